Context: an optimization exercise on an open-source flow, tuned for small area, a short achievable clock period and few clock cycles per item. The choices shown serve that exercise and are no tape-out recipe. Function was checked by simulation only, so behaviour that the tests miss may differ from the original. The runs stand in the order in which they began. Some may have run side by side, so a run need not build on the results above it, and the first need not be the original design. The series may have gaps, and a smaller design here may also do less where the tests do not look. The flow treats the clock pin as an ideal source, which a real chip does not have.

## flow/constraint.sdc

```tcl
create_clock -name core_clock -period 8.0 [get_ports {CLK}]
set_input_delay 1.6000 -clock core_clock [delete_from_list [all_inputs] [get_ports {CLK}]]
set_output_delay 1.6000 -clock core_clock [all_outputs]
set_load 0.01 [all_outputs]
```

## flow/run.sh

```bash
#!/bin/bash
# synth_recipe.tcl (not shown) runs the flow's synth.tcl, then flattens the netlist and writes it again
# the make line also repeats each setting of config.mk as NAME=value (left out here)
make -C /OpenROAD-flow-scripts/flow DESIGN_CONFIG=/design/flow/config.mk WORK_HOME=/design/flow/orfs CLKGATE_MAP_FILE= SYNTH_SCRIPT=/design/flow/synth_recipe.tcl finish
```

## flow/design.v

```verilog
module sys_matmul_stream #(
  parameter int N      = 3,
  parameter int DW     = 8,
  parameter int ACC_W  = 2*DW + $clog2(N),
  parameter int SIGNED = 0
) (
  input  logic             CLK,
  input  logic             rst_n,
  input  logic             vld_in,
  output logic             rdy_in,
  input  logic [DW-1:0]    a,
  input  logic [DW-1:0]    b,
  input  logic             keep,
  output logic             vld_out,
  input  logic             rdy_out,
  output logic [ACC_W-1:0] c,
  output logic             last_out,
  output logic             busy,
  output logic [1:0]       dbg_state
);
  logic [3:0] ph;           
  logic [3:0] lb;           
  logic       lpar;         
  logic       lkeep;        
  logic       have_prev;    
  logic       cact;         
  logic       cfull;        
  logic [3:0] cp;           
  logic       cpar;
  logic       ckeep;
  logic [4:0] outst;        
  logic [3:0] op;           
  logic       fv;           
  logic       fkeep;
  logic [ACC_W-1:0] psum;   
  logic       r_rdy, r_vld, r_last, r_busy, r_dbg0;
  logic [DW-1:0] a_q, b_q;
  logic          v_q, wpar_q;
  logic [DW-1:0] A00, A01, A02, A11, A12, A21, A22;
  logic [DW-1:0] A10 [2];
  logic [DW-1:0] A20 [2];
  logic [DW-1:0] B10, B11, B12, B20, B21, B22;
  logic [DW-1:0] B00 [2];
  logic [DW-1:0] B01 [2];
  logic [DW-1:0] B02 [2];
  logic [ACC_W-1:0] L [9];
  function automatic logic [3:0] inc9(input logic [3:0] x);
    inc9 = (x == 4'd8) ? 4'd0 : x + 4'd1;
  endfunction
  function automatic logic [3:0] elem_at(input logic [3:0] p);
    elem_at = (p >= 4'd7) ? p - 4'd7 : p + 4'd2;
  endfunction
  logic hs_in, hs_out;
  assign hs_in  = vld_in && r_rdy;
  assign hs_out = r_vld && rdy_out;
  logic [3:0] e_m;
  assign e_m = elem_at(ph);
  logic m_ready, m_fire;
  always_comb begin
    case (e_m)
      4'd0:                m_ready = 1'b1;
      4'd1, 4'd3, 4'd4:    m_ready = cfull || (lb == 4'd8);
      default:             m_ready = cfull;
    endcase
  end
  assign m_fire = cact && (cp == e_m) && m_ready && (outst <= 5'd8);
  logic [3:0] ph_n, lb_n, cp_n, op_n;
  logic       lpar_n, lkeep_n, have_prev_n, cact_n, cfull_n, cpar_n, ckeep_n;
  logic [4:0] outst_n;
  logic       vld_n, rdy_n;
  logic       idle;
  assign idle = (lb == 4'd0) && !cact && (outst == 5'd0) && !hs_in;
  always_comb begin
    ph_n        = (!have_prev && idle) ? 4'd0 : inc9(ph);
    lb_n        = hs_in ? ((lb == 4'd8) ? 4'd0 : lb + 4'd1) : lb;
    lpar_n      = lpar ^ (hs_in && (lb == 4'd8));
    lkeep_n     = (hs_in && (lb == 4'd0)) ? (keep && have_prev) : lkeep;
    have_prev_n = have_prev || (hs_in && (lb == 4'd8));
    cact_n      = cact;
    cp_n        = cp;
    cfull_n     = cfull;
    cpar_n      = cpar;
    ckeep_n     = ckeep;
    if (m_fire) begin
      cp_n = cp + 4'd1;
      if (cp == 4'd8) cact_n = 1'b0;
    end
    if (hs_in && (lb == 4'd6)) begin
      cact_n  = 1'b1;
      cp_n    = 4'd0;
      cfull_n = 1'b0;
      cpar_n  = lpar;
      ckeep_n = lkeep;
    end
    if (hs_in && (lb == 4'd8)) cfull_n = 1'b1;
    outst_n = outst + {4'd0, m_fire} - {4'd0, hs_out};
    op_n    = hs_out ? inc9(op) : op;
    vld_n   = (ph_n == op_n) && (outst_n > {4'd0, m_fire}) &&
              !(cact_n && !cfull_n && (outst_n == {1'b0, cp_n}));
    rdy_n   = (ph_n == lb_n) &&
              (!cact_n || !cfull_n || ((cp_n == elem_at(ph_n)) && (outst_n <= {1'b0, cp_n})));
  end
  always_ff @(posedge CLK) begin
    if (!rst_n) begin
      ph        <= '0;
      lb        <= '0;
      lpar      <= 1'b0;
      lkeep     <= 1'b0;
      have_prev <= 1'b0;
      cact      <= 1'b0;
      cfull     <= 1'b0;
      cp        <= '0;
      cpar      <= 1'b0;
      ckeep     <= 1'b0;
      outst     <= '0;
      op        <= '0;
      fv        <= 1'b0;
      fkeep     <= 1'b0;
      v_q       <= 1'b0;
      r_rdy     <= 1'b1;
      r_vld     <= 1'b0;
      r_last    <= 1'b0;
      r_busy    <= 1'b0;
      r_dbg0    <= 1'b0;
    end else begin
      ph        <= ph_n;
      lb        <= lb_n;
      lpar      <= lpar_n;
      lkeep     <= lkeep_n;
      have_prev <= have_prev_n;
      cact      <= cact_n;
      cfull     <= cfull_n;
      cp        <= cp_n;
      cpar      <= cpar_n;
      ckeep     <= ckeep_n;
      outst     <= outst_n;
      op        <= op_n;
      fv        <= m_fire;
      fkeep     <= ckeep;
      v_q       <= hs_in;
      r_rdy     <= rdy_n;
      r_vld     <= vld_n;
      r_last    <= vld_n && (op_n == 4'd8);
      r_busy    <= (lb_n != 4'd0) || cact_n || (outst_n != 5'd0);
      r_dbg0    <= !rdy_n && !vld_n;
    end
  end
  logic [3:0] k_q;    
  assign k_q = (ph == 4'd0) ? 4'd8 : ph - 4'd1;
  always_ff @(posedge CLK) begin
    a_q    <= a;
    b_q    <= b;
    wpar_q <= lpar;
    if (v_q) begin
      case (k_q)
        4'd0: begin A00 <= a_q;         B00[wpar_q] <= b_q; end
        4'd1: begin A10[wpar_q] <= a_q; B01[wpar_q] <= b_q; end
        4'd2: begin A20[wpar_q] <= a_q; B02[wpar_q] <= b_q; end
        4'd3: begin A01 <= a_q;         B10 <= b_q; end
        4'd4: begin A11 <= a_q;         B11 <= b_q; end
        4'd5: begin A21 <= a_q;         B12 <= b_q; end
        4'd6: begin A02 <= a_q;         B20 <= b_q; end
        4'd7: begin A12 <= a_q;         B21 <= b_q; end
        default: begin A22 <= a_q;      B22 <= b_q; end
      endcase
    end
  end
  logic [1:0] rr, ss;
  always_comb begin
    case (e_m)
      4'd0: begin rr = 2'd0; ss = 2'd0; end
      4'd1: begin rr = 2'd0; ss = 2'd1; end
      4'd2: begin rr = 2'd0; ss = 2'd2; end
      4'd3: begin rr = 2'd1; ss = 2'd0; end
      4'd4: begin rr = 2'd1; ss = 2'd1; end
      4'd5: begin rr = 2'd1; ss = 2'd2; end
      4'd6: begin rr = 2'd2; ss = 2'd0; end
      4'd7: begin rr = 2'd2; ss = 2'd1; end
      default: begin rr = 2'd2; ss = 2'd2; end
    endcase
  end
  logic [DW-1:0] x0, x1, x2, y0, y1, y2;
  logic fwd_a, fwd_b;
  assign fwd_a = v_q && (ph == 4'd7);
  assign fwd_b = v_q && ((ph == 4'd7) || (ph == 4'd8) || (ph == 4'd0));
  always_comb begin
    case (rr)
      2'd0:    begin x0 = A00;       x1 = A01; x2 = A02; end
      2'd1:    begin x0 = A10[cpar]; x1 = A11; x2 = A12; end
      default: begin x0 = A20[cpar]; x1 = A21; x2 = A22; end
    endcase
    if (fwd_a) x2 = a_q;
    case (ss)
      2'd0:    begin y0 = B00[cpar]; y1 = B10; y2 = B20; end
      2'd1:    begin y0 = B01[cpar]; y1 = B11; y2 = B21; end
      default: begin y0 = B02[cpar]; y1 = B12; y2 = B22; end
    endcase
    if (fwd_b) y2 = b_q;
  end
  always_ff @(posedge CLK) begin
    psum <= ACC_W'(x0) * ACC_W'(y0) + ACC_W'(x1) * ACC_W'(y1) + ACC_W'(x2) * ACC_W'(y2);
  end
  always_ff @(posedge CLK) begin
    L[0] <= fv ? ((fkeep ? L[8] : '0) + psum) : L[8];
    for (int i = 1; i < 9; i++) L[i] <= L[i-1];
  end
  assign rdy_in    = r_rdy;
  assign vld_out   = r_vld;
  assign last_out  = r_last;
  assign busy      = r_busy;
  assign dbg_state = {r_vld, r_dbg0};
  assign c         = r_vld ? L[0] : '0;
endmodule
```

## flow/config.mk

```make
export PLATFORM = sky130hd
export DESIGN_NAME = sys_matmul_stream
export DESIGN_NICKNAME = sys_matmul_stream
export VERILOG_FILES = /design/flow/design.v
export SDC_FILE = /design/flow/constraint.sdc
export NUM_CORES = 4
export LEC_CHECK = 0
export CAP_MARGIN = 20
export CORE_MARGIN = 2
export CORE_UTILIZATION = 40
export SLEW_MARGIN = 20
```

==> run summary, run 1 <==
- Failing Checks: negative setup slack
- Filler cells: between 4000 and 5000
- Final #Nets: approximately 2400
- Post-layout min period: between 8000 and 9000 ps
- Proportion of synthesized flip-flops having asynchronous set or reset: 0%
- CP Data Required Time: 8470 ps
- CP startpoint kind: flop
- Worst-Margin Slew: about 950 ps
- RD Place Congestion: 0.907
- Syn avg cell area: roughly 12 um2
- Final-report setup violation count: 2
- Initial antenna violation count: 0
- Post-DP Area: between 20000 and 25000 um2
- Via count: about 14000
- Antenna cells: 0
- Via density: roughly 5
- Run status: failed layout checks
- Row count: 85
- # port buffers: 44
- Die Height: 237 um
- Post-route ant nets: 0
- CTS Hold Bufs: 0
- Starting Density: around two fifths
- Synth unique cells: 78
- Relative slew slack: between 30% and 40%
- Tcrit/Tclk final: 100%
- Max_cap viols: 0
- CP max FO: 6
- Vias in the first global route: around 15000
- H-tree levels: 2
- Fmax: approximately 120 MHz
- Fin worst setup slack: -36.4 ps
- CTS root buf: clkbuf_16
- Share of layout cells above drive strength 1: a little under a fifth
- Dominant synthesized flop cell: dfxtp_1
- Synth area leader: edfxtp_1
- Final hold violations: 0
- Min-Delay Path Class: flop to flop
- Kind of critical path: flop to flop
- Clk buf depth: 3
- DRC errors left: 0
- Area delta synth->final: 21.6%
- DP Wirelength: approximately 37000 um
- Setup Skew: ~23 ps
- Total I/O pin count: 45
- Worst-Skew Late Latency: ~570 ps
- Area contributors post-synth: edfxtp_1 25%, dfxtp_1 22%, fa_1 15%, ha_1 8.4%, inv_1 5.0%
- Most common cell in the synthesized netlist: inv_1
- DRT Wirelength: between 40000 and 50000 um
- CTS tree: done
- RSZ-0062 raised after global routing: yes
- TritonCTS buffer count: 44
- Global Route Usage Sum: between 15 and 20%
- Post-Syn Nets: 2199
- Slew Limit Fails: 0
- Total number of yosys warnings: 2
- Largest net degree at the start of global routing: 33
- Seq/Total Area, Yosys: between 40 and 50%
- Number of synthesized flops with an enable pin: ~180
- Wire per inst: around 17 um
- # clock sinks: ~420
- Hold path depth: 0
- Global-route wire length before repair: approximately 80000 um
- Mapped Area: roughly 22000 um2
- Crit-path slowest cell: fa_1
- Drt pass-1 iters: 7
- #FFs+latches synth: roughly 420
- Commonest cells in the netlist: 290 x inv_1, 234 x dfxtp_1, 184 x edfxtp_1
- Arr. time, crit path: 8510 ps
- CP max stage delay: 550 ps
- Yosys top cell area share: 25.5%
- Die ar.: between 50000 and 60000 um2
- Grt total ovfl: 0
- Worst-path clk slew: ~60 ps
- Syn Inst Count: ~1900
- Die Wd: between 200 and 250 um
- Fin area: about 26000 um2
- Iteration-0 DRC Markers: between 900 and 1000
- Worst Setup End Kind: flop
- Worst r2r path cells: 35
- Core Area: around 54000 um2
-- logic make-up (layout without fill, tap and decap cells) --
group	after synthesis	count (layout)	share of synthesized area, %
XOR/XNOR	48	48	1.97
multiplexers	75	75	4.07
AO/OA/AOI/OAI	201	201	6.65
flip-flops	418	418	47.1
adder cells (fa/ha/maj)	308	308	23.4
buffers and inverters	333	619	6.00
AND/OR/NAND/NOR	487	487	10.8
-- sequential cells by signal (all words and copies together), names as in the netlist, 16 cells and up, named ones only --
register / cells
L: 162
psum: 18
A10: 16
A20: 16
B00: 16
B01: 16
B02: 16
-- per-stage QoR --
step	utilization, %	hold slack [ps]	TNS (ps)	setup WS (ps)	std cells
after global placement	45.0	312	-501	-201	2738
after floorplan	-	310	0	9.97	1870
final	49.1	321	-53.3	-36.4	2852
after global routing	49.1	320	-734	-298	2852
after detailed placement	45.0	312	-1110	-432	2738
after CTS	48.4	321	-117	-66.7	2833
-- cell type report --
class                           count  area, um2  share of cell area [%]
Inverter                          291       1090                    4.15
Multi-Input combinational cell   1119      10600                    40.2
Clock inverter                     29        324                    1.23
Clock buffer                       53       1160                    4.42
Tap cell                          696        871                    3.30
Timing Repair Buffer              246       2100                    7.98
Sequential cell                   418      10200                    38.7
-- cell usage in the layout, fill, tap and decap left out, types with 8 or more instances in the layout --
master / instances
nor3_1: 18
nand2b_1: 12
edfxtp_1: 184
a211oi_1: 8
and3_1: 13
or2_1: 25
clkdlybuf4s50_1: 44
mux4_2: 8
a222oi_1: 18
fa_1: 157
mux2_2: 25
and2_1: 55
o21ai_1: 10
nor2b_1: 29
buf_4: 183
ha_1: 136
o21ai_0: 25
xnor2_1: 38
dfxtp_1: 231
o21a_1: 8
clkbuf_16: 45
a21o_1: 8
nand2_1: 98
o21ai_2: 8
inv_1: 282
nand3_1: 19
nor2_1: 169
xor2_1: 9
mux2i_1: 35
buf_6: 10
ha_4: 9
a21oi_1: 39
-- routing by layer --
layer	wire length [um]	global-route usage, %	share of wire (%)
met4	1530	5.83	3.1
met2	22900	28.9	47
met3	2290	2.54	4.7
met5	0	0	0
met1	22200	24.3	45
-- path summary, 6_finish.rpt --
kind / start / endpoint / slack, ps
hold / removal: L[7][8] / L[8][8] / 320
setup reg to reg: ph[1] / psum[16] / -40
hold reg to reg: L[7][8] / L[8][8] / 320
setup / recovery: ph[1] / psum[16] / -40
-- critical path, delay by kind of cell (launching register included) --
kind            cells  cell delay (ps)
compound gates      8             1590
xor+xnor            1              150
fa+ha+maj           9             3670
buf+inv            13             1370
flops               1              370
mux                 1              250
simple gates        3              530
-- timing repair --
action	CTS	global route
gates cloned	1	2
setup buffers	12	18
pin swaps	11	39
endpoints found under the setup margin	3	5
resized for setup	40	61
Testbench counts, summed over its fixed seeds: cycles 14,472, items 1,600.
Power of run 1 is not shown: default switching activity piles up to over one toggle a cycle in this logic, so the estimate is an artifact.
==> run 2, diff against run 1 <==
--- a/flow/design.v
+++ b/flow/design.v
@@ -30,9 +30,8 @@
   logic       ckeep;
   logic [4:0] outst;        
   logic [3:0] op;           
-  logic       fv;           
-  logic       fkeep;
-  logic [ACC_W-1:0] psum;   
+  logic       av, bv;       
+  logic       akeep;
   logic       r_rdy, r_vld, r_last, r_busy, r_dbg0;
   logic [DW-1:0] a_q, b_q;
   logic          v_q, wpar_q;
@@ -69,6 +68,7 @@
   logic [4:0] outst_n;
   logic       vld_n, rdy_n;
   logic       idle;
+  logic [3:0] lastuse;
   assign idle = (lb == 4'd0) && !cact && (outst == 5'd0) && !hs_in;
   always_comb begin
     ph_n        = (!have_prev && idle) ? 4'd0 : inc9(ph);
@@ -95,10 +95,18 @@
     if (hs_in && (lb == 4'd8)) cfull_n = 1'b1;
     outst_n = outst + {4'd0, m_fire} - {4'd0, hs_out};
     op_n    = hs_out ? inc9(op) : op;
-    vld_n   = (ph_n == op_n) && (outst_n > {4'd0, m_fire}) &&
+    vld_n   = (ph_n == inc9(op_n)) && (outst_n > {4'd0, m_fire} + {4'd0, av}) &&
               !(cact_n && !cfull_n && (outst_n == {1'b0, cp_n}));
+    case (lb_n)
+      4'd0:          lastuse = 4'd2;
+      4'd3, 4'd6:    lastuse = 4'd6;
+      4'd4, 4'd7:    lastuse = 4'd7;
+      4'd5, 4'd8:    lastuse = 4'd8;
+      default:       lastuse = 4'd15;    
+    endcase
     rdy_n   = (ph_n == lb_n) &&
-              (!cact_n || !cfull_n || ((cp_n == elem_at(ph_n)) && (outst_n <= {1'b0, cp_n})));
+              (!cact_n || !cfull_n || (lastuse == 4'd15) || (cp_n > lastuse) ||
+               ((cp_n == elem_at(ph_n)) && ({1'b0, outst_n} <= {2'b0, cp_n} + 6'd8 - {2'b0, lastuse})));
   end
   always_ff @(posedge CLK) begin
     if (!rst_n) begin
@@ -114,8 +122,9 @@
       ckeep     <= 1'b0;
       outst     <= '0;
       op        <= '0;
-      fv        <= 1'b0;
-      fkeep     <= 1'b0;
+      av        <= 1'b0;
+      bv        <= 1'b0;
+      akeep     <= 1'b0;
       v_q       <= 1'b0;
       r_rdy     <= 1'b1;
       r_vld     <= 1'b0;
@@ -135,8 +144,9 @@
       ckeep     <= ckeep_n;
       outst     <= outst_n;
       op        <= op_n;
-      fv        <= m_fire;
-      fkeep     <= ckeep;
+      av        <= m_fire;
+      bv        <= av;
+      akeep     <= ckeep;
       v_q       <= hs_in;
       r_rdy     <= rdy_n;
       r_vld     <= vld_n;
@@ -197,11 +207,818 @@
     endcase
     if (fwd_b) y2 = b_q;
   end
+  logic [DW-1:0] X0, X1, X2, Y0, Y1, Y2;
+  always_ff @(posedge CLK) begin
+    X0 <= x0; X1 <= x1; X2 <= x2;
+    Y0 <= y0; Y1 <= y1; Y2 <= y2;
+  end
+  logic [DW-1:0] pp0 [DW];
+  logic [DW-1:0] pp1 [DW];
+  logic [DW-1:0] pp2 [DW];
+  logic [ACC_W-1:0] cpm;
+  always_comb begin
+    for (int i = 0; i < DW; i++) begin
+      pp0[i] = X0[i] ? Y0 : '0;
+      pp1[i] = X1[i] ? Y1 : '0;
+      pp2[i] = X2[i] ? Y2 : '0;
+    end
+    cpm = akeep ? L[7] : '0;
+  end
+  logic [ACC_W-1:0] sum_r0, sum_r1;
+  logic [3:0] ra0;
+  logic [5:0] ra1;
+  logic [5:0] ra2;
+  logic [5:0] ra3;
+  logic [5:0] ra4;
+  logic [5:0] ra5;
+  logic [5:0] ra6;
+  logic [5:0] ra7;
+  logic [5:0] ra8;
+  logic [5:0] ra9;
+  logic [5:0] ra10;
+  logic [5:0] ra11;
+  logic [5:0] ra12;
+  logic [5:0] ra13;
+  logic [5:0] ra14;
+  logic [1:0] ra15;
+  logic [0:0] ra16;
+  logic [0:0] ra17;
+  logic tas1;
+  logic tac2;
+  logic tas3;
+  logic tac4;
+  logic tas5;
+  logic tac6;
+  logic tas7;
+  logic tac8;
+  logic tas9;
+  logic tac10;
+  logic tas11;
+  logic tac12;
+  logic tas13;
+  logic tac14;
+  logic tas15;
+  logic tac16;
+  logic tas17;
+  logic tac18;
+  logic tas19;
+  logic tac20;
+  logic tas21;
+  logic tac22;
+  logic tas23;
+  logic tac24;
+  logic tas25;
+  logic tac26;
+  logic tas27;
+  logic tac28;
+  logic tas29;
+  logic tac30;
+  logic tas31;
+  logic tac32;
+  logic tas33;
+  logic tac34;
+  logic tas35;
+  logic tac36;
+  logic tas37;
+  logic tac38;
+  logic tas39;
+  logic tac40;
+  logic tas41;
+  logic tac42;
+  logic tas43;
+  logic tac44;
+  logic tas45;
+  logic tac46;
+  logic tas47;
+  logic tac48;
+  logic tas49;
+  logic tac50;
+  logic tas51;
+  logic tac52;
+  logic tas53;
+  logic tac54;
+  logic tas55;
+  logic tac56;
+  logic tas57;
+  logic tac58;
+  logic tas59;
+  logic tac60;
+  logic tas61;
+  logic tac62;
+  logic tas63;
+  logic tac64;
+  logic tas65;
+  logic tac66;
+  logic tas67;
+  logic tac68;
+  logic tas69;
+  logic tac70;
+  logic tas71;
+  logic tac72;
+  logic tas73;
+  logic tac74;
+  logic tas75;
+  logic tac76;
+  logic tas77;
+  logic tac78;
+  logic tas79;
+  logic tac80;
+  logic tas81;
+  logic tac82;
+  logic tas83;
+  logic tac84;
+  logic tas85;
+  logic tac86;
+  logic tas87;
+  logic tac88;
+  logic tas89;
+  logic tac90;
+  logic tas91;
+  logic tac92;
+  logic tas93;
+  logic tac94;
+  logic tas95;
+  logic tac96;
+  logic tas97;
+  logic tac98;
+  logic tas99;
+  logic tac100;
+  logic tas101;
+  logic tac102;
+  logic tas103;
+  logic tac104;
+  logic tas105;
+  logic tac106;
+  logic tas107;
+  logic tac108;
+  logic tas109;
+  logic tac110;
+  logic tas111;
+  logic tac112;
+  logic tas113;
+  logic tac114;
+  logic tas115;
+  logic tac116;
+  logic tas117;
+  logic tac118;
+  logic tas119;
+  logic tac120;
+  logic tas121;
+  logic tac122;
+  logic tas123;
+  logic tac124;
+  logic tas125;
+  logic tac126;
+  logic tas127;
+  logic tac128;
+  logic tas129;
+  logic tac130;
+  logic tas131;
+  logic tac132;
+  logic tas133;
+  logic tac134;
+  logic tas135;
+  logic tac136;
+  logic tas137;
+  logic tac138;
+  logic tas139;
+  logic tac140;
+  logic tas141;
+  logic tac142;
+  logic tas143;
+  logic tac144;
+  logic tas145;
+  logic tac146;
+  logic tas147;
+  logic tac148;
+  logic tas149;
+  logic tac150;
+  logic tas151;
+  logic tac152;
+  logic tas153;
+  logic tac154;
+  logic tas155;
+  logic tac156;
+  logic tas157;
+  logic tac158;
+  logic tas159;
+  logic tac160;
+  logic tas161;
+  logic tac162;
+  logic tas163;
+  logic tac164;
+  logic tas165;
+  logic tac166;
+  logic tas167;
+  logic tac168;
+  logic tas169;
+  logic tac170;
+  logic tas171;
+  logic tac172;
+  logic tas173;
+  logic tac174;
+  logic tas175;
+  logic tac176;
+  logic tas177;
+  logic tac178;
+  logic tas179;
+  logic tac180;
+  logic tas181;
+  logic tac182;
+  logic tas183;
+  logic tac184;
+  logic tas185;
+  logic tac186;
+  logic tas187;
+  logic tac188;
+  logic tas189;
+  logic tac190;
+  logic tas191;
+  logic tac192;
+  logic tas193;
+  logic tac194;
+  logic tas195;
+  logic tac196;
+  logic tas197;
+  logic tac198;
+  logic tas199;
+  logic tac200;
+  logic tas201;
+  logic tac202;
+  logic tas203;
+  logic tac204;
+  logic tas205;
+  logic tac206;
+  logic tas207;
+  logic tac208;
+  logic tas209;
+  logic tac210;
+  logic tas211;
+  logic tac212;
+  logic tas213;
+  logic tac214;
+  logic tas215;
+  logic tac216;
+  logic tas217;
+  logic tac218;
+  logic tas219;
+  logic tac220;
+  logic tas221;
+  logic tac222;
+  logic tas223;
+  logic tac224;
+  logic tas225;
+  logic tac226;
+  logic tas227;
+  logic tac228;
+  logic tas229;
+  logic tac230;
+  logic tas231;
+  logic tac232;
+  logic tas233;
+  logic tac234;
+  logic tas235;
+  logic tac236;
+  logic tas237;
+  logic tac238;
+  logic tas239;
+  logic tac240;
+  logic tas241;
+  logic tac242;
+  logic tas243;
+  logic tac244;
+  logic tas245;
+  logic tac246;
+  logic tas247;
+  logic tac248;
+  logic tas249;
+  logic tac250;
+  logic tas251;
+  logic tac252;
+  logic tas253;
+  logic tac254;
+  logic tas255;
+  logic tac256;
+  logic tbs257;
+  logic tbc258;
+  logic tbs259;
+  logic tbc260;
+  logic tbs261;
+  logic tbc262;
+  logic tbs263;
+  logic tbc264;
+  logic tbs265;
+  logic tbc266;
+  logic tbs267;
+  logic tbc268;
+  logic tbs269;
+  logic tbc270;
+  logic tbs271;
+  logic tbc272;
+  logic tbs273;
+  logic tbc274;
+  logic tbs275;
+  logic tbc276;
+  logic tbs277;
+  logic tbc278;
+  logic tbs279;
+  logic tbc280;
+  logic tbs281;
+  logic tbc282;
+  logic tbs283;
+  logic tbc284;
+  logic tbs285;
+  logic tbc286;
+  logic tbs287;
+  logic tbc288;
+  logic tbs289;
+  logic tbc290;
+  logic tbs291;
+  logic tbc292;
+  logic tbs293;
+  logic tbc294;
+  logic tbs295;
+  logic tbc296;
+  logic tbs297;
+  logic tbc298;
+  logic tbs299;
+  logic tbc300;
+  logic tbs301;
+  logic tbc302;
+  logic tbs303;
+  logic tbc304;
+  logic tbs305;
+  logic tbc306;
+  logic tbs307;
+  logic tbc308;
+  logic tbs309;
+  logic tbc310;
+  logic tbs311;
+  logic tbc312;
+  logic tbs313;
+  logic tbc314;
+  logic tbs315;
+  logic tbc316;
+  logic tbs317;
+  logic tbc318;
+  logic tbs319;
+  logic tbc320;
+  logic tbs321;
+  logic tbc322;
+  logic tbs323;
+  logic tbc324;
+  logic tbs325;
+  logic tbc326;
+  logic tbs327;
+  logic tbc328;
+  logic tbs329;
+  logic tbc330;
+  logic tbs331;
+  logic tbc332;
+  logic tbs333;
+  logic tbc334;
+  logic tbs335;
+  logic tbc336;
+  logic tbs337;
+  logic tbc338;
+  logic tbs339;
+  logic tbc340;
+  logic tbs341;
+  logic tbc342;
+  logic tbs343;
+  logic tbc344;
+  logic tbs345;
+  logic tbc346;
+  logic tbs347;
+  logic tbc348;
+  logic tbs349;
+  logic tbc350;
+  logic tbs351;
+  logic tbc352;
+  logic tbs353;
+  logic tbc354;
+  logic tbs355;
+  logic tbc356;
+  logic tbs357;
+  logic tbc358;
+  logic tbs359;
+  logic tbc360;
+  logic tbs361;
+  logic tbc362;
+  logic tbs363;
+  logic tbc364;
+  logic tbs365;
+  logic tbc366;
+  logic tbs367;
+  logic tbc368;
+  logic tbs369;
+  logic tbc370;
+  logic tbs371;
+  logic tbc372;
+  logic tbs373;
+  logic tbc374;
+  logic tbs375;
+  logic tbc376;
+  assign tas1 = pp0[0][6] ^ pp0[1][5] ^ pp0[2][4];
+  assign tac2 = (pp0[0][6] & pp0[1][5]) | (pp0[0][6] & pp0[2][4]) | (pp0[1][5] & pp0[2][4]);
+  assign tas3 = pp0[3][3] ^ pp0[4][2];
+  assign tac4 = pp0[3][3] & pp0[4][2];
+  assign tas5 = pp0[0][7] ^ pp0[1][6] ^ pp0[2][5];
+  assign tac6 = (pp0[0][7] & pp0[1][6]) | (pp0[0][7] & pp0[2][5]) | (pp0[1][6] & pp0[2][5]);
+  assign tas7 = pp0[3][4] ^ pp0[4][3] ^ pp0[5][2];
+  assign tac8 = (pp0[3][4] & pp0[4][3]) | (pp0[3][4] & pp0[5][2]) | (pp0[4][3] & pp0[5][2]);
+  assign tas9 = pp0[6][1] ^ pp0[7][0] ^ pp1[0][7];
+  assign tac10 = (pp0[6][1] & pp0[7][0]) | (pp0[6][1] & pp1[0][7]) | (pp0[7][0] & pp1[0][7]);
+  assign tas11 = pp1[1][6] ^ pp1[2][5] ^ pp1[3][4];
+  assign tac12 = (pp1[1][6] & pp1[2][5]) | (pp1[1][6] & pp1[3][4]) | (pp1[2][5] & pp1[3][4]);
+  assign tas13 = pp0[1][7] ^ pp0[2][6] ^ pp0[3][5];
+  assign tac14 = (pp0[1][7] & pp0[2][6]) | (pp0[1][7] & pp0[3][5]) | (pp0[2][6] & pp0[3][5]);
+  assign tas15 = pp0[4][4] ^ pp0[5][3] ^ pp0[6][2];
+  assign tac16 = (pp0[4][4] & pp0[5][3]) | (pp0[4][4] & pp0[6][2]) | (pp0[5][3] & pp0[6][2]);
+  assign tas17 = pp0[7][1] ^ pp1[1][7] ^ pp1[2][6];
+  assign tac18 = (pp0[7][1] & pp1[1][7]) | (pp0[7][1] & pp1[2][6]) | (pp1[1][7] & pp1[2][6]);
+  assign tas19 = pp1[3][5] ^ pp1[4][4];
+  assign tac20 = pp1[3][5] & pp1[4][4];
+  assign tas21 = pp0[2][7] ^ pp0[3][6] ^ pp0[4][5];
+  assign tac22 = (pp0[2][7] & pp0[3][6]) | (pp0[2][7] & pp0[4][5]) | (pp0[3][6] & pp0[4][5]);
+  assign tas23 = pp0[5][4] ^ pp0[6][3] ^ pp0[7][2];
+  assign tac24 = (pp0[5][4] & pp0[6][3]) | (pp0[5][4] & pp0[7][2]) | (pp0[6][3] & pp0[7][2]);
+  assign tas25 = pp0[0][4] ^ pp0[1][3] ^ pp0[2][2];
+  assign tac26 = (pp0[0][4] & pp0[1][3]) | (pp0[0][4] & pp0[2][2]) | (pp0[1][3] & pp0[2][2]);
+  assign tas27 = pp0[3][1] ^ pp0[4][0];
+  assign tac28 = pp0[3][1] & pp0[4][0];
+  assign tas29 = pp0[0][5] ^ pp0[1][4] ^ pp0[2][3];
+  assign tac30 = (pp0[0][5] & pp0[1][4]) | (pp0[0][5] & pp0[2][3]) | (pp0[1][4] & pp0[2][3]);
+  assign tas31 = pp0[3][2] ^ pp0[4][1] ^ pp0[5][0];
+  assign tac32 = (pp0[3][2] & pp0[4][1]) | (pp0[3][2] & pp0[5][0]) | (pp0[4][1] & pp0[5][0]);
+  assign tas33 = pp1[0][5] ^ pp1[1][4] ^ pp1[2][3];
+  assign tac34 = (pp1[0][5] & pp1[1][4]) | (pp1[0][5] & pp1[2][3]) | (pp1[1][4] & pp1[2][3]);
+  assign tas35 = pp1[3][2] ^ pp1[4][1] ^ pp1[5][0];
+  assign tac36 = (pp1[3][2] & pp1[4][1]) | (pp1[3][2] & pp1[5][0]) | (pp1[4][1] & pp1[5][0]);
+  assign tas37 = pp0[5][1] ^ pp0[6][0] ^ pp1[0][6];
+  assign tac38 = (pp0[5][1] & pp0[6][0]) | (pp0[5][1] & pp1[0][6]) | (pp0[6][0] & pp1[0][6]);
+  assign tas39 = pp1[1][5] ^ pp1[2][4] ^ pp1[3][3];
+  assign tac40 = (pp1[1][5] & pp1[2][4]) | (pp1[1][5] & pp1[3][3]) | (pp1[2][4] & pp1[3][3]);
+  assign tas41 = pp1[4][2] ^ pp1[5][1] ^ pp1[6][0];
+  assign tac42 = (pp1[4][2] & pp1[5][1]) | (pp1[4][2] & pp1[6][0]) | (pp1[5][1] & pp1[6][0]);
+  assign tas43 = pp2[0][6] ^ pp2[1][5] ^ pp2[2][4];
+  assign tac44 = (pp2[0][6] & pp2[1][5]) | (pp2[0][6] & pp2[2][4]) | (pp2[1][5] & pp2[2][4]);
+  assign tas45 = pp2[3][3] ^ pp2[4][2] ^ pp2[5][1];
+  assign tac46 = (pp2[3][3] & pp2[4][2]) | (pp2[3][3] & pp2[5][1]) | (pp2[4][2] & pp2[5][1]);
+  assign tas47 = pp1[4][3] ^ pp1[5][2] ^ pp1[6][1];
+  assign tac48 = (pp1[4][3] & pp1[5][2]) | (pp1[4][3] & pp1[6][1]) | (pp1[5][2] & pp1[6][1]);
+  assign tas49 = pp1[7][0] ^ pp2[0][7] ^ pp2[1][6];
+  assign tac50 = (pp1[7][0] & pp2[0][7]) | (pp1[7][0] & pp2[1][6]) | (pp2[0][7] & pp2[1][6]);
+  assign tas51 = pp2[2][5] ^ pp2[3][4] ^ pp2[4][3];
+  assign tac52 = (pp2[2][5] & pp2[3][4]) | (pp2[2][5] & pp2[4][3]) | (pp2[3][4] & pp2[4][3]);
+  assign tas53 = pp2[5][2] ^ pp2[6][1] ^ pp2[7][0];
+  assign tac54 = (pp2[5][2] & pp2[6][1]) | (pp2[5][2] & pp2[7][0]) | (pp2[6][1] & pp2[7][0]);
+  assign tas55 = cpm[7] ^ tas5 ^ tas7;
+  assign tac56 = (cpm[7] & tas5) | (cpm[7] & tas7) | (tas5 & tas7);
+  assign tas57 = tas9 ^ tas11;
+  assign tac58 = tas9 & tas11;
+  assign tas59 = pp1[5][3] ^ pp1[6][2] ^ pp1[7][1];
+  assign tac60 = (pp1[5][3] & pp1[6][2]) | (pp1[5][3] & pp1[7][1]) | (pp1[6][2] & pp1[7][1]);
+  assign tas61 = pp2[1][7] ^ pp2[2][6] ^ pp2[3][5];
+  assign tac62 = (pp2[1][7] & pp2[2][6]) | (pp2[1][7] & pp2[3][5]) | (pp2[2][6] & pp2[3][5]);
+  assign tas63 = pp2[4][4] ^ pp2[5][3] ^ pp2[6][2];
+  assign tac64 = (pp2[4][4] & pp2[5][3]) | (pp2[4][4] & pp2[6][2]) | (pp2[5][3] & pp2[6][2]);
+  assign tas65 = pp2[7][1] ^ cpm[8] ^ tas13;
+  assign tac66 = (pp2[7][1] & cpm[8]) | (pp2[7][1] & tas13) | (cpm[8] & tas13);
+  assign tas67 = tas15 ^ tas17 ^ tas19;
+  assign tac68 = (tas15 & tas17) | (tas15 & tas19) | (tas17 & tas19);
+  assign tas69 = tac6 ^ tac8 ^ tac10;
+  assign tac70 = (tac6 & tac8) | (tac6 & tac10) | (tac8 & tac10);
+  assign tas71 = pp1[2][7] ^ pp1[3][6] ^ pp1[4][5];
+  assign tac72 = (pp1[2][7] & pp1[3][6]) | (pp1[2][7] & pp1[4][5]) | (pp1[3][6] & pp1[4][5]);
+  assign tas73 = pp1[5][4] ^ pp1[6][3] ^ pp1[7][2];
+  assign tac74 = (pp1[5][4] & pp1[6][3]) | (pp1[5][4] & pp1[7][2]) | (pp1[6][3] & pp1[7][2]);
+  assign tas75 = pp2[2][7] ^ pp2[3][6] ^ pp2[4][5];
+  assign tac76 = (pp2[2][7] & pp2[3][6]) | (pp2[2][7] & pp2[4][5]) | (pp2[3][6] & pp2[4][5]);
+  assign tas77 = pp2[5][4] ^ pp2[6][3] ^ pp2[7][2];
+  assign tac78 = (pp2[5][4] & pp2[6][3]) | (pp2[5][4] & pp2[7][2]) | (pp2[6][3] & pp2[7][2]);
+  assign tas79 = cpm[9] ^ tas21 ^ tas23;
+  assign tac80 = (cpm[9] & tas21) | (cpm[9] & tas23) | (tas21 & tas23);
+  assign tas81 = tac14 ^ tac16 ^ tac18;
+  assign tac82 = (tac14 & tac16) | (tac14 & tac18) | (tac16 & tac18);
+  assign tas83 = pp0[3][7] ^ pp0[4][6] ^ pp0[5][5];
+  assign tac84 = (pp0[3][7] & pp0[4][6]) | (pp0[3][7] & pp0[5][5]) | (pp0[4][6] & pp0[5][5]);
+  assign tas85 = pp0[6][4] ^ pp0[7][3] ^ pp1[3][7];
+  assign tac86 = (pp0[6][4] & pp0[7][3]) | (pp0[6][4] & pp1[3][7]) | (pp0[7][3] & pp1[3][7]);
+  assign tas87 = pp1[4][6] ^ pp1[5][5] ^ pp1[6][4];
+  assign tac88 = (pp1[4][6] & pp1[5][5]) | (pp1[4][6] & pp1[6][4]) | (pp1[5][5] & pp1[6][4]);
+  assign tas89 = pp1[7][3] ^ pp2[3][7] ^ pp2[4][6];
+  assign tac90 = (pp1[7][3] & pp2[3][7]) | (pp1[7][3] & pp2[4][6]) | (pp2[3][7] & pp2[4][6]);
+  assign tas91 = pp2[5][5] ^ pp2[6][4] ^ pp2[7][3];
+  assign tac92 = (pp2[5][5] & pp2[6][4]) | (pp2[5][5] & pp2[7][3]) | (pp2[6][4] & pp2[7][3]);
+  assign tas93 = cpm[10] ^ tac22;
+  assign tac94 = cpm[10] & tac22;
+  assign tas95 = pp0[4][7] ^ pp0[5][6] ^ pp0[6][5];
+  assign tac96 = (pp0[4][7] & pp0[5][6]) | (pp0[4][7] & pp0[6][5]) | (pp0[5][6] & pp0[6][5]);
+  assign tas97 = pp0[7][4] ^ pp1[4][7] ^ pp1[5][6];
+  assign tac98 = (pp0[7][4] & pp1[4][7]) | (pp0[7][4] & pp1[5][6]) | (pp1[4][7] & pp1[5][6]);
+  assign tas99 = pp1[6][5] ^ pp1[7][4] ^ pp2[4][7];
+  assign tac100 = (pp1[6][5] & pp1[7][4]) | (pp1[6][5] & pp2[4][7]) | (pp1[7][4] & pp2[4][7]);
+  assign tas101 = pp0[0][2] ^ pp0[1][1];
+  assign tac102 = pp0[0][2] & pp0[1][1];
+  assign tas103 = pp0[0][3] ^ pp0[1][2] ^ pp0[2][1];
+  assign tac104 = (pp0[0][3] & pp0[1][2]) | (pp0[0][3] & pp0[2][1]) | (pp0[1][2] & pp0[2][1]);
+  assign tas105 = pp0[3][0] ^ pp1[0][3] ^ pp1[1][2];
+  assign tac106 = (pp0[3][0] & pp1[0][3]) | (pp0[3][0] & pp1[1][2]) | (pp1[0][3] & pp1[1][2]);
+  assign tas107 = pp1[2][1] ^ pp1[3][0];
+  assign tac108 = pp1[2][1] & pp1[3][0];
+  assign tas109 = pp1[0][4] ^ pp1[1][3] ^ pp1[2][2];
+  assign tac110 = (pp1[0][4] & pp1[1][3]) | (pp1[0][4] & pp1[2][2]) | (pp1[1][3] & pp1[2][2]);
+  assign tas111 = pp1[3][1] ^ pp1[4][0] ^ pp2[0][4];
+  assign tac112 = (pp1[3][1] & pp1[4][0]) | (pp1[3][1] & pp2[0][4]) | (pp1[4][0] & pp2[0][4]);
+  assign tas113 = pp2[1][3] ^ pp2[2][2] ^ pp2[3][1];
+  assign tac114 = (pp2[1][3] & pp2[2][2]) | (pp2[1][3] & pp2[3][1]) | (pp2[2][2] & pp2[3][1]);
+  assign tas115 = pp2[4][0] ^ cpm[4];
+  assign tac116 = pp2[4][0] & cpm[4];
+  assign tas117 = pp2[0][5] ^ pp2[1][4] ^ pp2[2][3];
+  assign tac118 = (pp2[0][5] & pp2[1][4]) | (pp2[0][5] & pp2[2][3]) | (pp2[1][4] & pp2[2][3]);
+  assign tas119 = pp2[3][2] ^ pp2[4][1] ^ pp2[5][0];
+  assign tac120 = (pp2[3][2] & pp2[4][1]) | (pp2[3][2] & pp2[5][0]) | (pp2[4][1] & pp2[5][0]);
+  assign tas121 = cpm[5] ^ tas29 ^ tas31;
+  assign tac122 = (cpm[5] & tas29) | (cpm[5] & tas31) | (tas29 & tas31);
+  assign tas123 = tas33 ^ tas35 ^ tac26;
+  assign tac124 = (tas33 & tas35) | (tas33 & tac26) | (tas35 & tac26);
+  assign tas125 = pp2[6][0] ^ cpm[6] ^ tas1;
+  assign tac126 = (pp2[6][0] & cpm[6]) | (pp2[6][0] & tas1) | (cpm[6] & tas1);
+  assign tas127 = tas3 ^ tas37 ^ tas39;
+  assign tac128 = (tas3 & tas37) | (tas3 & tas39) | (tas37 & tas39);
+  assign tas129 = tas41 ^ tas43 ^ tas45;
+  assign tac130 = (tas41 & tas43) | (tas41 & tas45) | (tas43 & tas45);
+  assign tas131 = tac30 ^ tac32 ^ tac34;
+  assign tac132 = (tac30 & tac32) | (tac30 & tac34) | (tac32 & tac34);
+  assign tas133 = tac2 ^ tac4 ^ tas47;
+  assign tac134 = (tac2 & tac4) | (tac2 & tas47) | (tac4 & tas47);
+  assign tas135 = tas49 ^ tas51 ^ tas53;
+  assign tac136 = (tas49 & tas51) | (tas49 & tas53) | (tas51 & tas53);
+  assign tas137 = tas55 ^ tas57 ^ tac38;
+  assign tac138 = (tas55 & tas57) | (tas55 & tac38) | (tas57 & tac38);
+  assign tas139 = tac40 ^ tac42 ^ tac44;
+  assign tac140 = (tac40 & tac42) | (tac40 & tac44) | (tac42 & tac44);
+  assign tas141 = tac12 ^ tas59 ^ tas61;
+  assign tac142 = (tac12 & tas59) | (tac12 & tas61) | (tas59 & tas61);
+  assign tas143 = tas63 ^ tas65 ^ tas67;
+  assign tac144 = (tas63 & tas65) | (tas63 & tas67) | (tas65 & tas67);
+  assign tas145 = tas69 ^ tac48 ^ tac50;
+  assign tac146 = (tas69 & tac48) | (tas69 & tac50) | (tac48 & tac50);
+  assign tas147 = tac52 ^ tac54 ^ tac56;
+  assign tac148 = (tac52 & tac54) | (tac52 & tac56) | (tac54 & tac56);
+  assign tas149 = tac20 ^ tas71 ^ tas73;
+  assign tac150 = (tac20 & tas71) | (tac20 & tas73) | (tas71 & tas73);
+  assign tas151 = tas75 ^ tas77 ^ tas79;
+  assign tac152 = (tas75 & tas77) | (tas75 & tas79) | (tas77 & tas79);
+  assign tas153 = tas81 ^ tac60 ^ tac62;
+  assign tac154 = (tas81 & tac60) | (tas81 & tac62) | (tac60 & tac62);
+  assign tas155 = tac64 ^ tac66 ^ tac68;
+  assign tac156 = (tac64 & tac66) | (tac64 & tac68) | (tac66 & tac68);
+  assign tas157 = tac24 ^ tas83 ^ tas85;
+  assign tac158 = (tac24 & tas83) | (tac24 & tas85) | (tas83 & tas85);
+  assign tas159 = tas87 ^ tas89 ^ tas91;
+  assign tac160 = (tas87 & tas89) | (tas87 & tas91) | (tas89 & tas91);
+  assign tas161 = tas93 ^ tac72 ^ tac74;
+  assign tac162 = (tas93 & tac72) | (tas93 & tac74) | (tac72 & tac74);
+  assign tas163 = tac76 ^ tac78 ^ tac80;
+  assign tac164 = (tac76 & tac78) | (tac76 & tac80) | (tac78 & tac80);
+  assign tas165 = pp2[5][6] ^ pp2[6][5] ^ pp2[7][4];
+  assign tac166 = (pp2[5][6] & pp2[6][5]) | (pp2[5][6] & pp2[7][4]) | (pp2[6][5] & pp2[7][4]);
+  assign tas167 = cpm[11] ^ tas95 ^ tas97;
+  assign tac168 = (cpm[11] & tas95) | (cpm[11] & tas97) | (tas95 & tas97);
+  assign tas169 = tas99 ^ tac84 ^ tac86;
+  assign tac170 = (tas99 & tac84) | (tas99 & tac86) | (tac84 & tac86);
+  assign tas171 = tac88 ^ tac90 ^ tac92;
+  assign tac172 = (tac88 & tac90) | (tac88 & tac92) | (tac90 & tac92);
+  assign tas173 = pp0[5][7] ^ pp0[6][6] ^ pp0[7][5];
+  assign tac174 = (pp0[5][7] & pp0[6][6]) | (pp0[5][7] & pp0[7][5]) | (pp0[6][6] & pp0[7][5]);
+  assign tas175 = pp1[5][7] ^ pp1[6][6] ^ pp1[7][5];
+  assign tac176 = (pp1[5][7] & pp1[6][6]) | (pp1[5][7] & pp1[7][5]) | (pp1[6][6] & pp1[7][5]);
+  assign tas177 = pp2[5][7] ^ pp2[6][6] ^ pp2[7][5];
+  assign tac178 = (pp2[5][7] & pp2[6][6]) | (pp2[5][7] & pp2[7][5]) | (pp2[6][6] & pp2[7][5]);
+  assign tas179 = cpm[12] ^ tac96 ^ tac98;
+  assign tac180 = (cpm[12] & tac96) | (cpm[12] & tac98) | (tac96 & tac98);
+  assign tas181 = pp0[6][7] ^ pp0[7][6] ^ pp1[6][7];
+  assign tac182 = (pp0[6][7] & pp0[7][6]) | (pp0[6][7] & pp1[6][7]) | (pp0[7][6] & pp1[6][7]);
+  assign tas183 = pp0[0][1] ^ pp0[1][0];
+  assign tac184 = pp0[0][1] & pp0[1][0];
+  assign tas185 = pp0[2][0] ^ pp1[0][2] ^ pp1[1][1];
+  assign tac186 = (pp0[2][0] & pp1[0][2]) | (pp0[2][0] & pp1[1][1]) | (pp1[0][2] & pp1[1][1]);
+  assign tas187 = pp1[2][0] ^ pp2[0][2] ^ pp2[1][1];
+  assign tac188 = (pp1[2][0] & pp2[0][2]) | (pp1[2][0] & pp2[1][1]) | (pp2[0][2] & pp2[1][1]);
+  assign tas189 = pp2[0][3] ^ pp2[1][2] ^ pp2[2][1];
+  assign tac190 = (pp2[0][3] & pp2[1][2]) | (pp2[0][3] & pp2[2][1]) | (pp2[1][2] & pp2[2][1]);
+  assign tas191 = pp2[3][0] ^ cpm[3] ^ tas103;
+  assign tac192 = (pp2[3][0] & cpm[3]) | (pp2[3][0] & tas103) | (cpm[3] & tas103);
+  assign tas193 = tas105 ^ tas107;
+  assign tac194 = tas105 & tas107;
+  assign tas195 = tas25 ^ tas27 ^ tas109;
+  assign tac196 = (tas25 & tas27) | (tas25 & tas109) | (tas27 & tas109);
+  assign tas197 = tas111 ^ tas113 ^ tas115;
+  assign tac198 = (tas111 & tas113) | (tas111 & tas115) | (tas113 & tas115);
+  assign tas199 = tac104 ^ tac106 ^ tac108;
+  assign tac200 = (tac104 & tac106) | (tac104 & tac108) | (tac106 & tac108);
+  assign tas201 = tac28 ^ tas117 ^ tas119;
+  assign tac202 = (tac28 & tas117) | (tac28 & tas119) | (tas117 & tas119);
+  assign tas203 = tas121 ^ tas123 ^ tac110;
+  assign tac204 = (tas121 & tas123) | (tas121 & tac110) | (tas123 & tac110);
+  assign tas205 = tac112 ^ tac114 ^ tac116;
+  assign tac206 = (tac112 & tac114) | (tac112 & tac116) | (tac114 & tac116);
+  assign tas207 = tac36 ^ tas125 ^ tas127;
+  assign tac208 = (tac36 & tas125) | (tac36 & tas127) | (tas125 & tas127);
+  assign tas209 = tas129 ^ tas131 ^ tac118;
+  assign tac210 = (tas129 & tas131) | (tas129 & tac118) | (tas131 & tac118);
+  assign tas211 = tac120 ^ tac122 ^ tac124;
+  assign tac212 = (tac120 & tac122) | (tac120 & tac124) | (tac122 & tac124);
+  assign tas213 = tac46 ^ tas133 ^ tas135;
+  assign tac214 = (tac46 & tas133) | (tac46 & tas135) | (tas133 & tas135);
+  assign tas215 = tas137 ^ tas139 ^ tac126;
+  assign tac216 = (tas137 & tas139) | (tas137 & tac126) | (tas139 & tac126);
+  assign tas217 = tac128 ^ tac130 ^ tac132;
+  assign tac218 = (tac128 & tac130) | (tac128 & tac132) | (tac130 & tac132);
+  assign tas219 = tac58 ^ tas141 ^ tas143;
+  assign tac220 = (tac58 & tas141) | (tac58 & tas143) | (tas141 & tas143);
+  assign tas221 = tas145 ^ tas147 ^ tac134;
+  assign tac222 = (tas145 & tas147) | (tas145 & tac134) | (tas147 & tac134);
+  assign tas223 = tac136 ^ tac138 ^ tac140;
+  assign tac224 = (tac136 & tac138) | (tac136 & tac140) | (tac138 & tac140);
+  assign tas225 = tac70 ^ tas149 ^ tas151;
+  assign tac226 = (tac70 & tas149) | (tac70 & tas151) | (tas149 & tas151);
+  assign tas227 = tas153 ^ tas155 ^ tac142;
+  assign tac228 = (tas153 & tas155) | (tas153 & tac142) | (tas155 & tac142);
+  assign tas229 = tac144 ^ tac146 ^ tac148;
+  assign tac230 = (tac144 & tac146) | (tac144 & tac148) | (tac146 & tac148);
+  assign tas231 = tac82 ^ tas157 ^ tas159;
+  assign tac232 = (tac82 & tas157) | (tac82 & tas159) | (tas157 & tas159);
+  assign tas233 = tas161 ^ tas163 ^ tac150;
+  assign tac234 = (tas161 & tas163) | (tas161 & tac150) | (tas163 & tac150);
+  assign tas235 = tac152 ^ tac154 ^ tac156;
+  assign tac236 = (tac152 & tac154) | (tac152 & tac156) | (tac154 & tac156);
+  assign tas237 = tac94 ^ tas165 ^ tas167;
+  assign tac238 = (tac94 & tas165) | (tac94 & tas167) | (tas165 & tas167);
+  assign tas239 = tas169 ^ tas171 ^ tac158;
+  assign tac240 = (tas169 & tas171) | (tas169 & tac158) | (tas171 & tac158);
+  assign tas241 = tac160 ^ tac162 ^ tac164;
+  assign tac242 = (tac160 & tac162) | (tac160 & tac164) | (tac162 & tac164);
+  assign tas243 = tac100 ^ tas173 ^ tas175;
+  assign tac244 = (tac100 & tas173) | (tac100 & tas175) | (tas173 & tas175);
+  assign tas245 = tas177 ^ tas179 ^ tac166;
+  assign tac246 = (tas177 & tas179) | (tas177 & tac166) | (tas179 & tac166);
+  assign tas247 = tac168 ^ tac170 ^ tac172;
+  assign tac248 = (tac168 & tac170) | (tac168 & tac172) | (tac170 & tac172);
+  assign tas249 = pp1[7][6] ^ pp2[6][7] ^ pp2[7][6];
+  assign tac250 = (pp1[7][6] & pp2[6][7]) | (pp1[7][6] & pp2[7][6]) | (pp2[6][7] & pp2[7][6]);
+  assign tas251 = cpm[13] ^ tas181 ^ tac174;
+  assign tac252 = (cpm[13] & tas181) | (cpm[13] & tac174) | (tas181 & tac174);
+  assign tas253 = tac176 ^ tac178 ^ tac180;
+  assign tac254 = (tac176 & tac178) | (tac176 & tac180) | (tac178 & tac180);
+  assign tas255 = pp0[7][7] ^ pp1[7][7] ^ pp2[7][7];
+  assign tac256 = (pp0[7][7] & pp1[7][7]) | (pp0[7][7] & pp2[7][7]) | (pp1[7][7] & pp2[7][7]);
   always_ff @(posedge CLK) begin
-    psum <= ACC_W'(x0) * ACC_W'(y0) + ACC_W'(x1) * ACC_W'(y1) + ACC_W'(x2) * ACC_W'(y2);
+    ra0 <= {cpm[0], pp2[0][0], pp1[0][0], pp0[0][0]};
+    ra1 <= {tas183, cpm[1], pp2[1][0], pp2[0][1], pp1[1][0], pp1[0][1]};
+    ra2 <= {tac184, tas187, tas185, tas101, cpm[2], pp2[2][0]};
+    ra3 <= {tac188, tac186, tas193, tas191, tas189, tac102};
+    ra4 <= {tac194, tac192, tac190, tas199, tas197, tas195};
+    ra5 <= {tac200, tac198, tac196, tas205, tas203, tas201};
+    ra6 <= {tac206, tac204, tac202, tas211, tas209, tas207};
+    ra7 <= {tac212, tac210, tac208, tas217, tas215, tas213};
+    ra8 <= {tac218, tac216, tac214, tas223, tas221, tas219};
+    ra9 <= {tac224, tac222, tac220, tas229, tas227, tas225};
+    ra10 <= {tac230, tac228, tac226, tas235, tas233, tas231};
+    ra11 <= {tac236, tac234, tac232, tas241, tas239, tas237};
+    ra12 <= {tac242, tac240, tac238, tas247, tas245, tas243};
+    ra13 <= {tac248, tac246, tac244, tas253, tas251, tas249};
+    ra14 <= {tac254, tac252, tac250, tas255, tac182, cpm[14]};
+    ra15 <= {tac256, cpm[15]};
+    ra16 <= {cpm[16]};
+    ra17 <= {cpm[17]};
   end
+  assign tbs257 = ra1[0] ^ ra1[1] ^ ra1[2];
+  assign tbc258 = (ra1[0] & ra1[1]) | (ra1[0] & ra1[2]) | (ra1[1] & ra1[2]);
+  assign tbs259 = ra2[0] ^ ra2[1] ^ ra2[2];
+  assign tbc260 = (ra2[0] & ra2[1]) | (ra2[0] & ra2[2]) | (ra2[1] & ra2[2]);
+  assign tbs261 = ra2[3] ^ ra2[4];
+  assign tbc262 = ra2[3] & ra2[4];
+  assign tbs263 = ra3[0] ^ ra3[1] ^ ra3[2];
+  assign tbc264 = (ra3[0] & ra3[1]) | (ra3[0] & ra3[2]) | (ra3[1] & ra3[2]);
+  assign tbs265 = ra3[3] ^ ra3[4] ^ ra3[5];
+  assign tbc266 = (ra3[3] & ra3[4]) | (ra3[3] & ra3[5]) | (ra3[4] & ra3[5]);
+  assign tbs267 = ra4[0] ^ ra4[1] ^ ra4[2];
+  assign tbc268 = (ra4[0] & ra4[1]) | (ra4[0] & ra4[2]) | (ra4[1] & ra4[2]);
+  assign tbs269 = ra4[3] ^ ra4[4] ^ ra4[5];
+  assign tbc270 = (ra4[3] & ra4[4]) | (ra4[3] & ra4[5]) | (ra4[4] & ra4[5]);
+  assign tbs271 = ra5[0] ^ ra5[1] ^ ra5[2];
+  assign tbc272 = (ra5[0] & ra5[1]) | (ra5[0] & ra5[2]) | (ra5[1] & ra5[2]);
+  assign tbs273 = ra5[3] ^ ra5[4] ^ ra5[5];
+  assign tbc274 = (ra5[3] & ra5[4]) | (ra5[3] & ra5[5]) | (ra5[4] & ra5[5]);
+  assign tbs275 = ra6[0] ^ ra6[1] ^ ra6[2];
+  assign tbc276 = (ra6[0] & ra6[1]) | (ra6[0] & ra6[2]) | (ra6[1] & ra6[2]);
+  assign tbs277 = ra6[3] ^ ra6[4] ^ ra6[5];
+  assign tbc278 = (ra6[3] & ra6[4]) | (ra6[3] & ra6[5]) | (ra6[4] & ra6[5]);
+  assign tbs279 = ra7[0] ^ ra7[1] ^ ra7[2];
+  assign tbc280 = (ra7[0] & ra7[1]) | (ra7[0] & ra7[2]) | (ra7[1] & ra7[2]);
+  assign tbs281 = ra7[3] ^ ra7[4] ^ ra7[5];
+  assign tbc282 = (ra7[3] & ra7[4]) | (ra7[3] & ra7[5]) | (ra7[4] & ra7[5]);
+  assign tbs283 = ra8[0] ^ ra8[1] ^ ra8[2];
+  assign tbc284 = (ra8[0] & ra8[1]) | (ra8[0] & ra8[2]) | (ra8[1] & ra8[2]);
+  assign tbs285 = ra8[3] ^ ra8[4] ^ ra8[5];
+  assign tbc286 = (ra8[3] & ra8[4]) | (ra8[3] & ra8[5]) | (ra8[4] & ra8[5]);
+  assign tbs287 = ra9[0] ^ ra9[1] ^ ra9[2];
+  assign tbc288 = (ra9[0] & ra9[1]) | (ra9[0] & ra9[2]) | (ra9[1] & ra9[2]);
+  assign tbs289 = ra9[3] ^ ra9[4] ^ ra9[5];
+  assign tbc290 = (ra9[3] & ra9[4]) | (ra9[3] & ra9[5]) | (ra9[4] & ra9[5]);
+  assign tbs291 = ra10[0] ^ ra10[1] ^ ra10[2];
+  assign tbc292 = (ra10[0] & ra10[1]) | (ra10[0] & ra10[2]) | (ra10[1] & ra10[2]);
+  assign tbs293 = ra10[3] ^ ra10[4] ^ ra10[5];
+  assign tbc294 = (ra10[3] & ra10[4]) | (ra10[3] & ra10[5]) | (ra10[4] & ra10[5]);
+  assign tbs295 = ra11[0] ^ ra11[1] ^ ra11[2];
+  assign tbc296 = (ra11[0] & ra11[1]) | (ra11[0] & ra11[2]) | (ra11[1] & ra11[2]);
+  assign tbs297 = ra11[3] ^ ra11[4] ^ ra11[5];
+  assign tbc298 = (ra11[3] & ra11[4]) | (ra11[3] & ra11[5]) | (ra11[4] & ra11[5]);
+  assign tbs299 = ra12[0] ^ ra12[1] ^ ra12[2];
+  assign tbc300 = (ra12[0] & ra12[1]) | (ra12[0] & ra12[2]) | (ra12[1] & ra12[2]);
+  assign tbs301 = ra12[3] ^ ra12[4] ^ ra12[5];
+  assign tbc302 = (ra12[3] & ra12[4]) | (ra12[3] & ra12[5]) | (ra12[4] & ra12[5]);
+  assign tbs303 = ra13[0] ^ ra13[1] ^ ra13[2];
+  assign tbc304 = (ra13[0] & ra13[1]) | (ra13[0] & ra13[2]) | (ra13[1] & ra13[2]);
+  assign tbs305 = ra13[3] ^ ra13[4] ^ ra13[5];
+  assign tbc306 = (ra13[3] & ra13[4]) | (ra13[3] & ra13[5]) | (ra13[4] & ra13[5]);
+  assign tbs307 = ra14[0] ^ ra14[1] ^ ra14[2];
+  assign tbc308 = (ra14[0] & ra14[1]) | (ra14[0] & ra14[2]) | (ra14[1] & ra14[2]);
+  assign tbs309 = ra14[3] ^ ra14[4] ^ ra14[5];
+  assign tbc310 = (ra14[3] & ra14[4]) | (ra14[3] & ra14[5]) | (ra14[4] & ra14[5]);
+  assign tbs311 = ra0[0] ^ ra0[1];
+  assign tbc312 = ra0[0] & ra0[1];
+  assign tbs313 = ra1[3] ^ ra1[4] ^ ra1[5];
+  assign tbc314 = (ra1[3] & ra1[4]) | (ra1[3] & ra1[5]) | (ra1[4] & ra1[5]);
+  assign tbs315 = ra2[5] ^ tbs259 ^ tbs261;
+  assign tbc316 = (ra2[5] & tbs259) | (ra2[5] & tbs261) | (tbs259 & tbs261);
+  assign tbs317 = tbs263 ^ tbs265 ^ tbc260;
+  assign tbc318 = (tbs263 & tbs265) | (tbs263 & tbc260) | (tbs265 & tbc260);
+  assign tbs319 = tbs267 ^ tbs269 ^ tbc264;
+  assign tbc320 = (tbs267 & tbs269) | (tbs267 & tbc264) | (tbs269 & tbc264);
+  assign tbs321 = tbs271 ^ tbs273 ^ tbc268;
+  assign tbc322 = (tbs271 & tbs273) | (tbs271 & tbc268) | (tbs273 & tbc268);
+  assign tbs323 = tbs275 ^ tbs277 ^ tbc272;
+  assign tbc324 = (tbs275 & tbs277) | (tbs275 & tbc272) | (tbs277 & tbc272);
+  assign tbs325 = tbs279 ^ tbs281 ^ tbc276;
+  assign tbc326 = (tbs279 & tbs281) | (tbs279 & tbc276) | (tbs281 & tbc276);
+  assign tbs327 = tbs283 ^ tbs285 ^ tbc280;
+  assign tbc328 = (tbs283 & tbs285) | (tbs283 & tbc280) | (tbs285 & tbc280);
+  assign tbs329 = tbs287 ^ tbs289 ^ tbc284;
+  assign tbc330 = (tbs287 & tbs289) | (tbs287 & tbc284) | (tbs289 & tbc284);
+  assign tbs331 = tbs291 ^ tbs293 ^ tbc288;
+  assign tbc332 = (tbs291 & tbs293) | (tbs291 & tbc288) | (tbs293 & tbc288);
+  assign tbs333 = tbs295 ^ tbs297 ^ tbc292;
+  assign tbc334 = (tbs295 & tbs297) | (tbs295 & tbc292) | (tbs297 & tbc292);
+  assign tbs335 = tbs299 ^ tbs301 ^ tbc296;
+  assign tbc336 = (tbs299 & tbs301) | (tbs299 & tbc296) | (tbs301 & tbc296);
+  assign tbs337 = tbs303 ^ tbs305 ^ tbc300;
+  assign tbc338 = (tbs303 & tbs305) | (tbs303 & tbc300) | (tbs305 & tbc300);
+  assign tbs339 = tbs307 ^ tbs309 ^ tbc304;
+  assign tbc340 = (tbs307 & tbs309) | (tbs307 & tbc304) | (tbs309 & tbc304);
+  assign tbs341 = ra15[0] ^ ra15[1] ^ tbc308;
+  assign tbc342 = (ra15[0] & ra15[1]) | (ra15[0] & tbc308) | (ra15[1] & tbc308);
+  assign tbs343 = ra0[2] ^ ra0[3];
+  assign tbc344 = ra0[2] & ra0[3];
+  assign tbs345 = tbs257 ^ tbs313 ^ tbc312;
+  assign tbc346 = (tbs257 & tbs313) | (tbs257 & tbc312) | (tbs313 & tbc312);
+  assign tbs347 = tbc258 ^ tbs315 ^ tbc314;
+  assign tbc348 = (tbc258 & tbs315) | (tbc258 & tbc314) | (tbs315 & tbc314);
+  assign tbs349 = tbc262 ^ tbs317 ^ tbc316;
+  assign tbc350 = (tbc262 & tbs317) | (tbc262 & tbc316) | (tbs317 & tbc316);
+  assign tbs351 = tbc266 ^ tbs319 ^ tbc318;
+  assign tbc352 = (tbc266 & tbs319) | (tbc266 & tbc318) | (tbs319 & tbc318);
+  assign tbs353 = tbc270 ^ tbs321 ^ tbc320;
+  assign tbc354 = (tbc270 & tbs321) | (tbc270 & tbc320) | (tbs321 & tbc320);
+  assign tbs355 = tbc274 ^ tbs323 ^ tbc322;
+  assign tbc356 = (tbc274 & tbs323) | (tbc274 & tbc322) | (tbs323 & tbc322);
+  assign tbs357 = tbc278 ^ tbs325 ^ tbc324;
+  assign tbc358 = (tbc278 & tbs325) | (tbc278 & tbc324) | (tbs325 & tbc324);
+  assign tbs359 = tbc282 ^ tbs327 ^ tbc326;
+  assign tbc360 = (tbc282 & tbs327) | (tbc282 & tbc326) | (tbs327 & tbc326);
+  assign tbs361 = tbc286 ^ tbs329 ^ tbc328;
+  assign tbc362 = (tbc286 & tbs329) | (tbc286 & tbc328) | (tbs329 & tbc328);
+  assign tbs363 = tbc290 ^ tbs331 ^ tbc330;
+  assign tbc364 = (tbc290 & tbs331) | (tbc290 & tbc330) | (tbs331 & tbc330);
+  assign tbs365 = tbc294 ^ tbs333 ^ tbc332;
+  assign tbc366 = (tbc294 & tbs333) | (tbc294 & tbc332) | (tbs333 & tbc332);
+  assign tbs367 = tbc298 ^ tbs335 ^ tbc334;
+  assign tbc368 = (tbc298 & tbs335) | (tbc298 & tbc334) | (tbs335 & tbc334);
+  assign tbs369 = tbc302 ^ tbs337 ^ tbc336;
+  assign tbc370 = (tbc302 & tbs337) | (tbc302 & tbc336) | (tbs337 & tbc336);
+  assign tbs371 = tbc306 ^ tbs339 ^ tbc338;
+  assign tbc372 = (tbc306 & tbs339) | (tbc306 & tbc338) | (tbs339 & tbc338);
+  assign tbs373 = tbc310 ^ tbs341 ^ tbc340;
+  assign tbc374 = (tbc310 & tbs341) | (tbc310 & tbc340) | (tbs341 & tbc340);
+  assign tbs375 = ra16[0] ^ tbc342;
+  assign tbc376 = ra16[0] & tbc342;
+  assign sum_r0 = {ra17[0], tbs375, tbs373, tbs371, tbs369, tbs367, tbs365, tbs363, tbs361, tbs359, tbs357, tbs355, tbs353, tbs351, tbs349, tbs347, tbs345, tbs311};
+  assign sum_r1 = {tbc376, tbc374, tbc372, tbc370, tbc368, tbc366, tbc364, tbc362, tbc360, tbc358, tbc356, tbc354, tbc352, tbc350, tbc348, tbc346, tbc344, tbs343};
   always_ff @(posedge CLK) begin
-    L[0] <= fv ? ((fkeep ? L[8] : '0) + psum) : L[8];
+    L[0] <= bv ? (sum_r0 + sum_r1) : L[8];
     for (int i = 1; i < 9; i++) L[i] <= L[i-1];
   end
   assign rdy_in    = r_rdy;
==> run 2 against run 1 <==
Compared with the run above:
- non-clock buffer count fell by 193
- critical path type unchanged
- register-to-register slack improved by 2100 ps
- area after synthesis rose by 6.8%
- count of clock-buffer cells in the layout rose by 25
- critical endpoint is now r_rdy
- worst hold slack improved by 3.1 ps
- wire length fell by 2.5%
- sequential cell count rose by 123
- the run now finishes clean
- utilization fell by 3.2 points
- sequential share of layout area rose by 9.4 points
- die area rose by 6.7%
==> run summary, run 2 <==
- Run status: complete, no violations
- DRT Wirelength: 47700 um (-2.5%)
- H-tree levels: 2 (unchanged)
- Mapped Area: 23200 um2 (+6.8%)
- Die Wd: 245 um (+3.3%)
- Synth area leader: dfxtp_1
- Starting Density: 40.3% (-0.083 points)
- Most common cell in the synthesized netlist: dfxtp_1
- Worst-path clk slew: 60 ps (about the same)
- Synth unique cells: 76 (-2.6%)
- Slew Limit Fails: 0 (unchanged)
- # clock sinks: 541 (+29%)
- Core Area: 57500 um2 (+7.0%)
- Commonest cells after routing, fill and taps aside: 356 x dfxtp_1, 233 x inv_1, 189 x and2_1, 184 x edfxtp_1, 179 x fa_1
- Number of synthesized flops with an enable pin: 184 (unchanged)
- Global-route wire length before repair: 76800 um (-2.8%)
- Proportion of synthesized flip-flops having asynchronous set or reset: 0% (unchanged)
- # port buffers: 44 (unchanged)
- Setup bufs post-CTS: 0 (-12)
- Kind of critical path: flop to flop
- Total I/O pin count: 45 (unchanged)
- Max reg flops: 162 (unchanged)
- CTS tree: done
- Setup_tns: 0 ps (+53.3 ps)
- Final hold violations: 0 (unchanged)
- DRC errors left: 0 (unchanged)
- Dominant synthesized flop cell: dfxtp_1
- Via density: 4.83 (-1.6%)
- CTS Hold Bufs: 0 (unchanged)
- Drt pass-1 iters: 5 (-2)
- Post-layout min period: 5950 ps (-2090 ps)
- Syn avg cell area: 12.6 um2 (+8.7%)
- Max_cap viols: 0 (unchanged)
- Relative slew slack: 22.4% (-15 points)
- Via count: 13162 (-6.1%)
- #FFs+latches synth: 541 (+29%)
- Yosys top cell area share: 30.9% (+5.4 points)
- Fmax: 168 MHz (+35%)
- Syn Inst Count: 1837 (-1.8%)
- Initial antenna violation count: 1 (+1)
- Worst Setup End Kind: flop
- Area contributors post-synth: dfxtp_1 31%, edfxtp_1 24%, fa_1 15%, and2_1 5.1%, ha_1 3.9%
- Setup Skew: 24.9 ps (+1.43 ps)
- CP max stage delay: 750 ps (+200 ps)
- Grt total ovfl: 0 (unchanged)
- CTS root buf: clkbuf_16
- Row count: 88 (+3.5%)
- CP startpoint kind: flop
- Total number of yosys warnings: 5 (+3)
- Min-Delay Path Class: flop to flop
- Final-report setup violation count: 0 (-2)
- Arr. time, crit path: 6460 ps (-2050 ps)
- Die Height: 245 um (+3.3%)
- Global Route Usage Sum: 16.4% (-1.4 points)
- Wire per inst: 17.5 um (+2.1%)
- TritonCTS buffer count: 54 (+23%)
- Post-route ant nets: 0 (unchanged)
- Final #Nets: 2185 (-11%)
- Crit path cell chain: inv_1 -> ha_1 -> and3_1 -> nor4_1 -> nand4_1 -> nor2_1 -> inv_1 -> ha_1 -> inv_1 -> ha_1 -> fa_1 -> a21oi_1 -> o21bai_1 -> xor2_1 -> inv_1 -> ha_1 -> and4_1 -> a221oi_1 -> nor2b_1 -> a21oi_1 -> o41ai_2 -> and2_1
- Crit-path slowest cell: dfxtp_1
- Largest net degree at the start of global routing: 41 (+24%)
- Clk buf depth: 3 (unchanged)
- CP top delay family: adder cells
- Area delta synth->final: 13.8%
- DP Wirelength: 35000 um (-4.4%)
- Iteration-0 DRC Markers: 945 (+3.1%)
- Post-Syn Nets: 2109 (-4.1%)
- Vias in the first global route: 13829 (-5.4%)
- Die ar.: 59800 um2 (+6.7%)
- RD Place Congestion: 0.908 (+0.11%)
- RSZ-0062 raised after global routing: no
- Post-CTS sizing: 0 (-100%)
- Critical path buffers and inverters: 4 (-9)
- CP max FO: 17 (+11)
- Worst-Margin Slew: 1140 ps (+190 ps)
- Share of layout cells above drive strength 1: 7.77% (-11 points)
- Most flops, register: L
- Worst-Skew Late Latency: 610 ps (+40 ps)
- Filler cells: 5229 (+11%)
- CP Data Required Time: 8510 ps (+40 ps)
- Commonest cells in the netlist: 357 x dfxtp_1, 233 x inv_1, 189 x and2_1
- Tcrit/Tclk final: 74.4% (-26 points)
- Commonest non-fill, non-tap cell in the layout: dfxtp_1
- Seq/Total Area, Yosys: 54.7% (+7.6 points)
## run 2: layout make-up
| class | instances | area (um2) | area share, % |
|---|---|---|---|
| sequential | 541 | 12700 | 48.1 |
| multi-input combinational | 1029 | 9500 | 36.0 |
| clock buffer | 78 | 1550 | 5.88 |
| tap | 765 | 957 | 3.63 |
| inverter | 234 | 878 | 3.33 |
| timing repair buffer | 53 | 505 | 1.92 |
| clock inverter | 22 | 285 | 1.08 |
| antenna | 1 | 2.50 | 0.00950 |
## run 2: stage by stage
step / hold slack [ps] / util (%) / setup WS (ps) / std cells / area (um2)
after global routing: 329 / 45.8 / 1590 / 2722 / 26400
after global placement: 311 / 42.6 / 1760 / 2620 / 24500
final: 324 / 45.9 / 2050 / 2723 / 26400
after CTS: 325 / 45.8 / 2050 / 2722 / 26300
after floorplan: 310 / - / 2730 / 1837 / 23200
after detailed placement: 312 / 42.6 / 1650 / 2622 / 24500
## run 2: worst paths after layout
kind / start / to / slack (ps) / cells past startpoint
setup / recovery: ph[0] / r_rdy / 2050 / 22
hold / removal: L[3][4] / L[4][4] / 320 / 0
setup reg to reg: ph[0] / r_rdy / 2050 / 22
hold reg to reg: L[3][4] / L[4][4] / 320 / 0
## run 2: cell families (layout without fill, tap and decap cells)
group / after synthesis / in the layout / share of synthesized area, %
AOI/OAI and AO/OA: 214 / 214 / 6.49
muxes: 63 / 63 / 2.93
buffers and inverters: 267 / 387 / 4.38
xor gates and xnor gates: 46 / 46 / 1.81
adders and majority gates: 251 / 251 / 19.4
DFF: 541 / 541 / 54.7
and+or+nand+nor: 455 / 455 / 10.3
other: 0 / 1 / 0
## run 2: per-layer routing
layer	global-route usage [%]	share of wire [%]
met1	23.3	48
met5	0	0
met2	25.7	45
met3	2.41	3.7
met4	5.43	2.7
Testbench counts for the RTL of run 2, summed over its fixed seeds: cycles 14,480, items 1,600.
Power of run 2 is left out for the same reason.
==> run 3, diff against run 2 <==
--- a/flow/design.v
+++ b/flow/design.v
@@ -18,21 +18,31 @@
   output logic             busy,
   output logic [1:0]       dbg_state
 );
-  logic [3:0] ph;           
-  logic [3:0] lb;           
+  function automatic logic [8:0] rot1(input logic [8:0] x);
+    rot1 = {x[7:0], x[8]};
+  endfunction
+  function automatic logic [8:0] rot2(input logic [8:0] x);
+    rot2 = {x[6:0], x[8:7]};
+  endfunction
+  function automatic logic [8:0] rotm2(input logic [8:0] x);
+    rotm2 = {x[1:0], x[8:2]};
+  endfunction
+  logic [8:0] ph;           
+  logic [8:0] lb;           
   logic       lpar;         
   logic       lkeep;        
   logic       have_prev;    
   logic       cact;         
   logic       cfull;        
-  logic [3:0] cp;           
+  logic [8:0] cp;           
   logic       cpar;
   logic       ckeep;
-  logic [4:0] outst;        
-  logic [3:0] op;           
+  logic [8:0] op;           
+  logic [8:0] U;            
   logic       av, bv;       
   logic       akeep;
   logic       r_rdy, r_vld, r_last, r_busy, r_dbg0;
+  logic [ACC_W-1:0] c_r;
   logic [DW-1:0] a_q, b_q;
   logic          v_q, wpar_q;
   logic [DW-1:0] A00, A01, A02, A11, A12, A21, A22;
@@ -42,95 +52,95 @@
   logic [DW-1:0] B00 [2];
   logic [DW-1:0] B01 [2];
   logic [DW-1:0] B02 [2];
-  logic [ACC_W-1:0] L [9];
-  function automatic logic [3:0] inc9(input logic [3:0] x);
-    inc9 = (x == 4'd8) ? 4'd0 : x + 4'd1;
-  endfunction
-  function automatic logic [3:0] elem_at(input logic [3:0] p);
-    elem_at = (p >= 4'd7) ? p - 4'd7 : p + 4'd2;
-  endfunction
+  logic [ACC_W-1:0] L0s, L0c;
+  logic [ACC_W-1:0] L [1:8];
   logic hs_in, hs_out;
   assign hs_in  = vld_in && r_rdy;
   assign hs_out = r_vld && rdy_out;
-  logic [3:0] e_m;
-  assign e_m = elem_at(ph);
-  logic m_ready, m_fire;
-  always_comb begin
-    case (e_m)
-      4'd0:                m_ready = 1'b1;
-      4'd1, 4'd3, 4'd4:    m_ready = cfull || (lb == 4'd8);
-      default:             m_ready = cfull;
-    endcase
-  end
-  assign m_fire = cact && (cp == e_m) && m_ready && (outst <= 5'd8);
-  logic [3:0] ph_n, lb_n, cp_n, op_n;
+  logic [8:0] e_m;          
+  logic       m_ready, m_fire;
+  assign e_m = rot2(ph);
+  assign m_ready = cfull || e_m[0] || ((e_m[1] || e_m[3] || e_m[4]) && lb[8]);
+  assign m_fire  = cact && |(cp & e_m) && m_ready && !U[6];
+  logic [8:0] ph_n, lb_n, cp_n, op_n, U_n;
   logic       lpar_n, lkeep_n, have_prev_n, cact_n, cfull_n, cpar_n, ckeep_n;
-  logic [4:0] outst_n;
-  logic       vld_n, rdy_n;
-  logic       idle;
-  logic [3:0] lastuse;
-  assign idle = (lb == 4'd0) && !cact && (outst == 5'd0) && !hs_in;
+  logic       idle, hold;
+  logic       vld_n, rdy_n, busy_n;
+  logic [ACC_W-1:0] L1_n;
+  assign idle = lb[0] && !cact && !(|U) && !av && !bv;
+  function automatic logic rdy_calc(input logic [8:0] ph_x, input logic [8:0] lb_x,
+                                    input logic cact_x, input logic cfull_x,
+                                    input logic [8:0] cp_x, input logic u4, input logic u5);
+    logic [8:0] done_b;    
+    logic [8:0] at_b;      
+    logic [8:0] at_b1;     
+    logic       none, ontrack, ok;
+    none  = lb_x[1] || lb_x[2];    
+    done_b = 9'd0; at_b = 9'd0; at_b1 = 9'd0;
+    if (lb_x[0])           begin done_b = 9'b111111000; at_b = 9'b000000100; at_b1 = 9'b000000010; end
+    if (lb_x[3] || lb_x[6]) begin done_b = 9'b110000000; at_b = 9'b001000000; at_b1 = 9'b000100000; end
+    if (lb_x[4] || lb_x[7]) begin done_b = 9'b100000000; at_b = 9'b010000000; at_b1 = 9'b001000000; end
+    if (lb_x[5] || lb_x[8]) begin done_b = 9'b000000000; at_b = 9'b100000000; at_b1 = 9'b010000000; end
+    ontrack = |(cp_x & rot2(ph_x));
+    ok = !cact_x || !cfull_x || none || |(cp_x & done_b) ||
+         (ontrack && |(cp_x & at_b) && !u5) ||
+         (ontrack && |(cp_x & at_b1) && !u5 && !u4);
+    rdy_calc = |(ph_x & lb_x) && ok;
+  endfunction
   always_comb begin
-    ph_n        = (!have_prev && idle) ? 4'd0 : inc9(ph);
-    lb_n        = hs_in ? ((lb == 4'd8) ? 4'd0 : lb + 4'd1) : lb;
-    lpar_n      = lpar ^ (hs_in && (lb == 4'd8));
-    lkeep_n     = (hs_in && (lb == 4'd0)) ? (keep && have_prev) : lkeep;
-    have_prev_n = have_prev || (hs_in && (lb == 4'd8));
+    hold        = !have_prev && idle && !hs_in;
+    ph_n        = hold ? 9'd1 : rot1(ph);
+    lb_n        = hs_in ? rot1(lb) : lb;
+    lpar_n      = lpar ^ (hs_in && lb[8]);
+    lkeep_n     = (hs_in && lb[0]) ? (keep && have_prev) : lkeep;
+    have_prev_n = have_prev || (hs_in && lb[8]);
     cact_n      = cact;
     cp_n        = cp;
     cfull_n     = cfull;
     cpar_n      = cpar;
     ckeep_n     = ckeep;
     if (m_fire) begin
-      cp_n = cp + 4'd1;
-      if (cp == 4'd8) cact_n = 1'b0;
+      cp_n = rot1(cp);
+      if (cp[8]) cact_n = 1'b0;
     end
-    if (hs_in && (lb == 4'd6)) begin
+    if (hs_in && lb[6]) begin
       cact_n  = 1'b1;
-      cp_n    = 4'd0;
+      cp_n    = 9'd1;
       cfull_n = 1'b0;
       cpar_n  = lpar;
       ckeep_n = lkeep;
     end
-    if (hs_in && (lb == 4'd8)) cfull_n = 1'b1;
-    outst_n = outst + {4'd0, m_fire} - {4'd0, hs_out};
-    op_n    = hs_out ? inc9(op) : op;
-    vld_n   = (ph_n == inc9(op_n)) && (outst_n > {4'd0, m_fire} + {4'd0, av}) &&
-              !(cact_n && !cfull_n && (outst_n == {1'b0, cp_n}));
-    case (lb_n)
-      4'd0:          lastuse = 4'd2;
-      4'd3, 4'd6:    lastuse = 4'd6;
-      4'd4, 4'd7:    lastuse = 4'd7;
-      4'd5, 4'd8:    lastuse = 4'd8;
-      default:       lastuse = 4'd15;    
-    endcase
-    rdy_n   = (ph_n == lb_n) &&
-              (!cact_n || !cfull_n || (lastuse == 4'd15) || (cp_n > lastuse) ||
-               ((cp_n == elem_at(ph_n)) && ({1'b0, outst_n} <= {2'b0, cp_n} + 6'd8 - {2'b0, lastuse})));
+    if (hs_in && lb[8]) cfull_n = 1'b1;
+    op_n = hs_out ? rot1(op) : op;
+    U_n  = {U[7:2], U[1] && !hs_out, U[0], bv || U[8]};
+    vld_n  = |(op_n & rotm2(ph_n)) && U_n[1] &&
+             !(cact_n && !cfull_n && ((op_n[0] && !cp_n[0]) || (op_n[1] && cp_n[2])));
+    rdy_n  = rdy_calc(ph_n, lb_n, cact_n, cfull_n, cp_n, U[4], U[5]);
+    busy_n = !lb_n[0] || cact_n || (|U_n) || m_fire || av;
   end
   always_ff @(posedge CLK) begin
     if (!rst_n) begin
-      ph        <= '0;
-      lb        <= '0;
+      ph        <= 9'd1;
+      lb        <= 9'd1;
       lpar      <= 1'b0;
       lkeep     <= 1'b0;
       have_prev <= 1'b0;
       cact      <= 1'b0;
       cfull     <= 1'b0;
-      cp        <= '0;
+      cp        <= 9'd1;
       cpar      <= 1'b0;
       ckeep     <= 1'b0;
-      outst     <= '0;
-      op        <= '0;
+      op        <= 9'd1;
+      U         <= '0;
       av        <= 1'b0;
       bv        <= 1'b0;
-      akeep     <= 1'b0;
       v_q       <= 1'b0;
       r_rdy     <= 1'b1;
       r_vld     <= 1'b0;
       r_last    <= 1'b0;
       r_busy    <= 1'b0;
       r_dbg0    <= 1'b0;
+      c_r       <= '0;
     end else begin
       ph        <= ph_n;
       lb        <= lb_n;
@@ -142,69 +152,51 @@
       cp        <= cp_n;
       cpar      <= cpar_n;
       ckeep     <= ckeep_n;
-      outst     <= outst_n;
       op        <= op_n;
+      U         <= U_n;
       av        <= m_fire;
       bv        <= av;
-      akeep     <= ckeep;
       v_q       <= hs_in;
       r_rdy     <= rdy_n;
       r_vld     <= vld_n;
-      r_last    <= vld_n && (op_n == 4'd8);
-      r_busy    <= (lb_n != 4'd0) || cact_n || (outst_n != 5'd0);
+      r_last    <= vld_n && op_n[8];
+      r_busy    <= busy_n;
       r_dbg0    <= !rdy_n && !vld_n;
+      c_r       <= vld_n ? L1_n : '0;
     end
   end
-  logic [3:0] k_q;    
-  assign k_q = (ph == 4'd0) ? 4'd8 : ph - 4'd1;
   always_ff @(posedge CLK) begin
     a_q    <= a;
     b_q    <= b;
     wpar_q <= lpar;
-    if (v_q) begin
-      case (k_q)
-        4'd0: begin A00 <= a_q;         B00[wpar_q] <= b_q; end
-        4'd1: begin A10[wpar_q] <= a_q; B01[wpar_q] <= b_q; end
-        4'd2: begin A20[wpar_q] <= a_q; B02[wpar_q] <= b_q; end
-        4'd3: begin A01 <= a_q;         B10 <= b_q; end
-        4'd4: begin A11 <= a_q;         B11 <= b_q; end
-        4'd5: begin A21 <= a_q;         B12 <= b_q; end
-        4'd6: begin A02 <= a_q;         B20 <= b_q; end
-        4'd7: begin A12 <= a_q;         B21 <= b_q; end
-        default: begin A22 <= a_q;      B22 <= b_q; end
-      endcase
-    end
-  end
-  logic [1:0] rr, ss;
-  always_comb begin
-    case (e_m)
-      4'd0: begin rr = 2'd0; ss = 2'd0; end
-      4'd1: begin rr = 2'd0; ss = 2'd1; end
-      4'd2: begin rr = 2'd0; ss = 2'd2; end
-      4'd3: begin rr = 2'd1; ss = 2'd0; end
-      4'd4: begin rr = 2'd1; ss = 2'd1; end
-      4'd5: begin rr = 2'd1; ss = 2'd2; end
-      4'd6: begin rr = 2'd2; ss = 2'd0; end
-      4'd7: begin rr = 2'd2; ss = 2'd1; end
-      default: begin rr = 2'd2; ss = 2'd2; end
-    endcase
+    akeep  <= ckeep;
+    if (v_q && ph[1]) begin A00 <= a_q;         B00[wpar_q] <= b_q; end
+    if (v_q && ph[2]) begin A10[wpar_q] <= a_q; B01[wpar_q] <= b_q; end
+    if (v_q && ph[3]) begin A20[wpar_q] <= a_q; B02[wpar_q] <= b_q; end
+    if (v_q && ph[4]) begin A01 <= a_q;         B10 <= b_q; end
+    if (v_q && ph[5]) begin A11 <= a_q;         B11 <= b_q; end
+    if (v_q && ph[6]) begin A21 <= a_q;         B12 <= b_q; end
+    if (v_q && ph[7]) begin A02 <= a_q;         B20 <= b_q; end
+    if (v_q && ph[8]) begin A12 <= a_q;         B21 <= b_q; end
+    if (v_q && ph[0]) begin A22 <= a_q;         B22 <= b_q; end
   end
   logic [DW-1:0] x0, x1, x2, y0, y1, y2;
+  logic row0, row1, col0, col1;
   logic fwd_a, fwd_b;
-  assign fwd_a = v_q && (ph == 4'd7);
-  assign fwd_b = v_q && ((ph == 4'd7) || (ph == 4'd8) || (ph == 4'd0));
+  assign row0  = e_m[0] || e_m[1] || e_m[2];
+  assign row1  = e_m[3] || e_m[4] || e_m[5];
+  assign col0  = e_m[0] || e_m[3] || e_m[6];
+  assign col1  = e_m[1] || e_m[4] || e_m[7];
+  assign fwd_a = v_q && ph[7];
+  assign fwd_b = v_q && (ph[7] || ph[8] || ph[0]);
   always_comb begin
-    case (rr)
-      2'd0:    begin x0 = A00;       x1 = A01; x2 = A02; end
-      2'd1:    begin x0 = A10[cpar]; x1 = A11; x2 = A12; end
-      default: begin x0 = A20[cpar]; x1 = A21; x2 = A22; end
-    endcase
+    if (row0)      begin x0 = A00;       x1 = A01; x2 = A02; end
+    else if (row1) begin x0 = A10[cpar]; x1 = A11; x2 = A12; end
+    else           begin x0 = A20[cpar]; x1 = A21; x2 = A22; end
     if (fwd_a) x2 = a_q;
-    case (ss)
-      2'd0:    begin y0 = B00[cpar]; y1 = B10; y2 = B20; end
-      2'd1:    begin y0 = B01[cpar]; y1 = B11; y2 = B21; end
-      default: begin y0 = B02[cpar]; y1 = B12; y2 = B22; end
-    endcase
+    if (col0)      begin y0 = B00[cpar]; y1 = B10; y2 = B20; end
+    else if (col1) begin y0 = B01[cpar]; y1 = B11; y2 = B21; end
+    else           begin y0 = B02[cpar]; y1 = B12; y2 = B22; end
     if (fwd_b) y2 = b_q;
   end
   logic [DW-1:0] X0, X1, X2, Y0, Y1, Y2;
@@ -1017,14 +1009,17 @@
   assign tbc376 = ra16[0] & tbc342;
   assign sum_r0 = {ra17[0], tbs375, tbs373, tbs371, tbs369, tbs367, tbs365, tbs363, tbs361, tbs359, tbs357, tbs355, tbs353, tbs351, tbs349, tbs347, tbs345, tbs311};
   assign sum_r1 = {tbc376, tbc374, tbc372, tbc370, tbc368, tbc366, tbc364, tbc362, tbc360, tbc358, tbc356, tbc354, tbc352, tbc350, tbc348, tbc346, tbc344, tbs343};
+  assign L1_n = L0s + L0c;
   always_ff @(posedge CLK) begin
-    L[0] <= bv ? (sum_r0 + sum_r1) : L[8];
-    for (int i = 1; i < 9; i++) L[i] <= L[i-1];
+    L0s  <= bv ? sum_r0 : L[8];
+    L0c  <= bv ? sum_r1 : '0;
+    L[1] <= L1_n;
+    for (int i = 2; i <= 8; i++) L[i] <= L[i-1];
   end
   assign rdy_in    = r_rdy;
   assign vld_out   = r_vld;
   assign last_out  = r_last;
   assign busy      = r_busy;
   assign dbg_state = {r_vld, r_dbg0};
-  assign c         = r_vld ? L[0] : '0;
+  assign c         = c_r;
 endmodule
==> run 3 against run 2 <==
Compared with the run above:
- first-iteration DRC count fell by 23%
- final area up 2.8%
- sequential share of layout area grew 3.1 points
- synthesized cell count is 0.11% lower
- highest routed layer unchanged
- via count shrank 3.9%
- non-clock buffer count grew 2
- clock skew shrank 3.6 ps
- area after synthesis increased by 2.7%
- register-to-register slack better by 2600 ps
==> run summary, run 3 <==
- Worst-Margin Slew: 869 ps (-266 ps)
- Starting Density: 40.3% (+0.063 points)
- Die Height: 248 um (+1.3%)
- Core Area: 58900 um2 (+2.5%)
- Via count: 12643 (-3.9%)
- TritonCTS buffer count: 60 (+11%)
- Post-route ant nets: 0 (unchanged)
- Syn avg cell area: 13.0 um2 (+2.8%)
- Total number of yosys warnings: 5 (unchanged)
- Max_cap viols: 0 (unchanged)
- Proportion of synthesized flip-flops having asynchronous set or reset: 0% (unchanged)
- Adder-Cell Fraction of Synth Area: 16.4% (-3.0 points)
- Commonest cells after routing, fill and taps aside: 417 x dfxtp_1, 224 x inv_1, 218 x and2_1, 184 x edfxtp_1, 175 x fa_1
- Area delta synth->final: 14.0%
- Min-Delay Path Class: flop to flop
- Number of synthesized flops with an enable pin: 184 (unchanged)
- Crit-path slowest cell: clkdlybuf4s50_1
- Final hold violations: 0 (unchanged)
- Seq/Total Area, Yosys: 58.4% (+3.6 points)
- Antenna cells: 0 (-1)
- Total I/O pin count: 45 (unchanged)
- Max reg flops: 144 (-11%)
- # clock sinks: 601 (+11%)
- CP Data Required Time: 8480 ps (-30 ps)
- Main combinational cell family by area after synthesis: adder cells
- DRC errors left: 0 (unchanged)
- Via density: 4.64 (-3.9%)
- Worst Setup End Kind: flop
- CTS Hold Bufs: 0 (unchanged)
- Die Wd: 248 um (+1.3%)
- Post-synthesis xor/xnor area fraction: 0.516% (-1.3 points)
- CP max stage delay: 680 ps (-70 ps)
- Share of layout cells above drive strength 1: 8.26% (+0.49 points)
- CP top delay family: compound AO/OA/AOI/OAI gates
- Crit path cell chain: clkdlybuf4s50_1 -> nand2_1 -> mux2i_1 -> mux2i_1 -> a221oi_1 -> o32ai_1 -> nor4_1 -> o311ai_1 -> a31oi_1
- Drt pass-1 iters: 5 (unchanged)
- Grt total ovfl: 0 (unchanged)
- Tcrit/Tclk final: 53.2% (-21 points)
- Post-CTS sizing: 0 (unchanged)
- Global-route wire length before repair: 74100 um (-3.5%)
- Mapped Area: 23800 um2 (+2.7%)
- CTS tree: done
- Complex-gate fraction of the synthesized area: 4.11% (-2.4 points)
- Run status: complete, no violations
- CP max FO: 12 (-5)
- Arr. time, crit path: 4740 ps (-1720 ps)
- Row count: 89 (+1.1%)
- Critical path buffers and inverters: 1 (-3)
- CTS root buf: clkbuf_16
- Largest net degree at the start of global routing: 49 (+20%)
- Dominant synthesized flop cell: dfxtp_1
- Post-Syn Nets: 2062 (-2.2%)
- Slew Limit Fails: 0 (unchanged)
- # port buffers: 44 (unchanged)
- Initial antenna violation count: 0 (-1)
- Commonest cells in the netlist: 417 x dfxtp_1, 224 x inv_1, 218 x and2_1
- Most common cell in the synthesized netlist: dfxtp_1
- Yosys top cell area share: 35.1% (+4.3 points)
- DP Wirelength: 33000 um (-5.7%)
- Setup_tns: 0 ps (unchanged)
- Area contributors post-synth: dfxtp_1 35%, edfxtp_1 23%, fa_1 15%, and2_1 5.7%, inv_1 3.5%
- RSZ-0062 raised after global routing: no
- Iteration-0 DRC Markers: 724 (-23%)
- Worst-path clk slew: 60 ps (about the same)
- Post-layout min period: 4260 ps (-1690 ps)
- Syn Inst Count: 1835 (-0.11%)
- Filler cells: 5248 (+0.36%)
- Global Route Usage Sum: 15.5% (-0.87 points)
- Top cell by count, worst path: mux2i_1
- #FFs+latches synth: 601 (+11%)
- Wire per inst: 16.8 um (-4.1%)
- Kind of critical path: primary input to flop
- H-tree levels: 2 (unchanged)
- DRT Wirelength: 45700 um (-4.1%)
- Simple-gate share of the synthesized area: 10.8% (+0.56 points)
- Final #Nets: 2133 (-2.4%)
- Clk buf depth: 3 (unchanged)
- Final-report setup violation count: 0 (unchanged)
- Worst-Skew Late Latency: 620 ps (about the same)
- Synth area leader: dfxtp_1
- Setup bufs post-CTS: 0 (unchanged)
- Vias in the first global route: 13536 (-2.1%)
- Relative slew slack: 42.0% (+20 points)
- Most flops, register: L
- Synth unique cells: 61 (-20%)
- Setup Skew: 21.3 ps (-3.65 ps)
- Commonest non-fill, non-tap cell in the layout: dfxtp_1
- Die ar.: 61400 um2 (+2.6%)
- Fmax: 235 MHz (+40%)
- Post-synthesis mux area share: 5.36% (+2.4 points)
- RD Place Congestion: 0.926 (+2.0%)
- CP startpoint kind: primary input
run 3: routing by layer:
layer / wire [um] / track usage, %
met5: 0 / 0
met4: 1180 / 4.95
met3: 1590 / 2.39
met2: 20500 / 24.5
met1: 22500 / 22.0
run 3: final timing paths:
check / startpoint / to / slack (ps) / cells after the start
setup / recovery: vld_in / r_dbg0 / 3740 / 9
hold / removal: L[3][10] / L[4][10] / 320 / 0
setup reg to reg: ph[1] / r_dbg0 / 4640 / 8
hold reg to reg: L[3][10] / L[4][10] / 320 / 0
run 3: cell families after synthesis:
logic type / after synthesis
AO/OA/AOI/OAI: 160
XOR/XNOR: 14
adder cells (fa/ha/maj): 206
buffers and inverters: 272
flip-flops: 601
multiplexers: 103
AND/OR/NAND/NOR: 479
run 3: worst register-to-register path: cells and delay by family (launching register included):
kind / cells / cell delay [ps]
buffers and inverters: 1 / 120
flip-flops: 1 / 470
AO/OA/AOI/OAI: 7 / 2700
run 3: area by class of cell:
type	instances	area [um2]	share of cell area, %
flip-flops and latches	601	13900	51.2
multi-input cells	962	8860	32.7
clock buffers	89	1830	6.74
well taps	773	967	3.57
inverters	226	848	3.13
repair buffers	55	523	1.93
clock inverters	17	200	0.739
run 3: per-stage QoR:
step | worst slack [ps] | cell area, um2 | utilization [%] | hold slack, ps | cells
after floorplan | 4590 | 23800 | - | 310 | 1835
after detailed placement | 3290 | 25100 | 42.6 | 312 | 2617
after global routing | 3610 | 27100 | 46.0 | 328 | 2723
final | 3740 | 27100 | 46.0 | 324 | 2723
after global placement | 3210 | 25100 | 42.6 | 310 | 2617
after CTS | 3940 | 27100 | 46.0 | 324 | 2723
Testbench counts for the RTL of run 3, summed over its fixed seeds: cycles 14,488, items 1,600.
Power of run 3 is not shown: the default activity estimate is doubtful for this run.
==> run 4, diff against run 3 <==
--- a/flow/config.mk
+++ b/flow/config.mk
@@ -5,7 +5,9 @@
 export SDC_FILE = /design/flow/constraint.sdc
 export NUM_CORES = 4
 export LEC_CHECK = 0
+export ABC_CLOCK_PERIOD_IN_PS = 2800
 export CAP_MARGIN = 20
 export CORE_MARGIN = 2
 export CORE_UTILIZATION = 40
+export SETUP_SLACK_MARGIN = 5
 export SLEW_MARGIN = 20
==> run 4 against run 3 <==
Compared with the run above:
- register-to-register slack better by 470 ps
- sequential share of layout area is 0.56 points lower
- final cell count grew 0.62%
- sequential cell count unchanged
- first-iteration DRC count decreased by 28%
- critical path depth did not move
- global-route usage is 0.35 points higher
- die area stayed put
- wire length increased by 2.6%
- final area grew 1.2%
- via count increased by 1.2%
- critical path type unchanged
- critical endpoint unchanged
- highest routed layer unchanged
==> run summary, run 4 <==
- Clk buf depth: 3 (unchanged)
- Placed insts: 2618 (+0.038%)
- Die ar.: 61400 um2 (unchanged)
- Arr. time, crit path: 3430 ps (-1310 ps)
- Crit path cell chain: clkbuf_4 -> nor4bb_4 -> or2_2 -> nor3_1 -> a211oi_1 -> o32ai_2 -> nor4_2 -> o311ai_2 -> a31oi_1
- Largest net degree at the start of global routing: 49 (unchanged)
- RD Place Congestion: 0.898 (-3.0%)
- CP max FO: 11 (-1)
- Iteration-0 DRC Markers: 524 (-28%)
- Global Route Usage Sum: 15.8% (+0.35 points)
- CP Data Required Time: 8490 ps (about the same)
- Post-route ant nets: 0 (unchanged)
- Post-Syn Nets: 2062 (unchanged)
- Proportion of synthesized flip-flops having asynchronous set or reset: 0% (unchanged)
- #FFs+latches synth: 601 (unchanged)
- Slew Limit Fails: 0 (unchanged)
- Via count: 12797 (+1.2%)
- Setup Skew: 24.5 ps (+3.26 ps)
- DRT Wirelength: 46900 um (+2.6%)
- Vias in the first global route: 13623 (+0.64%)
- Row count: 89 (unchanged)
- CP startpoint kind: primary input
- Yosys top cell area share: 35.1% (unchanged)
- Area contributors post-synth: dfxtp_1 35%, edfxtp_1 23%, fa_1 15%, and2_1 5.7%, inv_1 3.5%
- Most common cell in the synthesized netlist: dfxtp_1
- Number of synthesized flops with an enable pin: 184 (unchanged)
- Area delta synth->final: 15.4%
- Synth unique cells: 61 (unchanged)
- Via density: 4.67 (+0.59%)
- CTS tree: done
- Die Wd: 248 um (unchanged)
- Worst-Margin Slew: 880 ps (+10.7 ps)
- Max_cap viols: 0 (unchanged)
- Commonest cells after routing, fill and taps aside: 411 x dfxtp_1, 224 x inv_1, 218 x and2_1, 184 x edfxtp_1, 175 x fa_1
- Fmax: 340 MHz (+45%)
- Grt total ovfl: 0 (unchanged)
- Total I/O pin count: 45 (unchanged)
- Run status: complete, no violations
- Worst-path clk slew: 60 ps (about the same)
- Share of layout cells above drive strength 1: 11.0% (+2.7 points)
- Critical path buffers and inverters: 1 (unchanged)
- Relative slew slack: 41.3% (-0.71 points)
- # port buffers: 44 (unchanged)
- Non-filler instance count after layout: 2740 (+0.62%)
- Min-Delay Path Class: flop to flop
- CP top delay family: simple AND/OR/NAND/NOR gates
- Post-layout min period: 2940 ps (-1320 ps)
- Fin worst setup slack: 5060 ps (+1320 ps)
- Drt pass-1 iters: 5 (unchanged)
- Total number of yosys warnings: 5 (unchanged)
- Synth area leader: dfxtp_1
- Commonest non-fill, non-tap cell in the layout: dfxtp_1
- Mapped Area: 23800 um2 (unchanged)
- Seq/Total Area, Yosys: 58.4% (unchanged)
- Dominant synthesized flop cell: dfxtp_1
- Syn avg cell area: 13.0 um2 (unchanged)
- Worst Setup End Kind: flop
- RSZ-0062 raised after global routing: yes
- Final #Nets: 2149 (+0.75%)
- Crit-path slowest cell: or2_2
- Starting Density: 40.3% (unchanged)
- Kind of critical path: primary input to flop
- Core Area: 58900 um2 (unchanged)
- Final hold violations: 0 (unchanged)
- # clock sinks: 601 (unchanged)
- Initial antenna violation count: 0 (unchanged)
- Wire per inst: 17.1 um (+1.9%)
- Setup_tns: 0 ps (unchanged)
- DRC errors left: 0 (unchanged)
- Setup slack, reg-to-reg: 5110 ps (+470 ps)
- Max reg flops: 144 (unchanged)
- CTS root buf: clkbuf_16
- H-tree levels: 2 (unchanged)
- Dpl ws: 3600 ps (+309 ps)
- Global-route wire length before repair: 75300 um (+1.6%)
- Syn Inst Count: 1835 (unchanged)
- CP max stage delay: 360 ps (-320 ps)
- TritonCTS buffer count: 58 (-3.3%)
- Worst-Skew Late Latency: 630 ps (about the same)
- Final-report setup violation count: 0 (unchanged)
- Tcrit/Tclk final: 36.7% (-16 points)
- Most flops, register: L
- DP Wirelength: 33500 um (+1.5%)
- Commonest cells in the netlist: 417 x dfxtp_1, 224 x inv_1, 218 x and2_1
- Die Height: 248 um (unchanged)
==> run 4: worst register-to-register path, stage by stage (launching register included) <==
cell and delay (ps):
dfxtp_1 420, and2_1 230, fa_1 530, inv_1 50, fa_1 490, inv_1 70, fa_1 500, fa_1 480
==> run 4: layer usage <==
metal	vias to the layer above	track usage [%]	part of all wire [%]
met1	6351	21.5	47
met2	216	26.3	47
li1	6155	-	-
met5	-	0	0
met4	0	4.60	2.1
met3	75	2.53	3.6
==> run 4: stage by stage <==
step | utilization [%] | cell area, um2 | hold WS, ps
floorplan | - | 23900 | 310
finish | 46.5 | 27400 | 321
global placement | 42.7 | 25200 | 310
detailed placement | 42.7 | 25200 | 312
global route | 46.5 | 27400 | 321
CTS | 46.4 | 27300 | 323
==> run 4: cell type report <==
type                       count  area [um2]
fill                        5196       31500
sequential                   601       13900
clock inverter                34         470
timing repair buffer          73         621
antenna                        1        2.50
tap                          773         967
multi-input combinational    962        9060
clock buffer                  70        1570
inverter                     226         851
==> run 4: worst paths after layout <==
path                 from      end  cells past startpoint
setup / recovery   vld_in   r_dbg0                      9
hold / removal    L[1][7]  L[2][7]                      0
setup reg to reg    Y0[2]   ra8[0]                      7
hold reg to reg   L[1][7]  L[2][7]                      0
==> run 4: cells by family after synthesis <==
family / Yosys count / synth area share [%]
AND/OR/NAND/NOR: 479 / 10.8
adder cells (fa/ha/maj): 206 / 16.4
XOR/XNOR: 14 / 0.516
flip-flops: 601 / 58.4
AO/OA/AOI/OAI: 160 / 4.11
buffers and inverters: 272 / 4.43
multiplexers: 103 / 5.36
==> run 4: repair_timing <==
item	4_1_cts	5_1_grt
setup buffers	15	2
gates cloned	0	0
resized for setup	44	22
pin swaps	5	5
hold buffers	0	0
setup endpoints to repair	46	23
hold endpoints to repair	0	0
Power of run 4 is not shown: the default activity estimate is doubtful for this run.
==> run 5, diff against run 4 <==
--- a/flow/design.v
+++ b/flow/design.v
@@ -45,13 +45,14 @@
   logic [ACC_W-1:0] c_r;
   logic [DW-1:0] a_q, b_q;
   logic          v_q, wpar_q;
-  logic [DW-1:0] A00, A01, A02, A11, A12, A21, A22;
-  logic [DW-1:0] A10 [2];
-  logic [DW-1:0] A20 [2];
-  logic [DW-1:0] B10, B11, B12, B20, B21, B22;
-  logic [DW-1:0] B00 [2];
-  logic [DW-1:0] B01 [2];
-  logic [DW-1:0] B02 [2];
+  logic [DW-1:0] R [9];
+  logic [DW-1:0] E;
+  logic [DW-1:0] W0b0 [2];      
+  logic [DW-1:0] W0b1, W0b2;
+  logic [DW-1:0] W1b0 [2];
+  logic [DW-1:0] W1b1, W1b2;
+  logic [DW-1:0] W2b0 [2];
+  logic [DW-1:0] W2b1, W2b2;
   logic [ACC_W-1:0] L0s, L0c;
   logic [ACC_W-1:0] L [1:8];
   logic hs_in, hs_out;
@@ -70,21 +71,26 @@
   assign idle = lb[0] && !cact && !(|U) && !av && !bv;
   function automatic logic rdy_calc(input logic [8:0] ph_x, input logic [8:0] lb_x,
                                     input logic cact_x, input logic cfull_x,
-                                    input logic [8:0] cp_x, input logic u4, input logic u5);
+                                    input logic [8:0] cp_x, input logic u3,
+                                    input logic u4, input logic u5);
     logic [8:0] done_b;    
     logic [8:0] at_b;      
     logic [8:0] at_b1;     
-    logic       none, ontrack, ok;
-    none  = lb_x[1] || lb_x[2];    
-    done_b = 9'd0; at_b = 9'd0; at_b1 = 9'd0;
-    if (lb_x[0])           begin done_b = 9'b111111000; at_b = 9'b000000100; at_b1 = 9'b000000010; end
+    logic [8:0] at_b2;     
+    logic       ontrack, ok;
+    done_b = 9'd0; at_b = 9'd0; at_b1 = 9'd0; at_b2 = 9'd0;
+    if (lb_x[0])            begin done_b = 9'b111111110; at_b = 9'b000000001; end
+    if (lb_x[1])            begin done_b = 9'b111110000; at_b = 9'b000001000; at_b1 = 9'b000000100; end
+    if (lb_x[2])            begin done_b = 9'b110000000; at_b = 9'b001000000; at_b1 = 9'b000100000;
+                                  at_b2 = 9'b000010000; end
     if (lb_x[3] || lb_x[6]) begin done_b = 9'b110000000; at_b = 9'b001000000; at_b1 = 9'b000100000; end
     if (lb_x[4] || lb_x[7]) begin done_b = 9'b100000000; at_b = 9'b010000000; at_b1 = 9'b001000000; end
     if (lb_x[5] || lb_x[8]) begin done_b = 9'b000000000; at_b = 9'b100000000; at_b1 = 9'b010000000; end
     ontrack = |(cp_x & rot2(ph_x));
-    ok = !cact_x || !cfull_x || none || |(cp_x & done_b) ||
+    ok = !cact_x || !cfull_x || |(cp_x & done_b) ||
          (ontrack && |(cp_x & at_b) && !u5) ||
-         (ontrack && |(cp_x & at_b1) && !u5 && !u4);
+         (ontrack && |(cp_x & at_b1) && !u5 && !u4) ||
+         (ontrack && |(cp_x & at_b2) && !u5 && !u4 && !u3);
     rdy_calc = |(ph_x & lb_x) && ok;
   endfunction
   always_comb begin
@@ -115,7 +121,7 @@
     U_n  = {U[7:2], U[1] && !hs_out, U[0], bv || U[8]};
     vld_n  = |(op_n & rotm2(ph_n)) && U_n[1] &&
              !(cact_n && !cfull_n && ((op_n[0] && !cp_n[0]) || (op_n[1] && cp_n[2])));
-    rdy_n  = rdy_calc(ph_n, lb_n, cact_n, cfull_n, cp_n, U[4], U[5]);
+    rdy_n  = rdy_calc(ph_n, lb_n, cact_n, cfull_n, cp_n, U[3], U[4], U[5]);
     busy_n = !lb_n[0] || cact_n || (|U_n) || m_fire || av;
   end
   always_ff @(posedge CLK) begin
@@ -165,43 +171,52 @@
       c_r       <= vld_n ? L1_n : '0;
     end
   end
+  logic wb0, wb1, wb2;      
+  assign wb0 = v_q && (ph[1] || ph[2] || ph[3]);
+  assign wb1 = v_q && (ph[4] || ph[5] || ph[6]);
+  assign wb2 = v_q && (ph[7] || ph[8] || ph[0]);
   always_ff @(posedge CLK) begin
     a_q    <= a;
     b_q    <= b;
     wpar_q <= lpar;
     akeep  <= ckeep;
-    if (v_q && ph[1]) begin A00 <= a_q;         B00[wpar_q] <= b_q; end
-    if (v_q && ph[2]) begin A10[wpar_q] <= a_q; B01[wpar_q] <= b_q; end
-    if (v_q && ph[3]) begin A20[wpar_q] <= a_q; B02[wpar_q] <= b_q; end
-    if (v_q && ph[4]) begin A01 <= a_q;         B10 <= b_q; end
-    if (v_q && ph[5]) begin A11 <= a_q;         B11 <= b_q; end
-    if (v_q && ph[6]) begin A21 <= a_q;         B12 <= b_q; end
-    if (v_q && ph[7]) begin A02 <= a_q;         B20 <= b_q; end
-    if (v_q && ph[8]) begin A12 <= a_q;         B21 <= b_q; end
-    if (v_q && ph[0]) begin A22 <= a_q;         B22 <= b_q; end
+    R[0]   <= v_q ? a_q : R[8];
+    for (int i = 1; i < 9; i++) R[i] <= R[i-1];
+    E      <= R[8];
+    W0b0[0] <= W1b0[0];
+    W0b0[1] <= W1b0[1];
+    W0b1   <= W1b1;
+    W0b2   <= W1b2;
+    W1b0[0] <= W2b0[0];
+    W1b0[1] <= W2b0[1];
+    W1b1   <= W2b1;
+    W1b2   <= W2b2;
+    W2b0[0] <= (wb0 && !wpar_q) ? b_q : W0b0[0];
+    W2b0[1] <= (wb0 &&  wpar_q) ? b_q : W0b0[1];
+    W2b1    <= wb1 ? b_q : W0b1;
+    W2b2    <= wb2 ? b_q : W0b2;
   end
   logic [DW-1:0] x0, x1, x2, y0, y1, y2;
-  logic row0, row1, col0, col1;
+  logic rs0, rs1, rs2;      
   logic fwd_a, fwd_b;
-  assign row0  = e_m[0] || e_m[1] || e_m[2];
-  assign row1  = e_m[3] || e_m[4] || e_m[5];
-  assign col0  = e_m[0] || e_m[3] || e_m[6];
-  assign col1  = e_m[1] || e_m[4] || e_m[7];
+  assign rs0   = m_fire && ph[7];
+  assign rs1   = m_fire && ph[1];
+  assign rs2   = m_fire && ph[4];
   assign fwd_a = v_q && ph[7];
   assign fwd_b = v_q && (ph[7] || ph[8] || ph[0]);
   always_comb begin
-    if (row0)      begin x0 = A00;       x1 = A01; x2 = A02; end
-    else if (row1) begin x0 = A10[cpar]; x1 = A11; x2 = A12; end
-    else           begin x0 = A20[cpar]; x1 = A21; x2 = A22; end
-    if (fwd_a) x2 = a_q;
-    if (col0)      begin y0 = B00[cpar]; y1 = B10; y2 = B20; end
-    else if (col1) begin y0 = B01[cpar]; y1 = B11; y2 = B21; end
-    else           begin y0 = B02[cpar]; y1 = B12; y2 = B22; end
-    if (fwd_b) y2 = b_q;
+    if (ph[7])      begin x0 = R[5]; x1 = R[2]; x2 = fwd_a ? a_q : R[8]; end
+    else if (ph[1]) begin x0 = R[7]; x1 = R[4]; x2 = R[1]; end
+    else            begin x0 = E;    x1 = R[6]; x2 = R[3]; end
+    y0 = W0b0[cpar];
+    y1 = W0b1;
+    y2 = fwd_b ? b_q : W0b2;
   end
   logic [DW-1:0] X0, X1, X2, Y0, Y1, Y2;
   always_ff @(posedge CLK) begin
-    X0 <= x0; X1 <= x1; X2 <= x2;
+    if (rs0 || rs1 || rs2) begin
+      X0 <= x0; X1 <= x1; X2 <= x2;
+    end
     Y0 <= y0; Y1 <= y1; Y2 <= y2;
   end
   logic [DW-1:0] pp0 [DW];
==> run 5 against run 4 <==
Compared with the run above:
- still clean on timing, DRC and antenna
- sequential cell count is 17 lower
- register-to-register slack worse by 40 ps
- setup slack worse by 170 ps
- sequential share of layout area is 3.2 points lower
- area after synthesis is 9.2% lower
- wire length is 2.3% higher
- via count is 2.8% lower
- final area is 8.1% lower
- clock skew is 14 ps higher
- maximum frequency is 5.6% lower
- largest cell class unchanged
- highest routed layer unchanged
==> run summary, run 5 <==
- Run status: complete, no violations
- Die Height: 236 um (-4.6%)
- Post-Syn Nets: 1994 (-3.3%)
- H-tree levels: 2 (unchanged)
- Antenna cells: 0 (-1)
- CP max FO: 7 (-4)
- DP Wirelength: 33900 um (+1.3%)
- Initial antenna violation count: 1 (+1)
- Total I/O pin count: 45 (unchanged)
- TritonCTS buffer count: 57 (-1.7%)
- Via count: 12434 (-2.8%)
- CP max stage delay: 440 ps (+80 ps)
- Simple-gate share of the synthesized area: 11.2% (+0.35 points)
- CP Data Required Time: 8480 ps (about the same)
- Post-synthesis xor/xnor area fraction: 0.568% (+0.052 points)
- Max reg flops: 144 (unchanged)
- CP startpoint kind: primary input
- Dominant synthesized flop cell: dfxtp_1
- Wire per inst: 18.4 um (+7.2%)
- CTS Hold Bufs: 0 (unchanged)
- Commonest cells after routing, fill and taps aside: 553 x dfxtp_1, 218 x inv_1, 185 x and2_1, 175 x fa_1, 103 x nand2_1
- CP top delay family: compound AO/OA/AOI/OAI gates
- Seq/Total Area, Yosys: 55.3% (-3.1 points)
- Area delta synth->final: 16.8%
- Vias in the first global route: 13472 (-1.1%)
- # port buffers: 44 (unchanged)
- Syn Inst Count: 1767 (-3.7%)
- Worst r2r path cells: 7 (unchanged)
- DRC errors left: 0 (unchanged)
- Final-report setup violation count: 0 (unchanged)
- Crit path cell chain: buf_12 -> a211o_1 -> buf_6 -> a2111oi_4 -> and3_1 -> nor3_1 -> a32o_2 -> a2111oi_4 -> a221oi_1
- Grt total ovfl: 0 (unchanged)
- CTS tree: done
- Adder-Cell Fraction of Synth Area: 18.0% (+1.7 points)
- #FFs+latches synth: 584 (-2.8%)
- Final #Nets: 2097 (-2.4%)
- Complex-gate fraction of the synthesized area: 4.93% (+0.83 points)
- Crit-path slowest cell: a2111oi_4
- RD Place Congestion: 0.894 (-0.47%)
- Mapped Area: 21600 um2 (-9.2%)
- Post-layout min period: 3110 ps (+174 ps)
- Most flops, register: L
- Worst-Skew Late Latency: 620 ps (about the same)
- Worst Setup End Kind: flop
- Min-Delay Path Class: flop to flop
- Critical Path Start: vld_in
- Setup_tns: 0 ps (unchanged)
- Tcrit/Tclk final: 38.9% (+2.2 points)
- Top cell by count, worst path: a2111oi_4
- Most common cell in the synthesized netlist: dfxtp_1
- Row count: 85 (-4.5%)
- Fmax: 321 MHz (-5.6%)
- Area contributors post-synth: dfxtp_1 52%, fa_1 16%, and2_1 5.6%, inv_1 3.8%, mux2_2 3.8%
- Top flop regs: L (144), R (72)
- Syn avg cell area: 12.2 um2 (-5.7%)
- Drt pass-1 iters: 5 (unchanged)
- Hold Path Origin: W1b1[1]
- Worst-path clk slew: 70 ps (about the same)
- CTS root buf: clkbuf_16
- Synth area leader: dfxtp_1
- Slew Limit Fails: 0 (unchanged)
- Post-synthesis mux area share: 5.24% (-0.12 points)
- Setup slack, reg-to-reg: 5070 ps (-40 ps)
- Number of synthesized flops with an enable pin: 24 (-87%)
- RSZ-0062 raised after global routing: yes
- Filler cells: 4916 (-5.4%)
- Critical path buffers and inverters: 2 (+1)
- Proportion of synthesized flip-flops having asynchronous set or reset: 0% (unchanged)
- Hold EP: W0b1[1]
- Final hold violations: 0 (unchanged)
- Core Area: 53600 um2 (-9.0%)
- Worst-Margin Slew: 1010 ps (+131 ps)
- Setup Skew: 38.6 ps (+14.1 ps)
- Hold path depth: 0 (unchanged)
- Worst hold slack: 306 ps (-14.8 ps)
- Synth unique cells: 69 (+13%)
- Worst reg2reg path startpoint: X0[7]
- Largest net degree at the start of global routing: 54 (+10%)
- Total number of yosys warnings: 9 (+4)
- # clock sinks: 584 (-2.8%)
- Relative slew slack: 32.4% (-9.0 points)
- Commonest cells in the netlist: 560 x dfxtp_1, 218 x inv_1, 192 x and2_1
- Arr. time, crit path: 3590 ps (+160 ps)
- Via density: 4.76 (+1.8%)
- R2r endpoint: ra8[0]
- Max_cap viols: 0 (unchanged)
- Clk buf depth: 3 (unchanged)
- Yosys top cell area share: 51.9% (+17 points)
- Global-route wire length before repair: 75900 um (+0.90%)
- Die Wd: 236 um (-4.6%)
- Kind of critical path: primary input to flop
- DRT Wirelength: 48000 um (+2.3%)
- Share of layout cells above drive strength 1: 13.5% (+2.5 points)
- Iteration-0 DRC Markers: 785 (+50%)
- Main combinational cell family by area after synthesis: adder cells
- Starting Density: 40.3% (-0.075 points)
- Global Route Usage Sum: 17.6% (+1.8 points)
- Post-route ant nets: 0 (unchanged)
- Commonest non-fill, non-tap cell in the layout: dfxtp_1
- Die ar.: 55800 um2 (-9.0%)
## run 5: cell count changes after synthesis, sizes merged, moves of 14 or more
cell    delta
mux4      -16
edfxtp   -160
o21ai     -14
nand2     -18
dfxtp    +143
mux2i     -21
nor2b     -18
and3      +18
and2      -26
a21oi     -22
mux2      +38
## run 5: how the worst max path moves through the flow
stage	end	cells after the start	slack, ps
floorplan	r_dbg0	8	4310
global placement	c_r[15]	8	3110
detailed placement	c_r[11]	8	3050
CTS	r_dbg0	8	4880
global route	r_dbg0	9	4820
finish	r_dbg0	9	4890
## run 5: area by class of cell
cell class              count  area [um2]  area share (%)
repair buffers             87         771            3.06
clock buffers              80        1630            6.48
multi-input cells         921        8790            34.9
clock inverters            27         369            1.46
inverters                 219         823            3.27
well taps                 696         871            3.46
flip-flops and latches    584       11900            47.4
## run 5: worst register-to-register path, delay by kind of cell (launching register included)
family / cells / cell delay [ps]
and+or+nand+nor: 1 / 210
DFF: 1 / 530
buffers and inverters: 2 / 130
adders and majority gates: 4 / 1970
## run 5: per-layer routing
layer | part of all wire [%] | GRT usage [%] | vias to the layer above
met5 | 0 | 0 | -
met4 | 2.4 | 5.39 | 0
met3 | 5.3 | 3.59 | 83
met2 | 48 | 29.4 | 337
met1 | 45 | 23.1 | 6144
li1 | - | - | 5870
## run 5: kinds of logic (layout without fill, tap and decap cells)
| logic type | after synthesis | after routing |
|---|---|---|
| flops | 584 | 584 |
| simple gates | 444 | 444 |
| buf+inv | 262 | 413 |
| fa+ha+maj | 206 | 206 |
| compound gates | 153 | 153 |
| mux | 104 | 104 |
| xor+xnor | 14 | 14 |
## run 5: timing repair
action	in CTS	in global routing
resized for setup	54	23
cloned	0	0
setup endpoints to repair	58	28
pin swaps	4	19
setup buffers	19	15
endpoints found under the hold margin	0	0
## run 5: metrics by stage
step,std cells,setup slack [ps],util (%),cell area (um2)
final,2614,4890,47.0,25200
after global routing,2614,4820,47.0,25200
after CTS,2599,4880,46.7,25000
after detailed placement,2473,3050,42.5,22800
after global placement,2473,3110,42.5,22800
after floorplan,1767,4310,-,21600
Testbench counts for the RTL of run 5, summed over its fixed seeds: cycles 14,488, items 1,600.
Power of run 5 is not shown: the default activity estimate is doubtful for this run.
==> run 6, diff against run 5 <==
==> flow/design.v: back to that of run 3 <==
==> flow/flow/run.sh (new file) <==
#!/bin/bash
# Probe flow: standard layout with a tighter repair target.
cp standard.sh standard_copy.log
cp config.mk config_orig.log
echo "export SETUP_SLACK_MARGIN = 5.5" >> config.mk
echo "export ABC_CLOCK_PERIOD_IN_PS = 2500" >> config.mk
bash standard.sh > standard_run.log 2>&1
==> flow/standard.sh (new file) <==
#!/bin/bash
# synth_recipe.tcl (not shown) runs the flow's synth.tcl, then flattens the netlist and writes it again
# the make line also repeats each setting of config.mk as NAME=value (left out here)
make -C /OpenROAD-flow-scripts/flow DESIGN_CONFIG=/design/flow/config.mk WORK_HOME=/design/flow/orfs CLKGATE_MAP_FILE= SYNTH_SCRIPT=/design/flow/synth_recipe.tcl "${@:-finish}"
--- a/flow/config.mk
+++ b/flow/config.mk
@@ -5,9 +5,9 @@
 export SDC_FILE = /design/flow/constraint.sdc
 export NUM_CORES = 4
 export LEC_CHECK = 0
-export ABC_CLOCK_PERIOD_IN_PS = 2800
 export CAP_MARGIN = 20
 export CORE_MARGIN = 2
 export CORE_UTILIZATION = 40
-export SETUP_SLACK_MARGIN = 5
 export SLEW_MARGIN = 20
+export SETUP_SLACK_MARGIN = 5.5
+export ABC_CLOCK_PERIOD_IN_PS = 2500
removed: flow/run.sh
==> run 6 against run 5 <==
Compared with the run above:
- worst hold slack better by 17 ps
- wire length is 0.31% lower
- still clean on timing, DRC and antenna
- critical path depth is 2 higher
- synthesized cell count is 3.8% higher
==> run summary, run 6 <==
- Run status: complete, no violations
- Placed insts: 2618 (+5.9%)
- Main combinational cell family by area after synthesis: adder cells
- Critical path buffers and inverters: 3 (+1)
- Hold Path Origin: L[1][16]
- Commonest cells in the netlist: 417 x dfxtp_1, 224 x inv_1, 218 x and2_1
- DP Wirelength: 33500 um (-1.2%)
- Total I/O pin count: 45 (unchanged)
- CP top delay family: compound AO/OA/AOI/OAI gates
- Antenna cells: 0 (unchanged)
- Proportion of synthesized flip-flops having asynchronous set or reset: 0% (unchanged)
- Die Wd: 248 um (+4.8%)
- Post-synthesis mux area share: 5.36% (+0.12 points)
- Setup slack, reg-to-reg: 5240 ps (+170 ps)
- Final core occ: 48.2% (+1.2 points)
- Global Route Usage Sum: 16.0% (-1.6 points)
- Final-report setup violation count: 0 (unchanged)
- RD Place Congestion: 0.904 (+1.1%)
- Tcrit/Tclk final: 34.8% (-4.1 points)
- Synth unique cells: 61 (-12%)
- Complex-gate fraction of the synthesized area: 4.11% (-0.83 points)
- CTS tree: done
- Synth area leader: dfxtp_1
- DRT Wirelength: 47800 um (-0.31%)
- Crit-path slowest cell: a31oi_1
- Most flops, register: L
- Total number of yosys warnings: 5 (-4)
- Via density: 4.69 (-1.3%)
- # port buffers: 44 (unchanged)
- Worst-path clk slew: 60 ps (about the same)
- Most common cell in the synthesized netlist: dfxtp_1
- Worst reg2reg path startpoint: X1[2]
- CP max stage delay: 300 ps (-140 ps)
- Largest net degree at the start of global routing: 49 (-9.3%)
- CP max FO: 8 (+1)
- TritonCTS buffer count: 57 (unchanged)
- Worst-Margin Slew: 922 ps (-88.5 ps)
- # clock sinks: 601 (+2.9%)
- CP startpoint kind: primary input
- Area contributors post-synth: dfxtp_1 35%, edfxtp_1 23%, fa_1 15%, and2_1 5.7%, inv_1 3.5%
- Vias in the first global route: 13721 (+1.8%)
- Syn Inst Count: 1835 (+3.8%)
- CP Data Required Time: 8470 ps (about the same)
- Row count: 89 (+4.7%)
- Crit path cell chain: buf_12 -> nand2_8 -> mux2i_4 -> buf_4 -> buf_12 -> nor2b_4 -> nand2_1 -> a31oi_1 -> nor4_4 -> o311ai_4 -> a31oi_1
- #FFs+latches synth: 601 (+2.9%)
- Worst-Skew Late Latency: 620 ps (about the same)
- Fmax: 360 MHz (+12%)
- Worst Setup End Kind: flop
- H-tree levels: 2 (unchanged)
- DRC errors left: 0 (unchanged)
- Global-route wire length before repair: 76000 um (about the same)
- Share of layout cells above drive strength 1: 21.1% (+7.6 points)
- Setup_tns: 0 ps (unchanged)
- Final hold violations: 0 (unchanged)
- Commonest non-fill, non-tap cell in the layout: dfxtp_1
- Max reg flops: 144 (unchanged)
- Drt pass-1 iters: 5 (unchanged)
- Non-filler instance count after layout: 2794 (+6.9%)
- Min-Delay Path Class: flop to flop
- Slew Limit Fails: 0 (unchanged)
- Hold EP: L[2][16]
- Number of synthesized flops with an enable pin: 184 (+670%)
- Adder-Cell Fraction of Synth Area: 16.4% (-1.7 points)
- Simple-gate share of the synthesized area: 10.8% (-0.35 points)
- RSZ-0062 raised after global routing: yes
- Die Height: 248 um (+4.8%)
- Worst r2r path cells: 7 (unchanged)
- CTS root buf: clkbuf_16
- Relative slew slack: 38.4% (+6.0 points)
- Post-synthesis xor/xnor area fraction: 0.516% (-0.052 points)
- Post-layout min period: 2780 ps (-331 ps)
- R2r endpoint: ra8[0]
- Kind of critical path: primary input to flop
- Setup Skew: 24.7 ps (-13.9 ps)
- Final #Nets: 2199 (+4.9%)
- Commonest cells after routing, fill and taps aside: 372 x dfxtp_1, 211 x inv_1, 189 x and2_1, 184 x edfxtp_1, 155 x fa_1
- Area delta synth->final: 19.5%
- Seq/Total Area, Yosys: 58.4% (+3.1 points)
- Dominant synthesized flop cell: dfxtp_1
- Initial antenna violation count: 0 (-1)
- Yosys top cell area share: 35.1% (-17 points)
- Hold path depth: 0 (unchanged)
- Post-route ant nets: 0 (unchanged)
- Wire per inst: 17.1 um (-6.7%)
- Syn avg cell area: 13.0 um2 (+6.0%)
- Clk buf depth: 3 (unchanged)
- Arr. time, crit path: 3250 ps (-340 ps)
- Mapped Area: 23800 um2 (+10%)
- Post-Syn Nets: 2062 (+3.4%)
- Via count: 13117 (+5.5%)
- Iteration-0 DRC Markers: 661 (-16%)
- Die ar.: 61400 um2 (+9.9%)
- Grt total ovfl: 0 (unchanged)
- Max_cap viols: 0 (unchanged)
- Starting Density: 40.3% (+0.075 points)
- Core Area: 58900 um2 (+9.9%)
run 6: cell types whose count changed in the layout (fill, tap and decap cells not counted), sizes merged, moves of 24 or more:
| cell | delta |
|---|---|
| edfxtp | +160 |
| dfxtp | -143 |
| buf | +61 |
| mux2 | -38 |
| and2 | +26 |
| dlygate4sd2 | -24 |
run 6: layout make-up:
type / count / area, um2
clock buffer: 72 / 1550
clock inverter: 36 / 453
fill: 5131 / 30500
inverter: 226 / 861
multi-input combinational: 962 / 9400
sequential: 601 / 14000
tap: 773 / 967
timing repair buffer: 123 / 1180
timing repair inverter: 1 / 11.3
run 6: routing by layer:
metal / track usage [%] / share of wire (%) / vias to the layer above
met5: 0 / 0 / -
met4: 5.28 / 2.8 / 0
met3: 2.51 / 3.2 / 101
met2: 26.2 / 47 / 219
met1: 21.8 / 47 / 6538
li1: - / - / 6259
run 6: timing repair:
action,in CTS,in global routing
gates resized for setup,275,68
setup buffers,49,18
gates cloned,1,0
pin swaps,34,35
setup endpoints to repair,93,75
hold buffers,0,0
run 6: worst max path at each step:
| stage | start | to | slack, ps | depth (start not counted) |
|---|---|---|---|---|
| floorplan | rdy_out | c_r[10] | 4820 | 10 |
| global placement | vld_in | c_r[0] | 3600 | 8 |
| detailed placement | vld_in | c_r[9] | 3570 | 8 |
| CTS | vld_in | r_dbg0 | 5170 | 9 |
| global route | X1[2] | ra8[0] | 5170 | 7 |
| finish | vld_in | r_dbg0 | 5220 | 11 |
run 6: kinds of logic (layout without fill, tap and decap cells):
logic type / Yosys count / in the layout
multiplexers: 103 / 103
adder cells (fa/ha/maj): 206 / 206
AO/OA/AOI/OAI: 160 / 160
XOR/XNOR: 14 / 14
buffers and inverters: 272 / 458
flip-flops: 601 / 601
AND/OR/NAND/NOR: 479 / 479
run 6: metrics by stage:
stage	area, um2	hold WS (ps)	worst slack [ps]
CTS	28000	323	5170
floorplan	23900	310	4820
detailed placement	25200	312	3570
global placement	25200	310	3600
finish	28400	323	5220
global route	28400	321	5170
Testbench counts for the RTL of run 6, summed over its fixed seeds: cycles 14,488, items 1,600.
Power of run 6 is not shown: the default activity estimate is doubtful for this run.
==> run 7, diff against run 6 <==
--- a/flow/design.v
+++ b/flow/design.v
@@ -45,13 +45,14 @@
   logic [ACC_W-1:0] c_r;
   logic [DW-1:0] a_q, b_q;
   logic          v_q, wpar_q;
-  logic [DW-1:0] A00, A01, A02, A11, A12, A21, A22;
-  logic [DW-1:0] A10 [2];
-  logic [DW-1:0] A20 [2];
-  logic [DW-1:0] B10, B11, B12, B20, B21, B22;
-  logic [DW-1:0] B00 [2];
-  logic [DW-1:0] B01 [2];
-  logic [DW-1:0] B02 [2];
+  logic [DW-1:0] R [9];
+  logic [DW-1:0] E;
+  logic [DW-1:0] W0b0 [2];      
+  logic [DW-1:0] W0b1, W0b2;
+  logic [DW-1:0] W1b0 [2];
+  logic [DW-1:0] W1b1, W1b2;
+  logic [DW-1:0] W2b0 [2];
+  logic [DW-1:0] W2b1, W2b2;
   logic [ACC_W-1:0] L0s, L0c;
   logic [ACC_W-1:0] L [1:8];
   logic hs_in, hs_out;
@@ -70,23 +71,50 @@
   assign idle = lb[0] && !cact && !(|U) && !av && !bv;
   function automatic logic rdy_calc(input logic [8:0] ph_x, input logic [8:0] lb_x,
                                     input logic cact_x, input logic cfull_x,
-                                    input logic [8:0] cp_x, input logic u4, input logic u5);
+                                    input logic [8:0] cp_x, input logic u3,
+                                    input logic u4, input logic u5);
     logic [8:0] done_b;    
     logic [8:0] at_b;      
     logic [8:0] at_b1;     
-    logic       none, ontrack, ok;
-    none  = lb_x[1] || lb_x[2];    
-    done_b = 9'd0; at_b = 9'd0; at_b1 = 9'd0;
-    if (lb_x[0])           begin done_b = 9'b111111000; at_b = 9'b000000100; at_b1 = 9'b000000010; end
+    logic [8:0] at_b2;     
+    logic       ontrack, ok;
+    done_b = 9'd0; at_b = 9'd0; at_b1 = 9'd0; at_b2 = 9'd0;
+    if (lb_x[0])            begin done_b = 9'b111111110; at_b = 9'b000000001; end
+    if (lb_x[1])            begin done_b = 9'b111110000; at_b = 9'b000001000; at_b1 = 9'b000000100; end
+    if (lb_x[2])            begin done_b = 9'b110000000; at_b = 9'b001000000; at_b1 = 9'b000100000;
+                                  at_b2 = 9'b000010000; end
     if (lb_x[3] || lb_x[6]) begin done_b = 9'b110000000; at_b = 9'b001000000; at_b1 = 9'b000100000; end
     if (lb_x[4] || lb_x[7]) begin done_b = 9'b100000000; at_b = 9'b010000000; at_b1 = 9'b001000000; end
     if (lb_x[5] || lb_x[8]) begin done_b = 9'b000000000; at_b = 9'b100000000; at_b1 = 9'b010000000; end
     ontrack = |(cp_x & rot2(ph_x));
-    ok = !cact_x || !cfull_x || none || |(cp_x & done_b) ||
+    ok = !cact_x || !cfull_x || |(cp_x & done_b) ||
          (ontrack && |(cp_x & at_b) && !u5) ||
-         (ontrack && |(cp_x & at_b1) && !u5 && !u4);
+         (ontrack && |(cp_x & at_b1) && !u5 && !u4) ||
+         (ontrack && |(cp_x & at_b2) && !u5 && !u4 && !u3);
     rdy_calc = |(ph_x & lb_x) && ok;
   endfunction
+  logic [8:0] cp_m;         
+  logic       cact_m;
+  logic [8:0] ph_h0;        
+  logic       rdy_h1, rdy_h0, vld_o1, vld_o0, blk_o1, blk_o0, clr, busy_b;
+  logic       cact_h1, cfull_h1;
+  logic [8:0] cp_h1;
+  always_comb begin
+    cp_m   = m_fire ? rot1(cp) : cp;
+    cact_m = cact && !(m_fire && cp[8]);
+    cact_h1  = cact_m || lb[6];
+    cfull_h1 = lb[6] ? 1'b0 : (cfull || lb[8]);
+    cp_h1    = lb[6] ? 9'd1 : cp_m;
+    rdy_h1   = rdy_calc(rot1(ph), rot1(lb), cact_h1, cfull_h1, cp_h1, U[3], U[4], U[5]);
+    ph_h0    = (!have_prev && idle) ? 9'd1 : rot1(ph);
+    rdy_h0   = rdy_calc(ph_h0, lb, cact_m, cfull, cp_m, U[3], U[4], U[5]);
+    blk_o1 = cact_m && !cfull && ((op[8] && !cp_m[0]) || (op[0] && cp_m[2]));
+    blk_o0 = cact_m && !cfull && ((op[0] && !cp_m[0]) || (op[1] && cp_m[2]));
+    vld_o1 = |(rot1(op) & rotm2(rot1(ph))) && U[0];
+    vld_o0 = |(op & rotm2(rot1(ph))) && U[0];
+    clr    = hs_in && (lb[6] || lb[8]);
+    busy_b = !lb[0] || cact_m || (|U[8:2]) || U[0] || bv || m_fire || av;
+  end
   always_comb begin
     hold        = !have_prev && idle && !hs_in;
     ph_n        = hold ? 9'd1 : rot1(ph);
@@ -94,15 +122,11 @@
     lpar_n      = lpar ^ (hs_in && lb[8]);
     lkeep_n     = (hs_in && lb[0]) ? (keep && have_prev) : lkeep;
     have_prev_n = have_prev || (hs_in && lb[8]);
-    cact_n      = cact;
-    cp_n        = cp;
+    cact_n      = cact_m;
+    cp_n        = cp_m;
     cfull_n     = cfull;
     cpar_n      = cpar;
     ckeep_n     = ckeep;
-    if (m_fire) begin
-      cp_n = rot1(cp);
-      if (cp[8]) cact_n = 1'b0;
-    end
     if (hs_in && lb[6]) begin
       cact_n  = 1'b1;
       cp_n    = 9'd1;
@@ -111,12 +135,11 @@
       ckeep_n = lkeep;
     end
     if (hs_in && lb[8]) cfull_n = 1'b1;
-    op_n = hs_out ? rot1(op) : op;
-    U_n  = {U[7:2], U[1] && !hs_out, U[0], bv || U[8]};
-    vld_n  = |(op_n & rotm2(ph_n)) && U_n[1] &&
-             !(cact_n && !cfull_n && ((op_n[0] && !cp_n[0]) || (op_n[1] && cp_n[2])));
-    rdy_n  = rdy_calc(ph_n, lb_n, cact_n, cfull_n, cp_n, U[4], U[5]);
-    busy_n = !lb_n[0] || cact_n || (|U_n) || m_fire || av;
+    op_n   = hs_out ? rot1(op) : op;
+    U_n    = {U[7:2], U[1] && !hs_out, U[0], bv || U[8]};
+    vld_n  = hs_out ? (vld_o1 && (!blk_o1 || clr)) : (vld_o0 && (!blk_o0 || clr));
+    rdy_n  = hs_in ? rdy_h1 : rdy_h0;
+    busy_n = hs_in || busy_b || (U[1] && !hs_out);
   end
   always_ff @(posedge CLK) begin
     if (!rst_n) begin
@@ -159,49 +182,58 @@
       v_q       <= hs_in;
       r_rdy     <= rdy_n;
       r_vld     <= vld_n;
-      r_last    <= vld_n && op_n[8];
+      r_last    <= hs_out ? (vld_o1 && (!blk_o1 || clr) && op[7]) : (vld_o0 && (!blk_o0 || clr) && op[8]);
       r_busy    <= busy_n;
       r_dbg0    <= !rdy_n && !vld_n;
       c_r       <= vld_n ? L1_n : '0;
     end
   end
+  logic wb0, wb1, wb2;      
+  assign wb0 = v_q && (ph[1] || ph[2] || ph[3]);
+  assign wb1 = v_q && (ph[4] || ph[5] || ph[6]);
+  assign wb2 = v_q && (ph[7] || ph[8] || ph[0]);
   always_ff @(posedge CLK) begin
     a_q    <= a;
     b_q    <= b;
     wpar_q <= lpar;
     akeep  <= ckeep;
-    if (v_q && ph[1]) begin A00 <= a_q;         B00[wpar_q] <= b_q; end
-    if (v_q && ph[2]) begin A10[wpar_q] <= a_q; B01[wpar_q] <= b_q; end
-    if (v_q && ph[3]) begin A20[wpar_q] <= a_q; B02[wpar_q] <= b_q; end
-    if (v_q && ph[4]) begin A01 <= a_q;         B10 <= b_q; end
-    if (v_q && ph[5]) begin A11 <= a_q;         B11 <= b_q; end
-    if (v_q && ph[6]) begin A21 <= a_q;         B12 <= b_q; end
-    if (v_q && ph[7]) begin A02 <= a_q;         B20 <= b_q; end
-    if (v_q && ph[8]) begin A12 <= a_q;         B21 <= b_q; end
-    if (v_q && ph[0]) begin A22 <= a_q;         B22 <= b_q; end
+    R[0]   <= v_q ? a_q : R[8];
+    for (int i = 1; i < 9; i++) R[i] <= R[i-1];
+    E      <= R[8];
+    W0b0[0] <= W1b0[0];
+    W0b0[1] <= W1b0[1];
+    W0b1   <= W1b1;
+    W0b2   <= W1b2;
+    W1b0[0] <= W2b0[0];
+    W1b0[1] <= W2b0[1];
+    W1b1   <= W2b1;
+    W1b2   <= W2b2;
+    W2b0[0] <= (wb0 && !wpar_q) ? b_q : W0b0[0];
+    W2b0[1] <= (wb0 &&  wpar_q) ? b_q : W0b0[1];
+    W2b1    <= wb1 ? b_q : W0b1;
+    W2b2    <= wb2 ? b_q : W0b2;
   end
   logic [DW-1:0] x0, x1, x2, y0, y1, y2;
-  logic row0, row1, col0, col1;
+  logic rs0, rs1, rs2;      
   logic fwd_a, fwd_b;
-  assign row0  = e_m[0] || e_m[1] || e_m[2];
-  assign row1  = e_m[3] || e_m[4] || e_m[5];
-  assign col0  = e_m[0] || e_m[3] || e_m[6];
-  assign col1  = e_m[1] || e_m[4] || e_m[7];
+  assign rs0   = m_fire && ph[7];
+  assign rs1   = m_fire && ph[1];
+  assign rs2   = m_fire && ph[4];
   assign fwd_a = v_q && ph[7];
   assign fwd_b = v_q && (ph[7] || ph[8] || ph[0]);
   always_comb begin
-    if (row0)      begin x0 = A00;       x1 = A01; x2 = A02; end
-    else if (row1) begin x0 = A10[cpar]; x1 = A11; x2 = A12; end
-    else           begin x0 = A20[cpar]; x1 = A21; x2 = A22; end
-    if (fwd_a) x2 = a_q;
-    if (col0)      begin y0 = B00[cpar]; y1 = B10; y2 = B20; end
-    else if (col1) begin y0 = B01[cpar]; y1 = B11; y2 = B21; end
-    else           begin y0 = B02[cpar]; y1 = B12; y2 = B22; end
-    if (fwd_b) y2 = b_q;
+    if (ph[7])      begin x0 = R[5]; x1 = R[2]; x2 = fwd_a ? a_q : R[8]; end
+    else if (ph[1]) begin x0 = R[7]; x1 = R[4]; x2 = R[1]; end
+    else            begin x0 = E;    x1 = R[6]; x2 = R[3]; end
+    y0 = W0b0[cpar];
+    y1 = W0b1;
+    y2 = fwd_b ? b_q : W0b2;
   end
   logic [DW-1:0] X0, X1, X2, Y0, Y1, Y2;
   always_ff @(posedge CLK) begin
-    X0 <= x0; X1 <= x1; X2 <= x2;
+    if (rs0 || rs1 || rs2) begin
+      X0 <= x0; X1 <= x1; X2 <= x2;
+    end
     Y0 <= y0; Y1 <= y1; Y2 <= y2;
   end
   logic [DW-1:0] pp0 [DW];
==> flow/run.sh (new file) <==
#!/bin/bash
# synth_recipe.tcl (not shown) runs the flow's synth.tcl, then flattens the netlist and writes it again
# the make line also repeats each setting of config.mk as NAME=value (left out here)
make -C /OpenROAD-flow-scripts/flow DESIGN_CONFIG=/design/flow/config.mk WORK_HOME=/design/flow/orfs CLKGATE_MAP_FILE= SYNTH_SCRIPT=/design/flow/synth_recipe.tcl finish
--- a/flow/config.mk
+++ b/flow/config.mk
@@ -5,9 +5,9 @@
 export SDC_FILE = /design/flow/constraint.sdc
 export NUM_CORES = 4
 export LEC_CHECK = 0
+export ABC_CLOCK_PERIOD_IN_PS = 2800
 export CAP_MARGIN = 20
 export CORE_MARGIN = 2
 export CORE_UTILIZATION = 40
+export SETUP_SLACK_MARGIN = 5
 export SLEW_MARGIN = 20
-export SETUP_SLACK_MARGIN = 5.5
-export ABC_CLOCK_PERIOD_IN_PS = 2500
removed: flow/flow/run.sh
removed: flow/standard.sh
==> run 7 against run 6 <==
Compared with the run above:
- still clean
- clock skew rose by 5.4 ps
- area after synthesis fell by 7.9%
- non-clock buffer count fell by 38
- sequential share of layout area fell by 2.6 points
- die area fell by 7.7%
- final cell count fell by 4.3%
- synthesized cell count rose by 0.16%
- setup slack got worse by 190 ps
- first-iteration DRC count rose by 9.8%
- largest cell class unchanged
==> run summary, run 7 <==
- Worst-Margin Slew: 988 ps (+65.3 ps)
- CP Data Required Time: 8500 ps (+30 ps)
- Setup slack, reg-to-reg: 5030 ps (-210 ps)
- Commonest cells after routing, fill and taps aside: 543 x dfxtp_1, 213 x inv_1, 197 x and2_1, 174 x fa_1, 152 x nand2_1
- Dpl ws: 3920 ps (+352 ps)
- Worst r2r path cells: 7 (unchanged)
- Setup Skew: 30.1 ps (+5.39 ps)
- Max_cap viols: 0 (unchanged)
- Hold Path Origin: L[2][6]
- Proportion of synthesized flip-flops having asynchronous set or reset: 0% (unchanged)
- Global-route wire length before repair: 78000 um (+2.7%)
- Dominant synthesized flop cell: dfxtp_1
- Yosys top cell area share: 51.2% (+16 points)
- DRT Wirelength: 49100 um (+2.6%)
- Final hold violations: 0 (unchanged)
- Worst Setup End Kind: flop
- Commonest cells in the netlist: 560 x dfxtp_1, 215 x inv_1, 203 x and2_1
- Share of layout cells above drive strength 1: 13.9% (-7.1 points)
- Final #Nets: 2156 (-2.0%)
- Die Height: 238 um (-3.9%)
- CTS tree: done
- Antenna cells: 0 (unchanged)
- Synth unique cells: 74 (+21%)
- Row count: 85 (-4.5%)
- Relative slew slack: 33.9% (-4.5 points)
- Setup_tns: 0 ps (unchanged)
- Worst hold slack: 307 ps (-16.6 ps)
- Die Wd: 238 um (-3.9%)
- Area delta synth->final: 17.2%
- Clk buf depth: 3 (unchanged)
- Fin worst setup slack: 5030 ps (-185 ps)
- Synth area leader: dfxtp_1
- # clock sinks: 584 (-2.8%)
- Seq/Total Area, Yosys: 54.5% (-3.9 points)
- Tcrit/Tclk final: 37.1% (+2.3 points)
- Most common cell in the synthesized netlist: dfxtp_1
- H-tree levels: 2 (unchanged)
- RSZ-0062 raised after global routing: yes
- Most flops, register: L
- Top flop regs: L (144), R (72)
- Crit path cell chain: and2_4 -> fa_1 -> inv_1 -> fa_2 -> inv_2 -> fa_1 -> fa_1
- Top cell by count, worst path: fa_1
- TritonCTS buffer count: 58 (+1.8%)
- Die ar.: 56600 um2 (-7.7%)
- CP max FO: 8 (unchanged)
- R2r endpoint: ra8[0]
- Starting Density: 40.6% (+0.26 points)
- Kind of critical path: flop to flop
- Arr. time, crit path: 3460 ps (+210 ps)
- Max reg flops: 144 (unchanged)
- Wire per inst: 18.4 um (+7.2%)
- Iteration-0 DRC Markers: 726 (+9.8%)
- Number of synthesized flops with an enable pin: 24 (-87%)
- RD Place Congestion: 0.878 (-2.9%)
- Min-Delay Path Class: flop to flop
- CTS root buf: clkbuf_16
- Worst-Skew Late Latency: 630 ps (about the same)
- # port buffers: 44 (unchanged)
- CTS Hold Bufs: 0 (unchanged)
- Largest net degree at the start of global routing: 60 (+22%)
- Core Area: 53900 um2 (-8.5%)
- #FFs+latches synth: 584 (-2.8%)
- Via density: 4.88 (+3.8%)
- Metal2 WL: 24300 um (+8.9%)
- Slew Limit Fails: 0 (unchanged)
- Area contributors post-synth: dfxtp_1 51%, fa_1 16%, and2_1 5.8%, inv_1 3.7%, mux2_2 3.4%
- Crit-path slowest cell: edfxtp_1
- Run status: complete, no violations
- Post-layout min period: 2970 ps (+185 ps)
- Worst reg2reg path startpoint: X0[7]
- Hold path depth: 0 (unchanged)
- Total I/O pin count: 45 (unchanged)
- Commonest non-fill, non-tap cell in the layout: dfxtp_1
- CP top delay family: adder cells
- Uppermost routed layer: met4
- DRC errors left: 0 (unchanged)
- Worst-path clk slew: 60 ps (about the same)
- Global Route Usage Sum: 17.8% (+1.8 points)
- Hold EP: L[3][6]
- Critical path buffers and inverters: 2 (-1)
- Syn Inst Count: 1838 (+0.16%)
- Grt total ovfl: 0 (unchanged)
- WL met1: 21200 um (-6.4%)
- Post-DP Area: 23100 um2 (-8.6%)
- Total number of yosys warnings: 9 (+4)
- Fmax: 337 MHz (-6.2%)
- Mapped Area: 21900 um2 (-7.9%)
- Post-Syn Nets: 2065 (+0.15%)
- DP Wirelength: 34100 um (+1.6%)
- Post-route ant nets: 0 (unchanged)
- CP max stage delay: 540 ps (+240 ps)
- Fin area: 25700 um2 (-9.7%)
- Final-report setup violation count: 0 (unchanged)
- Via count: 13041 (-0.58%)
- Syn avg cell area: 11.9 um2 (-8.0%)
- CP startpoint kind: flop
- Vias in the first global route: 13886 (+1.2%)
- Initial antenna violation count: 0 (unchanged)
- DR WL met3: 2070 um (+35%)
- Drt pass-1 iters: 6 (+1)
## run 7: cell types whose count changed after synthesis, sizes merged, moves of 15 or more
cell / before / now
nor2b: 22 / 6
dfxtp: 417 / 560
edfxtp: 184 / 24
mux4: 16 / 0
mux2i: 53 / 29
nand2: 127 / 153
mux2: 34 / 67
a21oi: 45 / 23
and2: 218 / 203
## run 7: worst reg2reg max path, cell delays in order, from the launching register on
cell and delay, ps:
edfxtp_1 540, and2_4 240, fa_1 480, inv_1 60, fa_2 530, inv_2 50
fa_1 530, fa_1 410
## run 7: worst max-delay path by stage
stage / to / from / depth (start not counted) / slack [ps]
floorplan: c_r[10] / vld_in / 8 / 5100
CTS: r_dbg0 / cp[3] / 10 / 4990
detailed placement: c_r[12] / vld_in / 10 / 3920
finish: ra8[0] / X0[7] / 7 / 5030
global placement: c_r[14] / vld_in / 10 / 3960
global route: ra8[0] / X0[7] / 7 / 4960
## run 7: final cells by class
type | count | area, um2
repair buffers | 85 | 810
inverters | 215 | 807
multi-input cells | 985 | 9070
clock inverters | 35 | 443
flip-flops and latches | 584 | 12000
well taps | 696 | 871
clock buffers | 75 | 1690
fillers | 4806 | 28300
## run 7: metal layers
metal | up-vias | GRT usage, %
met5 | - | 0
met4 | 0 | 6.59
met3 | 110 | 2.68
met2 | 310 | 31.0
met1 | 6525 | 22.3
li1 | 6096 | -
## run 7: through the flow
step | std cells | util, %
2_1_floorplan | 1838 | -
3_3_place_gp | 2535 | 42.8
3_5_place_dp | 2535 | 42.8
4_1_cts | 2661 | 47.1
5_1_grt | 2675 | 47.6
6_report | 2675 | 47.6
## run 7: what timing repair did
action	4_1_cts	5_1_grt
endpoints found under the hold margin	0	0
endpoints found under the setup margin	51	17
setup buffers	15	12
pin swaps	4	14
resized for setup	42	44
cloned	1	2
## run 7: logic make-up (layout without fill, tap and decap cells)
family / Yosys count / count (layout) / synth area share, %
flops: 584 / 584 / 54.5
mux: 96 / 96 / 4.77
xor+xnor: 13 / 13 / 0.520
buf+inv: 269 / 410 / 4.73
fa+ha+maj: 206 / 206 / 17.8
simple gates: 483 / 483 / 11.6
compound gates: 187 / 187 / 6.08
Testbench counts for the RTL of run 7, summed over its fixed seeds: cycles 14,488, items 1,600.
Power of run 7 is not shown: the default activity estimate is doubtful for this run.
==> run 8, diff against run 7 <==
==> flow/flow/run.sh (new file) <==
#!/bin/bash
# Standard layout with a tighter timing-repair target.
echo "export SETUP_SLACK_MARGIN = 5.4" >> config.mk
echo "export ABC_CLOCK_PERIOD_IN_PS = 2500" >> config.mk
bash standard.sh > standard_run.log 2>&1
==> flow/standard.sh (new file) <==
#!/bin/bash
# synth_recipe.tcl (not shown) runs the flow's synth.tcl, then flattens the netlist and writes it again
# the make line also repeats each setting of config.mk as NAME=value (left out here)
make -C /OpenROAD-flow-scripts/flow DESIGN_CONFIG=/design/flow/config.mk WORK_HOME=/design/flow/orfs CLKGATE_MAP_FILE= SYNTH_SCRIPT=/design/flow/synth_recipe.tcl "${@:-finish}"
--- a/flow/config.mk
+++ b/flow/config.mk
@@ -5,9 +5,9 @@
 export SDC_FILE = /design/flow/constraint.sdc
 export NUM_CORES = 4
 export LEC_CHECK = 0
-export ABC_CLOCK_PERIOD_IN_PS = 2800
 export CAP_MARGIN = 20
 export CORE_MARGIN = 2
 export CORE_UTILIZATION = 40
-export SETUP_SLACK_MARGIN = 5
 export SLEW_MARGIN = 20
+export SETUP_SLACK_MARGIN = 5.4
+export ABC_CLOCK_PERIOD_IN_PS = 2500
removed: flow/run.sh
==> run 8 against run 7 <==
Compared with the run above:
- still clean
- setup slack better by 65 ps
- synthesized cell count unchanged
- die area unchanged
- utilization up 0.68 points
- worst hold slack better by 7.7 ps
- final cell count up 1.0%
- first-iteration DRC count up 0.96%
- maximum frequency up 2.3%
- area after synthesis unchanged
- via count up 0.49%
==> run summary, run 8 <==
- Run status: complete, no violations
- Setup_tns: 0 ps (unchanged)
- #FFs+latches synth: 584 (unchanged)
- Commonest non-fill, non-tap cell in the layout: dfxtp_1
- Total number of yosys warnings: 9 (unchanged)
- Global routing usage on met1: 22.5% (+0.24 points)
- Final-report setup violation count: 0 (unchanged)
- Vias in the first global route: 14083 (+1.4%)
- RSZ-0062 raised after global routing: yes
- Worst r2r path cells: 6 (-1)
- CP max FO: 5 (-3)
- Global-route wire length before repair: 78100 um (+0.15%)
- Arr. time, crit path: 3380 ps (-80 ps)
- Final #Nets: 2186 (+1.4%)
- Max_cap viols: 0 (unchanged)
- Largest net degree at the start of global routing: 57 (-5.0%)
- Grt total ovfl: 0 (unchanged)
- Row count: 85 (unchanged)
- Setup slack, reg-to-reg: 5100 ps (+70 ps)
- Starting Density: 40.6% (unchanged)
- CP Data Required Time: 8480 ps (-20 ps)
- Share of layout cells above drive strength 1: 19.6% (+5.7 points)
- Syn avg cell area: 11.9 um2 (unchanged)
- Die Wd: 238 um (unchanged)
- Core Area: 53900 um2 (unchanged)
- Dominant synthesized flop cell: dfxtp_1
- Post-Syn Nets: 2065 (unchanged)
- R2r endpoint: ra7[1]
- RD Place Congestion: 0.852 (-3.0%)
- Via count: 13105 (+0.49%)
- Mapped Area: 21900 um2 (unchanged)
- Syn Inst Count: 1838 (unchanged)
- # port buffers: 44 (unchanged)
- Antenna cells: 0 (unchanged)
- Final hold violations: 0 (unchanged)
- Worst-Skew Late Latency: 620 ps (about the same)
- Area contributors post-synth: dfxtp_1 51%, fa_1 16%, and2_1 5.8%, inv_1 3.7%, mux2_2 3.4%
- TritonCTS buffer count: 57 (-1.7%)
- CTS tree: done
- Worst-path clk slew: 60 ps (about the same)
- Yosys top cell area share: 51.2% (unchanged)
- Area delta synth->final: 18.8%
- Commonest cells in the netlist: 560 x dfxtp_1, 215 x inv_1, 203 x and2_1
- Placed insts: 2531 (-0.16%)
- Setup Skew: 22.8 ps (-7.35 ps)
- Critical Path End: ra7[1]
- Commonest cells after routing, fill and taps aside: 519 x dfxtp_1, 206 x inv_1, 186 x and2_1, 162 x fa_1, 151 x nand2_1
- Clk buf depth: 3 (unchanged)
- DRT Wirelength: 49100 um (about the same)
- Number of synthesized flops with an enable pin: 24 (unchanged)
- Worst Setup End Kind: flop
- DRC errors left: 0 (unchanged)
- Min-Delay Path Class: flop to flop
- Kind of critical path: flop to flop
- Tcrit/Tclk final: 36.3% (-0.82 points)
- Most flops, register: L
- Seq/Total Area, Yosys: 54.5% (unchanged)
- Relative slew slack: 38.3% (+4.4 points)
- # clock sinks: 584 (unchanged)
- Wire per inst: 18.2 um (-0.95%)
- Max reg flops: 144 (unchanged)
- Total I/O pin count: 45 (unchanged)
- Fmax: 345 MHz (+2.3%)
- Worst-Margin Slew: 922 ps (-65.6 ps)
- Post-route ant nets: 0 (unchanged)
- Die ar.: 56600 um2 (unchanged)
- DP Wirelength: 33900 um (-0.40%)
- H-tree levels: 2 (unchanged)
- Synth unique cells: 74 (unchanged)
- Iteration-0 DRC Markers: 733 (+0.96%)
- Synth area leader: dfxtp_1
- Most Crowded Layer GR: met2
- Met3 Usage GRT: 2.42% (-0.27 points)
- CTS root buf: clkbuf_16
- Worst reg2reg path startpoint: X0[5]
- Drt pass-1 iters: 5 (-1)
- Die Height: 238 um (unchanged)
- CTS Hold Bufs: 0 (unchanged)
- Post-layout min period: 2900 ps (-65.5 ps)
- Most common cell in the synthesized netlist: dfxtp_1
- Critical Path Start: X0[5]
- GRT met2 Usage: 31.3% (+0.24 points)
- Top flop regs: L (144), R (72)
- Via density: 4.85 (-0.51%)
- Initial antenna violation count: 0 (unchanged)
- Proportion of synthesized flip-flops having asynchronous set or reset: 0% (unchanged)
- CP startpoint kind: flop
- Slew Limit Fails: 0 (unchanged)
- Global Route Usage Sum: 17.9% (+0.090 points)
- Non-filler instance count after layout: 2702 (+1.0%)
## run 8: layer usage
metal	vias to the layer above	wire [um]
met3	95	1900
met2	294	24300
met5	-	0
met1	6578	21400
li1	6138	-
met4	0	1560
## run 8: layout make-up
cell class                      instances  area [um2]
Fill cell                            4808       27900
Sequential cell                       584       12000
Multi-Input combinational cell        985        9250
Clock buffer                           81        1690
Timing Repair Buffer                  116        1110
Tap cell                              696         871
Inverter                              215         807
Clock inverter                         25         299
## run 8: what timing repair did
action / 4_1_cts / 5_1_grt
gates cloned: 2 / 0
endpoints found under the setup margin: 98 / 79
pin swaps: 26 / 28
resized for setup: 199 / 52
endpoints found under the hold margin: 0 / 0
setup buffers: 44 / 19
## run 8: kinds of logic (layout without fill, tap and decap cells)
group | Yosys count | in the layout | synth area share (%)
buffers and inverters | 269 | 437 | 4.73
adders and majority gates | 206 | 206 | 17.8
and+or+nand+nor | 483 | 483 | 11.6
xor gates and xnor gates | 13 | 13 | 0.520
AOI/OAI and AO/OA | 187 | 187 | 6.08
muxes | 96 | 96 | 4.77
DFF | 584 | 584 | 54.5
## run 8: per-stage QoR
stage	setup slack (ps)	hold WS, ps	util (%)	cell area, um2
after CTS	5120	314	47.7	25700
after global routing	5030	321	48.3	26000
after floorplan	5210	310	-	22000
after global placement	4230	310	42.8	23100
after detailed placement	4150	312	42.8	23100
final	5100	314	48.3	26000
## run 8: worst max-delay path, cell delays in order (launching register included)
cell and delay (ps):
edfxtp_1 470, buf_4 200, and2_4 150, fa_1 530, fa_1 440, fa_1 540
fa_2 440
## run 8: how the worst min path moves through the flow
stage	end	startpoint	cells after the start	slack (ps)
floorplan	L[2][0]	L[1][0]	0	310
global placement	W1b1[0]	W2b1[0]	0	310
detailed placement	L[2][11]	L[1][11]	0	310
CTS	L[3][2]	L[2][2]	0	310
global route	L[3][2]	L[2][2]	0	320
finish	L[3][2]	L[2][2]	0	310
Power of run 8 is not shown: the default activity estimate is doubtful for this run.
==> run 9, diff against run 8 <==
==> flow/run.sh (new file) <==
#!/bin/bash
# synth_recipe.tcl (not shown) runs the flow's synth.tcl, then flattens the netlist and writes it again
# the make line also repeats each setting of config.mk as NAME=value (left out here)
make -C /OpenROAD-flow-scripts/flow DESIGN_CONFIG=/design/flow/config.mk WORK_HOME=/design/flow/orfs CLKGATE_MAP_FILE= SYNTH_SCRIPT=/design/flow/synth_recipe.tcl finish
--- a/flow/config.mk
+++ b/flow/config.mk
@@ -5,9 +5,11 @@
 export SDC_FILE = /design/flow/constraint.sdc
 export NUM_CORES = 4
 export LEC_CHECK = 0
+export ABC_CLOCK_PERIOD_IN_PS = 2800
 export CAP_MARGIN = 20
 export CORE_MARGIN = 2
 export CORE_UTILIZATION = 40
+export CTS_CLUSTER_DIAMETER = 100
+export CTS_CLUSTER_SIZE = 25
+export SETUP_SLACK_MARGIN = 5
 export SLEW_MARGIN = 20
-export SETUP_SLACK_MARGIN = 5.4
-export ABC_CLOCK_PERIOD_IN_PS = 2500
removed: flow/flow/run.sh
removed: flow/standard.sh
==> run 9 against run 8 <==
Compared with the run above:
- wire length is 2.7% lower
- synthesized cell count stayed put
- critical endpoint is now ra8[0]
- still clean on timing, DRC and antenna
- maximum frequency is 1.8% lower
- setup slack worse by 53 ps
- critical path depth is 1 higher
- utilization is 3.1 points lower
- highest routed layer unchanged
- critical path type unchanged
- sequential share of layout area is 3.0 points higher
- area after synthesis stayed put
- worst hold slack better by 12 ps
- register-to-register slack worse by 50 ps
- final area is 6.4% lower
- via count is 3.3% lower
==> run summary, run 9 <==
- Yosys top cell area share: 51.2% (unchanged)
- Total number of yosys warnings: 9 (unchanged)
- Synth area leader: dfxtp_1
- Final #Nets: 2127 (-2.7%)
- Antenna cells: 0 (unchanged)
- Total I/O pin count: 45 (unchanged)
- Max_cap viols: 0 (unchanged)
- Run status: complete, no violations
- Worst hold slack: 327 ps (+12.3 ps)
- Area delta synth->final: 11.3%
- Die ar.: 56600 um2 (unchanged)
- Setup slack, reg-to-reg: 5050 ps (-50 ps)
- Via density: 4.86 (+0.18%)
- Iteration-0 DRC Markers: 634 (-14%)
- Commonest non-fill, non-tap cell in the layout: dfxtp_1
- Synth unique cells: 74 (unchanged)
- Setup_tns: 0 ps (unchanged)
- TritonCTS buffer count: 28 (-51%)
- Seq/Total Area, Yosys: 54.5% (unchanged)
- CTS tree: done
- Share of layout cells above drive strength 1: 10.9% (-8.8 points)
- Via count: 12672 (-3.3%)
- Core Area: 53900 um2 (unchanged)
- DP Wirelength: 34100 um (+0.40%)
- Syn avg cell area: 11.9 um2 (unchanged)
- Final-report setup violation count: 0 (unchanged)
- Final hold violations: 0 (unchanged)
- Worst Setup End Kind: flop
- # clock sinks: 584 (unchanged)
- Drt pass-1 iters: 5 (unchanged)
- Wire per inst: 18.3 um (+0.78%)
- Fmax: 339 MHz (-1.8%)
- R2r endpoint: ra8[0]
- Min-Delay Path Class: flop to flop
- Hold Path Origin: W1b1[5]
- Kind of critical path: flop to flop
- # port buffers: 44 (unchanged)
- Commonest cells after routing, fill and taps aside: 544 x dfxtp_1, 213 x inv_1, 197 x and2_1, 173 x fa_1, 151 x nand2_1
- H-tree levels: 1 (-1)
- Post-route ant nets: 0 (unchanged)
- Syn Inst Count: 1838 (unchanged)
- RD Place Congestion: 0.878 (+3.1%)
- Global Route Usage Sum: 17.3% (-0.56 points)
- Area contributors post-synth: dfxtp_1 51%, fa_1 16%, and2_1 5.8%, inv_1 3.7%, mux2_2 3.4%
- DRC errors left: 0 (unchanged)
- Slew Limit Fails: 0 (unchanged)
- Starting Density: 40.6% (unchanged)
- Most flops, register: L
- Dominant synthesized flop cell: dfxtp_1
- Relative slew slack: 32.3% (-6.0 points)
- Hold path depth: 0 (unchanged)
- CP startpoint kind: flop
- Die Height: 238 um (unchanged)
- Max reg flops: 144 (unchanged)
- Vias in the first global route: 13552 (-3.8%)
- Worst r2r path cells: 7 (+1)
- Setup Skew: 33.5 ps (+10.7 ps)
- Top flop regs: L (144), R (72)
- Worst reg2reg path startpoint: X0[6]
- Post-layout min period: 2950 ps (+52.6 ps)
- Hold EP: W0b1[5]
- Worst-Skew Late Latency: 610 ps (about the same)
- Grt total ovfl: 0 (unchanged)
- Worst-path clk slew: 100 ps (+40 ps)
- Die Wd: 238 um (unchanged)
- #FFs+latches synth: 584 (unchanged)
- Post-Syn Nets: 2065 (unchanged)
- Worst-Margin Slew: 1010 ps (+89.4 ps)
- Number of synthesized flops with an enable pin: 24 (unchanged)
- CTS root buf: clkbuf_16
- RSZ-0062 raised after global routing: yes
- Largest net degree at the start of global routing: 60 (+5.3%)
- Arr. time, crit path: 3420 ps (+40 ps)
- Initial antenna violation count: 0 (unchanged)
- Global-route wire length before repair: 76600 um (-2.0%)
- Filler cells: 4940 (+2.7%)
- Most common cell in the synthesized netlist: dfxtp_1
- Mapped Area: 21900 um2 (unchanged)
- Tcrit/Tclk final: 36.9% (+0.66 points)
- Commonest cells in the netlist: 560 x dfxtp_1, 215 x inv_1, 203 x and2_1
- CP max FO: 7 (+2)
- Clk buf depth: 3 (unchanged)
- DRT Wirelength: 47800 um (-2.7%)
- Proportion of synthesized flip-flops having asynchronous set or reset: 0% (unchanged)
- Row count: 85 (unchanged)
- CP Data Required Time: 8470 ps (about the same)
## run 9: worst max-delay path by stage
stage | start | endpoint | slack [ps]
final | X0[6] | ra8[0] | 5050
after global placement | vld_in | c_r[14] | 3960
after detailed placement | vld_in | c_r[12] | 3920
after CTS | lb[0] | r_dbg0 | 4980
after floorplan | vld_in | c_r[10] | 5100
after global routing | ph[4] | r_dbg0 | 4960
## run 9: worst max-delay path, stage by stage (launching register included)
cell	delay [ps]
edfxtp_1	520
and2_4	200
fa_1	530
inv_1	50
fa_1	510
inv_2	50
fa_1	530
fa_1	410
## run 9: repair_timing
| action | CTS | global route |
|---|---|---|
| setup buffers | 17 | 12 |
| endpoints found under the setup margin | 52 | 17 |
| pin swaps | 4 | 13 |
| resized for setup | 44 | 45 |
| cloned | 1 | 1 |
| hold endpoints to repair | 0 | 0 |
| hold buffers | 0 | 0 |
## run 9: stage by stage
step / setup slack, ps / util, % / cells / cell area [um2]
6_report: 5050 / 45.2 / 2608 / 24400
5_1_grt: 4960 / 45.2 / 2608 / 24400
4_1_cts: 4980 / 44.7 / 2595 / 24100
3_5_place_dp: 3920 / 42.8 / 2535 / 23100
3_3_place_gp: 3960 / 42.8 / 2535 / 23100
2_1_floorplan: 5100 / - / 1838 / 21900
## run 9: area by class of cell
type	instances	area (um2)	area share, %
inverter	215	807	3.31
clock buffer	37	766	3.14
clock inverter	5	47.5	0.195
multi-input combinational	985	9090	37.3
sequential	584	12000	49.1
tap	696	871	3.57
timing repair buffer	86	823	3.38
## run 9: cell families (layout without fill, tap and decap cells)
logic type,Yosys count,count (layout),share of synthesized area [%]
AND/OR/NAND/NOR,483,483,11.6
buffers and inverters,269,343,4.73
adder cells (fa/ha/maj),206,206,17.8
AO/OA/AOI/OAI,187,187,6.08
flip-flops,584,584,54.5
XOR/XNOR,13,13,0.520
multiplexers,96,96,4.77
## run 9: layer usage
layer	track usage [%]	vias up	share of wire, %
met1	22.2	6352	44
met2	30.6	262	49
met4	4.76	0	2.8
met3	2.24	75	3.8
met5	0	-	0
li1	-	5983	-
Power of run 9 is not shown: the default activity estimate is doubtful for this run.
==> run 10, diff against run 9 <==
--- a/flow/config.mk
+++ b/flow/config.mk
@@ -9,7 +9,7 @@
 export CAP_MARGIN = 20
 export CORE_MARGIN = 2
 export CORE_UTILIZATION = 40
-export CTS_CLUSTER_DIAMETER = 100
-export CTS_CLUSTER_SIZE = 25
+export CTS_CLUSTER_DIAMETER = 60
+export CTS_CLUSTER_SIZE = 30
 export SETUP_SLACK_MARGIN = 5
 export SLEW_MARGIN = 20
==> run 10 against run 9 <==
Compared with the run above:
- global-route usage up 0.25 points
- wire length about the same
- die area did not move
- largest cell class unchanged
==> run summary, run 10 <==
- Global-route wire length before repair: 77000 um (+0.59%)
- H-tree levels: 2 (+1)
- CP Data Required Time: 8460 ps (about the same)
- Total number of yosys warnings: 9 (unchanged)
- Row count: 85 (unchanged)
- DRC errors left: 0 (unchanged)
- Setup Skew: 34.9 ps (+1.42 ps)
- Final hold violations: 0 (unchanged)
- Die Height: 238 um (unchanged)
- Relative slew slack: 32.2% (-0.13 points)
- Proportion of synthesized flip-flops having asynchronous set or reset: 0% (unchanged)
- Via density: 4.85 (-0.20%)
- Worst-Skew Late Latency: 600 ps (about the same)
- Post-route ant nets: 0 (unchanged)
- Max_cap viols: 0 (unchanged)
- Die ar.: 56600 um2 (unchanged)
- Antenna cells: 0 (unchanged)
- Via count: 12749 (+0.61%)
- Fin worst setup slack: 5020 ps (-22.5 ps)
- Worst-Margin Slew: 1010 ps (+1.89 ps)
- Most flops, register: L
- Core Area: 53900 um2 (unchanged)
- Syn avg cell area: 11.9 um2 (unchanged)
- Tcrit/Tclk final: 37.2% (+0.28 points)
- Wire per inst: 18.2 um (-0.81%)
- Clk buf depth: 3 (unchanged)
- Synth unique cells: 74 (unchanged)
- Drt pass-1 iters: 5 (unchanged)
- Run status: complete, no violations
- #FFs+latches synth: 584 (unchanged)
- Initial antenna violation count: 0 (unchanged)
- Iteration-0 DRC Markers: 664 (+4.7%)
- CTS tree: done
- Final core occ: 46.2% (+1.0 points)
- # port buffers: 44 (unchanged)
- Dominant synthesized flop cell: dfxtp_1
- Max reg flops: 144 (unchanged)
- Global Route Usage Sum: 17.5% (+0.25 points)
- Final-report setup violation count: 0 (unchanged)
- CP startpoint kind: flop
- Commonest cells in the netlist: 560 x dfxtp_1, 215 x inv_1, 203 x and2_1
- Area contributors post-synth: dfxtp_1 51%, fa_1 16%, and2_1 5.8%, inv_1 3.7%, mux2_2 3.4%
- Syn Inst Count: 1838 (unchanged)
- Grt total ovfl: 0 (unchanged)
- Largest net degree at the start of global routing: 60 (unchanged)
- Starting Density: 40.6% (unchanged)
- Commonest cells after routing, fill and taps aside: 545 x dfxtp_1, 213 x inv_1, 196 x and2_1, 175 x fa_1, 152 x nand2_1
- Number of synthesized flops with an enable pin: 24 (unchanged)
- RSZ-0062 raised after global routing: yes
- Worst-path clk slew: 110 ps (about the same)
- Share of layout cells above drive strength 1: 11.8% (+0.97 points)
- Total I/O pin count: 45 (unchanged)
- Die Wd: 238 um (unchanged)
- Kind of critical path: flop to flop
- Min-Delay Path Class: flop to flop
- Seq/Total Area, Yosys: 54.5% (unchanged)
- Dpl ws: 3920 ps (unchanged)
- Area delta synth->final: 13.8%
- CTS root buf: clkbuf_16
- Arr. time, crit path: 3430 ps (about the same)
- TritonCTS buffer count: 38 (+36%)
- RD Place Congestion: 0.878 (unchanged)
- DRT Wirelength: 47800 um (about the same)
- Vias in the first global route: 13701 (+1.1%)
- Mapped Area: 21900 um2 (unchanged)
- DP Wirelength: 34100 um (unchanged)
- Non-filler instance count after layout: 2629 (+0.81%)
- Commonest non-fill, non-tap cell in the layout: dfxtp_1
- Post-Syn Nets: 2065 (unchanged)
- Top flop regs: L (144), R (72)
- Fmax: 336 MHz (-0.76%)
- Yosys top cell area share: 51.2% (unchanged)
- Worst Setup End Kind: flop
- Slew Limit Fails: 0 (unchanged)
- CP max FO: 5 (-2)
- Setup_tns: 0 ps (unchanged)
- Synth area leader: dfxtp_1
- Final #Nets: 2131 (+0.19%)
- Placed insts: 2535 (unchanged)
- Post-layout min period: 2980 ps (+22.5 ps)
- Most common cell in the synthesized netlist: dfxtp_1
- # clock sinks: 584 (unchanged)
## run 10: cell counts after synthesis
No cell type changed its count.
## run 10: metal layers
layer  GRT usage, %  vias to the layer above  part of all wire [%]
met2           30.7                      276                    49
met4           6.75                        0                   3.5
met1           21.8                     6364                    43
li1               -                     6014                     -
met3           2.73                       95                   4.2
met5              0                        -                     0
## run 10: path summary, 6_finish.rpt
kind / start / to / slack [ps] / depth (start not counted)
hold reg to reg: W1b1[5] / W0b1[5] / 310 / 0
setup / recovery: X0[4] / ra8[0] / 5020 / 7
hold / removal: W1b1[5] / W0b1[5] / 310 / 0
setup reg to reg: X0[4] / ra8[0] / 5020 / 7
## run 10: layout make-up
cell class / count / area, um2
multi-input cells: 985 / 9070
fillers: 4863 / 29000
well taps: 696 / 871
clock buffers: 45 / 1070
repair buffers: 80 / 748
flip-flops and latches: 584 / 12000
clock inverters: 24 / 404
inverters: 215 / 807
## run 10: repair_timing
action | 4_1_cts | 5_1_grt
pin swaps | 3 | 13
cloned | 1 | 0
setup buffers | 21 | 3
setup endpoints to repair | 52 | 20
gates resized for setup | 45 | 36
hold buffers | 0 | 0
## run 10: logic make-up after synthesis
family          synth area share [%]
flops                           54.5
simple gates                    11.6
buf+inv                         4.73
fa+ha+maj                       17.8
compound gates                  6.08
mux                             4.77
xor+xnor                       0.520
## run 10: metrics by stage
| step | instance area (um2) | hold WS [ps] |
|---|---|---|
| 2_1_floorplan | 21900 | 310 |
| 3_3_place_gp | 23100 | 310 |
| 3_5_place_dp | 23100 | 312 |
| 4_1_cts | 24800 | 322 |
| 5_1_grt | 24900 | 314 |
| 6_report | 24900 | 312 |
## run 10: worst max-delay path: stages, from the launching register on
cell      delay, ps
edfxtp_1        510
and2_4          210
fa_1            530
inv_1            50
fa_1            530
inv_2            50
fa_1            530
fa_1            410
Power of run 10 is not shown: the default activity estimate is doubtful for this run.
==> run 11, diff against run 10 <==
--- a/flow/config.mk
+++ b/flow/config.mk
@@ -8,8 +8,8 @@
 export ABC_CLOCK_PERIOD_IN_PS = 2800
 export CAP_MARGIN = 20
 export CORE_MARGIN = 2
-export CORE_UTILIZATION = 40
-export CTS_CLUSTER_DIAMETER = 60
-export CTS_CLUSTER_SIZE = 30
+export CORE_UTILIZATION = 55
+export CTS_CLUSTER_DIAMETER = 100
+export CTS_CLUSTER_SIZE = 25
 export SETUP_SLACK_MARGIN = 5
 export SLEW_MARGIN = 20
==> run 11 against run 10 <==
Compared with the run above:
- setup slack improved by 40 ps
- first-iteration DRC count rose by 32%
- die area fell by 27%
- critical path depth fell by 2
- still clean
- critical path type unchanged
- utilization rose by 14 points
- area after synthesis did not move
- final cell count fell by 7.4%
- wire length fell by 2.4%
- clock skew fell by 14 ps
- non-clock buffer count rose by 11
==> run summary, run 11 <==
- Number of synthesized flops with an enable pin: 24 (unchanged)
- Placed insts: 2361 (-6.9%)
- Top flop regs: L (144), R (72)
- Mapped Area: 21900 um2 (unchanged)
- GRT met2 Usage: 41.2% (+11 points)
- # clock sinks: 584 (unchanged)
- DRT Wirelength: 46700 um (-2.4%)
- Area occupied by registers: 12000 um2 (about the same)
- RD Place Congestion: 0.854 (-2.7%)
- Max reg flops: 144 (unchanged)
- RSZ-0062 raised after global routing: yes
- Initial antenna violation count: 0 (unchanged)
- Syn avg cell area: 11.9 um2 (unchanged)
- Area contributors post-synth: dfxtp_1 51%, fa_1 16%, and2_1 5.8%, inv_1 3.7%, mux2_2 3.4%
- Met3 Usage GRT: 2.86% (+0.13 points)
- Most flops, register: L
- Most Crowded Layer GR: met2
- Vias in the first global route: 13295 (-3.0%)
- Worst-Skew Late Latency: 580 ps (-20 ps)
- CTS Hold Bufs: 0 (unchanged)
- R2r endpoint: ra9[0]
- Proportion of synthesized flip-flops having asynchronous set or reset: 0% (unchanged)
- Commonest non-fill, non-tap cell in the layout: dfxtp_1
- CTS tree: done
- Post-route ant nets: 0 (unchanged)
- Top cell by count, worst path: fa_1
- Crit path cell chain: and2_4 -> fa_1 -> fa_1 -> fa_1 -> fa_1
- Total I/O pin count: 45 (unchanged)
- Final #Nets: 2132 (+0.047%)
- Setup slack, reg-to-reg: 5060 ps (+40 ps)
- Hold EP: L[5][12]
- Clk buf depth: 3 (unchanged)
- Die Height: 204 um (-14%)
- Total number of yosys warnings: 9 (unchanged)
- Antenna cells: 0 (unchanged)
- Post-layout min period: 2940 ps (-40.1 ps)
- Share of layout cells above drive strength 1: 10.3% (-1.6 points)
- Row count: 73 (-14%)
- DP Wirelength: 33900 um (-0.42%)
- Via density: 5.18 (+6.8%)
- Seq/Total Area, Yosys: 54.5% (unchanged)
- #FFs+latches synth: 584 (unchanged)
- Via count: 12611 (-1.1%)
- Post-Syn Nets: 2065 (unchanged)
- Final hold violations: 0 (unchanged)
- H-tree levels: 1 (-1)
- Most common cell in the synthesized netlist: dfxtp_1
- Worst Setup End Kind: flop
- Non-filler instance count after layout: 2434 (-7.4%)
- Synth unique cells: 74 (unchanged)
- Relative slew slack: 31.0% (-1.2 points)
- Syn Inst Count: 1838 (unchanged)
- Setup Skew: 20.9 ps (-14.0 ps)
- TritonCTS buffer count: 27 (-29%)
- CP max FO: 5 (unchanged)
- Worst reg2reg path startpoint: X0[7]
- Hold Path Origin: L[4][12]
- Die ar.: 41400 um2 (-27%)
- Dominant synthesized flop cell: dfxtp_1
- Arr. time, crit path: 3390 ps (-40 ps)
- Fmax: 341 MHz (+1.4%)
- Setup_tns: 0 ps (unchanged)
- CTS root buf: clkbuf_16
- Global routing usage on met1: 30.4% (+8.6 points)
- Tcrit/Tclk final: 36.7% (-0.50 points)
- Worst-path clk slew: 90 ps (-20 ps)
- Area of the multi-input gates: 9040 um2 (-0.39%)
- Kind of critical path: flop to flop
- Worst hold slack: 322 ps (+10.4 ps)
- Area delta synth->final: 9.41%
- Yosys top cell area share: 51.2% (unchanged)
- Filler cells: 3284 (-32%)
- Die Wd: 204 um (-14%)
- CP max stage delay: 600 ps (+70 ps)
- Max_cap viols: 0 (unchanged)
- CP startpoint kind: flop
- Grt total ovfl: 0 (unchanged)
- Global Route Usage Sum: 23.4% (+5.8 points)
- Global-route wire length before repair: 74300 um (-3.6%)
- Crit-path slowest cell: fa_1
- Worst-Margin Slew: 1030 ps (+17.5 ps)
- Core Area: 39500 um2 (-27%)
- Worst r2r path cells: 5 (-2)
- Hold path depth: 0 (unchanged)
- Commonest cells in the netlist: 560 x dfxtp_1, 215 x inv_1, 203 x and2_1
- Largest net degree at the start of global routing: 57 (-5.0%)
- Starting Density: 55.4% (+15 points)
- Synth area leader: dfxtp_1
- Run status: complete, no violations
- CP Data Required Time: 8460 ps (about the same)
- Final-report setup violation count: 0 (unchanged)
- Commonest cells after routing, fill and taps aside: 541 x dfxtp_1, 214 x inv_1, 198 x and2_1, 175 x fa_1, 153 x nand2_1
- # port buffers: 44 (unchanged)
- Iteration-0 DRC Markers: 879 (+32%)
- Min-Delay Path Class: flop to flop
- Wire per inst: 19.2 um (+5.5%)
- Slew Limit Fails: 0 (unchanged)
- Drt pass-1 iters: 10 (+5)
- DRC errors left: 0 (unchanged)
## run 11: stage by stage
stage	cell area, um2	setup slack [ps]	utilization (%)
3_5_place_dp	22800	4020	57.7
2_1_floorplan	21900	5100	-
4_1_cts	23600	4980	59.7
5_1_grt	24000	4960	60.6
3_3_place_gp	22800	4110	57.7
6_report	24000	5060	60.6
## run 11: worst max-delay path by stage
stage               startpoint      end  slack [ps]  cells after the start
detailed placement       ph[1]   r_dbg0        4020                      8
finish                   X0[7]   ra9[0]        5060                      5
global placement         ph[1]   r_dbg0        4110                      8
CTS                      ph[4]   r_dbg0        4980                      8
floorplan               vld_in  c_r[10]        5100                      8
global route             ph[6]   r_dbg0        4960                      9
## run 11: cells by family (layout without fill, tap and decap cells)
group	after synthesis	after routing	synth area share (%)
buf+inv	269	339	4.73
xor+xnor	13	13	0.520
flops	584	584	54.5
fa+ha+maj	206	206	17.8
mux	96	96	4.77
compound gates	187	188	6.08
simple gates	483	483	11.6
## run 11: worst max-delay path: cells and delay by family, from the launching register on
family / cells / cell delay, ps
adder cells (fa/ha/maj): 4 / 2100
flip-flops: 1 / 530
AND/OR/NAND/NOR: 1 / 200
## run 11: timing repair
item,4_1_cts,5_1_grt
setup endpoints to repair,76,30
endpoints found under the hold margin,0,0
setup buffers,10,29
pin swaps,3,10
cloned,1,0
resized for setup,32,37
## run 11: cell type report
cell class / instances / share of cell area, %
Multi-Input combinational cell: 986 / 37.7
Inverter: 215 / 3.37
Tap cell: 525 / 2.74
Clock inverter: 2 / 0.0836
Timing Repair Buffer: 91 / 3.26
Sequential cell: 584 / 49.9
Clock buffer: 31 / 2.88
## run 11: layer usage
metal	up-vias	wire length (um)
li1	5986	-
met1	6281	20200
met2	264	23200
met3	80	1840
met4	0	1340
met5	-	0
Power of run 11 is not shown: the default activity estimate is doubtful for this run.
==> run 12, diff against run 11 <==
==> flow/flow/run.sh (new file) <==
#!/bin/bash
set -euo pipefail
cat >> config.mk <<'CFG'
export SETUP_SLACK_MARGIN = 5.6
export BUFFER_PORTS_ARGS = -buffer_cell sky130_fd_sc_hd__buf_4
CFG
bash standard.sh > standard_run.log 2>&1
==> flow/standard.sh (new file) <==
#!/bin/bash
# synth_recipe.tcl (not shown) runs the flow's synth.tcl, then flattens the netlist and writes it again
# the make line also repeats each setting of config.mk as NAME=value (left out here)
make -C /OpenROAD-flow-scripts/flow DESIGN_CONFIG=/design/flow/config.mk WORK_HOME=/design/flow/orfs CLKGATE_MAP_FILE= SYNTH_SCRIPT=/design/flow/synth_recipe.tcl "${@:-finish}"
--- a/flow/config.mk
+++ b/flow/config.mk
@@ -10,6 +10,7 @@
 export CORE_MARGIN = 2
 export CORE_UTILIZATION = 55
 export CTS_CLUSTER_DIAMETER = 100
-export CTS_CLUSTER_SIZE = 25
-export SETUP_SLACK_MARGIN = 5
+export CTS_CLUSTER_SIZE = 30
 export SLEW_MARGIN = 20
+export SETUP_SLACK_MARGIN = 5.6
+export BUFFER_PORTS_ARGS = -buffer_cell sky130_fd_sc_hd__buf_4
removed: flow/run.sh
==> run 12 against run 11 <==
Compared with the run above:
- die area unchanged
- setup slack improved by 27 ps
- clock skew up 11 ps
- first-iteration DRC count is 21% lower
- largest cell class unchanged
==> run summary, run 12 <==
- Area occupied by registers: 12000 um2 (+0.49%)
- Antenna cells: 0 (unchanged)
- Worst reg2reg path startpoint: X0[5]
- Via density: 5.18 (about the same)
- Most flops, register: L
- Global Route Usage Sum: 24.2% (+0.84 points)
- Relative slew slack: 47.4% (+16 points)
- Die ar.: 41400 um2 (unchanged)
- Max_cap viols: 0 (unchanged)
- Final hold violations: 0 (unchanged)
- Yosys top cell area share: 51.2% (unchanged)
- Final #Nets: 2176 (+2.1%)
- H-tree levels: 1 (unchanged)
- Hold Path Origin: L[1][13]
- Total number of yosys warnings: 9 (unchanged)
- Fin area: 24900 um2 (+3.8%)
- DRT Wirelength: 48700 um (+4.4%)
- Fin worst setup slack: 5090 ps (+27.1 ps)
- TritonCTS buffer count: 24 (-11%)
- Final core occ: 62.9% (+2.3 points)
- Number of synthesized flops with an enable pin: 24 (unchanged)
- Commonest cells after routing, fill and taps aside: 502 x dfxtp_1, 197 x inv_1, 172 x and2_1, 150 x nand2_1, 141 x fa_1
- Filler cells: 3190 (-2.9%)
- Syn Inst Count: 1838 (unchanged)
- Die Height: 204 um (unchanged)
- Max reg flops: 144 (unchanged)
- Row count: 73 (unchanged)
- Most Crowded Layer GR: met2
- GRT met2 Usage: 42.2% (+1.0 points)
- Met3 Usage GRT: 2.67% (-0.19 points)
- CP max FO: 6 (+1)
- Share of layout cells above drive strength 1: 22.4% (+12 points)
- Dominant synthesized flop cell: dfxtp_1
- Worst Setup End Kind: flop
- R2r endpoint: ra7[1]
- Setup Skew: 32.3 ps (+11.5 ps)
- DRC errors left: 0 (unchanged)
- Post-DP Area: 22800 um2 (-0.11%)
- Tcrit/Tclk final: 36.4% (-0.34 points)
- Post-Syn Nets: 2065 (unchanged)
- Die Wd: 204 um (unchanged)
- Starting Density: 55.4% (unchanged)
- Area delta synth->final: 13.6%
- Critical Path Start: X0[5]
- Synth area leader: dfxtp_1
- #FFs+latches synth: 584 (unchanged)
- CP Data Required Time: 8460 ps (about the same)
- Via count: 12857 (+2.0%)
- Synth unique cells: 74 (unchanged)
- Commonest cells in the netlist: 560 x dfxtp_1, 215 x inv_1, 203 x and2_1
- Drt pass-1 iters: 7 (-3)
- Run status: complete, no violations
- Worst-Margin Slew: 783 ps (-248 ps)
- Area of the multi-input gates: 9430 um2 (+4.3%)
- Worst-path clk slew: 110 ps (+20 ps)
- Global-route wire length before repair: 76600 um (+3.2%)
- Post-route ant nets: 0 (unchanged)
- Dpl ws: 4240 ps (+217 ps)
- Post-layout min period: 2910 ps (-27.1 ps)
- Vias in the first global route: 13545 (+1.9%)
- Commonest non-fill, non-tap cell in the layout: dfxtp_1
- Setup slack, reg-to-reg: 5090 ps (+30 ps)
- Initial antenna violation count: 0 (unchanged)
- Iteration-0 DRC Markers: 696 (-21%)
- Most common cell in the synthesized netlist: dfxtp_1
- Proportion of synthesized flip-flops having asynchronous set or reset: 0% (unchanged)
- Total I/O pin count: 45 (unchanged)
- Final-report setup violation count: 0 (unchanged)
- # port buffers: 44 (unchanged)
- Slew Limit Fails: 0 (unchanged)
- Grt total ovfl: 0 (unchanged)
- Mapped Area: 21900 um2 (unchanged)
- Worst r2r path cells: 6 (+1)
- CP startpoint kind: flop
- Kind of critical path: flop to flop
- Largest net degree at the start of global routing: 57 (unchanged)
- Worst-Skew Late Latency: 590 ps (about the same)
- Global routing usage on met1: 32.0% (+1.5 points)
- Fmax: 344 MHz (+0.93%)
- Syn avg cell area: 11.9 um2 (unchanged)
- CTS tree: done
- RSZ-0062 raised after global routing: yes
- Hold path depth: 0 (unchanged)
- Clk buf depth: 3 (unchanged)
- RD Place Congestion: 0.863 (+1.1%)
- Setup_tns: 0 ps (unchanged)
- Arr. time, crit path: 3370 ps (-20 ps)
- CTS Hold Bufs: 0 (unchanged)
- Min-Delay Path Class: flop to flop
- # clock sinks: 584 (unchanged)
- CTS root buf: clkbuf_16
- Wire per inst: 19.6 um (+2.4%)
- Top flop regs: L (144), R (72)
- DP Wirelength: 34000 um (about the same)
- Seq/Total Area, Yosys: 54.5% (unchanged)
- Area contributors post-synth: dfxtp_1 51%, fa_1 16%, and2_1 5.8%, inv_1 3.7%, mux2_2 3.4%
- Critical Path End: ra7[1]
- Core Area: 39500 um2 (unchanged)
run 12: cell count changes in the layout (fill, tap and decap cells not counted), sizes merged:
cell,delta
o21ai,-1
nor2,+1
clkinv,+2
clkbuf,-2
dlygate4sd2,-24
clkdlybuf4s50,-19
buf,+91
run 12: cells by family after synthesis:
family          share of synthesized area [%]
compound gates                           6.08
xor+xnor                                0.520
fa+ha+maj                                17.8
buf+inv                                  4.73
flops                                    54.5
mux                                      4.77
simple gates                             11.6
run 12: stage by stage:
| step | hold WS, ps | cells |
|---|---|---|
| after global placement | 310 | 2360 |
| after global routing | 335 | 2482 |
| after floorplan | 310 | 1838 |
| final | 332 | 2482 |
| after detailed placement | 312 | 2360 |
| after CTS | 337 | 2469 |
run 12: layer usage:
metal | routed length, um | vias to the layer above
met5 | 0 | -
met4 | 1320 | 0
met3 | 1740 | 82
met2 | 24300 | 273
met1 | 21400 | 6423
li1 | - | 6079
run 12: how the worst min path moves through the flow:
stage	to	slack [ps]
2_1_floorplan	L[2][0]	310
3_3_place_gp	R[1][0]	310
3_5_place_dp	L[2][15]	310
4_1_cts	L[2][13]	340
5_1_grt	L[2][13]	340
6_report	L[2][13]	330
run 12: critical path, stage by stage, from the launching register on:
cell	delay, ps
edfxtp_1	500
buf_4	190
and2_4	150
fa_2	550
fa_1	410
fa_2	550
fa_2	430
run 12: area by class of cell:
| cell class | count | area share (%) |
|---|---|---|
| clock buffer | 30 | 2.51 |
| clock inverter | 4 | 0.297 |
| inverter | 215 | 3.26 |
| multi-input combinational | 986 | 37.9 |
| sequential | 584 | 48.3 |
| tap | 525 | 2.64 |
| timing repair buffer | 138 | 5.04 |
run 12: what timing repair did:
item,in CTS,in global routing
pin swaps,39,39
gates cloned,0,1
setup endpoints to repair,133,118
setup buffers,75,12
endpoints found under the hold margin,0,0
gates resized for setup,164,69
Power of run 12 is not shown: the default activity estimate is doubtful for this run.
==> run 13, diff against run 12 <==
==> flow/flow/run.sh (replaced) <==
#!/bin/bash
set -euo pipefail
cat >> config.mk <<'CFG'
export SETUP_SLACK_MARGIN = 5.3
export BUFFER_PORTS_ARGS = -buffer_cell sky130_fd_sc_hd__buf_2
CFG
bash standard.sh > standard_run.log 2>&1
--- a/flow/config.mk
+++ b/flow/config.mk
@@ -12,5 +12,5 @@
 export CTS_CLUSTER_DIAMETER = 100
 export CTS_CLUSTER_SIZE = 30
 export SLEW_MARGIN = 20
-export SETUP_SLACK_MARGIN = 5.6
-export BUFFER_PORTS_ARGS = -buffer_cell sky130_fd_sc_hd__buf_4
+export SETUP_SLACK_MARGIN = 5.3
+export BUFFER_PORTS_ARGS = -buffer_cell sky130_fd_sc_hd__buf_2
==> run 13 against run 12 <==
Compared with the run above:
- largest cell class unchanged
- setup slack better by 24 ps
- utilization fell by 2.1 points
- final cell count shrank 1.7%
- die area unchanged
- wire length shrank 1.6%
- register-to-register slack improved by 20 ps
==> run summary, run 13 <==
- Most flops, register: L
- Worst Setup End Kind: flop
- Top flop regs: L (144), R (72)
- Wire per inst: 19.6 um (about the same)
- Worst-path clk slew: 110 ps (about the same)
- Synth unique cells: 74 (unchanged)
- Max reg flops: 144 (unchanged)
- CP max FO: 7 (+1)
- Antenna cells: 0 (unchanged)
- Final #Nets: 2137 (-1.8%)
- Number of synthesized flops with an enable pin: 24 (unchanged)
- Most common cell in the synthesized netlist: dfxtp_1
- DR WL met3: 2100 um (+20%)
- Post-synthesis mux area share: 4.77% (unchanged)
- Die Wd: 204 um (unchanged)
- Arr. time, crit path: 3350 ps (-20 ps)
- Yosys top cell area share: 51.2% (unchanged)
- WL met1: 20800 um (-2.9%)
- Syn avg cell area: 11.9 um2 (unchanged)
- Proportion of synthesized flip-flops having asynchronous set or reset: 0% (unchanged)
- Commonest cells after routing, fill and taps aside: 528 x dfxtp_1, 203 x inv_1, 187 x and2_1, 157 x fa_1, 150 x nand2_1
- Core Area: 39500 um2 (unchanged)
- Filler cells: 3190 (unchanged)
- Die ar.: 41400 um2 (unchanged)
- Worst-Margin Slew: 934 ps (+151 ps)
- Main combinational cell family by area after synthesis: adder cells
- Uppermost routed layer: met4
- Post-DP Area: 22600 um2 (-0.77%)
- Post-route ant nets: 0 (unchanged)
- Setup_tns: 0 ps (unchanged)
- Setup Skew: 15.2 ps (-17.1 ps)
- Fin area: 24100 um2 (-3.3%)
- Total number of yosys warnings: 9 (unchanged)
- Min-Delay Path Class: flop to flop
- Final core occ: 60.8% (-2.1 points)
- Final-report setup violation count: 0 (unchanged)
- Slew Limit Fails: 0 (unchanged)
- Share of layout cells above drive strength 1: 16.6% (-5.8 points)
- CP Data Required Time: 8460 ps (about the same)
- Area delta synth->final: 9.85%
- DRC errors left: 0 (unchanged)
- DP Wirelength: 33900 um (-0.29%)
- H-tree levels: 1 (unchanged)
- Relative slew slack: 37.5% (-9.9 points)
- # port buffers: 44 (unchanged)
- Starting Density: 55.4% (unchanged)
- Fmax: 347 MHz (+0.83%)
- Largest net degree at the start of global routing: 57 (unchanged)
- #FFs+latches synth: 584 (unchanged)
- CTS tree: done
- Area of the multi-input gates: 9240 um2 (-1.9%)
- Worst-Skew Late Latency: 570 ps (-20 ps)
- DRT Wirelength: 47900 um (-1.6%)
- Global Route Usage Sum: 23.9% (-0.31 points)
- Grt total ovfl: 0 (unchanged)
- Simple-gate share of the synthesized area: 11.6% (unchanged)
- Row count: 73 (unchanged)
- Complex-gate fraction of the synthesized area: 6.08% (unchanged)
- Dominant synthesized flop cell: dfxtp_1
- Commonest non-fill, non-tap cell in the layout: dfxtp_1
- Seq/Total Area, Yosys: 54.5% (unchanged)
- CTS root buf: clkbuf_16
- Final hold violations: 0 (unchanged)
- Via count: 12817 (-0.31%)
- Mapped Area: 21900 um2 (unchanged)
- Commonest cells in the netlist: 560 x dfxtp_1, 215 x inv_1, 203 x and2_1
- Clk buf depth: 3 (unchanged)
- Worst hold slack: 330 ps (-2.43 ps)
- Via density: 5.25 (+1.4%)
- Post-layout min period: 2890 ps (-24.1 ps)
- Global-route wire length before repair: 75700 um (-1.3%)
- Vias in the first global route: 13573 (+0.21%)
- Tcrit/Tclk final: 36.1% (-0.30 points)
- Synth area leader: dfxtp_1
- TritonCTS buffer count: 23 (-4.2%)
- Die Height: 204 um (unchanged)
- Kind of critical path: flop to flop
- Metal2 WL: 23700 um (-2.4%)
- Area contributors post-synth: dfxtp_1 51%, fa_1 16%, and2_1 5.8%, inv_1 3.7%, mux2_2 3.4%
- Max_cap viols: 0 (unchanged)
- # clock sinks: 584 (unchanged)
- CP startpoint kind: flop
- Run status: complete, no violations
- Post-synthesis xor/xnor area fraction: 0.520% (unchanged)
- CTS Hold Bufs: 0 (unchanged)
- Syn Inst Count: 1838 (unchanged)
- RD Place Congestion: 0.853 (-1.2%)
- RSZ-0062 raised after global routing: yes
- Initial antenna violation count: 0 (unchanged)
- Post-Syn Nets: 2065 (unchanged)
- Total I/O pin count: 45 (unchanged)
- Iteration-0 DRC Markers: 938 (+35%)
- Adder-Cell Fraction of Synth Area: 17.8% (unchanged)
- Area occupied by registers: 12000 um2 (-0.23%)
- Drt pass-1 iters: 5 (-2)
## run 13: kinds of logic after synthesis
group	after synthesis
DFF	584
and+or+nand+nor	483
buffers and inverters	269
adders and majority gates	206
AOI/OAI and AO/OA	187
muxes	96
xor gates and xnor gates	13
## run 13: critical path: stages (launching register included)
cell,delay (ps)
edfxtp_1,530
and2_4,200
fa_1,480
inv_2,50
fa_2,530
inv_1,50
fa_2,520
fa_1,410
## run 13: cell type report
cell class	instances	share of cell area, %
clock buffers	29	2.49
clock inverters	2	0.0988
well taps	525	2.73
multi-input cells	985	38.4
inverters	215	3.36
repair buffers	101	3.03
flip-flops and latches	584	49.9
## run 13: worst paths after layout
check           start        to  slack, ps  cells past startpoint
max reg2reg     X0[5]    ra8[0]       5110                      7
min reg2reg  L[6][15]  L[7][15]        330                      0
min          L[6][15]  L[7][15]        330                      0
max             X0[5]    ra8[0]       5110                      7
## run 13: stage by stage
stage               setup slack [ps]  std cells
floorplan                       5210       1838
global placement                4210       2359
detailed placement              4120       2359
CTS                             5110       2426
global route                    5060       2441
finish                          5110       2441
## run 13: routing by layer
layer | vias up | track usage, %
met4 | 0 | 7.59
met5 | - | 0
li1 | 5995 | -
met3 | 88 | 3.39
met2 | 310 | 41.3
met1 | 6424 | 31.2
## run 13: timing repair
item / 4_1_cts / 5_1_grt
pin swaps: 30 / 37
endpoints found under the hold margin: 0 / 0
gates resized for setup: 69 / 62
setup buffers: 36 / 15
setup endpoints to repair: 73 / 50
Power of run 13 is not shown: the default activity estimate is doubtful for this run.
==> run 14, diff against run 13 <==
==> flow/run.sh (new file) <==
#!/bin/bash
# synth_recipe.tcl (not shown) runs the flow's synth.tcl, then flattens the netlist and writes it again
# the make line also repeats each setting of config.mk as NAME=value (left out here)
make -C /OpenROAD-flow-scripts/flow DESIGN_CONFIG=/design/flow/config.mk WORK_HOME=/design/flow/orfs CLKGATE_MAP_FILE= SYNTH_SCRIPT=/design/flow/synth_recipe.tcl finish
--- a/flow/config.mk
+++ b/flow/config.mk
@@ -8,9 +8,8 @@
 export ABC_CLOCK_PERIOD_IN_PS = 2800
 export CAP_MARGIN = 20
 export CORE_MARGIN = 2
-export CORE_UTILIZATION = 55
+export CORE_UTILIZATION = 40
 export CTS_CLUSTER_DIAMETER = 100
 export CTS_CLUSTER_SIZE = 30
+export SETUP_SLACK_MARGIN = 5
 export SLEW_MARGIN = 20
-export SETUP_SLACK_MARGIN = 5.3
-export BUFFER_PORTS_ARGS = -buffer_cell sky130_fd_sc_hd__buf_2
removed: flow/flow/run.sh
removed: flow/standard.sh
==> run 14 against run 13 <==
Compared with the run above:
- count of clock-buffer cells in the layout is 1 lower
- via count is 1.1% lower
- non-clock buffer count is 22 lower
- global-route usage is 6.7 points lower
- first-iteration DRC count is 28% lower
- final area is 0.48% higher
- maximum frequency is 2.4% lower
- worst hold slack worse by 1.7 ps
- critical path depth stayed put
- largest cell class unchanged
==> run summary, run 14 <==
- Yosys top cell area share: 51.2% (unchanged)
- # port buffers: 44 (unchanged)
- Mapped Area: 21900 um2 (unchanged)
- Tcrit/Tclk final: 37.0% (+0.89 points)
- Largest net degree at the start of global routing: 60 (+5.3%)
- CTS Hold Bufs: 0 (unchanged)
- Crit path cell chain: and2_1 -> fa_1 -> inv_1 -> fa_1 -> inv_2 -> fa_1 -> fa_1
- Global Route Usage Sum: 17.2% (-6.7 points)
- Total number of yosys warnings: 9 (unchanged)
- Via density: 4.89 (-6.9%)
- Synth area leader: dfxtp_1
- Top cell by count, worst path: fa_1
- # clock sinks: 584 (unchanged)
- Vias in the first global route: 13464 (-0.80%)
- Final #Nets: 2117 (-0.94%)
- Synth unique cells: 74 (unchanged)
- Top flop regs: L (144), R (72)
- Slew Limit Fails: 0 (unchanged)
- Post-layout min period: 2960 ps (+71.5 ps)
- Critical path buffers and inverters: 2 (unchanged)
- Min-Delay Path Class: flop to flop
- Setup Skew: 21.0 ps (+5.85 ps)
- Core Area: 53900 um2 (+36%)
- Arr. time, crit path: 3430 ps (+80 ps)
- Worst Setup End Kind: flop
- Syn Inst Count: 1838 (unchanged)
- DRC errors left: 0 (unchanged)
- Die ar.: 56600 um2 (+37%)
- Die Wd: 238 um (+17%)
- Worst-path clk slew: 100 ps (about the same)
- Kind of critical path: flop to flop
- Post-synthesis mux area share: 4.77% (unchanged)
- Setup slack, reg-to-reg: 5040 ps (-70 ps)
- Starting Density: 40.6% (-15 points)
- CP max FO: 8 (+1)
- CP max stage delay: 550 ps (+20 ps)
- Proportion of synthesized flip-flops having asynchronous set or reset: 0% (unchanged)
- Complex-gate fraction of the synthesized area: 6.08% (unchanged)
- Main combinational cell family by area after synthesis: adder cells
- Area delta synth->final: 10.4%
- Run status: complete, no violations
- CP Data Required Time: 8470 ps (about the same)
- Initial antenna violation count: 0 (unchanged)
- Worst r2r path cells: 7 (unchanged)
- Final hold violations: 0 (unchanged)
- Dominant synthesized flop cell: dfxtp_1
- Max_cap viols: 0 (unchanged)
- Die Height: 238 um (+17%)
- Post-synthesis xor/xnor area fraction: 0.520% (unchanged)
- Simple-gate share of the synthesized area: 11.6% (unchanged)
- Relative slew slack: 33.5% (-4.0 points)
- CTS root buf: clkbuf_16
- DRT Wirelength: 47400 um (-1.1%)
- R2r endpoint: ra8[0]
- Most common cell in the synthesized netlist: dfxtp_1
- Hold EP: W0b1[3]
- Max reg flops: 144 (unchanged)
- CP top delay family: adder cells
- Most flops, register: L
- Area contributors post-synth: dfxtp_1 51%, fa_1 16%, and2_1 5.8%, inv_1 3.7%, mux2_2 3.4%
- RSZ-0062 raised after global routing: yes
- Commonest cells in the netlist: 560 x dfxtp_1, 215 x inv_1, 203 x and2_1
- Antenna cells: 0 (unchanged)
- Crit-path slowest cell: fa_1
- Number of synthesized flops with an enable pin: 24 (unchanged)
- Row count: 85 (+16%)
- Iteration-0 DRC Markers: 671 (-28%)
- RD Place Congestion: 0.878 (+2.9%)
- Via count: 12674 (-1.1%)
- CP startpoint kind: flop
- TritonCTS buffer count: 25 (+8.7%)
- Hold path depth: 0 (unchanged)
- CTS tree: done
- Setup_tns: 0 ps (unchanged)
- #FFs+latches synth: 584 (unchanged)
- Adder-Cell Fraction of Synth Area: 17.8% (unchanged)
- Commonest non-fill, non-tap cell in the layout: dfxtp_1
- Share of layout cells above drive strength 1: 10.1% (-6.5 points)
- Final core occ: 44.8% (-16 points)
- Drt pass-1 iters: 5 (unchanged)
- Worst-Margin Slew: 994 ps (+60.0 ps)
- Hold Path Origin: W1b1[3]
- Final-report setup violation count: 0 (unchanged)
- DP Wirelength: 34100 um (+0.63%)
- Commonest cells after routing, fill and taps aside: 544 x dfxtp_1, 213 x inv_1, 198 x and2_1, 175 x fa_1, 152 x nand2_1
- Worst reg2reg path startpoint: Y1[6]
- Grt total ovfl: 0 (unchanged)
- Syn avg cell area: 11.9 um2 (unchanged)
- Wire per inst: 18.3 um (-7.0%)
- Post-Syn Nets: 2065 (unchanged)
- H-tree levels: 1 (unchanged)
- Total I/O pin count: 45 (unchanged)
- Seq/Total Area, Yosys: 54.5% (unchanged)
- Clk buf depth: 3 (unchanged)
- Post-route ant nets: 0 (unchanged)
- Global-route wire length before repair: 76200 um (+0.65%)
- Fmax: 338 MHz (-2.4%)
- Worst-Skew Late Latency: 580 ps (about the same)
run 14: layer usage:
metal,track usage (%),routed length (um),up-vias
met5,0,0,-
met4,4.38,1220,0
met3,2.24,2020,62
met2,30.5,23600,298
met1,22.1,20600,6358
li1,-,-,5956
run 14: per-stage QoR:
stage / setup WS (ps) / hold slack (ps) / std cells / area (um2)
2_1_floorplan: 5100 / 310 / 1838 / 21900
3_3_place_gp: 3960 / 310 / 2535 / 23100
3_5_place_dp: 3920 / 312 / 2535 / 23100
4_1_cts: 4990 / 331 / 2587 / 24000
5_1_grt: 4960 / 333 / 2594 / 24200
6_report: 5040 / 328 / 2594 / 24200
run 14: how the worst max path moves through the flow:
stage                       from       to  cells after the start
final                      Y1[6]   ra8[0]                      7
after global routing       ph[7]   r_dbg0                     11
after CTS                  ph[7]   r_dbg0                     11
after detailed placement  vld_in  c_r[12]                     10
after global placement    vld_in  c_r[14]                     10
after floorplan           vld_in  c_r[10]                      8
run 14: what timing repair did:
| action | CTS | global route |
|---|---|---|
| setup endpoints to repair | 51 | 17 |
| pin swaps | 5 | 9 |
| setup buffers | 16 | 7 |
| gates resized for setup | 45 | 38 |
| gates cloned | 1 | 0 |
run 14: area by class of cell:
type,count,area (um2)
Clock inverter,7,90.1
Sequential cell,584,12000
Multi-Input combinational cell,985,9080
Fill cell,4953,29800
Timing Repair Buffer,79,729
Inverter,215,807
Tap cell,696,871
Clock buffer,28,637
run 14: logic make-up after synthesis:
logic type	count (synthesis)
simple gates	483
compound gates	187
xor+xnor	13
mux	96
fa+ha+maj	206
flops	584
buf+inv	269
Power of run 14 is not shown: the default activity estimate is doubtful for this run.
==> run 15, diff against run 14 <==
==> flow/design.v (replaced) <==
module sys_matmul_stream #(
  parameter int N      = 3,
  parameter int DW     = 8,
  parameter int ACC_W  = 2*DW + $clog2(N),
  parameter int SIGNED = 0
) (
  input  logic             CLK,
  input  logic             rst_n,
  input  logic             vld_in,
  output logic             rdy_in,
  input  logic [DW-1:0]    a,
  input  logic [DW-1:0]    b,
  input  logic             keep,
  output logic             vld_out,
  input  logic             rdy_out,
  output logic [ACC_W-1:0] c,
  output logic             last_out,
  output logic             busy,
  output logic [1:0]       dbg_state
);
  function automatic logic [8:0] rot1(input logic [8:0] x);
    rot1 = {x[7:0], x[8]};
  endfunction
  function automatic logic [8:0] rot2(input logic [8:0] x);
    rot2 = {x[6:0], x[8:7]};
  endfunction
  function automatic logic [8:0] rotm2(input logic [8:0] x);
    rotm2 = {x[1:0], x[8:2]};
  endfunction
  logic [8:0] ph;           
  logic [8:0] lb;           
  logic       lpar;         
  logic       lkeep;        
  logic       have_prev;    
  logic       cact;         
  logic       ot;           
  logic       cfull;        
  logic [8:0] cp;           
  logic       cpar;
  logic       ckeep;
  logic [8:0] op;           
  logic [8:0] U;            
  logic       av, bv;       
  logic       akeep;
  logic       r_rdy, r_vld, r_last, r_busy, r_dbg0;
  logic [ACC_W-1:0] c_r;
  logic [DW-1:0] a_q, b_q;
  logic          v_q, wpar_q;
  logic [DW-1:0] R [9];
  logic [DW-1:0] E;
  logic [DW-1:0] W0b0 [2];      
  logic [DW-1:0] W0b1, W0b2;
  logic [DW-1:0] W1b0 [2];
  logic [DW-1:0] W1b1, W1b2;
  logic [DW-1:0] W2b0 [2];
  logic [DW-1:0] W2b1, W2b2;
  logic [ACC_W-1:0] L0s, L0c;
  logic [ACC_W-1:0] L [1:8];
  logic hs_in, hs_out;
  assign hs_in  = vld_in && r_rdy;
  assign hs_out = r_vld && rdy_out;
  logic [8:0] e_m;          
  logic       m_ready, m_fire;
  assign e_m = rot2(ph);
  assign m_ready = cfull || e_m[0] || ((e_m[1] || e_m[3] || e_m[4]) && lb[8]);
  assign m_fire  = cact && ot && m_ready && !U[6];
  logic [8:0] ph_n, lb_n, cp_n, op_n, U_n;
  logic       lpar_n, lkeep_n, have_prev_n, cact_n, cfull_n, cpar_n, ckeep_n;
  logic       idle, hold;
  logic       vld_n, rdy_n, busy_n;
  logic [ACC_W-1:0] L1_n;
  assign idle = lb[0] && !cact && !(|U) && !av && !bv;
  function automatic logic rdy_calc(input logic [8:0] ph_x, input logic [8:0] lb_x,
                                    input logic cact_x, input logic cfull_x,
                                    input logic [8:0] cp_x, input logic ot_x,
                                    input logic u3, input logic u4, input logic u5);
    logic [8:0] done_b;    
    done_b = 9'd0;
    if (lb_x[0])            done_b = 9'b111111110;
    if (lb_x[1])            done_b = 9'b111110000;
    if (lb_x[2])            done_b = 9'b110000000;
    if (lb_x[3] || lb_x[6]) done_b = 9'b110000000;
    if (lb_x[4] || lb_x[7]) done_b = 9'b100000000;
    rdy_calc = |(ph_x & lb_x) &&
               (!cact_x || !cfull_x || |(cp_x & done_b) || (ot_x && !u3 && !u4 && !u5));
  endfunction
  logic [8:0] cp_m;         
  logic       cact_m;
  logic [8:0] ph_h0;        
  logic       rdy_h1, rdy_h0, vld_o1, vld_o0, blk_o1, blk_o0, clr, busy_b;
  logic       cact_h1, cfull_h1;
  logic       ot_h;         
  logic [8:0] cp_h1;
  always_comb begin
    cp_m   = m_fire ? rot1(cp) : cp;
    ot_h   = m_fire || |(cp & rot1(rot2(ph)));
    cact_m = cact && !(m_fire && cp[8]);
    cact_h1  = cact_m || lb[6];
    cfull_h1 = lb[6] ? 1'b0 : (cfull || lb[8]);
    cp_h1    = lb[6] ? 9'd1 : cp_m;
    rdy_h1   = rdy_calc(rot1(ph), rot1(lb), cact_h1, cfull_h1, cp_h1, ot_h, U[3], U[4], U[5]);
    ph_h0    = (!have_prev && idle) ? 9'd1 : rot1(ph);
    rdy_h0   = rdy_calc(ph_h0, lb, cact_m, cfull, cp_m, ot_h, U[3], U[4], U[5]);
    blk_o1 = cact_m && !cfull && ((op[8] && !cp_m[0]) || (op[0] && cp_m[2]));
    blk_o0 = cact_m && !cfull && ((op[0] && !cp_m[0]) || (op[1] && cp_m[2]));
    vld_o1 = |(rot1(op) & rotm2(rot1(ph))) && U[0];
    vld_o0 = |(op & rotm2(rot1(ph))) && U[0];
    clr    = hs_in && (lb[6] || lb[8]);
    busy_b = !lb[0] || cact_m || (|U[8:2]) || U[0] || bv || m_fire || av;
  end
  always_comb begin
    hold        = !have_prev && idle && !hs_in;
    ph_n        = hold ? 9'd1 : rot1(ph);
    lb_n        = hs_in ? rot1(lb) : lb;
    lpar_n      = lpar ^ (hs_in && lb[8]);
    lkeep_n     = (hs_in && lb[0]) ? (keep && have_prev) : lkeep;
    have_prev_n = have_prev || (hs_in && lb[8]);
    cact_n      = cact_m;
    cp_n        = cp_m;
    cfull_n     = cfull;
    cpar_n      = cpar;
    ckeep_n     = ckeep;
    if (hs_in && lb[6]) begin
      cact_n  = 1'b1;
      cp_n    = 9'd1;
      cfull_n = 1'b0;
      cpar_n  = lpar;
      ckeep_n = lkeep;
    end
    if (hs_in && lb[8]) cfull_n = 1'b1;
    op_n   = hs_out ? rot1(op) : op;
    U_n    = {U[7:2], U[1] && !hs_out, U[0], bv || U[8]};
    vld_n  = hs_out ? (vld_o1 && (!blk_o1 || clr)) : (vld_o0 && (!blk_o0 || clr));
    rdy_n  = hs_in ? rdy_h1 : rdy_h0;
    busy_n = hs_in || busy_b || (U[1] && !hs_out);
  end
  always_ff @(posedge CLK) begin
    if (!rst_n) begin
      ph        <= 9'd1;
      lb        <= 9'd1;
      lpar      <= 1'b0;
      lkeep     <= 1'b0;
      have_prev <= 1'b0;
      cact      <= 1'b0;
      ot        <= 1'b0;
      cfull     <= 1'b0;
      cp        <= 9'd1;
      cpar      <= 1'b0;
      ckeep     <= 1'b0;
      op        <= 9'd1;
      U         <= '0;
      av        <= 1'b0;
      bv        <= 1'b0;
      v_q       <= 1'b0;
      r_rdy     <= 1'b1;
      r_vld     <= 1'b0;
      r_last    <= 1'b0;
      r_busy    <= 1'b0;
      r_dbg0    <= 1'b0;
      c_r       <= '0;
    end else begin
      ph        <= ph_n;
      lb        <= lb_n;
      lpar      <= lpar_n;
      lkeep     <= lkeep_n;
      have_prev <= have_prev_n;
      cact      <= cact_n;
      ot        <= (hs_in && lb[6]) || ot_h;
      cfull     <= cfull_n;
      cp        <= cp_n;
      cpar      <= cpar_n;
      ckeep     <= ckeep_n;
      op        <= op_n;
      U         <= U_n;
      av        <= m_fire;
      bv        <= av;
      v_q       <= hs_in;
      r_rdy     <= rdy_n;
      r_vld     <= vld_n;
      r_last    <= hs_out ? (vld_o1 && (!blk_o1 || clr) && op[7]) : (vld_o0 && (!blk_o0 || clr) && op[8]);
      r_busy    <= busy_n;
      r_dbg0    <= !rdy_n && !vld_n;
      c_r       <= vld_n ? L1_n : '0;
    end
  end
  logic wb0, wb1, wb2;      
  assign wb0 = v_q && (ph[1] || ph[2] || ph[3]);
  assign wb1 = v_q && (ph[4] || ph[5] || ph[6]);
  assign wb2 = v_q && (ph[7] || ph[8] || ph[0]);
  always_ff @(posedge CLK) begin
    a_q    <= a;
    b_q    <= b;
    wpar_q <= lpar;
    akeep  <= ckeep;
    R[0]   <= v_q ? a_q : R[8];
    for (int i = 1; i < 9; i++) R[i] <= R[i-1];
    E      <= R[8];
    W0b0[0] <= W1b0[0];
    W0b0[1] <= W1b0[1];
    W0b1   <= W1b1;
    W0b2   <= W1b2;
    W1b0[0] <= W2b0[0];
    W1b0[1] <= W2b0[1];
    W1b1   <= W2b1;
    W1b2   <= W2b2;
    W2b0[0] <= (wb0 && !wpar_q) ? b_q : W0b0[0];
    W2b0[1] <= (wb0 &&  wpar_q) ? b_q : W0b0[1];
    W2b1    <= wb1 ? b_q : W0b1;
    W2b2    <= wb2 ? b_q : W0b2;
  end
  logic [DW-1:0] x0, x1, x2, y0, y1, y2;
  logic rs0, rs1, rs2;      
  logic fwd_a, fwd_b;
  assign rs0   = m_fire && ph[7];
  assign rs1   = m_fire && ph[1];
  assign rs2   = m_fire && ph[4];
  assign fwd_a = v_q && ph[7];
  assign fwd_b = v_q && (ph[7] || ph[8] || ph[0]);
  always_comb begin
    if (ph[7])      begin x0 = R[5]; x1 = R[2]; x2 = fwd_a ? a_q : R[8]; end
    else if (ph[1]) begin x0 = R[7]; x1 = R[4]; x2 = R[1]; end
    else            begin x0 = E;    x1 = R[6]; x2 = R[3]; end
    y0 = W0b0[cpar];
    y1 = W0b1;
    y2 = fwd_b ? b_q : W0b2;
  end
  logic [DW-1:0] X0, X1, X2, Y0, Y1, Y2;
  always_ff @(posedge CLK) begin
    if (rs0 || rs1 || rs2) begin
      X0 <= x0; X1 <= x1; X2 <= x2;
    end
    Y0 <= y0; Y1 <= y1; Y2 <= y2;
  end
  logic [DW-1:0] pp0 [DW];
  logic [DW-1:0] pp1 [DW];
  logic [DW-1:0] pp2 [DW];
  logic [ACC_W-1:0] cpm;
  always_comb begin
    for (int i = 0; i < DW; i++) begin
      pp0[i] = X0[i] ? Y0 : '0;
      pp1[i] = X1[i] ? Y1 : '0;
      pp2[i] = X2[i] ? Y2 : '0;
    end
    cpm = akeep ? L[7] : '0;
  end
  logic [ACC_W-1:0] sum_r0, sum_r1;
  logic [1:0] ra0;
  logic [1:0] ra1;
  logic [0:0] ra2;
  logic [2:0] ra3;
  logic [3:0] ra4;
  logic [4:0] ra5;
  logic [5:0] ra6;
  logic [6:0] ra7;
  logic [7:0] ra8;
  logic [7:0] ra9;
  logic [6:0] ra10;
  logic [5:0] ra11;
  logic [4:0] ra12;
  logic [3:0] ra13;
  logic [2:0] ra14;
  logic [1:0] ra15;
  logic [1:0] ra16;
  logic [0:0] ra17;
  logic tas1;
  logic tac2;
  logic tas3;
  logic tac4;
  logic tas5;
  logic tac6;
  logic tas7;
  logic tac8;
  logic tas9;
  logic tac10;
  logic tas11;
  logic tac12;
  logic tas13;
  logic tac14;
  logic tas15;
  logic tac16;
  logic tas17;
  logic tac18;
  logic tas19;
  logic tac20;
  logic tas21;
  logic tac22;
  logic tas23;
  logic tac24;
  logic tas25;
  logic tac26;
  logic tas27;
  logic tac28;
  logic tas29;
  logic tac30;
  logic tas31;
  logic tac32;
  logic tas33;
  logic tac34;
  logic tas35;
  logic tac36;
  logic tas37;
  logic tac38;
  logic tas39;
  logic tac40;
  logic tas41;
  logic tac42;
  logic tas43;
  logic tac44;
  logic tas45;
  logic tac46;
  logic tas47;
  logic tac48;
  logic tas49;
  logic tac50;
  logic tas51;
  logic tac52;
  logic tas53;
  logic tac54;
  logic tas55;
  logic tac56;
  logic tas57;
  logic tac58;
  logic tas59;
  logic tac60;
  logic tas61;
  logic tac62;
  logic tas63;
  logic tac64;
  logic tas65;
  logic tac66;
  logic tas67;
  logic tac68;
  logic tas69;
  logic tac70;
  logic tas71;
  logic tac72;
  logic tas73;
  logic tac74;
  logic tas75;
  logic tac76;
  logic tas77;
  logic tac78;
  logic tas79;
  logic tac80;
  logic tas81;
  logic tac82;
  logic tas83;
  logic tac84;
  logic tas85;
  logic tac86;
  logic tas87;
  logic tac88;
  logic tas89;
  logic tac90;
  logic tas91;
  logic tac92;
  logic tas93;
  logic tac94;
  logic tas95;
  logic tac96;
  logic tas97;
  logic tac98;
  logic tas99;
  logic tac100;
  logic tas101;
  logic tac102;
  logic tas103;
  logic tac104;
  logic tas105;
  logic tac106;
  logic tas107;
  logic tac108;
  logic tas109;
  logic tac110;
  logic tas111;
  logic tac112;
  logic tas113;
  logic tac114;
  logic tas115;
  logic tac116;
  logic tas117;
  logic tac118;
  logic tas119;
  logic tac120;
  logic tas121;
  logic tac122;
  logic tas123;
  logic tac124;
  logic tas125;
  logic tac126;
  logic tas127;
  logic tac128;
  logic tas129;
  logic tac130;
  logic tas131;
  logic tac132;
  logic tas133;
  logic tac134;
  logic tas135;
  logic tac136;
  logic tas137;
  logic tac138;
  logic tas139;
  logic tac140;
  logic tas141;
  logic tac142;
  logic tas143;
  logic tac144;
  logic tas145;
  logic tac146;
  logic tas147;
  logic tac148;
  logic tas149;
  logic tac150;
  logic tas151;
  logic tac152;
  logic tas153;
  logic tac154;
  logic tas155;
  logic tac156;
  logic tas157;
  logic tac158;
  logic tas159;
  logic tac160;
  logic tas161;
  logic tac162;
  logic tas163;
  logic tac164;
  logic tas165;
  logic tac166;
  logic tas167;
  logic tac168;
  logic tas169;
  logic tac170;
  logic tas171;
  logic tac172;
  logic tas173;
  logic tac174;
  logic tas175;
  logic tac176;
  logic tas177;
  logic tac178;
  logic tas179;
  logic tac180;
  logic tas181;
  logic tac182;
  logic tas183;
  logic tac184;
  logic tas185;
  logic tac186;
  logic tas187;
  logic tac188;
  logic tas189;
  logic tac190;
  logic tas191;
  logic tac192;
  logic tas193;
  logic tac194;
  logic tas195;
  logic tac196;
  logic tas197;
  logic tac198;
  logic tas199;
  logic tac200;
  logic tas201;
  logic tac202;
  logic tas203;
  logic tac204;
  logic tas205;
  logic tac206;
  logic tas207;
  logic tac208;
  logic tas209;
  logic tac210;
  logic tas211;
  logic tac212;
  logic tas213;
  logic tac214;
  logic tas215;
  logic tac216;
  logic tas217;
  logic tac218;
  logic tas219;
  logic tac220;
  logic tas221;
  logic tac222;
  logic tas223;
  logic tac224;
  logic tas225;
  logic tac226;
  logic tas227;
  logic tac228;
  logic tas229;
  logic tac230;
  logic tas231;
  logic tac232;
  logic tas233;
  logic tac234;
  logic tas235;
  logic tac236;
  logic tas237;
  logic tac238;
  logic tas239;
  logic tac240;
  logic tas241;
  logic tac242;
  logic tas243;
  logic tac244;
  logic tas245;
  logic tac246;
  logic tas247;
  logic tac248;
  logic tas249;
  logic tac250;
  logic tas251;
  logic tac252;
  logic tas253;
  logic tac254;
  logic tas255;
  logic tac256;
  logic tas257;
  logic tac258;
  logic tas259;
  logic tac260;
  logic tas261;
  logic tac262;
  logic tas263;
  logic tac264;
  logic tas265;
  logic tac266;
  logic tas267;
  logic tac268;
  logic tbs269;
  logic tbc270;
  logic tbs271;
  logic tbc272;
  logic tbs273;
  logic tbc274;
  logic tbs275;
  logic tbc276;
  logic tbs277;
  logic tbc278;
  logic tbs279;
  logic tbc280;
  logic tbs281;
  logic tbc282;
  logic tbs283;
  logic tbc284;
  logic tbs285;
  logic tbc286;
  logic tbs287;
  logic tbc288;
  logic tbs289;
  logic tbc290;
  logic tbs291;
  logic tbc292;
  logic tbs293;
  logic tbc294;
  logic tbs295;
  logic tbc296;
  logic tbs297;
  logic tbc298;
  logic tbs299;
  logic tbc300;
  logic tbs301;
  logic tbc302;
  logic tbs303;
  logic tbc304;
  logic tbs305;
  logic tbc306;
  logic tbs307;
  logic tbc308;
  logic tbs309;
  logic tbc310;
  logic tbs311;
  logic tbc312;
  logic tbs313;
  logic tbc314;
  logic tbs315;
  logic tbc316;
  logic tbs317;
  logic tbc318;
  logic tbs319;
  logic tbc320;
  logic tbs321;
  logic tbc322;
  logic tbs323;
  logic tbc324;
  logic tbs325;
  logic tbc326;
  logic tbs327;
  logic tbc328;
  logic tbs329;
  logic tbc330;
  logic tbs331;
  logic tbc332;
  logic tbs333;
  logic tbc334;
  logic tbs335;
  logic tbc336;
  logic tbs337;
  logic tbc338;
  logic tbs339;
  logic tbc340;
  logic tbs341;
  logic tbc342;
  logic tbs343;
  logic tbc344;
  logic tbs345;
  logic tbc346;
  logic tbs347;
  logic tbc348;
  logic tbs349;
  logic tbc350;
  logic tbs351;
  logic tbc352;
  logic tbs353;
  logic tbc354;
  logic tbs355;
  logic tbc356;
  logic tbs357;
  logic tbc358;
  logic tbs359;
  logic tbc360;
  logic tbs361;
  logic tbc362;
  logic tbs363;
  logic tbc364;
  logic tbs365;
  logic tbc366;
  assign tas1 = pp0[0][0] ^ pp1[0][0] ^ pp2[0][0];
  assign tac2 = (pp0[0][0] & pp1[0][0]) | (pp0[0][0] & pp2[0][0]) | (pp1[0][0] & pp2[0][0]);
  assign tas3 = pp0[0][1] ^ pp0[1][0] ^ pp1[0][1];
  assign tac4 = (pp0[0][1] & pp0[1][0]) | (pp0[0][1] & pp1[0][1]) | (pp0[1][0] & pp1[0][1]);
  assign tas5 = pp1[1][0] ^ pp2[0][1] ^ pp2[1][0];
  assign tac6 = (pp1[1][0] & pp2[0][1]) | (pp1[1][0] & pp2[1][0]) | (pp2[0][1] & pp2[1][0]);
  assign tas7 = cpm[1] ^ tac2 ^ tas3;
  assign tac8 = (cpm[1] & tac2) | (cpm[1] & tas3) | (tac2 & tas3);
  assign tas9 = pp0[0][2] ^ pp0[1][1] ^ pp0[2][0];
  assign tac10 = (pp0[0][2] & pp0[1][1]) | (pp0[0][2] & pp0[2][0]) | (pp0[1][1] & pp0[2][0]);
  assign tas11 = pp1[0][2] ^ pp1[1][1] ^ pp1[2][0];
  assign tac12 = (pp1[0][2] & pp1[1][1]) | (pp1[0][2] & pp1[2][0]) | (pp1[1][1] & pp1[2][0]);
  assign tas13 = pp2[0][2] ^ pp2[1][1] ^ pp2[2][0];
  assign tac14 = (pp2[0][2] & pp2[1][1]) | (pp2[0][2] & pp2[2][0]) | (pp2[1][1] & pp2[2][0]);
  assign tas15 = cpm[2] ^ tac4 ^ tac6;
  assign tac16 = (cpm[2] & tac4) | (cpm[2] & tac6) | (tac4 & tac6);
  assign tas17 = tas9 ^ tas11 ^ tas13;
  assign tac18 = (tas9 & tas11) | (tas9 & tas13) | (tas11 & tas13);
  assign tas19 = tac8 ^ tas15 ^ tas17;
  assign tac20 = (tac8 & tas15) | (tac8 & tas17) | (tas15 & tas17);
  assign tas21 = pp0[0][3] ^ pp0[1][2] ^ pp0[2][1];
  assign tac22 = (pp0[0][3] & pp0[1][2]) | (pp0[0][3] & pp0[2][1]) | (pp0[1][2] & pp0[2][1]);
  assign tas23 = pp0[3][0] ^ pp1[0][3] ^ pp1[1][2];
  assign tac24 = (pp0[3][0] & pp1[0][3]) | (pp0[3][0] & pp1[1][2]) | (pp1[0][3] & pp1[1][2]);
  assign tas25 = pp1[2][1] ^ pp1[3][0] ^ pp2[0][3];
  assign tac26 = (pp1[2][1] & pp1[3][0]) | (pp1[2][1] & pp2[0][3]) | (pp1[3][0] & pp2[0][3]);
  assign tas27 = pp2[1][2] ^ pp2[2][1] ^ pp2[3][0];
  assign tac28 = (pp2[1][2] & pp2[2][1]) | (pp2[1][2] & pp2[3][0]) | (pp2[2][1] & pp2[3][0]);
  assign tas29 = cpm[3] ^ tac10 ^ tac12;
  assign tac30 = (cpm[3] & tac10) | (cpm[3] & tac12) | (tac10 & tac12);
  assign tas31 = tac14 ^ tas21 ^ tas23;
  assign tac32 = (tac14 & tas21) | (tac14 & tas23) | (tas21 & tas23);
  assign tas33 = tas25 ^ tas27 ^ tac16;
  assign tac34 = (tas25 & tas27) | (tas25 & tac16) | (tas27 & tac16);
  assign tas35 = tac18 ^ tas29 ^ tas31;
  assign tac36 = (tac18 & tas29) | (tac18 & tas31) | (tas29 & tas31);
  assign tas37 = pp0[0][4] ^ pp0[1][3] ^ pp0[2][2];
  assign tac38 = (pp0[0][4] & pp0[1][3]) | (pp0[0][4] & pp0[2][2]) | (pp0[1][3] & pp0[2][2]);
  assign tas39 = pp0[3][1] ^ pp0[4][0] ^ pp1[0][4];
  assign tac40 = (pp0[3][1] & pp0[4][0]) | (pp0[3][1] & pp1[0][4]) | (pp0[4][0] & pp1[0][4]);
  assign tas41 = pp1[1][3] ^ pp1[2][2] ^ pp1[3][1];
  assign tac42 = (pp1[1][3] & pp1[2][2]) | (pp1[1][3] & pp1[3][1]) | (pp1[2][2] & pp1[3][1]);
  assign tas43 = pp1[4][0] ^ pp2[0][4] ^ pp2[1][3];
  assign tac44 = (pp1[4][0] & pp2[0][4]) | (pp1[4][0] & pp2[1][3]) | (pp2[0][4] & pp2[1][3]);
  assign tas45 = pp2[2][2] ^ pp2[3][1] ^ pp2[4][0];
  assign tac46 = (pp2[2][2] & pp2[3][1]) | (pp2[2][2] & pp2[4][0]) | (pp2[3][1] & pp2[4][0]);
  assign tas47 = cpm[4] ^ tac22 ^ tac24;
  assign tac48 = (cpm[4] & tac22) | (cpm[4] & tac24) | (tac22 & tac24);
  assign tas49 = tac26 ^ tac28 ^ tas37;
  assign tac50 = (tac26 & tac28) | (tac26 & tas37) | (tac28 & tas37);
  assign tas51 = tas39 ^ tas41 ^ tas43;
  assign tac52 = (tas39 & tas41) | (tas39 & tas43) | (tas41 & tas43);
  assign tas53 = tas45 ^ tac30 ^ tac32;
  assign tac54 = (tas45 & tac30) | (tas45 & tac32) | (tac30 & tac32);
  assign tas55 = tas47 ^ tas49 ^ tas51;
  assign tac56 = (tas47 & tas49) | (tas47 & tas51) | (tas49 & tas51);
  assign tas57 = pp0[0][5] ^ pp0[1][4] ^ pp0[2][3];
  assign tac58 = (pp0[0][5] & pp0[1][4]) | (pp0[0][5] & pp0[2][3]) | (pp0[1][4] & pp0[2][3]);
  assign tas59 = pp0[3][2] ^ pp0[4][1] ^ pp0[5][0];
  assign tac60 = (pp0[3][2] & pp0[4][1]) | (pp0[3][2] & pp0[5][0]) | (pp0[4][1] & pp0[5][0]);
  assign tas61 = pp1[0][5] ^ pp1[1][4] ^ pp1[2][3];
  assign tac62 = (pp1[0][5] & pp1[1][4]) | (pp1[0][5] & pp1[2][3]) | (pp1[1][4] & pp1[2][3]);
  assign tas63 = pp1[3][2] ^ pp1[4][1] ^ pp1[5][0];
  assign tac64 = (pp1[3][2] & pp1[4][1]) | (pp1[3][2] & pp1[5][0]) | (pp1[4][1] & pp1[5][0]);
  assign tas65 = pp2[0][5] ^ pp2[1][4] ^ pp2[2][3];
  assign tac66 = (pp2[0][5] & pp2[1][4]) | (pp2[0][5] & pp2[2][3]) | (pp2[1][4] & pp2[2][3]);
  assign tas67 = pp2[3][2] ^ pp2[4][1] ^ pp2[5][0];
  assign tac68 = (pp2[3][2] & pp2[4][1]) | (pp2[3][2] & pp2[5][0]) | (pp2[4][1] & pp2[5][0]);
  assign tas69 = cpm[5] ^ tac38 ^ tac40;
  assign tac70 = (cpm[5] & tac38) | (cpm[5] & tac40) | (tac38 & tac40);
  assign tas71 = tac42 ^ tac44 ^ tac46;
  assign tac72 = (tac42 & tac44) | (tac42 & tac46) | (tac44 & tac46);
  assign tas73 = tas57 ^ tas59 ^ tas61;
  assign tac74 = (tas57 & tas59) | (tas57 & tas61) | (tas59 & tas61);
  assign tas75 = tas63 ^ tas65 ^ tas67;
  assign tac76 = (tas63 & tas65) | (tas63 & tas67) | (tas65 & tas67);
  assign tas77 = tac48 ^ tac50 ^ tac52;
  assign tac78 = (tac48 & tac50) | (tac48 & tac52) | (tac50 & tac52);
  assign tas79 = tas69 ^ tas71 ^ tas73;
  assign tac80 = (tas69 & tas71) | (tas69 & tas73) | (tas71 & tas73);
  assign tas81 = pp0[0][6] ^ pp0[1][5] ^ pp0[2][4];
  assign tac82 = (pp0[0][6] & pp0[1][5]) | (pp0[0][6] & pp0[2][4]) | (pp0[1][5] & pp0[2][4]);
  assign tas83 = pp0[3][3] ^ pp0[4][2] ^ pp0[5][1];
  assign tac84 = (pp0[3][3] & pp0[4][2]) | (pp0[3][3] & pp0[5][1]) | (pp0[4][2] & pp0[5][1]);
  assign tas85 = pp0[6][0] ^ pp1[0][6] ^ pp1[1][5];
  assign tac86 = (pp0[6][0] & pp1[0][6]) | (pp0[6][0] & pp1[1][5]) | (pp1[0][6] & pp1[1][5]);
  assign tas87 = pp1[2][4] ^ pp1[3][3] ^ pp1[4][2];
  assign tac88 = (pp1[2][4] & pp1[3][3]) | (pp1[2][4] & pp1[4][2]) | (pp1[3][3] & pp1[4][2]);
  assign tas89 = pp1[5][1] ^ pp1[6][0] ^ pp2[0][6];
  assign tac90 = (pp1[5][1] & pp1[6][0]) | (pp1[5][1] & pp2[0][6]) | (pp1[6][0] & pp2[0][6]);
  assign tas91 = pp2[1][5] ^ pp2[2][4] ^ pp2[3][3];
  assign tac92 = (pp2[1][5] & pp2[2][4]) | (pp2[1][5] & pp2[3][3]) | (pp2[2][4] & pp2[3][3]);
  assign tas93 = pp2[4][2] ^ pp2[5][1] ^ pp2[6][0];
  assign tac94 = (pp2[4][2] & pp2[5][1]) | (pp2[4][2] & pp2[6][0]) | (pp2[5][1] & pp2[6][0]);
  assign tas95 = cpm[6] ^ tac58 ^ tac60;
  assign tac96 = (cpm[6] & tac58) | (cpm[6] & tac60) | (tac58 & tac60);
  assign tas97 = tac62 ^ tac64 ^ tac66;
  assign tac98 = (tac62 & tac64) | (tac62 & tac66) | (tac64 & tac66);
  assign tas99 = tac68 ^ tas81 ^ tas83;
  assign tac100 = (tac68 & tas81) | (tac68 & tas83) | (tas81 & tas83);
  assign tas101 = tas85 ^ tas87 ^ tas89;
  assign tac102 = (tas85 & tas87) | (tas85 & tas89) | (tas87 & tas89);
  assign tas103 = tas91 ^ tas93 ^ tac70;
  assign tac104 = (tas91 & tas93) | (tas91 & tac70) | (tas93 & tac70);
  assign tas105 = tac72 ^ tac74 ^ tac76;
  assign tac106 = (tac72 & tac74) | (tac72 & tac76) | (tac74 & tac76);
  assign tas107 = tas95 ^ tas97 ^ tas99;
  assign tac108 = (tas95 & tas97) | (tas95 & tas99) | (tas97 & tas99);
  assign tas109 = pp0[0][7] ^ pp0[1][6] ^ pp0[2][5];
  assign tac110 = (pp0[0][7] & pp0[1][6]) | (pp0[0][7] & pp0[2][5]) | (pp0[1][6] & pp0[2][5]);
  assign tas111 = pp0[3][4] ^ pp0[4][3] ^ pp0[5][2];
  assign tac112 = (pp0[3][4] & pp0[4][3]) | (pp0[3][4] & pp0[5][2]) | (pp0[4][3] & pp0[5][2]);
  assign tas113 = pp0[6][1] ^ pp0[7][0] ^ pp1[0][7];
  assign tac114 = (pp0[6][1] & pp0[7][0]) | (pp0[6][1] & pp1[0][7]) | (pp0[7][0] & pp1[0][7]);
  assign tas115 = pp1[1][6] ^ pp1[2][5] ^ pp1[3][4];
  assign tac116 = (pp1[1][6] & pp1[2][5]) | (pp1[1][6] & pp1[3][4]) | (pp1[2][5] & pp1[3][4]);
  assign tas117 = pp1[4][3] ^ pp1[5][2] ^ pp1[6][1];
  assign tac118 = (pp1[4][3] & pp1[5][2]) | (pp1[4][3] & pp1[6][1]) | (pp1[5][2] & pp1[6][1]);
  assign tas119 = pp1[7][0] ^ pp2[0][7] ^ pp2[1][6];
  assign tac120 = (pp1[7][0] & pp2[0][7]) | (pp1[7][0] & pp2[1][6]) | (pp2[0][7] & pp2[1][6]);
  assign tas121 = pp2[2][5] ^ pp2[3][4] ^ pp2[4][3];
  assign tac122 = (pp2[2][5] & pp2[3][4]) | (pp2[2][5] & pp2[4][3]) | (pp2[3][4] & pp2[4][3]);
  assign tas123 = pp2[5][2] ^ pp2[6][1] ^ pp2[7][0];
  assign tac124 = (pp2[5][2] & pp2[6][1]) | (pp2[5][2] & pp2[7][0]) | (pp2[6][1] & pp2[7][0]);
  assign tas125 = cpm[7] ^ tac82 ^ tac84;
  assign tac126 = (cpm[7] & tac82) | (cpm[7] & tac84) | (tac82 & tac84);
  assign tas127 = tac86 ^ tac88 ^ tac90;
  assign tac128 = (tac86 & tac88) | (tac86 & tac90) | (tac88 & tac90);
  assign tas129 = tac92 ^ tac94 ^ tas109;
  assign tac130 = (tac92 & tac94) | (tac92 & tas109) | (tac94 & tas109);
  assign tas131 = tas111 ^ tas113 ^ tas115;
  assign tac132 = (tas111 & tas113) | (tas111 & tas115) | (tas113 & tas115);
  assign tas133 = tas117 ^ tas119 ^ tas121;
  assign tac134 = (tas117 & tas119) | (tas117 & tas121) | (tas119 & tas121);
  assign tas135 = tas123 ^ tac96 ^ tac98;
  assign tac136 = (tas123 & tac96) | (tas123 & tac98) | (tac96 & tac98);
  assign tas137 = tac100 ^ tac102 ^ tas125;
  assign tac138 = (tac100 & tac102) | (tac100 & tas125) | (tac102 & tas125);
  assign tas139 = tas127 ^ tas129 ^ tas131;
  assign tac140 = (tas127 & tas129) | (tas127 & tas131) | (tas129 & tas131);
  assign tas141 = pp0[1][7] ^ pp0[2][6] ^ pp0[3][5];
  assign tac142 = (pp0[1][7] & pp0[2][6]) | (pp0[1][7] & pp0[3][5]) | (pp0[2][6] & pp0[3][5]);
  assign tas143 = pp0[4][4] ^ pp0[5][3] ^ pp0[6][2];
  assign tac144 = (pp0[4][4] & pp0[5][3]) | (pp0[4][4] & pp0[6][2]) | (pp0[5][3] & pp0[6][2]);
  assign tas145 = pp0[7][1] ^ pp1[1][7] ^ pp1[2][6];
  assign tac146 = (pp0[7][1] & pp1[1][7]) | (pp0[7][1] & pp1[2][6]) | (pp1[1][7] & pp1[2][6]);
  assign tas147 = pp1[3][5] ^ pp1[4][4] ^ pp1[5][3];
  assign tac148 = (pp1[3][5] & pp1[4][4]) | (pp1[3][5] & pp1[5][3]) | (pp1[4][4] & pp1[5][3]);
  assign tas149 = pp1[6][2] ^ pp1[7][1] ^ pp2[1][7];
  assign tac150 = (pp1[6][2] & pp1[7][1]) | (pp1[6][2] & pp2[1][7]) | (pp1[7][1] & pp2[1][7]);
  assign tas151 = pp2[2][6] ^ pp2[3][5] ^ pp2[4][4];
  assign tac152 = (pp2[2][6] & pp2[3][5]) | (pp2[2][6] & pp2[4][4]) | (pp2[3][5] & pp2[4][4]);
  assign tas153 = pp2[5][3] ^ pp2[6][2] ^ pp2[7][1];
  assign tac154 = (pp2[5][3] & pp2[6][2]) | (pp2[5][3] & pp2[7][1]) | (pp2[6][2] & pp2[7][1]);
  assign tas155 = cpm[8] ^ tac110 ^ tac112;
  assign tac156 = (cpm[8] & tac110) | (cpm[8] & tac112) | (tac110 & tac112);
  assign tas157 = tac114 ^ tac116 ^ tac118;
  assign tac158 = (tac114 & tac116) | (tac114 & tac118) | (tac116 & tac118);
  assign tas159 = tac120 ^ tac122 ^ tac124;
  assign tac160 = (tac120 & tac122) | (tac120 & tac124) | (tac122 & tac124);
  assign tas161 = tas141 ^ tas143 ^ tas145;
  assign tac162 = (tas141 & tas143) | (tas141 & tas145) | (tas143 & tas145);
  assign tas163 = tas147 ^ tas149 ^ tas151;
  assign tac164 = (tas147 & tas149) | (tas147 & tas151) | (tas149 & tas151);
  assign tas165 = tas153 ^ tac126 ^ tac128;
  assign tac166 = (tas153 & tac126) | (tas153 & tac128) | (tac126 & tac128);
  assign tas167 = tac130 ^ tac132 ^ tac134;
  assign tac168 = (tac130 & tac132) | (tac130 & tac134) | (tac132 & tac134);
  assign tas169 = tas155 ^ tas157 ^ tas159;
  assign tac170 = (tas155 & tas157) | (tas155 & tas159) | (tas157 & tas159);
  assign tas171 = pp0[2][7] ^ pp0[3][6] ^ pp0[4][5];
  assign tac172 = (pp0[2][7] & pp0[3][6]) | (pp0[2][7] & pp0[4][5]) | (pp0[3][6] & pp0[4][5]);
  assign tas173 = pp0[5][4] ^ pp0[6][3] ^ pp0[7][2];
  assign tac174 = (pp0[5][4] & pp0[6][3]) | (pp0[5][4] & pp0[7][2]) | (pp0[6][3] & pp0[7][2]);
  assign tas175 = pp1[2][7] ^ pp1[3][6] ^ pp1[4][5];
  assign tac176 = (pp1[2][7] & pp1[3][6]) | (pp1[2][7] & pp1[4][5]) | (pp1[3][6] & pp1[4][5]);
  assign tas177 = pp1[5][4] ^ pp1[6][3] ^ pp1[7][2];
  assign tac178 = (pp1[5][4] & pp1[6][3]) | (pp1[5][4] & pp1[7][2]) | (pp1[6][3] & pp1[7][2]);
  assign tas179 = pp2[2][7] ^ pp2[3][6] ^ pp2[4][5];
  assign tac180 = (pp2[2][7] & pp2[3][6]) | (pp2[2][7] & pp2[4][5]) | (pp2[3][6] & pp2[4][5]);
  assign tas181 = pp2[5][4] ^ pp2[6][3] ^ pp2[7][2];
  assign tac182 = (pp2[5][4] & pp2[6][3]) | (pp2[5][4] & pp2[7][2]) | (pp2[6][3] & pp2[7][2]);
  assign tas183 = cpm[9] ^ tac142 ^ tac144;
  assign tac184 = (cpm[9] & tac142) | (cpm[9] & tac144) | (tac142 & tac144);
  assign tas185 = tac146 ^ tac148 ^ tac150;
  assign tac186 = (tac146 & tac148) | (tac146 & tac150) | (tac148 & tac150);
  assign tas187 = tac152 ^ tac154 ^ tas171;
  assign tac188 = (tac152 & tac154) | (tac152 & tas171) | (tac154 & tas171);
  assign tas189 = tas173 ^ tas175 ^ tas177;
  assign tac190 = (tas173 & tas175) | (tas173 & tas177) | (tas175 & tas177);
  assign tas191 = tas179 ^ tas181 ^ tac156;
  assign tac192 = (tas179 & tas181) | (tas179 & tac156) | (tas181 & tac156);
  assign tas193 = tac158 ^ tac160 ^ tac162;
  assign tac194 = (tac158 & tac160) | (tac158 & tac162) | (tac160 & tac162);
  assign tas195 = tac164 ^ tas183 ^ tas185;
  assign tac196 = (tac164 & tas183) | (tac164 & tas185) | (tas183 & tas185);
  assign tas197 = pp0[3][7] ^ pp0[4][6] ^ pp0[5][5];
  assign tac198 = (pp0[3][7] & pp0[4][6]) | (pp0[3][7] & pp0[5][5]) | (pp0[4][6] & pp0[5][5]);
  assign tas199 = pp0[6][4] ^ pp0[7][3] ^ pp1[3][7];
  assign tac200 = (pp0[6][4] & pp0[7][3]) | (pp0[6][4] & pp1[3][7]) | (pp0[7][3] & pp1[3][7]);
  assign tas201 = pp1[4][6] ^ pp1[5][5] ^ pp1[6][4];
  assign tac202 = (pp1[4][6] & pp1[5][5]) | (pp1[4][6] & pp1[6][4]) | (pp1[5][5] & pp1[6][4]);
  assign tas203 = pp1[7][3] ^ pp2[3][7] ^ pp2[4][6];
  assign tac204 = (pp1[7][3] & pp2[3][7]) | (pp1[7][3] & pp2[4][6]) | (pp2[3][7] & pp2[4][6]);
  assign tas205 = pp2[5][5] ^ pp2[6][4] ^ pp2[7][3];
  assign tac206 = (pp2[5][5] & pp2[6][4]) | (pp2[5][5] & pp2[7][3]) | (pp2[6][4] & pp2[7][3]);
  assign tas207 = cpm[10] ^ tac172 ^ tac174;
  assign tac208 = (cpm[10] & tac172) | (cpm[10] & tac174) | (tac172 & tac174);
  assign tas209 = tac176 ^ tac178 ^ tac180;
  assign tac210 = (tac176 & tac178) | (tac176 & tac180) | (tac178 & tac180);
  assign tas211 = tac182 ^ tas197 ^ tas199;
  assign tac212 = (tac182 & tas197) | (tac182 & tas199) | (tas197 & tas199);
  assign tas213 = tas201 ^ tas203 ^ tas205;
  assign tac214 = (tas201 & tas203) | (tas201 & tas205) | (tas203 & tas205);
  assign tas215 = tac184 ^ tac186 ^ tac188;
  assign tac216 = (tac184 & tac186) | (tac184 & tac188) | (tac186 & tac188);
  assign tas217 = tac190 ^ tas207 ^ tas209;
  assign tac218 = (tac190 & tas207) | (tac190 & tas209) | (tas207 & tas209);
  assign tas219 = pp0[4][7] ^ pp0[5][6] ^ pp0[6][5];
  assign tac220 = (pp0[4][7] & pp0[5][6]) | (pp0[4][7] & pp0[6][5]) | (pp0[5][6] & pp0[6][5]);
  assign tas221 = pp0[7][4] ^ pp1[4][7] ^ pp1[5][6];
  assign tac222 = (pp0[7][4] & pp1[4][7]) | (pp0[7][4] & pp1[5][6]) | (pp1[4][7] & pp1[5][6]);
  assign tas223 = pp1[6][5] ^ pp1[7][4] ^ pp2[4][7];
  assign tac224 = (pp1[6][5] & pp1[7][4]) | (pp1[6][5] & pp2[4][7]) | (pp1[7][4] & pp2[4][7]);
  assign tas225 = pp2[5][6] ^ pp2[6][5] ^ pp2[7][4];
  assign tac226 = (pp2[5][6] & pp2[6][5]) | (pp2[5][6] & pp2[7][4]) | (pp2[6][5] & pp2[7][4]);
  assign tas227 = cpm[11] ^ tac198 ^ tac200;
  assign tac228 = (cpm[11] & tac198) | (cpm[11] & tac200) | (tac198 & tac200);
  assign tas229 = tac202 ^ tac204 ^ tac206;
  assign tac230 = (tac202 & tac204) | (tac202 & tac206) | (tac204 & tac206);
  assign tas231 = tas219 ^ tas221 ^ tas223;
  assign tac232 = (tas219 & tas221) | (tas219 & tas223) | (tas221 & tas223);
  assign tas233 = tas225 ^ tac208 ^ tac210;
  assign tac234 = (tas225 & tac208) | (tas225 & tac210) | (tac208 & tac210);
  assign tas235 = tac212 ^ tac214 ^ tas227;
  assign tac236 = (tac212 & tac214) | (tac212 & tas227) | (tac214 & tas227);
  assign tas237 = pp0[5][7] ^ pp0[6][6] ^ pp0[7][5];
  assign tac238 = (pp0[5][7] & pp0[6][6]) | (pp0[5][7] & pp0[7][5]) | (pp0[6][6] & pp0[7][5]);
  assign tas239 = pp1[5][7] ^ pp1[6][6] ^ pp1[7][5];
  assign tac240 = (pp1[5][7] & pp1[6][6]) | (pp1[5][7] & pp1[7][5]) | (pp1[6][6] & pp1[7][5]);
  assign tas241 = pp2[5][7] ^ pp2[6][6] ^ pp2[7][5];
  assign tac242 = (pp2[5][7] & pp2[6][6]) | (pp2[5][7] & pp2[7][5]) | (pp2[6][6] & pp2[7][5]);
  assign tas243 = cpm[12] ^ tac220 ^ tac222;
  assign tac244 = (cpm[12] & tac220) | (cpm[12] & tac222) | (tac220 & tac222);
  assign tas245 = tac224 ^ tac226 ^ tas237;
  assign tac246 = (tac224 & tac226) | (tac224 & tas237) | (tac226 & tas237);
  assign tas247 = tas239 ^ tas241 ^ tac228;
  assign tac248 = (tas239 & tas241) | (tas239 & tac228) | (tas241 & tac228);
  assign tas249 = tac230 ^ tac232 ^ tas243;
  assign tac250 = (tac230 & tac232) | (tac230 & tas243) | (tac232 & tas243);
  assign tas251 = pp0[6][7] ^ pp0[7][6] ^ pp1[6][7];
  assign tac252 = (pp0[6][7] & pp0[7][6]) | (pp0[6][7] & pp1[6][7]) | (pp0[7][6] & pp1[6][7]);
  assign tas253 = pp1[7][6] ^ pp2[6][7] ^ pp2[7][6];
  assign tac254 = (pp1[7][6] & pp2[6][7]) | (pp1[7][6] & pp2[7][6]) | (pp2[6][7] & pp2[7][6]);
  assign tas255 = cpm[13] ^ tac238 ^ tac240;
  assign tac256 = (cpm[13] & tac238) | (cpm[13] & tac240) | (tac238 & tac240);
  assign tas257 = tac242 ^ tas251 ^ tas253;
  assign tac258 = (tac242 & tas251) | (tac242 & tas253) | (tas251 & tas253);
  assign tas259 = tac244 ^ tac246 ^ tas255;
  assign tac260 = (tac244 & tac246) | (tac244 & tas255) | (tac246 & tas255);
  assign tas261 = pp0[7][7] ^ pp1[7][7] ^ pp2[7][7];
  assign tac262 = (pp0[7][7] & pp1[7][7]) | (pp0[7][7] & pp2[7][7]) | (pp1[7][7] & pp2[7][7]);
  assign tas263 = cpm[14] ^ tac252 ^ tac254;
  assign tac264 = (cpm[14] & tac252) | (cpm[14] & tac254) | (tac252 & tac254);
  assign tas265 = tas261 ^ tac256 ^ tac258;
  assign tac266 = (tas261 & tac256) | (tas261 & tac258) | (tac256 & tac258);
  assign tas267 = cpm[15] ^ tac262 ^ tac264;
  assign tac268 = (cpm[15] & tac262) | (cpm[15] & tac264) | (tac262 & tac264);
  always_ff @(posedge CLK) begin
    ra0 <= {tas1, cpm[0]};
    ra1 <= {tas7, tas5};
    ra2 <= {tas19};
    ra3 <= {tas35, tas33, tac20};
    ra4 <= {tas55, tas53, tac36, tac34};
    ra5 <= {tas79, tas77, tac56, tac54, tas75};
    ra6 <= {tas107, tas105, tas103, tac80, tac78, tas101};
    ra7 <= {tas139, tas137, tas135, tac108, tac106, tac104, tas133};
    ra8 <= {tas169, tas167, tas165, tac140, tac138, tac136, tas163, tas161};
    ra9 <= {tas195, tas193, tas191, tac170, tac168, tac166, tas189, tas187};
    ra10 <= {tas217, tas215, tac196, tac194, tac192, tas213, tas211};
    ra11 <= {tas235, tas233, tac218, tac216, tas231, tas229};
    ra12 <= {tas249, tas247, tac236, tac234, tas245};
    ra13 <= {tas259, tac250, tac248, tas257};
    ra14 <= {tas265, tac260, tas263};
    ra15 <= {tas267, tac266};
    ra16 <= {tac268, cpm[16]};
    ra17 <= {cpm[17]};
  end
  assign tbs269 = ra7[0] ^ ra7[1];
  assign tbc270 = ra7[0] & ra7[1];
  assign tbs271 = ra8[0] ^ ra8[1] ^ ra8[2];
  assign tbc272 = (ra8[0] & ra8[1]) | (ra8[0] & ra8[2]) | (ra8[1] & ra8[2]);
  assign tbs273 = ra8[3] ^ ra8[4];
  assign tbc274 = ra8[3] & ra8[4];
  assign tbs275 = ra9[0] ^ ra9[1] ^ ra9[2];
  assign tbc276 = (ra9[0] & ra9[1]) | (ra9[0] & ra9[2]) | (ra9[1] & ra9[2]);
  assign tbs277 = ra9[3] ^ ra9[4] ^ ra9[5];
  assign tbc278 = (ra9[3] & ra9[4]) | (ra9[3] & ra9[5]) | (ra9[4] & ra9[5]);
  assign tbs279 = ra10[0] ^ ra10[1] ^ ra10[2];
  assign tbc280 = (ra10[0] & ra10[1]) | (ra10[0] & ra10[2]) | (ra10[1] & ra10[2]);
  assign tbs281 = ra10[3] ^ ra10[4];
  assign tbc282 = ra10[3] & ra10[4];
  assign tbs283 = ra11[0] ^ ra11[1] ^ ra11[2];
  assign tbc284 = (ra11[0] & ra11[1]) | (ra11[0] & ra11[2]) | (ra11[1] & ra11[2]);
  assign tbs285 = ra5[0] ^ ra5[1];
  assign tbc286 = ra5[0] & ra5[1];
  assign tbs287 = ra6[0] ^ ra6[1] ^ ra6[2];
  assign tbc288 = (ra6[0] & ra6[1]) | (ra6[0] & ra6[2]) | (ra6[1] & ra6[2]);
  assign tbs289 = ra6[3] ^ ra6[4];
  assign tbc290 = ra6[3] & ra6[4];
  assign tbs291 = ra7[2] ^ ra7[3] ^ ra7[4];
  assign tbc292 = (ra7[2] & ra7[3]) | (ra7[2] & ra7[4]) | (ra7[3] & ra7[4]);
  assign tbs293 = ra7[5] ^ ra7[6] ^ tbs269;
  assign tbc294 = (ra7[5] & ra7[6]) | (ra7[5] & tbs269) | (ra7[6] & tbs269);
  assign tbs295 = ra8[5] ^ ra8[6] ^ ra8[7];
  assign tbc296 = (ra8[5] & ra8[6]) | (ra8[5] & ra8[7]) | (ra8[6] & ra8[7]);
  assign tbs297 = tbs271 ^ tbs273 ^ tbc270;
  assign tbc298 = (tbs271 & tbs273) | (tbs271 & tbc270) | (tbs273 & tbc270);
  assign tbs299 = ra9[6] ^ ra9[7] ^ tbs275;
  assign tbc300 = (ra9[6] & ra9[7]) | (ra9[6] & tbs275) | (ra9[7] & tbs275);
  assign tbs301 = tbs277 ^ tbc272 ^ tbc274;
  assign tbc302 = (tbs277 & tbc272) | (tbs277 & tbc274) | (tbc272 & tbc274);
  assign tbs303 = ra10[5] ^ ra10[6] ^ tbs279;
  assign tbc304 = (ra10[5] & ra10[6]) | (ra10[5] & tbs279) | (ra10[6] & tbs279);
  assign tbs305 = tbs281 ^ tbc276 ^ tbc278;
  assign tbc306 = (tbs281 & tbc276) | (tbs281 & tbc278) | (tbc276 & tbc278);
  assign tbs307 = ra11[3] ^ ra11[4] ^ ra11[5];
  assign tbc308 = (ra11[3] & ra11[4]) | (ra11[3] & ra11[5]) | (ra11[4] & ra11[5]);
  assign tbs309 = tbs283 ^ tbc280 ^ tbc282;
  assign tbc310 = (tbs283 & tbc280) | (tbs283 & tbc282) | (tbc280 & tbc282);
  assign tbs311 = ra12[0] ^ ra12[1] ^ ra12[2];
  assign tbc312 = (ra12[0] & ra12[1]) | (ra12[0] & ra12[2]) | (ra12[1] & ra12[2]);
  assign tbs313 = ra12[3] ^ ra12[4] ^ tbc284;
  assign tbc314 = (ra12[3] & ra12[4]) | (ra12[3] & tbc284) | (ra12[4] & tbc284);
  assign tbs315 = ra13[0] ^ ra13[1] ^ ra13[2];
  assign tbc316 = (ra13[0] & ra13[1]) | (ra13[0] & ra13[2]) | (ra13[1] & ra13[2]);
  assign tbs317 = ra4[0] ^ ra4[1];
  assign tbc318 = ra4[0] & ra4[1];
  assign tbs319 = ra5[2] ^ ra5[3] ^ ra5[4];
  assign tbc320 = (ra5[2] & ra5[3]) | (ra5[2] & ra5[4]) | (ra5[3] & ra5[4]);
  assign tbs321 = ra6[5] ^ tbs287 ^ tbs289;
  assign tbc322 = (ra6[5] & tbs287) | (ra6[5] & tbs289) | (tbs287 & tbs289);
  assign tbs323 = tbs291 ^ tbs293 ^ tbc288;
  assign tbc324 = (tbs291 & tbs293) | (tbs291 & tbc288) | (tbs293 & tbc288);
  assign tbs325 = tbs295 ^ tbs297 ^ tbc292;
  assign tbc326 = (tbs295 & tbs297) | (tbs295 & tbc292) | (tbs297 & tbc292);
  assign tbs327 = tbs299 ^ tbs301 ^ tbc296;
  assign tbc328 = (tbs299 & tbs301) | (tbs299 & tbc296) | (tbs301 & tbc296);
  assign tbs329 = tbs303 ^ tbs305 ^ tbc300;
  assign tbc330 = (tbs303 & tbs305) | (tbs303 & tbc300) | (tbs305 & tbc300);
  assign tbs331 = tbs307 ^ tbs309 ^ tbc304;
  assign tbc332 = (tbs307 & tbs309) | (tbs307 & tbc304) | (tbs309 & tbc304);
  assign tbs333 = tbs311 ^ tbs313 ^ tbc308;
  assign tbc334 = (tbs311 & tbs313) | (tbs311 & tbc308) | (tbs313 & tbc308);
  assign tbs335 = ra13[3] ^ tbs315 ^ tbc312;
  assign tbc336 = (ra13[3] & tbs315) | (ra13[3] & tbc312) | (tbs315 & tbc312);
  assign tbs337 = ra14[0] ^ ra14[1] ^ ra14[2];
  assign tbc338 = (ra14[0] & ra14[1]) | (ra14[0] & ra14[2]) | (ra14[1] & ra14[2]);
  assign tbs339 = ra3[0] ^ ra3[1];
  assign tbc340 = ra3[0] & ra3[1];
  assign tbs341 = ra4[2] ^ ra4[3] ^ tbs317;
  assign tbc342 = (ra4[2] & ra4[3]) | (ra4[2] & tbs317) | (ra4[3] & tbs317);
  assign tbs343 = tbs285 ^ tbs319 ^ tbc318;
  assign tbc344 = (tbs285 & tbs319) | (tbs285 & tbc318) | (tbs319 & tbc318);
  assign tbs345 = tbc286 ^ tbs321 ^ tbc320;
  assign tbc346 = (tbc286 & tbs321) | (tbc286 & tbc320) | (tbs321 & tbc320);
  assign tbs347 = tbc290 ^ tbs323 ^ tbc322;
  assign tbc348 = (tbc290 & tbs323) | (tbc290 & tbc322) | (tbs323 & tbc322);
  assign tbs349 = tbc294 ^ tbs325 ^ tbc324;
  assign tbc350 = (tbc294 & tbs325) | (tbc294 & tbc324) | (tbs325 & tbc324);
  assign tbs351 = tbc298 ^ tbs327 ^ tbc326;
  assign tbc352 = (tbc298 & tbs327) | (tbc298 & tbc326) | (tbs327 & tbc326);
  assign tbs353 = tbc302 ^ tbs329 ^ tbc328;
  assign tbc354 = (tbc302 & tbs329) | (tbc302 & tbc328) | (tbs329 & tbc328);
  assign tbs355 = tbc306 ^ tbs331 ^ tbc330;
  assign tbc356 = (tbc306 & tbs331) | (tbc306 & tbc330) | (tbs331 & tbc330);
  assign tbs357 = tbc310 ^ tbs333 ^ tbc332;
  assign tbc358 = (tbc310 & tbs333) | (tbc310 & tbc332) | (tbs333 & tbc332);
  assign tbs359 = tbc314 ^ tbs335 ^ tbc334;
  assign tbc360 = (tbc314 & tbs335) | (tbc314 & tbc334) | (tbs335 & tbc334);
  assign tbs361 = tbc316 ^ tbs337 ^ tbc336;
  assign tbc362 = (tbc316 & tbs337) | (tbc316 & tbc336) | (tbs337 & tbc336);
  assign tbs363 = ra15[0] ^ ra15[1] ^ tbc338;
  assign tbc364 = (ra15[0] & ra15[1]) | (ra15[0] & tbc338) | (ra15[1] & tbc338);
  assign tbs365 = ra16[0] ^ ra16[1];
  assign tbc366 = ra16[0] & ra16[1];
  assign sum_r0 = {ra17[0], tbs365, tbs363, tbs361, tbs359, tbs357, tbs355, tbs353, tbs351, tbs349, tbs347, tbs345, tbs343, tbs341, ra3[2], ra2[0], ra1[0], ra0[0]};
  assign sum_r1 = {tbc366, tbc364, tbc362, tbc360, tbc358, tbc356, tbc354, tbc352, tbc350, tbc348, tbc346, tbc344, tbc342, tbc340, tbs339, 1'b0, ra1[1], ra0[1]};
  assign L1_n = L0s + L0c;
  always_ff @(posedge CLK) begin
    L0s  <= bv ? sum_r0 : L[8];
    L0c  <= bv ? sum_r1 : '0;
    L[1] <= L1_n;
    for (int i = 2; i <= 8; i++) L[i] <= L[i-1];
  end
  assign rdy_in    = r_rdy;
  assign vld_out   = r_vld;
  assign last_out  = r_last;
  assign busy      = r_busy;
  assign dbg_state = {r_vld, r_dbg0};
  assign c         = c_r;
endmodule
==> flow/flow/run.sh (new file) <==
#!/bin/bash
set -euo pipefail
cat >> config.mk <<'CFG'
export SETUP_SLACK_MARGIN = 5.3
export BUFFER_PORTS_ARGS = -buffer_cell sky130_fd_sc_hd__buf_2
CFG
bash standard.sh > standard_run.log 2>&1
==> flow/standard.sh (new file) <==
#!/bin/bash
# synth_recipe.tcl (not shown) runs the flow's synth.tcl, then flattens the netlist and writes it again
# the make line also repeats each setting of config.mk as NAME=value (left out here)
make -C /OpenROAD-flow-scripts/flow DESIGN_CONFIG=/design/flow/config.mk WORK_HOME=/design/flow/orfs CLKGATE_MAP_FILE= SYNTH_SCRIPT=/design/flow/synth_recipe.tcl "${@:-finish}"
--- a/flow/config.mk
+++ b/flow/config.mk
@@ -8,8 +8,9 @@
 export ABC_CLOCK_PERIOD_IN_PS = 2800
 export CAP_MARGIN = 20
 export CORE_MARGIN = 2
-export CORE_UTILIZATION = 40
+export CORE_UTILIZATION = 55
 export CTS_CLUSTER_DIAMETER = 100
 export CTS_CLUSTER_SIZE = 30
-export SETUP_SLACK_MARGIN = 5
 export SLEW_MARGIN = 20
+export SETUP_SLACK_MARGIN = 5.3
+export BUFFER_PORTS_ARGS = -buffer_cell sky130_fd_sc_hd__buf_2
removed: flow/run.sh
==> run 15 against run 14 <==
Compared with the run above:
- setup slack improved by 160 ps
- worst hold slack improved by 0.54 ps
- sequential share of layout area increased by 3.4 points
- die area decreased by 31%
- maximum frequency increased by 5.9%
- critical endpoint is now L0s[11]
==> run summary, run 15 <==
- RD Place Congestion: 0.863 (-1.7%)
- CTS Hold Bufs: 0 (unchanged)
- #FFs+latches synth: 568 (-2.7%)
- CTS tree: done
- Yosys top cell area share: 53.0% (+1.8 points)
- Final-report setup violation count: 0 (unchanged)
- Max reg flops: 144 (unchanged)
- Total I/O pin count: 45 (unchanged)
- Die Height: 197 um (-17%)
- Grt total ovfl: 0 (unchanged)
- Most flops, register: L
- Most common cell in the synthesized netlist: dfxtp_1
- Iteration-0 DRC Markers: 643 (-4.2%)
- Die Wd: 197 um (-17%)
- Number of synthesized flops with an enable pin: 24 (unchanged)
- Fmax: 358 MHz (+5.9%)
- Post-route ant nets: 0 (unchanged)
- Final hold violations: 0 (unchanged)
- Area contributors post-synth: dfxtp_1 53%, fa_1 17%, and2_1 6.4%, edfxtp_1 3.5%, mux2_2 3.5%
- Worst reg2reg path startpoint: ra11[0]
- CP max stage delay: 520 ps (-30 ps)
- Commonest cells in the netlist: 544 x dfxtp_1, 210 x and2_1, 176 x fa_1
- Seq/Total Area, Yosys: 56.6% (+2.1 points)
- Slew Limit Fails: 0 (unchanged)
- Wire per inst: 17.5 um (-4.3%)
- Die ar.: 38900 um2 (-31%)
- Setup_tns: 0 ps (unchanged)
- Starting Density: 55.9% (+15 points)
- Top flop regs: L (144), R (72)
- # port buffers: 44 (unchanged)
- Via density: 5.02 (+2.6%)
- Via count: 10853 (-14%)
- Global-route wire length before repair: 61800 um (-19%)
- Setup Skew: 19.3 ps (-1.77 ps)
- Arr. time, crit path: 3250 ps (-180 ps)
- Min-Delay Path Class: flop to flop
- Hold path depth: 0 (unchanged)
- Hold Path Origin: W2b0[0][6]
- RSZ-0062 raised after global routing: yes
- Crit path cell chain: inv_2 -> fa_1 -> inv_1 -> fa_1 -> inv_1 -> fa_2 -> inv_1 -> fa_1 -> mux2_4
- Drt pass-1 iters: 5 (unchanged)
- Initial antenna violation count: 0 (unchanged)
- Area delta synth->final: 7.23%
- Tcrit/Tclk final: 34.9% (-2.1 points)
- Post-Syn Nets: 1873 (-9.3%)
- Syn Inst Count: 1652 (-10%)
- Relative slew slack: 34.8% (+1.3 points)
- Synth area leader: dfxtp_1
- Clk buf depth: 3 (unchanged)
- Final #Nets: 1912 (-9.7%)
- # clock sinks: 568 (-2.7%)
- CP top delay family: adder cells
- DP Wirelength: 28500 um (-16%)
- Worst-Margin Slew: 977 ps (-16.7 ps)
- Proportion of synthesized flip-flops having asynchronous set or reset: 0% (unchanged)
- Max_cap viols: 0 (unchanged)
- CP Data Required Time: 8460 ps (about the same)
- R2r endpoint: L0s[11]
- Share of layout cells above drive strength 1: 11.0% (+0.85 points)
- Kind of critical path: flop to flop
- Crit-path slowest cell: fa_1
- Filler cells: 3039 (-39%)
- Vias in the first global route: 11453 (-15%)
- Mapped Area: 20500 um2 (-6.2%)
- H-tree levels: 1 (unchanged)
- Commonest cells after routing, fill and taps aside: 531 x dfxtp_1, 209 x and2_1, 172 x fa_1, 155 x inv_1, 140 x nand2_1
- Post-layout min period: 2790 ps (-165 ps)
- Worst-path clk slew: 110 ps (about the same)
- Core Area: 36700 um2 (-32%)
- Hold EP: W1b0[0][6]
- CP startpoint kind: flop
- CP max FO: 1 (-7)
- Commonest non-fill, non-tap cell in the layout: dfxtp_1
- Largest net degree at the start of global routing: 57 (-5.0%)
- DRT Wirelength: 37800 um (-20%)
- Run status: complete, no violations
- Total number of yosys warnings: 9 (unchanged)
- Worst-Skew Late Latency: 550 ps (-30 ps)
- Synth unique cells: 58 (-22%)
- Worst Setup End Kind: flop
- Worst r2r path cells: 9 (+2)
- Row count: 70 (-18%)
- Antenna cells: 0 (unchanged)
- Setup slack, reg-to-reg: 5210 ps (+160 ps)
- Global Route Usage Sum: 20.3% (+3.1 points)
- DRC errors left: 0 (unchanged)
- Critical path buffers and inverters: 4 (+2)
- Syn avg cell area: 12.4 um2 (+4.3%)
- TritonCTS buffer count: 23 (-8.0%)
- CTS root buf: clkbuf_16
- Dominant synthesized flop cell: dfxtp_1
==> run 15: changes by cell type in the layout (fill, tap and decap cells not counted), moves of 19 or more <==
| cell | previous run | this run |
|---|---|---|
| a21boi_0 | 22 | 1 |
| a21oi_1 | 19 | 46 |
| buf_2 | 1 | 41 |
| buf_4 | 30 | 8 |
| clkdlybuf4s50_1 | 19 | 0 |
| dlygate4sd2_1 | 24 | 0 |
| inv_1 | 213 | 155 |
==> run 15: repair_timing <==
item / CTS / global route
pin swaps: 2 / 3
gates resized for setup: 19 / 21
endpoints found under the setup margin: 28 / 39
cloned: 0 / 0
setup buffers: 1 / 2
hold endpoints to repair: 0 / 0
==> run 15: layout make-up <==
class,count,area (um2),share of cell area (%)
flip-flops and latches,568,11600,52.8
inverters,163,617,2.80
clock buffers,27,591,2.68
multi-input cells,883,8260,37.5
repair buffers,52,299,1.36
clock inverters,3,36.3,0.165
well taps,468,586,2.66
==> run 15: cells by family after synthesis <==
kind of cell | count (synthesis) | share of synthesized area, %
buffers and inverters | 201 | 3.79
adders and majority gates | 200 | 18.6
and+or+nand+nor | 427 | 10.9
DFF | 568 | 56.6
AOI/OAI and AO/OA | 153 | 4.81
muxes | 90 | 4.80
xor gates and xnor gates | 13 | 0.555
==> run 15: metal layers <==
layer | vias up | share of wire (%) | GRT usage (%)
met4 | 0 | 1.5 | 3.95
met1 | 5335 | 51 | 30.2
met2 | 180 | 45 | 32.3
li1 | 5294 | - | -
met3 | 44 | 3.2 | 2.51
met5 | - | 0 | 0
==> run 15: worst register-to-register path: stages (launching register included) <==
cell     delay, ps
dfxtp_2        340
inv_2           30
fa_1           520
inv_1           50
fa_1           470
inv_1           50
fa_2           510
inv_1           50
fa_1           420
mux2_4         260
==> run 15: how the worst max path moves through the flow <==
stage                        from  slack [ps]  endpoint  cells after the start
after floorplan            vld_in        5050   c_r[10]                      9
after global placement     vld_in        4730    c_r[0]                      8
after detailed placement   vld_in        4670    c_r[2]                      8
after CTS                  ra8[2]        5190    L0s[8]                      9
after global routing       ra9[3]        5120    L0s[9]                      9
final                     ra11[0]        5210   L0s[11]                      9
==> run 15: per-stage QoR <==
step	hold WS [ps]	instances	setup slack (ps)	instance area [um2]	utilization (%)
after floorplan	310	1652	5050	20600	-
after global placement	310	2131	4730	21300	57.9
after detailed placement	312	2131	4670	21300	57.9
after CTS	333	2162	5190	21900	59.8
after global routing	331	2164	5120	22000	60.0
final	329	2164	5210	22000	60.0
Testbench counts for the RTL of run 15, summed over its fixed seeds: cycles 14,488, items 1,600.
Power of run 15 is not shown: the default activity estimate is doubtful for this run.
==> run 16, diff against run 15 <==
--- a/flow/design.v
+++ b/flow/design.v
@@ -41,7 +41,7 @@
   logic [8:0] op;           
   logic [8:0] U;            
   logic       av, bv;       
-  logic       akeep;
+  logic       cpass;        
   logic       r_rdy, r_vld, r_last, r_busy, r_dbg0;
   logic [ACC_W-1:0] c_r;
   logic [DW-1:0] a_q, b_q;
@@ -191,7 +191,7 @@
     a_q    <= a;
     b_q    <= b;
     wpar_q <= lpar;
-    akeep  <= ckeep;
+    cpass  <= ckeep || !m_fire;
     R[0]   <= v_q ? a_q : R[8];
     for (int i = 1; i < 9; i++) R[i] <= R[i-1];
     E      <= R[8];
@@ -229,7 +229,9 @@
     if (rs0 || rs1 || rs2) begin
       X0 <= x0; X1 <= x1; X2 <= x2;
     end
-    Y0 <= y0; Y1 <= y1; Y2 <= y2;
+    Y0 <= m_fire ? y0 : '0;
+    Y1 <= m_fire ? y1 : '0;
+    Y2 <= m_fire ? y2 : '0;
   end
   logic [DW-1:0] pp0 [DW];
   logic [DW-1:0] pp1 [DW];
@@ -241,7 +243,7 @@
       pp1[i] = X1[i] ? Y1 : '0;
       pp2[i] = X2[i] ? Y2 : '0;
     end
-    cpm = akeep ? L[7] : '0;
+    cpm = cpass ? L[7] : '0;
   end
   logic [ACC_W-1:0] sum_r0, sum_r1;
   logic [1:0] ra0;
@@ -1018,8 +1020,8 @@
   assign sum_r1 = {tbc366, tbc364, tbc362, tbc360, tbc358, tbc356, tbc354, tbc352, tbc350, tbc348, tbc346, tbc344, tbc342, tbc340, tbs339, 1'b0, ra1[1], ra0[1]};
   assign L1_n = L0s + L0c;
   always_ff @(posedge CLK) begin
-    L0s  <= bv ? sum_r0 : L[8];
-    L0c  <= bv ? sum_r1 : '0;
+    L0s  <= sum_r0;
+    L0c  <= sum_r1;
     L[1] <= L1_n;
     for (int i = 2; i <= 8; i++) L[i] <= L[i-1];
   end
==> run 16 against run 15 <==
Compared with the run above:
- maximum frequency increased by 4.9%
- still clean
- critical endpoint is now dbg_state[1]
- non-clock buffer count grew 5
- area after synthesis fell by 1.5%
- register-to-register slack improved by 180 ps
- utilization down 0.50 points
- setup slack better by 130 ps
- worst hold slack got worse by 8.6 ps
- via count down 0.85%
==> run summary, run 16 <==
- Run status: complete, no violations
- Simple-gate share of the synthesized area: 11.5% (+0.61 points)
- Via density: 5.04 (+0.55%)
- Synth unique cells: 57 (-1.7%)
- Row count: 70 (unchanged)
- Complex-gate fraction of the synthesized area: 4.75% (-0.061 points)
- Adder-Cell Fraction of Synth Area: 18.9% (+0.29 points)
- Vias in the first global route: 11141 (-2.7%)
- Yosys top cell area share: 52.9% (-0.17 points)
- H-tree levels: 1 (unchanged)
- Global Route Usage Sum: 20.7% (+0.42 points)
- Commonest non-fill, non-tap cell in the layout: dfxtp_1
- Setup Skew: 22.3 ps (+3.02 ps)
- Crit path cell chain: buf_2
- Arr. time, crit path: 1060 ps (-2190 ps)
- Setup_tns: 0 ps (unchanged)
- Syn avg cell area: 12.5 um2 (+0.48%)
- # port buffers: 44 (unchanged)
- RD Place Congestion: 0.866 (+0.41%)
- Die Wd: 196 um (-0.75%)
- Clk buf depth: 3 (unchanged)
- Worst Setup End Kind: primary output
- Worst-Margin Slew: 869 ps (-108 ps)
- Number of synthesized flops with an enable pin: 24 (unchanged)
- Post-layout min period: 2660 ps (-130 ps)
- Synth area leader: dfxtp_1
- #FFs+latches synth: 558 (-1.8%)
- Commonest cells in the netlist: 534 x dfxtp_1, 199 x and2_1, 176 x fa_1
- CTS root buf: clkbuf_16
- RSZ-0062 raised after global routing: yes
- Post-synthesis xor/xnor area fraction: 0.693% (+0.14 points)
- Global-route wire length before repair: 61700 um (-0.10%)
- Via count: 10761 (-0.85%)
- Area contributors post-synth: dfxtp_1 53%, fa_1 17%, and2_1 6.2%, edfxtp_1 3.6%, inv_1 3.0%
- CP startpoint kind: flop
- DRT Wirelength: 38400 um (+1.5%)
- Most flops, register: L
- Crit-path slowest cell: dfxtp_2
- Wire per inst: 18.0 um (+3.0%)
- Share of layout cells above drive strength 1: 8.89% (-2.1 points)
- Starting Density: 55.5% (-0.46 points)
- Largest net degree at the start of global routing: 59 (+3.5%)
- Slew Limit Fails: 0 (unchanged)
- CP top delay family: flip-flops
- Seq/Total Area, Yosys: 56.4% (-0.11 points)
- Filler cells: 2995 (-1.4%)
- Dominant synthesized flop cell: dfxtp_1
- Max_cap viols: 0 (unchanged)
- Total number of yosys warnings: 9 (unchanged)
- Final-report setup violation count: 0 (unchanged)
- Min-Delay Path Class: flop to flop
- Syn Inst Count: 1619 (-2.0%)
- Total I/O pin count: 45 (unchanged)
- DP Wirelength: 28700 um (+0.81%)
- Area delta synth->final: 7.21% (about the same)
- Final hold violations: 0 (unchanged)
- CP max stage delay: 370 ps (-150 ps)
- Proportion of synthesized flip-flops having asynchronous set or reset: 0% (unchanged)
- Critical path buffers and inverters: 1 (-3)
- Top flop regs: L (126), R (72)
- Most common cell in the synthesized netlist: dfxtp_1
- Worst-path clk slew: 110 ps (about the same)
- DRC errors left: 0 (unchanged)
- TritonCTS buffer count: 22 (-4.3%)
- Drt pass-1 iters: 5 (unchanged)
- Post-synthesis mux area share: 3.89% (-0.92 points)
- Kind of critical path: flop to primary output
- Grt total ovfl: 0 (unchanged)
- Die ar.: 38300 um2 (-1.5%)
- Area of the multi-input gates: 8130 um2 (-1.6%)
- Commonest cells after routing, fill and taps aside: 527 x dfxtp_1, 199 x and2_1, 176 x fa_1, 161 x inv_1, 129 x nand2_1
- CTS tree: done
- Max reg flops: 126 (-13%)
- Relative slew slack: 41.8% (+7.0 points)
- Tcrit/Tclk final: 33.3% (-1.6 points)
- CTS Hold Bufs: 0 (unchanged)
- Initial antenna violation count: 0 (unchanged)
- # clock sinks: 558 (-1.8%)
- Main combinational cell family by area after synthesis: adder cells
- Core Area: 36400 um2 (-0.72%)
- Final #Nets: 1881 (-1.6%)
- Iteration-0 DRC Markers: 650 (+1.1%)
- Area occupied by registers: 11400 um2 (-1.8%)
- Worst-Skew Late Latency: 570 ps (+20 ps)
- Fmax: 376 MHz (+4.9%)
- CP max FO: 3 (+2)
- Mapped Area: 20200 um2 (-1.5%)
- Post-route ant nets: 0 (unchanged)
- Die Height: 196 um (-0.75%)
- Post-Syn Nets: 1840 (-1.8%)
- CP Data Required Time: 6400 ps (-2060 ps)
-- run 16: cell count changes in the layout (fill, tap and decap cells not counted), moves of 8 or more --
| cell | change |
|---|---|
| a21oi_1 | -23 |
| a21boi_0 | +21 |
| mux2_2 | -21 |
| and3b_1 | +12 |
| nand2_1 | -11 |
| and2_1 | -10 |
| o21a_1 | +8 |
-- run 16: stage by stage --
step	util (%)	hold WS [ps]	std cells	cell area [um2]	setup WS, ps
floorplan	-	310	1619	20300	5300
global placement	57.5	310	2099	20900	4520
detailed placement	57.5	312	2099	20900	4400
CTS	59.3	336	2129	21600	5310
global route	59.5	339	2133	21700	5280
finish	59.5	320	2134	21700	5340
-- run 16: cell families after synthesis --
kind of cell               Yosys count
DFF                                558
muxes                               73
adders and majority gates          200
xor gates and xnor gates            16
and+or+nand+nor                    433
buffers and inverters              201
AOI/OAI and AO/OA                  138
-- run 16: cell type report --
cell class	instances	area share [%]
Sequential cell	558	52.7
Multi-Input combinational cell	860	37.5
Inverter	161	2.79
Clock buffer	27	2.72
Tap cell	468	2.70
Timing Repair Buffer	57	1.52
Clock inverter	2	0.0750
Antenna cell	1	0.0115
-- run 16: timing repair --
| item | in CTS | in global routing |
|---|---|---|
| setup endpoints to repair | 29 | 24 |
| gates resized for setup | 15 | 7 |
| pin swaps | 0 | 1 |
| hold endpoints to repair | 0 | 0 |
| setup buffers | 1 | 4 |
-- run 16: worst reg2reg max path: stages, from the launching register on --
cell and delay [ps]:
edfxtp_1 560, and2_1 240, fa_1 540, inv_1 60, fa_1 570, inv_1 70
fa_1 530
-- run 16: per-layer routing --
layer  vias to the layer above  wire length, um  part of all wire (%)  GRT usage [%]
met2                       223            17300                    45           33.1
li1                       5167                -                     -              -
met4                         0              782                   2.0           4.55
met1                      5320            18900                    49           30.6
met5                         -                0                     0              0
met3                        51             1470                   3.8           2.65
-- run 16: final timing paths --
path                            slack [ps]  startpoint  cells after the start      endpoint
worst max register to register        5390       X2[1]                      6        ra4[3]
worst min-delay path                   320     W1b2[1]                      0       W0b2[1]
worst max-delay path                  5340       r_vld                      1  dbg_state[1]
worst min register to register         320     W1b2[1]                      0       W0b2[1]
Testbench counts for the RTL of run 16, summed over its fixed seeds: cycles 14,488, items 1,600.
Power of run 16 is not shown: the default activity estimate is doubtful for this run.
==> run 17, diff against run 16 <==
==> flow/flow/run.sh (replaced) <==
#!/bin/bash
set -euo pipefail
cat >> config.mk <<'CFG'
export SETUP_SLACK_MARGIN = 5.45
export BUFFER_PORTS_ARGS = -buffer_cell sky130_fd_sc_hd__buf_2
CFG
bash standard.sh > standard_run.log 2>&1
--- a/flow/config.mk
+++ b/flow/config.mk
@@ -12,5 +12,5 @@
 export CTS_CLUSTER_DIAMETER = 100
 export CTS_CLUSTER_SIZE = 30
 export SLEW_MARGIN = 20
-export SETUP_SLACK_MARGIN = 5.3
+export SETUP_SLACK_MARGIN = 5.45
 export BUFFER_PORTS_ARGS = -buffer_cell sky130_fd_sc_hd__buf_2
==> run 17 against run 16 <==
Compared with the run above:
- still clean on timing, DRC and antenna
- area after synthesis is the same
- final area up 2.0%
- setup slack gained 8.8 ps
- synthesized cell count did not move
- critical path type unchanged
- critical endpoint unchanged
- largest cell class unchanged
==> run summary, run 17 <==
- Run status: complete, no violations
- Die Height: 196 um (unchanged)
- Number of synthesized flops with an enable pin: 24 (unchanged)
- Post-route ant nets: 0 (unchanged)
- Post-Syn Nets: 1840 (unchanged)
- R2r endpoint: ra7[5]
- Post-layout min period: 2650 ps (-8.84 ps)
- Max reg flops: 126 (unchanged)
- Max_cap viols: 0 (unchanged)
- Synth unique cells: 57 (unchanged)
- CP max FO: 4 (+1)
- Fin worst setup slack: 5350 ps (+8.84 ps)
- DP Wirelength: 28700 um (about the same)
- Final-report setup violation count: 0 (unchanged)
- Arr. time, crit path: 1050 ps (about the same)
- Top flop regs: L (126), R (72)
- TritonCTS buffer count: 22 (unchanged)
- Iteration-0 DRC Markers: 642 (-1.2%)
- RSZ-0062 raised after global routing: yes
- Clk buf depth: 3 (unchanged)
- Worst Setup End Kind: primary output
- Relative slew slack: 40.0% (-1.8 points)
- DRT Wirelength: 38800 um (+1.0%)
- Critical Path Start: r_vld
- Syn Inst Count: 1619 (unchanged)
- Area delta synth->final: 9.36%
- Core Area: 36400 um2 (unchanged)
- Final #Nets: 1903 (+1.2%)
- # clock sinks: 558 (unchanged)
- CP Depth: 1 (unchanged)
- CP max stage delay: 380 ps (about the same)
- Grt total ovfl: 0 (unchanged)
- RD Place Congestion: 0.869 (+0.37%)
- Worst-Skew Late Latency: 570 ps (about the same)
- Antenna cells: 0 (-1)
- CTS tree: done
- Mapped Area: 20200 um2 (unchanged)
- Row count: 70 (unchanged)
- #FFs+latches synth: 558 (unchanged)
- CTS Hold Bufs: 0 (unchanged)
- Fmax: 377 MHz (+0.33%)
- Commonest non-fill, non-tap cell in the layout: dfxtp_1
- Min-Delay Path Class: flop to flop
- CP startpoint kind: flop
- Seq/Total Area, Yosys: 56.4% (unchanged)
- Worst hold slack: 330 ps (+9.91 ps)
- Commonest cells after routing, fill and taps aside: 512 x dfxtp_1, 190 x and2_1, 176 x fa_1, 156 x inv_1, 129 x nand2_1
- Share of layout cells above drive strength 1: 12.3% (+3.4 points)
- Synth area leader: dfxtp_1
- Total number of yosys warnings: 9 (unchanged)
- Commonest cells in the netlist: 534 x dfxtp_1, 199 x and2_1, 176 x fa_1
- Worst reg2reg path startpoint: X2[0]
- Via count: 10841 (+0.74%)
- Die ar.: 38300 um2 (unchanged)
- Setup slack, reg-to-reg: 5490 ps (+100 ps)
- Largest net degree at the start of global routing: 59 (unchanged)
- Dominant synthesized flop cell: dfxtp_1
- Initial antenna violation count: 0 (unchanged)
- Proportion of synthesized flip-flops having asynchronous set or reset: 0% (unchanged)
- Most flops, register: L
- CP top delay family: flip-flops
- H-tree levels: 1 (unchanged)
- CTS root buf: clkbuf_16
- Via density: 5.03 (-0.24%)
- Die Wd: 196 um (unchanged)
- DRC errors left: 0 (unchanged)
- Final hold violations: 0 (unchanged)
- Kind of critical path: flop to primary output
- Most common cell in the synthesized netlist: dfxtp_1
- Critical path buffers and inverters: 1 (unchanged)
- Crit-path slowest cell: dfxtp_4
- Total I/O pin count: 45 (unchanged)
- Worst r2r path cells: 6 (unchanged)
- Syn avg cell area: 12.5 um2 (unchanged)
- # port buffers: 44 (unchanged)
- Tcrit/Tclk final: 33.2% (-0.11 points)
- Worst-Margin Slew: 897 ps (+27.6 ps)
- Yosys top cell area share: 52.9% (unchanged)
- Global Route Usage Sum: 20.8% (+0.11 points)
- Drt pass-1 iters: 6 (+1)
- Area contributors post-synth: dfxtp_1 53%, fa_1 17%, and2_1 6.2%, edfxtp_1 3.6%, inv_1 3.0%
- Wire per inst: 18.0 um (about the same)
- Crit path cell chain: buf_6
- Setup Skew: 16.5 ps (-5.80 ps)
- CP Data Required Time: 6400 ps (about the same)
- Starting Density: 55.5% (unchanged)
- Critical Path End: dbg_state[1]
- Vias in the first global route: 11178 (+0.33%)
- Global-route wire length before repair: 62400 um (+1.1%)
- Worst-path clk slew: 110 ps (about the same)
- Slew Limit Fails: 0 (unchanged)
- Setup_tns: 0 ps (unchanged)
- Dpl ws: 4460 ps (+67.7 ps)
==> run 17: cell counts after synthesis <==
No cell type changed its count.
==> run 17: stage by stage <==
stage	instances	cell area (um2)	util [%]
after detailed placement	2100	21000	57.5
after global routing	2155	22100	60.7
after global placement	2100	21000	57.5
after CTS	2139	21800	60.0
final	2155	22100	60.7
after floorplan	1619	20300	-
==> run 17: final cells by class <==
class                   instances  area (um2)
flip-flops and latches        558       11400
repair buffers                 78         624
well taps                     468         586
multi-input cells             861        8240
clock inverters                 1        16.3
inverters                     161         604
fillers                      2984       14300
clock buffers                  28         594
==> run 17: repair_timing <==
action / 4_1_cts / 5_1_grt
setup buffers: 10 / 15
hold endpoints to repair: 0 / 0
endpoints found under the setup margin: 61 / 60
pin swaps: 1 / 24
gates cloned: 0 / 1
gates resized for setup: 49 / 37
==> run 17: kinds of logic (layout without fill, tap and decap cells) <==
group / Yosys count / count (layout) / share of synthesized area [%]
AO/OA/AOI/OAI: 138 / 139 / 4.75
XOR/XNOR: 16 / 16 / 0.693
adder cells (fa/ha/maj): 200 / 200 / 18.9
buffers and inverters: 201 / 268 / 3.84
flip-flops: 558 / 558 / 56.4
multiplexers: 73 / 73 / 3.89
AND/OR/NAND/NOR: 433 / 433 / 11.5
==> run 17: worst min path at each step <==
stage,startpoint,slack [ps],cells past startpoint,endpoint
global route,ra2,340,0,L0s[2]
detailed placement,L[1][3],310,0,L[2][3]
global placement,W2b1[1],310,0,W1b1[1]
CTS,W1b1[5],330,0,W0b1[5]
finish,W1b0[0][0],330,0,W0b0[0][0]
floorplan,ra0[1],310,0,L0c[0]
==> run 17: metal layers <==
| layer | track usage [%] | share of wire [%] |
|---|---|---|
| met1 | 30.6 | 48 |
| met3 | 2.84 | 4.6 |
| met2 | 33.5 | 46 |
| met5 | 0 | 0 |
| met4 | 4.29 | 1.9 |
Power of run 17 is not shown: the default activity estimate is doubtful for this run.
==> run 18, diff against run 17 <==
==> flow/flow/run.sh (replaced) <==
#!/bin/bash
set -euo pipefail
cat >> config.mk <<'CFG'
export SETUP_SLACK_MARGIN = 5.15
export BUFFER_PORTS_ARGS = -buffer_cell sky130_fd_sc_hd__buf_2
CFG
bash standard.sh > standard_run.log 2>&1
--- a/flow/config.mk
+++ b/flow/config.mk
@@ -12,5 +12,5 @@
 export CTS_CLUSTER_DIAMETER = 100
 export CTS_CLUSTER_SIZE = 30
 export SLEW_MARGIN = 20
-export SETUP_SLACK_MARGIN = 5.45
+export SETUP_SLACK_MARGIN = 5.15
 export BUFFER_PORTS_ARGS = -buffer_cell sky130_fd_sc_hd__buf_2
==> run 18 against run 17 <==
Compared with the run above:
- highest routed layer unchanged
- sequential share of layout area up 0.96 points
- critical endpoint is now c_r[7]
- global-route usage down 0.32 points
- area after synthesis unchanged
==> run summary, run 18 <==
- Post-DP Area: 20900 um2 (-0.22%)
- Proportion of synthesized flip-flops having asynchronous set or reset: 0% (unchanged)
- CTS tree: done
- DRT Wirelength: 38200 um (-1.6%)
- Kind of critical path: primary input to flop
- Crit path cell chain: buf_2 -> nand2_2 -> nor2_1 -> nor3_1 -> and3_1 -> a221oi_4 -> nor2_4 -> buf_12 -> and3b_1
- R2r endpoint: ra4[3]
- Tcrit/Tclk final: 34.8% (+1.7 points)
- Vias in the first global route: 11200 (+0.20%)
- Post-Syn Nets: 1840 (unchanged)
- Worst reg2reg path startpoint: X2[0]
- Min-Delay Path Class: flop to flop
- Via count: 10708 (-1.2%)
- Initial antenna violation count: 0 (unchanged)
- CP max FO: 12 (+8)
- Post-route ant nets: 0 (unchanged)
- Final hold violations: 0 (unchanged)
- Relative slew slack: 40.0% (about the same)
- Share of layout cells above drive strength 1: 8.06% (-4.2 points)
- Setup_tns: 0 ps (unchanged)
- Commonest non-fill, non-tap cell in the layout: dfxtp_1
- Clk buf depth: 3 (unchanged)
- Setup slack, reg-to-reg: 5330 ps (-160 ps)
- Filler cells: 3061 (+2.6%)
- # port buffers: 44 (unchanged)
- Arr. time, crit path: 3250 ps (+2200 ps)
- Die Wd: 196 um (unchanged)
- Most common cell in the synthesized netlist: dfxtp_1
- Number of synthesized flops with an enable pin: 24 (unchanged)
- Commonest cells after routing, fill and taps aside: 533 x dfxtp_1, 199 x and2_1, 176 x fa_1, 161 x inv_1, 129 x nand2_1
- Worst-Skew Late Latency: 570 ps (about the same)
- H-tree levels: 1 (unchanged)
- TritonCTS buffer count: 22 (unchanged)
- Drt pass-1 iters: 7 (+1)
- Seq/Total Area, Yosys: 56.4% (unchanged)
- CP startpoint kind: primary input
- Crit-path slowest cell: and3_1
- Die Height: 196 um (unchanged)
- Syn Inst Count: 1619 (unchanged)
- Commonest cells in the netlist: 534 x dfxtp_1, 199 x and2_1, 176 x fa_1
- Fin worst setup slack: 5210 ps (-134 ps)
- Wire per inst: 17.9 um (-0.48%)
- CP max stage delay: 320 ps (-60 ps)
- CTS root buf: clkbuf_16
- Global-route wire length before repair: 61300 um (-1.8%)
- Worst r2r path cells: 6 (unchanged)
- Worst hold slack: 328 ps (-2.57 ps)
- RSZ-0062 raised after global routing: yes
- Fmax: 359 MHz (-4.8%)
- CTS Hold Bufs: 0 (unchanged)
- Row count: 70 (unchanged)
- Final #Nets: 1878 (-1.3%)
- DP Wirelength: 28500 um (-0.64%)
- #FFs+latches synth: 558 (unchanged)
- Core Area: 36400 um2 (unchanged)
- Yosys top cell area share: 52.9% (unchanged)
- Setup Skew: 20.4 ps (+3.94 ps)
- DRC errors left: 0 (unchanged)
- Via density: 5.03 (about the same)
- Most flops, register: L
- # clock sinks: 558 (unchanged)
- Antenna cells: 0 (unchanged)
- Top flop regs: L (126), R (72)
- Run status: complete, no violations
- Worst Setup End Kind: flop
- Syn avg cell area: 12.5 um2 (unchanged)
- Starting Density: 55.5% (unchanged)
- Max reg flops: 126 (unchanged)
- Final-report setup violation count: 0 (unchanged)
- Die ar.: 38300 um2 (unchanged)
- Synth unique cells: 57 (unchanged)
- Post-layout min period: 2790 ps (+134 ps)
- Iteration-0 DRC Markers: 654 (+1.9%)
- Synth area leader: dfxtp_1
- Global Route Usage Sum: 20.5% (-0.32 points)
- Grt total ovfl: 0 (unchanged)
- Dpl ws: 4060 ps (-401 ps)
- Area delta synth->final: 7.10%
- Critical Path Start: vld_in
- Worst-path clk slew: 110 ps (about the same)
- Dominant synthesized flop cell: dfxtp_1
- Worst-Margin Slew: 897 ps (-0.428 ps)
- Slew Limit Fails: 0 (unchanged)
- CP Data Required Time: 8460 ps (+2060 ps)
- Max_cap viols: 0 (unchanged)
- RD Place Congestion: 0.884 (+1.7%)
- Area contributors post-synth: dfxtp_1 53%, fa_1 17%, and2_1 6.2%, edfxtp_1 3.6%, inv_1 3.0%
- Critical Path End: c_r[7]
- Total number of yosys warnings: 9 (unchanged)
- Fin area: 21700 um2 (-2.1%)
- Mapped Area: 20200 um2 (unchanged)
- Total I/O pin count: 45 (unchanged)
- Largest net degree at the start of global routing: 59 (unchanged)
## run 18: area by class of cell
class | instances | area, um2 | share of cell area, %
Sequential cell | 558 | 11400 | 52.7
Tap cell | 468 | 586 | 2.70
Clock buffer | 28 | 616 | 2.84
Timing Repair Buffer | 54 | 328 | 1.51
Multi-Input combinational cell | 860 | 8100 | 37.4
Clock inverter | 1 | 8.76 | 0.0404
Inverter | 161 | 604 | 2.79
## run 18: what timing repair did
| item | in CTS | in global routing |
|---|---|---|
| gates resized for setup | 8 | 7 |
| setup buffers | 1 | 1 |
| pin swaps | 0 | 1 |
| endpoints found under the setup margin | 24 | 21 |
## run 18: worst min path at each step
| stage | from | to | slack, ps | cells after the start |
|---|---|---|---|---|
| global route | W2b1[5] | W1b1[5] | 340 | 0 |
| global placement | W1b0[0][0] | W0b0[0][0] | 310 | 0 |
| floorplan | ra0[1] | L0c[0] | 310 | 0 |
| detailed placement | L[2][2] | L[3][2] | 310 | 0 |
| CTS | W1b1[4] | W0b1[4] | 330 | 0 |
| finish | W1b2[0] | W0b2[0] | 330 | 0 |
## run 18: layer usage
| metal | vias to the layer above | track usage (%) | routed length [um] |
|---|---|---|---|
| li1 | 5163 | - | - |
| met1 | 5288 | 30.6 | 18900 |
| met2 | 218 | 32.6 | 17100 |
| met3 | 39 | 2.63 | 1580 |
| met4 | 0 | 4.32 | 609 |
| met5 | - | 0 | 0 |
## run 18: kinds of logic after synthesis
logic type / count (synthesis) / share of synthesized area, %
compound gates: 138 / 4.75
mux: 73 / 3.89
buf+inv: 201 / 3.84
flops: 558 / 56.4
fa+ha+maj: 200 / 18.9
xor+xnor: 16 / 0.693
simple gates: 433 / 11.5
## run 18: metrics by stage
stage / cells / util (%)
after global routing: 2130 / 59.4
after detailed placement: 2099 / 57.4
after CTS: 2129 / 59.3
after floorplan: 1619 / -
final: 2130 / 59.4
after global placement: 2099 / 57.4
## run 18: worst max-delay path, delay by kind of cell
family	cells	cell delay (ps)
AOI/OAI and AO/OA	1	140
buffers and inverters	2	250
and+or+nand+nor	6	1240
Power of run 18 is not shown: the default activity estimate is doubtful for this run.
==> run 19, diff against run 18 <==
==> flow/flow/run.sh (replaced) <==
#!/bin/bash
set -euo pipefail
cat >> config.mk <<'CFG'
export SETUP_SLACK_MARGIN = 5.0
export BUFFER_PORTS_ARGS = -buffer_cell sky130_fd_sc_hd__buf_2
CFG
bash standard.sh > standard_run.log 2>&1
--- a/flow/config.mk
+++ b/flow/config.mk
@@ -12,5 +12,5 @@
 export CTS_CLUSTER_DIAMETER = 100
 export CTS_CLUSTER_SIZE = 30
 export SLEW_MARGIN = 20
-export SETUP_SLACK_MARGIN = 5.15
+export SETUP_SLACK_MARGIN = 5.0
 export BUFFER_PORTS_ARGS = -buffer_cell sky130_fd_sc_hd__buf_2
==> run 19 against run 18 <==
Compared with the run above:
- sequential cell count unchanged
- first-iteration DRC count shrank 15%
- wire length decreased by 1.4%
- die area is the same
- via count shrank 0.67%
- count of clock-buffer cells in the layout is 2 higher
- register-to-register slack worse by 80 ps
- clock skew decreased by 3.0 ps
- worst hold slack lost 1.3 ps
- global-route usage fell by 0.17 points
- critical path depth unchanged
- critical path type unchanged
- setup slack worse by 67 ps
- largest cell class unchanged
- still clean on timing, DRC and antenna
==> run summary, run 19 <==
- Global Route Usage Sum: 20.4% (-0.17 points)
- DRT Wirelength: 37700 um (-1.4%)
- # port buffers: 44 (unchanged)
- Wire per inst: 17.7 um (-1.5%)
- Die ar.: 38300 um2 (unchanged)
- Commonest non-fill, non-tap cell in the layout: dfxtp_1
- RSZ-0062 raised after global routing: yes
- Initial antenna violation count: 0 (unchanged)
- Relative slew slack: 39.4% (-0.64 points)
- Most flops, register: L
- DP Wirelength: 28300 um (-0.79%)
- RD Place Congestion: 0.852 (-3.7%)
- Syn Inst Count: 1619 (unchanged)
- Area delta synth->final: 6.83%
- Synth unique cells: 57 (unchanged)
- CP Data Required Time: 8460 ps (about the same)
- Area occupied by registers: 11400 um2 (about the same)
- TritonCTS buffer count: 22 (unchanged)
- Grt total ovfl: 0 (unchanged)
- Proportion of synthesized flip-flops having asynchronous set or reset: 0% (unchanged)
- Worst-Margin Slew: 906 ps (+9.61 ps)
- Run status: complete, no violations
- Tcrit/Tclk final: 35.7% (+0.84 points)
- Syn avg cell area: 12.5 um2 (unchanged)
- Min-Delay Path Class: flop to flop
- Setup_tns: 0 ps (unchanged)
- Post-route ant nets: 0 (unchanged)
- Worst-path clk slew: 110 ps (about the same)
- #FFs+latches synth: 558 (unchanged)
- Top flop regs: L (126), R (72)
- Dominant synthesized flop cell: dfxtp_1
- Fmax: 350 MHz (-2.4%)
- Core Area: 36400 um2 (unchanged)
- Seq/Total Area, Yosys: 56.4% (unchanged)
- Final hold violations: 0 (unchanged)
- Worst-Skew Late Latency: 570 ps (about the same)
- # clock sinks: 558 (unchanged)
- Via count: 10636 (-0.67%)
- Final #Nets: 1877 (-0.053%)
- Largest net degree at the start of global routing: 59 (unchanged)
- Total number of yosys warnings: 9 (unchanged)
- Drt pass-1 iters: 5 (-2)
- Arr. time, crit path: 3320 ps (+70 ps)
- Slew Limit Fails: 0 (unchanged)
- CP startpoint kind: primary input
- Number of synthesized flops with an enable pin: 24 (unchanged)
- Max reg flops: 126 (unchanged)
- Starting Density: 55.5% (unchanged)
- Setup Skew: 17.4 ps (-3.02 ps)
- Post-layout min period: 2850 ps (+67.3 ps)
- Clk buf depth: 3 (unchanged)
- Yosys top cell area share: 52.9% (unchanged)
- Post-DP Area: 20900 um2 (about the same)
- Fin area: 21600 um2 (-0.25%)
- Die Wd: 196 um (unchanged)
- DRC errors left: 0 (unchanged)
- Commonest cells in the netlist: 534 x dfxtp_1, 199 x and2_1, 176 x fa_1
- Vias in the first global route: 11114 (-0.77%)
- Area contributors post-synth: dfxtp_1 53%, fa_1 17%, and2_1 6.2%, edfxtp_1 3.6%, inv_1 3.0%
- Max_cap viols: 0 (unchanged)
- Worst Setup End Kind: flop
- Post-Syn Nets: 1840 (unchanged)
- Filler cells: 3045 (-0.52%)
- Area of the multi-input gates: 8070 um2 (-0.28%)
- Kind of critical path: primary input to flop
- Row count: 70 (unchanged)
- Share of layout cells above drive strength 1: 7.76% (-0.31 points)
- Die Height: 196 um (unchanged)
- Final core occ: 59.3% (-0.15 points)
- CP max FO: 13 (+1)
- Most common cell in the synthesized netlist: dfxtp_1
- Mapped Area: 20200 um2 (unchanged)
- Commonest cells after routing, fill and taps aside: 534 x dfxtp_1, 199 x and2_1, 176 x fa_1, 161 x inv_1, 130 x nand2_1
- Synth area leader: dfxtp_1
- Final-report setup violation count: 0 (unchanged)
- Antenna cells: 0 (unchanged)
- Iteration-0 DRC Markers: 557 (-15%)
- Via density: 4.99 (-0.72%)
- H-tree levels: 1 (unchanged)
- CTS tree: done
- Global-route wire length before repair: 61100 um (-0.31%)
- CTS root buf: clkbuf_16
- Total I/O pin count: 45 (unchanged)
run 19: cell counts after synthesis:
No cell type changed its count.
run 19: per-layer routing:
| metal | part of all wire (%) | vias up | wire (um) | track usage, % |
|---|---|---|---|---|
| met5 | 0 | - | 0 | 0 |
| met1 | 50 | 5226 | 18900 | 30.3 |
| met2 | 45 | 202 | 16900 | 32.6 |
| li1 | - | 5171 | - | - |
| met3 | 3.6 | 37 | 1370 | 2.56 |
| met4 | 1.4 | 0 | 537 | 3.62 |
run 19: kinds of logic after synthesis:
| kind of cell | Yosys count | share of synthesized area [%] |
|---|---|---|
| adder cells (fa/ha/maj) | 200 | 18.9 |
| multiplexers | 73 | 3.89 |
| flip-flops | 558 | 56.4 |
| AND/OR/NAND/NOR | 433 | 11.5 |
| AO/OA/AOI/OAI | 138 | 4.75 |
| XOR/XNOR | 16 | 0.693 |
| buffers and inverters | 201 | 3.84 |
run 19: stage by stage:
stage / setup slack [ps] / cells / hold WS (ps)
global placement: 4180 / 2099 / 310
detailed placement: 4070 / 2099 / 312
CTS: 5010 / 2130 / 330
global route: 5000 / 2131 / 339
floorplan: 5080 / 1619 / 310
finish: 5150 / 2131 / 326
run 19: area by class of cell:
class / count / share of cell area [%]
sequential: 558 / 52.8
inverter: 161 / 2.80
timing repair buffer: 53 / 1.39
tap: 468 / 2.71
clock inverter: 1 / 0.0521
clock buffer: 30 / 2.83
multi-input combinational: 860 / 37.4
run 19: path summary, 6_finish.rpt:
path / start / end / slack, ps / cells past startpoint
max reg2reg: lb[8] / c_r[13] / 5250 / 8
max: vld_in / c_r[13] / 5150 / 9
min: W2b1[3] / W1b1[3] / 330 / 0
min reg2reg: W2b1[3] / W1b1[3] / 330 / 0
run 19: critical path, stage by stage:
cell and delay (ps):
buf_2 110, nand2_1 300, nor2_1 100, nor3_1 260
and3_1 330, a221oi_4 140, nor2_4 160, buf_12 140
and3b_1 180
run 19: repair_timing:
action	4_1_cts	5_1_grt
endpoints found under the hold margin	0	0
gates resized for setup	5	3
pin swaps	0	1
setup buffers	0	1
hold buffers	0	0
endpoints found under the setup margin	21	19
Power of run 19 is not shown: the default activity estimate is doubtful for this run.
==> run 20, diff against run 19 <==
==> flow/flow/run.sh (replaced) <==
#!/bin/bash
set -euo pipefail
cat >> config.mk <<'CFG'
export SETUP_SLACK_MARGIN = 5.3
export BUFFER_PORTS_ARGS = -buffer_cell sky130_fd_sc_hd__buf_2
CFG
bash standard.sh > standard_run.log 2>&1
--- a/flow/config.mk
+++ b/flow/config.mk
@@ -8,9 +8,9 @@
 export ABC_CLOCK_PERIOD_IN_PS = 2800
 export CAP_MARGIN = 20
 export CORE_MARGIN = 2
-export CORE_UTILIZATION = 55
+export CORE_UTILIZATION = 70
 export CTS_CLUSTER_DIAMETER = 100
 export CTS_CLUSTER_SIZE = 30
 export SLEW_MARGIN = 20
-export SETUP_SLACK_MARGIN = 5.0
+export SETUP_SLACK_MARGIN = 5.3
 export BUFFER_PORTS_ARGS = -buffer_cell sky130_fd_sc_hd__buf_2
==> run 20 against run 19 <==
Compared with the run above:
- still clean
- non-clock buffer count is 1 higher
- clock skew rose by 3.6 ps
- wire length shrank 1.4%
- setup slack improved by 200 ps
- worst hold slack gained 2.7 ps
- die area is 21% lower
- final cell count shrank 4.0%
- synthesized cell count is the same
- final area shrank 0.32%
- sequential cell count unchanged
- register-to-register slack better by 96 ps
- sequential share of layout area is 0.20 points higher
==> run summary, run 20 <==
- Initial antenna violation count: 1 (+1)
- Total I/O pin count: 45 (unchanged)
- Post-layout min period: 2650 ps (-200 ps)
- Iteration-0 DRC Markers: 774 (+39%)
- Synth unique cells: 57 (unchanged)
- Proportion of synthesized flip-flops having asynchronous set or reset: 0% (unchanged)
- Setup Skew: 21.0 ps (+3.62 ps)
- Commonest cells after routing, fill and taps aside: 530 x dfxtp_1, 199 x and2_1, 176 x fa_1, 161 x inv_1, 129 x nand2_1
- RD Place Congestion: 0.925 (+8.6%)
- Clk buf depth: 3 (unchanged)
- Mapped Area: 20200 um2 (unchanged)
- Slew Limit Fails: 0 (unchanged)
- RSZ-0062 raised after global routing: no
- CP max FO: 4 (-9)
- TritonCTS buffer count: 22 (unchanged)
- Max_cap viols: 0 (unchanged)
- Final #Nets: 1878 (+0.053%)
- Most common cell in the synthesized netlist: dfxtp_1
- Most flops, register: L
- Row count: 62 (-11%)
- Global-route wire length before repair: 59800 um (-2.1%)
- Area delta synth->final: 6.49%
- Core Area: 28500 um2 (-22%)
- Final hold violations: 0 (unchanged)
- H-tree levels: 1 (unchanged)
- CP startpoint kind: flop
- Synth area leader: dfxtp_1
- Worst-Skew Late Latency: 560 ps (about the same)
- Filler cells: 1911 (-37%)
- Max reg flops: 126 (unchanged)
- Final-report setup violation count: 0 (unchanged)
- Setup_tns: 0 ps (unchanged)
- Area occupied by registers: 11400 um2 (about the same)
- Grt total ovfl: 0 (unchanged)
- Yosys top cell area share: 52.9% (unchanged)
- # port buffers: 44 (unchanged)
- CTS root buf: clkbuf_16
- Wire per inst: 18.1 um (+2.7%)
- Post-Syn Nets: 1840 (unchanged)
- Die Height: 174 um (-11%)
- Area contributors post-synth: dfxtp_1 53%, fa_1 17%, and2_1 6.2%, edfxtp_1 3.6%, inv_1 3.0%
- Commonest non-fill, non-tap cell in the layout: dfxtp_1
- Dominant synthesized flop cell: dfxtp_1
- CP Data Required Time: 6400 ps (-2060 ps)
- Drt pass-1 iters: 5 (unchanged)
- Tcrit/Tclk final: 33.2% (-2.5 points)
- # clock sinks: 558 (unchanged)
- Worst Setup End Kind: primary output
- Antenna cells: 0 (unchanged)
- DRC errors left: 0 (unchanged)
- Relative slew slack: 30.9% (-8.4 points)
- Critical path buffers and inverters: 1 (-1)
- Die ar.: 30300 um2 (-21%)
- Post-route ant nets: 0 (unchanged)
- CTS Hold Bufs: 0 (unchanged)
- #FFs+latches synth: 558 (unchanged)
- Seq/Total Area, Yosys: 56.4% (unchanged)
- CP top delay family: flip-flops
- Vias in the first global route: 11316 (+1.8%)
- Worst-path clk slew: 100 ps (about the same)
- Total number of yosys warnings: 9 (unchanged)
- Fmax: 377 MHz (+7.5%)
- Largest net degree at the start of global routing: 59 (unchanged)
- Area of the multi-input gates: 8110 um2 (+0.39%)
- Syn avg cell area: 12.5 um2 (unchanged)
- Starting Density: 70.8% (+15 points)
- DP Wirelength: 27500 um (-2.6%)
- Crit-path slowest cell: dfxtp_2
- Number of synthesized flops with an enable pin: 24 (unchanged)
- Via density: 5.32 (+6.5%)
- Via count: 10877 (+2.3%)
- Run status: complete, no violations
- Global Route Usage Sum: 25.1% (+4.8 points)
- Syn Inst Count: 1619 (unchanged)
- Die Wd: 174 um (-11%)
- Min-Delay Path Class: flop to flop
- DRT Wirelength: 37100 um (-1.4%)
- Worst-Margin Slew: 1030 ps (+128 ps)
- CP max stage delay: 370 ps (+40 ps)
- CTS tree: done
- Top flop regs: L (126), R (72)
- Crit path cell chain: buf_2
- Arr. time, crit path: 1050 ps (-2270 ps)
- Share of layout cells above drive strength 1: 8.36% (+0.61 points)
- Commonest cells in the netlist: 534 x dfxtp_1, 199 x and2_1, 176 x fa_1
- Kind of critical path: flop to primary output
## run 20: cell counts after synthesis
No cell type changed its count.
## run 20: final cells by class
type | count | area share [%]
Tap cell | 384 | 2.23
Multi-Input combinational cell | 860 | 37.6
Inverter | 161 | 2.81
Sequential cell | 558 | 53.0
Clock inverter | 1 | 0.0756
Clock buffer | 28 | 2.76
Timing Repair Buffer | 54 | 1.45
## run 20: worst paths after layout
kind | startpoint | end | slack (ps) | cells after the start
worst max-delay path | r_vld | dbg_state[1] | 5350 | 1
worst max register to register | X2[1] | ra4[3] | 5350 | 6
worst min register to register | L[2][9] | L[3][9] | 330 | 0
worst min-delay path | L[2][9] | L[3][9] | 330 | 0
## run 20: per-layer routing
layer	wire length [um]	part of all wire [%]	global-route usage, %
met5	0	0	0
met1	17400	47	36.0
met2	17100	46	40.9
met4	863	2.3	7.28
met3	1750	4.7	3.28
## run 20: cells by family (layout without fill, tap and decap cells)
group,after synthesis,count (layout),share of synthesized area [%]
fa+ha+maj,200,200,18.9
simple gates,433,433,11.5
xor+xnor,16,16,0.693
buf+inv,201,244,3.84
flops,558,558,56.4
compound gates,138,138,4.75
mux,73,73,3.89
## run 20: stage by stage
step,hold WS [ps],std cells,cell area [um2],worst slack [ps],utilization (%)
3_3_place_gp,310,2015,20800,4510,73.0
6_report,329,2046,21500,5350,75.4
2_1_floorplan,310,1619,20300,5300,-
4_1_cts,331,2044,21500,5300,75.3
3_5_place_dp,312,2015,20800,4450,73.0
5_1_grt,337,2046,21500,5310,75.4
## run 20: repair_timing
item / in CTS / in global routing
endpoints found under the setup margin: 27 / 23
setup buffers: 0 / 2
gates resized for setup: 11 / 7
pin swaps: 0 / 1
Power of run 20 is not shown: the default activity estimate is doubtful for this run.
==> run 21, diff against run 20 <==
==> flow/flow/run.sh (replaced) <==
#!/bin/bash
set -euo pipefail
cat >> config.mk <<'CFG'
export SETUP_SLACK_MARGIN = 5.3
export BUFFER_PORTS_ARGS = -buffer_cell sky130_fd_sc_hd__buf_2
export CTS_ARGS = -sink_clustering_enable -repair_clock_nets -sink_clustering_size 30 -sink_clustering_max_diameter 100 -dont_use_dummy_load
CFG
bash standard.sh > standard_run.log 2>&1
--- a/flow/config.mk
+++ b/flow/config.mk
@@ -8,9 +8,10 @@
 export ABC_CLOCK_PERIOD_IN_PS = 2800
 export CAP_MARGIN = 20
 export CORE_MARGIN = 2
-export CORE_UTILIZATION = 70
+export CORE_UTILIZATION = 55
 export CTS_CLUSTER_DIAMETER = 100
 export CTS_CLUSTER_SIZE = 30
 export SLEW_MARGIN = 20
 export SETUP_SLACK_MARGIN = 5.3
 export BUFFER_PORTS_ARGS = -buffer_cell sky130_fd_sc_hd__buf_2
+export CTS_ARGS = -sink_clustering_enable -repair_clock_nets -sink_clustering_size 30 -sink_clustering_max_diameter 100 -dont_use_dummy_load
==> run 21 against run 20 <==
Compared with the run above:
- clock skew is 10 ps higher
- global-route usage fell by 4.5 points
- sequential cell count is the same
- die area grew 27%
- largest cell class unchanged
- sequential share of layout area is 0.16 points lower
- wire length grew 3.3%
- critical endpoint unchanged
- final area up 0.33%
- first-iteration DRC count decreased by 6.5%
- utilization shrank 16 points
- setup slack worse by 8.5 ps
- area after synthesis did not move
- non-clock buffer count is 1 higher
==> run summary, run 21 <==
- Run status: complete, no violations
- Largest net degree at the start of global routing: 59 (unchanged)
- Complex-gate fraction of the synthesized area: 4.75% (unchanged)
- Synth unique cells: 57 (unchanged)
- Syn Inst Count: 1619 (unchanged)
- Commonest cells after routing, fill and taps aside: 528 x dfxtp_1, 199 x and2_1, 176 x fa_1, 161 x inv_1, 129 x nand2_1
- #FFs+latches synth: 558 (unchanged)
- CP top delay family: flip-flops
- R2r endpoint: ra4[3]
- Kind of critical path: flop to primary output
- DRT Wirelength: 38300 um (+3.3%)
- Hold path depth: 0 (unchanged)
- CTS Hold Bufs: 0 (unchanged)
- Max reg flops: 126 (unchanged)
- Drt pass-1 iters: 8 (+3)
- Wire per inst: 18.0 um (-0.52%)
- Dpl ws: 4400 ps (-55.7 ps)
- Worst reg2reg path startpoint: X2[0]
- Post-synthesis mux area share: 3.89% (unchanged)
- Worst r2r path cells: 6 (unchanged)
- Fmax: 376 MHz (-0.32%)
- Post-Syn Nets: 1840 (unchanged)
- Die ar.: 38300 um2 (+27%)
- Worst Setup End Kind: primary output
- Share of layout cells above drive strength 1: 8.57% (+0.21 points)
- Number of synthesized flops with an enable pin: 24 (unchanged)
- Commonest cells in the netlist: 534 x dfxtp_1, 199 x and2_1, 176 x fa_1
- Worst-Margin Slew: 869 ps (-166 ps)
- Seq/Total Area, Yosys: 56.4% (unchanged)
- CP max stage delay: 370 ps (about the same)
- Row count: 70 (+13%)
- Commonest non-fill, non-tap cell in the layout: dfxtp_1
- DRC errors left: 0 (unchanged)
- Clk buf depth: 3 (unchanged)
- Yosys top cell area share: 52.9% (unchanged)
- Relative slew slack: 41.9% (+11 points)
- Via count: 10726 (-1.4%)
- RSZ-0062 raised after global routing: yes
- Starting Density: 55.5% (-15 points)
- CP max FO: 4 (unchanged)
- Core Area: 36400 um2 (+28%)
- Die Wd: 196 um (+13%)
- Final-report setup violation count: 0 (unchanged)
- Hold Path Origin: W1b2[0]
- Synth area leader: dfxtp_1
- Setup Skew: 31.4 ps (+10.4 ps)
- Crit path cell chain: buf_2
- Final hold violations: 0 (unchanged)
- Crit-path slowest cell: dfxtp_2
- Worst-path clk slew: 110 ps (about the same)
- Post-route ant nets: 0 (unchanged)
- Most flops, register: L
- TritonCTS buffer count: 22 (unchanged)
- Fin worst setup slack: 5340 ps (-8.48 ps)
- Vias in the first global route: 11127 (-1.7%)
- Post-synthesis xor/xnor area fraction: 0.693% (unchanged)
- Fin area: 21600 um2 (+0.33%)
- H-tree levels: 1 (unchanged)
- Max_cap viols: 0 (unchanged)
- Setup_tns: 0 ps (unchanged)
- Via density: 5.05 (-5.0%)
- DP Wirelength: 28700 um (+4.2%)
- CP Data Required Time: 6400 ps (about the same)
- Top flop regs: L (126), R (72)
- Most common cell in the synthesized netlist: dfxtp_1
- Critical path buffers and inverters: 1 (unchanged)
- Total number of yosys warnings: 9 (unchanged)
- Iteration-0 DRC Markers: 724 (-6.5%)
- Post-DP Area: 20900 um2 (+0.50%)
- Tcrit/Tclk final: 33.3% (+0.11 points)
- Min-Delay Path Class: flop to flop
- CTS root buf: clkbuf_16
- Syn avg cell area: 12.5 um2 (unchanged)
- Area delta synth->final: 6.84%
- Global Route Usage Sum: 20.7% (-4.5 points)
- Dominant synthesized flop cell: dfxtp_1
- Adder-Cell Fraction of Synth Area: 18.9% (unchanged)
- Setup slack, reg-to-reg: 5380 ps (+30 ps)
- CP startpoint kind: flop
- Grt total ovfl: 0 (unchanged)
- Proportion of synthesized flip-flops having asynchronous set or reset: 0% (unchanged)
- Post-layout min period: 2660 ps (+8.48 ps)
- Simple-gate share of the synthesized area: 11.5% (unchanged)
- RD Place Congestion: 0.866 (-6.4%)
- Mapped Area: 20200 um2 (unchanged)
- Worst-Skew Late Latency: 570 ps (about the same)
- Initial antenna violation count: 0 (-1)
- Area contributors post-synth: dfxtp_1 53%, fa_1 17%, and2_1 6.2%, edfxtp_1 3.6%, inv_1 3.0%
- CTS tree: done
- Main combinational cell family by area after synthesis: adder cells
- Total I/O pin count: 45 (unchanged)
- Slew Limit Fails: 0 (unchanged)
- Arr. time, crit path: 1060 ps (about the same)
- CP Depth: 1 (unchanged)
- Global-route wire length before repair: 61600 um (+3.1%)
- # clock sinks: 558 (unchanged)
- Worst hold slack: 332 ps (+3.05 ps)
- # port buffers: 44 (unchanged)
- Final #Nets: 1879 (+0.053%)
- Antenna cells: 0 (unchanged)
- Hold EP: W0b2[0]
- Die Height: 196 um (+13%)
run 21: final cells by class:
type	instances	area [um2]
Clock buffer	22	551
Fill cell	3001	14800
Inverter	161	604
Multi-Input combinational cell	860	8130
Sequential cell	558	11400
Tap cell	468	586
Timing Repair Buffer	55	315
run 21: worst max-delay path by stage:
| stage | start | end | slack (ps) |
|---|---|---|---|
| 3_5_place_dp | vld_in | c_r[5] | 4400 |
| 2_1_floorplan | vld_in | c_r[10] | 5300 |
| 5_1_grt | ph[2] | r_rdy | 5280 |
| 6_report | r_vld | dbg_state[1] | 5340 |
| 3_3_place_gp | vld_in | c_r[16] | 4520 |
| 4_1_cts | r_vld | dbg_state[1] | 5310 |
run 21: cell families after synthesis:
| logic type | count (synthesis) |
|---|---|
| AND/OR/NAND/NOR | 433 |
| flip-flops | 558 |
| multiplexers | 73 |
| buffers and inverters | 201 |
| XOR/XNOR | 16 |
| AO/OA/AOI/OAI | 138 |
| adder cells (fa/ha/maj) | 200 |
run 21: layer usage:
layer  global-route usage [%]  wire, um
met5                        0         0
met4                     4.55       786
met3                     2.60      1700
met2                     32.9     17200
met1                     30.6     18700
run 21: what timing repair did:
item                                   4_1_cts  5_1_grt
setup buffers                                0        3
endpoints found under the hold margin        0        0
pin swaps                                    0        1
resized for setup                           15        6
setup endpoints to repair                   29       26
run 21: metrics by stage:
stage               utilization, %  std cells
floorplan                        -       1619
global placement              57.5       2099
detailed placement            57.5       2099
CTS                           59.1       2121
global route                  59.3       2124
finish                        59.3       2124
Power of run 21 is not shown: the default activity estimate is doubtful for this run.
==> run 22, diff against run 21 <==
==> flow/flow/run.sh (replaced) <==
#!/bin/bash
set -euo pipefail
cat >> config.mk <<'CFG'
export SETUP_SLACK_MARGIN = 5.3
export BUFFER_PORTS_ARGS = -buffer_cell sky130_fd_sc_hd__buf_2
export CTS_ARGS = -sink_clustering_enable -repair_clock_nets -sink_clustering_size 30 -sink_clustering_max_diameter 100 -dont_use_dummy_load -distance_between_buffers 400 -branching_point_buffers_distance 400
CFG
bash standard.sh > standard_run.log 2>&1
--- a/flow/config.mk
+++ b/flow/config.mk
@@ -14,4 +14,4 @@
 export SLEW_MARGIN = 20
 export SETUP_SLACK_MARGIN = 5.3
 export BUFFER_PORTS_ARGS = -buffer_cell sky130_fd_sc_hd__buf_2
-export CTS_ARGS = -sink_clustering_enable -repair_clock_nets -sink_clustering_size 30 -sink_clustering_max_diameter 100 -dont_use_dummy_load
+export CTS_ARGS = -sink_clustering_enable -repair_clock_nets -sink_clustering_size 30 -sink_clustering_max_diameter 100 -dont_use_dummy_load -distance_between_buffers 400 -branching_point_buffers_distance 400
==> run 22 against run 21 <==
Compared with the run above:
- still clean on timing, DRC and antenna
- final cell count did not move
- sequential share of layout area unchanged
- maximum frequency unchanged
- area after synthesis did not move
- largest cell class unchanged
- register-to-register slack is essentially flat
- first-iteration DRC count unchanged
- die area stayed put
==> run summary, run 22 <==
- Run status: complete, no violations
- Starting Density: 55.5% (unchanged)
- Via count: 10726 (unchanged)
- Syn avg cell area: 12.5 um2 (unchanged)
- Die Height: 196 um (unchanged)
- DRT Wirelength: 38300 um (unchanged)
- Worst Setup End Kind: primary output
- Yosys top cell area share: 52.9% (unchanged)
- Fin worst setup slack: 5340 ps (unchanged)
- CTS root buf: clkbuf_16
- Commonest cells after routing, fill and taps aside: 528 x dfxtp_1, 199 x and2_1, 176 x fa_1, 161 x inv_1, 129 x nand2_1
- Critical path buffers and inverters: 1 (unchanged)
- Syn Inst Count: 1619 (unchanged)
- Most common cell in the synthesized netlist: dfxtp_1
- CP Data Required Time: 6400 ps (about the same)
- Slew Limit Fails: 0 (unchanged)
- Initial antenna violation count: 0 (unchanged)
- Final hold violations: 0 (unchanged)
- RD Place Congestion: 0.866 (unchanged)
- Mapped Area: 20200 um2 (unchanged)
- Post-Syn Nets: 1840 (unchanged)
- Top flop regs: L (126), R (72)
- CTS tree: done
- Fmax: 376 MHz (unchanged)
- Crit-path slowest cell: dfxtp_2
- Area delta synth->final: 6.84% (unchanged)
- Relative slew slack: 41.9% (unchanged)
- Grt total ovfl: 0 (unchanged)
- # clock sinks: 558 (unchanged)
- Worst-Skew Late Latency: 570 ps (about the same)
- Worst hold slack: 332 ps (unchanged)
- Setup Skew: 31.4 ps (unchanged)
- Commonest cells in the netlist: 534 x dfxtp_1, 199 x and2_1, 176 x fa_1
- Max reg flops: 126 (unchanged)
- Synth unique cells: 57 (unchanged)
- Seq/Total Area, Yosys: 56.4% (unchanged)
- CP top delay family: flip-flops
- Post-route ant nets: 0 (unchanged)
- Final #Nets: 1879 (unchanged)
- Tcrit/Tclk final: 33.3% (unchanged)
- Core Area: 36400 um2 (unchanged)
- Share of layout cells above drive strength 1: 8.57% (unchanged)
- Most flops, register: L
- Largest net degree at the start of global routing: 59 (unchanged)
- DRC errors left: 0 (unchanged)
- RSZ-0062 raised after global routing: yes
- Iteration-0 DRC Markers: 724 (unchanged)
- Dpl ws: 4400 ps (unchanged)
- CP startpoint kind: flop
- Max_cap viols: 0 (unchanged)
- Row count: 70 (unchanged)
- Crit path cell chain: buf_2
- Min-Delay Path Class: flop to flop
- TritonCTS buffer count: 22 (unchanged)
- Dominant synthesized flop cell: dfxtp_1
- Final-report setup violation count: 0 (unchanged)
- Die Wd: 196 um (unchanged)
- DP Wirelength: 28700 um (unchanged)
- Filler cells: 3001 (unchanged)
- # port buffers: 44 (unchanged)
- Die ar.: 38300 um2 (unchanged)
- Global-route wire length before repair: 61600 um (unchanged)
- Kind of critical path: flop to primary output
- Worst-path clk slew: 110 ps (about the same)
- #FFs+latches synth: 558 (unchanged)
- CP max FO: 4 (unchanged)
- Total I/O pin count: 45 (unchanged)
- Via density: 5.05 (unchanged)
- Final core occ: 59.3% (unchanged)
- Total number of yosys warnings: 9 (unchanged)
- CTS Hold Bufs: 0 (unchanged)
- Setup slack, reg-to-reg: 5380 ps (about the same)
- Post-layout min period: 2660 ps (unchanged)
- H-tree levels: 1 (unchanged)
- Worst-Margin Slew: 869 ps (unchanged)
- Vias in the first global route: 11127 (unchanged)
- Drt pass-1 iters: 8 (unchanged)
- Synth area leader: dfxtp_1
- Number of synthesized flops with an enable pin: 24 (unchanged)
- Antenna cells: 0 (unchanged)
- Wire per inst: 18.0 um (unchanged)
- Setup_tns: 0 ps (unchanged)
- Clk buf depth: 3 (unchanged)
- CP max stage delay: 370 ps (about the same)
- Area contributors post-synth: dfxtp_1 53%, fa_1 17%, and2_1 6.2%, edfxtp_1 3.6%, inv_1 3.0%
- Proportion of synthesized flip-flops having asynchronous set or reset: 0% (unchanged)
- Commonest non-fill, non-tap cell in the layout: dfxtp_1
- Global Route Usage Sum: 20.7% (unchanged)
- Arr. time, crit path: 1060 ps (about the same)
==> run 22: cell type report <==
| cell class | instances | area [um2] | share of cell area [%] |
|---|---|---|---|
| Inverter | 161 | 604 | 2.80 |
| Clock buffer | 22 | 551 | 2.55 |
| Tap cell | 468 | 586 | 2.71 |
| Timing Repair Buffer | 55 | 315 | 1.46 |
| Sequential cell | 558 | 11400 | 52.9 |
| Multi-Input combinational cell | 860 | 8130 | 37.6 |
==> run 22: worst paths after layout <==
path	to	start	cells past startpoint
worst max-delay path	dbg_state[1]	r_vld	1
worst min-delay path	W0b2[0]	W1b2[0]	0
worst min register to register	W0b2[0]	W1b2[0]	0
worst max register to register	ra4[3]	X2[0]	6
==> run 22: per-layer routing <==
layer | up-vias | track usage [%] | share of wire, %
li1 | 5156 | - | -
met2 | 235 | 32.9 | 45
met4 | 0 | 4.55 | 2.1
met3 | 52 | 2.60 | 4.4
met1 | 5283 | 30.6 | 49
met5 | - | 0 | 0
==> run 22: logic make-up after synthesis <==
| logic type | Yosys count | synth area share (%) |
|---|---|---|
| AO/OA/AOI/OAI | 138 | 4.75 |
| XOR/XNOR | 16 | 0.693 |
| adder cells (fa/ha/maj) | 200 | 18.9 |
| buffers and inverters | 201 | 3.84 |
| flip-flops | 558 | 56.4 |
| multiplexers | 73 | 3.89 |
| AND/OR/NAND/NOR | 433 | 11.5 |
==> run 22: repair_timing <==
| item | in CTS | in global routing |
|---|---|---|
| resized for setup | 15 | 6 |
| setup buffers | 0 | 3 |
| pin swaps | 0 | 1 |
| endpoints found under the setup margin | 29 | 26 |
==> run 22: metrics by stage <==
stage          cells  cell area [um2]
2_1_floorplan   1619            20300
3_3_place_gp    2099            20900
3_5_place_dp    2099            20900
4_1_cts         2121            21500
5_1_grt         2124            21600
6_report        2124            21600
Power of run 22 is not shown: the default activity estimate is doubtful for this run.
==> run 23, diff against run 22 <==
==> flow/flow/run.sh (replaced) <==
#!/bin/bash
set -euo pipefail
cat >> config.mk <<'CFG'
export SETUP_SLACK_MARGIN = 5.3
export BUFFER_PORTS_ARGS = -buffer_cell sky130_fd_sc_hd__buf_2
export CTS_ARGS = -sink_clustering_enable -repair_clock_nets -sink_clustering_size 30 -sink_clustering_max_diameter 100 -dont_use_dummy_load
CFG
bash standard.sh > standard_run.log 2>&1
==> flow/config.mk (replaced) <==
export PLATFORM = sky130hd
export DESIGN_NAME = sys_matmul_stream
export DESIGN_NICKNAME = sys_matmul_stream
export VERILOG_FILES = /design/flow/design.v
export SDC_FILE = /design/flow/constraint.sdc
export NUM_CORES = 4
export LEC_CHECK = 0
export ABC_AREA = 1
export CAP_MARGIN = 20
export CORE_MARGIN = 2
export CORE_UTILIZATION = 55
export CTS_CLUSTER_DIAMETER = 100
export CTS_CLUSTER_SIZE = 30
export SLEW_MARGIN = 20
export SETUP_SLACK_MARGIN = 5.3
export BUFFER_PORTS_ARGS = -buffer_cell sky130_fd_sc_hd__buf_2
export CTS_ARGS = -sink_clustering_enable -repair_clock_nets -sink_clustering_size 30 -sink_clustering_max_diameter 100 -dont_use_dummy_load
==> run 23 against run 22 <==
Compared with the run above:
- non-clock buffer count shrank 2
- wire length grew 5.7%
- synthesized cell count grew 27%
- setup slack lost 63 ps
- critical path type unchanged
- critical endpoint unchanged
- highest routed layer unchanged
==> run summary, run 23 <==
- Run status: complete, no violations
- Min-Delay Path Class: flop to flop
- Final-report setup violation count: 0 (unchanged)
- H-tree levels: 1 (unchanged)
- Post-layout min period: 2730 ps (+63.0 ps)
- # port buffers: 44 (unchanged)
- Initial antenna violation count: 0 (unchanged)
- Drt pass-1 iters: 5 (-3)
- Syn Inst Count: 2053 (+27%)
- CP top delay family: flip-flops
- Max_cap viols: 0 (unchanged)
- Wire per inst: 15.8 um (-12%)
- Slew Limit Fails: 0 (unchanged)
- Setup Skew: 32.1 ps (+0.626 ps)
- Critical path buffers and inverters: 1 (unchanged)
- Largest net degree at the start of global routing: 41 (-31%)
- #FFs+latches synth: 558 (unchanged)
- Global-route wire length before repair: 65500 um (+6.4%)
- Commonest non-fill, non-tap cell in the layout: dfxtp_1
- Mapped Area: 20700 um2 (+2.6%)
- Area delta synth->final: 5.90%
- Starting Density: 55.4% (about the same)
- Fmax: 367 MHz (-2.3%)
- CP startpoint kind: flop
- Commonest cells after routing, fill and taps aside: 532 x dfxtp_1, 431 x inv_1, 388 x nand2_1, 176 x fa_1, 100 x nor2_1
- Post-route ant nets: 0 (unchanged)
- Yosys top cell area share: 51.6% (-1.3 points)
- Die Wd: 198 um (+1.2%)
- Post-Syn Nets: 2274 (+24%)
- Dominant synthesized flop cell: dfxtp_1
- RD Place Congestion: 0.916 (+5.7%)
- Most flops, register: L
- Tcrit/Tclk final: 34.1% (+0.79 points)
- Worst-path clk slew: 100 ps (about the same)
- Via density: 4.75 (-5.9%)
- Worst Setup End Kind: primary output
- Iteration-0 DRC Markers: 581 (-20%)
- Via count: 12153 (+13%)
- Antenna cells: 0 (unchanged)
- CP Data Required Time: 6400 ps (about the same)
- Area contributors post-synth: dfxtp_1 52%, fa_1 17%, inv_1 7.8%, nand2_1 7.0%, edfxtp_1 3.5%
- Worst-Skew Late Latency: 560 ps (about the same)
- Proportion of synthesized flip-flops having asynchronous set or reset: 0% (unchanged)
- Syn avg cell area: 10.1 um2 (-19%)
- CP max FO: 3 (-1)
- Number of synthesized flops with an enable pin: 24 (unchanged)
- Die ar.: 39300 um2 (+2.5%)
- Clk buf depth: 3 (unchanged)
- Kind of critical path: flop to primary output
- Vias in the first global route: 12389 (+11%)
- CP max stage delay: 440 ps (+70 ps)
- # clock sinks: 558 (unchanged)
- Max reg flops: 126 (unchanged)
- CTS root buf: clkbuf_16
- Core Area: 37400 um2 (+2.6%)
- Row count: 71 (+1.4%)
- Fin worst setup slack: 5270 ps (-63.0 ps)
- CTS tree: done
- Worst-Margin Slew: 861 ps (-7.86 ps)
- Most common cell in the synthesized netlist: dfxtp_1
- DRC errors left: 0 (unchanged)
- Seq/Total Area, Yosys: 55.0% (-1.4 points)
- Commonest cells in the netlist: 534 x dfxtp_1, 431 x inv_1, 389 x nand2_1
- DP Wirelength: 30800 um (+7.4%)
- Crit path cell chain: buf_6
- Die Height: 198 um (+1.2%)
- Share of layout cells above drive strength 1: 4.69% (-3.9 points)
- Final #Nets: 2270 (+21%)
- Total I/O pin count: 45 (unchanged)
- Final hold violations: 0 (unchanged)
- TritonCTS buffer count: 22 (unchanged)
- Synth unique cells: 43 (-25%)
- Global Route Usage Sum: 21.5% (+0.82 points)
- RSZ-0062 raised after global routing: yes
- Top flop regs: L (126), R (72)
- Setup_tns: 0 ps (unchanged)
- Relative slew slack: 42.5% (+0.66 points)
- Dpl ws: 4670 ps (+279 ps)
- Synth area leader: dfxtp_1
- Arr. time, crit path: 1130 ps (+70 ps)
- Crit-path slowest cell: dfxtp_4
- Total number of yosys warnings: 9 (unchanged)
- Grt total ovfl: 0 (unchanged)
- DRT Wirelength: 40500 um (+5.7%)
==> run 23: cell types whose count changed in the layout (fill, tap and decap cells not counted), moves of 8 or more <==
cell and change:
nand3_1 +23, mux2_2 -40, o21ai_0 +35, nand2_1 +259, a21oi_1 +71, nor2b_1 -8
nor2_1 +70, inv_1 +270, a21boi_0 -22, and3b_1 -14, and2_1 -194, mux2i_1 -24
==> run 23: cell families after synthesis <==
group | after synthesis | synth area share [%]
and+or+nand+nor | 564 | 10.9
DFF | 558 | 55.0
buffers and inverters | 516 | 9.53
adders and majority gates | 200 | 18.4
AOI/OAI and AO/OA | 189 | 4.91
xor gates and xnor gates | 18 | 0.760
muxes | 8 | 0.386
==> run 23: final timing paths <==
check | from | end | slack (ps) | cells after the start
worst max register to register | X1[3] | ra7[6] | 5470 | 7
worst max-delay path | r_vld | dbg_state[1] | 5270 | 1
worst min-delay path | W2b0[1][5] | W1b0[1][5] | 320 | 0
worst min register to register | W2b0[1][5] | W1b0[1][5] | 320 | 0
==> run 23: layout make-up <==
cell class              count  area (um2)
multi-input cells         979        7380
clock buffers              22         551
fillers                  3222       15400
repair buffers             53         337
inverters                 435        1630
flip-flops and latches    558       11400
well taps                 511         639
==> run 23: metrics by stage <==
| step | cell area (um2) | hold slack, ps | util, % | std cells |
|---|---|---|---|---|
| 2_1_floorplan | 20700 | 310 | - | 2053 |
| 3_3_place_gp | 21300 | 310 | 57.0 | 2533 |
| 3_5_place_dp | 21300 | 312 | 57.0 | 2533 |
| 4_1_cts | 21900 | 317 | 58.5 | 2555 |
| 5_1_grt | 22000 | 337 | 58.7 | 2558 |
| 6_report | 22000 | 324 | 58.7 | 2558 |
==> run 23: layer usage <==
| layer | up-vias | global-route usage [%] | share of wire, % | wire length, um |
|---|---|---|---|---|
| met5 | - | 0 | 0 | 0 |
| met4 | 0 | 6.63 | 2.9 | 1180 |
| met3 | 75 | 2.54 | 3.6 | 1470 |
| met2 | 238 | 35.6 | 46 | 18800 |
| met1 | 5830 | 29.8 | 47 | 19100 |
| li1 | 6010 | - | - | - |
==> run 23: what timing repair did <==
item                       in CTS  in global routing
resized for setup               5                  5
hold buffers                    0                  0
pin swaps                       0                  1
hold endpoints to repair        0                  0
setup buffers                   0                  2
setup endpoints to repair       6                 21
Power of run 23 is not shown: the default activity estimate is doubtful for this run.
==> run 24, diff against run 23 <==
--- a/flow/config.mk
+++ b/flow/config.mk
@@ -5,7 +5,7 @@
 export SDC_FILE = /design/flow/constraint.sdc
 export NUM_CORES = 4
 export LEC_CHECK = 0
-export ABC_AREA = 1
+export ABC_CLOCK_PERIOD_IN_PS = 2000
 export CAP_MARGIN = 20
 export CORE_MARGIN = 2
 export CORE_UTILIZATION = 55
==> run 24 against run 23 <==
Compared with the run above:
- still clean on timing, DRC and antenna
- setup slack gained 63 ps
- critical path depth did not move
- sequential cell count is the same
- first-iteration DRC count increased by 25%
- area after synthesis shrank 2.5%
- clock skew down 0.63 ps
- register-to-register slack got worse by 90 ps
- global-route usage is 0.82 points lower
- worst hold slack better by 7.9 ps
- count of clock-buffer cells in the layout unchanged
- highest routed layer unchanged
==> run summary, run 24 <==
- Final-report setup violation count: 0 (unchanged)
- CP max stage delay: 370 ps (-70 ps)
- # port buffers: 44 (unchanged)
- Main combinational cell family by area after synthesis: adder cells
- Dpl ws: 4400 ps (-279 ps)
- Min-Delay Path Class: flop to flop
- Antenna cells: 0 (unchanged)
- Fin worst setup slack: 5340 ps (+63.0 ps)
- Worst-path clk slew: 110 ps (about the same)
- Total I/O pin count: 45 (unchanged)
- Fmax: 376 MHz (+2.4%)
- Worst Setup End Kind: primary output
- Final #Nets: 1879 (-17%)
- Initial antenna violation count: 0 (unchanged)
- Post-DP Area: 20900 um2 (-1.8%)
- Row count: 70 (-1.4%)
- Simple-gate share of the synthesized area: 11.5% (+0.53 points)
- Relative slew slack: 41.9% (-0.66 points)
- Post-layout min period: 2660 ps (-63.0 ps)
- Total number of yosys warnings: 9 (unchanged)
- Via density: 5.05 (+6.3%)
- RSZ-0062 raised after global routing: yes
- Grt total ovfl: 0 (unchanged)
- Seq/Total Area, Yosys: 56.4% (+1.4 points)
- Commonest non-fill, non-tap cell in the layout: dfxtp_1
- Max reg flops: 126 (unchanged)
- Setup Skew: 31.4 ps (-0.626 ps)
- Wire per inst: 18.0 um (+14%)
- Yosys top cell area share: 52.9% (+1.3 points)
- Global Route Usage Sum: 20.7% (-0.82 points)
- Area of the multi-input gates: 8130 um2 (+10%)
- Global-route wire length before repair: 61600 um (-6.0%)
- Tcrit/Tclk final: 33.3% (-0.79 points)
- Final hold violations: 0 (unchanged)
- Top flop regs: L (126), R (72)
- Crit path cell chain: buf_2
- Starting Density: 55.5% (about the same)
- Via count: 10726 (-12%)
- #FFs+latches synth: 558 (unchanged)
- CTS Hold Bufs: 0 (unchanged)
- Critical path buffers and inverters: 1 (unchanged)
- Clk buf depth: 3 (unchanged)
- Die Height: 196 um (-1.2%)
- Share of layout cells above drive strength 1: 8.57% (+3.9 points)
- Mapped Area: 20200 um2 (-2.5%)
- Largest net degree at the start of global routing: 59 (+44%)
- Vias in the first global route: 11127 (-10%)
- CTS tree: done
- Commonest cells after routing, fill and taps aside: 528 x dfxtp_1, 199 x and2_1, 176 x fa_1, 161 x inv_1, 129 x nand2_1
- Post-route ant nets: 0 (unchanged)
- CP startpoint kind: flop
- Crit-path slowest cell: dfxtp_2
- Area contributors post-synth: dfxtp_1 53%, fa_1 17%, and2_1 6.2%, edfxtp_1 3.6%, inv_1 3.0%
- Synth area leader: dfxtp_1
- CP Data Required Time: 6400 ps (about the same)
- Adder-Cell Fraction of Synth Area: 18.9% (+0.47 points)
- Core Area: 36400 um2 (-2.6%)
- Worst-Margin Slew: 869 ps (+7.86 ps)
- Iteration-0 DRC Markers: 724 (+25%)
- CP top delay family: flip-flops
- Most flops, register: L
- Run status: complete, no violations
- CTS root buf: clkbuf_16
- # clock sinks: 558 (unchanged)
- Synth unique cells: 57 (+33%)
- Post-Syn Nets: 1840 (-19%)
- TritonCTS buffer count: 22 (unchanged)
- Commonest cells in the netlist: 534 x dfxtp_1, 199 x and2_1, 176 x fa_1
- Die Wd: 196 um (-1.2%)
- CP max FO: 4 (+1)
- DRT Wirelength: 38300 um (-5.4%)
- Syn avg cell area: 12.5 um2 (+24%)
- Proportion of synthesized flip-flops having asynchronous set or reset: 0% (unchanged)
- Kind of critical path: flop to primary output
- Number of synthesized flops with an enable pin: 24 (unchanged)
- Post-synthesis xor/xnor area fraction: 0.693% (-0.067 points)
- Fin area: 21600 um2 (-1.6%)
- Arr. time, crit path: 1060 ps (-70 ps)
- Setup_tns: 0 ps (unchanged)
- Worst hold slack: 332 ps (+7.95 ps)
- Max_cap viols: 0 (unchanged)
- Most common cell in the synthesized netlist: dfxtp_1
- Slew Limit Fails: 0 (unchanged)
- DRC errors left: 0 (unchanged)
- Worst-Skew Late Latency: 570 ps (about the same)
- Syn Inst Count: 1619 (-21%)
- Area delta synth->final: 6.84%
- Dominant synthesized flop cell: dfxtp_1
- Filler cells: 3001 (-6.9%)
- Post-synthesis mux area share: 3.89% (+3.5 points)
- Complex-gate fraction of the synthesized area: 4.75% (-0.16 points)
- Die ar.: 38300 um2 (-2.5%)
- H-tree levels: 1 (unchanged)
- DP Wirelength: 28700 um (-6.9%)
- Drt pass-1 iters: 8 (+3)
- RD Place Congestion: 0.866 (-5.4%)
- Area occupied by registers: 11400 um2 (about the same)
-- run 24: cell types whose count changed after synthesis, moves of 23 or more --
cell	change
o21ai_0	-35
nor2_1	-71
a21boi_0	+23
nand3_1	-23
mux2i_1	+24
and2_1	+194
mux2_2	+40
clkbuf_1	-37
inv_1	-270
a21oi_1	-71
nand2_1	-259
-- run 24: per-stage QoR --
step,util [%],instances
2_1_floorplan,-,1619
3_3_place_gp,57.5,2099
3_5_place_dp,57.5,2099
4_1_cts,59.1,2121
5_1_grt,59.3,2124
6_report,59.3,2124
-- run 24: repair_timing --
item | CTS | global route
setup buffers | 0 | 3
setup endpoints to repair | 29 | 26
pin swaps | 0 | 1
resized for setup | 15 | 6
-- run 24: logic make-up (layout without fill, tap and decap cells) --
group                    Yosys count  in the layout
multiplexers                      73             73
AO/OA/AOI/OAI                    138            138
flip-flops                       558            558
AND/OR/NAND/NOR                  433            433
adder cells (fa/ha/maj)          200            200
buffers and inverters            201            238
XOR/XNOR                          16             16
-- run 24: final cells by class --
cell class | instances | area share [%]
timing repair buffer | 55 | 1.46
tap | 468 | 2.71
sequential | 558 | 52.9
inverter | 161 | 2.80
multi-input combinational | 860 | 37.6
clock buffer | 22 | 2.55
-- run 24: metal layers --
metal / track usage, % / up-vias / share of wire [%]
li1: - / 5156 / -
met1: 30.6 / 5283 / 49
met2: 32.9 / 235 / 45
met3: 2.60 / 52 / 4.4
met4: 4.55 / 0 / 2.1
met5: 0 / - / 0
-- run 24: path summary, 6_finish.rpt --
| check | start | end | depth (start not counted) | slack [ps] |
|---|---|---|---|---|
| hold reg to reg | W1b2[0] | W0b2[0] | 0 | 330 |
| setup / recovery | r_vld | dbg_state[1] | 1 | 5340 |
| setup reg to reg | X2[0] | ra4[3] | 6 | 5380 |
| hold / removal | W1b2[0] | W0b2[0] | 0 | 330 |
Power of run 24 is not shown: the default activity estimate is doubtful for this run.
==> run 25, diff against run 24 <==
--- a/flow/design.v
+++ b/flow/design.v
@@ -229,9 +229,9 @@
     if (rs0 || rs1 || rs2) begin
       X0 <= x0; X1 <= x1; X2 <= x2;
     end
-    Y0 <= m_fire ? y0 : '0;
-    Y1 <= m_fire ? y1 : '0;
-    Y2 <= m_fire ? y2 : '0;
+    Y0 <= y0 & {DW{m_fire}};
+    Y1 <= y1 & {DW{m_fire}};
+    Y2 <= y2 & {DW{m_fire}};
   end
   logic [DW-1:0] pp0 [DW];
   logic [DW-1:0] pp1 [DW];
==> flow/flow/run.sh (replaced) <==
#!/bin/bash
# Layout: the standard ORFS flow (standard.sh) with these changes:
#  * synthesis is the standard flow's script (synth_recipe.tcl: ORFS synthesis without fsm and share,
#    then flatten and rename) with one more option on Yosys's synth calls, -noabc, which
#    skips the generic "abc -fast" pass before ORFS extracts full adders; that pass turns
#    the adder tree's xor/majority logic into inverted forms, so the extracted adders
#    come out with an inverter on most of their outputs. Registers are unchanged.
#  * plain buffers (rather than delay cells) on the ports;
#  * clock tree synthesis without dummy loads.
# The flow's full output is in standard_run.log here; ORFS's per-step logs are under
# orfs/logs/.
set -euo pipefail
sed 's/yosys synth -nofsm -noshare /yosys synth -nofsm -noshare -noabc /' synth_recipe.tcl > synth_noabc.tcl
grep -q -- '-noabc' synth_noabc.tcl
sed 's|SYNTH_SCRIPT=[^ ]*synth_recipe.tcl|SYNTH_SCRIPT='"$PWD"'/synth_noabc.tcl|' standard.sh > standard_noabc.sh
grep -q 'synth_noabc.tcl' standard_noabc.sh
cat >> config.mk <<'CFG'
export SETUP_SLACK_MARGIN = 5.3
export BUFFER_PORTS_ARGS = -buffer_cell sky130_fd_sc_hd__buf_2
export CTS_ARGS = -sink_clustering_enable -repair_clock_nets -sink_clustering_size 30 -sink_clustering_max_diameter 100 -dont_use_dummy_load
CFG
bash standard_noabc.sh > standard_run.log 2>&1
--- a/flow/config.mk
+++ b/flow/config.mk
@@ -5,7 +5,7 @@
 export SDC_FILE = /design/flow/constraint.sdc
 export NUM_CORES = 4
 export LEC_CHECK = 0
-export ABC_CLOCK_PERIOD_IN_PS = 2000
+export ABC_CLOCK_PERIOD_IN_PS = 2800
 export CAP_MARGIN = 20
 export CORE_MARGIN = 2
 export CORE_UTILIZATION = 55
==> run 25 against run 24 <==
Compared with the run above:
- still clean
- global-route usage is 0.43 points lower
- critical path depth did not move
- synthesized cell count fell by 9.0%
- maximum frequency is 1.3% lower
- via count decreased by 4.9%
- critical path type unchanged
- critical endpoint is now vld_out
- largest cell class unchanged
==> run summary, run 25 <==
- Slew Limit Fails: 0 (unchanged)
- Commonest cells in the netlist: 534 x dfxtp_1, 245 x and2_1, 176 x fa_1
- Crit path cell chain: buf_2
- DRC errors left: 0 (unchanged)
- Final #Nets: 1736 (-7.6%)
- Iteration-0 DRC Markers: 569 (-21%)
- Wire per inst: 18.8 um (+4.1%)
- Run status: complete, no violations
- CTS root buf: clkbuf_16
- Via density: 5.17 (+2.3%)
- RD Place Congestion: 0.903 (+4.2%)
- Fmax: 371 MHz (-1.3%)
- Commonest non-fill, non-tap cell in the layout: dfxtp_1
- Non-filler instance count after layout: 1974 (-7.1%)
- Worst r2r path cells: 9 (+3)
- #FFs+latches synth: 558 (unchanged)
- Relative slew slack: 42.9% (+1.1 points)
- Starting Density: 55.7% (+0.21 points)
- TritonCTS buffer count: 22 (unchanged)
- DRT Wirelength: 37100 um (-3.2%)
- Total I/O pin count: 45 (unchanged)
- Synth area leader: dfxtp_1
- Post-route ant nets: 0 (unchanged)
- Area contributors post-synth: dfxtp_1 54%, fa_1 18%, and2_1 7.8%, edfxtp_1 3.6%, mux2_2 2.3%
- Placed insts: 1944 (-7.4%)
- CP Data Required Time: 6400 ps (about the same)
- Post-layout min period: 2700 ps (+35.3 ps)
- Via count: 10197 (-4.9%)
- Total number of yosys warnings: 9 (unchanged)
- Most common cell in the synthesized netlist: dfxtp_1
- Tcrit/Tclk final: 33.7% (+0.44 points)
- Final hold violations: 0 (unchanged)
- CP max FO: 4 (unchanged)
- Core Area: 35500 um2 (-2.6%)
- Share of layout cells above drive strength 1: 9.91% (+1.3 points)
- Yosys top cell area share: 54.1% (+1.2 points)
- Grt total ovfl: 0 (unchanged)
- CP Depth: 1 (unchanged)
- Min-Delay Path Class: flop to flop
- Most flops, register: L
- Die Wd: 194 um (-1.1%)
- Filler cells: 2876 (-4.2%)
- Number of synthesized flops with an enable pin: 24 (unchanged)
- Syn avg cell area: 13.4 um2 (+7.4%)
- Kind of critical path: flop to primary output
- CP max stage delay: 420 ps (+50 ps)
- Max_cap viols: 0 (unchanged)
- Worst-path clk slew: 100 ps (about the same)
- Row count: 69 (-1.4%)
- Seq/Total Area, Yosys: 57.7% (+1.3 points)
- Critical Path Start: r_vld
- Clk buf depth: 3 (unchanged)
- Worst reg2reg path startpoint: L0s[0]
- Antenna cells: 0 (unchanged)
- CP top delay family: flip-flops
- R2r endpoint: c_r[16]
- Global Route Usage Sum: 20.3% (-0.43 points)
- Die ar.: 37500 um2 (-2.2%)
- DP Wirelength: 27700 um (-3.5%)
- CTS tree: done
- Drt pass-1 iters: 5 (-3)
- H-tree levels: 1 (unchanged)
- Setup_tns: 0 ps (unchanged)
- Die Height: 194 um (-1.1%)
- Commonest cells after routing, fill and taps aside: 526 x dfxtp_1, 245 x and2_1, 176 x fa_1, 92 x nand2_1, 48 x a21oi_1
- Top flop regs: L (126), R (72)
- CP startpoint kind: flop
- Initial antenna violation count: 0 (unchanged)
- Worst-Margin Slew: 855 ps (-14.1 ps)
- Max reg flops: 126 (unchanged)
- Global-route wire length before repair: 60000 um (-2.6%)
- Setup Skew: 28.3 ps (-3.13 ps)
- Vias in the first global route: 10642 (-4.4%)
- Mapped Area: 19800 um2 (-2.2%)
- Worst Setup End Kind: primary output
- Syn Inst Count: 1473 (-9.0%)
- Arr. time, crit path: 1100 ps (+40 ps)
- Largest net degree at the start of global routing: 34 (-42%)
- Final-report setup violation count: 0 (unchanged)
- Area delta synth->final: 7.05%
- RSZ-0062 raised after global routing: yes
- CTS Hold Bufs: 0 (unchanged)
- Critical path buffers and inverters: 1 (unchanged)
- Proportion of synthesized flip-flops having asynchronous set or reset: 0% (unchanged)
- Synth unique cells: 67 (+18%)
- Setup slack, reg-to-reg: 5410 ps (+30 ps)
- Dominant synthesized flop cell: dfxtp_1
- Worst-Skew Late Latency: 550 ps (-20 ps)
- Crit-path slowest cell: dfxtp_4
- # port buffers: 44 (unchanged)
- Critical Path End: vld_out
- Post-Syn Nets: 1694 (-7.9%)
- # clock sinks: 558 (unchanged)
-- run 25: cell types whose count changed in the layout (fill, tap and decap cells not counted), sizes merged, moves of 4 or more --
cell    delta
and3      +12
nor2b      -4
a21oi     +27
and3b     -14
o21a       -8
nand2     -38
nand2b     -5
and2      +47
a21boi    -23
inv      -153
-- run 25: repair_timing --
| item | 4_1_cts | 5_1_grt |
|---|---|---|
| setup buffers | 5 | 3 |
| endpoints found under the setup margin | 57 | 19 |
| pin swaps | 1 | 1 |
| resized for setup | 10 | 7 |
-- run 25: through the flow --
stage	setup slack [ps]	hold slack, ps	instance area (um2)	utilization, %
2_1_floorplan	5250	310	19800	-
5_1_grt	5240	341	21200	59.6
6_report	5300	328	21200	59.6
3_5_place_dp	4510	312	20400	57.6
3_3_place_gp	4560	309	20400	57.6
4_1_cts	5260	336	21100	59.4
-- run 25: kinds of logic after synthesis --
kind of cell / Yosys count / synth area share [%]
AND/OR/NAND/NOR: 437 / 12.2
multiplexers: 75 / 4.05
AO/OA/AOI/OAI: 138 / 4.84
XOR/XNOR: 17 / 0.753
flip-flops: 558 / 57.7
buffers and inverters: 48 / 1.03
adder cells (fa/ha/maj): 200 / 19.3
-- run 25: final cells by class --
cell class | instances | area, um2 | area share, %
sequential | 558 | 11400 | 54.0
timing repair buffer | 57 | 347 | 1.64
multi-input combinational | 867 | 8220 | 38.8
tap | 461 | 577 | 2.73
inverter | 9 | 37.5 | 0.177
clock buffer | 22 | 551 | 2.60
-- run 25: worst min path at each step --
stage	start	end	slack (ps)	cells after the start
3_5_place_dp	ra0[0]	L0s[0]	310	0
2_1_floorplan	ra0[1]	L0c[0]	310	0
4_1_cts	ra3[2]	L0s[3]	340	0
5_1_grt	L[1][6]	L[2][6]	340	0
3_3_place_gp	W1b2[0]	W0b2[0]	310	0
6_report	W2b1[7]	W1b1[7]	330	0
-- run 25: per-layer routing --
metal	GRT usage (%)	part of all wire, %	vias up
met3	2.53	3.9	52
li1	-	-	4901
met5	0	0	-
met2	31.0	43	185
met1	31.0	50	5059
met4	4.66	2.1	0
Testbench counts for the RTL of run 25, summed over its fixed seeds: cycles 14,488, items 1,600.
Power of run 25 is not shown: the default activity estimate is doubtful for this run.
==> run 26, diff against run 25 <==
--- a/flow/design.v
+++ b/flow/design.v
@@ -43,6 +43,7 @@
   logic       av, bv;       
   logic       cpass;        
   logic       r_rdy, r_vld, r_last, r_busy, r_dbg0;
+  logic       r_nrdy, r_nvld;   
   logic [ACC_W-1:0] c_r;
   logic [DW-1:0] a_q, b_q;
   logic          v_q, wpar_q;
@@ -57,8 +58,8 @@
   logic [ACC_W-1:0] L0s, L0c;
   logic [ACC_W-1:0] L [1:8];
   logic hs_in, hs_out;
-  assign hs_in  = vld_in && r_rdy;
-  assign hs_out = r_vld && rdy_out;
+  assign hs_in  = vld_in && !r_nrdy;
+  assign hs_out = !r_nvld && rdy_out;
   logic [8:0] e_m;          
   logic       m_ready, m_fire;
   assign e_m = rot2(ph);
@@ -154,6 +155,8 @@
       v_q       <= 1'b0;
       r_rdy     <= 1'b1;
       r_vld     <= 1'b0;
+      r_nvld    <= 1'b1;
+      r_nrdy    <= 1'b0;
       r_last    <= 1'b0;
       r_busy    <= 1'b0;
       r_dbg0    <= 1'b0;
@@ -177,6 +180,8 @@
       v_q       <= hs_in;
       r_rdy     <= rdy_n;
       r_vld     <= vld_n;
+      r_nvld    <= !vld_n;
+      r_nrdy    <= !rdy_n;
       r_last    <= hs_out ? (vld_o1 && (!blk_o1 || clr) && op[7]) : (vld_o0 && (!blk_o0 || clr) && op[8]);
       r_busy    <= busy_n;
       r_dbg0    <= !rdy_n && !vld_n;
--- a/flow/flow/run.sh
+++ b/flow/flow/run.sh
@@ -17,6 +17,6 @@
 cat >> config.mk <<'CFG'
 export SETUP_SLACK_MARGIN = 5.3
 export BUFFER_PORTS_ARGS = -buffer_cell sky130_fd_sc_hd__buf_2
-export CTS_ARGS = -sink_clustering_enable -repair_clock_nets -sink_clustering_size 30 -sink_clustering_max_diameter 100 -dont_use_dummy_load
+export CTS_ARGS = -sink_clustering_enable -repair_clock_nets -sink_clustering_size 30 -sink_clustering_max_diameter 100 -dont_use_dummy_load -balance_levels
 CFG
 bash standard_noabc.sh > standard_run.log 2>&1
--- a/flow/config.mk
+++ b/flow/config.mk
@@ -14,4 +14,4 @@
 export SLEW_MARGIN = 20
 export SETUP_SLACK_MARGIN = 5.3
 export BUFFER_PORTS_ARGS = -buffer_cell sky130_fd_sc_hd__buf_2
-export CTS_ARGS = -sink_clustering_enable -repair_clock_nets -sink_clustering_size 30 -sink_clustering_max_diameter 100 -dont_use_dummy_load
+export CTS_ARGS = -sink_clustering_enable -repair_clock_nets -sink_clustering_size 30 -sink_clustering_max_diameter 100 -dont_use_dummy_load -balance_levels
==> run 26 against run 25 <==
Compared with the run above:
- synthesized cell count rose by 0.34%
- final area increased by 0.88%
- setup slack better by 49 ps
- count of clock-buffer cells in the layout unchanged
- wire length grew 2.7%
- first-iteration DRC count is 21% lower
- maximum frequency rose by 1.9%
- sequential share of layout area down 0.32 points
- register-to-register slack got worse by 20 ps
- largest cell class unchanged
==> run summary, run 26 <==
- Area contributors post-synth: dfxtp_1 54%, fa_1 18%, and2_1 7.6%, edfxtp_1 3.6%, mux2_2 2.4%
- DRT Wirelength: 38100 um (+2.7%)
- #FFs+latches synth: 560 (+0.36%)
- Via count: 10359 (+1.6%)
- Run status: complete, no violations
- Post-Syn Nets: 1699 (+0.30%)
- Setup_tns: 0 ps (unchanged)
- Max_cap viols: 0 (unchanged)
- Global-route wire length before repair: 60900 um (+1.6%)
- Total number of yosys warnings: 9 (unchanged)
- Final-report setup violation count: 0 (unchanged)
- CP Data Required Time: 6400 ps (about the same)
- Drt pass-1 iters: 5 (unchanged)
- Fmax: 377 MHz (+1.9%)
- Relative slew slack: 43.6% (+0.72 points)
- Via density: 5.21 (+0.87%)
- Mapped Area: 19900 um2 (+0.58%)
- Most common cell in the synthesized netlist: dfxtp_1
- CP max FO: 1 (-3)
- Area occupied by registers: 11500 um2 (+0.28%)
- Final core occ: 60.0% (+0.38 points)
- Core Area: 35600 um2 (+0.24%)
- Antenna cells: 0 (unchanged)
- Kind of critical path: flop to primary output
- DRC errors left: 0 (unchanged)
- Final #Nets: 1750 (+0.81%)
- Metal2 WL: 16500 um (+2.4%)
- Setup Skew: 35.4 ps (+7.08 ps)
- Worst-Margin Slew: 840 ps (-14.5 ps)
- Commonest non-fill, non-tap cell in the layout: dfxtp_1
- Setup slack, reg-to-reg: 5390 ps (-20 ps)
- DP Wirelength: 28200 um (+1.9%)
- Dominant synthesized flop cell: dfxtp_1
- Die Height: 194 um (+0.29%)
- Die Wd: 194 um (+0.29%)
- Starting Density: 55.9% (+0.19 points)
- CTS root buf: clkbuf_16
- Dpl ws: 3790 ps (-719 ps)
- Iteration-0 DRC Markers: 452 (-21%)
- Initial antenna violation count: 0 (unchanged)
- Yosys top cell area share: 54.0% (-0.11 points)
- Worst reg2reg path startpoint: ph[1]
- Commonest cells after routing, fill and taps aside: 530 x dfxtp_1, 243 x and2_1, 176 x fa_1, 82 x nand2_1, 44 x buf_2
- Number of synthesized flops with an enable pin: 24 (unchanged)
- Worst-path clk slew: 110 ps (about the same)
- CP startpoint kind: flop
- Critical path buffers and inverters: 1 (unchanged)
- H-tree levels: 1 (unchanged)
- Worst Setup End Kind: primary output
- Die ar.: 37700 um2 (+0.57%)
- Hold Path Origin: L[3][2]
- CTS Hold Bufs: 0 (unchanged)
- Tcrit/Tclk final: 33.1% (-0.61 points)
- Critical Path Start: c_r[14]
- Total I/O pin count: 45 (unchanged)
- Vias in the first global route: 10865 (+2.1%)
- Area delta synth->final: 7.36%
- # port buffers: 44 (unchanged)
- Slew Limit Fails: 0 (unchanged)
- CTS tree: done
- Crit-path slowest cell: dfxtp_1
- DR WL met3: 1450 um (-0.69%)
- Wire per inst: 19.2 um (+1.9%)
- Post-route ant nets: 0 (unchanged)
- WL met1: 19200 um (+2.5%)
- Largest net degree at the start of global routing: 59 (+74%)
- Placed insts: 1948 (+0.21%)
- Global Route Usage Sum: 20.6% (+0.34 points)
- Filler cells: 2888 (+0.42%)
- Max reg flops: 126 (unchanged)
- Worst-Skew Late Latency: 570 ps (+20 ps)
- Area of the multi-input gates: 8300 um2 (+1.0%)
- Fin worst setup slack: 5350 ps (+49.1 ps)
- Seq/Total Area, Yosys: 57.6% (-0.13 points)
- TritonCTS buffer count: 22 (unchanged)
- Post-layout min period: 2650 ps (-49.1 ps)
- Synth unique cells: 62 (-7.5%)
- RD Place Congestion: 0.881 (-2.5%)
- Grt total ovfl: 0 (unchanged)
- Syn avg cell area: 13.4 um2 (+0.24%)
- Min-Delay Path Class: flop to flop
- # clock sinks: 560 (+0.36%)
- Arr. time, crit path: 1050 ps (-50 ps)
- Final hold violations: 0 (unchanged)
- Synth area leader: dfxtp_1
- Crit path cell chain: buf_2
- Share of layout cells above drive strength 1: 10.6% (+0.69 points)
- Non-filler instance count after layout: 1988 (+0.71%)
- Row count: 69 (unchanged)
- CP max stage delay: 360 ps (-60 ps)
- Top flop regs: L (126), R (72)
- Proportion of synthesized flip-flops having asynchronous set or reset: 0% (unchanged)
- Syn Inst Count: 1478 (+0.34%)
- Most flops, register: L
- Uppermost routed layer: met4
- Commonest cells in the netlist: 536 x dfxtp_1, 243 x and2_1, 176 x fa_1
- RSZ-0062 raised after global routing: yes
- Clk buf depth: 3 (unchanged)
- CP top delay family: flip-flops
-- run 26: kinds of logic after synthesis --
family | after synthesis | synth area share [%]
AO/OA/AOI/OAI | 151 | 5.36
XOR/XNOR | 16 | 0.705
adder cells (fa/ha/maj) | 200 | 19.2
buffers and inverters | 49 | 1.07
flip-flops | 560 | 57.6
multiplexers | 76 | 4.09
AND/OR/NAND/NOR | 426 | 11.9
-- run 26: worst paths after layout --
path	to	depth (start not counted)
worst min-delay path	L[4][2]	0
worst max register to register	c_r[10]	10
worst max-delay path	c[14]	1
worst min register to register	L[4][2]	0
-- run 26: what timing repair did --
item	CTS	global route
endpoints found under the hold margin	0	0
setup endpoints to repair	40	37
pin swaps	5	4
gates resized for setup	10	12
gates cloned	3	0
setup buffers	7	8
-- run 26: stage by stage --
stage | hold slack (ps) | area, um2
2_1_floorplan | 310 | 19900
3_3_place_gp | 310 | 20500
3_5_place_dp | 312 | 20500
4_1_cts | 321 | 21200
5_1_grt | 324 | 21300
6_report | 318 | 21300
-- run 26: final cells by class --
class	count	share of cell area, %
clock buffers	22	2.58
inverters	11	0.211
multi-input cells	871	38.9
flip-flops and latches	560	53.7
well taps	461	2.70
repair buffers	62	1.88
repair inverters	1	0.0352
-- run 26: metal layers --
layer	up-vias	global-route usage, %
met5	-	0
met4	0	5.47
met3	52	3.36
met2	188	31.1
met1	5178	31.0
li1	4941	-
Testbench counts for the RTL of run 26, summed over its fixed seeds: cycles 14,488, items 1,600.
Power of run 26 is not shown: the default activity estimate is doubtful for this run.
==> run 27, diff against run 26 <==
--- a/flow/flow/run.sh
+++ b/flow/flow/run.sh
@@ -17,6 +17,6 @@
 cat >> config.mk <<'CFG'
 export SETUP_SLACK_MARGIN = 5.3
 export BUFFER_PORTS_ARGS = -buffer_cell sky130_fd_sc_hd__buf_2
-export CTS_ARGS = -sink_clustering_enable -repair_clock_nets -sink_clustering_size 30 -sink_clustering_max_diameter 100 -dont_use_dummy_load -balance_levels
+export CTS_ARGS = -sink_clustering_enable -repair_clock_nets -sink_clustering_size 30 -sink_clustering_max_diameter 100 -dont_use_dummy_load -sink_clustering_levels 1
 CFG
 bash standard_noabc.sh > standard_run.log 2>&1
--- a/flow/config.mk
+++ b/flow/config.mk
@@ -14,4 +14,4 @@
 export SLEW_MARGIN = 20
 export SETUP_SLACK_MARGIN = 5.3
 export BUFFER_PORTS_ARGS = -buffer_cell sky130_fd_sc_hd__buf_2
-export CTS_ARGS = -sink_clustering_enable -repair_clock_nets -sink_clustering_size 30 -sink_clustering_max_diameter 100 -dont_use_dummy_load -balance_levels
+export CTS_ARGS = -sink_clustering_enable -repair_clock_nets -sink_clustering_size 30 -sink_clustering_max_diameter 100 -dont_use_dummy_load -sink_clustering_levels 1
==> run 27 against run 26 <==
Compared with the run above:
- still clean
- critical path depth unchanged
- first-iteration DRC count unchanged
- clock skew did not move
- worst hold slack unchanged
- via count did not move
- global-route usage did not move
- sequential share of layout area is the same
- area after synthesis is the same
- highest routed layer unchanged
==> run summary, run 27 <==
- Worst-Margin Slew: 840 ps (unchanged)
- CP startpoint kind: flop
- Row count: 69 (unchanged)
- Number of synthesized flops with an enable pin: 24 (unchanged)
- Kind of critical path: flop to primary output
- Commonest cells in the netlist: 536 x dfxtp_1, 243 x and2_1, 176 x fa_1
- DR WL met3: 1450 um (unchanged)
- Dpl ws: 3790 ps (unchanged)
- Area delta synth->final: 7.36% (unchanged)
- Die Wd: 194 um (unchanged)
- Die Height: 194 um (unchanged)
- Tcrit/Tclk final: 33.1% (unchanged)
- Via density: 5.21 (unchanged)
- Fin worst setup slack: 5350 ps (unchanged)
- Fin area: 21300 um2 (unchanged)
- Final #Nets: 1750 (unchanged)
- Post-Syn Nets: 1699 (unchanged)
- Max reg flops: 126 (unchanged)
- Global Route Usage Sum: 20.6% (unchanged)
- #FFs+latches synth: 560 (unchanged)
- Largest net degree at the start of global routing: 59 (unchanged)
- Via count: 10359 (unchanged)
- CTS root buf: clkbuf_16
- Grt total ovfl: 0 (unchanged)
- Final hold violations: 0 (unchanged)
- Critical path buffers and inverters: 1 (unchanged)
- Iteration-0 DRC Markers: 452 (unchanged)
- DRT Wirelength: 38100 um (unchanged)
- Wire per inst: 19.2 um (unchanged)
- Setup_tns: 0 ps (unchanged)
- Mapped Area: 19900 um2 (unchanged)
- Die ar.: 37700 um2 (unchanged)
- Commonest cells after routing, fill and taps aside: 530 x dfxtp_1, 243 x and2_1, 176 x fa_1, 82 x nand2_1, 44 x buf_2
- Synth area leader: dfxtp_1
- Syn avg cell area: 13.4 um2 (unchanged)
- CP top delay family: flip-flops
- CTS tree: done
- H-tree levels: 1 (unchanged)
- Area contributors post-synth: dfxtp_1 54%, fa_1 18%, and2_1 7.6%, edfxtp_1 3.6%, mux2_2 2.4%
- Starting Density: 55.9% (unchanged)
- Uppermost routed layer: met4
- Crit path cell chain: buf_2
- Syn Inst Count: 1478 (unchanged)
- Post-DP Area: 20500 um2 (unchanged)
- Core Area: 35600 um2 (unchanged)
- CP max FO: 1 (unchanged)
- DP Wirelength: 28200 um (unchanged)
- Worst-Skew Late Latency: 570 ps (about the same)
- Clk buf depth: 3 (unchanged)
- Setup slack, reg-to-reg: 5390 ps (about the same)
- CP Data Required Time: 6400 ps (about the same)
- CP max stage delay: 360 ps (about the same)
- Setup Skew: 35.4 ps (unchanged)
- Final-report setup violation count: 0 (unchanged)
- Share of layout cells above drive strength 1: 10.6% (unchanged)
- Worst Setup End Kind: primary output
- Post-route ant nets: 0 (unchanged)
- Placed insts: 1948 (unchanged)
- Fmax: 377 MHz (unchanged)
- Most flops, register: L
- Metal2 WL: 16500 um (unchanged)
- Global-route wire length before repair: 60900 um (unchanged)
- Vias in the first global route: 10865 (unchanged)
- Min-Delay Path Class: flop to flop
- # clock sinks: 560 (unchanged)
- Yosys top cell area share: 54.0% (unchanged)
- Dominant synthesized flop cell: dfxtp_1
- Synth unique cells: 62 (unchanged)
- Relative slew slack: 43.6% (unchanged)
- Drt pass-1 iters: 5 (unchanged)
- Most common cell in the synthesized netlist: dfxtp_1
- Total I/O pin count: 45 (unchanged)
- Crit-path slowest cell: dfxtp_1
- DRC errors left: 0 (unchanged)
- Antenna cells: 0 (unchanged)
- Non-filler instance count after layout: 1988 (unchanged)
- Run status: complete, no violations
- Proportion of synthesized flip-flops having asynchronous set or reset: 0% (unchanged)
- Arr. time, crit path: 1050 ps (about the same)
- RSZ-0062 raised after global routing: yes
- RD Place Congestion: 0.881 (unchanged)
- Slew Limit Fails: 0 (unchanged)
- TritonCTS buffer count: 22 (unchanged)
- Initial antenna violation count: 0 (unchanged)
- WL met1: 19200 um (unchanged)
- # port buffers: 44 (unchanged)
- Filler cells: 2888 (unchanged)
- Seq/Total Area, Yosys: 57.6% (unchanged)
- Max_cap viols: 0 (unchanged)
- Commonest non-fill, non-tap cell in the layout: dfxtp_1
- Worst-path clk slew: 110 ps (about the same)
- Top flop regs: L (126), R (72)
- Post-layout min period: 2650 ps (unchanged)
- Total number of yosys warnings: 9 (unchanged)
==> run 27: timing repair <==
item | CTS | global route
setup endpoints to repair | 40 | 37
setup buffers | 7 | 8
hold buffers | 0 | 0
gates cloned | 3 | 0
gates resized for setup | 10 | 12
pin swaps | 5 | 4
==> run 27: final timing paths <==
| path | depth (start not counted) | start | end |
|---|---|---|---|
| max | 1 | c_r[14] | c[14] |
| min | 0 | L[3][2] | L[4][2] |
| max reg2reg | 10 | ph[1] | c_r[10] |
| min reg2reg | 0 | L[3][2] | L[4][2] |
==> run 27: cell families (layout without fill, tap and decap cells) <==
kind of cell	Yosys count	after routing	synth area share, %
buf+inv	49	96	1.07
fa+ha+maj	200	200	19.2
compound gates	151	153	5.36
simple gates	426	426	11.9
flops	560	560	57.6
mux	76	76	4.09
xor+xnor	16	16	0.705
==> run 27: final cells by class <==
class / instances / area [um2] / area share, %
repair inverters: 1 / 7.51 / 0.0352
inverters: 11 / 45.0 / 0.211
repair buffers: 62 / 400 / 1.88
well taps: 461 / 577 / 2.70
multi-input cells: 871 / 8300 / 38.9
flip-flops and latches: 560 / 11500 / 53.7
clock buffers: 22 / 551 / 2.58
==> run 27: metrics by stage <==
stage	util, %	hold WS, ps
after global placement	57.8	310
after detailed placement	57.8	312
after CTS	59.7	321
final	60.0	318
after floorplan	-	310
after global routing	60.0	324
==> run 27: per-layer routing <==
| metal | track usage (%) | vias to the layer above |
|---|---|---|
| li1 | - | 4941 |
| met1 | 31.0 | 5178 |
| met2 | 31.1 | 188 |
| met3 | 3.36 | 52 |
| met4 | 5.47 | 0 |
| met5 | 0 | - |
Power of run 27 is not shown: the default activity estimate is doubtful for this run.
==> run 28, diff against run 27 <==
--- a/flow/flow/run.sh
+++ b/flow/flow/run.sh
@@ -17,6 +17,6 @@
 cat >> config.mk <<'CFG'
 export SETUP_SLACK_MARGIN = 5.3
 export BUFFER_PORTS_ARGS = -buffer_cell sky130_fd_sc_hd__buf_2
-export CTS_ARGS = -sink_clustering_enable -repair_clock_nets -sink_clustering_size 30 -sink_clustering_max_diameter 100 -dont_use_dummy_load -sink_clustering_levels 1
+export CTS_ARGS = -sink_clustering_enable -repair_clock_nets -sink_clustering_size 30 -sink_clustering_max_diameter 100 -dont_use_dummy_load
 CFG
 bash standard_noabc.sh > standard_run.log 2>&1
--- a/flow/config.mk
+++ b/flow/config.mk
@@ -14,4 +14,4 @@
 export SLEW_MARGIN = 20
 export SETUP_SLACK_MARGIN = 5.3
 export BUFFER_PORTS_ARGS = -buffer_cell sky130_fd_sc_hd__buf_2
-export CTS_ARGS = -sink_clustering_enable -repair_clock_nets -sink_clustering_size 30 -sink_clustering_max_diameter 100 -dont_use_dummy_load -sink_clustering_levels 1
+export CTS_ARGS = -sink_clustering_enable -repair_clock_nets -sink_clustering_size 30 -sink_clustering_max_diameter 100 -dont_use_dummy_load
==> run 28 against run 27 <==
Compared with the run above:
- global-route usage did not move
- register-to-register slack hardly changed
- final area unchanged
- maximum frequency did not move
- die area unchanged
- via count is the same
- largest cell class unchanged
==> run summary, run 28 <==
- Row count: 69 (unchanged)
- Synth area leader: dfxtp_1
- Area delta synth->final: 7.36% (unchanged)
- CP max stage delay: 360 ps (about the same)
- Largest net degree at the start of global routing: 59 (unchanged)
- Area contributors post-synth: dfxtp_1 54%, fa_1 18%, and2_1 7.6%, edfxtp_1 3.6%, mux2_2 2.4%
- Die Wd: 194 um (unchanged)
- Initial antenna violation count: 0 (unchanged)
- # port buffers: 44 (unchanged)
- Yosys top cell area share: 54.0% (unchanged)
- Final-report setup violation count: 0 (unchanged)
- Global-route wire length before repair: 60900 um (unchanged)
- Commonest cells after routing, fill and taps aside: 530 x dfxtp_1, 243 x and2_1, 176 x fa_1, 82 x nand2_1, 44 x buf_2
- Total number of yosys warnings: 9 (unchanged)
- Vias in the first global route: 10865 (unchanged)
- Via density: 5.21 (unchanged)
- RD Place Congestion: 0.881 (unchanged)
- DP Wirelength: 28200 um (unchanged)
- Final hold violations: 0 (unchanged)
- CTS root buf: clkbuf_16
- DRT Wirelength: 38100 um (unchanged)
- Commonest non-fill, non-tap cell in the layout: dfxtp_1
- Drt pass-1 iters: 5 (unchanged)
- Setup Skew: 35.4 ps (unchanged)
- Seq/Total Area, Yosys: 57.6% (unchanged)
- Arr. time, crit path: 1050 ps (about the same)
- Final core occ: 60.0% (unchanged)
- Slew Limit Fails: 0 (unchanged)
- Critical path buffers and inverters: 1 (unchanged)
- Wire per inst: 19.2 um (unchanged)
- CTS Hold Bufs: 0 (unchanged)
- Max_cap viols: 0 (unchanged)
- Final #Nets: 1750 (unchanged)
- Worst-Skew Late Latency: 570 ps (about the same)
- TritonCTS buffer count: 22 (unchanged)
- Worst-path clk slew: 110 ps (about the same)
- Non-filler instance count after layout: 1988 (unchanged)
- Worst-Margin Slew: 840 ps (unchanged)
- Post-Syn Nets: 1699 (unchanged)
- Synth unique cells: 62 (unchanged)
- Top flop regs: L (126), R (72)
- Share of layout cells above drive strength 1: 10.6% (unchanged)
- Number of synthesized flops with an enable pin: 24 (unchanged)
- Post-route ant nets: 0 (unchanged)
- Commonest cells in the netlist: 536 x dfxtp_1, 243 x and2_1, 176 x fa_1
- Crit path cell chain: buf_2
- Worst hold slack: 318 ps (unchanged)
- Placed insts: 1948 (unchanged)
- Run status: complete, no violations
- CTS tree: done
- Tcrit/Tclk final: 33.1% (unchanged)
- Antenna cells: 0 (unchanged)
- CP top delay family: flip-flops
- Grt total ovfl: 0 (unchanged)
- Starting Density: 55.9% (unchanged)
- Max reg flops: 126 (unchanged)
- #FFs+latches synth: 560 (unchanged)
- CP Data Required Time: 6400 ps (about the same)
- Clk buf depth: 3 (unchanged)
- Iteration-0 DRC Markers: 452 (unchanged)
- RSZ-0062 raised after global routing: yes
- Total I/O pin count: 45 (unchanged)
- DRC errors left: 0 (unchanged)
- Syn avg cell area: 13.4 um2 (unchanged)
- Syn Inst Count: 1478 (unchanged)
- Die Height: 194 um (unchanged)
- Mapped Area: 19900 um2 (unchanged)
- Via count: 10359 (unchanged)
- CP max FO: 1 (unchanged)
- Setup slack, reg-to-reg: 5390 ps (about the same)
- Worst Setup End Kind: primary output
- Crit-path slowest cell: dfxtp_1
- Core Area: 35600 um2 (unchanged)
- Setup_tns: 0 ps (unchanged)
- Filler cells: 2888 (unchanged)
- H-tree levels: 1 (unchanged)
- CP startpoint kind: flop
- Kind of critical path: flop to primary output
- Relative slew slack: 43.6% (unchanged)
- Global Route Usage Sum: 20.6% (unchanged)
- Post-layout min period: 2650 ps (unchanged)
- Min-Delay Path Class: flop to flop
- Most common cell in the synthesized netlist: dfxtp_1
- Fmax: 377 MHz (unchanged)
- Proportion of synthesized flip-flops having asynchronous set or reset: 0% (unchanged)
- Dominant synthesized flop cell: dfxtp_1
- # clock sinks: 560 (unchanged)
- Die ar.: 37700 um2 (unchanged)
- Most flops, register: L
run 28: cell counts after synthesis:
Identical to the previous run, type by type.
run 28: metrics by stage:
| stage | worst slack (ps) | cell area (um2) |
|---|---|---|
| detailed placement | 3790 | 20500 |
| global placement | 3840 | 20500 |
| finish | 5350 | 21300 |
| floorplan | 5000 | 19900 |
| CTS | 5290 | 21200 |
| global route | 5270 | 21300 |
run 28: cells by family after synthesis:
| logic type | Yosys count | share of synthesized area [%] |
|---|---|---|
| buffers and inverters | 49 | 1.07 |
| AOI/OAI and AO/OA | 151 | 5.36 |
| adders and majority gates | 200 | 19.2 |
| DFF | 560 | 57.6 |
| muxes | 76 | 4.09 |
| xor gates and xnor gates | 16 | 0.705 |
| and+or+nand+nor | 426 | 11.9 |
run 28: cell type report:
class                   count  area, um2  area share [%]
repair buffers             62        400            1.88
well taps                 461        577            2.70
repair inverters            1       7.51          0.0352
flip-flops and latches    560      11500            53.7
inverters                  11       45.0           0.211
clock buffers              22        551            2.58
multi-input cells         871       8300            38.9
run 28: metal layers:
layer	share of wire, %	track usage (%)	vias up
li1	-	-	4941
met1	50	31.0	5178
met2	43	31.1	188
met3	3.8	3.36	52
met4	2.5	5.47	0
met5	0	0	-
run 28: final timing paths:
check,start,end,cells after the start
min reg2reg,L[3][2],L[4][2],0
max reg2reg,ph[1],c_r[10],10
min,L[3][2],L[4][2],0
max,c_r[14],c[14],1
run 28: what timing repair did:
item,CTS,global route
cloned,3,0
pin swaps,5,4
setup buffers,7,8
resized for setup,10,12
setup endpoints to repair,40,37
Power of run 28 is not shown: the default activity estimate is doubtful for this run.
==> run 29, diff against run 28 <==
--- a/flow/design.v
+++ b/flow/design.v
@@ -88,7 +88,7 @@
   logic [8:0] cp_m;         
   logic       cact_m;
   logic [8:0] ph_h0;        
-  logic       rdy_h1, rdy_h0, vld_o1, vld_o0, blk_o1, blk_o0, clr, busy_b;
+  logic       rdy_h1, rdy_h0, avail, blk, clr, busy_b, load, keep_c;
   logic       cact_h1, cfull_h1;
   logic       ot_h;         
   logic [8:0] cp_h1;
@@ -102,12 +102,10 @@
     rdy_h1   = rdy_calc(rot1(ph), rot1(lb), cact_h1, cfull_h1, cp_h1, ot_h, U[3], U[4], U[5]);
     ph_h0    = (!have_prev && idle) ? 9'd1 : rot1(ph);
     rdy_h0   = rdy_calc(ph_h0, lb, cact_m, cfull, cp_m, ot_h, U[3], U[4], U[5]);
-    blk_o1 = cact_m && !cfull && ((op[8] && !cp_m[0]) || (op[0] && cp_m[2]));
-    blk_o0 = cact_m && !cfull && ((op[0] && !cp_m[0]) || (op[1] && cp_m[2]));
-    vld_o1 = |(rot1(op) & rotm2(rot1(ph))) && U[0];
-    vld_o0 = |(op & rotm2(rot1(ph))) && U[0];
+    blk    = cact_m && !cfull && ((op[0] && !cp_m[0]) || (op[1] && cp_m[2]));
+    avail  = |(op & rotm2(rot1(ph))) && U[0];
     clr    = hs_in && (lb[6] || lb[8]);
-    busy_b = !lb[0] || cact_m || (|U[8:2]) || U[0] || bv || m_fire || av;
+    busy_b = !lb[0] || cact_m || (|U) || bv || m_fire || av;
   end
   always_comb begin
     hold        = !have_prev && idle && !hs_in;
@@ -129,11 +127,13 @@
       ckeep_n = lkeep;
     end
     if (hs_in && lb[8]) cfull_n = 1'b1;
-    op_n   = hs_out ? rot1(op) : op;
-    U_n    = {U[7:2], U[1] && !hs_out, U[0], bv || U[8]};
-    vld_n  = hs_out ? (vld_o1 && (!blk_o1 || clr)) : (vld_o0 && (!blk_o0 || clr));
+    keep_c = !r_nvld && !rdy_out;
+    load   = !keep_c && avail && (!blk || clr);
+    op_n   = load ? rot1(op) : op;
+    U_n    = {U[7:1], U[0] && !load, bv || U[8]};
+    vld_n  = keep_c || load;
     rdy_n  = hs_in ? rdy_h1 : rdy_h0;
-    busy_n = hs_in || busy_b || (U[1] && !hs_out);
+    busy_n = hs_in || busy_b || vld_n;
   end
   always_ff @(posedge CLK) begin
     if (!rst_n) begin
@@ -182,10 +182,10 @@
       r_vld     <= vld_n;
       r_nvld    <= !vld_n;
       r_nrdy    <= !rdy_n;
-      r_last    <= hs_out ? (vld_o1 && (!blk_o1 || clr) && op[7]) : (vld_o0 && (!blk_o0 || clr) && op[8]);
+      r_last    <= keep_c ? r_last : (load && op[8]);
       r_busy    <= busy_n;
       r_dbg0    <= !rdy_n && !vld_n;
-      c_r       <= vld_n ? L1_n : '0;
+      c_r       <= keep_c ? c_r : (load ? L1_n : '0);
     end
   end
   logic wb0, wb1, wb2;      
==> run 29 against run 28 <==
Compared with the run above:
- still clean on timing, DRC and antenna
- area after synthesis shrank 0.37%
- final cell count shrank 0.45%
- wire length is essentially flat
- first-iteration DRC count grew 4.2%
- synthesized cell count is the same
- die area shrank 0.36%
- critical path depth is the same
- setup slack lost 3.2 ps
- register-to-register slack gained 80 ps
- non-clock buffer count shrank 4
- critical path type unchanged
==> run summary, run 29 <==
- RD Place Congestion: 0.899 (+2.1%)
- Tcrit/Tclk final: 33.2% (+0.040 points)
- Crit path cell chain: buf_2
- Row count: 69 (unchanged)
- Syn avg cell area: 13.4 um2 (-0.37%)
- Post-route ant nets: 0 (unchanged)
- Worst-Margin Slew: 867 ps (+26.3 ps)
- Total number of yosys warnings: 9 (unchanged)
- Mapped Area: 19800 um2 (-0.37%)
- GRT met2 Usage: 31.8% (+0.65 points)
- Post-Syn Nets: 1699 (unchanged)
- Post-layout min period: 2650 ps (+3.21 ps)
- Most Crowded Layer GR: met2
- Core Area: 35500 um2 (-0.24%)
- Top flop regs: L (126), R (72)
- Final-report setup violation count: 0 (unchanged)
- Setup Skew: 23.7 ps (-11.7 ps)
- Die ar.: 37500 um2 (-0.36%)
- #FFs+latches synth: 560 (unchanged)
- CTS Hold Bufs: 0 (unchanged)
- Relative slew slack: 41.9% (-1.8 points)
- # port buffers: 44 (unchanged)
- Most flops, register: L
- Dominant synthesized flop cell: dfxtp_1
- Commonest cells in the netlist: 536 x dfxtp_1, 244 x and2_1, 176 x fa_1
- Global-route wire length before repair: 60000 um (-1.5%)
- Final #Nets: 1741 (-0.51%)
- DRC errors left: 0 (unchanged)
- Proportion of synthesized flip-flops having asynchronous set or reset: 0% (unchanged)
- Starting Density: 55.8% (-0.069 points)
- Via count: 10199 (-1.5%)
- Fmax: 377 MHz (-0.12%)
- Filler cells: 2911 (+0.80%)
- DRT Wirelength: 38100 um (about the same)
- Most common cell in the synthesized netlist: dfxtp_1
- Total I/O pin count: 45 (unchanged)
- Critical path buffers and inverters: 1 (unchanged)
- Hold path depth: 0 (unchanged)
- CP max FO: 2 (+1)
- Area contributors post-synth: dfxtp_1 54%, fa_1 18%, and2_1 7.7%, edfxtp_1 3.6%, mux2_2 2.3%
- Final hold violations: 0 (unchanged)
- Iteration-0 DRC Markers: 471 (+4.2%)
- TritonCTS buffer count: 22 (unchanged)
- Drt pass-1 iters: 5 (unchanged)
- Global routing usage on met1: 31.1% (+0.057 points)
- Crit-path slowest cell: dfxtp_1
- Die Height: 194 um (-0.18%)
- Number of synthesized flops with an enable pin: 24 (unchanged)
- Synth unique cells: 60 (-3.2%)
- Antenna cells: 0 (unchanged)
- Commonest cells after routing, fill and taps aside: 529 x dfxtp_1, 244 x and2_1, 176 x fa_1, 69 x nand2_1, 59 x nor2_1
- Commonest non-fill, non-tap cell in the layout: dfxtp_1
- Max_cap viols: 0 (unchanged)
- Met3 Usage GRT: 2.21% (-1.1 points)
- Setup_tns: 0 ps (unchanged)
- Slew Limit Fails: 0 (unchanged)
- Arr. time, crit path: 1050 ps (about the same)
- Area delta synth->final: 7.11%
- Grt total ovfl: 0 (unchanged)
- CP Data Required Time: 6400 ps (about the same)
- Global Route Usage Sum: 20.5% (-0.080 points)
- Worst Setup End Kind: primary output
- DP Wirelength: 28000 um (-0.83%)
- Area of the multi-input gates: 8230 um2 (-0.90%)
- Kind of critical path: flop to primary output
- CTS tree: done
- Max reg flops: 126 (unchanged)
- Syn Inst Count: 1478 (unchanged)
- Via density: 5.15 (-1.1%)
- CP startpoint kind: flop
- Die Wd: 194 um (-0.18%)
- CP Depth: 1 (unchanged)
- Share of layout cells above drive strength 1: 9.55% (-1.1 points)
- H-tree levels: 1 (unchanged)
- Wire per inst: 19.2 um (+0.37%)
- Worst-Skew Late Latency: 560 ps (about the same)
- Worst r2r path cells: 8 (-2)
- CTS root buf: clkbuf_16
- Clk buf depth: 3 (unchanged)
- Run status: complete, no violations
- # clock sinks: 560 (unchanged)
- Min-Delay Path Class: flop to flop
- Synth area leader: dfxtp_1
- RSZ-0062 raised after global routing: no
- Vias in the first global route: 10452 (-3.8%)
- Initial antenna violation count: 0 (unchanged)
- Worst-path clk slew: 100 ps (about the same)
- CP top delay family: flip-flops
- Yosys top cell area share: 54.2% (+0.20 points)
- Largest net degree at the start of global routing: 56 (-5.1%)
- Seq/Total Area, Yosys: 57.8% (+0.21 points)
- CP max stage delay: 360 ps (about the same)
- Area occupied by registers: 11500 um2 (about the same)
## run 29: per-stage QoR
stage / cell area (um2) / setup WS (ps) / hold WS, ps / utilization (%) / instances
global route: 21200 / 5300 / 338 / 59.8 / 1979
global placement: 20500 / 4090 / 310 / 57.7 / 1948
finish: 21200 / 5350 / 329 / 59.8 / 1979
detailed placement: 20500 / 3990 / 312 / 57.7 / 1948
CTS: 21200 / 5280 / 330 / 59.6 / 1977
floorplan: 19800 / 5330 / 310 / - / 1478
## run 29: path summary, 6_finish.rpt
check / from / endpoint / slack, ps
worst min-delay path: W1b2[2] / W0b2[2] / 330
worst max-delay path: c_r[3] / c[3] / 5350
worst min register to register: W1b2[2] / W0b2[2] / 330
worst max register to register: L0s[4] / c_r[11] / 5470
## run 29: cell families (layout without fill, tap and decap cells)
group	Yosys count	after routing	synth area share [%]
flops	560	560	57.8
compound gates	142	143	4.83
mux	83	83	4.45
fa+ha+maj	200	200	19.3
xor+xnor	15	15	0.663
simple gates	430	430	11.9
buf+inv	48	87	1.05
## run 29: per-layer routing
layer	wire length [um]	vias up	share of wire [%]
li1	-	4923	-
met1	19300	5076	51
met2	16600	156	44
met3	1130	44	3.0
met4	964	0	2.5
met5	0	-	0
## run 29: final cells by class
| type | count | share of cell area [%] |
|---|---|---|
| Timing Repair Buffer | 58 | 1.75 |
| Tap cell | 461 | 2.72 |
| Multi-Input combinational cell | 871 | 38.8 |
| Inverter | 7 | 0.124 |
| Sequential cell | 560 | 54.0 |
| Clock buffer | 22 | 2.60 |
## run 29: repair_timing
item                       4_1_cts  5_1_grt
cloned                           1        0
setup endpoints to repair       81       34
resized for setup                9       11
setup buffers                    6        2
pin swaps                        3        0
Testbench counts for the RTL of run 29, summed over its fixed seeds: cycles 14,488, items 1,600.
Power of run 29 is not shown: the default activity estimate is doubtful for this run.
==> run 30, diff against run 29 <==
==> flow/flow/run.sh (replaced) <==
#!/bin/bash
set -euo pipefail
cat >> config.mk <<'CFG'
export SETUP_SLACK_MARGIN = 5.3
export BUFFER_PORTS_ARGS = -buffer_cell sky130_fd_sc_hd__buf_2
export CTS_ARGS = -sink_clustering_enable -repair_clock_nets -sink_clustering_size 30 -sink_clustering_max_diameter 100 -dont_use_dummy_load
CFG
bash standard.sh > standard_run.log 2>&1
==> run 30 against run 29 <==
Compared with the run above:
- still clean
- final cell count is 10% higher
- utilization rose by 0.24 points
- wire length up 1.5%
- largest cell class unchanged
==> run summary, run 30 <==
- # port buffers: 44 (unchanged)
- Arr. time, crit path: 1050 ps (about the same)
- Setup_tns: 0 ps (unchanged)
- Hold EP: W0b1[6]
- Worst Setup End Kind: primary output
- Total I/O pin count: 45 (unchanged)
- Filler cells: 3027 (+4.0%)
- Mapped Area: 20300 um2 (+2.7%)
- R2r endpoint: c_r[16]
- Clk buf depth: 3 (unchanged)
- Fmax: 377 MHz (about the same)
- Via density: 5.07 (-1.5%)
- CP startpoint kind: flop
- Final-report setup violation count: 0 (unchanged)
- DRC errors left: 0 (unchanged)
- Run status: complete, no violations
- Die Wd: 196 um (+1.3%)
- Syn avg cell area: 12.3 um2 (-8.1%)
- Relative slew slack: 45.0% (+3.1 points)
- CTS Hold Bufs: 0 (unchanged)
- Synth unique cells: 61 (+1.7%)
- Worst reg2reg path startpoint: L0s[0]
- RSZ-0062 raised after global routing: yes
- Crit path cell chain: buf_2
- Via count: 11048 (+8.3%)
- Hold path depth: 0 (unchanged)
- Final hold violations: 0 (unchanged)
- Commonest non-fill, non-tap cell in the layout: dfxtp_1
- CTS root buf: clkbuf_16
- Die ar.: 38600 um2 (+2.7%)
- Seq/Total Area, Yosys: 56.3% (-1.5 points)
- Post-Syn Nets: 1874 (+10%)
- Slew Limit Fails: 0 (unchanged)
- Worst hold slack: 331 ps (+2.12 ps)
- CP max stage delay: 370 ps (about the same)
- Drt pass-1 iters: 5 (unchanged)
- Critical path buffers and inverters: 1 (unchanged)
- Global-route wire length before repair: 62300 um (+3.8%)
- Share of layout cells above drive strength 1: 10.3% (+0.75 points)
- Crit-path slowest cell: dfxtp_1
- Vias in the first global route: 11493 (+10%)
- CP max FO: 2 (unchanged)
- Largest net degree at the start of global routing: 35 (-38%)
- Area of the multi-input gates: 8230 um2 (about the same)
- Worst r2r path cells: 10 (+2)
- Final #Nets: 1932 (+11%)
- Row count: 70 (+1.4%)
- # clock sinks: 560 (unchanged)
- Setup slack, reg-to-reg: 5380 ps (-90 ps)
- Most common cell in the synthesized netlist: dfxtp_1
- H-tree levels: 1 (unchanged)
- Syn Inst Count: 1653 (+12%)
- Area delta synth->final: 7.73%
- CTS tree: done
- Die Height: 196 um (+1.3%)
- RD Place Congestion: 0.911 (+1.3%)
- Number of synthesized flops with an enable pin: 24 (unchanged)
- Proportion of synthesized flip-flops having asynchronous set or reset: 0% (unchanged)
- Iteration-0 DRC Markers: 548 (+16%)
- Area occupied by registers: 11500 um2 (+0.11%)
- CP Data Required Time: 6400 ps (about the same)
- Max reg flops: 126 (unchanged)
- DP Wirelength: 28600 um (+2.3%)
- Fin worst setup slack: 5350 ps (+0.560 ps)
- DRT Wirelength: 38700 um (+1.5%)
- Area contributors post-synth: dfxtp_1 53%, fa_1 17%, and2_1 6.0%, edfxtp_1 3.5%, inv_1 3.0%
- Most flops, register: L
- Top flop regs: L (126), R (72)
- Starting Density: 55.7% (-0.099 points)
- #FFs+latches synth: 560 (unchanged)
- Max_cap viols: 0 (unchanged)
- TritonCTS buffer count: 22 (unchanged)
- Tcrit/Tclk final: 33.1% (about the same)
- Worst-path clk slew: 100 ps (about the same)
- Hold Path Origin: W1b1[6]
- Post-route ant nets: 0 (unchanged)
- Dpl ws: 4360 ps (+372 ps)
- Commonest cells in the netlist: 536 x dfxtp_1, 196 x and2_1, 176 x fa_1
- Initial antenna violation count: 0 (unchanged)
- Core Area: 36500 um2 (+2.9%)
- Kind of critical path: flop to primary output
- Antenna cells: 0 (unchanged)
- Total number of yosys warnings: 9 (unchanged)
- Final core occ: 60.0% (+0.24 points)
- Synth area leader: dfxtp_1
- Min-Delay Path Class: flop to flop
- Yosys top cell area share: 52.7% (-1.4 points)
- Wire per inst: 17.8 um (-7.7%)
- Worst-Margin Slew: 821 ps (-45.9 ps)
- Post-layout min period: 2650 ps (-0.560 ps)
- Dominant synthesized flop cell: dfxtp_1
- Worst-Skew Late Latency: 570 ps (about the same)
- Commonest cells after routing, fill and taps aside: 525 x dfxtp_1, 196 x and2_1, 175 x fa_1, 162 x inv_1, 139 x nand2_1
- CP top delay family: flip-flops
- Global Route Usage Sum: 20.7% (+0.15 points)
- Grt total ovfl: 0 (unchanged)
- Setup Skew: 27.6 ps (+3.90 ps)
-- run 30: cell count changes in the layout (fill, tap and decap cells not counted), sizes merged, moves of 5 or more --
cell    delta
buf       +14
nand2     +70
nor2      -13
nand3      +5
a22oi      -5
mux2i      -7
a21oi     +12
inv      +155
a211oi     -6
o21ai      +7
and2      -48
-- run 30: final cells by class --
cell class	count	share of cell area, %
Clock buffer	22	2.51
Inverter	163	2.81
Multi-Input combinational cell	892	37.5
Sequential cell	560	52.3
Tap cell	468	2.67
Timing Repair Buffer	72	2.13
-- run 30: kinds of logic after synthesis --
family | share of synthesized area (%)
compound gates | 5.15
xor+xnor | 0.646
fa+ha+maj | 18.8
buf+inv | 3.90
flops | 56.3
mux | 4.01
simple gates | 11.2
-- run 30: stage by stage --
step | std cells | cell area (um2)
finish | 2177 | 21900
global route | 2177 | 21900
CTS | 2162 | 21700
detailed placement | 2132 | 21000
global placement | 2132 | 21000
floorplan | 1653 | 20400
-- run 30: worst max path at each step --
stage	start	to	slack, ps	cells past startpoint
3_3_place_gp	ph[1]	c_r[17]	4370	7
2_1_floorplan	vld_in	r_dbg0	5420	7
6_report	c_r[14]	c[14]	5350	1
3_5_place_dp	ph[1]	c_r[17]	4360	7
5_1_grt	L0s[0]	c_r[16]	5270	10
4_1_cts	L0s[1]	c_r[17]	5270	8
-- run 30: routing by layer --
| metal | GRT usage (%) | vias to the layer above | wire length [um] |
|---|---|---|---|
| met5 | 0 | - | 0 |
| met4 | 5.64 | 0 | 926 |
| met3 | 2.26 | 58 | 1320 |
| met2 | 32.7 | 208 | 17400 |
| met1 | 30.5 | 5441 | 19000 |
| li1 | - | 5341 | - |
-- run 30: what timing repair did --
item	in CTS	in global routing
setup buffers	7	15
cloned	1	0
pin swaps	3	6
gates resized for setup	14	20
setup endpoints to repair	79	16
Power of run 30 is not shown: the default activity estimate is doubtful for this run.
==> run 31, diff against run 30 <==
==> flow/flow/run.sh (replaced) <==
#!/bin/bash
# Layout: the standard ORFS flow (standard.sh) with these changes:
#  * synthesis is the standard flow's script (synth_recipe.tcl: ORFS synthesis without fsm and share,
#    then flatten and rename) with one more option on Yosys's synth calls, -noabc, which
#    skips the generic "abc -fast" pass before ORFS extracts full adders; that pass turns
#    the adder tree's xor/majority logic into inverted forms, so the extracted adders
#    come out with an inverter on most of their outputs. Registers are unchanged.
#  * plain buffers (rather than delay cells) on the ports;
#  * clock tree synthesis without dummy loads.
# The flow's full output is in standard_run.log here; ORFS's per-step logs are under
# orfs/logs/.
set -euo pipefail
sed 's/yosys synth -nofsm -noshare /yosys synth -nofsm -noshare -noabc /' synth_recipe.tcl > synth_noabc.tcl
grep -q -- '-noabc' synth_noabc.tcl
sed 's|SYNTH_SCRIPT=[^ ]*synth_recipe.tcl|SYNTH_SCRIPT='"$PWD"'/synth_noabc.tcl|' standard.sh > standard_noabc.sh
grep -q 'synth_noabc.tcl' standard_noabc.sh
cat >> config.mk <<'CFG'
export SETUP_SLACK_MARGIN = 5.4
export BUFFER_PORTS_ARGS = -buffer_cell sky130_fd_sc_hd__buf_2
export CTS_ARGS = -sink_clustering_enable -repair_clock_nets -sink_clustering_size 30 -sink_clustering_max_diameter 100 -dont_use_dummy_load
CFG
bash standard_noabc.sh > standard_run.log 2>&1
--- a/flow/config.mk
+++ b/flow/config.mk
@@ -12,6 +12,6 @@
 export CTS_CLUSTER_DIAMETER = 100
 export CTS_CLUSTER_SIZE = 30
 export SLEW_MARGIN = 20
-export SETUP_SLACK_MARGIN = 5.3
+export SETUP_SLACK_MARGIN = 5.4
 export BUFFER_PORTS_ARGS = -buffer_cell sky130_fd_sc_hd__buf_2
 export CTS_ARGS = -sink_clustering_enable -repair_clock_nets -sink_clustering_size 30 -sink_clustering_max_diameter 100 -dont_use_dummy_load
==> run 31 against run 30 <==
Compared with the run above:
- wire length is 1.2% lower
- maximum frequency rose by 1.3%
- clock skew increased by 7.0 ps
- via count shrank 6.4%
- area after synthesis decreased by 2.7%
- utilization grew 0.62 points
- global-route usage decreased by 0.095 points
- critical path type unchanged
- count of clock-buffer cells in the layout unchanged
- still clean
- register-to-register slack better by 90 ps
- setup slack improved by 35 ps
- sequential cell count unchanged
==> run summary, run 31 <==
- Commonest cells in the netlist: 536 x dfxtp_1, 244 x and2_1, 176 x fa_1
- CP startpoint kind: flop
- Crit path cell chain: buf_2
- Iteration-0 DRC Markers: 467 (-15%)
- Starting Density: 55.8% (+0.099 points)
- CP top delay family: flip-flops
- Tcrit/Tclk final: 32.7% (-0.44 points)
- Total number of yosys warnings: 9 (unchanged)
- Setup_tns: 0 ps (unchanged)
- Post-layout min period: 2620 ps (-34.9 ps)
- Grt total ovfl: 0 (unchanged)
- Core Area: 35500 um2 (-2.8%)
- # port buffers: 44 (unchanged)
- Share of layout cells above drive strength 1: 11.6% (+1.3 points)
- DP Wirelength: 28200 um (-1.4%)
- RSZ-0062 raised after global routing: yes
- Max_cap viols: 0 (unchanged)
- Dominant synthesized flop cell: dfxtp_1
- #FFs+latches synth: 560 (unchanged)
- Seq/Total Area, Yosys: 57.8% (+1.5 points)
- Max reg flops: 126 (unchanged)
- Yosys top cell area share: 54.2% (+1.4 points)
- Worst Setup End Kind: primary output
- CTS tree: done
- Worst-Margin Slew: 811 ps (-9.52 ps)
- Commonest non-fill, non-tap cell in the layout: dfxtp_1
- Arr. time, crit path: 1020 ps (-30 ps)
- Via count: 10341 (-6.4%)
- CP Data Required Time: 6400 ps (about the same)
- Proportion of synthesized flip-flops having asynchronous set or reset: 0% (unchanged)
- Global Route Usage Sum: 20.6% (-0.095 points)
- Row count: 69 (-1.4%)
- Drt pass-1 iters: 5 (unchanged)
- H-tree levels: 1 (unchanged)
- Fin area: 21500 um2 (-1.8%)
- Most common cell in the synthesized netlist: dfxtp_1
- Run status: complete, no violations
- Final #Nets: 1752 (-9.3%)
- Die ar.: 37500 um2 (-2.6%)
- Die Height: 194 um (-1.3%)
- Area occupied by registers: 11500 um2 (+0.13%)
- Area contributors post-synth: dfxtp_1 54%, fa_1 18%, and2_1 7.7%, edfxtp_1 3.6%, mux2_2 2.3%
- Fmax: 382 MHz (+1.3%)
- Filler cells: 2859 (-5.6%)
- Top flop regs: L (126), R (72)
- Synth unique cells: 60 (-1.6%)
- Die Wd: 194 um (-1.3%)
- Post-DP Area: 20500 um2 (-2.6%)
- CTS root buf: clkbuf_16
- Syn avg cell area: 13.4 um2 (+8.8%)
- Total I/O pin count: 45 (unchanged)
- Largest net degree at the start of global routing: 56 (+60%)
- Wire per inst: 19.2 um (+8.0%)
- Area delta synth->final: 8.66%
- Initial antenna violation count: 0 (unchanged)
- CP max stage delay: 330 ps (-40 ps)
- Crit-path slowest cell: dfxtp_1
- RD Place Congestion: 0.899 (-1.3%)
- Mapped Area: 19800 um2 (-2.7%)
- TritonCTS buffer count: 22 (unchanged)
- Antenna cells: 0 (unchanged)
- Clk buf depth: 3 (unchanged)
- DRC errors left: 0 (unchanged)
- Slew Limit Fails: 0 (unchanged)
- DRT Wirelength: 38200 um (-1.2%)
- Post-Syn Nets: 1699 (-9.3%)
- # clock sinks: 560 (unchanged)
- Global-route wire length before repair: 60700 um (-2.5%)
- Vias in the first global route: 10714 (-6.8%)
- Setup Skew: 34.6 ps (+6.95 ps)
- Area of the multi-input gates: 8260 um2 (+0.38%)
- Commonest cells after routing, fill and taps aside: 511 x dfxtp_1, 244 x and2_1, 176 x fa_1, 69 x nand2_1, 58 x nor2_1
- CP max FO: 1 (-1)
- Syn Inst Count: 1478 (-11%)
- Kind of critical path: flop to primary output
- Synth area leader: dfxtp_1
- Final hold violations: 0 (unchanged)
- Via density: 5.20 (+2.4%)
- Relative slew slack: 45.9% (+0.96 points)
- Critical path buffers and inverters: 1 (unchanged)
- Final-report setup violation count: 0 (unchanged)
- Number of synthesized flops with an enable pin: 24 (unchanged)
- Most flops, register: L
- Post-route ant nets: 0 (unchanged)
- Worst-path clk slew: 120 ps (+20 ps)
- Worst-Skew Late Latency: 570 ps (about the same)
- Min-Delay Path Class: flop to flop
==> run 31: cell types whose count changed in the layout (fill, tap and decap cells not counted), sizes merged, moves of 5 or more <==
cell    delta
nor2      +13
a22oi      +5
a21oi     -12
inv      -155
mux2i      +7
nand2     -70
nand3      -5
a211oi     +6
o21ai      -7
and2      +48
==> run 31: cell type report <==
| type | count | share of cell area (%) |
|---|---|---|
| Tap cell | 461 | 2.68 |
| Inverter | 7 | 0.122 |
| Timing Repair Buffer | 69 | 2.85 |
| Multi-Input combinational cell | 871 | 38.4 |
| Clock buffer | 22 | 2.56 |
| Sequential cell | 560 | 53.4 |
==> run 31: path summary, 6_finish.rpt <==
kind,from,slack [ps],cells past startpoint,end
min reg2reg,W2b1[1],330,0,W1b1[1]
min,W2b1[1],330,0,W1b1[1]
max,r_dbg0,5380,1,dbg_state[0]
max reg2reg,ph[8],5470,9,op[2]
==> run 31: cells by family (layout without fill, tap and decap cells) <==
logic type	after synthesis	in the layout	share of synthesized area (%)
flip-flops	560	560	57.8
AND/OR/NAND/NOR	430	430	11.9
adder cells (fa/ha/maj)	200	200	19.3
AO/OA/AOI/OAI	142	143	4.83
multiplexers	83	83	4.45
buffers and inverters	48	98	1.05
XOR/XNOR	15	15	0.663
==> run 31: metal layers <==
metal / vias to the layer above / global-route usage [%] / wire, um / part of all wire (%)
met3: 59 / 2.50 / 1190 / 3.1
met4: 0 / 6.05 / 1120 / 2.9
met2: 173 / 31.2 / 16800 / 44
met1: 5157 / 31.2 / 19000 / 50
li1: 4952 / - / - / -
met5: - / 0 / 0 / 0
==> run 31: stage by stage <==
step	instances	util, %	worst slack (ps)	hold slack (ps)
4_1_cts	1985	60.2	5350	333
3_5_place_dp	1950	57.7	4220	312
5_1_grt	1990	60.6	5350	334
2_1_floorplan	1478	-	5420	310
3_3_place_gp	1950	57.7	4230	310
6_report	1990	60.6	5380	330
==> run 31: timing repair <==
item | in CTS | in global routing
pin swaps | 3 | 5
setup buffers | 12 | 4
gates cloned | 1 | 1
endpoints found under the setup margin | 106 | 55
hold endpoints to repair | 0 | 0
hold buffers | 0 | 0
gates resized for setup | 50 | 25
Power of run 31 is not shown: the default activity estimate is doubtful for this run.
==> run 32, diff against run 31 <==
--- a/flow/flow/run.sh
+++ b/flow/flow/run.sh
@@ -15,7 +15,7 @@
 sed 's|SYNTH_SCRIPT=[^ ]*synth_recipe.tcl|SYNTH_SCRIPT='"$PWD"'/synth_noabc.tcl|' standard.sh > standard_noabc.sh
 grep -q 'synth_noabc.tcl' standard_noabc.sh
 cat >> config.mk <<'CFG'
-export SETUP_SLACK_MARGIN = 5.4
+export SETUP_SLACK_MARGIN = 5.35
 export BUFFER_PORTS_ARGS = -buffer_cell sky130_fd_sc_hd__buf_2
 export CTS_ARGS = -sink_clustering_enable -repair_clock_nets -sink_clustering_size 30 -sink_clustering_max_diameter 100 -dont_use_dummy_load
 CFG
--- a/flow/config.mk
+++ b/flow/config.mk
@@ -8,10 +8,11 @@
 export ABC_CLOCK_PERIOD_IN_PS = 2800
 export CAP_MARGIN = 20
 export CORE_MARGIN = 2
-export CORE_UTILIZATION = 55
+export CORE_UTILIZATION = 65
 export CTS_CLUSTER_DIAMETER = 100
 export CTS_CLUSTER_SIZE = 30
+export PLACE_DENSITY = 0.75
 export SLEW_MARGIN = 20
-export SETUP_SLACK_MARGIN = 5.4
+export SETUP_SLACK_MARGIN = 5.35
 export BUFFER_PORTS_ARGS = -buffer_cell sky130_fd_sc_hd__buf_2
 export CTS_ARGS = -sink_clustering_enable -repair_clock_nets -sink_clustering_size 30 -sink_clustering_max_diameter 100 -dont_use_dummy_load
==> run 32 against run 31 <==
Compared with the run above:
- non-clock buffer count is 5 lower
- worst hold slack worse by 2.2 ps
- die area is 15% lower
- wire length is 4.1% lower
- utilization is 11 points higher
- critical path depth stayed put
- first-iteration DRC count is 39% higher
- global-route usage is 3.1 points higher
- highest routed layer is now met5
==> run summary, run 32 <==
- CP top delay family: flip-flops
- Filler cells: 2092 (-27%)
- # port buffers: 44 (unchanged)
- Die Height: 179 um (-7.8%)
- Crit path cell chain: buf_2
- Max reg flops: 126 (unchanged)
- Final hold violations: 0 (unchanged)
- Setup slack, reg-to-reg: 5450 ps (-20 ps)
- CP Depth: 1 (unchanged)
- Core Area: 29800 um2 (-16%)
- Top flop regs: L (126), R (72)
- Min-Delay Path Class: flop to flop
- Kind of critical path: flop to primary output
- Setup Skew: 26.3 ps (-8.31 ps)
- Wire per inst: 19.1 um (-0.34%)
- Row count: 63 (-8.7%)
- Drt pass-1 iters: 5 (unchanged)
- Worst-Margin Slew: 781 ps (-30.2 ps)
- DP Wirelength: 26700 um (-5.3%)
- Relative slew slack: 47.9% (+2.0 points)
- # clock sinks: 560 (unchanged)
- Area delta synth->final: 7.15%
- Synth unique cells: 60 (unchanged)
- Largest net degree at the start of global routing: 56 (unchanged)
- RD Place Congestion: 0.971 (+8.1%)
- Worst Setup End Kind: primary output
- Final-report setup violation count: 0 (unchanged)
- Tcrit/Tclk final: 32.8% (+0.043 points)
- Commonest cells after routing, fill and taps aside: 513 x dfxtp_1, 244 x and2_1, 176 x fa_1, 69 x nand2_1, 59 x nor2_1
- Post-layout min period: 2620 ps (+3.44 ps)
- Antenna cells: 0 (unchanged)
- Most common cell in the synthesized netlist: dfxtp_1
- #FFs+latches synth: 560 (unchanged)
- Arr. time, crit path: 1020 ps (about the same)
- Syn Inst Count: 1478 (unchanged)
- Worst-Skew Late Latency: 560 ps (about the same)
- Slew Limit Fails: 0 (unchanged)
- Mapped Area: 19800 um2 (unchanged)
- Synth area leader: dfxtp_1
- Post-synthesis mux area share: 4.45% (unchanged)
- Worst-path clk slew: 110 ps (about the same)
- R2r endpoint: c_r[17]
- Initial antenna violation count: 1 (+1)
- Run status: complete, no violations
- Commonest non-fill, non-tap cell in the layout: dfxtp_1
- Setup_tns: 0 ps (unchanged)
- CTS Hold Bufs: 0 (unchanged)
- Clk buf depth: 3 (unchanged)
- Critical path buffers and inverters: 1 (unchanged)
- Max_cap viols: 0 (unchanged)
- CP max stage delay: 330 ps (about the same)
- Global Route Usage Sum: 23.7% (+3.1 points)
- Via count: 10437 (+0.93%)
- Via density: 5.45 (+4.9%)
- Vias in the first global route: 10609 (-0.98%)
- Starting Density: 66.5% (+11 points)
- Post-Syn Nets: 1699 (unchanged)
- Grt total ovfl: 0 (unchanged)
- Worst r2r path cells: 8 (-1)
- Worst reg2reg path startpoint: L0s[4]
- Post-route ant nets: 0 (unchanged)
- Area contributors post-synth: dfxtp_1 54%, fa_1 18%, and2_1 7.7%, edfxtp_1 3.6%, mux2_2 2.3%
- Seq/Total Area, Yosys: 57.8% (unchanged)
- TritonCTS buffer count: 22 (unchanged)
- CTS tree: done
- Post-synthesis xor/xnor area fraction: 0.663% (unchanged)
- CP Data Required Time: 6400 ps (about the same)
- Critical Path End: last_out
- Adder-Cell Fraction of Synth Area: 19.3% (unchanged)
- Share of layout cells above drive strength 1: 10.8% (-0.88 points)
- Syn avg cell area: 13.4 um2 (unchanged)
- Most flops, register: L
- CTS root buf: clkbuf_16
- Final #Nets: 1747 (-0.29%)
- Critical Path Start: r_last
- H-tree levels: 1 (unchanged)
- Die ar.: 31900 um2 (-15%)
- Dominant synthesized flop cell: dfxtp_1
- DRT Wirelength: 36600 um (-4.1%)
- Global-route wire length before repair: 57700 um (-4.9%)
- Total number of yosys warnings: 9 (unchanged)
- Crit-path slowest cell: dfxtp_2
- RSZ-0062 raised after global routing: no
- Commonest cells in the netlist: 536 x dfxtp_1, 244 x and2_1, 176 x fa_1
- Iteration-0 DRC Markers: 651 (+39%)
- CP max FO: 2 (+1)
- Simple-gate share of the synthesized area: 11.9% (unchanged)
- Number of synthesized flops with an enable pin: 24 (unchanged)
- Total I/O pin count: 45 (unchanged)
- Fmax: 382 MHz (-0.13%)
- Die Wd: 179 um (-7.8%)
- Complex-gate fraction of the synthesized area: 4.83% (unchanged)
- CP startpoint kind: flop
- DRC errors left: 0 (unchanged)
- Yosys top cell area share: 54.2% (unchanged)
- Proportion of synthesized flip-flops having asynchronous set or reset: 0% (unchanged)
- Main combinational cell family by area after synthesis: adder cells
==> run 32: kinds of logic (layout without fill, tap and decap cells) <==
group                    after synthesis  count (layout)
multiplexers                          83              83
flip-flops                           560             560
XOR/XNOR                              15              15
buffers and inverters                 48              93
AO/OA/AOI/OAI                        142             143
adder cells (fa/ha/maj)              200             200
AND/OR/NAND/NOR                      430             430
==> run 32: final cells by class <==
| type | count | area (um2) | share of cell area (%) |
|---|---|---|---|
| Multi-Input combinational cell | 871 | 8220 | 38.7 |
| Tap cell | 390 | 488 | 2.30 |
| Sequential cell | 560 | 11500 | 54.1 |
| Timing Repair Buffer | 64 | 450 | 2.12 |
| Inverter | 7 | 26.3 | 0.124 |
| Clock buffer | 22 | 551 | 2.59 |
==> run 32: routing by layer <==
| metal | vias to the layer above | GRT usage (%) | wire [um] |
|---|---|---|---|
| met5 | - | 0 | 13 |
| met2 | 256 | 37.3 | 16300 |
| li1 | 4942 | - | - |
| met4 | 2 | 7.11 | 1080 |
| met3 | 67 | 3.15 | 1770 |
| met1 | 5170 | 34.6 | 17400 |
==> run 32: worst register-to-register path, cell delays in order, from the launching register on <==
cell and delay, ps:
dfxtp_1 310, ha_1 360, and4_1 240, a221o_1 420
a211oi_2 350, a21oi_1 190, a211oi_2 230, xnor2_1 130
a31o_1 230
==> run 32: worst min-delay path by stage <==
stage | cells after the start | start | end | slack, ps
3_5_place_dp | 0 | L[2][4] | L[3][4] | 310
3_3_place_gp | 0 | W1b1[5] | W0b1[5] | 310
5_1_grt | 0 | L[3][5] | L[4][5] | 340
4_1_cts | 0 | W2b1[5] | W1b1[5] | 330
6_report | 0 | W2b1[5] | W1b1[5] | 330
2_1_floorplan | 0 | ra0[1] | L0c[0] | 310
==> run 32: stage by stage <==
step | worst slack [ps] | hold WS [ps] | utilization, % | instance area (um2) | instances
final | 5380 | 328 | 71.2 | 21200 | 1914
after global routing | 5340 | 341 | 71.2 | 21200 | 1914
after CTS | 5350 | 334 | 70.8 | 21100 | 1909
after detailed placement | 4250 | 312 | 68.5 | 20400 | 1880
after global placement | 4310 | 310 | 68.5 | 20400 | 1880
after floorplan | 5420 | 310 | - | 19800 | 1478
==> run 32: timing repair <==
action,in CTS,in global routing
pin swaps,2,1
setup buffers,6,5
endpoints found under the setup margin,88,52
cloned,1,0
resized for setup,18,25
Power of run 32 is not shown: the default activity estimate is doubtful for this run.
==> run 33, diff against run 32 <==
--- a/flow/config.mk
+++ b/flow/config.mk
@@ -8,10 +8,10 @@
 export ABC_CLOCK_PERIOD_IN_PS = 2800
 export CAP_MARGIN = 20
 export CORE_MARGIN = 2
-export CORE_UTILIZATION = 65
+export CORE_UTILIZATION = 85
 export CTS_CLUSTER_DIAMETER = 100
 export CTS_CLUSTER_SIZE = 30
-export PLACE_DENSITY = 0.75
+export PLACE_DENSITY = 0.9
 export SLEW_MARGIN = 20
 export SETUP_SLACK_MARGIN = 5.35
 export BUFFER_PORTS_ARGS = -buffer_cell sky130_fd_sc_hd__buf_2
==> run 33 against run 32 <==
Compared with the run above:
- still clean
- setup slack worse by 430 ps
- wire length up 72%
- count of clock-buffer cells in the layout unchanged
- final area up 0.28%
==> run summary, run 33 <==
- Run status: complete, no violations
- Slew Limit Fails: 0 (unchanged)
- Starting Density: 86.9% (+20 points)
- Post-Syn Nets: 1699 (unchanged)
- R2r endpoint: ra10[6]
- Post-route ant nets: 0 (unchanged)
- Number of synthesized flops with an enable pin: 24 (unchanged)
- Worst r2r path cells: 4 (-4)
- CP top delay family: adder cells
- Dominant synthesized flop cell: dfxtp_1
- Most common cell in the synthesized netlist: dfxtp_1
- Final hold violations: 0 (unchanged)
- CP max stage delay: 920 ps (+590 ps)
- Core Area: 22800 um2 (-24%)
- Synth area leader: dfxtp_1
- CTS Hold Bufs: 0 (unchanged)
- Final-report setup violation count: 0 (unchanged)
- Filler cells: 609 (-71%)
- RSZ-0062 raised after global routing: yes
- Global Route Usage Sum: 46.5% (+23 points)
- Setup slack, reg-to-reg: 4950 ps (-500 ps)
- Syn avg cell area: 13.4 um2 (unchanged)
- Commonest cells after routing, fill and taps aside: 505 x dfxtp_1, 244 x and2_1, 176 x fa_1, 69 x nand2_1, 58 x nor2_1
- CP startpoint kind: flop
- CP Depth: 4 (+3)
- Crit path cell chain: and2_1 -> fa_1 -> fa_1 -> fa_1
- Area occupied by registers: 11500 um2 (about the same)
- Worst-Skew Late Latency: 580 ps (+20 ps)
- RD Place Congestion: 0.958 (-1.4%)
- Die Wd: 157 um (-12%)
- Vias in the first global route: 13552 (+28%)
- H-tree levels: 1 (unchanged)
- Syn Inst Count: 1478 (unchanged)
- Share of layout cells above drive strength 1: 12.8% (+2.0 points)
- Setup_tns: 0 ps (unchanged)
- Iteration-0 DRC Markers: 2504 (+280%)
- Non-filler instance count after layout: 1850 (-3.3%)
- # clock sinks: 560 (unchanged)
- DRT Wirelength: 63000 um (+72%)
- Largest net degree at the start of global routing: 56 (unchanged)
- Top cell by count, worst path: fa_1
- CTS root buf: clkbuf_16
- Die Height: 157 um (-12%)
- Via density: 7.28 (+33%)
- Top flop regs: L (126), R (72)
- Critical path buffers and inverters: 0 (-1)
- Worst-path clk slew: 120 ps (about the same)
- Yosys top cell area share: 54.2% (unchanged)
- Max_cap viols: 0 (unchanged)
- Commonest non-fill, non-tap cell in the layout: dfxtp_1
- Arr. time, crit path: 3540 ps (+2520 ps)
- Max reg flops: 126 (unchanged)
- Min-Delay Path Class: flop to flop
- Placed insts: 1802 (-4.1%)
- Kind of critical path: flop to flop
- Relative slew slack: 10.2% (-38 points)
- Most flops, register: L
- Setup Skew: 53.7 ps (+27.5 ps)
- Worst reg2reg path startpoint: X0[5]
- Mapped Area: 19800 um2 (unchanged)
- Seq/Total Area, Yosys: 57.8% (unchanged)
- TritonCTS buffer count: 22 (unchanged)
- # port buffers: 44 (unchanged)
- Global-route wire length before repair: 82300 um (+43%)
- Area of the multi-input gates: 8310 um2 (+1.1%)
- Critical Path Start: X0[5]
- CP Data Required Time: 8490 ps (+2090 ps)
- Area delta synth->final: 7.45%
- Total number of yosys warnings: 9 (unchanged)
- Drt pass-1 iters: 12 (+7)
- #FFs+latches synth: 560 (unchanged)
- DP Wirelength: 32900 um (+23%)
- Synth unique cells: 60 (unchanged)
- Worst-Margin Slew: 1340 ps (+557 ps)
- Post-layout min period: 3050 ps (+426 ps)
- Worst Setup End Kind: flop
- Area contributors post-synth: dfxtp_1 54%, fa_1 18%, and2_1 7.7%, edfxtp_1 3.6%, mux2_2 2.3%
- Tcrit/Tclk final: 38.1% (+5.3 points)
- Clk buf depth: 3 (unchanged)
- Total I/O pin count: 45 (unchanged)
- DRC errors left: 0 (unchanged)
- Via count: 13460 (+29%)
- CTS tree: done
- Initial antenna violation count: 13 (+12)
- Row count: 55 (-13%)
- Hold Path Origin: W1b0[0][6]
- Commonest cells in the netlist: 536 x dfxtp_1, 244 x and2_1, 176 x fa_1
- Fmax: 328 MHz (-14%)
- Grt total ovfl: 0 (unchanged)
- Wire per inst: 34.0 um (+78%)
- CP max FO: 8 (+6)
- Critical Path End: ra10[6]
- Die ar.: 24500 um2 (-23%)
- Final #Nets: 1751 (+0.23%)
- Proportion of synthesized flip-flops having asynchronous set or reset: 0% (unchanged)
- Crit-path slowest cell: edfxtp_1
## run 33: cell counts after synthesis
No cell type changed its count.
## run 33: worst min path at each step
stage	end	cells after the start
floorplan	L0c[0]	0
global placement	W1b1[5]	0
detailed placement	L[4][10]	0
CTS	W0b0[0][6]	0
global route	W0b0[0][6]	0
finish	W0b0[0][6]	0
## run 33: metal layers
layer	part of all wire (%)	global-route usage [%]	vias to the layer above
met5	0.044	0	-
met4	11	31.8	4
met3	14	16.2	623
met1	30	52.3	6293
met2	44	75.1	1585
li1	-	-	4955
## run 33: kinds of logic after synthesis
kind of cell	share of synthesized area, %
compound gates	4.83
xor+xnor	0.663
fa+ha+maj	19.3
buf+inv	1.05
flops	57.8
mux	4.45
simple gates	11.9
## run 33: layout make-up
type | instances | area share [%]
sequential | 560 | 54.0
multi-input combinational | 871 | 39.1
clock buffer | 22 | 2.59
timing repair buffer | 67 | 2.23
tap | 313 | 1.84
inverter | 7 | 0.141
antenna | 9 | 0.106
timing repair inverter | 1 | 0.0235
## run 33: stage by stage
stage | setup slack (ps) | hold slack, ps | utilization [%] | instance area [um2]
after CTS | 5260 | 312 | 92.4 | 21100
after floorplan | 5420 | 310 | - | 19800
after detailed placement | 4140 | 312 | 89.1 | 20300
final | 4950 | 302 | 93.4 | 21300
after global routing | 5000 | 313 | 93.3 | 21300
after global placement | 4260 | 310 | 89.1 | 20300
## run 33: timing repair
item | CTS | global route
setup buffers | 9 | 6
gates cloned | 2 | 0
setup endpoints to repair | 77 | 62
resized for setup | 16 | 54
pin swaps | 5 | 7
Power of run 33 is not shown: the default activity estimate is doubtful for this run.
==> run 34, diff against run 33 <==
--- a/flow/flow/run.sh
+++ b/flow/flow/run.sh
@@ -17,6 +17,6 @@
 cat >> config.mk <<'CFG'
 export SETUP_SLACK_MARGIN = 5.35
 export BUFFER_PORTS_ARGS = -buffer_cell sky130_fd_sc_hd__buf_2
-export CTS_ARGS = -sink_clustering_enable -repair_clock_nets -sink_clustering_size 30 -sink_clustering_max_diameter 100 -dont_use_dummy_load
+export CTS_ARGS = -sink_clustering_enable -repair_clock_nets -sink_clustering_size 30 -sink_clustering_max_diameter 100 -dont_use_dummy_load -num_static_layers 1
 CFG
 bash standard_noabc.sh > standard_run.log 2>&1
==> flow/config.mk (replaced) <==
export PLATFORM = sky130hd
export DESIGN_NAME = sys_matmul_stream
export DESIGN_NICKNAME = sys_matmul_stream
export VERILOG_FILES = /design/flow/design.v
export SDC_FILE = /design/flow/constraint.sdc
export NUM_CORES = 4
export LEC_CHECK = 0
export ABC_CLOCK_PERIOD_IN_PS = 2800
export CAP_MARGIN = 20
export CORE_MARGIN = 2
export CORE_UTILIZATION = 65
export CTS_CLUSTER_DIAMETER = 100
export CTS_CLUSTER_SIZE = 30
export PLACE_DENSITY = 0.75
export SLEW_MARGIN = 20
export SETUP_SLACK_MARGIN = 5.35
export BUFFER_PORTS_ARGS = -buffer_cell sky130_fd_sc_hd__buf_2
export CTS_ARGS = -sink_clustering_enable -repair_clock_nets -sink_clustering_size 30 -sink_clustering_max_diameter 100 -dont_use_dummy_load -num_static_layers 1
==> run 34 against run 33 <==
Compared with the run above:
- maximum frequency increased by 17%
- count of clock-buffer cells in the layout unchanged
- global-route usage decreased by 23 points
- non-clock buffer count decreased by 4
- final cell count increased by 3.4%
- synthesized cell count unchanged
- still clean on timing, DRC and antenna
- setup slack improved by 440 ps
- utilization decreased by 22 points
- first-iteration DRC count decreased by 74%
- worst hold slack improved by 29 ps
- highest routed layer unchanged
- clock skew decreased by 35 ps
- final area decreased by 0.41%
==> run summary, run 34 <==
- Run status: complete, no violations
- Via density: 5.46 (-25%)
- CP Depth: 1 (-3)
- Most common cell in the synthesized netlist: dfxtp_1
- Relative slew slack: 48.1% (+38 points)
- CP top delay family: flip-flops
- Global-route wire length before repair: 57600 um (-30%)
- Synth area leader: dfxtp_1
- Area of the multi-input gates: 8220 um2 (-1.1%)
- Setup_tns: 0 ps (unchanged)
- Worst r2r path cells: 8 (+4)
- Post-Syn Nets: 1699 (unchanged)
- Worst-Skew Late Latency: 550 ps (-30 ps)
- TritonCTS buffer count: 22 (unchanged)
- Area occupied by registers: 11500 um2 (about the same)
- Top flop regs: L (126), R (72)
- Area delta synth->final: 7.01%
- Syn Inst Count: 1478 (unchanged)
- Worst-Margin Slew: 779 ps (-559 ps)
- Fmax: 383 MHz (+17%)
- Antenna cells: 0 (-9)
- Worst Setup End Kind: primary output
- Clk buf depth: 3 (unchanged)
- Seq/Total Area, Yosys: 57.8% (unchanged)
- #FFs+latches synth: 560 (unchanged)
- Setup Skew: 18.9 ps (-34.8 ps)
- Total I/O pin count: 45 (unchanged)
- CP startpoint kind: flop
- Filler cells: 2091 (+240%)
- Hold path depth: 0 (unchanged)
- Global Route Usage Sum: 23.7% (-23 points)
- Final-report setup violation count: 0 (unchanged)
- CP max stage delay: 330 ps (-590 ps)
- Commonest cells after routing, fill and taps aside: 514 x dfxtp_1, 244 x and2_1, 176 x fa_1, 69 x nand2_1, 59 x nor2_1
- Die Wd: 179 um (+14%)
- Vias in the first global route: 10610 (-22%)
- Critical path buffers and inverters: 1 (+1)
- Crit-path slowest cell: dfxtp_2
- Yosys top cell area share: 54.2% (unchanged)
- H-tree levels: 1 (unchanged)
- Largest net degree at the start of global routing: 56 (unchanged)
- CP Data Required Time: 6400 ps (-2090 ps)
- Iteration-0 DRC Markers: 648 (-74%)
- Kind of critical path: flop to primary output
- Core Area: 29800 um2 (+31%)
- Arr. time, crit path: 1010 ps (-2530 ps)
- Commonest cells in the netlist: 536 x dfxtp_1, 244 x and2_1, 176 x fa_1
- CTS tree: done
- CTS root buf: clkbuf_16
- Row count: 63 (+15%)
- RSZ-0062 raised after global routing: yes
- DP Wirelength: 26700 um (-19%)
- Syn avg cell area: 13.4 um2 (unchanged)
- DRT Wirelength: 36400 um (-42%)
- Area contributors post-synth: dfxtp_1 54%, fa_1 18%, and2_1 7.7%, edfxtp_1 3.6%, mux2_2 2.3%
- Tcrit/Tclk final: 32.6% (-5.4 points)
- Grt total ovfl: 0 (unchanged)
- Die Height: 179 um (+14%)
- CP max FO: 2 (-6)
- Starting Density: 66.5% (-20 points)
- Proportion of synthesized flip-flops having asynchronous set or reset: 0% (unchanged)
- Mapped Area: 19800 um2 (unchanged)
- Most flops, register: L
- Synth unique cells: 60 (unchanged)
- Via count: 10448 (-22%)
- Initial antenna violation count: 1 (-12)
- Post-route ant nets: 0 (unchanged)
- Number of synthesized flops with an enable pin: 24 (unchanged)
- Final hold violations: 0 (unchanged)
- Slew Limit Fails: 0 (unchanged)
- Drt pass-1 iters: 5 (-7)
- Max_cap viols: 0 (unchanged)
- Dominant synthesized flop cell: dfxtp_1
- RD Place Congestion: 0.971 (+1.4%)
- Wire per inst: 19.0 um (-44%)
- Final #Nets: 1746 (-0.29%)
- Max reg flops: 126 (unchanged)
- Worst-path clk slew: 110 ps (about the same)
- Total number of yosys warnings: 9 (unchanged)
- # clock sinks: 560 (unchanged)
- DRC errors left: 0 (unchanged)
- Min-Delay Path Class: flop to flop
- Crit path cell chain: buf_2
- Commonest non-fill, non-tap cell in the layout: dfxtp_1
- Share of layout cells above drive strength 1: 10.6% (-2.1 points)
- Post-layout min period: 2610 ps (-435 ps)
- Die ar.: 31900 um2 (+30%)
- # port buffers: 44 (unchanged)
-- run 34: cell counts after synthesis --
Identical to the previous run, type by type.
-- run 34: timing repair --
action                                 CTS  global route
pin swaps                                2             0
gates resized for setup                 16            23
setup endpoints to repair               85            36
gates cloned                             1             0
endpoints found under the hold margin    0             0
setup buffers                            6             4
hold buffers                             0             0
-- run 34: logic make-up (layout without fill, tap and decap cells) --
family          after synthesis  after routing  synth area share (%)
compound gates              142            143                  4.83
xor+xnor                     15             15                 0.663
fa+ha+maj                   200            200                  19.3
buf+inv                      48             92                  1.05
flops                       560            560                  57.8
mux                          83             83                  4.45
simple gates                430            430                  11.9
-- run 34: layout make-up --
| class | count | area share (%) |
|---|---|---|
| sequential | 560 | 54.2 |
| clock buffer | 22 | 2.60 |
| multi-input combinational | 871 | 38.8 |
| tap | 390 | 2.30 |
| inverter | 7 | 0.124 |
| timing repair buffer | 63 | 2.00 |
-- run 34: worst paths after layout --
kind            from        to  slack [ps]
max           r_last  last_out        5390
min          W2b1[5]   W1b1[5]         330
max reg2reg   L0s[4]   c_r[17]        5420
min reg2reg  W2b1[5]   W1b1[5]         330
-- run 34: per-layer routing --
layer	up-vias	global-route usage [%]	share of wire, %
li1	4934	-	-
met1	5180	34.5	48
met2	269	37.2	45
met3	63	3.11	4.5
met4	2	7.45	3.1
met5	-	0	0.036
-- run 34: metrics by stage --
step | hold WS (ps) | util, % | area [um2] | std cells | setup slack, ps
after CTS | 334 | 70.8 | 21100 | 1909 | 5350
after global routing | 341 | 71.1 | 21200 | 1913 | 5340
after floorplan | 310 | - | 19800 | 1478 | 5420
after detailed placement | 312 | 68.5 | 20400 | 1880 | 4250
after global placement | 310 | 68.5 | 20400 | 1880 | 4310
final | 331 | 71.1 | 21200 | 1913 | 5390
Power of run 34 is not shown: the default activity estimate is doubtful for this run.

-- static timing again, ports no longer ideal --
In the flow no input, the clock included, has a driving cell. The finished layouts below were timed again as built, in two steps.
Step 1 sets driving cells, clkbuf_16 on the clock port and buf_2 on the other inputs (assumed; they add their load-dependent delay and slew).
Step 2 also shifts input and output timing later by t, the mid clock arrival at the registers, as if the neighbouring blocks saw the same clock.
Slacks: no drivers / after step 1 / after step 2; pairs: no drivers / after step 1.
run | t, ns | setup slack, ns | worst hold slack (ns) | clock arrival spread, ns | slew at the worst register clock pin (ns)
run 1 | 0.619 | -0.036 / -0.036 / -0.036 | 0.321 / 0.321 / 0.321 | 0.025 / 0.024 | 0.07 / 0.07
run 2 | 0.661 | 2.050 / 2.050 / 1.631 | 0.324 / 0.324 / 0.324 | 0.029 / 0.030 | 0.07 / 0.07
run 3 | 0.667 | 3.744 / 3.784 / 3.117 | 0.324 / 0.324 / 0.324 | 0.021 / 0.021 | 0.06 / 0.06
run 4 | 0.674 | 5.061 / 5.023 / 4.427 | 0.321 / 0.321 / 0.321 | 0.025 / 0.026 | 0.07 / 0.07
run 5 | 0.663 | 4.887 / 4.900 / 4.237 | 0.306 / 0.306 / 0.306 | 0.040 / 0.040 | 0.07 / 0.07
run 6 | 0.662 | 5.218 / 5.218 / 4.556 | 0.323 / 0.323 / 0.323 | 0.028 / 0.028 | 0.07 / 0.07
run 7 | 0.668 | 5.033 / 5.022 / 4.496 | 0.307 / 0.307 / 0.307 | 0.031 / 0.030 | 0.07 / 0.07
run 8 | 0.665 | 5.099 / 5.099 / 4.829 | 0.314 / 0.314 / 0.314 | 0.025 / 0.025 | 0.07 / 0.07
run 9 | 0.648 | 5.046 / 5.044 / 4.505 | 0.327 / 0.327 / 0.327 | 0.033 / 0.034 | 0.10 / 0.10
run 10 | 0.643 | 5.023 / 5.023 / 4.532 | 0.312 / 0.312 / 0.312 | 0.036 / 0.036 | 0.11 / 0.11
run 11 | 0.628 | 5.064 / 5.050 / 4.544 | 0.322 / 0.322 / 0.322 | 0.023 / 0.024 | 0.10 / 0.10
run 12 | 0.632 | 5.091 / 5.091 / 4.812 | 0.332 / 0.332 / 0.332 | 0.032 / 0.032 | 0.12 / 0.12
run 13 | 0.621 | 5.115 / 5.115 / 4.769 | 0.330 / 0.330 / 0.330 | 0.019 / 0.019 | 0.11 / 0.11
run 14 | 0.631 | 5.043 / 5.043 / 4.522 | 0.328 / 0.328 / 0.328 | 0.022 / 0.021 | 0.11 / 0.11
run 15 | 0.601 | 5.208 / 5.208 / 4.816 | 0.329 / 0.329 / 0.329 | 0.026 / 0.027 | 0.11 / 0.11
run 16 | 0.615 | 5.337 / 5.282 / 4.780 | 0.320 / 0.320 / 0.320 | 0.023 / 0.023 | 0.12 / 0.12
run 17 | 0.613 | 5.346 / 5.291 / 4.887 | 0.330 / 0.330 / 0.330 | 0.017 / 0.017 | 0.11 / 0.11
run 18 | 0.618 | 5.213 / 5.194 / 4.631 | 0.328 / 0.328 / 0.328 | 0.021 / 0.020 | 0.11 / 0.11
run 19 | 0.616 | 5.145 / 5.180 / 4.564 | 0.326 / 0.326 / 0.326 | 0.020 / 0.020 | 0.11 / 0.11
run 20 | 0.601 | 5.346 / 5.295 / 4.782 | 0.329 / 0.329 / 0.329 | 0.022 / 0.022 | 0.11 / 0.11
run 21 | 0.607 | 5.337 / 5.281 / 4.788 | 0.332 / 0.332 / 0.332 | 0.032 / 0.032 | 0.12 / 0.12
run 22 | 0.607 | 5.337 / 5.281 / 4.788 | 0.332 / 0.332 / 0.332 | 0.032 / 0.032 | 0.12 / 0.12
run 23 | 0.598 | 5.274 / 5.219 / 4.893 | 0.324 / 0.324 / 0.324 | 0.032 / 0.032 | 0.11 / 0.11
run 24 | 0.607 | 5.337 / 5.281 / 4.788 | 0.332 / 0.332 / 0.332 | 0.032 / 0.032 | 0.12 / 0.12
run 25 | 0.596 | 5.302 / 5.245 / 4.832 | 0.328 / 0.328 / 0.328 | 0.029 / 0.028 | 0.10 / 0.10
run 26 | 0.605 | 5.351 / 5.294 / 4.867 | 0.318 / 0.318 / 0.318 | 0.035 / 0.035 | 0.12 / 0.12
run 27 | 0.605 | 5.351 / 5.294 / 4.867 | 0.318 / 0.318 / 0.318 | 0.035 / 0.035 | 0.12 / 0.12
run 28 | 0.605 | 5.351 / 5.294 / 4.867 | 0.318 / 0.318 / 0.318 | 0.035 / 0.035 | 0.12 / 0.12
run 29 | 0.603 | 5.348 / 5.291 / 4.820 | 0.329 / 0.329 / 0.329 | 0.024 / 0.025 | 0.11 / 0.11
run 30 | 0.607 | 5.348 / 5.293 / 4.952 | 0.331 / 0.331 / 0.331 | 0.030 / 0.031 | 0.12 / 0.12
run 31 | 0.605 | 5.383 / 5.330 / 4.913 | 0.330 / 0.330 / 0.330 | 0.037 / 0.036 | 0.12 / 0.12
run 32 | 0.594 | 5.380 / 5.330 / 4.898 | 0.328 / 0.328 / 0.328 | 0.026 / 0.026 | 0.11 / 0.11
run 33 | 0.605 | 4.954 / 4.954 / 4.748 | 0.302 / 0.302 / 0.302 | 0.054 / 0.055 | 0.12 / 0.12
run 34 | 0.587 | 5.389 / 5.340 / 4.897 | 0.331 / 0.331 / 0.331 | 0.020 / 0.020 | 0.11 / 0.11
For run 6, which loses most, drivers alone change the setup slack by 0.000 ns; drivers and shift together by -0.662 ns.
